Source: an optimization exercise on an open RTL-to-GDS flow (aim: small area, a short achievable clock period and few clock cycles per item). Production flows keep margins and buffers that such runs may drop. At most, simulation tests tie the RTL to the original design; equivalence was not proved. The runs stand in the order in which they began. Some may have run side by side, so a run need not build on the results above it, and the first need not be the original design. Some runs may be left out. An edit can pass the tests and still lose a function that they never use. Function not checked in runs 2 to 4, 9, 10, 12 and 26: the RTL went through the layout flow alone. Power and IR drop assume default switching activity.

### design/flow/constraint.sdc
create_clock -name core_clock -period 5.0 [get_ports {clk}]
set_input_delay 1.0000 -clock core_clock [delete_from_list [all_inputs] [get_ports {clk}]]
set_output_delay 1.0000 -clock core_clock [all_outputs]
set_load 0.01 [all_outputs]
### design/flow/design.v
`default_nettype none
package dibw_pkg;
  typedef enum logic [2:0] {
    CMD_AND = 3'd0,
    CMD_OR  = 3'd1,
    CMD_XOR = 3'd2,
    CMD_NOT = 3'd3,
    CMD_SHL = 3'd4,
    CMD_SAR = 3'd5,
    CMD_SHR = 3'd6,
    CMD_NOP = 3'd7
  } cmd_t;
  localparam logic [10:0] EXP_MAX  = 11'h7FF;
  localparam logic [10:0] EXP_BIAS = 11'd1023;
  localparam logic [10:0] EXP_INT  = 11'd1075;
  function automatic logic [31:0] dbl_to_u32(input logic [63:0] bits);
    logic [10:0] expo;
    logic [52:0] mant;
    logic [84:0] wide;
    logic [10:0] sh;
    logic [31:0] mag;
    expo = bits[62:52];
    mant = {1'b1, bits[51:0]};
    mag  = '0;
    if (expo != EXP_MAX && expo >= EXP_BIAS) begin
      if (expo >= EXP_INT) begin
        sh = expo - EXP_INT;
        if (sh < 11'd32) begin
          wide = {32'd0, mant} << sh[4:0];
          mag  = wide[31:0];
        end
      end else begin
        sh   = EXP_INT - expo;
        wide = {32'd0, mant} >> sh[5:0];
        mag  = wide[31:0];
      end
    end
    if (bits[63]) mag = 32'd0 - mag;
    dbl_to_u32 = mag;
  endfunction
  function automatic logic [63:0] mag_to_dbl(input logic neg, input logic [32:0] mag);
    logic [5:0]  lz;
    logic [32:0] norm;
    logic [10:0] expo;
    lz = 6'd0;
    for (int i = 0; i < 33; i++) begin
      if (mag[i]) lz = 6'(32 - i);
    end
    norm = mag << lz;
    expo = EXP_BIAS + 11'd32 - 11'(lz);
    if (mag == 33'd0) mag_to_dbl = 64'd0;
    else mag_to_dbl = {neg, expo, norm[31:0], 20'd0};
  endfunction
endpackage
`default_nettype wire
`default_nettype none
module double_int32_wrap_bitwise_alu_core (
  input  wire logic        clk,
  input  wire logic        rst,
  input  wire logic        in_valid,
  output logic             in_stall,
  input  wire logic [2:0]  command,
  input  wire logic [63:0] operand_a,
  input  wire logic [63:0] operand_b,
  output logic             out_valid,
  input  wire logic        out_stall,
  output logic [63:0]      result_double,
  output logic [31:0]      result_word,
  output logic             result_unsigned
);
  logic        v1, v2, v3;
  dibw_pkg::cmd_t        cmd1;
  logic [31:0] a1, b1;
  logic [31:0] r2;
  logic        uns2, ok2;
  logic [31:0] r2_next;
  logic        uns2_next, ok2_next;
  logic        adv;
  assign adv      = !(v3 && out_stall);
  assign in_stall = !adv;
  always_comb begin
    r2_next   = '0;
    uns2_next = 1'b0;
    ok2_next  = 1'b1;
    case (cmd1)
      dibw_pkg::CMD_AND: r2_next = a1 & b1;
      dibw_pkg::CMD_OR:  r2_next = a1 | b1;
      dibw_pkg::CMD_XOR: r2_next = a1 ^ b1;
      dibw_pkg::CMD_NOT: r2_next = ~a1;
      dibw_pkg::CMD_SHL: r2_next = a1 << b1[4:0];
      dibw_pkg::CMD_SAR: r2_next = $unsigned($signed(a1) >>> b1[4:0]);
      dibw_pkg::CMD_SHR: begin
        r2_next   = a1 >> b1[4:0];
        uns2_next = 1'b1;
      end
      default: ok2_next = 1'b0;
    endcase
  end
  always_ff @(posedge clk) begin
    if (rst) begin
      v1 <= 1'b0;
      v2 <= 1'b0;
      v3 <= 1'b0;
    end else if (adv) begin
      v1 <= in_valid;
      v2 <= v1;
      v3 <= v2;
    end
    if (adv) begin
      cmd1            <= dibw_pkg::cmd_t'(command);
      a1              <= dibw_pkg::dbl_to_u32(operand_a);
      b1              <= dibw_pkg::dbl_to_u32(operand_b);
      r2              <= r2_next;
      uns2            <= uns2_next;
      ok2             <= ok2_next;
      result_word     <= r2;
      result_unsigned <= uns2;
      if (!ok2) begin
        result_double <= 64'd0;
      end else if (uns2 || !r2[31]) begin
        result_double <= dibw_pkg::mag_to_dbl(1'b0, {1'b0, r2});
      end else begin
        result_double <= dibw_pkg::mag_to_dbl(1'b1, 33'h1_0000_0000 - {1'b0, r2});
      end
    end
  end
  assign out_valid = v3;
endmodule
`default_nettype wire
### design/flow/run.sh
#!/bin/bash
# synth_recipe.tcl (not shown) runs the flow's synth.tcl, then flattens the netlist and writes it again
# the make line also repeats each setting of config.mk as NAME=value (left out here)
make -C /OpenROAD-flow-scripts/flow DESIGN_CONFIG=/design/flow/config.mk WORK_HOME=/design/flow/orfs CLKGATE_MAP_FILE= SYNTH_SCRIPT=/design/flow/synth_recipe.tcl finish
### design/flow/config.mk
export PLATFORM = sky130hd
export DESIGN_NAME = double_int32_wrap_bitwise_alu_core
export DESIGN_NICKNAME = double_int32_wrap_bitwise_alu_core
export VERILOG_FILES = /design/flow/design.v
export SDC_FILE = /design/flow/constraint.sdc
export NUM_CORES = 4
export LEC_CHECK = 0
export CAP_MARGIN = 20
export CORE_MARGIN = 2
export CORE_UTILIZATION = 40
export SLEW_MARGIN = 20
==> metrics.md, run 1 <==
| Metric | Value |
|---|---|
| Count of flip-flops with a built-in enable after synthesis | 174 |
| Fill cells | 6575 |
| Largest net degree at the start of global routing | 71 |
| Cell variety after synth | 93 |
| Synth Warn # | 1 |
| Hold Crit Depth | 2 |
| Cells after Synth | ~3200 |
| First-pass detailed-route iteration total | 7 |
| Hold Path Class | flip-flop to flip-flop |
| Worst reg-to-reg path cell count | 14 |
| Clock transition at the registers of the reported paths | around 0.070 ns |
| Residual DRC | 0 |
| Initial core utilization | 40.5% |
| Max-cap violations | 0 |
| Grt ovf | 0 |
| Clock Latency Late Sink | about 0.47 ns |
| Chip height | between 200 and 300 um |
| Core Util, Final | between 50% and 60% |
| Share of cells above drive strength 1 | 25.2% |
| Worst VDD drop | about 0.36 mV |
| Buffers on Ports | 213 |
| Total die area | slightly above 0.07 mm2 |
| Share of the synthesized area in the top cell type | 18.8% |
| Cts bufs inserted | 17 |
| Hold-fix buffers, CTS | 0 |
| PwrDens | 417 mW/mm2 |
| CP max stage delay | around 0.55 ns |
| Slew headroom | roughly 23% |
| Tot Pwr | ~15000 uW |
| Post-Place Setup Slack | -0.507 ns |
| FP Rows | between 90 and 100 |
| Outcome | timing/DRC/antenna clean |
| Final hold violations | 0 |
| Largest cells by area after synthesis | edfxtp_1 (19%), mux4_2 (17%), mux2i_1 (11%), nand2_1 (5.4%), o21ai_0 (3.9%) |
| Period minus WS final | 4.85 ns |
| Area leader, netlist | edfxtp_1 |
| CP Max Fanout | 5 |
| Leak | 0.0142 uW |
| Max-slew violation count | 0 |
| Main synth FF type | edfxtp_1 |
| RePlAce Congestion | 1.03 |
| Vias in the first global route | ~27000 |
| Crit path max-delay family | simple AND/OR/NAND/NOR gates |
| Mapped Area | 0.0279 mm2 |
| Avg Cell Area, Syn | 8.66 um2 |
| Total Nets Final | 3905 |
| CP Launch Type | input pin |
| #FFs+latches synth | 177 |
| Worst Path Required | around 5.2 ns |
| Root buf cell | clkbuf_16 |
| DR vias | around 28000 |
| Highest clock rate | 206 MHz |
| Clock tree sinks | 177 |
| H-tree depth | 4 |
| First-pass GRT wire length | 165 mm |
| Critical Setup Path Class | input pin to flip-flop |
| # setup viols final | 0 |
| Post-synthesis async set-or-reset flop share | 0% |
| Drt wl/cell | 23.6 um |
| Final ANT Viol Nets | 0 |
| PnR worst setup slack | 0.153 ns |
| Area growth from synthesis to layout | 25.2% |
| Vias/cell | 6.14 |
| Slowest CP cell | mux4_2 |
| Clock Path Buffers | 2 |
| Dpl hpwl | 89.1 mm |
| CTS tree | done |
| Wirelength, routed | 109 mm |
| Part of the cycle the worst path needs | 96.9% |
| Gr usage total | 29.9% |
| Arr. time, crit path | 5.06 ns |
| Crit path buf inv count | 4 |
| Initial antenna violation count | 4 |
| Top-level I/O count | 234 |
| Seq/Total Area, Yosys | between 10% and 20% |
| Worst-margin pin slew | approximately 1.1 ns |
| DRT iter0 DRCs | ~2800 |
| Critical-path cell list | clkdlybuf4s50_1, inv_1, ha_1, inv_2, mux4_2, mux4_2, a221oi_4, buf_4, a21oi_1, nor2_1, nand3_1, or3_4, or3_4, o31ai_2, xor2_1 |
| Crit. path cell count | 15 |
| Die width | around 270 um |
| CP Capture Type | flip-flop |
| Placeable Area | ~0.07 mm2 |
| Worst-case clock skew | ~0.015 ns |
-- layout make-up --
type	instances	area, um2	area share [%]
multi-input combinational	2656	21200	60.6
timing repair buffer	727	6180	17.7
sequential	177	5290	15.1
tap	931	1160	3.34
clock buffer	18	429	1.23
inverter	112	420	1.20
clock inverter	14	250	0.717
antenna	1	2.50	0.00717
-- state kept, by name (all words and copies together), names as in the netlist, 3 cells and up --
signal,count
cmd1,3
result_double,40
b1,32
result_word,32
a1,32
r2,32
-- layout by cell type (no fill, tap or decap), types with 13 or more instances in the layout --
cell	instances
o21a_1	13
ha_1	77
o21ai_0	213
or3_1	22
and2_1	26
xor2_1	44
edfxtp_1	174
or4_1	29
o211ai_1	45
clkbuf_16	17
mux2_2	91
a21oi_1	175
clkdlybuf4s50_1	207
nor4_1	18
buf_12	17
a22oi_1	28
nand3_1	74
buf_4	498
a21o_1	13
o22ai_1	58
conb_1	20
mux2i_1	293
nand2b_1	24
mux4_2	214
a22o_1	20
a31oi_1	23
a211oi_1	46
nor2_1	257
nor3_1	56
nand2_1	398
o31ai_1	26
or2_2	17
nand4_1	25
inv_1	108
nor2b_1	25
xnor2_1	58
-- cell usage after synthesis (all sizes together) (29+ instances only) --
cell type / n
edfxtp: 174
inv: 111
xor2: 46
mux2: 91
nor3: 57
o21ai: 221
mux2i: 294
or4: 31
nand3: 74
a21oi: 176
mux4: 214
o211ai: 46
a22oi: 30
o31ai: 29
xnor2: 62
a211oi: 47
clkbuf: 176
ha: 79
o22ai: 59
buf: 115
nand2: 401
nor2: 259
-- power by group --
| group | internal [uW] | leakage (uW) | switching (uW) | total, uW |
|---|---|---|---|---|
| registers | 2300 | 0.00193 | 432 | 2730 |
| clock network | 948 | 0.000324 | 659 | 1610 |
| logic | 4370 | 0.0119 | 5840 | 10200 |
-- metal layers --
| layer | part of all wire, % | global-route usage, % | wire length, um | vias to the layer above |
|---|---|---|---|---|
| met5 | 0.026 | 0 | 28 | - |
| met4 | 3.8 | 11.7 | 4200 | 6 |
| met3 | 6.4 | 3.16 | 6950 | 207 |
| met2 | 48 | 49.8 | 52300 | 1239 |
| met1 | 42 | 39.9 | 45900 | 13800 |
| li1 | - | - | - | 13200 |
-- final timing paths --
check | from | end | slack, ns
setup reg to reg | r2[0] | result_double[44] | 0.16
hold / removal | v1 | v1 | 0.46
hold reg to reg | v1 | v1 | 0.46
setup / recovery | operand_b[55] | b1[31] | 0.15
-- worst min-delay path, stage by stage (launching register included) --
cell and delay, ns:
dfxtp_1 0.31, nand2_1 0.05, a21oi_1 0.05
-- cell families (layout without fill, tap and decap cells) --
family | count (synthesis) | in the layout | share of synthesized area, %
buf+inv | 403 | 871 | 6.09
xor+xnor | 108 | 108 | 3.40
other cells | 1 | 21 | 0.0135
flops | 177 | 177 | 19.0
compound gates | 832 | 832 | 19.5
simple gates | 1018 | 1018 | 16.9
fa+ha+maj | 79 | 79 | 3.55
mux | 599 | 599 | 31.6
-- per-stage QoR --
step | hold slack (ns) | instances | area (um2) | TNS, ns
final | 0.455 | 4636 | 34900 | 0
after global routing | 0.477 | 4635 | 34900 | -0.0630
after CTS | 0.460 | 4630 | 34800 | 0
after detailed placement | 0.449 | 4598 | 34100 | -6.22
after global placement | 0.442 | 4598 | 34100 | -5.73
after floorplan | 0.424 | 3236 | 28000 | 0
-- timing repair --
| action | 4_1_cts | 5_1_grt |
|---|---|---|
| cloned | 0 | 0 |
| pin swaps | 0 | 2 |
| setup buffers | 0 | 5 |
| gates resized for setup | 1 | 17 |
| setup endpoints to repair | 1 | 32 |
Testbench counts, summed over its fixed seeds: cycles 24,024, items 24,000.
==> run 2, diff against run 1 <==
==> design/flow/design.v (replaced) <==
`default_nettype none
package dibw_pkg;
  typedef enum logic [2:0] {
    CMD_AND = 3'd0,
    CMD_OR  = 3'd1,
    CMD_XOR = 3'd2,
    CMD_NOT = 3'd3,
    CMD_SHL = 3'd4,
    CMD_SAR = 3'd5,
    CMD_SHR = 3'd6,
    CMD_NOP = 3'd7
  } cmd_t;
  function automatic logic [31:0] dbl_to_u32(input logic [63:0] bits);
    logic [10:0] expo;
    logic [82:0] wide;
    logic [31:0] mag;
    expo = bits[62:52];
    wide = {30'd0, 1'b1, bits[51:0]} << expo[6:0];
    if (expo[10:7] == 4'b1000) mag = wide[82:51];
    else                       mag = {31'd0, expo == 11'd1023};
    dbl_to_u32 = bits[63] ? (32'd0 - mag) : mag;
  endfunction
  function automatic logic [63:0] word_to_dbl(input logic uns, input logic [31:0] w);
    logic        neg;
    logic [31:0] m0, m1, m2, m3, m4, m5;
    logic [4:0]  lz;
    neg = !uns && w[31];
    m0  = neg ? (32'd0 - w) : w;
    lz[4] = (m0[31:16] == 16'd0);
    m1    = lz[4] ? {m0[15:0], 16'd0} : m0;
    lz[3] = (m1[31:24] == 8'd0);
    m2    = lz[3] ? {m1[23:0], 8'd0} : m1;
    lz[2] = (m2[31:28] == 4'd0);
    m3    = lz[2] ? {m2[27:0], 4'd0} : m2;
    lz[1] = (m3[31:30] == 2'd0);
    m4    = lz[1] ? {m3[29:0], 2'd0} : m3;
    lz[0] = !m4[31];
    m5    = lz[0] ? {m4[30:0], 1'b0} : m4;
    if (!m5[31]) word_to_dbl = 64'd0;
    else word_to_dbl = {neg, 11'd1054 - {6'd0, lz}, m5[30:0], 21'd0};
  endfunction
endpackage
`default_nettype wire
`default_nettype none
module double_int32_wrap_bitwise_alu_core (
  input  wire logic        clk,
  input  wire logic        rst,
  input  wire logic        in_valid,
  output logic             in_stall,
  input  wire logic [2:0]  command,
  input  wire logic [63:0] operand_a,
  input  wire logic [63:0] operand_b,
  output logic             out_valid,
  input  wire logic        out_stall,
  output logic [63:0]      result_double,
  output logic [31:0]      result_word,
  output logic             result_unsigned
);
  logic        v1, v2;
  dibw_pkg::cmd_t cmd1;
  logic [31:0] a1, b1;
  logic [31:0] r2;
  logic        uns2;
  logic        adv;
  logic [31:0] x, y, rev_y, r_next;
  logic        fill;
  logic [4:0]  n;
  assign adv      = !(v2 && out_stall);
  assign in_stall = !adv;
  always_comb begin
    n = b1[4:0];
    for (int i = 0; i < 32; i++) x[i] = (cmd1 == dibw_pkg::CMD_SHL) ? a1[31 - i] : a1[i];
    fill = (cmd1 == dibw_pkg::CMD_SAR) && a1[31];
    y    = 32'($signed({fill, x}) >>> n);
    for (int i = 0; i < 32; i++) rev_y[i] = y[31 - i];
    case (cmd1)
      dibw_pkg::CMD_AND: r_next = a1 & b1;
      dibw_pkg::CMD_OR:  r_next = a1 | b1;
      dibw_pkg::CMD_XOR: r_next = a1 ^ b1;
      dibw_pkg::CMD_NOT: r_next = ~a1;
      dibw_pkg::CMD_SHL: r_next = rev_y;
      dibw_pkg::CMD_SAR: r_next = y;
      dibw_pkg::CMD_SHR: r_next = y;
      default:           r_next = 32'd0;
    endcase
  end
  always_ff @(posedge clk) begin
    if (rst) begin
      v1 <= 1'b0;
      v2 <= 1'b0;
    end else if (adv) begin
      v1 <= in_valid;
      v2 <= v1;
    end
    if (adv) begin
      cmd1 <= dibw_pkg::cmd_t'(command);
      a1   <= dibw_pkg::dbl_to_u32(operand_a);
      b1   <= dibw_pkg::dbl_to_u32(operand_b);
      r2   <= r_next;
      uns2 <= (cmd1 == dibw_pkg::CMD_SHR);
    end
  end
  assign out_valid       = v2;
  assign result_word     = r2;
  assign result_unsigned = uns2;
  assign result_double   = dibw_pkg::word_to_dbl(uns2, r2);
endmodule
`default_nettype wire
--- a/design/flow/config.mk
+++ b/design/flow/config.mk
@@ -8,4 +8,5 @@
 export CAP_MARGIN = 20
 export CORE_MARGIN = 2
 export CORE_UTILIZATION = 40
+export GPL_TIMING_DRIVEN = 0
 export SLEW_MARGIN = 20
==> metrics.md, run 2 <==
| Metric | Value |
|---|---|
| Outcome | finished with violations |
| Layout check failures | negative setup slack |
| Wirelength, routed | 85.5 mm |
| CTS tree | done |
| CP Launch Type | flip-flop |
| Area leader, netlist | mux4_2 |
| First-pass GRT wire length | 128 mm |
| Worst min-delay path endpoint | v1 |
| PwrDens | 372 mW/mm2 |
| Sequential share of power | ~14% |
| Post-synthesis async set-or-reset flop share | 0% |
| Count of flip-flops with a built-in enable after synthesis | 100 |
| Period minus WS final | ~6.2 ns |
| Mapped Area | 0.0195 mm2 |
| DR vias | 21100 |
| Buffers on Ports | slightly above 200 |
| Vias/cell | 6.53 |
| Placed Instance Area | around 0.023 mm2 |
| Placeable Area | about 0.048 mm2 |
| Dpl hpwl | 69.2 mm |
| Drt wl/cell | 26.5 um |
| RSZ-0062 raised after global routing | yes |
| Hold Path Class | flip-flop to flip-flop |
| Synth Warn # | 1 |
| Max-cap violations | 0 |
| Worst Path Required | 4.00 ns |
| Residual DRC | 0 |
| Cells after Synth | 2287 |
| Grt ovf | 0 |
| Commonest cells post-synth | nand2_1 (242), nor2_1 (215), mux2i_1 (187) |
| Gr usage total | between 30 and 40% |
| Share of cells above drive strength 1 | 25.3% |
| Area growth from synthesis to layout | 26.9% |
| CP max stage delay | 0.58 ns |
| Tot Pwr | 9220 uW |
| P_int | 4730 uW |
| Leading cell type in the layout, fill and taps excluded | nand2_1 |
| Share of the synthesized area in the top cell type | 18.8% |
| Top-count cell post-synth | nand2_1 |
| Worst-case clock skew | 0.0135 ns |
| # setup viols final | 43 |
| Top-level I/O count | 234 |
| Slew headroom | 33.2% |
| Main synth FF type | edfxtp_1 |
| Root buf cell | clkbuf_16 |
| Post-route cell area | 0.0248 mm2 |
| Min-Delay Startpoint | v1 |
| Psw | 4490 uW |
| RePlAce Congestion | 0.999 |
| Initial core utilization | 40.7% |
| Final hold violations | 0 |
| Clock Path Buffers | 2 |
| Hold-fix buffers, CTS | 0 |
| CP Max Fanout | 7 |
| Die width | 225 um |
| R2R Path Start | cmd1[2] |
| Total Nets Final | 2810 |
| Total die area | approximately 0.051 mm2 |
| Vias in the first global route | 20100 |
| Largest net degree at the start of global routing | 56 |
| Cts bufs inserted | 9 |
| R2r endpoint | r2[9] |
| Critical-path cell list | or4_4, buf_8, or3_4, or4_4, a31o_1, o211a_1, and3_1, buf_4, a21oi_2, o31a_1, buf_6, o31ai_4, buf_6, a211o_4, nor3_4, buf_4, and4_1, buf_2 |
| Hold Crit Depth | 2 |
| Part of the power in combinational logic | 78.5% |
| Seq/Total Area, Yosys | between 10% and 20% |
| Final ANT Viol Nets | 0 |
| Initial antenna violation count | 1 |
| #FFs+latches synth | between 100 and 150 |
| CP Capture Type | output pin |
| Clock Latency Late Sink | 0.37 ns |
| PnR worst setup slack | -1.22 ns |
| R2R Setup Slk | 0.52 ns |
| Clock transition at the registers of the reported paths | 0.08 ns |
| Regs by FF count | a1: 32 flops, b1: 32 flops, r2: 32 flops |
| Leak | 0.0101 uW |
| Chip height | 225 um |
| Highest clock rate | 161 MHz |
| Cell variety after synth | just under 90 |
| Worst-margin pin slew | about 1 ns |
| Hold WS | 0.455 ns |
| # diodes | 0 |
| Largest cells by area after synthesis | mux4_2 (19%), edfxtp_1 (15%), mux2i_1 (9.6%), nand2_1 (4.6%), ha_1 (4.4%) |
| Critical Setup Path Class | flip-flop to output pin |
| Arr. time, crit path | 5.22 ns |
| Clock tree sinks | 102 |
| Avg Cell Area, Syn | about 8.5 um2 |
| Commonest non-fill, non-tap cells in the layout | nand2_1 (238), nor2_1 (206), mux2i_1 (167) |
| Worst reg-to-reg path cell count | 12 |
| Sw Ratio | around half |
| Worst VDD drop | between 0.2 and 0.3 mV |
| Max-slew violation count | 0 |
| First-pass detailed-route iteration total | 8 |
| Fin Setup TNS | -48.04 ns |
| Clock power share | 7.4% |
| H-tree depth | 3 |
| FP Rows | 80 |
| Part of the cycle the worst path needs | 124% |
| Fill cells | 4482 |
| DRT iter0 DRCs | 2403 |
| Slowest CP cell | or4_4 |
-- run 2: cell count changes after synthesis, moves of 23 or more --
cell	change
a21oi_1	-26
clkbuf_1	-43
edfxtp_1	-74
mux2i_1	-106
mux4_2	-51
nand2_1	-157
nand3_1	-25
nor2_1	-43
nor3_1	-30
o211ai_1	-24
o21ai_0	-108
or4_1	-23
-- run 2: cells by family after synthesis --
family                   after synthesis  synth area share, %
adder cells (fa/ha/maj)               68                 4.36
flip-flops                           102                 15.6
buffers and inverters                325                 6.85
multiplexers                         420                 32.4
AND/OR/NAND/NOR                      676                 15.7
other                                  1               0.0192
XOR/XNOR                              90                 4.03
AO/OA/AOI/OAI                        605                 21.1
-- run 2: what timing repair did --
item | CTS | global route
pin swaps | 38 | 38
gates cloned | 3 | 0
setup buffers | 59 | 24
setup endpoints to repair | 87 | 67
resized for setup | 388 | 139
-- run 2: worst max path at each step --
| stage | startpoint | endpoint | depth (start not counted) |
|---|---|---|---|
| after global routing | r2[3] | result_double[59] | 18 |
| after detailed placement | r2[0] | result_double[44] | 17 |
| after floorplan | r2[3] | result_double[56] | 16 |
| after global placement | r2[0] | result_double[44] | 17 |
| final | r2[2] | result_double[58] | 18 |
| after CTS | r2[4] | result_double[58] | 19 |
-- run 2: power by group through the flow --
stage          Sequential (uW)  Clock [uW]  Combinational [uW]
2_1_floorplan             1230           0                3590
6_report                  1300         687                7240
5_1_grt                   1310         737                7550
3_3_place_gp              1310           0                5670
4_1_cts                   1280         707                6620
3_5_place_dp              1310           0                5680
-- run 2: final cells by class --
class / count / area (um2) / area share (%)
Multi-Input combinational cell: 1880 / 16300 / 65.8
Inverter: 113 / 429 / 1.73
Tap cell: 615 / 769 / 3.10
Sequential cell: 102 / 3040 / 12.3
Buffer: 209 / 1210 / 4.88
Timing Repair Buffer: 292 / 2740 / 11.1
Clock inverter: 6 / 56.3 / 0.227
Clock buffer: 10 / 229 / 0.924
-- run 2: metrics by stage --
stage          cells  util (%)  setup WS, ns
6_report        3227      51.7         -1.22
5_1_grt         3227      51.7         -1.33
4_1_cts         3207      50.5         -1.32
3_5_place_dp    3130      47.4         -2.34
3_3_place_gp    3127      47.3         -2.37
2_1_floorplan   2307         -        -0.652
-- run 2: critical path, delay by kind of cell, from the launching register on --
family / cells / cell delay [ns]
flops: 1 / 0.46
buf+inv: 6 / 0.93
compound gates: 6 / 1.32
simple gates: 6 / 2.14
-- run 2: routing by layer --
layer	track usage, %	part of all wire (%)
met5	0	0
met4	13.4	4.3
met3	3.75	7.1
met2	54.5	47
met1	43.6	42
==> run 3, diff against run 2 <==
==> design/flow/design.v (replaced) <==
`default_nettype none
package dibw_pkg;
  typedef enum logic [2:0] {
    CMD_AND = 3'd0,
    CMD_OR  = 3'd1,
    CMD_XOR = 3'd2,
    CMD_NOT = 3'd3,
    CMD_SHL = 3'd4,
    CMD_SAR = 3'd5,
    CMD_SHR = 3'd6,
    CMD_NOP = 3'd7
  } cmd_t;
  function automatic logic [31:0] dbl_mag(input logic [63:0] bits);
    logic [10:0] expo;
    logic        ok;
    logic [82:0] s0, s1, s2, s3, s4, s5, s6, s7;
    expo = bits[62:52];
    ok   = (expo[10:7] == 4'b1000);
    s0   = {30'd0, ok, bits[51:0] & {52{ok}}};
    s1   = expo[6] ? (s0 << 64) : s0;
    s2   = expo[5] ? (s1 << 32) : s1;
    s3   = expo[4] ? (s2 << 16) : s2;
    s4   = expo[3] ? (s3 << 8)  : s3;
    s5   = expo[2] ? (s4 << 4)  : s4;
    s6   = expo[1] ? (s5 << 2)  : s5;
    s7   = expo[0] ? (s6 << 1)  : s6;
    dbl_mag = {s7[82:52], s7[51] | (expo == 11'd1023)};
  endfunction
  function automatic logic [31:0] cneg(input logic [31:0] v, input logic s);
    logic [31:0] p;
    p = v;
    for (int k = 1; k < 32; k = k * 2)
      for (int i = 31; i >= k; i--) p[i] = p[i] | p[i - k];
    cneg = v ^ ({p[30:0], 1'b0} & {32{s}});
  endfunction
  function automatic logic [63:0] mag_to_dbl(input logic neg, input logic [31:0] m);
    logic [31:0] m1, m2, m3, m4, m5;
    logic [4:0]  lz, p;
    lz[4] = (m[31:16] == 16'd0);
    m1    = lz[4] ? {m[15:0], 16'd0} : m;
    lz[3] = (m1[31:24] == 8'd0);
    m2    = lz[3] ? {m1[23:0], 8'd0} : m1;
    lz[2] = (m2[31:28] == 4'd0);
    m3    = lz[2] ? {m2[27:0], 4'd0} : m2;
    lz[1] = (m3[31:30] == 2'd0);
    m4    = lz[1] ? {m3[29:0], 2'd0} : m3;
    lz[0] = !m4[31];
    m5    = lz[0] ? {m4[30:0], 1'b0} : m4;
    p     = ~lz;   
    if (!m5[31]) mag_to_dbl = 64'd0;
    else mag_to_dbl = {neg, p != 5'd0, {5{p == 5'd0}}, p - 5'd1, m5[30:0], 21'd0};
  endfunction
endpackage
`default_nettype wire
`default_nettype none
module double_int32_wrap_bitwise_alu_core (
  input  wire logic        clk,
  input  wire logic        rst,
  input  wire logic        in_valid,
  output logic             in_stall,
  input  wire logic [2:0]  command,
  input  wire logic [63:0] operand_a,
  input  wire logic [63:0] operand_b,
  output logic             out_valid,
  input  wire logic        out_stall,
  output logic [63:0]      result_double,
  output logic [31:0]      result_word,
  output logic             result_unsigned
);
  logic           v1, v2;
  dibw_pkg::cmd_t cmd1;
  logic [31:0]    ma1, mb1;
  logic           sa1, sb1;
  logic [31:0]    m2;
  logic           neg2, uns2;
  logic           adv;
  logic [31:0] a, b, x, y, rev_y, r;
  logic        fill, uns, neg;
  logic [4:0]  n;
  assign adv      = !(v2 && out_stall);
  assign in_stall = !adv;
  always_comb begin
    a = dibw_pkg::cneg(ma1, sa1);
    b = dibw_pkg::cneg(mb1, sb1);
    n = b[4:0];
    for (int i = 0; i < 32; i++) x[i] = (cmd1 == dibw_pkg::CMD_SHL) ? a[31 - i] : a[i];
    fill = (cmd1 == dibw_pkg::CMD_SAR) && a[31];
    y    = n[4] ? {{16{fill}}, x[31:16]} : x;
    y    = n[3] ? {{8{fill}},  y[31:8]}  : y;
    y    = n[2] ? {{4{fill}},  y[31:4]}  : y;
    y    = n[1] ? {{2{fill}},  y[31:2]}  : y;
    y    = n[0] ? {fill,       y[31:1]}  : y;
    for (int i = 0; i < 32; i++) rev_y[i] = y[31 - i];
    case (cmd1)
      dibw_pkg::CMD_AND: r = a & b;
      dibw_pkg::CMD_OR:  r = a | b;
      dibw_pkg::CMD_XOR: r = a ^ b;
      dibw_pkg::CMD_NOT: r = ~a;
      dibw_pkg::CMD_SHL: r = rev_y;
      dibw_pkg::CMD_SAR: r = y;
      dibw_pkg::CMD_SHR: r = y;
      default:           r = 32'd0;
    endcase
    uns = (cmd1 == dibw_pkg::CMD_SHR);
    neg = !uns && r[31];
  end
  always_ff @(posedge clk) begin
    if (rst) begin
      v1 <= 1'b0;
      v2 <= 1'b0;
    end else if (adv) begin
      v1 <= in_valid;
      v2 <= v1;
    end
    if (adv) begin
      cmd1 <= dibw_pkg::cmd_t'(command);
      ma1  <= dibw_pkg::dbl_mag(operand_a);
      sa1  <= operand_a[63];
      mb1  <= dibw_pkg::dbl_mag(operand_b);
      sb1  <= operand_b[63];
      m2   <= dibw_pkg::cneg(r, neg);
      neg2 <= neg;
      uns2 <= uns;
    end
  end
  assign out_valid       = v2;
  assign result_word     = dibw_pkg::cneg(m2, neg2);
  assign result_unsigned = uns2;
  assign result_double   = dibw_pkg::mag_to_dbl(neg2, m2);
endmodule
`default_nettype wire
--- a/design/flow/config.mk
+++ b/design/flow/config.mk
@@ -8,5 +8,4 @@
 export CAP_MARGIN = 20
 export CORE_MARGIN = 2
 export CORE_UTILIZATION = 40
-export GPL_TIMING_DRIVEN = 0
 export SLEW_MARGIN = 20
==> metrics.md, run 3 <==
| Metric | Value |
|---|---|
| Worst-margin pin slew | about 0.97 ns |
| Leak | 0.0115 uW |
| H-tree depth | 3 |
| Commonest cells post-synth | nor2_1 (334), nand2_1 (285), a21oi_1 (233) |
| Max-cap violations | 0 |
| Vias/cell | 6.14 |
| Area growth from synthesis to layout | 40.8% |
| DRT iter0 DRCs | around 2300 |
| Clock Path Buffers | 2 |
| Placed cells | 3919 |
| RSZ-0062 raised after global routing | yes |
| Share of the synthesized area in the top cell type | around 16% |
| Chip height | 224 um |
| Vias in the first global route | ~23000 |
| Seq/Total Area, Yosys | 16.1% |
| Dpl hpwl | 73.2 mm |
| Largest net degree at the start of global routing | 76 |
| Clock Latency Late Sink | 0.38 ns |
| Synth Warn # | 1 |
| Cts bufs inserted | 9 |
| Highest clock rate | 148 MHz |
| Top-level I/O count | roughly 230 |
| Count of flip-flops with a built-in enable after synthesis | around 100 |
| Wirelength, routed | 90.6 mm |
| First-pass GRT wire length | around 140 mm |
| Outcome | finished with violations |
| RePlAce Congestion | 1.03 |
| Share of cells above drive strength 1 | 28.1% |
| Avg Cell Area, Syn | 7.07 um2 |
| # diodes | 0 |
| Initial antenna violation count | 0 |
| Main synth FF type | edfxtp_1 |
| Hold Path Class | flip-flop to flip-flop |
| CP Max Fanout | 5 |
| Clock transition at the registers of the reported paths | 0.08 ns |
| Area leader, netlist | edfxtp_1 |
| Slew headroom | 35.1% |
| Hold Crit Depth | 2 |
| DR vias | 24400 |
| Max-slew violation count | 0 |
| Leading cell type in the layout, fill and taps excluded | buf_4 |
| CP Launch Type | flip-flop |
| Post-Place Setup Slack | -1.74 ns |
| Commonest non-fill, non-tap cells in the layout | buf_4 (594), nor2_1 (325), nand2_1 (276) |
| Top-count cell post-synth | nor2_1 |
| #FFs+latches synth | 105 |
| First-pass detailed-route iteration total | 6 |
| Final hold violations | 0 |
| Cells after Synth | 2747 |
| Tot Pwr | a little over 10000 uW |
| Buffers on Ports | ~210 |
| PnR worst setup slack | -1.75 ns |
| R2R Setup Slk | -1.75 ns |
| Drt wl/cell | 22.7 um |
| Total Nets Final | between 3000 and 4000 |
| Clock tree sinks | 105 |
| Largest cells by area after synthesis | edfxtp_1 (16%), mux2i_1 (7.7%), nor2_1 (6.5%), a21oi_1 (6.0%), nand2_1 (5.5%) |
| Critical Setup Path Class | flip-flop to flip-flop |
| FP Rows | 80 |
| CTS tree | done |
| PwrDens | 371 mW/mm2 |
| Cell variety after synth | 87 |
| Worst reg-to-reg path cell count | 24 |
| Part of the cycle the worst path needs | 135% |
| CP Capture Type | flip-flop |
| Worst-case clock skew | 0.0157 ns |
| Hold-fix buffers, CTS | 0 |
| Regs by FF count | m2: 32 flops, ma1: 32 flops, mb1: 32 flops |
| Period minus WS final | 6.75 ns |
| Finished Layout Cells | about 4000 |
| Residual DRC | 0 |
| Arr. time, crit path | 6.87 ns |
| Grt ovf | 0 |
| Gr usage total | between 30% and 40% |
| Layout check failures | negative setup slack |
| Root buf cell | clkbuf_16 |
| Placeable Area | between 0.04 and 0.05 mm2 |
| Mapped Area | 0.0194 mm2 |
| Die width | 224 um |
| Final ANT Viol Nets | 0 |
| # setup viols final | 33 |
| Initial core utilization | 40.6% |
| Worst Path Required | 5.12 ns |
| Post-synthesis async set-or-reset flop share | 0% |
| Worst VDD drop | ~0.26 mV |
| Total die area | 0.0504 mm2 |
-- run 3: cell count changes in the layout (fill, tap and decap cells not counted), sizes merged, moves of 49 or more --
cell	delta
clkbuf	-113
nor2	+118
buf	+449
mux4	-143
o21ai	+70
a21oi	+84
nor3	+49
-- run 3: critical path, stage by stage (launching register included) --
cell       delay [ns]
edfxtp_1         0.39
or4_4            0.55
or4_4            0.43
or4_4            0.43
or3_4            0.34
or3_4            0.34
or4b_4           0.49
or3_4            0.36
nor4_4           0.16
nand2b_1         0.11
or3_4            0.34
or3_4            0.34
or3_4            0.35
o21ai_4          0.17
xnor2_2          0.08
ha_1             0.32
mux2_4           0.28
a21oi_2          0.16
nor2_2           0.06
nor2_1           0.12
o21a_2           0.19
buf_6            0.13
clkbuf_16        0.15
a31oi_1          0.06
xor2_1           0.17
-- run 3: repair_timing --
item,in CTS,in global routing
setup endpoints to repair,85,86
gates cloned,1,3
setup buffers,28,22
gates resized for setup,183,182
pin swaps,16,62
-- run 3: report_power, final --
| part | total (uW) | internal, uW | leakage, uW | switching [uW] |
|---|---|---|---|---|
| Combinational | 8070 | 3690 | 0.0102 | 4380 |
| Sequential | 1390 | 1210 | 0.00116 | 175 |
| Clock | 685 | 339 | 0.000127 | 346 |
| Total | 10100 | 5240 | 0.0115 | 4900 |
-- run 3: final timing paths --
check | end | from
max | m2[21] | mb1[0]
min | v1 | v1
max reg2reg | m2[21] | mb1[0]
min reg2reg | v1 | v1
-- run 3: cells by family after synthesis --
group,Yosys count,synth area share [%]
flip-flops,105,16.1
multiplexers,237,13.9
AND/OR/NAND/NOR,953,22.6
adder cells (fa/ha/maj),64,4.12
XOR/XNOR,118,5.32
AO/OA/AOI/OAI,896,30.1
buffers and inverters,373,7.78
other,1,0.0193
-- run 3: metal layers --
metal | vias to the layer above | GRT usage (%) | share of wire [%]
met5 | - | 0 | 0
met4 | 0 | 15.5 | 5.2
met3 | 212 | 6.02 | 7.4
met2 | 1043 | 59.0 | 48
met1 | 11700 | 42.9 | 40
li1 | 11500 | - | -
-- run 3: stage by stage --
step | hold WS (ns) | util [%] | instance area (um2) | setup TNS (ns)
after floorplan | 0.426 | - | 19600 | -47.09
after global placement | 0.436 | 54.2 | 25900 | -50.64
after detailed placement | 0.456 | 54.2 | 25900 | -55.44
after CTS | 0.469 | 55.6 | 26600 | -51.69
after global routing | 0.496 | 57.2 | 27400 | -62.39
final | 0.467 | 57.2 | 27400 | -53.33
-- run 3: final cells by class --
class / count / area [um2]
inverter: 111 / 427
multi-input combinational: 2289 / 15700
clock inverter: 6 / 41.3
timing repair buffer: 847 / 7030
clock buffer: 10 / 229
fill: 4580 / 20500
sequential: 105 / 3130
tap: 615 / 769
==> run 4, diff against run 3 <==
--- a/design/flow/config.mk
+++ b/design/flow/config.mk
@@ -8,4 +8,5 @@
 export CAP_MARGIN = 20
 export CORE_MARGIN = 2
 export CORE_UTILIZATION = 40
+export GPL_TIMING_DRIVEN = 0
 export SLEW_MARGIN = 20
==> metrics.md, run 4 <==
| Metric | Value |
|---|---|
| CP Launch Type | flip-flop |
| Gr usage total | 36.9% |
| Post-synthesis xor/xnor area fraction | 5.32% |
| Outcome | finished with violations |
| Share of cells above drive strength 1 | between 10% and 20% |
| Area growth from synthesis to layout | 28.7% |
| Initial core utilization | 40.6% |
| Final ANT Viol Nets | 0 |
| Layout check failures | negative setup slack |
| Part of the cycle the worst path needs | 137% |
| Clock Latency Late Sink | 0.40 ns |
| Most used cell, CP | or3_4 |
| Worst-case clock skew | 0.0277 ns |
| Hold WS | 0.468 ns |
| Total Nets Final | 3302 |
| Final hold violations | 0 |
| # setup viols final | 61 |
| DRT iter0 DRCs | 3008 |
| Cells after Synth | between 2000 and 3000 |
| P_int | 4800 uW |
| Clock power share | 8.2% |
| Largest family of logic cells by synthesized area | compound AO/OA/AOI/OAI gates |
| RSZ-0062 raised after global routing | yes |
| Post-synthesis async set-or-reset flop share | 0% |
| Chip height | roughly 220 um |
| Clock tree sinks | 105 |
| Wirelength, routed | 97.8 mm |
| Placeable Area | roughly 0.048 mm2 |
| RePlAce Congestion | 1.03 |
| CP max stage delay | between 0.5 and 0.6 ns |
| Post-synthesis mux area share | between 10% and 20% |
| Grt peak-use layer | met2 |
| Cell variety after synth | between 80 and 90 |
| Cts bufs inserted | 9 |
| Buffers on Ports | 206 |
| Compound-Gate Fraction of Synth Area | 30.1% |
| FP Rows | 80 |
| Main synth FF type | edfxtp_1 |
| Slew headroom | 22.7% |
| Hold-fix buffers, CTS | 0 |
| GR met2 Demand/Resource | between 60 and 70% |
| Largest net degree at the start of global routing | between 60 and 70 |
| Worst Path Required | 5.12 ns |
| Worst-margin pin slew | 1.16 ns |
| CTS tree | done |
| Met1 usage | approximately 45% |
| Vias/cell | roughly 6.6 |
| PnR worst setup slack | -1.84 ns |
| Leak | about 0.0095 uW |
| DR vias | 24700 |
| Drt wl/cell | roughly 26 um |
| Largest cells by area after synthesis | edfxtp_1 (16%), mux2i_1 (7.7%), nor2_1 (6.5%), a21oi_1 (6.0%), nand2_1 (5.5%) |
| Mapped Area | just under 0.02 mm2 |
| Max-slew violation count | 0 |
| Arr. time, crit path | 6.96 ns |
| PwrDens | between 300 and 400 mW/mm2 |
| Top-count cell post-synth | nor2_1 |
| Critical-path cell list | or4_4, or4_4, or4_4, or3_4, or3_4, or4b_4, or3_4, nor4_4, nand2b_1, or3_4, or3_4, or3_4, o21ai_4, xnor2_2, ha_1, mux2_4, a21oi_4, nor2_2, nor2_1, o21a_4, buf_8, a31oi_1, xor2_1 |
| #FFs+latches synth | between 100 and 150 |
| Highest clock rate | 146 MHz |
| Count of flip-flops with a built-in enable after synthesis | a little over 100 |
| Area leader, netlist | edfxtp_1 |
| Initial antenna violation count | 1 |
| Clock Path Buffers | 2 |
| First-pass detailed-route iteration total | 6 |
| Die width | around 220 um |
| Avg Cell Area, Syn | 7.07 um2 |
| M3 GR Usage | 4.47% |
| CP Max Fanout | 6 |
| Simple-Gate Fraction of Synth Area | 22.6% |
| Sw Ratio | 51.4% |
| Psw | 5070 uW |
| Part of the power in combinational logic | between 70% and 80% |
| Synth Warn # | 1 |
| Post-Place Setup Slack | -2.38 ns |
| Residual DRC | 0 |
| Crit path max-delay family | simple AND/OR/NAND/NOR gates |
| Grt ovf | 0 |
| Hold Path Class | flip-flop to flip-flop |
| Slowest CP cell | or4_4 |
| Max-cap violations | 0 |
| Root buf cell | clkbuf_16 |
| Total die area | 0.0504 mm2 |
| First-pass GRT wire length | roughly 140 mm |
| Crit path buf inv count | 1 |
| Period minus WS final | 6.84 ns |
| Seq/Total Area, Yosys | 16.1% |
| CP Capture Type | flip-flop |
| Share of the synthesized area in the top cell type | 15.9% |
| Worst VDD drop | between 0.2 and 0.3 mV |
| H-tree depth | 3 |
| Dpl hpwl | 75.9 mm |
| Commonest non-fill, non-tap cells in the layout | nor2_1 (318), nand2_1 (275), a21oi_1 (202) |
| Vias in the first global route | 23000 |
| Post-synthesis adder-cell area fraction | 4.12% |
| Regs by FF count | m2: 32 flops, ma1: 32 flops, mb1: 32 flops |
| Commonest cells post-synth | nor2_1 (334), nand2_1 (285), a21oi_1 (233) |
| Top-level I/O count | approximately 230 |
| Clock transition at the registers of the reported paths | 0.09 ns |
| Sequential share of power | around 14% |
| Leading cell type in the layout, fill and taps excluded | nor2_1 |
| Critical Setup Path Class | flip-flop to flip-flop |
==> run 4: cell types whose count changed in the layout (fill, tap and decap cells not counted), moves of 11 or more <==
cell | previous run | this run
buf_4 | 594 | 117
buf_1 | 0 | 35
a21oi_1 | 214 | 202
buf_2 | 29 | 41
dlygate4sd2_1 | 14 | 3
buf_6 | 22 | 33
clkbuf_1 | 1 | 170
==> run 4: power groups by stage <==
stage | clock network (uW) | logic [uW] | registers (uW)
floorplan | 0 | 3520 | 1360
global placement | 0 | 6030 | 1450
detailed placement | 0 | 6060 | 1450
CTS | 814 | 6770 | 1390
global route | 840 | 7990 | 1430
finish | 809 | 7650 | 1410
==> run 4: layer usage <==
layer | vias to the layer above | part of all wire, %
li1 | 10900 | -
met1 | 11800 | 38
met2 | 1585 | 47
met3 | 385 | 8.3
met4 | 0 | 6.6
met5 | - | 0
==> run 4: final timing paths <==
path | endpoint | start | slack, ns | depth (start not counted)
max | m2[14] | mb1[0] | -1.84 | 23
min reg2reg | v1 | v1 | 0.47 | 2
min | v1 | v1 | 0.47 | 2
max reg2reg | m2[14] | mb1[0] | -1.84 | 23
==> run 4: cells by family after synthesis <==
kind of cell	count (synthesis)
xor+xnor	118
simple gates	953
compound gates	896
fa+ha+maj	64
mux	237
flops	105
other cells	1
buf+inv	373
==> run 4: per-stage QoR <==
step,util (%),setup TNS [ns],area (um2),total power (uW),instances
after floorplan,-,-47.09,19600,4880,2767
after global placement,46.9,-149.00,22400,7480,3588
after detailed placement,47.1,-126.18,22500,7520,3593
after CTS,50.3,-58.34,24100,8970,3686
after global routing,52.3,-71.19,25000,10300,3724
final,52.3,-58.84,25000,9870,3724
==> run 4: area by class of cell <==
type                            count  area [um2]
Inverter                          111         427
Antenna cell                        1        2.50
Sequential cell                   105        3130
Multi-Input combinational cell   2289       16100
Fill cell                        4690       22800
Timing Repair Buffer              333        3030
Buffer                            254        1240
Clock inverter                      6        96.3
Tap cell                          615         769
Clock buffer                       10         229
==> run 4: tightest hold or removal path: stages (launching register included) <==
cell and delay [ns]:
dfxtp_1 0.32, nand2_1 0.05, a21oi_1 0.05
==> run 4: what timing repair did <==
action,in CTS,in global routing
setup buffers,89,41
resized for setup,342,187
cloned,2,5
endpoints found under the setup margin,90,103
pin swaps,44,52
==> run 5, diff against run 4 <==
--- a/design/flow/design.v
+++ b/design/flow/design.v
@@ -27,11 +27,7 @@
     dbl_mag = {s7[82:52], s7[51] | (expo == 11'd1023)};
   endfunction
   function automatic logic [31:0] cneg(input logic [31:0] v, input logic s);
-    logic [31:0] p;
-    p = v;
-    for (int k = 1; k < 32; k = k * 2)
-      for (int i = 31; i >= k; i--) p[i] = p[i] | p[i - k];
-    cneg = v ^ ({p[30:0], 1'b0} & {32{s}});
+    cneg = s ? (32'd0 - v) : v;
   endfunction
   function automatic logic [63:0] mag_to_dbl(input logic neg, input logic [31:0] m);
     logic [31:0] m1, m2, m3, m4, m5;
@@ -67,29 +63,31 @@
   output logic [31:0]      result_word,
   output logic             result_unsigned
 );
-  logic           v1, v2;
+  logic           v1, v2, v3;
   dibw_pkg::cmd_t cmd1;
   logic [31:0]    ma1, mb1;
   logic           sa1, sb1;
-  logic [31:0]    m2;
-  logic           neg2, uns2;
+  logic [4:0]     n1;
+  logic [31:0]    r2;
+  logic           uns2;
+  logic [63:21]   dbl3;
   logic           adv;
-  logic [31:0] a, b, x, y, rev_y, r;
-  logic        fill, uns, neg;
-  logic [4:0]  n;
-  assign adv      = !(v2 && out_stall);
+  logic [31:0] mb0, a, b, x, y, rev_y, r;
+  logic        fill;
+  logic [63:0] dbl2;
+  assign adv      = !(v3 && out_stall);
   assign in_stall = !adv;
   always_comb begin
+    mb0 = dibw_pkg::dbl_mag(operand_b);
     a = dibw_pkg::cneg(ma1, sa1);
     b = dibw_pkg::cneg(mb1, sb1);
-    n = b[4:0];
     for (int i = 0; i < 32; i++) x[i] = (cmd1 == dibw_pkg::CMD_SHL) ? a[31 - i] : a[i];
     fill = (cmd1 == dibw_pkg::CMD_SAR) && a[31];
-    y    = n[4] ? {{16{fill}}, x[31:16]} : x;
-    y    = n[3] ? {{8{fill}},  y[31:8]}  : y;
-    y    = n[2] ? {{4{fill}},  y[31:4]}  : y;
-    y    = n[1] ? {{2{fill}},  y[31:2]}  : y;
-    y    = n[0] ? {fill,       y[31:1]}  : y;
+    y    = n1[4] ? {{16{fill}}, x[31:16]} : x;
+    y    = n1[3] ? {{8{fill}},  y[31:8]}  : y;
+    y    = n1[2] ? {{4{fill}},  y[31:4]}  : y;
+    y    = n1[1] ? {{2{fill}},  y[31:2]}  : y;
+    y    = n1[0] ? {fill,       y[31:1]}  : y;
     for (int i = 0; i < 32; i++) rev_y[i] = y[31 - i];
     case (cmd1)
       dibw_pkg::CMD_AND: r = a & b;
@@ -101,31 +99,33 @@
       dibw_pkg::CMD_SHR: r = y;
       default:           r = 32'd0;
     endcase
-    uns = (cmd1 == dibw_pkg::CMD_SHR);
-    neg = !uns && r[31];
+    dbl2 = dibw_pkg::mag_to_dbl(!uns2 && r2[31], dibw_pkg::cneg(r2, !uns2 && r2[31]));
   end
   always_ff @(posedge clk) begin
     if (rst) begin
       v1 <= 1'b0;
       v2 <= 1'b0;
+      v3 <= 1'b0;
     end else if (adv) begin
       v1 <= in_valid;
       v2 <= v1;
+      v3 <= v2;
     end
     if (adv) begin
-      cmd1 <= dibw_pkg::cmd_t'(command);
-      ma1  <= dibw_pkg::dbl_mag(operand_a);
-      sa1  <= operand_a[63];
-      mb1  <= dibw_pkg::dbl_mag(operand_b);
-      sb1  <= operand_b[63];
-      m2   <= dibw_pkg::cneg(r, neg);
-      neg2 <= neg;
-      uns2 <= uns;
+      cmd1            <= dibw_pkg::cmd_t'(command);
+      ma1             <= dibw_pkg::dbl_mag(operand_a);
+      sa1             <= operand_a[63];
+      mb1             <= mb0;
+      sb1             <= operand_b[63];
+      n1              <= 5'(dibw_pkg::cneg(mb0, operand_b[63]));
+      r2              <= r;
+      uns2            <= (cmd1 == dibw_pkg::CMD_SHR);
+      result_word     <= r2;
+      result_unsigned <= uns2;
+      dbl3            <= dbl2[63:21];
     end
   end
-  assign out_valid       = v2;
-  assign result_word     = dibw_pkg::cneg(m2, neg2);
-  assign result_unsigned = uns2;
-  assign result_double   = dibw_pkg::mag_to_dbl(neg2, m2);
+  assign out_valid = v3;
+  assign result_double = {dbl3, 21'd0};
 endmodule
 `default_nettype wire
==> metrics.md, run 5 <==
| Metric | Value |
|---|---|
| Outcome | timing/DRC/antenna clean |
| R2r endpoint | r2[5] |
| Count of flip-flops with a built-in enable after synthesis | 178 |
| Total Nets Final | 2862 |
| RSZ-0062 raised after global routing | yes |
| DRT iter0 DRCs | 1691 |
| Hold-fix buffers, CTS | 0 |
| Critical-path cell list | inv_1, ha_1, nand2b_1, or4b_4, buf_6, o41ai_1, xnor2_1, mux2i_1, mux2_2, a221oi_2, o21ai_0, or4_1, o21ai_0, a211oi_1, nor3_1 |
| H-tree depth | 4 |
| Clock Path Buffers | 2 |
| Top-level I/O count | 234 |
| Cts bufs inserted | 17 |
| Tot Pwr | about 8700 uW |
| Max-slew violation count | 0 |
| Fill cells | about 4900 |
| R2R Path Start | ma1[0] |
| Finished Layout Cells | around 3300 |
| Slowest CP cell | or4b_4 |
| Placeable Area | about 0.05 mm2 |
| PwrDens | approximately 360 mW/mm2 |
| Highest clock rate | 205 MHz |
| Chip height | 230 um |
| Crit path from | ma1[0] |
| # diodes | 0 |
| Vias in the first global route | 19900 |
| CP Max Fanout | 10 |
| RePlAce Congestion | roughly 1 |
| Leading cell type in the layout, fill and taps excluded | nor2_1 |
| Commonest non-fill, non-tap cells in the layout | nor2_1 (272), clkdlybuf4s50_1 (204), nand2_1 (191) |
| Met1 usage | a little under two fifths |
| Grt peak-use layer | met2 |
| GR met2 Demand/Resource | 49.8% |
| Cells after Synth | 2388 |
| Vias/cell | 6.15 |
| Gr usage total | 29.7% |
| Avg Cell Area, Syn | around 8.5 um2 |
| Leak | ~0.0094 uW |
| Hold WS | 0.458 ns |
| Critical Setup Path Class | flip-flop to flip-flop |
| Worst VDD drop | 0.278 mV |
| Initial antenna violation count | 0 |
| Worst Path Required | approximately 5.3 ns |
| Area growth from synthesis to layout | 20.3% |
| Worst min-delay path endpoint | v2 |
| CTS tree | done |
| R2R Setup Slk | 0.13 ns |
| Residual DRC | 0 |
| CP Capture Type | flip-flop |
| Area leader, netlist | edfxtp_1 |
| Hold Path Class | flip-flop to flip-flop |
| # setup viols final | 0 |
| Min-Delay Startpoint | v1 |
| Total die area | around 0.053 mm2 |
| Top reg by flops | dbl3 |
| Max-cap violations | 0 |
| CP max stage delay | around 0.58 ns |
| Worst-case clock skew | 0.00935 ns |
| DR vias | between 20000 and 25000 |
| Placed cells | 3286 |
| Clock transition at the registers of the reported paths | about 0.070 ns |
| Root buf cell | clkbuf_16 |
| Share of the synthesized area in the top cell type | 26.3% |
| Post-synthesis async set-or-reset flop share | 0% |
| PnR worst setup slack | 0.127 ns |
| M3 GR Usage | 4.22% |
| Worst reg-to-reg path cell count | 15 |
| Grt ovf | 0 |
| Die width | 230 um |
| First-pass detailed-route iteration total | 6 |
| First-pass GRT wire length | ~120 mm |
| Slew headroom | approximately a quarter |
| Commonest cells post-synth | nor2_1 (275), nand2_1 (192), edfxtp_1 (178) |
| Largest net degree at the start of global routing | 78 |
| Crit path max-delay family | simple AND/OR/NAND/NOR gates |
| Worst-margin pin slew | 1.10 ns |
| Dpl hpwl | 65.4 mm |
| Clock Latency Late Sink | 0.50 ns |
| Main synth FF type | edfxtp_1 |
| Period minus WS final | 4.87 ns |
| Final hold violations | 0 |
| Register area | 0.00541 mm2 |
| Synth Warn # | 1 |
| FP Rows | 82 |
| Part of the cycle the worst path needs | between 90 and 100% |
| Post-Place Setup Slack | -0.733 ns |
| Largest cells by area after synthesis | edfxtp_1 (26%), mux2i_1 (7.6%), mux4_2 (6.4%), nor2_1 (5.1%), ha_1 (4.3%) |
| Core Util, Final | 48.8% |
| #FFs+latches synth | between 150 and 200 |
| Seq/Total Area, Yosys | about a quarter |
| Crit path buf inv count | 2 |
| Max reg flops | 39 |
| Cell variety after synth | about 110 |
| Share of cells above drive strength 1 | between 10% and 20% |
| Clock tree sinks | about 180 |
| Area of the multi-input gates | 0.0138 mm2 |
| Mapped Area | 0.0203 mm2 |
| CP Launch Type | flip-flop |
| Buffers on Ports | 204 |
| Hold Crit Depth | 2 |
| Arr. time, crit path | 5.21 ns |
| Final ANT Viol Nets | 0 |
| Initial core utilization | 40.6% |
| Most used cell, CP | o21ai_0 |
| Top-count cell post-synth | nor2_1 |
| Wirelength, routed | 79.6 mm |
| Drt wl/cell | 23.8 um |
run 5: per-stage QoR:
| stage | cell area, um2 | TNS (ns) |
|---|---|---|
| 4_1_cts | 24100 | -0.0290 |
| 6_report | 24500 | 0 |
| 3_3_place_gp | 23300 | -30.90 |
| 3_5_place_dp | 23400 | -23.11 |
| 2_1_floorplan | 20400 | 0 |
| 5_1_grt | 24500 | -0.102 |
run 5: cell type report:
cell class              count  area share [%]
multi-input cells        1877            56.6
clock inverters            15           0.670
flip-flops and latches    181            22.1
clock buffers              17            1.74
well taps                 672            3.44
plain buffers             218            4.10
repair buffers            231            9.34
inverters                 131            2.07
run 5: how the worst max path moves through the flow:
| stage | cells after the start | slack, ns | to |
|---|---|---|---|
| finish | 15 | 0.13 | r2[5] |
| global route | 17 | -0.09 | dbl3[56] |
| CTS | 18 | -0.03 | dbl3[56] |
| detailed placement | 18 | -0.73 | dbl3[56] |
| global placement | 4 | -1.35 | in_stall |
| floorplan | 2 | 0.41 | in_stall |
run 5: tightest hold or removal path, stage by stage (launching register included):
cell and delay, ns:
dfxtp_1 0.31, nand2_1 0.05, a21oi_1 0.05
run 5: cells by family (layout without fill, tap and decap cells):
| group | Yosys count | after routing | share of synthesized area [%] |
|---|---|---|---|
| compound gates | 713 | 713 | 23.7 |
| simple gates | 691 | 691 | 15.9 |
| buf+inv | 350 | 612 | 7.26 |
| mux | 284 | 284 | 18.0 |
| flops | 181 | 181 | 26.6 |
| xor+xnor | 98 | 98 | 4.29 |
| fa+ha+maj | 70 | 70 | 4.30 |
| other cells | 1 | 21 | 0.0184 |
run 5: per-layer routing:
layer,wire length [um],up-vias
li1,-,9461
met1,32800,9982
met2,38200,906
met3,4710,201
met4,3810,0
met5,0,-
run 5: power by group:
group / total (uW) / internal (uW) / leakage, uW / switching, uW
clock: 1360 / 705 / 0.000289 / 657
combinational: 4940 / 2030 / 0.00714 / 2910
sequential: 2420 / 2150 / 0.00201 / 269
total: 8730 / 4880 / 0.00944 / 3840
run 5: what timing repair did:
action,CTS,global route
gates resized for setup,18,55
endpoints found under the hold margin,0,0
setup buffers,7,18
pin swaps,1,9
setup endpoints to repair,45,64
Testbench counts for the RTL of run 5, summed over its fixed seeds: cycles 24,024, items 24,000.
==> run 6, diff against run 5 <==
--- a/design/flow/config.mk
+++ b/design/flow/config.mk
@@ -8,5 +8,4 @@
 export CAP_MARGIN = 20
 export CORE_MARGIN = 2
 export CORE_UTILIZATION = 40
-export GPL_TIMING_DRIVEN = 0
 export SLEW_MARGIN = 20
==> metrics.md, run 6 <==
| Metric | Value |
|---|---|
| Vias in the first global route | 18400 |
| Area leader, netlist | edfxtp_1 |
| Outcome | timing/DRC/antenna clean |
| Top reg by flops | dbl3 |
| Met1 usage | between 30% and 40% |
| Critical-path cell list | or4_4, or4_4, o41ai_2, xnor2_2, clkinv_2, a21o_1, mux4_2, o22a_1, mux2i_1, nor2_1, nor2_1, a211oi_2, o22ai_1 |
| Total Nets Final | 2750 |
| Crit path from | ma1[7] |
| Highest clock rate | ~210 MHz |
| First-pass detailed-route iteration total | 5 |
| Slew headroom | 31.8% |
| Cell variety after synth | 106 |
| DR vias | 19400 |
| Top-count cell post-synth | nor2_1 |
| PwrDens | 355 mW/mm2 |
| Die width | 230 um |
| Gr usage total | 26.7% |
| Clock tree sinks | 181 |
| Sequential share of power | around 28% |
| CP max stage delay | between 0.5 and 0.6 ns |
| Critical Path End | r2[12] |
| Critical Setup Path Class | flip-flop to flip-flop |
| # setup viols final | 0 |
| RSZ-0062 raised after global routing | no |
| Largest cells by area after synthesis | edfxtp_1 (26%), mux2i_1 (7.6%), mux4_2 (6.4%), nor2_1 (5.1%), ha_1 (4.3%) |
| R2R Setup Slk | 0.22 ns |
| CP Max Fanout | 10 |
| Initial core utilization | 40.6% |
| Vias/cell | roughly 6 |
| Grt peak-use layer | met2 |
| GR met2 Demand/Resource | 46.3% |
| Residual DRC | 0 |
| Core Util, Final | 47.8% |
| First-pass GRT wire length | between 100 and 150 mm |
| Post-synthesis async set-or-reset flop share | 0% |
| Part of the power in combinational logic | 55.9% |
| Leak | 0.00938 uW |
| # diodes | 0 |
| Hold-fix buffers, CTS | 0 |
| Final hold violations | 0 |
| Chip height | between 200 and 250 um |
| Clock Latency Late Sink | 0.51 ns |
| Count of flip-flops with a built-in enable after synthesis | 178 |
| FP Rows | 82 |
| Worst-margin pin slew | 1.02 ns |
| Hold WS | around 0.46 ns |
| Placeable Area | 0.0502 mm2 |
| Cts bufs inserted | 17 |
| Mapped Area | 0.0203 mm2 |
| Hold Path Class | flip-flop to flip-flop |
| Total die area | 0.0527 mm2 |
| H-tree depth | 4 |
| Final ANT Viol Nets | 0 |
| Cells after Synth | 2388 |
| Share of cells above drive strength 1 | 14.1% |
| Clock Path Buffers | 2 |
| R2R Path Start | ma1[7] |
| Commonest cells post-synth | nor2_1 (275), nand2_1 (192), edfxtp_1 (178) |
| Buffers on Ports | between 200 and 250 |
| Synth Warn # | 1 |
| P_int | 4860 uW |
| Worst-case clock skew | between 0.015 and 0.02 ns |
| Dpl hpwl | ~57 mm |
| #FFs+latches synth | around 180 |
| Arr. time, crit path | between 5 and 6 ns |
| Fill cells | a little under 5000 |
| Main synth FF type | edfxtp_1 |
| Slowest CP cell | or4_4 |
| Worst reg-to-reg path cell count | 13 |
| Period minus WS final | 4.78 ns |
| Commonest non-fill, non-tap cells in the layout | nor2_1 (274), clkdlybuf4s50_1 (205), nand2_1 (191) |
| R2r endpoint | r2[12] |
| Root buf cell | clkbuf_16 |
| M3 GR Usage | 3.30% |
| DRT iter0 DRCs | 1439 |
| CP Launch Type | flip-flop |
| Max-cap violations | 0 |
| Wirelength, routed | 71.5 mm |
| Sw Ratio | a little over two fifths |
| Post-CTS Setup Bufs | 0 |
| Drt wl/cell | 22.1 um |
| Seq/Total Area, Yosys | 26.6% |
| Share of the synthesized area in the top cell type | 26.3% |
| Avg Cell Area, Syn | 8.52 um2 |
| Clock power share | 15.7% |
| Part of the cycle the worst path needs | 95.6% |
| Top-level I/O count | 234 |
| Max-slew violation count | 0 |
| Worst VDD drop | 0.293 mV |
| Max reg flops | 39 |
| CTS tree | done |
| Psw | 3640 uW |
| Leading cell type in the layout, fill and taps excluded | nor2_1 |
| RePlAce Congestion | 0.959 |
| Initial antenna violation count | 0 |
| Area growth from synthesis to layout | 17.8% |
| Worst Path Required | 5.29 ns |
| Largest net degree at the start of global routing | 73 |
| Grt ovf | 0 |
| CP Capture Type | flip-flop |
| Clock transition at the registers of the reported paths | 0.07 ns |
run 6: cell counts after synthesis:
No cell type changed its count.
run 6: cells by family (layout without fill, tap and decap cells):
group	Yosys count	after routing	synth area share [%]
other cells	1	21	0.0184
simple gates	691	691	15.9
flops	181	181	26.6
xor+xnor	98	98	4.29
fa+ha+maj	70	70	4.30
mux	284	284	18.0
compound gates	713	713	23.7
buf+inv	350	500	7.26
run 6: repair_timing:
action	in CTS	in global routing
pin swaps	0	0
gates resized for setup	1	7
setup endpoints to repair	1	16
run 6: worst max-delay path: cells and delay by family (launching register included):
family / cells / cell delay (ns)
multiplexers: 2 / 0.78
flip-flops: 1 / 0.44
buffers and inverters: 1 / 0.27
XOR/XNOR: 1 / 0.25
AO/OA/AOI/OAI: 5 / 1.36
AND/OR/NAND/NOR: 4 / 1.46
run 6: worst min path at each step:
stage,from,to,slack [ns],cells after the start
after floorplan,r2[12],result_word[12],0.42,0
after global placement,v2,v2,0.44,2
after detailed placement,v1,v1,0.45,2
after CTS,v1,v1,0.46,2
after global routing,v1,v1,0.49,2
final,v1,v1,0.46,2
run 6: stage by stage:
stage | instances | cell area, um2 | setup slack (ns) | setup TNS (ns) | total power [uW]
2_1_floorplan | 2408 | 20400 | 0.405 | 0 | 5300
6_report | 3230 | 24000 | 0.221 | 0 | 8510
5_1_grt | 3230 | 24000 | 0.00714 | 0 | 9020
3_5_place_dp | 3198 | 23400 | -0.0328 | -0.0328 | 7150
3_3_place_gp | 3198 | 23400 | 0.0117 | 0 | 7110
4_1_cts | 3230 | 23900 | 0.00795 | 0 | 8520
run 6: final cells by class:
cell class,instances,area (um2),area share (%)
clock buffers,20,447,1.86
clock inverters,12,114,0.475
inverters,131,493,2.06
multi-input cells,1877,13600,56.8
flip-flops and latches,181,5410,22.5
well taps,672,841,3.51
repair buffers,337,3060,12.8
run 6: power groups by stage:
stage | Clock, uW | Combinational, uW | Sequential [uW]
6_report | 1330 | 4760 | 2420
5_1_grt | 1430 | 5130 | 2460
3_3_place_gp | 0 | 4670 | 2440
3_5_place_dp | 0 | 4690 | 2450
2_1_floorplan | 0 | 2840 | 2460
4_1_cts | 1380 | 4720 | 2420
run 6: metal layers:
layer  vias to the layer above  wire length [um]
li1                       9232                 -
met1                      9448             30000
met2                       634             35500
met3                       126              3170
met4                         0              2790
met5                         -                 0
==> run 7, diff against run 6 <==
==> design/flow/design.v (replaced) <==
`default_nettype none
package dibw_pkg;
  typedef enum logic [2:0] {
    CMD_AND = 3'd0,
    CMD_OR  = 3'd1,
    CMD_XOR = 3'd2,
    CMD_NOT = 3'd3,
    CMD_SHL = 3'd4,
    CMD_SAR = 3'd5,
    CMD_SHR = 3'd6,
    CMD_NOP = 3'd7
  } cmd_t;
  function automatic logic [38:0] dbl_shift_hi(input logic [63:0] bits);
    logic [10:0] expo;
    logic        ok;
    logic [82:0] s0, s1, s2, s3, s4;
    expo = bits[62:52];
    ok   = (expo[10:7] == 4'b1000);
    s0   = {30'd0, ok, bits[51:0] & {52{ok}}};
    s1   = expo[6] ? (s0 << 64) : s0;
    s2   = expo[5] ? (s1 << 32) : s1;
    s3   = expo[4] ? (s2 << 16) : s2;
    s4   = expo[3] ? (s3 << 8)  : s3;
    dbl_shift_hi = s4[82:44];
  endfunction
  function automatic logic [31:0] dbl_shift_lo(input logic [38:0] w, input logic [2:0] j,
                                               input logic one, input logic neg);
    logic [38:0] t1, t2, t3;
    logic [31:0] mag;
    t1  = j[2] ? (w << 4)  : w;
    t2  = j[1] ? (t1 << 2) : t1;
    t3  = j[0] ? (t2 << 1) : t2;
    mag = {t3[38:8], t3[7] | one};
    dbl_shift_lo = neg ? (32'd0 - mag) : mag;
  endfunction
  function automatic logic [4:0] lzc32(input logic [31:0] v);
    logic [15:0] z1; logic [15:0] c1;
    logic [7:0]  z2; logic [15:0] c2;
    logic [3:0]  z3; logic [11:0] c3;
    logic [1:0]  z4; logic [7:0]  c4;
    logic [4:0]  c5;
    for (int i = 0; i < 16; i++) begin
      z1[i] = !(v[2*i+1] | v[2*i]);
      c1[i] = !v[2*i+1];
    end
    for (int i = 0; i < 8; i++) begin
      z2[i]         = z1[2*i+1] & z1[2*i];
      c2[2*i +: 2]  = z1[2*i+1] ? {1'b1, c1[2*i]} : {1'b0, c1[2*i+1]};
    end
    for (int i = 0; i < 4; i++) begin
      z3[i]         = z2[2*i+1] & z2[2*i];
      c3[3*i +: 3]  = z2[2*i+1] ? {1'b1, c2[2*(2*i) +: 2]} : {1'b0, c2[2*(2*i+1) +: 2]};
    end
    for (int i = 0; i < 2; i++) begin
      z4[i]         = z3[2*i+1] & z3[2*i];
      c4[4*i +: 4]  = z3[2*i+1] ? {1'b1, c3[3*(2*i) +: 3]} : {1'b0, c3[3*(2*i+1) +: 3]};
    end
    c5 = z4[1] ? {1'b1, c4[3:0]} : {1'b0, c4[7:4]};
    lzc32 = c5;
  endfunction
  function automatic logic [63:21] word_to_dbl(input logic uns, input logic [31:0] w);
    logic        neg;
    logic [31:0] m;
    logic [4:0]  lz;
    logic [32:0] s;
    logic [4:0]  p;
    logic [10:0] expo;
    neg  = !uns && w[31];
    m    = neg ? (32'd0 - w) : w;
    lz   = lzc32(w ^ {32{neg}});
    s    = {1'b0, m} << lz;
    p    = ~lz;   
    expo = s[32] ? (11'd1024 + {6'd0, p}) : (11'd1023 + {6'd0, p});
    if (w == 32'd0) word_to_dbl = '0;
    else word_to_dbl = {neg, expo, s[30:0]};
  endfunction
endpackage
`default_nettype wire
`default_nettype none
module double_int32_wrap_bitwise_alu_core (
  input  wire logic        clk,
  input  wire logic        rst,
  input  wire logic        in_valid,
  output logic             in_stall,
  input  wire logic [2:0]  command,
  input  wire logic [63:0] operand_a,
  input  wire logic [63:0] operand_b,
  output logic             out_valid,
  input  wire logic        out_stall,
  output logic [63:0]      result_double,
  output logic [31:0]      result_word,
  output logic             result_unsigned
);
  logic           v1, v2, v3, v4;
  dibw_pkg::cmd_t cmd1;
  logic [38:0]    wa1, wb1;
  logic [2:0]     ja1, jb1;
  logic           oa1, ob1, sa1, sb1;
  dibw_pkg::cmd_t cmd2;
  logic [31:0]    x2, b2;
  logic           fill2;
  logic [31:0]    r3;
  logic           uns3;
  logic [63:21]   dbl4;
  logic           adv;
  logic [31:0] a, x, y, rev_y, r;
  logic [63:21] dbl;
  assign adv      = !(v4 && out_stall);
  assign in_stall = !adv;
  always_comb begin
    a = dibw_pkg::dbl_shift_lo(wa1, ja1, oa1, sa1);
    for (int i = 0; i < 32; i++) x[i] = (cmd1 == dibw_pkg::CMD_SHL) ? a[31 - i] : a[i];
    y = b2[4] ? {{16{fill2}}, x2[31:16]} : x2;
    y = b2[3] ? {{8{fill2}},  y[31:8]}   : y;
    y = b2[2] ? {{4{fill2}},  y[31:4]}   : y;
    y = b2[1] ? {{2{fill2}},  y[31:2]}   : y;
    y = b2[0] ? {fill2,       y[31:1]}   : y;
    for (int i = 0; i < 32; i++) rev_y[i] = y[31 - i];
    case (cmd2)
      dibw_pkg::CMD_AND: r = x2 & b2;
      dibw_pkg::CMD_OR:  r = x2 | b2;
      dibw_pkg::CMD_XOR: r = x2 ^ b2;
      dibw_pkg::CMD_NOT: r = ~x2;
      dibw_pkg::CMD_SHL: r = rev_y;
      dibw_pkg::CMD_SAR: r = y;
      dibw_pkg::CMD_SHR: r = y;
      default:           r = 32'd0;
    endcase
    dbl = dibw_pkg::word_to_dbl(uns3, r3);
  end
  always_ff @(posedge clk) begin
    if (rst) begin
      v1 <= 1'b0;
      v2 <= 1'b0;
      v3 <= 1'b0;
      v4 <= 1'b0;
    end else if (adv) begin
      v1 <= in_valid;
      v2 <= v1;
      v3 <= v2;
      v4 <= v3;
    end
    if (adv) begin
      cmd1            <= dibw_pkg::cmd_t'(command);
      wa1             <= dibw_pkg::dbl_shift_hi(operand_a);
      ja1             <= operand_a[54:52];
      oa1             <= (operand_a[62:52] == 11'd1023);
      sa1             <= operand_a[63];
      wb1             <= dibw_pkg::dbl_shift_hi(operand_b);
      jb1             <= operand_b[54:52];
      ob1             <= (operand_b[62:52] == 11'd1023);
      sb1             <= operand_b[63];
      cmd2            <= cmd1;
      x2              <= x;
      b2              <= dibw_pkg::dbl_shift_lo(wb1, jb1, ob1, sb1);
      fill2           <= (cmd1 == dibw_pkg::CMD_SAR) && a[31];
      r3              <= r;
      uns3            <= (cmd2 == dibw_pkg::CMD_SHR);
      result_word     <= r3;
      result_unsigned <= uns3;
      dbl4            <= dbl;
    end
  end
  assign out_valid = v4;
  assign result_double = {dbl4, 21'd0};
endmodule
`default_nettype wire
==> metrics.md, run 7 <==
| Metric | Value |
|---|---|
| H-tree depth | 1 |
| Placed Instance Area | 0.0258 mm2 |
| Post-synthesis adder-cell area fraction | 3.73% |
| Die width | 244 um |
| Clock transition at the registers of the reported paths | 0.07 ns |
| First-pass GRT wire length | 112 mm |
| Final hold violations | 0 |
| Share of the synthesized area in the top cell type | 34.7% |
| Share of cells above drive strength 1 | between 10% and 20% |
| Residual DRC | 0 |
| Leading cell type in the layout, fill and taps excluded | nand2_1 |
| Gr usage total | 23.5% |
| Period minus WS final | 4.42 ns |
| # diodes | 0 |
| Dpl hpwl | 55.3 mm |
| Worst-margin pin slew | 1.12 ns |
| Arr. time, crit path | 4.75 ns |
| Post-synthesis mux area share | between 10% and 20% |
| Largest net degree at the start of global routing | 186 |
| Hold WS | 0.456 ns |
| Psw | 4540 uW |
| Post-CTS Setup Bufs | 0 |
| Post-CTS sizing | 0 |
| CP Launch Type | flip-flop |
| Main synth FF type | edfxtp_1 |
| RePlAce Congestion | about 0.9 |
| CP Max Fanout | 24 |
| Seq/Total Area, Yosys | a little over a third |
| Initial antenna violation count | 0 |
| Worst Path Required | 5.33 ns |
| Top reg by flops | dbl4 |
| Sw Ratio | 40.1% |
| Cells after Synth | 2521 |
| Post-synthesis xor/xnor area fraction | 2.73% |
| Compound-Gate Fraction of Synth Area | 19.1% |
| Fin Setup TNS | 0 ns |
| Count of flip-flops with a built-in enable after synthesis | 267 |
| DR vias | ~20000 |
| Initial core utilization | 40.2% |
| Simple-Gate Fraction of Synth Area | 16.0% |
| Final ANT Viol Nets | 0 |
| PwrDens | 421 mW/mm2 |
| RSZ-0062 raised after global routing | no |
| Part of the cycle the worst path needs | approximately nine tenths |
| Worst VDD drop | 0.306 mV |
| Post-route cell area | ~0.027 mm2 |
| Drt wl/cell | 21.0 um |
| Total Nets Final | 2839 |
| Regs by FF count | dbl4: 42 flops, wa1: 39 flops, wb1: 39 flops |
| P_int | 6790 uW |
| Largest cells by area after synthesis | edfxtp_1 (35%), mux2i_1 (9.9%), mux4_2 (5.8%), nand2_1 (4.8%), o21ai_0 (3.9%) |
| Hold-fix buffers, CTS | 0 |
| Clock power share | 20.4% |
| Max reg flops | 42 |
| Avg Cell Area, Syn | 9.17 um2 |
| Root buf cell | clkbuf_16 |
| Cell variety after synth | about 100 |
| Max-slew violation count | 0 |
| CP Capture Type | flip-flop |
| Top-count cell post-synth | nand2_1 |
| Buffers on Ports | approximately 210 |
| Synth Warn # | 1 |
| Vias in the first global route | between 15000 and 20000 |
| Clock Path Buffers | 3 |
| Critical Setup Path Class | flip-flop to flip-flop |
| Placeable Area | 0.0575 mm2 |
| Chip height | 244 um |
| Post-synthesis async set-or-reset flop share | 0% |
| Grt ovf | 0 |
| Part of the power in combinational logic | 47.6% |
| Area growth from synthesis to layout | 16.2% |
| Max-cap violations | 0 |
| Leak | ~0.010 uW |
| Wirelength, routed | just over 70 mm |
| Cts bufs inserted | 30 |
| First-pass detailed-route iteration total | 6 |
| #FFs+latches synth | 271 |
| Sequential share of power | roughly a third |
| Largest family of logic cells by synthesized area | compound AO/OA/AOI/OAI gates |
| FP Rows | 88 |
| Slew headroom | 25.1% |
| DRT iter0 DRCs | 1549 |
| Area leader, netlist | edfxtp_1 |
| CTS tree | done |
| Outcome | timing/DRC/antenna clean |
| Highest clock rate | roughly 230 MHz |
| Top-level I/O count | 234 |
| Vias/cell | 5.90 |
| Clock Latency Late Sink | 0.59 ns |
| Clock tree sinks | 271 |
| Hold Path Class | flip-flop to flip-flop |
| Mapped Area | 0.0231 mm2 |
| Worst-case clock skew | 0.0178 ns |
| Total die area | 0.0598 mm2 |
| Commonest cells post-synth | nand2_1 (296), edfxtp_1 (267), nor2_1 (234) |
| Commonest non-fill, non-tap cells in the layout | nand2_1 (295), edfxtp_1 (267), nor2_1 (230) |
| # setup viols final | 0 |
-- run 7: cell types whose count changed in the layout (fill, tap and decap cells not counted), sizes merged, moves of 15 or more --
cell	before	now
nand2	193	300
edfxtp	178	267
mux2i	155	229
buf	132	69
nor2	276	235
inv	133	93
o21ai	150	190
xnor2	71	37
nand3	44	76
o22ai	52	20
mux2	71	40
a211oi	57	31
o31ai	36	11
o41ai	18	3
-- run 7: path summary, 6_finish.rpt --
check             startpoint     to  slack (ns)  depth (start not counted)
setup reg to reg      ja1[1]  x2[0]        0.58                          9
setup / recovery      ja1[1]  x2[0]        0.58                          9
hold reg to reg           v2     v2        0.46                          2
hold / removal            v2     v2        0.46                          2
-- run 7: power groups by stage --
stage	Combinational [uW]	Sequential [uW]	Clock, uW
after floorplan	3600	3500	0
after global placement	5300	3650	0
after detailed placement	5310	3670	0
after CTS	5320	3620	2370
after global routing	5860	3670	2450
final	5390	3620	2310
-- run 7: cell families (layout without fill, tap and decap cells) --
logic type	count (synthesis)	count (layout)
compound gates	668	668
xor+xnor	72	72
fa+ha+maj	69	69
buf+inv	310	425
flops	271	271
mux	329	329
other cells	1	21
simple gates	801	801
-- run 7: layout make-up --
type | instances | area (um2)
Clock buffer | 34 | 787
Clock inverter | 19 | 236
Fill cell | 5558 | 30600
Inverter | 95 | 359
Multi-Input combinational cell | 1960 | 13800
Sequential cell | 271 | 8100
Tap cell | 765 | 957
Timing Repair Buffer | 277 | 2620
-- run 7: worst max-delay path, cell delays in order (launching register included) --
cell      delay, ns
edfxtp_1       0.48
buf_4          0.40
mux4_2         0.66
a211o_1        0.36
nor4_1         0.46
nand4_1        0.36
o41ai_1        0.53
xor2_1         0.42
nor2_1         0.10
a21oi_1        0.39
-- run 7: through the flow --
step	cells	util (%)	power, uW	worst slack [ns]
floorplan	2541	-	7090	0.511
global placement	3366	44.9	8950	0.736
detailed placement	3366	44.9	8970	0.699
CTS	3419	46.7	11300	0.674
global route	3421	46.8	12000	0.387
finish	3421	46.8	11300	0.583
-- run 7: routing by layer --
metal	global-route usage [%]	vias to the layer above	share of wire (%)
met3	2.51	128	5.3
met1	31.3	9722	43
met4	7.87	0	3.4
met5	0	-	0
li1	-	9632	-
met2	39.8	701	48
Testbench counts for the RTL of run 7, summed over its fixed seeds: cycles 24,032, items 24,000.
==> run 8, diff against run 7 <==
--- a/design/flow/config.mk
+++ b/design/flow/config.mk
@@ -8,4 +8,5 @@
 export CAP_MARGIN = 20
 export CORE_MARGIN = 2
 export CORE_UTILIZATION = 40
+export SETUP_SLACK_MARGIN = 1.5
 export SLEW_MARGIN = 20
==> metrics.md, run 8 <==
| Metric | Value |
|---|---|
| Outcome | timing/DRC/antenna clean |
| Part of the cycle the worst path needs | 77.5% |
| Max-cap violations | 0 |
| Dpl hpwl | 53.6 mm |
| Worst Path Required | 5.35 ns |
| First-pass detailed-route iteration total | 6 |
| Regs by FF count | dbl4: 42 flops, wa1: 39 flops, wb1: 39 flops |
| Initial core utilization | 40.2% |
| Critical Setup Path Class | flip-flop to flip-flop |
| Highest clock rate | between 200 and 300 MHz |
| Seq/Total Area, Yosys | 35.0% |
| Cts bufs inserted | 29 |
| First-pass GRT wire length | 115 mm |
| R2R Path Start | jb1[1] |
| Top-count cell post-synth | nand2_1 |
| Hold Path Class | flip-flop to flip-flop |
| Share of the synthesized area in the top cell type | 34.7% |
| Placeable Area | 0.0575 mm2 |
| Min-Delay Startpoint | v2 |
| Slowest CP cell | mux4_2 |
| Clock Path Buffers | 3 |
| Core Util, Final | 51.6% |
| Total die area | around 0.06 mm2 |
| Vias in the first global route | 20000 |
| Commonest non-fill, non-tap cells in the layout | nand2_1 (291), edfxtp_1 (267), nor2_1 (219) |
| Post-synthesis async set-or-reset flop share | 0% |
| Leading cell type in the layout, fill and taps excluded | nand2_1 |
| PnR worst setup slack | 1.12 ns |
| CTS tree | done |
| Largest cells by area after synthesis | edfxtp_1 (35%), mux2i_1 (9.9%), mux4_2 (5.8%), nand2_1 (4.8%), o21ai_0 (3.9%) |
| # diodes | 0 |
| Drt wl/cell | 21.2 um |
| CP max stage delay | approximately 0.57 ns |
| Buffers on Ports | 212 |
| CP Launch Type | flip-flop |
| Arr. time, crit path | 4.23 ns |
| Clock tree sinks | 271 |
| # setup viols final | 0 |
| Crit path from | jb1[1] |
| Area of the multi-input gates | approximately 0.015 mm2 |
| Avg Cell Area, Syn | 9.17 um2 |
| Top-level I/O count | 234 |
| Total Nets Final | approximately 3000 |
| Clock Latency Late Sink | 0.61 ns |
| Max reg flops | 42 |
| Largest net degree at the start of global routing | 169 |
| Hold WS | 0.455 ns |
| Synth Warn # | 1 |
| Main synth FF type | edfxtp_1 |
| Gr usage total | 24.0% |
| Wirelength, routed | 76.0 mm |
| Top reg by flops | dbl4 |
| Area leader, netlist | edfxtp_1 |
| Cells after Synth | 2521 |
| RSZ-0062 raised after global routing | yes |
| Area growth from synthesis to layout | 28.3% |
| Chip height | roughly 240 um |
| RePlAce Congestion | 0.956 |
| Crit path max-delay family | simple AND/OR/NAND/NOR gates |
| Clock transition at the registers of the reported paths | 0.06 ns |
| Final ANT Viol Nets | 0 |
| H-tree depth | 1 |
| Residual DRC | 0 |
| Fill cells | about 5200 |
| Hold-fix buffers, CTS | 0 |
| Post-Place Setup Slack | 0.488 ns |
| DR vias | 21300 |
| Period minus WS final | just under 4 ns |
| Critical-path cell list | mux4_2, mux2i_2, ha_4, inv_2, or3_4, nor4b_4, nand2b_4, nor3_4, nand2_2, o31a_1, or3b_4, o31ai_4, xor2_1 |
| Worst-case clock skew | roughly 0.032 ns |
| Share of cells above drive strength 1 | 21.5% |
| Vias/cell | 5.94 |
| Worst VDD drop | 0.325 mV |
| Cell variety after synth | 101 |
| DRT iter0 DRCs | 1949 |
| #FFs+latches synth | 271 |
| Mapped Area | 0.0231 mm2 |
| Final hold violations | 0 |
| Root buf cell | clkbuf_16 |
| CP Max Fanout | 4 |
| Initial antenna violation count | 0 |
| Fin Setup TNS | 0 ns |
| PwrDens | ~450 mW/mm2 |
| Grt ovf | 0 |
| FP Rows | 88 |
| Register area | 0.00810 mm2 |
| Slew headroom | 26.7% |
| Count of flip-flops with a built-in enable after synthesis | 267 |
| Crit path buf inv count | 1 |
| Commonest cells post-synth | nand2_1 (296), edfxtp_1 (267), nor2_1 (234) |
| Leak | 0.0117 uW |
| Max-slew violation count | 0 |
| Worst-margin pin slew | 1.10 ns |
| Die width | around 240 um |
| CP Capture Type | flip-flop |
run 8: tightest hold or removal path: stages, from the launching register on:
cell and delay, ns:
dfxtp_1 0.31, nand2_1 0.05, a21oi_1 0.05
run 8: logic make-up after synthesis:
logic type / Yosys count / synth area share, %
AND/OR/NAND/NOR: 801 / 16.0
AO/OA/AOI/OAI: 668 / 19.1
multiplexers: 329 / 17.7
buffers and inverters: 310 / 5.77
flip-flops: 271 / 35.0
XOR/XNOR: 72 / 2.73
adder cells (fa/ha/maj): 69 / 3.73
other: 1 / 0.0162
run 8: routing by layer:
metal  vias to the layer above  track usage (%)  wire, um
met5                         -                0         0
met4                         0             8.32      2640
met3                       157             2.41      4270
met2                       900             41.6     37700
met1                     10300             31.2     31400
li1                       9966                -         -
run 8: path summary, 6_finish.rpt:
kind | slack, ns | cells past startpoint | end
max | 1.12 | 13 | b2[30]
min | 0.45 | 2 | v2
max reg2reg | 1.12 | 13 | b2[30]
min reg2reg | 0.45 | 2 | v2
run 8: cell type report:
| class | instances | share of cell area [%] |
|---|---|---|
| timing repair inverter | 4 | 0.0928 |
| multi-input combinational | 1962 | 50.8 |
| clock inverter | 18 | 0.708 |
| timing repair buffer | 442 | 14.0 |
| sequential | 271 | 27.3 |
| clock buffer | 33 | 2.50 |
| tap | 765 | 3.23 |
| inverter | 95 | 1.34 |
run 8: per-stage QoR:
step / std cells / cell area [um2] / total power (uW)
final: 3590 / 29700 / 13400
after global routing: 3590 / 29700 / 14000
after CTS: 3521 / 28300 / 12200
after detailed placement: 3353 / 25700 / 8920
after global placement: 3353 / 25700 / 8880
after floorplan: 2541 / 23300 / 7100
run 8: report_power, final:
group / internal [uW] / total (uW) / switching [uW]
logic: 3560 / 7630 / 4070
clock network: 1270 / 2190 / 927
registers: 3130 / 3530 / 401
run 8: what timing repair did:
action                     4_1_cts  5_1_grt
gates cloned                     7        3
pin swaps                       52       79
setup endpoints to repair       84       83
gates resized for setup        128      191
setup buffers                  110       66
==> run 9, diff against run 8 <==
==> design/flow/design.v (replaced) <==
`default_nettype none
package dibw_pkg;
  typedef enum logic [2:0] {
    CMD_AND = 3'd0,
    CMD_OR  = 3'd1,
    CMD_XOR = 3'd2,
    CMD_NOT = 3'd3,
    CMD_SHL = 3'd4,
    CMD_SAR = 3'd5,
    CMD_SHR = 3'd6,
    CMD_NOP = 3'd7
  } cmd_t;
endpackage
`default_nettype wire
`default_nettype none
module dibw_shift_hi (
  input  wire logic [63:0] bits,
  output logic [38:0]      w
);
  logic [10:0] expo;
  logic        ok;
  logic [82:0] s0, s1, s2, s3, s4;
  always_comb begin
    expo = bits[62:52];
    ok   = (expo[10:7] == 4'b1000);
    s0   = {30'd0, ok, bits[51:0] & {52{ok}}};
    s1   = expo[6] ? (s0 << 64) : s0;
    s2   = expo[5] ? (s1 << 32) : s1;
    s3   = expo[4] ? (s2 << 16) : s2;
    s4   = expo[3] ? (s3 << 8)  : s3;
    w    = s4[82:44];
  end
endmodule
module dibw_shift_lo (
  input  wire logic [38:0] w,
  input  wire logic [2:0]  j,
  input  wire logic        one,
  output logic [31:0]      mag
);
  logic [38:0] t1, t2, t3;
  always_comb begin
    t1  = j[2] ? (w << 4)  : w;
    t2  = j[1] ? (t1 << 2) : t1;
    t3  = j[0] ? (t2 << 1) : t2;
    mag = {t3[38:8], t3[7] | one};
  end
endmodule
module dibw_cneg (
  input  wire logic [31:0] v,
  input  wire logic        s,
  output logic [31:0]      r
);
  assign r = s ? (32'd0 - v) : v;
endmodule
module dibw_lzc (
  input  wire logic [31:0] v,
  output logic [4:0]       lz
);
  logic [15:0] z1; logic [15:0] c1;
  logic [7:0]  z2; logic [15:0] c2;
  logic [3:0]  z3; logic [11:0] c3;
  logic [1:0]  z4; logic [7:0]  c4;
  always_comb begin
    for (int i = 0; i < 16; i++) begin
      z1[i] = !(v[2*i+1] | v[2*i]);
      c1[i] = !v[2*i+1];
    end
    for (int i = 0; i < 8; i++) begin
      z2[i]        = z1[2*i+1] & z1[2*i];
      c2[2*i +: 2] = z1[2*i+1] ? {1'b1, c1[2*i]} : {1'b0, c1[2*i+1]};
    end
    for (int i = 0; i < 4; i++) begin
      z3[i]        = z2[2*i+1] & z2[2*i];
      c3[3*i +: 3] = z2[2*i+1] ? {1'b1, c2[2*(2*i) +: 2]} : {1'b0, c2[2*(2*i+1) +: 2]};
    end
    for (int i = 0; i < 2; i++) begin
      z4[i]        = z3[2*i+1] & z3[2*i];
      c4[4*i +: 4] = z3[2*i+1] ? {1'b1, c3[3*(2*i) +: 3]} : {1'b0, c3[3*(2*i+1) +: 3]};
    end
    lz = z4[1] ? {1'b1, c4[3:0]} : {1'b0, c4[7:4]};
  end
endmodule
module dibw_alu (
  input  wire logic [2:0]  cmd,
  input  wire logic [31:0] a,
  input  wire logic [31:0] b,
  output logic [31:0]      r
);
  logic [31:0] x, y, rev_y;
  logic        fill;
  always_comb begin
    for (int i = 0; i < 32; i++) x[i] = (cmd == 3'd4) ? a[31 - i] : a[i];
    fill = (cmd == 3'd5) && a[31];
    y = b[4] ? {{16{fill}}, x[31:16]} : x;
    y = b[3] ? {{8{fill}},  y[31:8]}  : y;
    y = b[2] ? {{4{fill}},  y[31:4]}  : y;
    y = b[1] ? {{2{fill}},  y[31:2]}  : y;
    y = b[0] ? {fill,       y[31:1]}  : y;
    for (int i = 0; i < 32; i++) rev_y[i] = y[31 - i];
    case (cmd)
      3'd0:    r = a & b;
      3'd1:    r = a | b;
      3'd2:    r = a ^ b;
      3'd3:    r = ~a;
      3'd4:    r = rev_y;
      3'd5:    r = y;
      3'd6:    r = y;
      default: r = 32'd0;
    endcase
  end
endmodule
module dibw_mag (
  input  wire logic        uns,
  input  wire logic [31:0] w,
  output logic             neg,
  output logic [31:0]      m,
  output logic [4:0]       lz
);
  assign neg = !uns && w[31];
  dibw_cneg u_neg (.v(w), .s(neg), .r(m));
  dibw_lzc  u_lzc (.v(w ^ {32{neg}}), .lz(lz));
endmodule
module dibw_norm (
  input  wire logic        neg,
  input  wire logic [31:0] m,
  input  wire logic [4:0]  lz,
  output logic [63:21]     d
);
  logic [32:0] s;
  logic [4:0]  p;
  logic [10:0] expo;
  always_comb begin
    s    = {1'b0, m} << lz;
    p    = ~lz;
    expo = s[32] ? (11'd1024 + {6'd0, p}) : (11'd1023 + {6'd0, p});
    if (s[32:31] == 2'b00) d = '0;
    else d = {neg, expo, s[30:0]};
  end
endmodule
module double_int32_wrap_bitwise_alu_core (
  input  wire logic        clk,
  input  wire logic        rst,
  input  wire logic        in_valid,
  output logic             in_stall,
  input  wire logic [2:0]  command,
  input  wire logic [63:0] operand_a,
  input  wire logic [63:0] operand_b,
  output logic             out_valid,
  input  wire logic        out_stall,
  output logic [63:0]      result_double,
  output logic [31:0]      result_word,
  output logic             result_unsigned
);
  logic           v1, v2, v3, v4;
  dibw_pkg::cmd_t cmd1;
  logic [38:0]    wa1, wb1;
  logic [2:0]     ja1, jb1;
  logic           oa1, ob1, sa1, sb1;
  dibw_pkg::cmd_t cmd2;
  logic [31:0]    a2, b2;
  logic [31:0]    r3;
  logic           uns3;
  logic [31:0]    m4;
  logic [4:0]     lz4;
  logic           neg4, uns4;
  logic           adv;
  logic [38:0]  wa0, wb0;
  logic [31:0]  ma, mb, a, b, r, m;
  logic [4:0]   lz;
  logic         neg;
  logic [63:21] dbl;
  assign adv      = !(v4 && out_stall);
  assign in_stall = !adv;
  dibw_shift_hi u_hi_a (.bits(operand_a), .w(wa0));
  dibw_shift_hi u_hi_b (.bits(operand_b), .w(wb0));
  dibw_shift_lo u_lo_a (.w(wa1), .j(ja1), .one(oa1), .mag(ma));
  dibw_shift_lo u_lo_b (.w(wb1), .j(jb1), .one(ob1), .mag(mb));
  dibw_cneg     u_ng_a (.v(ma), .s(sa1), .r(a));
  dibw_cneg     u_ng_b (.v(mb), .s(sb1), .r(b));
  dibw_alu      u_alu  (.cmd(cmd2), .a(a2), .b(b2), .r(r));
  dibw_mag      u_mag  (.uns(uns3), .w(r3), .neg(neg), .m(m), .lz(lz));
  dibw_norm     u_norm (.neg(neg4), .m(m4), .lz(lz4), .d(dbl));
  dibw_cneg     u_word (.v(m4), .s(neg4), .r(result_word));
  always_ff @(posedge clk) begin
    if (rst) begin
      v1 <= 1'b0;
      v2 <= 1'b0;
      v3 <= 1'b0;
      v4 <= 1'b0;
    end else if (adv) begin
      v1 <= in_valid;
      v2 <= v1;
      v3 <= v2;
      v4 <= v3;
    end
    if (adv) begin
      cmd1            <= dibw_pkg::cmd_t'(command);
      wa1             <= wa0;
      ja1             <= operand_a[54:52];
      oa1             <= (operand_a[62:52] == 11'd1023);
      sa1             <= operand_a[63];
      wb1             <= wb0;
      jb1             <= operand_b[54:52];
      ob1             <= (operand_b[62:52] == 11'd1023);
      sb1             <= operand_b[63];
      cmd2            <= cmd1;
      a2              <= a;
      b2              <= b;
      r3              <= r;
      uns3            <= (cmd2 == dibw_pkg::CMD_SHR);
      m4              <= m;
      lz4             <= lz;
      neg4            <= neg;
      uns4            <= uns3;
    end
  end
  assign out_valid       = v4;
  assign result_unsigned = uns4;
  assign result_double   = {dbl, 21'd0};
endmodule
`default_nettype wire
==> design/flow/flow/run.sh (new file) <==
#!/bin/bash
# Standard flow, except that the port buffers are buf_2 cells (not the default
# delay-buffer cells) and the resizer may swap cells across footprints.
set -uo pipefail
bash standard.sh MATCH_CELL_FOOTPRINT=0 "BUFFER_PORTS_ARGS=-buffer_cell sky130_fd_sc_hd__buf_2" finish > standard.log 2>&1
==> design/flow/standard.sh (new file) <==
#!/bin/bash
# synth_recipe.tcl (not shown) runs the flow's synth.tcl, then flattens the netlist and writes it again
# the make line also repeats each setting of config.mk as NAME=value (left out here)
make -C /OpenROAD-flow-scripts/flow DESIGN_CONFIG=/design/flow/config.mk WORK_HOME=/design/flow/orfs CLKGATE_MAP_FILE= SYNTH_SCRIPT=/design/flow/synth_recipe.tcl "${@:-finish}"
--- a/design/flow/config.mk
+++ b/design/flow/config.mk
@@ -8,5 +8,4 @@
 export CAP_MARGIN = 20
 export CORE_MARGIN = 2
 export CORE_UTILIZATION = 40
-export SETUP_SLACK_MARGIN = 1.5
 export SLEW_MARGIN = 20
removed: design/flow/run.sh
==> metrics.md, run 9 <==
| Metric | Value |
|---|---|
| DRT iter0 DRCs | 1917 |
| Residual DRC | 0 |
| Cts bufs inserted | 28 |
| Post-Place Setup Slack | approximately 0.75 ns |
| Highest clock rate | approximately 210 MHz |
| Period minus WS final | slightly below 5 ns |
| R2R Path Start | cmd2[0] |
| DRT met1 WL | 31.1 mm |
| FP Rows | 90 |
| Initial antenna violation count | 2 |
| Total Nets Final | 2940 |
| Drt wl/cell | about 21 um |
| Final hold violations | 0 |
| Share of cells above drive strength 1 | 19.0% |
| CP Launch Type | flip-flop |
| Chip height | 250 um |
| First-pass GRT wire length | approximately 120 mm |
| PwrDens | ~420 mW/mm2 |
| Worst Path Required | 4.00 ns |
| Top-level I/O count | 234 |
| Hold Path Class | flip-flop to flip-flop |
| # setup viols final | 0 |
| Post-CTS Setup Bufs | 0 |
| Share of the synthesized area in the top cell type | between 20 and 30% |
| Leak | approximately 0.010 uW |
| Fin Setup TNS | 0 ns |
| DR vias | 21800 |
| #FFs+latches synth | 234 |
| Cell variety after synth | between 90 and 100 |
| Avg Cell Area, Syn | 9.09 um2 |
| Area growth from synthesis to layout | 10.3% |
| Vias in the first global route | ~21000 |
| Gr usage total | 22.8% |
| Die width | 250 um |
| Total die area | 0.0625 mm2 |
| Worst-case clock skew | between 0.02 and 0.025 ns |
| Max-cap violations | 0 |
| Placeable Area | 0.0601 mm2 |
| Initial core utilization | 40.2% |
| # diodes | 0 |
| Count of flip-flops with a built-in enable after synthesis | 230 |
| Worst VDD drop | 0.314 mV |
| Arr. time, crit path | between 3 and 4 ns |
| Min-Delay Startpoint | cmd1[2] |
| Met2 wire len | ~35 mm |
| Area leader, netlist | edfxtp_1 |
| Outcome | timing/DRC/antenna clean |
| Mapped Area | 0.0242 mm2 |
| Critical Setup Path Class | flip-flop to output pin |
| RePlAce Congestion | 0.955 |
| Crit path from | m4[12] |
| Buffers on Ports | 212 |
| Placed Instance Area | 0.0257 mm2 |
| Worst-margin pin slew | 1.07 ns |
| Top-count cell post-synth | nand2_1 |
| Highest routed layer | met5 |
| Post-CTS sizing | 0 |
| Commonest cells post-synth | nand2_1 (273), edfxtp_1 (230), nor2_1 (219) |
| Commonest non-fill, non-tap cells in the layout | nand2_1 (272), edfxtp_1 (230), nor2_1 (217) |
| Hold WS | approximately 0.43 ns |
| CP Max Fanout | 8 |
| Clock Latency Late Sink | 0.57 ns |
| Post-synthesis async set-or-reset flop share | 0% |
| Slew headroom | 28.5% |
| Seq/Total Area, Yosys | 28.9% |
| First-pass detailed-route iteration total | 8 |
| CP Capture Type | output pin |
| Leading cell type in the layout, fill and taps excluded | nand2_1 |
| Dpl hpwl | 55.9 mm |
| Synth Warn # | 6 |
| Largest net degree at the start of global routing | 167 |
| Vias/cell | 6.16 |
| Core Util, Final | 44.4% |
| Regs by FF count | wa1: 39 flops, wb1: 39 flops |
| Root buf cell | clkbuf_16 |
| Main synth FF type | edfxtp_1 |
| Part of the cycle the worst path needs | 96.7% |
| PnR worst setup slack | 0.167 ns |
| Hold-fix buffers, CTS | 0 |
| DR WL met3 | between 4 and 5 mm |
| Clock Path Buffers | 3 |
| Clock tree sinks | 234 |
| H-tree depth | 1 |
| Largest cells by area after synthesis | edfxtp_1 (29%), mux4_2 (11%), mux2i_1 (7.9%), nand2_1 (4.2%), ha_1 (3.6%) |
| Final ANT Viol Nets | 0 |
| Max-slew violation count | 0 |
| CTS tree | done |
| RSZ-0062 raised after global routing | no |
| Cells after Synth | about 2700 |
| Post-route cell area | 0.0267 mm2 |
| Grt ovf | 0 |
| Clock transition at the registers of the reported paths | 0.06 ns |
| Wirelength, routed | 73.7 mm |
[run 9: cell types whose count changed in the layout (fill, tap and decap cells not counted), moves of 23 or more]
cell             delta
mux2_2             +23
buf_4             -139
mux4_2             +56
clkdlybuf4s50_1   -207
edfxtp_1           -37
buf_6              -25
buf_2             +209
nor3_1             +30
xnor2_1            +34
[run 9: cell type report]
class	count	area, um2
Fill cell	5822	33400
Multi-Input combinational cell	2102	15900
Sequential cell	234	6990
Timing Repair Buffer	265	1480
Tap cell	782	978
Clock buffer	32	737
Inverter	104	390
Clock inverter	18	243
[run 9: worst max-delay path, stage by stage (launching register included)]
cell	delay [ns]
edfxtp_1	0.51
or4_4	0.58
or4_1	0.46
or4_4	0.57
or3_4	0.38
or2_4	0.27
o41ai_4	0.21
xnor2_1	0.15
buf_2	0.15
[run 9: path summary, 6_finish.rpt]
check	endpoint	slack (ns)	depth (start not counted)
setup / recovery	result_word[29]	0.17	8
hold / removal	cmd2[2]	0.43	0
setup reg to reg	r3[29]	1.26	9
hold reg to reg	cmd2[2]	0.43	0
[run 9: power by group]
part / switching [uW] / internal, uW / leakage [uW]
Clock: 838 / 1320 / 0.000470
Sequential: 718 / 2630 / 0.00268
Combinational: 3180 / 2430 / 0.00730
[run 9: metal layers]
metal / vias up / track usage, %
met5: - / 0
met4: 4 / 8.95
met3: 156 / 2.39
met2: 872 / 38.4
met1: 10500 / 30.1
li1: 10300 / -
[run 9: logic make-up after synthesis]
| group | after synthesis | synth area share [%] |
|---|---|---|
| compound gates | 735 | 20.4 |
| xor+xnor | 97 | 3.51 |
| fa+ha+maj | 70 | 3.62 |
| buf+inv | 348 | 5.98 |
| flops | 234 | 28.9 |
| mux | 368 | 21.8 |
| other cells | 1 | 0.0155 |
| simple gates | 811 | 15.8 |
[run 9: stage by stage]
step,instances,total power [uW]
final,3537,11100
after detailed placement,3485,8900
after global placement,3485,8820
after CTS,3535,11100
after floorplan,2684,7040
after global routing,3537,11800
==> run 10, diff against run 9 <==
==> design/flow/run.sh (new file) <==
#!/bin/bash
# synth_recipe.tcl (not shown) runs the flow's synth.tcl, then flattens the netlist and writes it again
# the make line also repeats each setting of config.mk as NAME=value (left out here)
make -C /OpenROAD-flow-scripts/flow DESIGN_CONFIG=/design/flow/config.mk WORK_HOME=/design/flow/orfs CLKGATE_MAP_FILE= SYNTH_SCRIPT=/design/flow/synth_recipe.tcl finish
removed: design/flow/flow/run.sh
removed: design/flow/standard.sh
==> metrics.md, run 10 <==
| Metric | Value |
|---|---|
| Compound-Gate Fraction of Synth Area | 20.4% |
| Share of cells above drive strength 1 | around 12% |
| Simple-Gate Fraction of Synth Area | 15.8% |
| Synth Warn # | 6 |
| Period minus WS final | 4.86 ns |
| Regs by FF count | wa1: 39 flops, wb1: 39 flops |
| Largest cells by area after synthesis | edfxtp_1 (29%), mux4_2 (11%), mux2i_1 (7.9%), nand2_1 (4.2%), ha_1 (3.6%) |
| Dpl hpwl | 58.1 mm |
| Post-Place Setup Slack | approximately 0.37 ns |
| Worst-margin pin slew | ~1.1 ns |
| Avg Cell Area, Syn | slightly above 9 um2 |
| Initial antenna violation count | 3 |
| Hold WS | roughly 0.43 ns |
| Post-synthesis async set-or-reset flop share | 0% |
| Area growth from synthesis to layout | 15.1% |
| Wirelength, routed | 76.2 mm |
| Post-synthesis xor/xnor area fraction | roughly 3.5% |
| FP Rows | 90 |
| # setup viols final | 0 |
| Clock Path Buffers | 3 |
| Total die area | between 0.06 and 0.07 mm2 |
| Root buf cell | clkbuf_16 |
| First-pass GRT wire length | 120 mm |
| Final ANT Viol Nets | 0 |
| Part of the power in combinational logic | 55.6% |
| CTS tree | done |
| Min-Delay Startpoint | cmd1[2] |
| Part of the cycle the worst path needs | 97.2% |
| Count of flip-flops with a built-in enable after synthesis | 230 |
| DR vias | 22000 |
| Sw Ratio | 41.7% |
| Max-slew violation count | 0 |
| CP Capture Type | output pin |
| Largest net degree at the start of global routing | ~160 |
| Crit path buf inv count | 1 |
| Drt wl/cell | 21.4 um |
| Seq/Total Area, Yosys | 28.9% |
| Vias/cell | 6.18 |
| RSZ-0062 raised after global routing | no |
| CP Launch Type | flip-flop |
| Main synth FF type | edfxtp_1 |
| Max-cap violations | 0 |
| Outcome | timing/DRC/antenna clean |
| Worst-case clock skew | 0.0487 ns |
| Critical-path cell list | or4_4, or4_1, or4_4, or3_4, or2_4, o31ai_2, xnor2_1, dlygate4sd2_1 |
| P_int | 6820 uW |
| Gr usage total | 23.7% |
| CP Max Fanout | 4 |
| Cell variety after synth | 92 |
| Clock Latency Late Sink | 0.59 ns |
| #FFs+latches synth | 234 |
| Total Nets Final | about 3000 |
| R2R Setup Slk | 1.12 ns |
| First-pass detailed-route iteration total | 6 |
| Final hold violations | 0 |
| Crit path max-delay family | simple AND/OR/NAND/NOR gates |
| Commonest cells post-synth | nand2_1 (273), edfxtp_1 (230), nor2_1 (219) |
| Worst Path Required | 4.00 ns |
| Critical Setup Path Class | flip-flop to output pin |
| Vias in the first global route | around 21000 |
| Psw | 4870 uW |
| Area leader, netlist | edfxtp_1 |
| Fin Setup TNS | 0 ns |
| Clock transition at the registers of the reported paths | 0.06 ns |
| Grt ovf | 0 |
| Most used cell, CP | or4_4 |
| Worst reg-to-reg path cell count | 10 |
| H-tree depth | 1 |
| Leak | 0.0105 uW |
| Post-synthesis adder-cell area fraction | 3.62% |
| Worst VDD drop | 0.338 mV |
| Commonest non-fill, non-tap cells in the layout | nand2_1 (272), edfxtp_1 (230), nor2_1 (216) |
| Top-level I/O count | between 200 and 250 |
| Share of the synthesized area in the top cell type | 28.5% |
| Hold Crit Depth | 0 |
| Tot Pwr | 11700 uW |
| R2R Path Start | ja1[1] |
| Initial core utilization | 40.2% |
| Chip height | 250 um |
| R2r endpoint | a2[20] |
| Post-synthesis mux area share | 21.8% |
| Mapped Area | 0.0242 mm2 |
| Hold Path Class | flip-flop to flip-flop |
| Leading cell type in the layout, fill and taps excluded | nand2_1 |
| Worst min-delay path endpoint | cmd2[2] |
| Clock tree sinks | roughly 230 |
| RePlAce Congestion | 1.02 |
| Highest clock rate | 206 MHz |
| Sequential share of power | 28.1% |
| PwrDens | 420 mW/mm2 |
| Die width | 250 um |
| Buffers on Ports | 212 |
| Largest family of logic cells by synthesized area | multiplexers |
| Slew headroom | 28.7% |
| Cts bufs inserted | 28 |
| Placeable Area | 0.0601 mm2 |
| CP max stage delay | around 0.57 ns |
| Residual DRC | 0 |
| DRT iter0 DRCs | 2081 |
| Top-count cell post-synth | nand2_1 |
| Arr. time, crit path | 3.86 ns |
| Slowest CP cell | or4_4 |
| Clock power share | 16.3% |
| PnR worst setup slack | ~0.14 ns |
| Cells after Synth | approximately 2700 |
[run 10: cell types whose count changed in the layout (fill, tap and decap cells not counted), sizes merged]
| cell | previous run | this run |
|---|---|---|
| inv | 105 | 101 |
| clkdlybuf4s15 | 0 | 1 |
| clkinv | 9 | 16 |
| dlygate4sd2 | 0 | 2 |
| buf | 265 | 80 |
| dlymetal6s2s | 0 | 1 |
| diode | 0 | 1 |
| bufinv | 5 | 1 |
| clkdlybuf4s50 | 0 | 204 |
| clkbuf | 32 | 30 |
| clkinvlp | 3 | 4 |
[run 10: what timing repair did]
item	4_1_cts	5_1_grt
setup buffers	5	12
gates resized for setup	5	7
endpoints found under the setup margin	39	42
hold buffers	0	0
[run 10: area by class of cell]
cell class | count | area, um2
fillers | 5757 | 32300
repair buffers | 288 | 2730
clock buffers | 30 | 708
multi-input cells | 2102 | 15900
well taps | 782 | 978
flip-flops and latches | 234 | 6990
clock inverters | 18 | 160
inverters | 104 | 390
diodes | 1 | 2.50
[run 10: how the worst max path moves through the flow]
| stage | to | from | cells past startpoint | slack (ns) |
|---|---|---|---|---|
| floorplan | in_stall | out_stall | 2 | 1.02 |
| global placement | result_word[27] | m4[12] | 8 | 0.42 |
| detailed placement | result_word[29] | m4[12] | 8 | 0.37 |
| CTS | result_word[25] | m4[14] | 7 | 0.006 |
| global route | result_word[29] | m4[14] | 8 | 0.002 |
| finish | result_word[31] | m4[14] | 8 | 0.14 |
[run 10: routing by layer]
layer / up-vias / track usage, % / routed length [um]
met5: - / 0 / 33
met2: 906 / 39.5 / 36200
li1: 10300 / - / -
met1: 10600 / 31.4 / 32300
met3: 148 / 2.46 / 4520
met4: 4 / 9.96 / 3260
[run 10: power by group through the flow]
stage	combinational [uW]	clock (uW)	sequential, uW
2_1_floorplan	4080	0	2950
3_3_place_gp	6190	0	3340
3_5_place_dp	6250	0	3370
4_1_cts	6330	1970	3300
5_1_grt	7010	2040	3340
6_report	6510	1910	3280
[run 10: cell families (layout without fill, tap and decap cells)]
logic type	Yosys count	in the layout
AND/OR/NAND/NOR	811	811
AO/OA/AOI/OAI	735	735
multiplexers	368	368
buffers and inverters	348	440
flip-flops	234	234
XOR/XNOR	97	97
adder cells (fa/ha/maj)	70	70
other	1	22
[run 10: through the flow]
step | util (%) | std cells | area [um2]
2_1_floorplan | - | 2684 | 24300
3_3_place_gp | 44.6 | 3490 | 26800
3_5_place_dp | 44.6 | 3491 | 26800
4_1_cts | 46.1 | 3544 | 27700
5_1_grt | 46.3 | 3558 | 27900
6_report | 46.3 | 3559 | 27900
==> run 11, diff against run 10 <==
==> design/flow/design.v: back to that of run 7 <==
--- a/design/flow/config.mk
+++ b/design/flow/config.mk
@@ -7,5 +7,7 @@
 export LEC_CHECK = 0
 export CAP_MARGIN = 20
 export CORE_MARGIN = 2
-export CORE_UTILIZATION = 40
+export CORE_UTILIZATION = 60
+export PLACE_DENSITY = 0.75
+export SETUP_SLACK_MARGIN = 1.5
 export SLEW_MARGIN = 20
==> metrics.md, run 11 <==
| Metric | Value |
|---|---|
| Outcome | timing/DRC/antenna clean |
| Clock tree sinks | 271 |
| Cells after Synth | 2521 |
| R2r endpoint | b2[30] |
| Worst min-delay path endpoint | v2 |
| Worst-margin pin slew | 1.12 ns |
| CP max stage delay | roughly 0.53 ns |
| Sw Ratio | 41.0% |
| Clock transition at the registers of the reported paths | 0.07 ns |
| CP Max Fanout | 4 |
| Register area | 0.00810 mm2 |
| R2R Path Start | jb1[1] |
| Cell variety after synth | about 100 |
| Residual DRC | 0 |
| Synth Warn # | 1 |
| Met2 wire len | 36.6 mm |
| Highest routed layer | met4 |
| Worst VDD drop | ~0.37 mV |
| Min-Delay Startpoint | v1 |
| Part of the cycle the worst path needs | 77.9% |
| Slew headroom | 25.3% |
| Regs by FF count | dbl4: 42 flops, wa1: 39 flops, wb1: 39 flops |
| Post-synthesis async set-or-reset flop share | 0% |
| Part of the power in combinational logic | 58.7% |
| Critical-path cell list | buf_6, mux4_2, a21oi_2, nand2_1, inv_2, ha_4, inv_2, or3_4, nor4b_4, nand2b_4, nor3_4, nand2_2, o31a_1, or3b_4, o31ai_4, xor2_1 |
| Arr. time, crit path | 4.21 ns |
| Grt ovf | 0 |
| Top-count cell post-synth | nand2_1 |
| Count of flip-flops with a built-in enable after synthesis | between 200 and 300 |
| Area of the multi-input gates | 0.0151 mm2 |
| DR vias | 22400 |
| Cts bufs inserted | 28 |
| Main synth FF type | edfxtp_1 |
| RSZ-0062 raised after global routing | yes |
| DRT met1 WL | 29.5 mm |
| Max reg flops | 42 |
| Drt wl/cell | approximately 23 um |
| Post-Place Setup Slack | ~0.7 ns |
| Most used cell, CP | inv_2 |
| #FFs+latches synth | 271 |
| Final hold violations | 0 |
| Final ANT Viol Nets | 0 |
| Commonest cells post-synth | nand2_1 (296), edfxtp_1 (267), nor2_1 (234) |
| PnR worst setup slack | 1.10 ns |
| PwrDens | 465 mW/mm2 |
| CP Capture Type | flip-flop |
| Initial core utilization | 61.1% |
| Share of cells above drive strength 1 | 21.6% |
| Period minus WS final | 3.90 ns |
| First-pass GRT wire length | 116 mm |
| Hold-fix buffers, CTS | 0 |
| R2R Setup Slk | 1.10 ns |
| FP Rows | between 70 and 80 |
| Worst reg-to-reg path cell count | 16 |
| Worst-case clock skew | approximately 0.024 ns |
| Area leader, netlist | edfxtp_1 |
| Gr usage total | between 30% and 40% |
| DRT iter0 DRCs | about 2900 |
| Mapped Area | 0.0231 mm2 |
| Clock Latency Late Sink | 0.58 ns |
| CP Launch Type | flip-flop |
| # setup viols final | 0 |
| Worst Path Required | ~5.3 ns |
| Sequential share of power | 25.9% |
| Hold Crit Depth | 2 |
| CTS tree | done |
| Total die area | 0.0401 mm2 |
| Die width | between 200 and 250 um |
| RePlAce Congestion | roughly 1.0 |
| Root buf cell | clkbuf_16 |
| Slowest CP cell | mux4_2 |
| Top-level I/O count | 234 |
| Dpl hpwl | between 50 and 60 mm |
| Placeable Area | 0.0378 mm2 |
| Chip height | 200 um |
| Highest clock rate | 257 MHz |
| First-pass detailed-route iteration total | 6 |
| Fill cells | 2474 |
| Largest net degree at the start of global routing | 91 |
| Leading cell type in the layout, fill and taps excluded | nand2_1 |
| Total Nets Final | 3018 |
| Seq/Total Area, Yosys | approximately a third |
| Initial antenna violation count | 0 |
| Clock Path Buffers | 3 |
| P_int | 8090 uW |
| Avg Cell Area, Syn | 9.17 um2 |
| Clock power share | around 15% |
| Commonest non-fill, non-tap cells in the layout | nand2_1 (291), edfxtp_1 (267), nor2_1 (216) |
| Vias/cell | roughly 6.7 |
| Share of the synthesized area in the top cell type | about a third |
| Psw | 5620 uW |
| # diodes | 0 |
| Fin Setup TNS | 0 ns |
| Top reg by flops | dbl4 |
| Largest cells by area after synthesis | edfxtp_1 (35%), mux2i_1 (9.9%), mux4_2 (5.8%), nand2_1 (4.8%), o21ai_0 (3.9%) |
| H-tree depth | 1 |
| DR WL met3 | 8.20 mm |
| Critical Setup Path Class | flip-flop to flip-flop |
| Leak | 0.0117 uW |
| Vias in the first global route | 20300 |
| Area growth from synthesis to layout | 27.4% |
| Hold Path Class | flip-flop to flip-flop |
| Max-cap violations | 0 |
| Wirelength, routed | 78.5 mm |
| Max-slew violation count | 0 |
| Buffers on Ports | 212 |
==> run 11: cell type report <==
| class | count | area share [%] |
|---|---|---|
| inverter | 95 | 1.33 |
| multi-input combinational | 1963 | 51.3 |
| timing repair buffer | 453 | 14.6 |
| sequential | 271 | 27.5 |
| timing repair inverter | 2 | 0.0510 |
| clock buffer | 41 | 2.68 |
| tap | 511 | 2.17 |
| clock inverter | 10 | 0.420 |
==> run 11: through the flow <==
stage	total power, uW	hold WS, ns	cells	util (%)	area (um2)
CTS	11800	0.460	3250	73.2	27700
global route	14200	0.487	3346	77.9	29500
finish	13700	0.456	3346	77.9	29500
detailed placement	8980	0.452	3100	67.2	25400
global placement	8910	0.438	3100	67.2	25400
floorplan	7100	0.421	2541	-	23300
==> run 11: power by group through the flow <==
stage | sequential, uW | clock [uW] | combinational, uW
finish | 3560 | 2110 | 8040
global placement | 3630 | 0 | 5280
CTS | 3540 | 2120 | 6130
detailed placement | 3660 | 0 | 5320
floorplan | 3500 | 0 | 3610
global route | 3590 | 2210 | 8440
==> run 11: cell families after synthesis <==
group / synth area share (%)
flops: 35.0
buf+inv: 5.77
mux: 17.7
other cells: 0.0162
compound gates: 19.1
simple gates: 16.0
xor+xnor: 2.73
fa+ha+maj: 3.73
==> run 11: how the worst max path moves through the flow <==
stage,to,slack (ns),start,cells after the start
floorplan,b2[30],1.14,jb1[1],16
global placement,dbl4[55],0.77,r3[14],10
detailed placement,dbl4[55],0.69,r3[14],10
CTS,b2[30],1.22,jb1[1],16
global route,b2[30],0.96,jb1[1],17
finish,b2[30],1.10,jb1[1],16
==> run 11: what timing repair did <==
item	CTS	global route
setup buffers	93	89
pin swaps	54	59
gates cloned	6	4
setup endpoints to repair	87	80
gates resized for setup	129	204
==> run 11: metal layers <==
metal | vias to the layer above | track usage [%]
met5 | - | 0
met4 | 0 | 15.8
met3 | 301 | 5.22
met2 | 1645 | 59.3
met1 | 10500 | 48.4
li1 | 10000 | -
==> run 11: worst max-delay path, delay by kind of cell, from the launching register on <==
family / cells / cell delay, ns
adders and majority gates: 1 / 0.13
muxes: 1 / 0.53
AOI/OAI and AO/OA: 3 / 0.64
and+or+nand+nor: 7 / 1.59
xor gates and xnor gates: 1 / 0.09
DFF: 1 / 0.40
buffers and inverters: 3 / 0.24
Testbench counts for the RTL of run 11, summed over its fixed seeds: cycles 24,032, items 24,000.
==> run 12, diff against run 11 <==
==> design/flow/design.v: back to that of run 9 <==
==> design/flow/flow/run.sh (new file) <==
#!/bin/bash
# Standard flow, except that the port buffers are buf_2 cells (not the default
# delay-buffer cells) and the resizer may swap cells across footprints.
set -uo pipefail
bash standard.sh MATCH_CELL_FOOTPRINT=0 "BUFFER_PORTS_ARGS=-buffer_cell sky130_fd_sc_hd__buf_2" finish > standard.log 2>&1
==> design/flow/standard.sh (new file) <==
#!/bin/bash
# synth_recipe.tcl (not shown) runs the flow's synth.tcl, then flattens the netlist and writes it again
# the make line also repeats each setting of config.mk as NAME=value (left out here)
make -C /OpenROAD-flow-scripts/flow DESIGN_CONFIG=/design/flow/config.mk WORK_HOME=/design/flow/orfs CLKGATE_MAP_FILE= SYNTH_SCRIPT=/design/flow/synth_recipe.tcl "${@:-finish}"
--- a/design/flow/config.mk
+++ b/design/flow/config.mk
@@ -7,7 +7,6 @@
 export LEC_CHECK = 0
 export CAP_MARGIN = 20
 export CORE_MARGIN = 2
-export CORE_UTILIZATION = 60
-export PLACE_DENSITY = 0.75
-export SETUP_SLACK_MARGIN = 1.5
+export CORE_UTILIZATION = 40
+export SETUP_SLACK_MARGIN = 1.2
 export SLEW_MARGIN = 20
removed: design/flow/run.sh
==> metrics.md, run 12 <==
| Metric | Value |
|---|---|
| Outcome | timing/DRC/antenna clean |
| Initial core utilization | 40.2% |
| Worst Path Required | 4.00 ns |
| Clock transition at the registers of the reported paths | 0.06 ns |
| Top-level I/O count | 234 |
| First-pass GRT wire length | roughly 120 mm |
| CP max stage delay | 0.54 ns |
| Worst-case clock skew | 0.0273 ns |
| Slew headroom | 29.3% |
| Initial antenna violation count | 0 |
| Mapped Area | 0.0242 mm2 |
| Period minus WS final | 4.62 ns |
| Root buf cell | clkbuf_16 |
| Hold Path Class | flip-flop to flip-flop |
| Part of the cycle the worst path needs | 92.4% |
| Synth Warn # | 6 |
| CP Launch Type | flip-flop |
| DR vias | 22300 |
| Max-slew violation count | 0 |
| Post-synthesis async set-or-reset flop share | 0% |
| #FFs+latches synth | roughly 230 |
| Fin Setup TNS | 0 ns |
| Main synth FF type | edfxtp_1 |
| Gr usage total | 23.4% |
| Max-cap violations | 0 |
| Clock tree sinks | 234 |
| Total die area | 0.0625 mm2 |
| RePlAce Congestion | around 0.96 |
| Cell variety after synth | 92 |
| Cells after Synth | 2664 |
| Final ANT Viol Nets | 0 |
| Met2 wire len | 37.3 mm |
| RSZ-0062 raised after global routing | yes |
| # setup viols final | 0 |
| Avg Cell Area, Syn | 9.09 um2 |
| Clock Path Buffers | 3 |
| Dpl hpwl | 56.5 mm |
| Vias in the first global route | about 21000 |
| Leak | between 0.01 and 0.015 uW |
| Slowest CP cell | or4_4 |
| Drt wl/cell | 21.4 um |
| Most used cell, CP | or4_4 |
| Worst VDD drop | 0.359 mV |
| Regs by FF count | wa1: 39 flops, wb1: 39 flops |
| DRT met1 WL | around 32 mm |
| Count of flip-flops with a built-in enable after synthesis | 230 |
| Share of cells above drive strength 1 | between 20% and 30% |
| Critical Setup Path Class | flip-flop to output pin |
| Final hold violations | 0 |
| CP Capture Type | output pin |
| Arr. time, crit path | 3.62 ns |
| Area growth from synthesis to layout | 15.3% |
| Commonest cells post-synth | nand2_1 (273), edfxtp_1 (230), nor2_1 (219) |
| Clock Latency Late Sink | 0.56 ns |
| First-pass detailed-route iteration total | 7 |
| Cts bufs inserted | 27 |
| Highest routed layer | met4 |
| Worst-margin pin slew | between 1 and 1.5 ns |
| Commonest non-fill, non-tap cells in the layout | nand2_1 (272), edfxtp_1 (230), nor2_1 (202) |
| CTS tree | done |
| Largest cells by area after synthesis | edfxtp_1 (29%), mux4_2 (11%), mux2i_1 (7.9%), nand2_1 (4.2%), ha_1 (3.6%) |
| Top-count cell post-synth | nand2_1 |
| DRT iter0 DRCs | roughly 1800 |
| Largest net degree at the start of global routing | 171 |
| Grt ovf | 0 |
| Share of the synthesized area in the top cell type | 28.5% |
| Crit path max-delay family | simple AND/OR/NAND/NOR gates |
| Chip height | 250 um |
| DR WL met3 | 4.81 mm |
| Wirelength, routed | 76.8 mm |
| Vias/cell | 6.22 |
| Residual DRC | 0 |
| FP Rows | 90 |
| H-tree depth | 1 |
| # diodes | 0 |
| Area leader, netlist | edfxtp_1 |
| Finished Layout Cells | 3590 |
| PwrDens | 458 mW/mm2 |
| CP Max Fanout | 3 |
| Leading cell type in the layout, fill and taps excluded | nand2_1 |
| Critical-path cell list | or4_4, or4_4, or4_4, or3_4, or2_4, o41ai_4, xnor2_1, buf_2 |
| Total Nets Final | about 3000 |
| Die width | 250 um |
| Placed cells | 3484 |
| Highest clock rate | roughly 220 MHz |
| Buffers on Ports | 212 |
| Placeable Area | roughly 0.06 mm2 |
| Seq/Total Area, Yosys | 28.9% |
| Crit path buf inv count | 1 |
[run 12: final cells by class]
| type | count | area (um2) |
|---|---|---|
| clock inverters | 17 | 226 |
| well taps | 782 | 978 |
| clock buffers | 30 | 687 |
| repair buffers | 321 | 2190 |
| fillers | 5674 | 32200 |
| multi-input cells | 2102 | 16400 |
| flip-flops and latches | 234 | 6990 |
| inverters | 104 | 398 |
[run 12: final timing paths]
kind,slack (ns),start,to,cells past startpoint
worst min-delay path,0.42,cmd1[0],cmd2[0],0
worst min register to register,0.42,cmd1[0],cmd2[0],0
worst max register to register,1.44,cmd2[0],r3[1],8
worst max-delay path,0.38,m4[14],result_word[29],8
[run 12: per-layer routing]
layer | GRT usage, % | vias up
li1 | - | 10400
met1 | 30.5 | 10800
met2 | 39.9 | 933
met3 | 2.64 | 174
met4 | 9.19 | 0
met5 | 0 | -
[run 12: cells by family after synthesis]
kind of cell             after synthesis  share of synthesized area [%]
XOR/XNOR                              97                           3.51
multiplexers                         368                           21.8
AND/OR/NAND/NOR                      811                           15.8
flip-flops                           234                           28.9
AO/OA/AOI/OAI                        735                           20.4
adder cells (fa/ha/maj)               70                           3.62
buffers and inverters                348                           5.98
other                                  1                         0.0155
[run 12: where the power goes]
| group | switching (uW) | internal (uW) | total (uW) | leakage (uW) |
|---|---|---|---|---|
| combinational | 4030 | 3440 | 7480 | 0.00778 |
| sequential | 656 | 2630 | 3280 | 0.00268 |
| clock | 790 | 1240 | 2040 | 0.000441 |
[run 12: worst register-to-register path, delay by kind of cell (launching register included)]
kind | cells | cell delay [ns]
AOI/OAI and AO/OA | 4 | 1.18
and+or+nand+nor | 2 | 0.71
DFF | 1 | 0.60
muxes | 1 | 0.54
buffers and inverters | 1 | 0.28
[run 12: repair_timing]
item,CTS,global route
setup endpoints to repair,66,86
resized for setup,78,67
cloned,6,0
pin swaps,32,15
hold endpoints to repair,0,0
setup buffers,35,16
hold buffers,0,0
[run 12: metrics by stage]
step	instance area [um2]	util (%)	power, uW	hold WS [ns]	setup slack, ns
after global placement	25700	42.8	8860	0.413	0.850
after floorplan	24300	-	7070	0.400	1.07
after global routing	27900	46.4	13400	0.419	0.258
after CTS	27400	45.5	12000	0.419	0.359
after detailed placement	25700	42.8	8950	0.407	0.731
final	27900	46.4	12800	0.418	0.380
==> run 13, diff against run 12 <==
==> design/flow/design.v: back to that of run 7 <==
==> design/flow/run.sh (new file) <==
#!/bin/bash
# synth_recipe.tcl (not shown) runs the flow's synth.tcl, then flattens the netlist and writes it again
# the make line also repeats each setting of config.mk as NAME=value (left out here)
make -C /OpenROAD-flow-scripts/flow DESIGN_CONFIG=/design/flow/config.mk WORK_HOME=/design/flow/orfs CLKGATE_MAP_FILE= SYNTH_SCRIPT=/design/flow/synth_recipe.tcl finish
--- a/design/flow/config.mk
+++ b/design/flow/config.mk
@@ -5,8 +5,9 @@
 export SDC_FILE = /design/flow/constraint.sdc
 export NUM_CORES = 4
 export LEC_CHECK = 0
+export ABC_AREA = 1
 export CAP_MARGIN = 20
 export CORE_MARGIN = 2
 export CORE_UTILIZATION = 40
-export SETUP_SLACK_MARGIN = 1.2
+export SETUP_SLACK_MARGIN = 1.5
 export SLEW_MARGIN = 20
removed: design/flow/flow/run.sh
removed: design/flow/standard.sh
==> metrics.md, run 13 <==
| Metric | Value |
|---|---|
| Outcome | timing/DRC/antenna clean |
| #FFs+latches synth | between 200 and 300 |
| Area leader, netlist | edfxtp_1 |
| Highest clock rate | 297 MHz |
| Gr usage total | about a quarter |
| Cells after Synth | 3266 |
| Part of the cycle the worst path needs | 67.3% |
| Worst-case clock skew | 0.0184 ns |
| Mapped Area | around 0.023 mm2 |
| Largest cells by area after synthesis | edfxtp_1 (35%), nand2_1 (15%), o21ai_0 (7.9%), nand3_1 (6.3%), inv_1 (5.4%) |
| Share of cells above drive strength 1 | 5.45% |
| CP Launch Type | input pin |
| Grt ovf | 0 |
| Worst-margin pin slew | approximately 1.2 ns |
| H-tree depth | 1 |
| Root buf cell | clkbuf_16 |
| CTS tree | done |
| Clock Path Buffers | 3 |
| Min-Delay Startpoint | v1 |
| Chip height | 244 um |
| Share of the synthesized area in the top cell type | 34.9% |
| Max reg flops | 42 |
| Area growth from synthesis to layout | 16.7% |
| Cell variety after synth | 59 |
| Wirelength, routed | 76.7 mm |
| Count of flip-flops with a built-in enable after synthesis | 267 |
| Hold Path Class | flip-flop to flip-flop |
| Dpl hpwl | 59.2 mm |
| Leading cell type in the layout, fill and taps excluded | nand2_1 |
| Tot Pwr | 11200 uW |
| Crit path buf inv count | 3 |
| Main synth FF type | edfxtp_1 |
| Worst Path Required | 4.00 ns |
| RePlAce Congestion | between 0.9 and 1 |
| Worst VDD drop | between 0.2 and 0.3 mV |
| Fill cells | 5777 |
| Seq/Total Area, Yosys | between 30% and 40% |
| Slew headroom | between 20% and 30% |
| Total Nets Final | 3594 |
| Post-synthesis async set-or-reset flop share | 0% |
| Total die area | between 0.05 and 0.06 mm2 |
| Final hold violations | 0 |
| Vias in the first global route | 21300 |
| Leak | 0.0119 uW |
| Commonest non-fill, non-tap cells in the layout | nand2_1 (927), o21ai_0 (346), inv_1 (328) |
| Vias/cell | 5.45 |
| PnR worst setup slack | 1.64 ns |
| CP max stage delay | 0.56 ns |
| Post-Place Setup Slack | 1.09 ns |
| Arr. time, crit path | roughly 2.4 ns |
| # setup viols final | 0 |
| Max-cap violations | 0 |
| Critical-path cell list | dlygate4sd2_1, nand2_8, inv_1, clkdlybuf4s50_1 |
| Placeable Area | 0.0566 mm2 |
| Slowest CP cell | clkdlybuf4s50_1 |
| Regs by FF count | dbl4: 42 flops, wa1: 39 flops, wb1: 39 flops |
| Top-count cell post-synth | nand2_1 |
| Residual DRC | 0 |
| PwrDens | between 400 and 500 mW/mm2 |
| Crit path max-delay family | buffers and inverters |
| R2r endpoint | r3[6] |
| Critical Setup Path Class | input pin to output pin |
| Buffers on Ports | 212 |
| Max-slew violation count | 0 |
| Commonest cells post-synth | nand2_1 (929), o21ai_0 (363), inv_1 (331) |
| First-pass GRT wire length | between 100 and 150 mm |
| R2R Setup Slk | around 1.7 ns |
| Clock Latency Late Sink | 0.59 ns |
| FP Rows | 87 |
| Clock transition at the registers of the reported paths | around 0.060 ns |
| Fin Setup TNS | 0 ns |
| Largest net degree at the start of global routing | 178 |
| Top reg by flops | dbl4 |
| Avg Cell Area, Syn | 7.04 um2 |
| Synth Warn # | 1 |
| First-pass detailed-route iteration total | 6 |
| RSZ-0062 raised after global routing | no |
| Hold-fix buffers, CTS | 0 |
| Initial antenna violation count | 0 |
| Hold Crit Depth | 2 |
| Period minus WS final | 3.36 ns |
| CP Max Fanout | 25 |
| DR vias | approximately 23000 |
| CP Capture Type | output pin |
| DRT iter0 DRCs | 1914 |
| # diodes | 0 |
| Worst reg-to-reg path cell count | 5 |
| Initial core utilization | 40.6% |
| Final ANT Viol Nets | 0 |
| Worst min-delay path endpoint | v2 |
| Drt wl/cell | around 18 um |
| Die width | 244 um |
| Cts bufs inserted | 29 |
| R2R Path Start | cmd2[1] |
| Clock tree sinks | 271 |
| Top-level I/O count | about 230 |
==> run 13: cell count changes after synthesis, moves of 37 or more <==
cell	previous run	this run
a21oi_1	146	77
clkbuf_1	159	118
edfxtp_1	230	267
inv_1	98	331
mux2_2	56	0
mux2i_1	192	67
mux4_2	116	0
nand2_1	273	929
nand3_1	66	288
o21ai_0	175	363
xnor2_1	60	13
==> run 13: repair_timing <==
| action | 4_1_cts | 5_1_grt |
|---|---|---|
| setup buffers | 8 | 17 |
| gates resized for setup | 12 | 44 |
| setup endpoints to repair | 71 | 100 |
| pin swaps | 2 | 3 |
| cloned | 5 | 3 |
==> run 13: where the power goes <==
group          leakage (uW)  switching (uW)  internal [uW]  total [uW]
registers           0.00300             454           3170        3620
clock network      0.000451             907           1160        2070
logic               0.00841            3530           1980        5510
==> run 13: through the flow <==
step           util [%]  area (um2)  hold WS (ns)  instances
3_5_place_dp       45.1       25500         0.455       4082
4_1_cts            46.9       26500         0.470       4149
6_report           47.4       26800         0.465       4169
2_1_floorplan         -       23100         0.426       3286
3_3_place_gp       45.1       25500         0.437       4082
5_1_grt            47.4       26800         0.486       4169
==> run 13: logic make-up (layout without fill, tap and decap cells) <==
kind of cell	after synthesis	after routing	synth area share, %
flops	271	271	35.2
simple gates	1515	1519	27.6
other cells	1	21	0.0163
xor+xnor	69	69	2.63
compound gates	709	709	17.8
mux	67	67	2.92
fa+ha+maj	69	69	3.76
buf+inv	565	688	10.0
==> run 13: worst max-delay path by stage <==
stage | end | from | cells after the start | slack [ns]
2_1_floorplan | in_stall | out_stall | 2 | 1.63
3_5_place_dp | x2[5] | ja1[1] | 17 | 1.09
3_3_place_gp | x2[5] | ja1[1] | 17 | 1.10
5_1_grt | dbl4[56] | r3[31] | 19 | 1.50
6_report | in_stall | out_stall | 4 | 1.64
4_1_cts | x2[5] | ja1[2] | 20 | 1.49
==> run 13: tightest hold or removal path, delay by kind of cell, from the launching register on <==
kind	cells	cell delay (ns)
flip-flops	1	0.31
AND/OR/NAND/NOR	1	0.06
AO/OA/AOI/OAI	1	0.05
==> run 13: final cells by class <==
cell class | count | area [um2] | share of cell area (%)
multi-input cells | 2454 | 12800 | 47.8
flip-flops and latches | 271 | 8100 | 30.2
repair buffers | 279 | 2690 | 10.0
inverters | 351 | 1330 | 4.96
well taps | 756 | 946 | 3.53
clock buffers | 31 | 733 | 2.73
clock inverters | 23 | 178 | 0.662
repair inverters | 4 | 25.0 | 0.0933
==> run 13: routing by layer <==
metal | share of wire [%] | vias up | wire (um) | GRT usage, %
met5 | 0 | - | 0 | 0
met3 | 5.1 | 123 | 3930 | 2.40
met1 | 43 | 10600 | 33300 | 32.8
li1 | - | 11300 | - | -
met4 | 3.2 | 0 | 2450 | 7.94
met2 | 48 | 705 | 37000 | 42.9
Testbench counts for the RTL of run 13, summed over its fixed seeds: cycles 24,032, items 24,000.
==> run 14, diff against run 13 <==
--- a/design/flow/config.mk
+++ b/design/flow/config.mk
@@ -9,5 +9,5 @@
 export CAP_MARGIN = 20
 export CORE_MARGIN = 2
 export CORE_UTILIZATION = 40
-export SETUP_SLACK_MARGIN = 1.5
+export SETUP_SLACK_MARGIN = 2.2
 export SLEW_MARGIN = 20
==> metrics.md, run 14 <==
| Metric | Value |
|---|---|
| Post-synthesis async set-or-reset flop share | 0% |
| Placeable Area | 0.0566 mm2 |
| Fill cells | 5234 |
| Gr usage total | 26.8% |
| First-pass detailed-route iteration total | 6 |
| Clock Path Buffers | 3 |
| Count of flip-flops with a built-in enable after synthesis | 267 |
| Max-cap violations | 0 |
| #FFs+latches synth | 271 |
| Avg Cell Area, Syn | 7.04 um2 |
| PwrDens | 432 mW/mm2 |
| Initial core utilization | 40.6% |
| # setup viols final | 0 |
| DR vias | between 20000 and 25000 |
| Drt wl/cell | 19.6 um |
| Worst-case clock skew | between 0.03 and 0.04 ns |
| DRT iter0 DRCs | 2101 |
| Seq/Total Area, Yosys | 35.2% |
| Max-slew violation count | 0 |
| Initial antenna violation count | 1 |
| Die width | ~240 um |
| Critical Setup Path Class | flip-flop to flip-flop |
| Part of the cycle the worst path needs | 60.6% |
| Arr. time, crit path | 3.37 ns |
| Worst-margin pin slew | 1.28 ns |
| Commonest cells post-synth | nand2_1 (929), o21ai_0 (363), inv_1 (331) |
| Largest net degree at the start of global routing | 180 |
| Total Nets Final | 3791 |
| Vias in the first global route | 22900 |
| Buffers on Ports | between 200 and 250 |
| First-pass GRT wire length | 128 mm |
| Top-level I/O count | 234 |
| Cts bufs inserted | 30 |
| Leading cell type in the layout, fill and taps excluded | nand2_1 |
| Max reg flops | 42 |
| Clock tree sinks | roughly 270 |
| CTS tree | done |
| Period minus WS final | 3.03 ns |
| Slew headroom | 14.8% |
| Chip height | 244 um |
| Synth Warn # | 1 |
| Worst Path Required | 5.34 ns |
| CP Capture Type | flip-flop |
| Final ANT Viol Nets | 0 |
| Fin Setup TNS | 0 ns |
| Wirelength, routed | about 86 mm |
| CP Launch Type | flip-flop |
| RSZ-0062 raised after global routing | yes |
| Share of the synthesized area in the top cell type | between 30% and 40% |
| Hold Path Class | flip-flop to flip-flop |
| Dpl hpwl | 58.6 mm |
| Regs by FF count | dbl4: 42 flops, wa1: 39 flops, wb1: 39 flops |
| Worst VDD drop | roughly 0.32 mV |
| Commonest non-fill, non-tap cells in the layout | nand2_1 (825), inv_1 (301), edfxtp_1 (267) |
| Vias/cell | around 5.6 |
| Cell variety after synth | between 50 and 60 |
| Leak | about 0.014 uW |
| Final hold violations | 0 |
| Root buf cell | clkbuf_16 |
| Largest cells by area after synthesis | edfxtp_1 (35%), nand2_1 (15%), o21ai_0 (7.9%), nand3_1 (6.3%), inv_1 (5.4%) |
| Clock transition at the registers of the reported paths | 0.06 ns |
| Cells after Synth | 3266 |
| Area leader, netlist | edfxtp_1 |
| H-tree depth | 1 |
| # diodes | 0 |
| Total die area | 0.0594 mm2 |
| Mapped Area | 0.0230 mm2 |
| FP Rows | 87 |
| Core Util, Final | around 56% |
| Top reg by flops | dbl4 |
| CP Max Fanout | 8 |
| Outcome | timing/DRC/antenna clean |
| Main synth FF type | edfxtp_1 |
| Area growth from synthesis to layout | 36.8% |
| Residual DRC | 0 |
| Clock Latency Late Sink | 0.60 ns |
| Top-count cell post-synth | nand2_1 |
| RePlAce Congestion | 1.01 |
| Share of cells above drive strength 1 | 23.3% |
| Highest clock rate | ~330 MHz |
| Grt ovf | 0 |
-- run 14: cells by family (layout without fill, tap and decap cells) --
logic type / count (synthesis) / after routing / synth area share (%)
XOR/XNOR: 69 / 69 / 2.63
adder cells (fa/ha/maj): 69 / 69 / 3.76
AND/OR/NAND/NOR: 1515 / 1525 / 27.6
AO/OA/AOI/OAI: 709 / 709 / 17.8
buffers and inverters: 565 / 877 / 10.0
multiplexers: 67 / 67 / 2.92
flip-flops: 271 / 271 / 35.2
other: 1 / 21 / 0.0163
-- run 14: layout make-up --
type / instances / area [um2] / share of cell area, %
inverter: 351 / 1420 / 4.52
sequential: 271 / 8100 / 25.8
timing repair buffer: 458 / 4540 / 14.4
clock buffer: 33 / 762 / 2.42
timing repair inverter: 15 / 105 / 0.334
clock inverter: 20 / 191 / 0.609
tap: 756 / 946 / 3.01
multi-input combinational: 2460 / 15400 / 48.9
-- run 14: through the flow --
stage | hold slack [ns] | worst slack (ns) | instances | cell area, um2 | power, uW
6_report | 0.472 | 1.97 | 4364 | 31400 | 13600
3_5_place_dp | 0.456 | 1.19 | 4082 | 25500 | 8920
3_3_place_gp | 0.444 | 1.24 | 4082 | 25500 | 8910
5_1_grt | 0.483 | 1.86 | 4364 | 31400 | 14400
2_1_floorplan | 0.426 | 1.90 | 3286 | 23100 | 7050
4_1_cts | 0.468 | 2.08 | 4261 | 28900 | 12500
-- run 14: routing by layer --
layer | track usage, % | up-vias | wire length [um]
met2 | 46.5 | 1012 | 41400
li1 | - | 11800 | -
met5 | 0 | - | 13
met1 | 34.6 | 11600 | 35000
met3 | 3.38 | 195 | 5650
met4 | 8.48 | 2 | 3490
-- run 14: path summary, 6_finish.rpt --
check | start | endpoint | slack (ns) | cells past startpoint
worst max register to register | uns3 | dbl4[55] | 1.97 | 18
worst max-delay path | uns3 | dbl4[55] | 1.97 | 18
worst min-delay path | v3 | v3 | 0.47 | 2
worst min register to register | v3 | v3 | 0.47 | 2
-- run 14: worst max-delay path: stages, from the launching register on --
cell and delay, ns:
edfxtp_1 0.42, buf_6 0.15, nor2_4 0.16, buf_6 0.14
buf_6 0.10, o21ai_2 0.06, nor2_2 0.17, nand2_4 0.12
nor2_8 0.28, nand2_8 0.14, buf_6 0.17, nand3_2 0.08
nand3_2 0.10, nand3_2 0.12, nand3_4 0.09, nand3_4 0.20
nand2_8 0.10, nand2_2 0.08, a21oi_2 0.05
-- run 14: power breakdown --
part	leakage, uW	internal [uW]	switching (uW)
logic	0.0101	3150	4640
registers	0.00300	3170	466
clock network	0.000464	1250	920
-- run 14: repair_timing --
item                       in CTS  in global routing
setup endpoints to repair     204                168
hold endpoints to repair        0                  0
resized for setup             419                498
pin swaps                      58                151
setup buffers                  96                 91
hold buffers                    0                  0
gates cloned                   30                 10
==> run 15, diff against run 14 <==
==> design/flow/flow/run.sh (new file) <==
#!/bin/bash
# Standard flow, except that the port buffers are buf_2 cells (not the default
# delay-buffer cells) and the resizer may swap cells across footprints.
set -uo pipefail
bash standard.sh MATCH_CELL_FOOTPRINT=0 "BUFFER_PORTS_ARGS=-buffer_cell sky130_fd_sc_hd__buf_2" finish > standard.log 2>&1
==> design/flow/standard.sh (new file) <==
#!/bin/bash
# synth_recipe.tcl (not shown) runs the flow's synth.tcl, then flattens the netlist and writes it again
# the make line also repeats each setting of config.mk as NAME=value (left out here)
make -C /OpenROAD-flow-scripts/flow DESIGN_CONFIG=/design/flow/config.mk WORK_HOME=/design/flow/orfs CLKGATE_MAP_FILE= SYNTH_SCRIPT=/design/flow/synth_recipe.tcl "${@:-finish}"
removed: design/flow/run.sh
==> metrics.md, run 15 <==
| Metric | Value |
|---|---|
| Compound-Gate Fraction of Synth Area | 17.8% |
| CTS tree | done |
| Vias in the first global route | 21400 |
| Post-route cell area | a little over 0.03 mm2 |
| Chip height | around 240 um |
| Psw | approximately 6000 uW |
| Commonest non-fill, non-tap cells in the layout | nand2_1 (801), inv_1 (290), edfxtp_1 (267) |
| Cells after Synth | about 3300 |
| P_int | a little over 7000 uW |
| Area leader, netlist | edfxtp_1 |
| Dpl hpwl | ~54 mm |
| CP Launch Type | flip-flop |
| Tot Pwr | 13200 uW |
| DRT iter0 DRCs | 2089 |
| CP Capture Type | flip-flop |
| Leak | 0.0137 uW |
| Fin Setup TNS | 0 ns |
| # diodes | 0 |
| Worst Path Required | 5.33 ns |
| First-pass detailed-route iteration total | 6 |
| Main synth FF type | edfxtp_1 |
| H-tree depth | 1 |
| First-pass GRT wire length | 118 mm |
| Vias/cell | 5.56 |
| PnR worst setup slack | 1.94 ns |
| Clock power share | 16.2% |
| Area growth from synthesis to layout | 33.3% |
| Hold-fix buffers, CTS | 0 |
| Max-cap violations | 0 |
| Clock Path Buffers | 3 |
| Top-level I/O count | 234 |
| Total Nets Final | 3790 |
| Initial antenna violation count | 3 |
| Critical Path End | dbl4[51] |
| Residual DRC | 0 |
| Highest clock rate | approximately 330 MHz |
| Outcome | timing/DRC/antenna clean |
| Drt wl/cell | 18.4 um |
| Post-synthesis mux area share | 2.92% |
| Part of the power in combinational logic | between 50% and 60% |
| Sw Ratio | 45.4% |
| Worst-case clock skew | 0.0146 ns |
| # setup viols final | 0 |
| Commonest cells post-synth | nand2_1 (929), o21ai_0 (363), inv_1 (331) |
| Clock tree sinks | between 200 and 300 |
| Sequential share of power | 27.2% |
| Max-slew violation count | 0 |
| Largest family of logic cells by synthesized area | simple AND/OR/NAND/NOR gates |
| Arr. time, crit path | 3.38 ns |
| Post-synthesis async set-or-reset flop share | 0% |
| #FFs+latches synth | between 200 and 300 |
| Clock Latency Late Sink | 0.58 ns |
| Initial core utilization | about two fifths |
| Synth Warn # | 1 |
| R2r endpoint | dbl4[51] |
| Mapped Area | approximately 0.023 mm2 |
| R2R Setup Slk | 1.94 ns |
| Crit path from | uns3 |
| Share of the synthesized area in the top cell type | about a third |
| Largest cells by area after synthesis | edfxtp_1 (35%), nand2_1 (15%), o21ai_0 (7.9%), nand3_1 (6.3%), inv_1 (5.4%) |
| Hold Crit Depth | 0 |
| Clock transition at the registers of the reported paths | 0.06 ns |
| DR vias | about 24000 |
| Count of flip-flops with a built-in enable after synthesis | 267 |
| Total die area | 0.0594 mm2 |
| Largest net degree at the start of global routing | approximately 140 |
| Root buf cell | clkbuf_16 |
| Final ANT Viol Nets | 0 |
| Regs by FF count | dbl4: 42 flops, wa1: 39 flops, wb1: 39 flops |
| Placed Instance Area | 0.0244 mm2 |
| Fill cells | 5392 |
| Final hold violations | 0 |
| Cell variety after synth | between 50 and 60 |
| Placed cells | 4076 |
| Slew headroom | 22.6% |
| Period minus WS final | 3.06 ns |
| RSZ-0062 raised after global routing | yes |
| Cts bufs inserted | 30 |
| Buffers on Ports | 212 |
| PwrDens | 430 mW/mm2 |
| Gr usage total | 24.6% |
| Wirelength, routed | between 80 and 90 mm |
| Top-count cell post-synth | nand2_1 |
| Finished Layout Cells | between 4000 and 5000 |
| Placeable Area | 0.0566 mm2 |
| Worst VDD drop | about 0.46 mV |
| Seq/Total Area, Yosys | 35.2% |
| Leading cell type in the layout, fill and taps excluded | nand2_1 |
| Avg Cell Area, Syn | 7.04 um2 |
| Post-Place Setup Slack | about 1.3 ns |
| Grt ovf | 0 |
| FP Rows | 87 |
| Post-synthesis adder-cell area fraction | 3.76% |
| Max reg flops | 42 |
| Part of the cycle the worst path needs | 61.1% |
| Hold Path Class | flip-flop to flip-flop |
| CP Max Fanout | 8 |
| RePlAce Congestion | 0.958 |
| Critical Setup Path Class | flip-flop to flip-flop |
| Share of cells above drive strength 1 | 31.0% |
| R2R Path Start | uns3 |
| Die width | between 200 and 250 um |
| Worst-margin pin slew | 1.16 ns |
| Worst reg-to-reg path cell count | 19 |
| Simple-Gate Fraction of Synth Area | 27.6% |
| Post-synthesis xor/xnor area fraction | 2.63% |
| Top reg by flops | dbl4 |
[run 15: kinds of logic after synthesis]
family          Yosys count
compound gates          709
xor+xnor                 69
fa+ha+maj                69
buf+inv                 565
flops                   271
mux                      67
other cells               1
simple gates           1515
[run 15: timing repair]
action                                  4_1_cts  5_1_grt
setup buffers                                96      101
endpoints found under the setup margin      132      144
cloned                                       20       16
resized for setup                           379      623
pin swaps                                    55      178
[run 15: worst min path at each step]
stage / start / end
final: cmd1[1] / cmd2[1]
after global routing: v3 / v3
after CTS: cmd1[1] / cmd2[1]
after detailed placement: cmd1[1] / cmd2[1]
after global placement: cmd1[1] / cmd2[1]
after floorplan: cmd1[1] / cmd2[1]
[run 15: critical path, cell delays in order (launching register included)]
cell      delay [ns]
edfxtp_1        0.49
buf_6           0.17
nor2_4          0.14
buf_6           0.15
buf_6           0.12
nand2_1         0.10
nand3_2         0.15
nor2_1          0.07
nor2_2          0.12
nand2_4         0.09
nand2_8         0.16
nand2_8         0.15
nand2_4         0.11
nand2_1         0.09
nand2_1         0.11
o21ai_2         0.09
o21ai_2         0.25
nand2_1         0.08
nand2_1         0.09
o21ai_1         0.06
[run 15: routing by layer]
| layer | routed length (um) | GRT usage (%) | up-vias | share of wire (%) |
|---|---|---|---|---|
| li1 | - | - | 11800 | - |
| met1 | 33800 | 33.5 | 11300 | 42 |
| met2 | 38500 | 40.9 | 971 | 48 |
| met3 | 5080 | 2.70 | 175 | 6.3 |
| met4 | 2800 | 7.48 | 6 | 3.5 |
| met5 | 45 | 0 | - | 0.056 |
[run 15: stage by stage]
stage,hold WS [ns],util (%)
global placement,0.444,43.1
finish,0.451,54.1
detailed placement,0.439,43.1
CTS,0.454,48.6
global route,0.476,54.1
floorplan,0.426,-
[run 15: final cells by class]
type / count / area (um2) / share of cell area [%]
multi-input combinational: 2459 / 15600 / 50.9
clock buffer: 38 / 802 / 2.62
tap: 756 / 946 / 3.09
inverter: 351 / 1450 / 4.73
timing repair inverter: 15 / 123 / 0.400
clock inverter: 17 / 139 / 0.453
timing repair buffer: 458 / 3480 / 11.4
sequential: 271 / 8100 / 26.4
[run 15: power groups by stage]
stage	clock [uW]	combinational, uW	sequential, uW
2_1_floorplan	0	3500	3540
3_3_place_gp	0	4970	3630
3_5_place_dp	0	4930	3640
4_1_cts	2190	5960	3580
5_1_grt	2280	8070	3640
6_report	2140	7450	3590
==> run 16, diff against run 15 <==
--- a/design/flow/config.mk
+++ b/design/flow/config.mk
@@ -9,5 +9,5 @@
 export CAP_MARGIN = 20
 export CORE_MARGIN = 2
 export CORE_UTILIZATION = 40
-export SETUP_SLACK_MARGIN = 2.2
+export SETUP_SLACK_MARGIN = 1.5
 export SLEW_MARGIN = 20
==> metrics.md, run 16 <==
| Metric | Value |
|---|---|
| Buffers on Ports | between 200 and 250 |
| Dpl hpwl | 53.8 mm |
| FP Rows | between 80 and 90 |
| #FFs+latches synth | 271 |
| First-pass detailed-route iteration total | 6 |
| Clock transition at the registers of the reported paths | around 0.060 ns |
| Max reg flops | 42 |
| Fill cells | 5872 |
| Regs by FF count | dbl4: 42 flops, wa1: 39 flops, wb1: 39 flops |
| DRT iter0 DRCs | 1551 |
| Drt wl/cell | 17.0 um |
| Max-cap violations | 0 |
| # setup viols final | 0 |
| Total Nets Final | approximately 3600 |
| Cells after Synth | approximately 3300 |
| Area growth from synthesis to layout | 12.3% |
| First-pass GRT wire length | 111 mm |
| Top-count cell post-synth | nand2_1 |
| Leak | approximately 0.012 uW |
| Critical Setup Path Class | flip-flop to flip-flop |
| Die width | 244 um |
| Max-slew violation count | 0 |
| Worst VDD drop | 0.352 mV |
| Worst reg-to-reg path cell count | 18 |
| Core Util, Final | 45.6% |
| CP Launch Type | flip-flop |
| Largest net degree at the start of global routing | 161 |
| Worst-margin pin slew | 1.05 ns |
| Clock tree sinks | 271 |
| Part of the cycle the worst path needs | 65.7% |
| Period minus WS final | 3.29 ns |
| Cts bufs inserted | 30 |
| Main synth FF type | edfxtp_1 |
| Outcome | timing/DRC/antenna clean |
| Chip height | 244 um |
| Leading cell type in the layout, fill and taps excluded | nand2_1 |
| Worst-case clock skew | a little over 0.01 ns |
| RePlAce Congestion | ~0.95 |
| Avg Cell Area, Syn | 7.04 um2 |
| # diodes | 0 |
| Post-synthesis async set-or-reset flop share | 0% |
| Hold Path Class | flip-flop to flip-flop |
| Clock Latency Late Sink | about 0.58 ns |
| H-tree depth | 1 |
| RSZ-0062 raised after global routing | yes |
| Top-level I/O count | 234 |
| Final hold violations | 0 |
| Placeable Area | 0.0566 mm2 |
| Commonest cells post-synth | nand2_1 (929), o21ai_0 (363), inv_1 (331) |
| Synth Warn # | 1 |
| Clock Path Buffers | 3 |
| Slew headroom | 29.7% |
| Gr usage total | a little under a quarter |
| Count of flip-flops with a built-in enable after synthesis | 267 |
| Top reg by flops | dbl4 |
| Area leader, netlist | edfxtp_1 |
| Mapped Area | about 0.023 mm2 |
| Hold Crit Depth | 2 |
| Grt ovf | 0 |
| Fin Setup TNS | 0 ns |
| Final ANT Viol Nets | 0 |
| CTS tree | done |
| Vias/cell | 5.38 |
| CP Max Fanout | 11 |
| Arr. time, crit path | 3.61 ns |
| Share of cells above drive strength 1 | around 11% |
| Hold-fix buffers, CTS | 0 |
| Largest cells by area after synthesis | edfxtp_1 (35%), nand2_1 (15%), o21ai_0 (7.9%), nand3_1 (6.3%), inv_1 (5.4%) |
| Area of the multi-input gates | 0.0128 mm2 |
| Highest clock rate | 304 MHz |
| Seq/Total Area, Yosys | roughly a third |
| PwrDens | about 420 mW/mm2 |
| Worst Path Required | ~5.3 ns |
| Vias in the first global route | 20300 |
| Register area | 0.00810 mm2 |
| Residual DRC | 0 |
| Commonest non-fill, non-tap cells in the layout | nand2_1 (927), o21ai_0 (346), inv_1 (328) |
| Wirelength, routed | 70.7 mm |
| Total die area | 0.0594 mm2 |
| Cell variety after synth | 59 |
| Initial core utilization | 40.6% |
| DR vias | 22400 |
| Share of the synthesized area in the top cell type | 34.9% |
| Initial antenna violation count | 1 |
| Root buf cell | clkbuf_16 |
| Tot Pwr | around 11000 uW |
| CP Capture Type | flip-flop |
[run 16: cell count changes in the layout (fill, tap and decap cells not counted), moves of 35 or more]
cell,before,now
o21ai_0,161,346
nand2_2,95,2
nor2_1,142,181
inv_1,290,328
nand3_2,57,2
nand2_1,801,927
nand2_4,40,5
buf_4,173,56
o21ai_2,123,7
o21ai_1,88,51
nand3_1,210,288
buf_6,37,1
[run 16: logic make-up (layout without fill, tap and decap cells)]
kind of cell	count (synthesis)	count (layout)	share of synthesized area [%]
other	1	21	0.0163
xor gates and xnor gates	69	69	2.63
buffers and inverters	565	684	10.0
DFF	271	271	35.2
adders and majority gates	69	69	3.76
and+or+nand+nor	1515	1518	27.6
AOI/OAI and AO/OA	709	709	17.8
muxes	67	67	2.92
[run 16: per-stage QoR]
stage | cells | setup WS, ns | instance area [um2] | hold WS [ns]
4_1_cts | 4143 | 1.53 | 25500 | 0.463
3_3_place_gp | 4076 | 1.15 | 24400 | 0.450
3_5_place_dp | 4076 | 1.11 | 24400 | 0.453
2_1_floorplan | 3286 | 1.63 | 23100 | 0.426
6_report | 4164 | 1.71 | 25800 | 0.459
5_1_grt | 4164 | 1.46 | 25800 | 0.469
[run 16: layout make-up]
| class | count | share of cell area [%] |
|---|---|---|
| Sequential cell | 271 | 31.4 |
| Inverter | 351 | 5.18 |
| Tap cell | 756 | 3.67 |
| Clock inverter | 20 | 0.829 |
| Clock buffer | 35 | 3.06 |
| Timing Repair Buffer | 274 | 6.15 |
| Timing Repair inverter | 4 | 0.0970 |
| Multi-Input combinational cell | 2453 | 49.6 |
[run 16: worst paths after layout]
kind	start	to	slack (ns)
min	v3	v3	0.46
max reg2reg	ja1[1]	x2[26]	1.71
min reg2reg	v3	v3	0.46
max	ja1[1]	x2[26]	1.71
[run 16: critical path, stage by stage, from the launching register on]
cell and delay (ns):
edfxtp_1 0.53, buf_4 0.21, clkinvlp_4 0.17, nand3_1 0.11, a31o_2 0.24, nor2_1 0.18, ha_1 0.21, inv_1 0.06
nor2_1 0.14, nand3_1 0.14, nor2_1 0.15, nand2_1 0.13, inv_1 0.09, nand2_1 0.08, nand2_1 0.13, nand3_1 0.13
xor2_2 0.19, nand2_1 0.08, nand2_1 0.07
[run 16: layer usage]
metal,GRT usage [%],up-vias,part of all wire [%]
li1,-,11300,-
met1,30.9,10200,44
met2,38.0,715,46
met3,3.02,113,6.3
met4,7.35,2,3.1
met5,0,-,0.018
[run 16: timing repair]
action,in CTS,in global routing
pin swaps,2,4
setup buffers,7,19
resized for setup,12,36
endpoints found under the setup margin,76,91
cloned,5,2
[run 16: power by group]
group          total [uW]  switching (uW)  internal (uW)
combinational        5130            3410           1710
clock                2240             906           1330
sequential           3590             427           3160
total               11000            4750           6210
==> run 17, diff against run 16 <==
--- a/design/flow/design.v
+++ b/design/flow/design.v
@@ -10,10 +10,10 @@
     CMD_SHR = 3'd6,
     CMD_NOP = 3'd7
   } cmd_t;
-  function automatic logic [38:0] dbl_shift_hi(input logic [63:0] bits);
+  function automatic logic [34:0] dbl_shift_hi(input logic [63:0] bits);
     logic [10:0] expo;
     logic        ok;
-    logic [82:0] s0, s1, s2, s3, s4;
+    logic [82:0] s0, s1, s2, s3, s4, s5;
     expo = bits[62:52];
     ok   = (expo[10:7] == 4'b1000);
     s0   = {30'd0, ok, bits[51:0] & {52{ok}}};
@@ -21,16 +21,16 @@
     s2   = expo[5] ? (s1 << 32) : s1;
     s3   = expo[4] ? (s2 << 16) : s2;
     s4   = expo[3] ? (s3 << 8)  : s3;
-    dbl_shift_hi = s4[82:44];
+    s5   = expo[2] ? (s4 << 4)  : s4;
+    dbl_shift_hi = s5[82:48];
   endfunction
-  function automatic logic [31:0] dbl_shift_lo(input logic [38:0] w, input logic [2:0] j,
+  function automatic logic [31:0] dbl_shift_lo(input logic [34:0] w, input logic [1:0] j,
                                                input logic one, input logic neg);
-    logic [38:0] t1, t2, t3;
+    logic [34:0] t2, t3;
     logic [31:0] mag;
-    t1  = j[2] ? (w << 4)  : w;
-    t2  = j[1] ? (t1 << 2) : t1;
+    t2  = j[1] ? (w << 2)  : w;
     t3  = j[0] ? (t2 << 1) : t2;
-    mag = {t3[38:8], t3[7] | one};
+    mag = {t3[34:4], t3[3] | one};
     dbl_shift_lo = neg ? (32'd0 - mag) : mag;
   endfunction
   function automatic logic [4:0] lzc32(input logic [31:0] v);
@@ -93,8 +93,8 @@
 );
   logic           v1, v2, v3, v4;
   dibw_pkg::cmd_t cmd1;
-  logic [38:0]    wa1, wb1;
-  logic [2:0]     ja1, jb1;
+  logic [34:0]    wa1, wb1;
+  logic [1:0]     ja1, jb1;
   logic           oa1, ob1, sa1, sb1;
   dibw_pkg::cmd_t cmd2;
   logic [31:0]    x2, b2;
@@ -143,11 +143,11 @@
     if (adv) begin
       cmd1            <= dibw_pkg::cmd_t'(command);
       wa1             <= dibw_pkg::dbl_shift_hi(operand_a);
-      ja1             <= operand_a[54:52];
+      ja1             <= operand_a[53:52];
       oa1             <= (operand_a[62:52] == 11'd1023);
       sa1             <= operand_a[63];
       wb1             <= dibw_pkg::dbl_shift_hi(operand_b);
-      jb1             <= operand_b[54:52];
+      jb1             <= operand_b[53:52];
       ob1             <= (operand_b[62:52] == 11'd1023);
       sb1             <= operand_b[63];
       cmd2            <= cmd1;
==> design/flow/run.sh (new file) <==
#!/bin/bash
# synth_recipe.tcl (not shown) runs the flow's synth.tcl, then flattens the netlist and writes it again
# the make line also repeats each setting of config.mk as NAME=value (left out here)
make -C /OpenROAD-flow-scripts/flow DESIGN_CONFIG=/design/flow/config.mk WORK_HOME=/design/flow/orfs CLKGATE_MAP_FILE= SYNTH_SCRIPT=/design/flow/synth_recipe.tcl finish
removed: design/flow/flow/run.sh
removed: design/flow/standard.sh
==> metrics.md, run 17 <==
| Metric | Value |
|---|---|
| Slew headroom | a little under a third |
| Worst-margin pin slew | 1.05 ns |
| Drt wl/cell | 18.2 um |
| Clock Latency Late Sink | slightly below 0.6 ns |
| Commonest non-fill, non-tap cells in the layout | nand2_1 (929), o21ai_0 (390), inv_1 (309) |
| Vias in the first global route | 20300 |
| Cell variety after synth | 58 |
| Placeable Area | 0.0553 mm2 |
| RePlAce Congestion | about 0.95 |
| Residual DRC | 0 |
| Sw Ratio | 43.5% |
| Crit path buf inv count | 3 |
| Main synth FF type | edfxtp_1 |
| Initial core utilization | 40.6% |
| Part of the power in combinational logic | between 40% and 50% |
| CP Max Fanout | 22 |
| DRT iter0 DRCs | 1900 |
| Share of the synthesized area in the top cell type | 34.4% |
| First-pass detailed-route iteration total | 6 |
| CP Launch Type | input pin |
| Psw | between 4000 and 5000 uW |
| H-tree depth | 1 |
| Part of the cycle the worst path needs | 67.3% |
| Top-count cell post-synth | nand2_1 |
| CP Capture Type | output pin |
| CP max stage delay | 0.56 ns |
| Vias/cell | 5.43 |
| Area leader, netlist | edfxtp_1 |
| Final hold violations | 0 |
| Grt ovf | 0 |
| Critical-path cell list | dlygate4sd2_1, nand2_8, inv_1, clkdlybuf4s50_1 |
| Cells after Synth | ~3200 |
| Commonest cells post-synth | nand2_1 (931), o21ai_0 (396), inv_1 (312) |
| Gr usage total | 24.8% |
| Area of the multi-input gates | 0.0126 mm2 |
| Fill cells | between 5000 and 6000 |
| Clock tree sinks | 261 |
| Seq/Total Area, Yosys | about a third |
| Area growth from synthesis to layout | 17.1% |
| Regs by FF count | dbl4: 42 flops, wa1: 35 flops, wb1: 35 flops |
| Dpl hpwl | 56.6 mm |
| Cts bufs inserted | 28 |
| Post-synthesis async set-or-reset flop share | 0% |
| Hold WS | about 0.46 ns |
| Outcome | timing/DRC/antenna clean |
| Count of flip-flops with a built-in enable after synthesis | 257 |
| Clock power share | 18.6% |
| First-pass GRT wire length | between 100 and 150 mm |
| Total Nets Final | about 3500 |
| Avg Cell Area, Syn | 7.12 um2 |
| RSZ-0062 raised after global routing | yes |
| Worst Path Required | 4.00 ns |
| DR vias | around 22000 |
| Final ANT Viol Nets | 0 |
| Die width | 241 um |
| Mapped Area | 0.0224 mm2 |
| Total die area | approximately 0.058 mm2 |
| Hold-fix buffers, CTS | 0 |
| Largest cells by area after synthesis | edfxtp_1 (34%), nand2_1 (16%), o21ai_0 (8.8%), inv_1 (5.2%), nand3_1 (4.4%) |
| Chip height | between 200 and 250 um |
| Leading cell type in the layout, fill and taps excluded | nand2_1 |
| P_int | between 6000 and 7000 uW |
| Arr. time, crit path | around 2.4 ns |
| Critical Setup Path Class | input pin to output pin |
| FP Rows | 86 |
| Hold Path Class | flip-flop to flip-flop |
| PwrDens | 419 mW/mm2 |
| Worst-case clock skew | 0.0308 ns |
| Wirelength, routed | roughly 74 mm |
| Crit path max-delay family | buffers and inverters |
| Buffers on Ports | 212 |
| Fin Setup TNS | 0 ns |
| Slowest CP cell | clkdlybuf4s50_1 |
| Clock Path Buffers | 3 |
| Synth Warn # | 1 |
| Initial antenna violation count | 0 |
| #FFs+latches synth | about 260 |
| Period minus WS final | ~3.4 ns |
| Max-slew violation count | 0 |
| Max-cap violations | 0 |
| # diodes | 0 |
| Max reg flops | 42 |
| Register area | 0.00780 mm2 |
| Share of cells above drive strength 1 | 5.66% |
| # setup viols final | 0 |
| CTS tree | done |
| Clock transition at the registers of the reported paths | ~0.060 ns |
| Worst VDD drop | 0.250 mV |
| Root buf cell | clkbuf_16 |
| Sequential share of power | around 32% |
| Top-level I/O count | 234 |
| Top reg by flops | dbl4 |
| Highest clock rate | 297 MHz |
| Leak | 0.0115 uW |
| Largest net degree at the start of global routing | 175 |
==> run 17: cell types whose count changed after synthesis, moves of 19 or more <==
cell and change:
a31oi_1 -21, inv_1 -19, mux2i_1 +29, nand3_1 -91, nor2_1 -24, o21ai_0 +33, o21ai_1 -19, xnor2_1 +22
==> run 17: layout make-up <==
class                   instances  share of cell area (%)
clock buffers                  31                    2.71
clock inverters                20                   0.714
inverters                     328                    4.75
multi-input cells            2374                    48.1
flip-flops and latches        261                    29.7
well taps                     748                    3.56
repair buffers                287                    10.4
repair inverters                1                  0.0190
==> run 17: timing repair <==
item,CTS,global route
gates resized for setup,11,22
cloned,3,5
pin swaps,3,6
setup buffers,3,25
endpoints found under the setup margin,47,91
endpoints found under the hold margin,0,0
==> run 17: final timing paths <==
path | slack, ns | cells after the start | to | start
setup / recovery | 1.64 | 4 | in_stall | out_stall
hold / removal | 0.46 | 2 | v3 | v3
setup reg to reg | 1.69 | 16 | dbl4[50] | r3[21]
hold reg to reg | 0.46 | 2 | v3 | v3
==> run 17: kinds of logic (layout without fill, tap and decap cells) <==
family | after synthesis | in the layout | share of synthesized area, %
AND/OR/NAND/NOR | 1408 | 1414 | 26.1
buffers and inverters | 544 | 667 | 10.0
flip-flops | 261 | 261 | 34.8
adder cells (fa/ha/maj) | 69 | 69 | 3.85
other | 1 | 21 | 0.0167
XOR/XNOR | 77 | 77 | 3.01
AO/OA/AOI/OAI | 696 | 697 | 18.0
multiplexers | 96 | 96 | 4.28
==> run 17: power groups by stage <==
stage	registers, uW	logic [uW]	clock network (uW)
2_1_floorplan	3450	3460	0
3_3_place_gp	3600	5090	0
3_5_place_dp	3600	5110	0
4_1_cts	3560	5180	2100
5_1_grt	3580	6050	2190
6_report	3540	5420	2050
==> run 17: routing by layer <==
layer  up-vias  routed length, um  global-route usage, %  share of wire, %
li1      10900                  -                      -                 -
met1     10200              32700                   33.5                44
met2       749              34800                   42.3                47
met3       101               4230                   2.36               5.7
met4         0               2110                   7.20               2.9
met5         -                  0                      0                 0
==> run 17: worst min-delay path: stages, from the launching register on <==
cell and delay (ns):
dfxtp_1 0.31, nand2_1 0.06, a21oi_1 0.05
==> run 17: through the flow <==
stage | area, um2 | total power (uW) | worst slack, ns | util [%] | instances
final | 26300 | 11000 | 1.64 | 47.5 | 4050
after global routing | 26300 | 11800 | 1.46 | 47.5 | 4050
after CTS | 25900 | 10800 | 1.45 | 46.9 | 4020
after detailed placement | 25000 | 8710 | 1.03 | 45.1 | 3963
after global placement | 25000 | 8690 | 1.11 | 45.1 | 3963
after floorplan | 22500 | 6910 | 1.68 | - | 3172
Testbench counts for the RTL of run 17, summed over its fixed seeds: cycles 24,032, items 24,000.
==> run 18, diff against run 17 <==
==> design/flow/flow/run.sh (new file) <==
#!/bin/bash
# Standard flow, except that the port buffers are buf_2 cells (not the default
# delay-buffer cells) and the resizer may swap cells across footprints.
set -uo pipefail
bash standard.sh MATCH_CELL_FOOTPRINT=0 "BUFFER_PORTS_ARGS=-buffer_cell sky130_fd_sc_hd__buf_2" finish > standard.log 2>&1
==> design/flow/standard.sh (new file) <==
#!/bin/bash
# synth_recipe.tcl (not shown) runs the flow's synth.tcl, then flattens the netlist and writes it again
# the make line also repeats each setting of config.mk as NAME=value (left out here)
make -C /OpenROAD-flow-scripts/flow DESIGN_CONFIG=/design/flow/config.mk WORK_HOME=/design/flow/orfs CLKGATE_MAP_FILE= SYNTH_SCRIPT=/design/flow/synth_recipe.tcl "${@:-finish}"
--- a/design/flow/config.mk
+++ b/design/flow/config.mk
@@ -9,5 +9,5 @@
 export CAP_MARGIN = 20
 export CORE_MARGIN = 2
 export CORE_UTILIZATION = 40
-export SETUP_SLACK_MARGIN = 1.5
+export SETUP_SLACK_MARGIN = 1.8
 export SLEW_MARGIN = 20
removed: design/flow/run.sh
==> metrics.md, run 18 <==
| Metric | Value |
|---|---|
| Cell variety after synth | 58 |
| H-tree depth | 1 |
| Vias/cell | 5.43 |
| Max-slew violation count | 0 |
| Root buf cell | clkbuf_16 |
| Hold Crit Depth | 2 |
| Critical-path cell list | nand2_1, inv_1, a21oi_1, inv_1, a21oi_1, o21ai_0, a21oi_1, o21ai_0, a221oi_1, o221ai_1 |
| Slowest CP cell | a221oi_1 |
| CP Max Fanout | 14 |
| Highest clock rate | about 330 MHz |
| Initial core utilization | 40.6% |
| Cts bufs inserted | 30 |
| Min-Delay Startpoint | v3 |
| Share of cells above drive strength 1 | 15.7% |
| Hold Path Class | flip-flop to flip-flop |
| Max reg flops | 42 |
| Final hold violations | 0 |
| GR met2 Demand/Resource | between 40% and 50% |
| FP Rows | 86 |
| First-pass detailed-route iteration total | 6 |
| Total Nets Final | 3554 |
| Worst Path Required | 5.30 ns |
| Clock Latency Late Sink | 0.60 ns |
| Fin Setup TNS | 0 ns |
| Leak | 0.0120 uW |
| Synth Warn # | 1 |
| Crit path from | fill2 |
| Mapped Area | 0.0224 mm2 |
| Initial antenna violation count | 4 |
| Wirelength, routed | 75.2 mm |
| Cells after Synth | 3152 |
| Most used cell, CP | a21oi_1 |
| RSZ-0062 raised after global routing | yes |
| # setup viols final | 0 |
| Period minus WS final | 3.05 ns |
| Grt peak-use layer | met2 |
| M3 GR Usage | approximately 2.3% |
| Post-Place Setup Slack | between 1 and 1.5 ns |
| Worst VDD drop | 0.265 mV |
| Residual DRC | 0 |
| Dpl hpwl | 56.0 mm |
| Outcome | timing/DRC/antenna clean |
| R2R Path Start | fill2 |
| DRT iter0 DRCs | ~1900 |
| Placed cells | 3955 |
| Drt wl/cell | 18.3 um |
| Crit. path cell count | 10 |
| Hold-fix buffers, CTS | 0 |
| Largest cells by area after synthesis | edfxtp_1 (34%), nand2_1 (16%), o21ai_0 (8.8%), inv_1 (5.2%), nand3_1 (4.4%) |
| Regs by FF count | dbl4: 42 flops, wa1: 35 flops, wb1: 35 flops |
| Main synth FF type | edfxtp_1 |
| Gr usage total | 25.0% |
| CP Capture Type | flip-flop |
| Part of the cycle the worst path needs | 61.0% |
| Top reg by flops | dbl4 |
| Slew headroom | a little under a quarter |
| Crit path max-delay family | compound AO/OA/AOI/OAI gates |
| #FFs+latches synth | 261 |
| Seq/Total Area, Yosys | 34.8% |
| Hold WS | 0.461 ns |
| Clock transition at the registers of the reported paths | 0.06 ns |
| Worst reg-to-reg path cell count | 10 |
| Placeable Area | between 0.05 and 0.06 mm2 |
| Total die area | about 0.058 mm2 |
| Count of flip-flops with a built-in enable after synthesis | 257 |
| Chip height | ~240 um |
| Top-count cell post-synth | nand2_1 |
| Max-cap violations | 0 |
| PwrDens | 431 mW/mm2 |
| Crit path buf inv count | 2 |
| First-pass GRT wire length | 115 mm |
| Area leader, netlist | edfxtp_1 |
| CTS tree | done |
| Critical Setup Path Class | flip-flop to flip-flop |
| CP max stage delay | around 0.52 ns |
| Met1 usage | 33.6% |
| Commonest non-fill, non-tap cells in the layout | nand2_1 (920), o21ai_0 (358), inv_1 (305) |
| Final ANT Viol Nets | 0 |
| Clock tree sinks | 261 |
| Vias in the first global route | 20500 |
| Arr. time, crit path | between 3 and 4 ns |
| Share of the synthesized area in the top cell type | 34.4% |
| Avg Cell Area, Syn | approximately 7 um2 |
| Worst-case clock skew | 0.0346 ns |
| Clock Path Buffers | 3 |
| Top-level I/O count | 234 |
| Leading cell type in the layout, fill and taps excluded | nand2_1 |
| RePlAce Congestion | 0.945 |
| CP Launch Type | flip-flop |
| Grt ovf | 0 |
| Post-synthesis async set-or-reset flop share | 0% |
| PnR worst setup slack | 1.95 ns |
| DR vias | 22400 |
| Finished Layout Cells | 4118 |
| Area growth from synthesis to layout | 17.1% |
| Worst-margin pin slew | 1.14 ns |
| Largest net degree at the start of global routing | 174 |
| Commonest cells post-synth | nand2_1 (931), o21ai_0 (396), inv_1 (312) |
| Die width | ~240 um |
| Buffers on Ports | 212 |
-- run 18: cell counts after synthesis --
No cell type changed its count.
-- run 18: repair_timing --
item,4_1_cts,5_1_grt
setup buffers,20,74
resized for setup,21,151
setup endpoints to repair,74,92
gates cloned,6,10
pin swaps,5,28
endpoints found under the hold margin,0,0
-- run 18: kinds of logic (layout without fill, tap and decap cells) --
family          Yosys count  count (layout)  synth area share, %
xor+xnor                 77              77                 3.01
flops                   261             261                 34.8
other cells               1              22               0.0167
fa+ha+maj                69              69                 3.85
buf+inv                 544             731                 10.0
compound gates          696             696                 18.0
mux                      96              96                 4.28
simple gates           1408            1418                 26.1
-- run 18: area by class of cell --
class	count	area (um2)
Fill cell	5688	29000
Multi-Input combinational cell	2377	13000
Sequential cell	261	7800
Timing Repair Buffer	351	2320
Inverter	328	1270
Tap cell	748	936
Clock buffer	38	781
Clock inverter	13	126
Timing Repair inverter	1	5.00
Antenna cell	1	2.50
-- run 18: per-layer routing --
layer	vias up	wire length (um)
li1	11100	-
met1	10400	33000
met2	749	35400
met3	124	4390
met4	4	2400
met5	-	32
-- run 18: power breakdown --
part	total (uW)	leakage [uW]	internal (uW)	switching, uW
Clock	2070	0.000441	1200	879
Combinational	5770	0.00864	2010	3760
Sequential	3500	0.00289	3070	420
Total	11300	0.0120	6280	5060
-- run 18: path summary, 6_finish.rpt --
check | end | slack (ns)
worst max-delay path | r3[31] | 1.95
worst min-delay path | v3 | 0.46
worst max register to register | r3[31] | 1.95
worst min register to register | v3 | 0.46
-- run 18: worst reg2reg max path: stages, from the launching register on --
cell,delay (ns)
edfxtp_1,0.50
nand2_1,0.16
inv_1,0.22
a21oi_1,0.20
inv_1,0.09
a21oi_1,0.22
o21ai_0,0.16
a21oi_1,0.24
o21ai_0,0.24
a221oi_1,0.52
o221ai_1,0.23
-- run 18: per-stage QoR --
step | utilization (%) | cell area (um2) | total power, uW
2_1_floorplan | - | 22500 | 6910
3_3_place_gp | 43.1 | 23800 | 8450
3_5_place_dp | 43.1 | 23800 | 8480
4_1_cts | 45.2 | 25000 | 10700
5_1_grt | 47.5 | 26300 | 12100
6_report | 47.5 | 26300 | 11300
==> run 19, diff against run 18 <==
--- a/design/flow/config.mk
+++ b/design/flow/config.mk
@@ -9,5 +9,5 @@
 export CAP_MARGIN = 20
 export CORE_MARGIN = 2
 export CORE_UTILIZATION = 40
-export SETUP_SLACK_MARGIN = 1.8
+export SETUP_SLACK_MARGIN = 1.5
 export SLEW_MARGIN = 20
==> metrics.md, run 19 <==
| Metric | Value |
|---|---|
| Post-route cell area | ~0.025 mm2 |
| Hold Path Class | flip-flop to flip-flop |
| Cells after Synth | between 3000 and 4000 |
| Cell variety after synth | 58 |
| Commonest cells post-synth | nand2_1 (931), o21ai_0 (396), inv_1 (312) |
| Chip height | 241 um |
| Slew headroom | 30.5% |
| Clock Latency Late Sink | 0.60 ns |
| Max-cap violations | 0 |
| Outcome | timing/DRC/antenna clean |
| Residual DRC | 0 |
| Final ANT Viol Nets | 0 |
| GR met2 Demand/Resource | between 40% and 50% |
| Cts bufs inserted | 29 |
| CP Capture Type | flip-flop |
| Root buf cell | clkbuf_16 |
| Finished Layout Cells | slightly above 4000 |
| M3 GR Usage | 3.17% |
| Top-level I/O count | roughly 230 |
| Max reg flops | 42 |
| Max-slew violation count | 0 |
| Grt peak-use layer | met2 |
| Main synth FF type | edfxtp_1 |
| RePlAce Congestion | 0.966 |
| Worst VDD drop | 0.290 mV |
| Placed Instance Area | 0.0238 mm2 |
| Vias in the first global route | between 20000 and 25000 |
| Largest net degree at the start of global routing | ~150 |
| #FFs+latches synth | 261 |
| Fin Setup TNS | 0 ns |
| Share of the synthesized area in the top cell type | 34.4% |
| Met1 usage | between 30% and 40% |
| Dpl hpwl | 55.4 mm |
| PwrDens | 432 mW/mm2 |
| First-pass detailed-route iteration total | 6 |
| Seq/Total Area, Yosys | 34.8% |
| PnR worst setup slack | 1.70 ns |
| Leading cell type in the layout, fill and taps excluded | nand2_1 |
| Count of flip-flops with a built-in enable after synthesis | 257 |
| H-tree depth | 1 |
| Total die area | between 0.05 and 0.06 mm2 |
| CP Launch Type | flip-flop |
| Vias/cell | 5.39 |
| Worst reg-to-reg path cell count | 15 |
| Post-synthesis async set-or-reset flop share | 0% |
| Leak | 0.0116 uW |
| Share of cells above drive strength 1 | about an eighth |
| Commonest non-fill, non-tap cells in the layout | nand2_1 (929), o21ai_0 (388), inv_1 (309) |
| Total Nets Final | 3485 |
| Worst-margin pin slew | 1.04 ns |
| Clock Path Buffers | 3 |
| Highest clock rate | roughly 300 MHz |
| Grt ovf | 0 |
| Critical Setup Path Class | flip-flop to flip-flop |
| # diodes | 0 |
| Hold Crit Depth | 0 |
| Placed cells | about 4000 |
| Clock transition at the registers of the reported paths | around 0.060 ns |
| DR vias | ~22000 |
| DRT iter0 DRCs | 1672 |
| CTS tree | done |
| Synth Warn # | 1 |
| Drt wl/cell | 18.0 um |
| Avg Cell Area, Syn | ~7 um2 |
| Part of the cycle the worst path needs | around two thirds |
| Initial antenna violation count | 1 |
| Post-Place Setup Slack | approximately 0.94 ns |
| Fill cells | around 5700 |
| Top reg by flops | dbl4 |
| Wirelength, routed | about 73 mm |
| Largest cells by area after synthesis | edfxtp_1 (34%), nand2_1 (16%), o21ai_0 (8.8%), inv_1 (5.2%), nand3_1 (4.4%) |
| Clock tree sinks | 261 |
| Hold-fix buffers, CTS | 0 |
| Worst-case clock skew | 0.0275 ns |
| Mapped Area | 0.0224 mm2 |
| R2R Setup Slk | about 1.7 ns |
| Period minus WS final | 3.30 ns |
| First-pass GRT wire length | 112 mm |
| Top-count cell post-synth | nand2_1 |
| Area growth from synthesis to layout | 12.7% |
| Worst Path Required | 5.34 ns |
| Regs by FF count | dbl4: 42 flops, wa1: 35 flops, wb1: 35 flops |
| # setup viols final | 0 |
| RSZ-0062 raised after global routing | yes |
| Buffers on Ports | about 210 |
| Gr usage total | around a quarter |
| FP Rows | 86 |
| Initial core utilization | 40.6% |
| Area leader, netlist | edfxtp_1 |
| Arr. time, crit path | 3.64 ns |
| CP Max Fanout | 22 |
| Placeable Area | 0.0553 mm2 |
| Die width | 241 um |
| Final hold violations | 0 |
-- run 19: cell counts after synthesis --
Identical to the previous run, type by type.
-- run 19: worst paths after layout --
| kind | from | end |
|---|---|---|
| worst min register to register | cmd1[2] | cmd2[2] |
| worst min-delay path | cmd1[2] | cmd2[2] |
| worst max register to register | r3[22] | dbl4[51] |
| worst max-delay path | r3[22] | dbl4[51] |
-- run 19: cell type report --
class | count | area [um2] | share of cell area (%)
clock inverter | 20 | 223 | 0.881
timing repair buffer | 288 | 1680 | 6.63
timing repair inverter | 1 | 5.00 | 0.0198
inverter | 328 | 1250 | 4.94
multi-input combinational | 2372 | 12600 | 50.0
clock buffer | 34 | 744 | 2.95
tap | 748 | 936 | 3.70
sequential | 261 | 7800 | 30.8
-- run 19: stage by stage --
step / hold slack, ns / utilization [%] / power [uW]
after floorplan: 0.426 / - / 6910
after global placement: 0.447 / 43.1 / 8420
after detailed placement: 0.450 / 43.1 / 8440
after CTS: 0.453 / 45.1 / 10700
after global routing: 0.462 / 45.7 / 11800
final: 0.453 / 45.7 / 10900
-- run 19: power breakdown --
part | switching [uW] | internal [uW] | leakage (uW) | total [uW]
Combinational | 3510 | 1740 | 0.00821 | 5250
Sequential | 435 | 3070 | 0.00289 | 3510
Clock | 888 | 1280 | 0.000471 | 2160
-- run 19: timing repair --
item | CTS | global route
endpoints found under the hold margin | 0 | 0
setup buffers | 11 | 25
pin swaps | 3 | 5
gates cloned | 3 | 3
endpoints found under the setup margin | 62 | 61
resized for setup | 9 | 28
-- run 19: cell families (layout without fill, tap and decap cells) --
group | Yosys count | after routing | synth area share (%)
AO/OA/AOI/OAI | 696 | 696 | 18.0
XOR/XNOR | 77 | 77 | 3.01
adder cells (fa/ha/maj) | 69 | 69 | 3.85
buffers and inverters | 544 | 671 | 10.0
flip-flops | 261 | 261 | 34.8
multiplexers | 96 | 96 | 4.28
other | 1 | 21 | 0.0167
AND/OR/NAND/NOR | 1408 | 1413 | 26.1
-- run 19: layer usage --
| layer | vias to the layer above | share of wire [%] |
|---|---|---|
| met2 | 775 | 46 |
| met1 | 10000 | 44 |
| li1 | 10900 | - |
| met5 | - | 0.022 |
| met3 | 122 | 6.4 |
| met4 | 2 | 3.3 |
-- run 19: critical path: stages, from the launching register on --
cell	delay [ns]
edfxtp_1	0.52
nor2_2	0.24
inv_1	0.08
nand2_1	0.08
nand2_1	0.08
nor2_2	0.23
nand2_4	0.14
nor2_8	0.21
nand2_1	0.25
nand2_8	0.25
nand3_1	0.11
o21ai_1	0.16
o21ai_0	0.23
or2_1	0.28
nand3_1	0.08
nand3_1	0.08
==> run 20, diff against run 19 <==
==> design/flow/flow/run.sh (replaced) <==
#!/bin/bash
# Standard flow, except that the port buffers are buf_1 cells (not the default
# delay-buffer cells) and the resizer may swap cells across footprints.
set -uo pipefail
bash standard.sh MATCH_CELL_FOOTPRINT=0 "BUFFER_PORTS_ARGS=-buffer_cell sky130_fd_sc_hd__buf_1" finish > standard.log 2>&1
--- a/design/flow/config.mk
+++ b/design/flow/config.mk
@@ -9,5 +9,6 @@
 export CAP_MARGIN = 20
 export CORE_MARGIN = 2
 export CORE_UTILIZATION = 40
+export CTS_BUF_LIST = sky130_fd_sc_hd__clkbuf_4 sky130_fd_sc_hd__clkbuf_8
 export SETUP_SLACK_MARGIN = 1.5
 export SLEW_MARGIN = 20
==> metrics.md, run 20 <==
| Metric | Value |
|---|---|
| RePlAce Congestion | between 0.9 and 1 |
| Critical Path End | r3[5] |
| Clock Path Buffers | 3 |
| Crit path max-delay family | compound AO/OA/AOI/OAI gates |
| Buffers on Ports | 212 |
| Final ANT Viol Nets | 0 |
| Crit path buf inv count | 1 |
| Mapped Area | 0.0224 mm2 |
| Largest cells by area after synthesis | edfxtp_1 (34%), nand2_1 (16%), o21ai_0 (8.8%), inv_1 (5.2%), nand3_1 (4.4%) |
| Final hold violations | 0 |
| Hold-fix buffers, CTS | 0 |
| Clock tree sinks | 261 |
| Worst reg-to-reg path cell count | 7 |
| Post-Place Setup Slack | 0.908 ns |
| CP max stage delay | 0.78 ns |
| Slew headroom | 27.6% |
| Commonest non-fill, non-tap cells in the layout | nand2_1 (925), o21ai_0 (390), inv_1 (307) |
| Worst VDD drop | 0.262 mV |
| Drt wl/cell | between 15 and 20 um |
| Max-cap violations | 0 |
| #FFs+latches synth | ~260 |
| Placeable Area | 0.0553 mm2 |
| CP Max Fanout | 20 |
| Top-level I/O count | 234 |
| R2r endpoint | r3[5] |
| Critical Setup Path Class | flip-flop to flip-flop |
| # setup viols final | 0 |
| Synth Warn # | 1 |
| Avg Cell Area, Syn | about 7.1 um2 |
| Count of flip-flops with a built-in enable after synthesis | 257 |
| Initial antenna violation count | 1 |
| Met2 wire len | 31.9 mm |
| Cell variety after synth | 58 |
| Highest routed layer | met4 |
| Regs by FF count | dbl4: 42 flops, wa1: 35 flops, wb1: 35 flops |
| Wirelength, routed | 69.2 mm |
| Leak | 0.0109 uW |
| Period minus WS final | 3.39 ns |
| Main synth FF type | edfxtp_1 |
| Cells after Synth | 3152 |
| Dpl hpwl | 51.6 mm |
| Share of the synthesized area in the top cell type | ~34% |
| Largest net degree at the start of global routing | ~170 |
| Fin Setup TNS | 0 ns |
| Total Nets Final | roughly 3500 |
| Worst-margin pin slew | 1.08 ns |
| Vias in the first global route | 19600 |
| Max reg flops | 42 |
| R2R Path Start | b2[3] |
| First-pass detailed-route iteration total | 6 |
| Share of cells above drive strength 1 | 6.98% |
| DR vias | 21800 |
| Crit. path cell count | 7 |
| Cts bufs inserted | between 40 and 50 |
| Max-slew violation count | 0 |
| DRT iter0 DRCs | approximately 2100 |
| Commonest cells post-synth | nand2_1 (931), o21ai_0 (396), inv_1 (312) |
| Hold Path Class | flip-flop to flip-flop |
| Area growth from synthesis to layout | 11.4% |
| FP Rows | 86 |
| Seq/Total Area, Yosys | 34.8% |
| Arr. time, crit path | 3.64 ns |
| Critical-path cell list | clkinvlp_4, o21ai_0, o21ai_0, o21ai_0, mux2i_1, a221oi_1, o221ai_1 |
| Leading cell type in the layout, fill and taps excluded | nand2_1 |
| Area leader, netlist | edfxtp_1 |
| Gr usage total | 23.2% |
| DRT met1 WL | 31.1 mm |
| Chip height | 241 um |
| Top reg by flops | dbl4 |
| Clock transition at the registers of the reported paths | about 0.06 ns |
| Part of the cycle the worst path needs | 67.7% |
| Clock Latency Late Sink | about 0.63 ns |
| Die width | 241 um |
| CTS tree | done |
| Highest clock rate | 295 MHz |
| DR WL met3 | roughly 4.4 mm |
| Worst Path Required | 5.25 ns |
| CP Capture Type | flip-flop |
| Residual DRC | 0 |
| Worst-case clock skew | 0.0350 ns |
| Crit path from | b2[3] |
| Outcome | timing/DRC/antenna clean |
| Slowest CP cell | edfxtp_1 |
| First-pass GRT wire length | between 100 and 150 mm |
| Initial core utilization | 40.6% |
| Root buf cell | clkbuf_8 |
| Total die area | ~0.058 mm2 |
| RSZ-0062 raised after global routing | no |
| Most used cell, CP | o21ai_0 |
| Vias/cell | 5.33 |
| Top-count cell post-synth | nand2_1 |
| Grt ovf | 0 |
| PwrDens | 423 mW/mm2 |
| CP Launch Type | flip-flop |
| Post-synthesis async set-or-reset flop share | 0% |
| PnR worst setup slack | 1.61 ns |
| H-tree depth | 2 |
| R2R Setup Slk | 1.61 ns |
[run 20: cell types whose count changed in the layout (fill, tap and decap cells not counted), moves of 8 or more]
cell	change
clkbuf_8	+47
buf_1	+212
clkinv_2	+8
buf_2	-212
clkbuf_16	-29
clkbuf_4	+9
[run 20: timing repair]
item | in CTS | in global routing
cloned | 4 | 5
pin swaps | 2 | 6
resized for setup | 10 | 27
setup endpoints to repair | 78 | 72
setup buffers | 7 | 31
[run 20: worst min path at each step]
stage | startpoint | endpoint | depth (start not counted)
global route | cmd1[2] | cmd2[2] | 0
detailed placement | cmd1[2] | cmd2[2] | 0
CTS | cmd1[2] | cmd2[2] | 0
global placement | cmd1[2] | cmd2[2] | 0
floorplan | cmd1[2] | cmd2[2] | 0
finish | cmd1[2] | cmd2[2] | 0
[run 20: cells by family (layout without fill, tap and decap cells)]
logic type,after synthesis,after routing,share of synthesized area [%]
AND/OR/NAND/NOR,1408,1413,26.1
XOR/XNOR,77,77,3.01
buffers and inverters,544,704,10.0
multiplexers,96,96,4.28
adder cells (fa/ha/maj),69,69,3.85
AO/OA/AOI/OAI,696,697,18.0
other,1,22,0.0167
flip-flops,261,261,34.8
[run 20: through the flow]
step                cells  hold slack [ns]  util (%)  power (uW)  instance area [um2]
CTS                  4050            0.463      44.5       10400                24600
detailed placement   3955            0.437      42.6        8270                23600
global route         4087            0.479      45.2       11400                25000
global placement     3955            0.453      42.6        8270                23600
floorplan            3172            0.426         -        6910                22500
finish               4087            0.455      45.2       10600                25000
[run 20: cell type report]
type,count,area (um2)
Inverter,328,1250
Tap cell,748,936
Clock inverter,28,200
Clock buffer,56,714
Multi-Input combinational cell,2373,12700
Antenna cell,1,2.50
Sequential cell,261,7800
Timing Repair inverter,3,20.0
Timing Repair Buffer,289,1410
Fill cell,5794,30300
[run 20: power by group]
group | leakage [uW] | switching (uW) | internal [uW]
Sequential | 0.00289 | 443 | 3080
Clock | 0.000478 | 927 | 1060
Combinational | 0.00758 | 3430 | 1620
Total | 0.0109 | 4800 | 5760
[run 20: routing by layer]
layer  GRT usage [%]  vias to the layer above
li1                -                    11000
met1            31.7                     9900
met2            38.4                      779
met3            3.17                      118
met4            6.98                        0
met5               0                        -
==> run 21, diff against run 20 <==
--- a/design/flow/design.v
+++ b/design/flow/design.v
@@ -10,6 +10,15 @@
     CMD_SHR = 3'd6,
     CMD_NOP = 3'd7
   } cmd_t;
+  function automatic logic [31:0] cneg(input logic [31:0] v, input logic s);
+    logic [31:0] p;
+    p = v;
+    for (int k = 1; k < 32; k = k * 2)
+      for (int i = 2 * k - 1; i < 32; i += 2 * k) p[i] = p[i] | p[i - k];
+    for (int k = 8; k >= 1; k = k / 2)
+      for (int i = 3 * k - 1; i < 32; i += 2 * k) p[i] = p[i] | p[i - k];
+    cneg = v ^ ({p[30:0], 1'b0} & {32{s}});
+  endfunction
   function automatic logic [34:0] dbl_shift_hi(input logic [63:0] bits);
     logic [10:0] expo;
     logic        ok;
@@ -31,7 +40,7 @@
     t2  = j[1] ? (w << 2)  : w;
     t3  = j[0] ? (t2 << 1) : t2;
     mag = {t3[34:4], t3[3] | one};
-    dbl_shift_lo = neg ? (32'd0 - mag) : mag;
+    dbl_shift_lo = cneg(mag, neg);
   endfunction
   function automatic logic [4:0] lzc32(input logic [31:0] v);
     logic [15:0] z1; logic [15:0] c1;
@@ -66,7 +75,7 @@
     logic [4:0]  p;
     logic [10:0] expo;
     neg  = !uns && w[31];
-    m    = neg ? (32'd0 - w) : w;
+    m    = cneg(w, neg);
     lz   = lzc32(w ^ {32{neg}});
     s    = {1'b0, m} << lz;
     p    = ~lz;   
==> design/flow/flow/run.sh (replaced) <==
#!/bin/bash
# Standard flow, except that the port buffers are buf_2 cells (not the default
# delay-buffer cells) and the resizer may swap cells across footprints.
set -uo pipefail
bash standard.sh MATCH_CELL_FOOTPRINT=0 "BUFFER_PORTS_ARGS=-buffer_cell sky130_fd_sc_hd__buf_2" finish > standard.log 2>&1
--- a/design/flow/config.mk
+++ b/design/flow/config.mk
@@ -9,6 +9,5 @@
 export CAP_MARGIN = 20
 export CORE_MARGIN = 2
 export CORE_UTILIZATION = 40
-export CTS_BUF_LIST = sky130_fd_sc_hd__clkbuf_4 sky130_fd_sc_hd__clkbuf_8
 export SETUP_SLACK_MARGIN = 1.5
 export SLEW_MARGIN = 20
==> metrics.md, run 21 <==
| Metric | Value |
|---|---|
| Outcome | timing/DRC/antenna clean |
| Share of cells above drive strength 1 | 12.5% |
| Min-Delay Startpoint | v2 |
| Area leader, netlist | edfxtp_1 |
| Clock Latency Late Sink | 0.60 ns |
| DR WL met3 | 4.03 mm |
| Top-count cell post-synth | nand2_1 |
| Regs by FF count | dbl4: 42 flops, wa1: 35 flops, wb1: 35 flops |
| Area growth from synthesis to layout | 13.0% |
| RePlAce Congestion | ~1 |
| Count of flip-flops with a built-in enable after synthesis | 257 |
| # setup viols final | 0 |
| Max-slew violation count | 0 |
| Highest routed layer | met5 |
| DR vias | 21300 |
| Final ANT Viol Nets | 0 |
| Synth Warn # | 1 |
| Top reg by flops | dbl4 |
| Wirelength, routed | 69.4 mm |
| Share of the synthesized area in the top cell type | 35.2% |
| Vias/cell | 5.48 |
| Dpl hpwl | 52.8 mm |
| Leak | roughly 0.011 uW |
| Die width | 238 um |
| Mapped Area | roughly 0.022 mm2 |
| Slew headroom | 29.0% |
| Initial core utilization | 40.6% |
| CP Capture Type | flip-flop |
| Buffers on Ports | 212 |
| Total die area | approximately 0.057 mm2 |
| Cell variety after synth | 58 |
| #FFs+latches synth | 261 |
| Worst Path Required | 5.33 ns |
| Commonest non-fill, non-tap cells in the layout | nand2_1 (909), o21ai_0 (393), inv_1 (296) |
| Largest cells by area after synthesis | edfxtp_1 (35%), nand2_1 (16%), o21ai_0 (9.3%), inv_1 (5.2%), nand3_1 (4.2%) |
| Commonest cells post-synth | nand2_1 (910), o21ai_0 (407), inv_1 (302) |
| Hold-fix buffers, CTS | 0 |
| CTS tree | done |
| Max-cap violations | 0 |
| Worst VDD drop | about 0.3 mV |
| Part of the cycle the worst path needs | 65.5% |
| Crit path from | r3[1] |
| First-pass detailed-route iteration total | 6 |
| CP Launch Type | flip-flop |
| Arr. time, crit path | 3.60 ns |
| CP Max Fanout | 7 |
| Placed Instance Area | around 0.023 mm2 |
| Initial antenna violation count | 1 |
| Cells after Synth | 3052 |
| R2R Path Start | r3[1] |
| Worst-case clock skew | 0.0215 ns |
| RSZ-0062 raised after global routing | yes |
| Seq/Total Area, Yosys | a little over a third |
| # diodes | 0 |
| Post-synthesis async set-or-reset flop share | 0% |
| Met2 wire len | about 33 mm |
| Drt wl/cell | 17.8 um |
| Grt ovf | 0 |
| H-tree depth | 1 |
| Chip height | around 240 um |
| Largest net degree at the start of global routing | roughly 160 |
| Worst-margin pin slew | 1.06 ns |
| Highest clock rate | 305 MHz |
| Hold WS | 0.460 ns |
| DRT met1 WL | 30.9 mm |
| Clock transition at the registers of the reported paths | 0.06 ns |
| Max reg flops | 42 |
| Gr usage total | about a quarter |
| Placeable Area | 0.0540 mm2 |
| Fin Setup TNS | 0 ns |
| First-pass GRT wire length | 108 mm |
| Total Nets Final | approximately 3400 |
| DRT iter0 DRCs | 1855 |
| Clock tree sinks | between 200 and 300 |
| FP Rows | 85 |
| Root buf cell | clkbuf_16 |
| Avg Cell Area, Syn | 7.18 um2 |
| Hold Path Class | flip-flop to flip-flop |
| Final hold violations | 0 |
| Cts bufs inserted | 29 |
| Residual DRC | 0 |
| Post-route cell area | 0.0248 mm2 |
| Clock Path Buffers | 3 |
| Top-level I/O count | 234 |
| Leading cell type in the layout, fill and taps excluded | nand2_1 |
| PwrDens | 439 mW/mm2 |
| Main synth FF type | edfxtp_1 |
| Critical Setup Path Class | flip-flop to flip-flop |
| Vias in the first global route | just under 20000 |
| Period minus WS final | 3.27 ns |
==> run 21: logic make-up (layout without fill, tap and decap cells) <==
family / after synthesis / count (layout) / synth area share [%]
AND/OR/NAND/NOR: 1312 / 1315 / 25.0
AO/OA/AOI/OAI: 738 / 738 / 19.4
flip-flops: 261 / 261 / 35.6
buffers and inverters: 528 / 648 / 9.90
multiplexers: 79 / 79 / 3.61
adder cells (fa/ha/maj): 66 / 66 / 3.77
other: 1 / 21 / 0.0171
XOR/XNOR: 67 / 67 / 2.68
==> run 21: through the flow <==
step                total power, uW  worst slack [ns]  utilization (%)  instances
finish                        10900              1.73             45.8       3891
global route                  11700              1.48             45.8       3891
floorplan                      6890              1.68                -       3072
global placement               8380              1.10             43.0       3803
CTS                           10800              1.51             45.1       3865
detailed placement             8410              1.04             43.0       3803
==> run 21: cell type report <==
class	instances	area, um2
Clock buffer	31	733
Inverter	314	1200
Timing Repair Buffer	278	1690
Multi-Input combinational cell	2286	12200
Fill cell	5461	29300
Timing Repair inverter	2	10.0
Clock inverter	23	288
Tap cell	696	871
Sequential cell	261	7800
==> run 21: final timing paths <==
kind | slack (ns) | to | cells after the start
max | 1.73 | dbl4[55] | 17
min | 0.46 | v2 | 2
max reg2reg | 1.73 | dbl4[55] | 17
min reg2reg | 0.46 | v2 | 2
==> run 21: what timing repair did <==
action / in CTS / in global routing
setup buffers: 6 / 19
gates resized for setup: 15 / 41
setup endpoints to repair: 69 / 90
cloned: 2 / 6
pin swaps: 1 / 6
==> run 21: worst max-delay path, stage by stage (launching register included) <==
cell	delay (ns)
edfxtp_1	0.48
nor2_1	0.25
nand2_1	0.16
nor2_4	0.23
nand2_1	0.20
inv_1	0.22
nand3_1	0.19
nand2_1	0.12
xor2_1	0.32
nand2_1	0.13
nand3_1	0.09
nand3_1	0.14
nand3_1	0.12
nand2_1	0.07
inv_2	0.11
nand2_4	0.08
nand2_1	0.08
a21oi_2	0.06
==> run 21: routing by layer <==
metal | track usage (%) | vias up
li1 | - | 10600
met4 | 6.34 | 2
met1 | 32.5 | 9866
met2 | 40.0 | 754
met3 | 2.31 | 94
met5 | 0 | -
==> run 21: report_power, final <==
| part | internal [uW] | switching (uW) |
|---|---|---|
| registers | 3090 | 424 |
| clock network | 1380 | 918 |
| logic | 1690 | 3380 |
| total | 6160 | 4720 |
Testbench counts for the RTL of run 21, summed over its fixed seeds: cycles 24,032, items 24,000.
==> run 22, diff against run 21 <==
--- a/design/flow/config.mk
+++ b/design/flow/config.mk
@@ -9,5 +9,6 @@
 export CAP_MARGIN = 20
 export CORE_MARGIN = 2
 export CORE_UTILIZATION = 40
-export SETUP_SLACK_MARGIN = 1.5
+export GPL_TIMING_DRIVEN = 0
+export SETUP_SLACK_MARGIN = 1.8
 export SLEW_MARGIN = 20
==> metrics.md, run 22 <==
| Metric | Value |
|---|---|
| Outcome | timing/DRC/antenna clean |
| CP max stage delay | between 0.4 and 0.5 ns |
| Crit path buf inv count | 9 |
| DR vias | 22800 |
| Top-level I/O count | 234 |
| R2r endpoint | dbl4[56] |
| Clock tree sinks | between 200 and 300 |
| Initial core utilization | between 40% and 50% |
| Max reg flops | 42 |
| Total Nets Final | 3585 |
| Clock transition at the registers of the reported paths | 0.08 ns |
| Worst reg-to-reg path cell count | 24 |
| Sw Ratio | 44.7% |
| Gr usage total | between 20 and 30% |
| Worst-case clock skew | 0.0258 ns |
| Placeable Area | 0.0540 mm2 |
| # diodes | 0 |
| Worst min-delay path endpoint | v2 |
| Max-slew violation count | 0 |
| Cts bufs inserted | 27 |
| Cells after Synth | 3052 |
| Slowest CP cell | edfxtp_1 |
| Worst Path Required | roughly 5.4 ns |
| Clock Latency Late Sink | between 0.5 and 0.6 ns |
| PwrDens | between 400 and 500 mW/mm2 |
| Share of cells above drive strength 1 | 18.9% |
| CTS tree | done |
| Drt wl/cell | a little over 20 um |
| Mapped Area | roughly 0.022 mm2 |
| DRT iter0 DRCs | 1962 |
| Critical-path cell list | buf_6, nor2_4, buf_12, buf_8, buf_6, nand2_2, nand2_2, nor2_2, nand2_2, nor2_1, nor2_2, nand2_1, nand2_2, nand2_4, inv_4, buf_8, buf_8, ha_4, inv_2, nor3_1, ha_1, inv_1, nand2_1, a21oi_1 |
| Largest net degree at the start of global routing | 94 |
| Synth Warn # | 1 |
| Vias/cell | 5.55 |
| H-tree depth | 1 |
| Chip height | 238 um |
| Final ANT Viol Nets | 0 |
| Share of the synthesized area in the top cell type | 35.2% |
| Commonest non-fill, non-tap cells in the layout | nand2_1 (865), o21ai_0 (352), inv_1 (299) |
| Hold Crit Depth | 2 |
| Hold Path Class | flip-flop to flip-flop |
| # setup viols final | 0 |
| First-pass detailed-route iteration total | 6 |
| Clock power share | 17.1% |
| Grt ovf | 0 |
| Regs by FF count | dbl4: 42 flops, wa1: 35 flops, wb1: 35 flops |
| Part of the power in combinational logic | 54.7% |
| Arr. time, crit path | ~3.7 ns |
| Area growth from synthesis to layout | 21.9% |
| Clock Path Buffers | 3 |
| Leak | 0.0120 uW |
| Avg Cell Area, Syn | 7.18 um2 |
| CP Launch Type | flip-flop |
| Crit path from | uns3 |
| Critical Setup Path Class | flip-flop to flip-flop |
| Part of the cycle the worst path needs | 64.6% |
| R2R Path Start | uns3 |
| Vias in the first global route | 21600 |
| Fin Setup TNS | 0 ns |
| Worst VDD drop | 0.258 mV |
| #FFs+latches synth | 261 |
| Psw | 5570 uW |
| R2R Setup Slk | 1.77 ns |
| Root buf cell | clkbuf_16 |
| CP Capture Type | flip-flop |
| Main synth FF type | edfxtp_1 |
| Period minus WS final | 3.23 ns |
| Highest clock rate | 310 MHz |
| Slew headroom | 32.4% |
| Top reg by flops | dbl4 |
| RePlAce Congestion | approximately 0.99 |
| Sequential share of power | 28.3% |
| Dpl hpwl | 66.3 mm |
| Hold WS | 0.461 ns |
| Area leader, netlist | edfxtp_1 |
| CP Max Fanout | 6 |
| Count of flip-flops with a built-in enable after synthesis | 257 |
| Residual DRC | 0 |
| Initial antenna violation count | 1 |
| Wirelength, routed | 82.6 mm |
| Largest cells by area after synthesis | edfxtp_1 (35%), nand2_1 (16%), o21ai_0 (9.3%), inv_1 (5.2%), nand3_1 (4.2%) |
| Total die area | 0.0567 mm2 |
| Final hold violations | 0 |
| Seq/Total Area, Yosys | between 30% and 40% |
| Buffers on Ports | 208 |
| Max-cap violations | 0 |
| Die width | roughly 240 um |
| RSZ-0062 raised after global routing | yes |
| Post-synthesis async set-or-reset flop share | 0% |
| Cell variety after synth | 58 |
| Most used cell, CP | nand2_2 |
| Worst-margin pin slew | 1.01 ns |
| P_int | roughly 6900 uW |
| Min-Delay Startpoint | v2 |
| Top-count cell post-synth | nand2_1 |
| First-pass GRT wire length | 125 mm |
| FP Rows | 85 |
| Leading cell type in the layout, fill and taps excluded | nand2_1 |
| Commonest cells post-synth | nand2_1 (910), o21ai_0 (407), inv_1 (302) |
| Crit path max-delay family | simple AND/OR/NAND/NOR gates |
-- run 22: cell count changes in the layout (fill, tap and decap cells not counted), sizes merged --
cell      previous run  this run
clkbuf              34       174
buf                275       352
clkinvlp             8         2
inv                309       315
clkinv              16        11
nor2               122       120
bufinv               6         5
nand2              923       924
-- run 22: layout make-up --
type                       count  area (um2)
fill                        5394       27300
multi-input combinational   2285       13000
sequential                   261        7800
timing repair buffer         281        1740
inverter                     314        1190
buffer                       214        1160
tap                          696         871
clock buffer                  31         691
clock inverter                19         246
-- run 22: through the flow --
| step | worst slack, ns | cells | total power [uW] | util, % | cell area, um2 |
|---|---|---|---|---|---|
| finish | 1.77 | 4101 | 12500 | 49.4 | 26700 |
| global route | 1.56 | 4101 | 13300 | 49.4 | 26700 |
| CTS | 1.72 | 4046 | 11100 | 46.8 | 25300 |
| detailed placement | 1.30 | 3978 | 8750 | 44.4 | 24000 |
| global placement | 1.20 | 3976 | 8720 | 44.3 | 23900 |
| floorplan | 1.82 | 3072 | 6890 | - | 22000 |
-- run 22: metal layers --
layer  share of wire (%)  up-vias  track usage, %
li1                    -    11100               -
met1                  44    10800            37.3
met2                  48      798            49.9
met3                 5.6      121            2.90
met4                 2.3        2            6.33
met5               0.016        -               0
-- run 22: logic make-up after synthesis --
| group | after synthesis | synth area share (%) |
|---|---|---|
| simple gates | 1312 | 25.0 |
| xor+xnor | 67 | 2.68 |
| mux | 79 | 3.61 |
| fa+ha+maj | 66 | 3.77 |
| other cells | 1 | 0.0171 |
| buf+inv | 528 | 9.90 |
| compound gates | 738 | 19.4 |
| flops | 261 | 35.6 |
-- run 22: worst max-delay path by stage --
| stage | to | slack, ns | depth (start not counted) |
|---|---|---|---|
| CTS | r3[14] | 1.72 | 14 |
| detailed placement | wa1[1] | 1.30 | 11 |
| global route | dbl4[56] | 1.56 | 24 |
| global placement | in_stall | 1.20 | 4 |
| floorplan | in_stall | 1.82 | 2 |
| finish | dbl4[56] | 1.77 | 24 |
-- run 22: power groups by stage --
stage / combinational (uW) / sequential (uW) / clock (uW)
finish: 6820 / 3530 / 2130
global route: 7420 / 3570 / 2270
CTS: 5440 / 3530 / 2180
detailed placement: 5180 / 3570 / 0
global placement: 5160 / 3560 / 0
floorplan: 3420 / 3470 / 0
-- run 22: what timing repair did --
item / 4_1_cts / 5_1_grt
setup endpoints to repair: 67 / 103
setup buffers: 17 / 49
hold buffers: 0 / 0
cloned: 1 / 6
hold endpoints to repair: 0 / 0
gates resized for setup: 81 / 313
pin swaps: 17 / 53
-- run 22: worst register-to-register path, delay by kind of cell (launching register included) --
| kind | cells | cell delay [ns] |
|---|---|---|
| DFF | 1 | 0.48 |
| buffers and inverters | 9 | 0.97 |
| adders and majority gates | 2 | 0.39 |
| and+or+nand+nor | 12 | 1.09 |
| AOI/OAI and AO/OA | 1 | 0.13 |
==> run 23, diff against run 22 <==
--- a/design/flow/config.mk
+++ b/design/flow/config.mk
@@ -9,6 +9,5 @@
 export CAP_MARGIN = 20
 export CORE_MARGIN = 2
 export CORE_UTILIZATION = 40
-export GPL_TIMING_DRIVEN = 0
 export SETUP_SLACK_MARGIN = 1.8
 export SLEW_MARGIN = 20
==> metrics.md, run 23 <==
| Metric | Value |
|---|---|
| Outcome | timing/DRC/antenna clean |
| Final hold violations | 0 |
| Final ANT Viol Nets | 0 |
| P_int | 6360 uW |
| Buffers on Ports | 212 |
| Leak | 0.0117 uW |
| Cells after Synth | 3052 |
| Vias in the first global route | 20000 |
| Hold Path Class | flip-flop to flip-flop |
| Tot Pwr | 11500 uW |
| Total die area | 0.0567 mm2 |
| CP Max Fanout | 6 |
| Chip height | 238 um |
| Initial core utilization | 40.6% |
| Clock Path Buffers | 3 |
| Fin Setup TNS | 0 ns |
| Drt wl/cell | 18.3 um |
| Psw | 5140 uW |
| Period minus WS final | 3.10 ns |
| Top reg by flops | dbl4 |
| Cell variety after synth | 58 |
| Post-synthesis xor/xnor area fraction | 2.68% |
| Commonest cells post-synth | nand2_1 (910), o21ai_0 (407), inv_1 (302) |
| Met2 wire len | 33.8 mm |
| R2R Path Start | uns3 |
| #FFs+latches synth | ~260 |
| Largest net degree at the start of global routing | 166 |
| Highest routed layer | met4 |
| Compound-Gate Fraction of Synth Area | 19.4% |
| Min-Delay Startpoint | cmd1[1] |
| Wirelength, routed | 72.2 mm |
| Cts bufs inserted | 28 |
| Avg Cell Area, Syn | 7.18 um2 |
| Residual DRC | 0 |
| Sw Ratio | 44.7% |
| Top-count cell post-synth | nand2_1 |
| Fill cells | 5420 |
| Area growth from synthesis to layout | 18.5% |
| Gr usage total | 24.2% |
| Post-synthesis adder-cell area fraction | 3.77% |
| Sequential share of power | 30.6% |
| # setup viols final | 0 |
| H-tree depth | 1 |
| RSZ-0062 raised after global routing | yes |
| Seq/Total Area, Yosys | 35.6% |
| Share of cells above drive strength 1 | 17.9% |
| Critical Setup Path Class | flip-flop to flip-flop |
| DR WL met3 | 4.55 mm |
| FP Rows | 85 |
| Largest family of logic cells by synthesized area | simple AND/OR/NAND/NOR gates |
| Leading cell type in the layout, fill and taps excluded | nand2_1 |
| Vias/cell | 5.52 |
| Max-slew violation count | 0 |
| Main synth FF type | edfxtp_1 |
| Post-synthesis mux area share | 3.61% |
| Post-synthesis async set-or-reset flop share | 0% |
| Initial antenna violation count | 1 |
| Commonest non-fill, non-tap cells in the layout | nand2_1 (873), o21ai_0 (369), inv_1 (291) |
| Area leader, netlist | edfxtp_1 |
| Synth Warn # | 1 |
| Highest clock rate | 322 MHz |
| DRT iter0 DRCs | 1845 |
| Die width | roughly 240 um |
| Part of the power in combinational logic | 51.6% |
| DR vias | 21800 |
| Dpl hpwl | 52.7 mm |
| Hold-fix buffers, CTS | 0 |
| First-pass detailed-route iteration total | 9 |
| CP Capture Type | flip-flop |
| Most used cell, CP | nand2_1 |
| Placeable Area | between 0.05 and 0.06 mm2 |
| Clock Latency Late Sink | 0.58 ns |
| Worst Path Required | 5.32 ns |
| First-pass GRT wire length | 110 mm |
| Worst VDD drop | 0.290 mV |
| Regs by FF count | dbl4: 42 flops, wa1: 35 flops, wb1: 35 flops |
| Part of the cycle the worst path needs | 62.1% |
| RePlAce Congestion | 0.987 |
| R2R Setup Slk | 1.90 ns |
| Slew headroom | 38.0% |
| DRT met1 WL | 31.9 mm |
| Worst min-delay path endpoint | cmd2[1] |
| Simple-Gate Fraction of Synth Area | 25.0% |
| Critical-path cell list | clkinv_4, buf_12, buf_6, nand3_1, nand2_1, nand2_1, nand2_1, nand2_1, nand2_1, nand2_2, nand2_1, nand2_4, nand2_4, o21ai_0, nand2_1, o21ai_1, o21ai_0, o21bai_1, inv_1, o21ai_1 |
| Worst reg-to-reg path cell count | 20 |
| Total Nets Final | 3437 |
| Root buf cell | clkbuf_16 |
| R2r endpoint | dbl4[46] |
| Slowest CP cell | edfxtp_1 |
| Mapped Area | 0.0219 mm2 |
| Worst-margin pin slew | 0.929 ns |
| Clock transition at the registers of the reported paths | 0.06 ns |
| Clock tree sinks | 261 |
| PwrDens | about 440 mW/mm2 |
| Count of flip-flops with a built-in enable after synthesis | 257 |
| CP max stage delay | roughly 0.50 ns |
| CTS tree | done |
| Share of the synthesized area in the top cell type | approximately a third |
| Worst-case clock skew | between 0.02 and 0.025 ns |
| CP Launch Type | flip-flop |
| Max reg flops | 42 |
| Top-level I/O count | approximately 230 |
| Arr. time, crit path | 3.42 ns |
| Clock power share | about 18% |
| Max-cap violations | 0 |
| Hold Crit Depth | 0 |
| Largest cells by area after synthesis | edfxtp_1 (35%), nand2_1 (16%), o21ai_0 (9.3%), inv_1 (5.2%), nand3_1 (4.2%) |
| Grt ovf | 0 |
run 23: kinds of logic (layout without fill, tap and decap cells):
| family | count (synthesis) | after routing |
|---|---|---|
| flops | 261 | 261 |
| compound gates | 738 | 738 |
| buf+inv | 528 | 697 |
| mux | 79 | 79 |
| other cells | 1 | 22 |
| fa+ha+maj | 66 | 66 |
| simple gates | 1312 | 1324 |
| xor+xnor | 67 | 67 |
run 23: stage by stage:
| stage | utilization [%] | cells | area, um2 | setup slack (ns) | hold slack (ns) |
|---|---|---|---|---|---|
| CTS | 45.6 | 3886 | 24600 | 1.79 | 0.460 |
| global placement | 43.0 | 3802 | 23200 | 0.912 | 0.443 |
| global route | 48.1 | 3949 | 26000 | 1.72 | 0.463 |
| floorplan | - | 3072 | 22000 | 1.82 | 0.426 |
| finish | 48.1 | 3950 | 26000 | 1.90 | 0.455 |
| detailed placement | 43.0 | 3802 | 23200 | 0.772 | 0.445 |
run 23: what timing repair did:
item,in CTS,in global routing
setup endpoints to repair,89,91
pin swaps,8,48
cloned,8,14
resized for setup,55,201
setup buffers,29,47
endpoints found under the hold margin,0,0
run 23: power groups by stage:
stage	combinational, uW	clock [uW]	sequential [uW]
4_1_cts	5060	2110	3510
3_3_place_gp	4830	0	3570
2_1_floorplan	3420	0	3470
6_report	5930	2050	3510
5_1_grt	6520	2200	3560
3_5_place_dp	4850	0	3570
run 23: worst max-delay path: cells and delay by family (launching register included):
family	cells	cell delay (ns)
compound gates	5	0.76
simple gates	11	1.02
flops	1	0.50
buf+inv	4	0.54
run 23: per-layer routing:
layer	track usage [%]	vias to the layer above
met2	40.7	793
met4	6.88	0
met3	3.10	104
met5	0	-
li1	-	10800
met1	32.7	10200
run 23: worst max path at each step:
| stage | start | end | slack (ns) | depth (start not counted) |
|---|---|---|---|---|
| 3_3_place_gp | r3[31] | dbl4[52] | 0.91 | 15 |
| 3_5_place_dp | r3[31] | dbl4[55] | 0.77 | 15 |
| 2_1_floorplan | out_stall | in_stall | 1.82 | 2 |
| 4_1_cts | uns3 | dbl4[52] | 1.79 | 20 |
| 6_report | uns3 | dbl4[46] | 1.90 | 20 |
| 5_1_grt | uns3 | dbl4[52] | 1.72 | 22 |
run 23: final cells by class:
cell class,instances,area [um2],area share [%]
clock buffer,32,737,2.84
multi-input combinational,2295,12900,49.7
clock inverter,15,151,0.583
antenna,1,2.50,0.00963
sequential,261,7800,30.0
timing repair buffer,331,2240,8.64
timing repair inverter,5,40.0,0.154
tap,696,871,3.35
inverter,314,1230,4.74
==> run 24, diff against run 23 <==
--- a/design/flow/design.v
+++ b/design/flow/design.v
@@ -19,10 +19,10 @@
       for (int i = 3 * k - 1; i < 32; i += 2 * k) p[i] = p[i] | p[i - k];
     cneg = v ^ ({p[30:0], 1'b0} & {32{s}});
   endfunction
-  function automatic logic [34:0] dbl_shift_hi(input logic [63:0] bits);
+  function automatic logic [32:0] dbl_shift_hi(input logic [63:0] bits);
     logic [10:0] expo;
     logic        ok;
-    logic [82:0] s0, s1, s2, s3, s4, s5;
+    logic [82:0] s0, s1, s2, s3, s4, s5, s6;
     expo = bits[62:52];
     ok   = (expo[10:7] == 4'b1000);
     s0   = {30'd0, ok, bits[51:0] & {52{ok}}};
@@ -31,15 +31,15 @@
     s3   = expo[4] ? (s2 << 16) : s2;
     s4   = expo[3] ? (s3 << 8)  : s3;
     s5   = expo[2] ? (s4 << 4)  : s4;
-    dbl_shift_hi = s5[82:48];
+    s6   = expo[1] ? (s5 << 2)  : s5;
+    dbl_shift_hi = s6[82:50];
   endfunction
-  function automatic logic [31:0] dbl_shift_lo(input logic [34:0] w, input logic [1:0] j,
+  function automatic logic [31:0] dbl_shift_lo(input logic [32:0] w, input logic j,
                                                input logic one, input logic neg);
-    logic [34:0] t2, t3;
+    logic [32:0] t3;
     logic [31:0] mag;
-    t2  = j[1] ? (w << 2)  : w;
-    t3  = j[0] ? (t2 << 1) : t2;
-    mag = {t3[34:4], t3[3] | one};
+    t3  = j ? (w << 1) : w;
+    mag = {t3[32:2], t3[1] | one};
     dbl_shift_lo = cneg(mag, neg);
   endfunction
   function automatic logic [4:0] lzc32(input logic [31:0] v);
@@ -67,14 +67,12 @@
     c5 = z4[1] ? {1'b1, c4[3:0]} : {1'b0, c4[7:4]};
     lzc32 = c5;
   endfunction
-  function automatic logic [63:21] word_to_dbl(input logic uns, input logic [31:0] w);
-    logic        neg;
+  function automatic logic [63:21] word_to_dbl(input logic neg, input logic [31:0] w);
     logic [31:0] m;
     logic [4:0]  lz;
     logic [32:0] s;
     logic [4:0]  p;
     logic [10:0] expo;
-    neg  = !uns && w[31];
     m    = cneg(w, neg);
     lz   = lzc32(w ^ {32{neg}});
     s    = {1'b0, m} << lz;
@@ -102,14 +100,14 @@
 );
   logic           v1, v2, v3, v4;
   dibw_pkg::cmd_t cmd1;
-  logic [34:0]    wa1, wb1;
-  logic [1:0]     ja1, jb1;
+  logic [32:0]    wa1, wb1;
+  logic           ja1, jb1;
   logic           oa1, ob1, sa1, sb1;
   dibw_pkg::cmd_t cmd2;
   logic [31:0]    x2, b2;
   logic           fill2;
   logic [31:0]    r3;
-  logic           uns3;
+  logic           uns3, neg3;
   logic [63:21]   dbl4;
   logic           adv;
   logic [31:0] a, x, y, rev_y, r;
@@ -135,7 +133,7 @@
       dibw_pkg::CMD_SHR: r = y;
       default:           r = 32'd0;
     endcase
-    dbl = dibw_pkg::word_to_dbl(uns3, r3);
+    dbl = dibw_pkg::word_to_dbl(neg3, r3);
   end
   always_ff @(posedge clk) begin
     if (rst) begin
@@ -152,11 +150,11 @@
     if (adv) begin
       cmd1            <= dibw_pkg::cmd_t'(command);
       wa1             <= dibw_pkg::dbl_shift_hi(operand_a);
-      ja1             <= operand_a[53:52];
+      ja1             <= operand_a[52];
       oa1             <= (operand_a[62:52] == 11'd1023);
       sa1             <= operand_a[63];
       wb1             <= dibw_pkg::dbl_shift_hi(operand_b);
-      jb1             <= operand_b[53:52];
+      jb1             <= operand_b[52];
       ob1             <= (operand_b[62:52] == 11'd1023);
       sb1             <= operand_b[63];
       cmd2            <= cmd1;
@@ -165,6 +163,7 @@
       fill2           <= (cmd1 == dibw_pkg::CMD_SAR) && a[31];
       r3              <= r;
       uns3            <= (cmd2 == dibw_pkg::CMD_SHR);
+      neg3            <= (cmd2 != dibw_pkg::CMD_SHR) && r[31];
       result_word     <= r3;
       result_unsigned <= uns3;
       dbl4            <= dbl;
==> metrics.md, run 24 <==
| Metric | Value |
|---|---|
| Outcome | timing/DRC/antenna clean |
| Post-synthesis mux area share | 4.75% |
| Largest net degree at the start of global routing | 172 |
| Arr. time, crit path | 3.39 ns |
| Final hold violations | 0 |
| Top reg by flops | dbl4 |
| DR vias | a little over 20000 |
| Grt ovf | 0 |
| Total Nets Final | 3301 |
| Commonest cells post-synth | nand2_1 (907), o21ai_0 (379), inv_1 (278) |
| Count of flip-flops with a built-in enable after synthesis | 252 |
| Psw | 4810 uW |
| Top-level I/O count | ~230 |
| Hold Path Class | flip-flop to flip-flop |
| DRT iter0 DRCs | 1617 |
| Clock Path Buffers | 3 |
| Hold Crit Depth | 0 |
| FP Rows | between 80 and 90 |
| Slew headroom | 36.4% |
| Highest clock rate | 321 MHz |
| Max-slew violation count | 0 |
| Leak | 0.0113 uW |
| Sw Ratio | 43.9% |
| Vias in the first global route | 19200 |
| Sequential share of power | around a third |
| Share of cells above drive strength 1 | 14.9% |
| Share of the synthesized area in the top cell type | 35.6% |
| Max-cap violations | 0 |
| Post-synthesis xor/xnor area fraction | 2.76% |
| Final ANT Viol Nets | 0 |
| Residual DRC | 0 |
| Synth Warn # | 1 |
| Period minus WS final | 3.11 ns |
| CTS tree | done |
| RePlAce Congestion | between 0.9 and 1 |
| Worst-margin pin slew | 0.953 ns |
| Vias/cell | 5.40 |
| Seq/Total Area, Yosys | 35.9% |
| Hold-fix buffers, CTS | 0 |
| Fill cells | ~5300 |
| Initial antenna violation count | 0 |
| Main synth FF type | edfxtp_1 |
| Cell variety after synth | 55 |
| Total die area | between 0.05 and 0.06 mm2 |
| First-pass GRT wire length | 105 mm |
| Clock transition at the registers of the reported paths | roughly 0.060 ns |
| Area leader, netlist | edfxtp_1 |
| Placed Instance Area | around 0.023 mm2 |
| Dpl hpwl | 51.4 mm |
| #FFs+latches synth | 256 |
| CP Capture Type | flip-flop |
| Critical Setup Path Class | flip-flop to flip-flop |
| Clock tree sinks | 256 |
| Regs by FF count | dbl4: 42 flops, wa1: 33 flops, wb1: 33 flops |
| Gr usage total | 23.4% |
| P_int | 6150 uW |
| Simple-Gate Fraction of Synth Area | 24.6% |
| Core Util, Final | between 40% and 50% |
| CP Max Fanout | 23 |
| Avg Cell Area, Syn | 7.27 um2 |
| Placeable Area | 0.0526 mm2 |
| Wirelength, routed | 68.3 mm |
| Compound-Gate Fraction of Synth Area | 18.6% |
| Cells after Synth | 2928 |
| Finished Layout Cells | 3808 |
| Commonest non-fill, non-tap cells in the layout | nand2_1 (894), o21ai_0 (361), inv_1 (271) |
| Buffers on Ports | between 200 and 250 |
| Fin Setup TNS | 0 ns |
| Chip height | between 200 and 250 um |
| PwrDens | 446 mW/mm2 |
| Largest cells by area after synthesis | edfxtp_1 (36%), nand2_1 (16%), o21ai_0 (8.9%), inv_1 (4.9%), mux2i_1 (4.7%) |
| Die width | roughly 230 um |
| Clock power share | 20.0% |
| # diodes | 0 |
| Top-count cell post-synth | nand2_1 |
| H-tree depth | 1 |
| # setup viols final | 0 |
| Worst Path Required | around 5.3 ns |
| Hold WS | 0.436 ns |
| Placed cells | about 3700 |
| Largest family of logic cells by synthesized area | simple AND/OR/NAND/NOR gates |
| Part of the power in combinational logic | between 40% and 50% |
| Part of the cycle the worst path needs | 62.2% |
| CP Launch Type | flip-flop |
| Max reg flops | 42 |
| Drt wl/cell | approximately 18 um |
| Post-synthesis async set-or-reset flop share | 0% |
| Post-route cell area | between 0.02 and 0.025 mm2 |
| Area growth from synthesis to layout | 15.6% |
| Mapped Area | 0.0213 mm2 |
| Leading cell type in the layout, fill and taps excluded | nand2_1 |
| Worst reg-to-reg path cell count | 8 |
| RSZ-0062 raised after global routing | no |
| First-pass detailed-route iteration total | 6 |
| Worst-case clock skew | 0.0122 ns |
| Initial core utilization | between 40 and 50% |
| Clock Latency Late Sink | 0.57 ns |
| Post-synthesis adder-cell area fraction | 3.88% |
| Cts bufs inserted | 29 |
| Worst VDD drop | 0.285 mV |
| Root buf cell | clkbuf_16 |
## run 24: cell count changes after synthesis, moves of 13 or more
cell      change
a22oi_1      +15
o221ai_1     -25
mux2i_1      +23
inv_1        -24
o21ai_0      -28
nand3_1      -34
nor2_1       +16
a32oi_1      -13
a221oi_1     +18
a22o_1       +14
o21ai_1      -24
clkbuf_1     -16
## run 24: final cells by class
type | count | area [um2] | share of cell area [%]
repair buffers | 301 | 1900 | 7.72
clock buffers | 33 | 741 | 3.01
multi-input cells | 2215 | 12000 | 49.0
clock inverters | 18 | 235 | 0.956
repair inverters | 5 | 31.3 | 0.127
inverters | 292 | 1140 | 4.62
well taps | 688 | 861 | 3.50
flip-flops and latches | 256 | 7650 | 31.1
## run 24: worst paths after layout
path / startpoint / endpoint / slack (ns)
min: uns3 / result_unsigned / 0.44
max: b2[3] / r3[30] / 1.89
max reg2reg: b2[3] / r3[30] / 1.89
min reg2reg: uns3 / result_unsigned / 0.44
## run 24: worst max-delay path, stage by stage (launching register included)
cell and delay [ns]:
edfxtp_1 0.38, buf_4 0.31, clkinvlp_2 0.49, o21ai_0 0.38
o21ai_0 0.18, o21ai_0 0.37, mux2i_1 0.21, a221oi_1 0.29
nand3_1 0.19
## run 24: logic make-up (layout without fill, tap and decap cells)
family                     count (synthesis)  after routing
xor gates and xnor gates                  67             67
AOI/OAI and AO/OA                        679            679
buffers and inverters                    484            649
DFF                                      256            256
adders and majority gates                 66             66
and+or+nand+nor                         1274           1281
muxes                                    101            101
other                                      1             21
## run 24: layer usage
layer  vias to the layer above  track usage, %  part of all wire (%)  wire length (um)
li1                      10300               -                     -                 -
met1                      9490            30.8                    44             29800
met2                       698            40.2                    47             32400
met3                       127            2.36                   5.6              3800
met4                         0            7.54                   3.3              2270
met5                         -               0                     0                 0
## run 24: what timing repair did
item                                    CTS  global route
setup buffers                             6            47
gates cloned                              2            13
hold endpoints to repair                  0             0
endpoints found under the setup margin   49           142
gates resized for setup                  25            89
pin swaps                                 1            19
## run 24: through the flow
stage               power, uW  setup WS (ns)
finish                  11000           1.89
global route            11800           1.76
CTS                     10600           1.72
detailed placement       8310           1.24
global placement         8290           1.28
floorplan                6760           1.84
## run 24: power by group through the flow
stage / registers, uW / logic [uW] / clock network, uW
finish: 3480 / 5280 / 2190
global route: 3540 / 5900 / 2330
CTS: 3490 / 4890 / 2240
detailed placement: 3540 / 4770 / 0
global placement: 3530 / 4760 / 0
floorplan: 3440 / 3320 / 0
Testbench counts for the RTL of run 24, summed over its fixed seeds: cycles 24,032, items 24,000.
==> run 25, diff against run 24 <==
--- a/design/flow/config.mk
+++ b/design/flow/config.mk
@@ -9,5 +9,5 @@
 export CAP_MARGIN = 20
 export CORE_MARGIN = 2
 export CORE_UTILIZATION = 40
-export SETUP_SLACK_MARGIN = 1.8
+export SETUP_SLACK_MARGIN = 2.2
 export SLEW_MARGIN = 20
==> metrics.md, run 25 <==
| Metric | Value |
|---|---|
| Cts bufs inserted | 28 |
| Area leader, netlist | edfxtp_1 |
| Area growth from synthesis to layout | 27.8% |
| Final hold violations | 0 |
| Hold Path Class | flip-flop to flip-flop |
| Compound-Gate Fraction of Synth Area | 18.6% |
| H-tree depth | 1 |
| Mapped Area | 0.0213 mm2 |
| Regs by FF count | dbl4: 42 flops, wa1: 33 flops, wb1: 33 flops |
| # diodes | 0 |
| Top-count cell post-synth | nand2_1 |
| Chip height | about 230 um |
| Placeable Area | 0.0526 mm2 |
| Highest clock rate | 328 MHz |
| Largest family of logic cells by synthesized area | simple AND/OR/NAND/NOR gates |
| Max-cap violations | 0 |
| Commonest non-fill, non-tap cells in the layout | nand2_1 (812), o21ai_0 (279), inv_1 (261) |
| Post-route cell area | 0.0272 mm2 |
| Wirelength, routed | 73.3 mm |
| P_int | 6920 uW |
| Max-slew violation count | 0 |
| Share of the synthesized area in the top cell type | 35.6% |
| Core Util, Final | 51.8% |
| Clock Latency Late Sink | 0.57 ns |
| Largest net degree at the start of global routing | 136 |
| Top-level I/O count | 234 |
| Leak | 0.0125 uW |
| Placed Instance Area | 0.0227 mm2 |
| Clock transition at the registers of the reported paths | roughly 0.060 ns |
| PnR worst setup slack | around 1.9 ns |
| Fin Setup TNS | 0 ns |
| Post-synthesis adder-cell area fraction | 3.88% |
| Cells after Synth | slightly below 3000 |
| Simple-Gate Fraction of Synth Area | approximately a quarter |
| Vias/cell | 5.47 |
| First-pass detailed-route iteration total | 6 |
| Worst VDD drop | 0.300 mV |
| Worst Path Required | 5.32 ns |
| DRT iter0 DRCs | 1735 |
| Buffers on Ports | 212 |
| Clock tree sinks | 256 |
| Residual DRC | 0 |
| RSZ-0062 raised after global routing | yes |
| Cell variety after synth | 55 |
| Seq/Total Area, Yosys | 35.9% |
| Count of flip-flops with a built-in enable after synthesis | 252 |
| Post-Place Setup Slack | 1.05 ns |
| CP Launch Type | flip-flop |
| Register area | 0.00765 mm2 |
| Final ANT Viol Nets | 0 |
| Fill cells | 5044 |
| Total Nets Final | approximately 3400 |
| Clock power share | 18.3% |
| Synth Warn # | 1 |
| Area of the multi-input gates | 0.0132 mm2 |
| Sw Ratio | 43.9% |
| Top reg by flops | dbl4 |
| Critical Setup Path Class | flip-flop to flip-flop |
| Leading cell type in the layout, fill and taps excluded | nand2_1 |
| Worst-case clock skew | around 0.020 ns |
| Arr. time, crit path | 3.37 ns |
| DR vias | 21600 |
| Slew headroom | just under 40% |
| Worst-margin pin slew | about 0.91 ns |
| Max reg flops | 42 |
| Hold-fix buffers, CTS | 0 |
| Avg Cell Area, Syn | 7.27 um2 |
| Clock Path Buffers | 3 |
| Dpl hpwl | between 50 and 60 mm |
| Total die area | 0.0551 mm2 |
| Die width | 235 um |
| Largest cells by area after synthesis | edfxtp_1 (36%), nand2_1 (16%), o21ai_0 (8.9%), inv_1 (4.9%), mux2i_1 (4.7%) |
| Commonest cells post-synth | nand2_1 (907), o21ai_0 (379), inv_1 (278) |
| Sequential share of power | about 28% |
| Post-synthesis xor/xnor area fraction | 2.76% |
| Hold WS | roughly 0.42 ns |
| Root buf cell | clkbuf_16 |
| # setup viols final | 0 |
| Outcome | timing/DRC/antenna clean |
| Initial core utilization | about 41% |
| Period minus WS final | 3.05 ns |
| PwrDens | ~450 mW/mm2 |
| Grt ovf | 0 |
| FP Rows | 84 |
| #FFs+latches synth | between 200 and 300 |
| CP Capture Type | flip-flop |
| First-pass GRT wire length | 111 mm |
| Part of the power in combinational logic | 53.3% |
| Share of cells above drive strength 1 | around a quarter |
| Post-synthesis mux area share | 4.75% |
| CP Max Fanout | 6 |
| Drt wl/cell | between 15 and 20 um |
| Gr usage total | 24.7% |
| Psw | 5410 uW |
| RePlAce Congestion | 0.933 |
| Part of the cycle the worst path needs | 61.0% |
| Initial antenna violation count | 2 |
| Main synth FF type | edfxtp_1 |
| CTS tree | done |
| Post-synthesis async set-or-reset flop share | 0% |
| Vias in the first global route | ~20000 |
[run 25: cell families after synthesis]
| family | after synthesis |
|---|---|
| flops | 256 |
| xor+xnor | 67 |
| buf+inv | 484 |
| mux | 101 |
| other cells | 1 |
| fa+ha+maj | 66 |
| simple gates | 1274 |
| compound gates | 679 |
[run 25: worst max-delay path: stages (launching register included)]
cell and delay (ns):
edfxtp_1 0.40, buf_6 0.17, buf_6 0.14, clkinv_8 0.07
buf_8 0.12, nand2_4 0.05, nand2_2 0.06, nand2_2 0.06
nor2_4 0.14, nand2_4 0.11, nor2_8 0.18, nand3_4 0.10
buf_12 0.14, buf_12 0.15, nand2_8 0.12, nand2_4 0.07
nand3_4 0.09, nand3_2 0.11, nand3_4 0.13, nand3_4 0.14
a21oi_2 0.16, nor2_1 0.06
[run 25: metrics by stage]
step	total power (uW)	std cells
2_1_floorplan	6760	2948
3_3_place_gp	8250	3688
3_5_place_dp	8270	3688
4_1_cts	11500	3868
5_1_grt	13100	3942
6_report	12300	3942
[run 25: timing repair]
item,CTS,global route
setup endpoints to repair,189,172
gates resized for setup,245,278
gates cloned,28,6
setup buffers,103,68
pin swaps,58,102
[run 25: area by class of cell]
cell class | count | share of cell area (%)
multi-input combinational | 2222 | 48.5
sequential | 256 | 28.1
timing repair buffer | 429 | 12.0
inverter | 292 | 4.35
tap | 688 | 3.16
clock buffer | 32 | 2.71
clock inverter | 17 | 0.993
timing repair inverter | 6 | 0.189
[run 25: power groups by stage]
| stage | combinational [uW] | sequential [uW] | clock (uW) |
|---|---|---|---|
| after floorplan | 3320 | 3440 | 0 |
| final | 6570 | 3500 | 2260 |
| after global placement | 4690 | 3560 | 0 |
| after global routing | 7140 | 3550 | 2390 |
| after detailed placement | 4700 | 3570 | 0 |
| after CTS | 5650 | 3510 | 2310 |
[run 25: metal layers]
layer	wire length, um	up-vias	GRT usage [%]
met3	4680	169	3.31
met1	30200	10000	31.7
li1	-	10600	-
met2	35700	783	42.7
met4	2750	0	8.52
met5	0	-	0
[run 25: path summary, 6_finish.rpt]
kind         start         endpoint  slack, ns  depth (start not counted)
max reg2reg   neg3         dbl4[55]       1.95                         21
max           neg3         dbl4[55]       1.95                         21
min reg2reg   uns3  result_unsigned       0.42                          0
min           uns3  result_unsigned       0.42                          0
==> run 26, diff against run 25 <==
--- a/design/flow/design.v
+++ b/design/flow/design.v
@@ -13,10 +13,9 @@
   function automatic logic [31:0] cneg(input logic [31:0] v, input logic s);
     logic [31:0] p;
     p = v;
-    for (int k = 1; k < 32; k = k * 2)
-      for (int i = 2 * k - 1; i < 32; i += 2 * k) p[i] = p[i] | p[i - k];
-    for (int k = 8; k >= 1; k = k / 2)
-      for (int i = 3 * k - 1; i < 32; i += 2 * k) p[i] = p[i] | p[i - k];
+    for (int k = 0; k < 5; k++)
+      for (int i = 0; i < 32; i++)
+        if (((i >> k) & 1) == 1) p[i] = p[i] | p[((i >> k) << k) - 1];
     cneg = v ^ ({p[30:0], 1'b0} & {32{s}});
   endfunction
   function automatic logic [32:0] dbl_shift_hi(input logic [63:0] bits);
--- a/design/flow/config.mk
+++ b/design/flow/config.mk
@@ -9,5 +9,5 @@
 export CAP_MARGIN = 20
 export CORE_MARGIN = 2
 export CORE_UTILIZATION = 40
-export SETUP_SLACK_MARGIN = 2.2
+export SETUP_SLACK_MARGIN = 2.0
 export SLEW_MARGIN = 20
==> metrics.md, run 26 <==
| Metric | Value |
|---|---|
| Gr usage total | 23.1% |
| Worst-case clock skew | 0.0327 ns |
| First-pass GRT wire length | 104 mm |
| Worst-margin pin slew | 0.904 ns |
| Worst VDD drop | 0.275 mV |
| Leak | 0.0118 uW |
| Worst Path Required | 5.34 ns |
| Period minus WS final | a little over 3 ns |
| Tot Pwr | 12600 uW |
| Finished Layout Cells | 3847 |
| RePlAce Congestion | between 0.9 and 1 |
| CP Capture Type | flip-flop |
| Cell variety after synth | 60 |
| Placed cells | 3672 |
| Max-cap violations | 0 |
| Final hold violations | 0 |
| Residual DRC | 0 |
| RSZ-0062 raised after global routing | yes |
| Die width | 236 um |
| Area growth from synthesis to layout | 21.5% |
| Total Nets Final | 3338 |
| Wirelength, routed | 69.5 mm |
| Seq/Total Area, Yosys | 35.6% |
| #FFs+latches synth | 256 |
| Share of the synthesized area in the top cell type | 35.2% |
| Regs by FF count | dbl4: 42 flops, wa1: 33 flops, wb1: 33 flops |
| Initial core utilization | 40.6% |
| Arr. time, crit path | 3.37 ns |
| CP Max Fanout | 7 |
| H-tree depth | 1 |
| Post-synthesis async set-or-reset flop share | 0% |
| Max reg flops | 42 |
| Dpl hpwl | 49.6 mm |
| Drt wl/cell | around 18 um |
| Outcome | timing/DRC/antenna clean |
| Total die area | 0.0556 mm2 |
| Highest clock rate | 331 MHz |
| Buffers on Ports | 212 |
| Hold Path Class | flip-flop to flip-flop |
| Vias in the first global route | roughly 19000 |
| # diodes | 0 |
| Mapped Area | about 0.021 mm2 |
| Critical Setup Path Class | flip-flop to flip-flop |
| Clock tree sinks | about 260 |
| Critical-path cell list | buf_12, buf_16, xnor2_2, nand2_1, nor3_2, nand2_4, nor2_8, buf_4, nand2_8, nand2_8, buf_6, nand3_1, nand3_2, nand3_4, nand3_4, nand4_1, nand2_1, inv_1 |
| Count of flip-flops with a built-in enable after synthesis | 252 |
| Synth Warn # | 1 |
| Leading cell type in the layout, fill and taps excluded | nand2_1 |
| Chip height | 236 um |
| DR vias | 21000 |
| Share of cells above drive strength 1 | between 20% and 30% |
| Commonest cells post-synth | nand2_1 (824), o21ai_0 (385), inv_1 (298) |
| Part of the cycle the worst path needs | between 60% and 70% |
| Largest cells by area after synthesis | edfxtp_1 (35%), nand2_1 (14%), o21ai_0 (9.0%), inv_1 (5.2%), mux2i_1 (4.9%) |
| Root buf cell | clkbuf_16 |
| Slowest CP cell | edfxtp_1 |
| First-pass detailed-route iteration total | 6 |
| Top reg by flops | dbl4 |
| # setup viols final | 0 |
| Initial antenna violation count | 0 |
| DRT iter0 DRCs | a little over 2000 |
| Cts bufs inserted | 29 |
| R2R Setup Slk | 1.97 ns |
| Fin Setup TNS | 0 ns |
| FP Rows | 84 |
| Placeable Area | roughly 0.053 mm2 |
| Largest net degree at the start of global routing | 147 |
| Top-level I/O count | 234 |
| Fill cells | roughly 5100 |
| Final ANT Viol Nets | 0 |
| Max-slew violation count | 0 |
| CP Launch Type | flip-flop |
| CTS tree | done |
| Grt ovf | 0 |
| Commonest non-fill, non-tap cells in the layout | nand2_1 (793), o21ai_0 (343), inv_1 (286) |
| Clock transition at the registers of the reported paths | ~0.060 ns |
| Cells after Synth | between 2000 and 3000 |
| PwrDens | a little under 500 mW/mm2 |
| Avg Cell Area, Syn | 7.37 um2 |
| Slew headroom | around two fifths |
| Top-count cell post-synth | nand2_1 |
| Main synth FF type | edfxtp_1 |
| Hold-fix buffers, CTS | 0 |
| Clock Latency Late Sink | 0.58 ns |
| Area leader, netlist | edfxtp_1 |
| CP max stage delay | 0.46 ns |
| Vias/cell | 5.46 |
| Clock Path Buffers | 3 |
-- run 26: changes by cell type after synthesis, sizes merged, moves of 10 or more --
cell    before  now
nand2      918  837
nor2       138  116
inv        288  308
xor2        28   48
a221oi      41   27
nand3      157  171
o22ai       53   65
o211ai      28   39
a22oi       15   25
buf         74   84
-- run 26: per-stage QoR --
stage	hold WS, ns	worst slack [ns]	utilization [%]	area (um2)
CTS	0.426	1.98	46.1	24400
global placement	0.411	1.04	43.3	22900
finish	0.425	1.97	49.4	26100
detailed placement	0.415	1.00	43.3	22900
global route	0.441	1.82	49.4	26100
floorplan	0.400	1.95	-	21600
-- run 26: final cells by class --
class / count / area (um2) / share of cell area, %
multi-input cells: 2184 / 12900 / 49.3
flip-flops and latches: 256 / 7650 / 29.3
repair buffers: 348 / 2560 / 9.82
inverters: 313 / 1240 / 4.77
well taps: 688 / 861 / 3.30
clock buffers: 33 / 741 / 2.84
clock inverters: 20 / 151 / 0.580
repair inverters: 5 / 37.5 / 0.144
-- run 26: metal layers --
layer  vias up  routed length (um)  global-route usage [%]
met3       159                4390                    2.26
met4         0                2540                    7.57
met2       774               33600                    40.6
li1      10400                   -                       -
met5         -                   0                       0
met1      9695               29000                    29.8
-- run 26: critical path: cells and delay by family (launching register included) --
| family | cells | cell delay, ns |
|---|---|---|
| XOR/XNOR | 1 | 0.14 |
| flip-flops | 1 | 0.46 |
| AND/OR/NAND/NOR | 12 | 1.52 |
| buffers and inverters | 5 | 0.68 |
-- run 26: timing repair --
action,CTS,global route
endpoints found under the hold margin,0,0
gates cloned,11,21
setup buffers,26,64
endpoints found under the setup margin,114,160
pin swaps,12,63
resized for setup,52,233
-- run 26: cells by family after synthesis --
logic type,after synthesis,synth area share [%]
XOR/XNOR,82,3.38
buffers and inverters,509,9.82
other,1,0.0175
multiplexers,105,4.89
adder cells (fa/ha/maj),66,3.84
AND/OR/NAND/NOR,1198,23.6
flip-flops,256,35.6
AO/OA/AOI/OAI,699,18.9
-- run 26: power breakdown --
group / total [uW] / switching [uW] / internal (uW)
clock: 1990 / 871 / 1120
combinational: 6960 / 4390 / 2570
sequential: 3610 / 481 / 3130
-- run 26: worst paths after layout --
path,start,endpoint,cells past startpoint
setup reg to reg,neg3,dbl4[62],18
hold reg to reg,uns3,result_unsigned,0
hold / removal,uns3,result_unsigned,0
setup / recovery,neg3,dbl4[62],18
==> run 27, diff against run 26 <==
--- a/design/flow/design.v
+++ b/design/flow/design.v
@@ -13,9 +13,10 @@
   function automatic logic [31:0] cneg(input logic [31:0] v, input logic s);
     logic [31:0] p;
     p = v;
-    for (int k = 0; k < 5; k++)
-      for (int i = 0; i < 32; i++)
-        if (((i >> k) & 1) == 1) p[i] = p[i] | p[((i >> k) << k) - 1];
+    for (int k = 1; k < 32; k = k * 2)
+      for (int i = 2 * k - 1; i < 32; i += 2 * k) p[i] = p[i] | p[i - k];
+    for (int k = 8; k >= 1; k = k / 2)
+      for (int i = 3 * k - 1; i < 32; i += 2 * k) p[i] = p[i] | p[i - k];
     cneg = v ^ ({p[30:0], 1'b0} & {32{s}});
   endfunction
   function automatic logic [32:0] dbl_shift_hi(input logic [63:0] bits);
==> metrics.md, run 27 <==
| Metric | Value |
|---|---|
| Cts bufs inserted | 29 |
| Placeable Area | roughly 0.053 mm2 |
| Vias/cell | 5.42 |
| PnR worst setup slack | 2.03 ns |
| Count of flip-flops with a built-in enable after synthesis | roughly 250 |
| Placed Instance Area | 0.0226 mm2 |
| Sw Ratio | 43.8% |
| Part of the cycle the worst path needs | 59.4% |
| Period minus WS final | slightly below 3 ns |
| Post-synthesis async set-or-reset flop share | 0% |
| Synth Warn # | 1 |
| Worst-case clock skew | 0.0187 ns |
| R2R Path Start | b2[4] |
| Placed cells | between 3000 and 4000 |
| # setup viols final | 0 |
| Hold WS | 0.436 ns |
| Worst VDD drop | 0.323 mV |
| Avg Cell Area, Syn | 7.27 um2 |
| Largest cells by area after synthesis | edfxtp_1 (36%), nand2_1 (16%), o21ai_0 (8.9%), inv_1 (4.9%), mux2i_1 (4.7%) |
| Hold-fix buffers, CTS | 0 |
| Commonest cells post-synth | nand2_1 (907), o21ai_0 (379), inv_1 (278) |
| Share of cells above drive strength 1 | 18.5% |
| Fin Setup TNS | 0 ns |
| Critical-path cell list | nand2_2, clkinvlp_4, buf_12, a21oi_1, o21ai_0, nand2_1, nand2_1, o21ai_0, mux2i_1, nand2_1, o2111ai_1 |
| First-pass GRT wire length | 107 mm |
| Commonest non-fill, non-tap cells in the layout | nand2_1 (868), o21ai_0 (326), inv_1 (266) |
| Top-level I/O count | 234 |
| Largest net degree at the start of global routing | 174 |
| Most used cell, CP | nand2_1 |
| Die width | 235 um |
| PwrDens | 446 mW/mm2 |
| # diodes | 0 |
| Finished Layout Cells | between 3000 and 4000 |
| Met2 wire len | 33.3 mm |
| DR vias | 20900 |
| Part of the power in combinational logic | 50.1% |
| Total Nets Final | roughly 3300 |
| Slowest CP cell | edfxtp_1 |
| CP Launch Type | flip-flop |
| Vias in the first global route | 19700 |
| Cells after Synth | 2928 |
| Initial core utilization | 40.5% |
| DRT iter0 DRCs | 1614 |
| #FFs+latches synth | 256 |
| CP Capture Type | flip-flop |
| Gr usage total | 23.5% |
| Root buf cell | clkbuf_16 |
| Area leader, netlist | edfxtp_1 |
| P_int | 6400 uW |
| Critical Setup Path Class | flip-flop to flip-flop |
| Initial antenna violation count | 0 |
| Post-Place Setup Slack | 1.08 ns |
| CTS tree | done |
| Max-cap violations | 0 |
| Highest clock rate | between 300 and 400 MHz |
| Post-route cell area | 0.0256 mm2 |
| Drt wl/cell | 17.9 um |
| Area growth from synthesis to layout | 20.1% |
| Final ANT Viol Nets | 0 |
| Leading cell type in the layout, fill and taps excluded | nand2_1 |
| Buffers on Ports | 212 |
| Worst Path Required | 5.24 ns |
| RSZ-0062 raised after global routing | yes |
| Sequential share of power | 30.6% |
| Dpl hpwl | 50.3 mm |
| Crit path from | b2[4] |
| Top-count cell post-synth | nand2_1 |
| Seq/Total Area, Yosys | 35.9% |
| Clock power share | 19.3% |
| Top reg by flops | dbl4 |
| Clock Path Buffers | 3 |
| Max-slew violation count | 0 |
| Chip height | around 230 um |
| Residual DRC | 0 |
| Wirelength, routed | 68.8 mm |
| R2R Setup Slk | between 2 and 2.5 ns |
| Psw | 5000 uW |
| Mapped Area | 0.0213 mm2 |
| Highest routed layer | met4 |
| Hold Path Class | flip-flop to flip-flop |
| Clock Latency Late Sink | about 0.56 ns |
| FP Rows | 84 |
| Outcome | timing/DRC/antenna clean |
| Cell variety after synth | 55 |
| Regs by FF count | dbl4: 42 flops, wa1: 33 flops, wb1: 33 flops |
| Slew headroom | between 30% and 40% |
| Share of the synthesized area in the top cell type | 35.6% |
| Total die area | 0.0551 mm2 |
| CP max stage delay | approximately 0.58 ns |
| H-tree depth | 1 |
| Arr. time, crit path | about 3.2 ns |
| First-pass detailed-route iteration total | 6 |
| Max reg flops | between 40 and 50 |
| Min-Delay Startpoint | uns3 |
| DRT met1 WL | just under 30 mm |
| Clock transition at the registers of the reported paths | around 0.060 ns |
| Grt ovf | 0 |
| Final hold violations | 0 |
| Leak | 0.0117 uW |
| DR WL met3 | approximately 4.0 mm |
| Main synth FF type | edfxtp_1 |
| Worst-margin pin slew | 1.01 ns |
| RePlAce Congestion | between 0.9 and 1 |
| CP Max Fanout | 6 |
| Clock tree sinks | 256 |
==> run 27: cell types whose count changed in the layout (fill, tap and decap cells not counted), moves of 10 or more <==
cell	previous run	this run
nand2_1	793	868
inv_1	286	266
o21ai_1	32	52
xor2_1	45	26
a221oi_1	21	39
nor2_1	88	106
o21ai_0	343	326
o22ai_1	65	53
o211ai_1	39	28
a22oi_1	25	15
==> run 27: worst paths after layout <==
path / end / cells after the start
setup / recovery: r3[23] / 11
hold / removal: result_unsigned / 0
setup reg to reg: r3[23] / 11
hold reg to reg: result_unsigned / 0
==> run 27: power groups by stage <==
stage | Sequential [uW] | Combinational [uW] | Clock (uW)
floorplan | 3440 | 3320 | 0
global placement | 3550 | 4700 | 0
detailed placement | 3560 | 4730 | 0
CTS | 3500 | 5020 | 2250
global route | 3540 | 6340 | 2330
finish | 3490 | 5710 | 2200
==> run 27: critical path, delay by kind of cell (launching register included) <==
kind	cells	cell delay (ns)
compound gates	4	1.00
flops	1	0.58
simple gates	4	0.45
buf+inv	2	0.34
mux	1	0.29
==> run 27: logic make-up (layout without fill, tap and decap cells) <==
family	after synthesis	in the layout	share of synthesized area [%]
AND/OR/NAND/NOR	1274	1282	24.6
XOR/XNOR	67	67	2.76
AO/OA/AOI/OAI	679	679	18.6
multiplexers	101	101	4.75
buffers and inverters	484	693	9.53
flip-flops	256	256	35.9
other	1	21	0.0176
adder cells (fa/ha/maj)	66	66	3.88
==> run 27: per-layer routing <==
layer | up-vias | global-route usage [%]
met5 | - | 0
met4 | 0 | 7.58
met3 | 90 | 2.48
met2 | 650 | 40.3
met1 | 9784 | 31.0
li1 | 10400 | -
==> run 27: layout make-up <==
type / count / area [um2]
sequential: 256 / 7650
tap: 688 / 861
clock inverter: 18 / 236
fill: 5302 / 27000
multi-input combinational: 2216 / 12400
clock buffer: 35 / 748
timing repair inverter: 6 / 38.8
inverter: 292 / 1170
timing repair buffer: 342 / 2410
==> run 27: stage by stage <==
stage / power [uW] / util, %
2_1_floorplan: 6760 / -
3_3_place_gp: 8240 / 43.1
3_5_place_dp: 8280 / 43.1
4_1_cts: 10800 / 46.1
5_1_grt: 12200 / 48.6
6_report: 11400 / 48.6
==> run 27: what timing repair did <==
item                       in CTS  in global routing
cloned                         10                 15
setup endpoints to repair     153                159
pin swaps                      13                 35
hold endpoints to repair        0                  0
setup buffers                  30                 60
resized for setup              74                198
Testbench counts for the RTL of run 27, summed over its fixed seeds: cycles 24,032, items 24,000.
==> run 28, diff against run 27 <==
--- a/design/flow/config.mk
+++ b/design/flow/config.mk
@@ -9,5 +9,5 @@
 export CAP_MARGIN = 20
 export CORE_MARGIN = 2
 export CORE_UTILIZATION = 40
-export SETUP_SLACK_MARGIN = 2.0
+export SETUP_SLACK_MARGIN = 2.1
 export SLEW_MARGIN = 20
==> metrics.md, run 28 <==
| Metric | Value |
|---|---|
| CTS tree | done |
| Hold-fix buffers, CTS | 0 |
| Max reg flops | 42 |
| CP Launch Type | flip-flop |
| FP Rows | 84 |
| Mapped Area | 0.0213 mm2 |
| Clock tree sinks | 256 |
| Fin Setup TNS | 0 ns |
| Worst-margin pin slew | 0.978 ns |
| Total die area | 0.0551 mm2 |
| Leading cell type in the layout, fill and taps excluded | nand2_1 |
| Slew headroom | 34.7% |
| Buffers on Ports | 212 |
| Seq/Total Area, Yosys | 35.9% |
| Leak | 0.0119 uW |
| Finished Layout Cells | 3868 |
| RSZ-0062 raised after global routing | yes |
| Drt wl/cell | 18.2 um |
| Share of cells above drive strength 1 | 20.9% |
| Synth Warn # | 1 |
| Placeable Area | between 0.05 and 0.06 mm2 |
| Main synth FF type | edfxtp_1 |
| Clock Latency Late Sink | 0.56 ns |
| Hold Path Class | flip-flop to flip-flop |
| Gr usage total | a little under a quarter |
| Worst-case clock skew | 0.0162 ns |
| Clock transition at the registers of the reported paths | 0.06 ns |
| Initial antenna violation count | 0 |
| Initial core utilization | approximately 41% |
| CP Capture Type | flip-flop |
| P_int | roughly 6600 uW |
| Commonest cells post-synth | nand2_1 (907), o21ai_0 (379), inv_1 (278) |
| Psw | 5240 uW |
| Top-level I/O count | 234 |
| Cells after Synth | ~2900 |
| Grt ovf | 0 |
| Highest clock rate | 338 MHz |
| Top reg by flops | dbl4 |
| Placed Instance Area | 0.0226 mm2 |
| Cts bufs inserted | 29 |
| Total Nets Final | 3359 |
| Post-route cell area | between 0.02 and 0.03 mm2 |
| Tot Pwr | ~12000 uW |
| Vias in the first global route | 19900 |
| Vias/cell | 5.46 |
| Die width | roughly 230 um |
| Arr. time, crit path | 3.27 ns |
| DRT iter0 DRCs | between 1500 and 2000 |
| Avg Cell Area, Syn | 7.27 um2 |
| Count of flip-flops with a built-in enable after synthesis | ~250 |
| Wirelength, routed | 70.3 mm |
| # setup viols final | 0 |
| Largest net degree at the start of global routing | 174 |
| Post-synthesis async set-or-reset flop share | 0% |
| Part of the cycle the worst path needs | 59.3% |
| Area leader, netlist | edfxtp_1 |
| Commonest non-fill, non-tap cells in the layout | nand2_1 (845), o21ai_0 (302), inv_1 (264) |
| Outcome | timing/DRC/antenna clean |
| Final hold violations | 0 |
| Chip height | 235 um |
| First-pass detailed-route iteration total | 5 |
| Residual DRC | 0 |
| PwrDens | around 450 mW/mm2 |
| Worst Path Required | ~5.3 ns |
| Regs by FF count | dbl4: 42 flops, wa1: 33 flops, wb1: 33 flops |
| H-tree depth | 1 |
| Area growth from synthesis to layout | 22.8% |
| Share of the synthesized area in the top cell type | 35.6% |
| Worst VDD drop | approximately 0.33 mV |
| Clock power share | 18.5% |
| RePlAce Congestion | about 0.92 |
| Clock Path Buffers | 3 |
| Top-count cell post-synth | nand2_1 |
| Max-cap violations | 0 |
| Part of the power in combinational logic | ~52% |
| Sequential share of power | 29.3% |
| First-pass GRT wire length | 108 mm |
| Max-slew violation count | 0 |
| CP Max Fanout | 9 |
| Placed cells | 3685 |
| Cell variety after synth | 55 |
| Final ANT Viol Nets | 0 |
| DR vias | 21100 |
| Hold WS | around 0.44 ns |
| Root buf cell | clkbuf_16 |
| Largest cells by area after synthesis | edfxtp_1 (36%), nand2_1 (16%), o21ai_0 (8.9%), inv_1 (4.9%), mux2i_1 (4.7%) |
| Sw Ratio | 44.2% |
| Dpl hpwl | 50.3 mm |
| #FFs+latches synth | approximately 260 |
| Critical Setup Path Class | flip-flop to flip-flop |
| # diodes | 0 |
| Period minus WS final | 2.96 ns |
-- run 28: cell types whose count changed in the layout (fill, tap and decap cells not counted), sizes merged --
cell,change
buf,+8
clkinvlp,+3
clkbuf,+2
nand2,+2
-- run 28: final cells by class --
type / instances / area, um2
Clock inverter: 18 / 236
Sequential cell: 256 / 7650
Timing Repair inverter: 9 / 65.1
Fill cell: 5228 / 26400
Tap cell: 688 / 861
Multi-Input combinational cell: 2218 / 12800
Inverter: 292 / 1180
Timing Repair Buffer: 352 / 2550
Clock buffer: 35 / 748
-- run 28: what timing repair did --
item                       CTS  global route
pin swaps                   24            62
setup endpoints to repair  180           154
resized for setup          137           269
gates cloned                15            16
setup buffers               40            59
-- run 28: kinds of logic after synthesis --
family                     Yosys count  share of synthesized area, %
and+or+nand+nor                   1274                          24.6
AOI/OAI and AO/OA                  679                          18.6
buffers and inverters              484                          9.53
DFF                                256                          35.9
muxes                              101                          4.75
xor gates and xnor gates            67                          2.76
adders and majority gates           66                          3.88
other                                1                        0.0176
-- run 28: worst paths after layout --
kind / to / from / slack, ns / cells past startpoint
max: dbl4[55] / neg3 / 2.04 / 19
min: result_unsigned / uns3 / 0.44 / 0
max reg2reg: dbl4[55] / neg3 / 2.04 / 19
min reg2reg: result_unsigned / uns3 / 0.44 / 0
-- run 28: power by group through the flow --
stage	Clock [uW]	Combinational (uW)	Sequential (uW)
after floorplan	0	3320	3440
after global routing	2330	6800	3530
after global placement	0	4700	3550
after CTS	2250	5160	3500
after detailed placement	0	4730	3560
final	2200	6180	3480
-- run 28: routing by layer --
layer,track usage (%),vias up,wire length (um)
li1,-,10400,-
met1,31.2,9886,30200
met2,40.8,709,33900
met3,2.41,122,3870
met4,8.00,0,2380
met5,0,-,0
-- run 28: through the flow --
stage | setup WS [ns] | utilization [%]
after floorplan | 1.95 | -
after global placement | 1.13 | 43.1
after detailed placement | 1.08 | 43.1
after CTS | 2.08 | 46.7
after global routing | 1.88 | 49.7
final | 2.04 | 49.7
-- run 28: critical path, stage by stage, from the launching register on --
cell and delay, ns:
edfxtp_1 0.37, buf_12 0.18, buf_4 0.14, nand2_1 0.05, nand2_2 0.12, nand2_2 0.08, nor2_4 0.18, nand2_4 0.12
nor2_8 0.18, nand3_4 0.16, buf_4 0.19, buf_4 0.14, nand3_2 0.10, nand3_2 0.10, nand3_2 0.09, nand2_2 0.10
nand2_2 0.09, nand2_4 0.09, a21oi_2 0.15, nor2_1 0.06
==> run 29, diff against run 28 <==
--- a/design/flow/config.mk
+++ b/design/flow/config.mk
@@ -9,5 +9,5 @@
 export CAP_MARGIN = 20
 export CORE_MARGIN = 2
 export CORE_UTILIZATION = 40
-export SETUP_SLACK_MARGIN = 2.1
+export SETUP_SLACK_MARGIN = 1.9
 export SLEW_MARGIN = 20
==> metrics.md, run 29 <==
| Metric | Value |
|---|---|
| R2r endpoint | dbl4[55] |
| CP Capture Type | flip-flop |
| Clock Latency Late Sink | 0.58 ns |
| Mapped Area | 0.0213 mm2 |
| Wirelength, routed | 67.0 mm |
| Initial antenna violation count | 0 |
| Share of cells above drive strength 1 | 16.0% |
| Most used cell, CP | nand2_1 |
| Regs by FF count | dbl4: 42 flops, wa1: 33 flops, wb1: 33 flops |
| DRT met1 WL | 28.7 mm |
| Top-count cell post-synth | nand2_1 |
| Worst VDD drop | 0.321 mV |
| Leak | 0.0114 uW |
| First-pass detailed-route iteration total | 7 |
| Highest clock rate | 333 MHz |
| Crit path max-delay family | simple AND/OR/NAND/NOR gates |
| DRT iter0 DRCs | around 1600 |
| Cells after Synth | a little under 3000 |
| Worst reg-to-reg path cell count | 21 |
| CTS tree | done |
| Total Nets Final | 3309 |
| Worst-margin pin slew | 0.887 ns |
| Avg Cell Area, Syn | 7.27 um2 |
| Clock Path Buffers | 3 |
| Slowest CP cell | edfxtp_1 |
| Core Util, Final | 47.3% |
| Final hold violations | 0 |
| Met2 wire len | 32.1 mm |
| Top-level I/O count | 234 |
| Commonest cells post-synth | nand2_1 (907), o21ai_0 (379), inv_1 (278) |
| #FFs+latches synth | 256 |
| Part of the cycle the worst path needs | 60.0% |
| FP Rows | 84 |
| Cell variety after synth | 55 |
| Main synth FF type | edfxtp_1 |
| Area growth from synthesis to layout | 16.8% |
| Chip height | roughly 230 um |
| Placeable Area | 0.0526 mm2 |
| CP Max Fanout | 16 |
| # diodes | 0 |
| Vias in the first global route | about 19000 |
| Largest net degree at the start of global routing | 97 |
| Post-synthesis async set-or-reset flop share | 0% |
| Hold-fix buffers, CTS | 0 |
| Final ANT Viol Nets | 0 |
| # setup viols final | 0 |
| Crit path from | neg3 |
| Die width | roughly 230 um |
| R2R Setup Slk | 2.00 ns |
| Critical Setup Path Class | flip-flop to flip-flop |
| Vias/cell | 5.42 |
| Outcome | timing/DRC/antenna clean |
| Commonest non-fill, non-tap cells in the layout | nand2_1 (877), o21ai_0 (360), inv_1 (267) |
| Max-cap violations | 0 |
| Worst Path Required | 5.32 ns |
| Max-slew violation count | 0 |
| R2R Path Start | neg3 |
| Highest routed layer | met4 |
| Critical Path End | dbl4[55] |
| Clock tree sinks | 256 |
| Drt wl/cell | 17.6 um |
| Root buf cell | clkbuf_16 |
| Initial core utilization | 40.5% |
| Largest cells by area after synthesis | edfxtp_1 (36%), nand2_1 (16%), o21ai_0 (8.9%), inv_1 (4.9%), mux2i_1 (4.7%) |
| Buffers on Ports | between 200 and 250 |
| Seq/Total Area, Yosys | 35.9% |
| Fin Setup TNS | 0 ns |
| Gr usage total | 23.2% |
| Crit. path cell count | 21 |
| First-pass GRT wire length | 104 mm |
| DR vias | 20700 |
| Count of flip-flops with a built-in enable after synthesis | 252 |
| H-tree depth | 1 |
| Total die area | 0.0551 mm2 |
| Clock transition at the registers of the reported paths | about 0.060 ns |
| PwrDens | 445 mW/mm2 |
| RSZ-0062 raised after global routing | yes |
| Hold Path Class | flip-flop to flip-flop |
| Share of the synthesized area in the top cell type | 35.6% |
| Crit path buf inv count | 5 |
| Leading cell type in the layout, fill and taps excluded | nand2_1 |
| Area leader, netlist | edfxtp_1 |
| Synth Warn # | 1 |
| Residual DRC | 0 |
| Grt ovf | 0 |
| Critical-path cell list | buf_4, buf_4, clkinv_8, nand2_1, nand2_1, nand2_1, nor2_4, nand2_4, inv_4, nand2_4, nand3_4, buf_12, nand2_8, nand2_1, nand3_1, nand3_1, nand2_1, nand2_1, nand2_2, a21oi_1, nor2_1 |
| Worst-case clock skew | 0.0200 ns |
| CP max stage delay | 0.39 ns |
| Cts bufs inserted | 29 |
| Dpl hpwl | just under 50 mm |
| DR WL met3 | 4.11 mm |
| Slew headroom | 40.7% |
| Top reg by flops | dbl4 |
| Arr. time, crit path | 3.32 ns |
| RePlAce Congestion | 0.930 |
| Max reg flops | between 40 and 50 |
| CP Launch Type | flip-flop |
| Period minus WS final | between 2 and 3 ns |
[run 29: cell counts after synthesis]
Identical to the previous run, type by type.
[run 29: logic make-up (layout without fill, tap and decap cells)]
kind of cell | after synthesis | count (layout) | synth area share [%]
fa+ha+maj | 66 | 66 | 3.88
simple gates | 1274 | 1278 | 24.6
compound gates | 679 | 679 | 18.6
xor+xnor | 67 | 67 | 2.76
buf+inv | 484 | 661 | 9.53
other cells | 1 | 21 | 0.0176
mux | 101 | 101 | 4.75
flops | 256 | 256 | 35.9
[run 29: cell type report]
| cell class | count | area [um2] |
|---|---|---|
| clock inverter | 20 | 240 |
| timing repair buffer | 313 | 2060 |
| timing repair inverter | 4 | 33.8 |
| inverter | 292 | 1150 |
| fill | 5304 | 27700 |
| sequential | 256 | 7650 |
| clock buffer | 32 | 737 |
| multi-input combinational | 2212 | 12100 |
| tap | 688 | 861 |
[run 29: worst reg2reg max path: stages, from the launching register on]
cell and delay [ns]:
edfxtp_1 0.39, buf_4 0.17, buf_4 0.16, clkinv_8 0.09
nand2_1 0.06, nand2_1 0.06, nand2_1 0.09, nor2_4 0.11
nand2_4 0.10, inv_4 0.09, nand2_4 0.09, nand3_4 0.17
buf_12 0.13, nand2_8 0.09, nand2_1 0.10, nand3_1 0.11
nand3_1 0.15, nand2_1 0.13, nand2_1 0.11, nand2_2 0.10
a21oi_1 0.18, nor2_1 0.06
[run 29: per-stage QoR]
stage | cells | hold WS [ns] | total power (uW) | area (um2) | worst slack (ns)
floorplan | 2948 | 0.400 | 6760 | 21400 | 1.92
global placement | 3690 | 0.419 | 8230 | 22700 | 1.05
detailed placement | 3690 | 0.416 | 8250 | 22700 | 1.05
CTS | 3776 | 0.430 | 10700 | 24100 | 1.91
global route | 3817 | 0.439 | 11900 | 24900 | 1.83
finish | 3817 | 0.425 | 11100 | 24900 | 2.00
[run 29: where the power goes]
part,internal [uW],total [uW],switching [uW]
logic,1870,5400,3530
registers,3060,3490,422
clock network,1320,2190,870
[run 29: worst min path at each step]
stage | start | cells past startpoint | endpoint | slack [ns]
after CTS | uns3 | 0 | result_unsigned | 0.43
after floorplan | uns3 | 0 | result_unsigned | 0.40
after global routing | uns3 | 0 | result_unsigned | 0.44
final | uns3 | 0 | result_unsigned | 0.42
after detailed placement | uns3 | 0 | result_unsigned | 0.42
after global placement | uns3 | 0 | result_unsigned | 0.42
[run 29: repair_timing]
item | in CTS | in global routing
setup buffers | 27 | 34
gates resized for setup | 44 | 120
pin swaps | 10 | 25
hold endpoints to repair | 0 | 0
cloned | 7 | 6
endpoints found under the setup margin | 88 | 142
[run 29: layer usage]
metal,vias to the layer above,track usage (%)
li1,10300,-
met1,9530,30.5
met2,746,39.5
met3,122,2.67
met4,0,7.67
met5,-,0
==> run 30, diff against run 29 <==
--- a/design/flow/config.mk
+++ b/design/flow/config.mk
@@ -9,5 +9,6 @@
 export CAP_MARGIN = 20
 export CORE_MARGIN = 2
 export CORE_UTILIZATION = 40
+export CTS_BUF_LIST = sky130_fd_sc_hd__clkbuf_8
 export SETUP_SLACK_MARGIN = 1.9
 export SLEW_MARGIN = 20
==> metrics.md, run 30 <==
| Metric | Value |
|---|---|
| First-pass detailed-route iteration total | 8 |
| Worst-case clock skew | 0.0215 ns |
| CP Launch Type | flip-flop |
| Max-cap violations | 0 |
| Worst-margin pin slew | between 0.8 and 0.9 ns |
| Initial core utilization | 40.5% |
| CP max stage delay | around 0.38 ns |
| Vias in the first global route | ~19000 |
| DR vias | 20800 |
| Max reg flops | 42 |
| Top-count cell post-synth | nand2_1 |
| Hold Path Class | flip-flop to flip-flop |
| CP Max Fanout | 17 |
| CP Capture Type | flip-flop |
| Worst Path Required | 5.38 ns |
| Slowest CP cell | edfxtp_1 |
| Clock Path Buffers | 3 |
| Total Nets Final | around 3300 |
| Synth Warn # | 1 |
| Main synth FF type | edfxtp_1 |
| Share of cells above drive strength 1 | around 16% |
| Wirelength, routed | 67.5 mm |
| PwrDens | 432 mW/mm2 |
| Critical Setup Path Class | flip-flop to flip-flop |
| Dpl hpwl | 49.6 mm |
| Clock tree sinks | 256 |
| Highest clock rate | 332 MHz |
| Cells after Synth | 2928 |
| Part of the cycle the worst path needs | approximately 60% |
| Chip height | approximately 230 um |
| Final ANT Viol Nets | 0 |
| Gr usage total | 23.5% |
| Initial antenna violation count | 2 |
| Residual DRC | 0 |
| DRT iter0 DRCs | 1484 |
| Placeable Area | 0.0526 mm2 |
| Max-slew violation count | 0 |
| Die width | around 230 um |
| Avg Cell Area, Syn | 7.27 um2 |
| Buffers on Ports | 212 |
| Commonest non-fill, non-tap cells in the layout | nand2_1 (882), o21ai_0 (365), inv_1 (275) |
| FP Rows | 84 |
| Top-level I/O count | about 230 |
| CTS tree | done |
| RSZ-0062 raised after global routing | yes |
| Area leader, netlist | edfxtp_1 |
| Clock transition at the registers of the reported paths | roughly 0.060 ns |
| Total die area | 0.0551 mm2 |
| Arr. time, crit path | 3.39 ns |
| # setup viols final | 0 |
| RePlAce Congestion | just over 0.9 |
| Final hold violations | 0 |
| Post-Place Setup Slack | 1.05 ns |
| Tot Pwr | 10700 uW |
| Cts bufs inserted | 44 |
| Top reg by flops | dbl4 |
| Largest cells by area after synthesis | edfxtp_1 (36%), nand2_1 (16%), o21ai_0 (8.9%), inv_1 (4.9%), mux2i_1 (4.7%) |
| Mapped Area | around 0.021 mm2 |
| Area growth from synthesis to layout | 16.0% |
| First-pass GRT wire length | 105 mm |
| PnR worst setup slack | 1.99 ns |
| Fin Setup TNS | 0 ns |
| Regs by FF count | dbl4: 42 flops, wa1: 33 flops, wb1: 33 flops |
| Seq/Total Area, Yosys | 35.9% |
| Most used cell, CP | nand2_1 |
| Critical-path cell list | buf_6, inv_8, nand2_1, nand2_1, nand2_1, nor2_4, nand2_4, inv_2, nand2_4, nand3_4, buf_4, nand2_8, nand2_1, nand3_1, nand3_1, nand2_1, nand2_1, nand2_2, a21oi_1, nor2_1 |
| Vias/cell | 5.42 |
| #FFs+latches synth | 256 |
| Slew headroom | 40.4% |
| Commonest cells post-synth | nand2_1 (907), o21ai_0 (379), inv_1 (278) |
| Drt wl/cell | 17.6 um |
| Cell variety after synth | 55 |
| Leading cell type in the layout, fill and taps excluded | nand2_1 |
| Post-synthesis async set-or-reset flop share | 0% |
| H-tree depth | 2 |
| Period minus WS final | approximately 3 ns |
| Leak | between 0.01 and 0.015 uW |
| Share of the synthesized area in the top cell type | approximately 36% |
| Count of flip-flops with a built-in enable after synthesis | 252 |
| Worst VDD drop | 0.214 mV |
| Root buf cell | clkbuf_8 |
| Grt ovf | 0 |
| Outcome | timing/DRC/antenna clean |
| Clock Latency Late Sink | 0.63 ns |
| Largest net degree at the start of global routing | 97 |
## run 30: worst paths after layout
kind	from	endpoint	slack, ns	cells after the start
worst max-delay path	neg3	dbl4[55]	1.99	20
worst min-delay path	uns3	result_unsigned	0.43	0
worst max register to register	neg3	dbl4[55]	1.99	20
worst min register to register	uns3	result_unsigned	0.43	0
## run 30: routing by layer
layer  wire length (um)  GRT usage, %  share of wire (%)
met5                  0             0                  0
met4               2540          9.57                3.8
met3               4430          3.29                6.6
met2              31900          39.5                 47
met1              28600          30.3                 42
## run 30: through the flow
| stage | utilization, % | instance area [um2] | hold WS [ns] | cells |
|---|---|---|---|---|
| after floorplan | - | 21400 | 0.400 | 2948 |
| after global placement | 43.1 | 22700 | 0.419 | 3690 |
| after detailed placement | 43.1 | 22700 | 0.416 | 3690 |
| after CTS | 45.6 | 24000 | 0.430 | 3798 |
| after global routing | 47.0 | 24700 | 0.439 | 3843 |
| final | 47.0 | 24700 | 0.427 | 3843 |
## run 30: repair_timing
item / in CTS / in global routing
endpoints found under the setup margin: 85 / 138
pin swaps: 11 / 22
resized for setup: 57 / 97
cloned: 11 / 9
hold buffers: 0 / 0
setup buffers: 23 / 34
## run 30: final cells by class
type | instances | area (um2)
Fill cell | 5334 | 27900
Inverter | 292 | 1140
Clock inverter | 30 | 200
Tap cell | 688 | 861
Timing Repair inverter | 6 | 51.3
Antenna cell | 1 | 2.50
Sequential cell | 256 | 7650
Timing Repair Buffer | 308 | 2010
Clock buffer | 44 | 606
Multi-Input combinational cell | 2218 | 12200
## run 30: cell families after synthesis
group / share of synthesized area (%)
simple gates: 24.6
compound gates: 18.6
fa+ha+maj: 3.88
flops: 35.9
mux: 4.75
xor+xnor: 2.76
other cells: 0.0176
buf+inv: 9.53
## run 30: power breakdown
part	internal (uW)	leakage (uW)	switching (uW)
Sequential	3060	0.00282	419
Clock	929	0.000437	886
Combinational	1830	0.00813	3540
## run 30: worst max-delay path: cells and delay by family (launching register included)
family          cells  cell delay (ns)
compound gates      1             0.17
buf+inv             4             0.56
flops               1             0.38
simple gates       15             1.63
==> run 31, diff against run 30 <==
--- a/design/flow/config.mk
+++ b/design/flow/config.mk
@@ -8,7 +8,6 @@
 export ABC_AREA = 1
 export CAP_MARGIN = 20
 export CORE_MARGIN = 2
-export CORE_UTILIZATION = 40
-export CTS_BUF_LIST = sky130_fd_sc_hd__clkbuf_8
+export CORE_UTILIZATION = 55
 export SETUP_SLACK_MARGIN = 1.9
 export SLEW_MARGIN = 20
==> metrics.md, run 31 <==
| Metric | Value |
|---|---|
| Sw Ratio | 44.6% |
| R2R Path Start | neg3 |
| Slowest CP cell | a21boi_0 |
| Top-level I/O count | about 230 |
| Worst-case clock skew | 0.0144 ns |
| Top reg by flops | dbl4 |
| DRT iter0 DRCs | 1994 |
| Outcome | timing/DRC/antenna clean |
| Placed cells | 3514 |
| Gr usage total | about a third |
| Total die area | 0.0403 mm2 |
| PwrDens | 454 mW/mm2 |
| Clock power share | 18.7% |
| RePlAce Congestion | 0.988 |
| #FFs+latches synth | 256 |
| Seq/Total Area, Yosys | between 30% and 40% |
| Max reg flops | 42 |
| Fill cells | 3416 |
| CP Max Fanout | 8 |
| Dpl hpwl | 48.5 mm |
| Core Util, Final | ~65% |
| Area growth from synthesis to layout | 16.7% |
| Residual DRC | 0 |
| Clock transition at the registers of the reported paths | roughly 0.06 ns |
| Psw | 5020 uW |
| Total Nets Final | 3312 |
| Die width | 201 um |
| Arr. time, crit path | roughly 3.3 ns |
| Grt ovf | 0 |
| Vias/cell | 5.76 |
| Chip height | 201 um |
| P_int | 6250 uW |
| Buffers on Ports | 212 |
| CP max stage delay | 0.50 ns |
| R2R Setup Slk | ~2.0 ns |
| First-pass GRT wire length | ~100 mm |
| Share of the synthesized area in the top cell type | 35.6% |
| Crit path max-delay family | simple AND/OR/NAND/NOR gates |
| Clock Latency Late Sink | 0.57 ns |
| H-tree depth | 1 |
| Top-count cell post-synth | nand2_1 |
| Part of the power in combinational logic | 50.1% |
| Largest net degree at the start of global routing | 164 |
| Clock Path Buffers | 3 |
| Worst-margin pin slew | 1.07 ns |
| RSZ-0062 raised after global routing | yes |
| Max-slew violation count | 0 |
| Area of the multi-input gates | ~0.012 mm2 |
| Slew headroom | between 20% and 30% |
| Critical-path cell list | buf_4, buf_8, inv_6, nand2_1, nand2_1, nand4_1, a21boi_0, nand2_4, clkinvlp_4, buf_4, mux2i_2, nand2_1, nand3_1, nand2_1 |
| Largest cells by area after synthesis | edfxtp_1 (36%), nand2_1 (16%), o21ai_0 (8.9%), inv_1 (4.9%), mux2i_1 (4.7%) |
| FP Rows | ~70 |
| Leading cell type in the layout, fill and taps excluded | nand2_1 |
| Sequential share of power | between 30% and 40% |
| DR vias | roughly 21000 |
| Area leader, netlist | edfxtp_1 |
| Critical Setup Path Class | flip-flop to flip-flop |
| Cell variety after synth | 55 |
| Mapped Area | 0.0213 mm2 |
| Period minus WS final | 3.03 ns |
| CTS tree | done |
| Post-synthesis async set-or-reset flop share | 0% |
| Worst Path Required | 5.31 ns |
| Crit. path cell count | 14 |
| CP Capture Type | flip-flop |
| Crit path buf inv count | 5 |
| Max-cap violations | 0 |
| Regs by FF count | dbl4: 42 flops, wa1: 33 flops, wb1: 33 flops |
| # setup viols final | 0 |
| Part of the cycle the worst path needs | 60.6% |
| Clock tree sinks | 256 |
| Main synth FF type | edfxtp_1 |
| Final ANT Viol Nets | 0 |
| Final hold violations | 0 |
| Cts bufs inserted | 29 |
| Finished Layout Cells | ~3600 |
| Cells after Synth | 2928 |
| Drt wl/cell | approximately 18 um |
| Initial core utilization | 55.3% |
| Avg Cell Area, Syn | between 7 and 8 um2 |
| Initial antenna violation count | 0 |
| Commonest non-fill, non-tap cells in the layout | nand2_1 (874), o21ai_0 (360), inv_1 (268) |
| Placeable Area | 0.0385 mm2 |
| Highest clock rate | 330 MHz |
| Critical Path End | dbl4[50] |
| Synth Warn # | 1 |
| R2r endpoint | dbl4[50] |
| Worst reg-to-reg path cell count | 14 |
| Hold Path Class | flip-flop to flip-flop |
| Worst VDD drop | 0.343 mV |
| Leak | 0.0115 uW |
| CP Launch Type | flip-flop |
| Vias in the first global route | 19200 |
| Commonest cells post-synth | nand2_1 (907), o21ai_0 (379), inv_1 (278) |
| Hold-fix buffers, CTS | 0 |
| # diodes | 0 |
| Share of cells above drive strength 1 | 16.9% |
| Count of flip-flops with a built-in enable after synthesis | 252 |
| Crit path from | neg3 |
| Wirelength, routed | 67.5 mm |
| Most used cell, CP | nand2_1 |
| First-pass detailed-route iteration total | 6 |
| Fin Setup TNS | 0 ns |
| Register area | 0.00765 mm2 |
| Root buf cell | clkbuf_16 |
run 31: cell counts after synthesis:
Identical to the previous run, type by type.
run 31: how the worst min path moves through the flow:
| stage | start | cells after the start | endpoint | slack, ns |
|---|---|---|---|---|
| after floorplan | uns3 | 0 | result_unsigned | 0.40 |
| after global placement | uns3 | 0 | result_unsigned | 0.43 |
| after detailed placement | uns3 | 0 | result_unsigned | 0.43 |
| after CTS | uns3 | 0 | result_unsigned | 0.44 |
| after global routing | uns3 | 0 | result_unsigned | 0.45 |
| final | uns3 | 0 | result_unsigned | 0.45 |
run 31: layer usage:
metal  vias up  track usage, %  part of all wire, %  wire, um
li1      10300               -                    -         -
met1      9694            41.8                   42     28400
met5         -               0                    0         0
met3       161            3.34                  6.8      4560
met2       895            53.7                   47     32000
met4         0            11.0                  3.7      2460
run 31: cells by family after synthesis:
logic type	Yosys count	synth area share, %
AND/OR/NAND/NOR	1274	24.6
AO/OA/AOI/OAI	679	18.6
buffers and inverters	484	9.53
flip-flops	256	35.9
multiplexers	101	4.75
XOR/XNOR	67	2.76
adder cells (fa/ha/maj)	66	3.88
other	1	0.0176
run 31: power groups by stage:
| stage | clock [uW] | sequential [uW] | combinational [uW] |
|---|---|---|---|
| after floorplan | 0 | 3440 | 3320 |
| after global placement | 0 | 3560 | 4600 |
| after detailed placement | 0 | 3560 | 4670 |
| after CTS | 2130 | 3510 | 4890 |
| after global routing | 2210 | 3550 | 6220 |
| final | 2110 | 3510 | 5650 |
run 31: worst register-to-register path, stage by stage (launching register included):
cell        delay, ns
edfxtp_1         0.38
buf_4            0.16
buf_8            0.15
inv_6            0.10
nand2_1          0.07
nand2_1          0.10
nand4_1          0.21
a21boi_0         0.50
nand2_4          0.21
clkinvlp_4       0.22
buf_4            0.16
mux2i_2          0.27
nand2_1          0.10
nand3_1          0.10
nand2_1          0.05
run 31: what timing repair did:
item | CTS | global route
setup buffers | 17 | 44
cloned | 6 | 17
endpoints found under the hold margin | 0 | 0
endpoints found under the setup margin | 113 | 131
gates resized for setup | 45 | 152
pin swaps | 5 | 40
run 31: final cells by class:
type / count / share of cell area [%]
well taps: 518 / 2.61
flip-flops and latches: 256 / 30.8
clock inverters: 19 / 0.765
multi-input cells: 2217 / 49.8
repair inverters: 6 / 0.201
inverters: 292 / 4.63
clock buffers: 32 / 2.97
repair buffers: 309 / 8.30
run 31: per-stage QoR:
step                area (um2)  power, uW  hold slack (ns)  worst slack (ns)
global route             24800      12000            0.449              1.82
CTS                      23700      10500            0.444              1.90
floorplan                21400       6760            0.400              1.92
finish                   24800      11300            0.450              1.97
global placement         22400       8160            0.433              1.03
detailed placement       22400       8230            0.426              1.04
==> run 32, diff against run 31 <==
--- a/design/flow/config.mk
+++ b/design/flow/config.mk
@@ -8,6 +8,7 @@
 export ABC_AREA = 1
 export CAP_MARGIN = 20
 export CORE_MARGIN = 2
-export CORE_UTILIZATION = 55
+export CORE_UTILIZATION = 40
+export PLACE_DENSITY = 0.72
 export SETUP_SLACK_MARGIN = 1.9
 export SLEW_MARGIN = 20
==> metrics.md, run 32 <==
| Metric | Value |
|---|---|
| First-pass GRT wire length | 93.7 mm |
| Top-count cell post-synth | nand2_1 |
| Leak | 0.0113 uW |
| Largest net degree at the start of global routing | around 120 |
| DR vias | 20400 |
| FP Rows | 84 |
| Vias/cell | approximately 5.4 |
| Part of the cycle the worst path needs | 59.3% |
| Core Util, Final | ~47% |
| Worst VDD drop | 0.289 mV |
| Max-slew violation count | 0 |
| CP Capture Type | flip-flop |
| CP Max Fanout | 7 |
| Arr. time, crit path | 3.29 ns |
| Cts bufs inserted | 29 |
| Synth Warn # | 1 |
| Worst-margin pin slew | around 0.93 ns |
| Grt ovf | 0 |
| Share of cells above drive strength 1 | 15.5% |
| Post-synthesis async set-or-reset flop share | 0% |
| Area growth from synthesis to layout | 15.8% |
| Grt peak-use layer | met2 |
| Max-cap violations | 0 |
| Total die area | 0.0551 mm2 |
| Initial antenna violation count | 1 |
| Leading cell type in the layout, fill and taps excluded | nand2_1 |
| Commonest non-fill, non-tap cells in the layout | nand2_1 (885), o21ai_0 (364), inv_1 (269) |
| Hold WS | 0.433 ns |
| Cells after Synth | ~3000 |
| Critical Setup Path Class | flip-flop to flip-flop |
| Top reg by flops | dbl4 |
| Largest cells by area after synthesis | edfxtp_1 (36%), nand2_1 (16%), o21ai_0 (8.9%), inv_1 (4.9%), mux2i_1 (4.7%) |
| Hold-fix buffers, CTS | 0 |
| RePlAce Congestion | between 0.9 and 1 |
| Chip height | 235 um |
| Mapped Area | 0.0213 mm2 |
| Fin Setup TNS | 0 ns |
| Post-Place Setup Slack | 1.16 ns |
| Fill cells | 5261 |
| Clock tree sinks | 256 |
| Final hold violations | 0 |
| Placeable Area | ~0.053 mm2 |
| Worst Path Required | approximately 5.3 ns |
| Vias in the first global route | 18000 |
| Root buf cell | clkbuf_16 |
| Top-level I/O count | 234 |
| Clock Latency Late Sink | 0.57 ns |
| Clock transition at the registers of the reported paths | around 0.060 ns |
| DRT iter0 DRCs | 1705 |
| First-pass detailed-route iteration total | 7 |
| Residual DRC | 0 |
| Hold Path Class | flip-flop to flip-flop |
| Buffers on Ports | 212 |
| Count of flip-flops with a built-in enable after synthesis | ~250 |
| Max reg flops | 42 |
| CP Launch Type | flip-flop |
| Highest clock rate | between 300 and 400 MHz |
| Met1 usage | between 20% and 30% |
| Commonest cells post-synth | nand2_1 (907), o21ai_0 (379), inv_1 (278) |
| Period minus WS final | 2.97 ns |
| Worst-case clock skew | 0.0128 ns |
| PnR worst setup slack | 2.03 ns |
| Area leader, netlist | edfxtp_1 |
| PwrDens | 430 mW/mm2 |
| Regs by FF count | dbl4: 42 flops, wa1: 33 flops, wb1: 33 flops |
| Die width | 235 um |
| H-tree depth | 1 |
| Total Nets Final | 3298 |
| Share of the synthesized area in the top cell type | 35.6% |
| Clock Path Buffers | 3 |
| Cell variety after synth | 55 |
| Initial core utilization | 40.5% |
| M3 GR Usage | roughly 2.7% |
| Avg Cell Area, Syn | 7.27 um2 |
| Gr usage total | 20.4% |
| Wirelength, routed | between 60 and 70 mm |
| Slew headroom | 37.8% |
| Drt wl/cell | 16.0 um |
| # setup viols final | 0 |
| Dpl hpwl | 44.2 mm |
| Final ANT Viol Nets | 0 |
| #FFs+latches synth | 256 |
| Outcome | timing/DRC/antenna clean |
| CTS tree | done |
| RSZ-0062 raised after global routing | yes |
| GR met2 Demand/Resource | 33.3% |
| Main synth FF type | edfxtp_1 |
| Seq/Total Area, Yosys | between 30 and 40% |
## run 32: cell families (layout without fill, tap and decap cells)
kind of cell	count (synthesis)	in the layout	share of synthesized area, %
muxes	101	101	4.75
adders and majority gates	66	66	3.88
xor gates and xnor gates	67	67	2.76
buffers and inverters	484	649	9.53
and+or+nand+nor	1274	1280	24.6
AOI/OAI and AO/OA	679	679	18.6
DFF	256	256	35.9
other	1	22	0.0176
## run 32: final timing paths
path / from / end / slack (ns) / depth (start not counted)
setup reg to reg: neg3 / dbl4[54] / 2.03 / 19
hold / removal: uns3 / result_unsigned / 0.43 / 0
hold reg to reg: uns3 / result_unsigned / 0.43 / 0
setup / recovery: neg3 / dbl4[54] / 2.03 / 19
## run 32: area by class of cell
| cell class | instances | area [um2] | area share, % |
|---|---|---|---|
| well taps | 688 | 861 | 3.49 |
| inverters | 292 | 1150 | 4.66 |
| diodes | 1 | 2.50 | 0.0101 |
| repair inverters | 5 | 33.8 | 0.137 |
| clock inverters | 21 | 159 | 0.644 |
| flip-flops and latches | 256 | 7650 | 31.0 |
| clock buffers | 32 | 737 | 2.99 |
| repair buffers | 299 | 1980 | 8.03 |
| multi-input cells | 2214 | 12100 | 49.0 |
## run 32: power breakdown
| part | switching (uW) | internal (uW) |
|---|---|---|
| Combinational | 3350 | 1800 |
| Clock | 876 | 1120 |
| Sequential | 399 | 3060 |
## run 32: metrics by stage
stage               power, uW  std cells  area, um2
floorplan                6760       2948      21400
global placement         8010       3687      22600
detailed placement       8050       3687      22600
CTS                     10200       3750      23700
global route            11400       3807      24700
finish                  10600       3808      24700
## run 32: worst max-delay path, cell delays in order (launching register included)
cell and delay, ns:
edfxtp_1 0.37, buf_12 0.17, buf_4 0.14, nand2_1 0.09
nand2_2 0.12, nand2_1 0.09, nor2_4 0.16, nand2_4 0.11
nor2_8 0.14, nand3_4 0.19, buf_6 0.18, buf_4 0.13
nand3_1 0.09, nand3_1 0.12, nand3_2 0.11, nand2_1 0.09
nand2_1 0.12, nand2_4 0.09, a21oi_1 0.15, nor2_1 0.06
## run 32: what timing repair did
action                                  CTS  global route
setup buffers                             7            42
endpoints found under the setup margin   86           138
resized for setup                        30           110
pin swaps                                 0            22
cloned                                    3            15
## run 32: metal layers
metal | wire (um) | vias to the layer above
met5 | 0 | -
met4 | 2160 | 0
met3 | 4370 | 134
met2 | 27700 | 802
met1 | 26600 | 9208
li1 | - | 10300
==> run 33, diff against run 32 <==
--- a/design/flow/config.mk
+++ b/design/flow/config.mk
@@ -10,5 +10,5 @@
 export CORE_MARGIN = 2
 export CORE_UTILIZATION = 40
 export PLACE_DENSITY = 0.72
-export SETUP_SLACK_MARGIN = 1.9
+export SETUP_SLACK_MARGIN = 2.0
 export SLEW_MARGIN = 20
==> metrics.md, run 33 <==
| Metric | Value |
|---|---|
| Area growth from synthesis to layout | 18.4% |
| Synth Warn # | 1 |
| Vias/cell | 5.47 |
| DRT iter0 DRCs | 2206 |
| Clock tree sinks | around 260 |
| Worst VDD drop | ~0.28 mV |
| Mapped Area | between 0.02 and 0.025 mm2 |
| Slowest CP cell | edfxtp_1 |
| Clock transition at the registers of the reported paths | 0.06 ns |
| Max reg flops | 42 |
| Drt wl/cell | 16.4 um |
| Main synth FF type | edfxtp_1 |
| Grt ovf | 0 |
| Worst Path Required | 5.30 ns |
| CTS tree | done |
| Tot Pwr | roughly 11000 uW |
| Crit path buf inv count | 3 |
| Crit path max-delay family | simple AND/OR/NAND/NOR gates |
| CP Capture Type | flip-flop |
| Vias in the first global route | 18100 |
| Regs by FF count | dbl4: 42 flops, wa1: 33 flops, wb1: 33 flops |
| Share of cells above drive strength 1 | 17.8% |
| DR WL met3 | 5.11 mm |
| Dpl hpwl | 43.6 mm |
| Die width | 235 um |
| DRT met1 WL | ~26 mm |
| Top-count cell post-synth | nand2_1 |
| Worst-case clock skew | 0.00769 ns |
| RePlAce Congestion | slightly below 1 |
| Worst-margin pin slew | 0.917 ns |
| Largest net degree at the start of global routing | about 150 |
| Avg Cell Area, Syn | 7.27 um2 |
| Outcome | timing/DRC/antenna clean |
| Clock Path Buffers | 3 |
| Hold Path Class | flip-flop to flip-flop |
| Leak | 0.0115 uW |
| Critical-path cell list | buf_12, buf_4, nand2_1, o21ai_1, nand2_2, nor3_4, nand2_2, nor2_4, nand2_2, nor2_4, buf_4, nand2_1, nand2_1, xnor2_1, o21ai_0 |
| Post-synthesis async set-or-reset flop share | 0% |
| Leading cell type in the layout, fill and taps excluded | nand2_1 |
| Clock Latency Late Sink | ~0.57 ns |
| Total die area | 0.0551 mm2 |
| Largest cells by area after synthesis | edfxtp_1 (36%), nand2_1 (16%), o21ai_0 (8.9%), inv_1 (4.9%), mux2i_1 (4.7%) |
| Final ANT Viol Nets | 0 |
| Wirelength, routed | between 60 and 70 mm |
| Count of flip-flops with a built-in enable after synthesis | 252 |
| H-tree depth | 1 |
| CP Max Fanout | 6 |
| Fin Setup TNS | 0 ns |
| Top reg by flops | dbl4 |
| Cells after Synth | 2928 |
| Met2 wire len | 28.5 mm |
| First-pass detailed-route iteration total | 7 |
| Slew headroom | 38.6% |
| Critical Setup Path Class | flip-flop to flip-flop |
| PwrDens | 438 mW/mm2 |
| DR vias | between 20000 and 25000 |
| Max-slew violation count | 0 |
| Period minus WS final | 2.94 ns |
| Commonest non-fill, non-tap cells in the layout | nand2_1 (862), o21ai_0 (349), inv_1 (265) |
| R2R Setup Slk | roughly 2 ns |
| Max-cap violations | 0 |
| Initial core utilization | 40.5% |
| Cell variety after synth | 55 |
| Root buf cell | clkbuf_16 |
| CP Launch Type | flip-flop |
| FP Rows | 84 |
| # setup viols final | 0 |
| Residual DRC | 0 |
| Top-level I/O count | about 230 |
| Gr usage total | between 20% and 30% |
| Total Nets Final | 3323 |
| Cts bufs inserted | 29 |
| Commonest cells post-synth | nand2_1 (907), o21ai_0 (379), inv_1 (278) |
| Part of the cycle the worst path needs | 58.8% |
| Highest routed layer | met4 |
| Post-route cell area | 0.0252 mm2 |
| Final hold violations | 0 |
| Buffers on Ports | 212 |
| Seq/Total Area, Yosys | 35.9% |
| CP max stage delay | 0.49 ns |
| Placed Instance Area | 0.0226 mm2 |
| First-pass GRT wire length | 95.1 mm |
| Placeable Area | 0.0526 mm2 |
| Area leader, netlist | edfxtp_1 |
| #FFs+latches synth | 256 |
| Share of the synthesized area in the top cell type | a little over a third |
| RSZ-0062 raised after global routing | yes |
| Initial antenna violation count | 1 |
| Chip height | 235 um |
| Highest clock rate | 340 MHz |
| Arr. time, crit path | 3.24 ns |
-- run 33: cell counts after synthesis --
No cell type changed its count.
-- run 33: logic make-up after synthesis --
group / count (synthesis) / synth area share [%]
AO/OA/AOI/OAI: 679 / 18.6
XOR/XNOR: 67 / 2.76
adder cells (fa/ha/maj): 66 / 3.88
buffers and inverters: 484 / 9.53
flip-flops: 256 / 35.9
multiplexers: 101 / 4.75
other: 1 / 0.0176
AND/OR/NAND/NOR: 1274 / 24.6
-- run 33: worst register-to-register path: stages (launching register included) --
cell and delay, ns:
edfxtp_1 0.49, buf_12 0.16, buf_4 0.13, nand2_1 0.07
o21ai_1 0.22, nand2_2 0.14, nor3_4 0.21, nand2_2 0.11
nor2_4 0.13, nand2_2 0.09, nor2_4 0.12, buf_4 0.13
nand2_1 0.04, nand2_1 0.08, xnor2_1 0.10, o21ai_0 0.44
-- run 33: power breakdown --
| group | internal, uW | total [uW] | switching, uW | leakage (uW) |
|---|---|---|---|---|
| combinational | 1930 | 5490 | 3560 | 0.00820 |
| sequential | 3060 | 3470 | 406 | 0.00282 |
| clock | 1170 | 2060 | 889 | 0.000444 |
-- run 33: final cells by class --
type                            instances  area (um2)
Clock buffer                           32         737
Clock inverter                         20         181
Multi-Input combinational cell       2217       12400
Fill cell                            5200       27400
Timing Repair inverter                 12        92.6
Tap cell                              688         861
Antenna cell                            1        2.50
Timing Repair Buffer                  314        2080
Inverter                              292        1170
Sequential cell                       256        7650
-- run 33: metal layers --
| metal | vias to the layer above | GRT usage [%] |
|---|---|---|
| li1 | 10300 | - |
| met1 | 9421 | 28.0 |
| met2 | 1015 | 33.7 |
| met3 | 189 | 2.81 |
| met4 | 0 | 7.73 |
| met5 | - | 0 |
-- run 33: what timing repair did --
item | 4_1_cts | 5_1_grt
gates resized for setup | 54 | 197
hold buffers | 0 | 0
setup buffers | 26 | 46
pin swaps | 10 | 46
endpoints found under the setup margin | 145 | 157
gates cloned | 6 | 19
-- run 33: path summary, 6_finish.rpt --
| check | cells past startpoint | to | startpoint |
|---|---|---|---|
| setup / recovery | 15 | x2[13] | ja1 |
| hold / removal | 0 | result_unsigned | uns3 |
| setup reg to reg | 15 | x2[13] | ja1 |
| hold reg to reg | 0 | result_unsigned | uns3 |
-- run 33: metrics by stage --
step           cells  hold WS [ns]  utilization, %  setup WS [ns]
2_1_floorplan   2948         0.400               -           1.95
4_1_cts         3766         0.428            45.6           2.00
6_report        3832         0.433            47.9           2.06
3_3_place_gp    3682         0.411            43.0          0.808
3_5_place_dp    3682         0.428            43.0          0.885
5_1_grt         3831         0.438            47.9           1.89
==> run 34, diff against run 33 <==
--- a/design/flow/config.mk
+++ b/design/flow/config.mk
@@ -9,6 +9,6 @@
 export CAP_MARGIN = 20
 export CORE_MARGIN = 2
 export CORE_UTILIZATION = 40
-export PLACE_DENSITY = 0.72
-export SETUP_SLACK_MARGIN = 2.0
+export PLACE_DENSITY = 0.8
+export SETUP_SLACK_MARGIN = 1.9
 export SLEW_MARGIN = 20
==> metrics.md, run 34 <==
| Metric | Value |
|---|---|
| Max reg flops | 42 |
| Cts bufs inserted | 27 |
| Critical-path cell list | buf_4, buf_12, xor2_1, nor2_1, nand2_2, nor2_4, nand2_2, nand3_4, buf_4, nand2_8, nand2_1, nand3_1, nand3_1, nand2_1, nand2_1, nand2_2, a21oi_2, nor2_1 |
| Leading cell type in the layout, fill and taps excluded | nand2_1 |
| Sw Ratio | 43.5% |
| Placed Instance Area | 0.0226 mm2 |
| Slew headroom | 38.5% |
| M3 GR Usage | 2.15% |
| CP Launch Type | flip-flop |
| Largest cells by area after synthesis | edfxtp_1 (36%), nand2_1 (16%), o21ai_0 (8.9%), inv_1 (4.9%), mux2i_1 (4.7%) |
| Post-synthesis xor/xnor area fraction | 2.76% |
| Max-cap violations | 0 |
| #FFs+latches synth | 256 |
| First-pass detailed-route iteration total | 6 |
| Seq/Total Area, Yosys | 35.9% |
| P_int | 5960 uW |
| Outcome | timing/DRC/antenna clean |
| # setup viols final | 0 |
| Max-slew violation count | 0 |
| Worst Path Required | 5.31 ns |
| Cells after Synth | 2928 |
| Cell variety after synth | 55 |
| Psw | 4590 uW |
| Mapped Area | roughly 0.021 mm2 |
| Grt peak-use layer | met2 |
| Clock Path Buffers | 3 |
| DR vias | 20700 |
| Root buf cell | clkbuf_16 |
| Compound-Gate Fraction of Synth Area | 18.6% |
| Commonest cells post-synth | nand2_1 (907), o21ai_0 (379), inv_1 (278) |
| Top-level I/O count | 234 |
| Residual DRC | 0 |
| Fin Setup TNS | 0 ns |
| Regs by FF count | dbl4: 42 flops, wa1: 33 flops, wb1: 33 flops |
| Top reg by flops | dbl4 |
| Part of the power in combinational logic | 48.4% |
| Vias in the first global route | 18300 |
| Highest clock rate | 327 MHz |
| Area of the multi-input gates | 0.0121 mm2 |
| Part of the cycle the worst path needs | roughly three fifths |
| CP Max Fanout | 40 |
| Post-synthesis async set-or-reset flop share | 0% |
| Total die area | approximately 0.055 mm2 |
| Crit path from | neg3 |
| Period minus WS final | 3.06 ns |
| Met1 usage | approximately 27% |
| FP Rows | 84 |
| Avg Cell Area, Syn | 7.27 um2 |
| Share of cells above drive strength 1 | between 10% and 20% |
| CP Capture Type | flip-flop |
| Register area | roughly 0.0076 mm2 |
| Gr usage total | 20.5% |
| First-pass GRT wire length | 94.4 mm |
| DRT iter0 DRCs | 2222 |
| Share of the synthesized area in the top cell type | 35.6% |
| Placeable Area | 0.0526 mm2 |
| Die width | 235 um |
| Clock tree sinks | 256 |
| Final hold violations | 0 |
| Initial antenna violation count | 0 |
| GR met2 Demand/Resource | 34.1% |
| Clock transition at the registers of the reported paths | 0.06 ns |
| Post-synthesis adder-cell area fraction | 3.88% |
| Clock Latency Late Sink | roughly 0.57 ns |
| RSZ-0062 raised after global routing | yes |
| Crit path buf inv count | 3 |
| Worst VDD drop | 0.301 mV |
| Fill cells | 5171 |
| Grt ovf | 0 |
| Worst-case clock skew | 0.0126 ns |
| Largest net degree at the start of global routing | approximately 150 |
| Chip height | 235 um |
| Arr. time, crit path | ~3.4 ns |
| Drt wl/cell | 16.0 um |
| Crit path max-delay family | simple AND/OR/NAND/NOR gates |
| CP max stage delay | 0.38 ns |
| H-tree depth | 1 |
| Critical Setup Path Class | flip-flop to flip-flop |
| RePlAce Congestion | approximately 1 |
| Total Nets Final | 3301 |
| Final ANT Viol Nets | 0 |
| PwrDens | 430 mW/mm2 |
| Area leader, netlist | edfxtp_1 |
| Post-synthesis mux area share | 4.75% |
| Initial core utilization | 40.5% |
| Slowest CP cell | edfxtp_1 |
| Area growth from synthesis to layout | 15.2% |
| Leak | about 0.011 uW |
| Hold Path Class | flip-flop to flip-flop |
| Post-Place Setup Slack | 1.21 ns |
| CTS tree | done |
| Vias/cell | 5.44 |
| Clock power share | 18.8% |
| Largest family of logic cells by synthesized area | simple AND/OR/NAND/NOR gates |
| Worst-margin pin slew | 0.921 ns |
| Synth Warn # | 1 |
| # diodes | 0 |
| Hold-fix buffers, CTS | 0 |
| Simple-Gate Fraction of Synth Area | 24.6% |
| Wirelength, routed | 61.1 mm |
| Count of flip-flops with a built-in enable after synthesis | roughly 250 |
| Min-Delay Startpoint | uns3 |
| Top-count cell post-synth | nand2_1 |
| Dpl hpwl | 44.1 mm |
| Post-route cell area | 0.0245 mm2 |
| Buffers on Ports | 212 |
| R2R Path Start | neg3 |
| PnR worst setup slack | 1.94 ns |
| Sequential share of power | 32.8% |
| Commonest non-fill, non-tap cells in the layout | nand2_1 (887), o21ai_0 (359), inv_1 (267) |
| Main synth FF type | edfxtp_1 |
[run 34: path summary, 6_finish.rpt]
kind | endpoint | slack, ns | cells past startpoint
hold reg to reg | result_unsigned | 0.43 | 0
setup / recovery | dbl4[55] | 1.94 | 18
hold / removal | result_unsigned | 0.43 | 0
setup reg to reg | dbl4[55] | 1.94 | 18
[run 34: repair_timing]
item | 4_1_cts | 5_1_grt
resized for setup | 29 | 102
endpoints found under the setup margin | 90 | 149
pin swaps | 2 | 23
endpoints found under the hold margin | 0 | 0
cloned | 5 | 14
setup buffers | 12 | 42
[run 34: layout make-up]
cell class | instances | share of cell area (%)
Timing Repair inverter | 8 | 0.209
Tap cell | 688 | 3.51
Clock buffer | 31 | 2.82
Timing Repair Buffer | 299 | 7.57
Clock inverter | 17 | 0.735
Inverter | 292 | 4.71
Sequential cell | 256 | 31.2
Multi-Input combinational cell | 2216 | 49.3
[run 34: worst reg2reg max path, delay by kind of cell (launching register included)]
family	cells	cell delay, ns
compound gates	1	0.17
xor+xnor	1	0.20
buf+inv	3	0.50
flops	1	0.38
simple gates	13	1.57
[run 34: cells by family (layout without fill, tap and decap cells)]
| family | count (synthesis) | after routing |
|---|---|---|
| AOI/OAI and AO/OA | 679 | 680 |
| other | 1 | 21 |
| adders and majority gates | 66 | 66 |
| buffers and inverters | 484 | 647 |
| and+or+nand+nor | 1274 | 1281 |
| DFF | 256 | 256 |
| muxes | 101 | 101 |
| xor gates and xnor gates | 67 | 67 |
[run 34: metal layers]
layer  part of all wire [%]  wire [um]
met5                      0          0
met4                    3.9       2400
met3                    6.9       4210
met2                     47      28500
met1                     43      26000
[run 34: power groups by stage]
stage / Combinational, uW / Sequential (uW) / Clock [uW]
after CTS: 4680 / 3470 / 2020
after global routing: 5680 / 3520 / 2100
after detailed placement: 4530 / 3520 / 0
after global placement: 4470 / 3510 / 0
final: 5100 / 3460 / 1980
after floorplan: 3320 / 3440 / 0
[run 34: per-stage QoR]
stage	hold slack (ns)	instances	utilization, %	total power, uW
2_1_floorplan	0.400	2948	-	6760
3_3_place_gp	0.406	3686	43.1	7990
3_5_place_dp	0.428	3686	43.1	8060
4_1_cts	0.442	3751	45.2	10200
5_1_grt	0.465	3807	46.7	11300
6_report	0.433	3807	46.7	10600

-- static timing again, ports no longer ideal --
The flow's constraints put no driver on any port. The routed layouts listed below were extracted and timed again, unchanged, in two steps. Step 1 (the two cells are an assumption about what drives the block):
set clk [get_ports {clk}]
set_driving_cell -lib_cell sky130_fd_sc_hd__clkbuf_16 $clk
set_driving_cell -lib_cell sky130_fd_sc_hd__buf_2 [delete_from_list [all_inputs] $clk]
Step 2 adds t to the input delays and takes it off the output delays; t is the mean of the earliest and latest rising clock arrival at the registers after step 1. Input paths then give back, and output paths get back, about the clock's delay inside the block. Three values: ideal ports, drivers, drivers and shift; two values: the first two.
| run | t, ns | setup slack, ns | worst slew at a driven data input, ns |
|---|---|---|---|
| run 1 | 0.517 | 0.153 / 0.161 / -0.334 | 0.10 |
| run 2 | 0.413 | -1.219 / -1.270 / -0.857 | 0.09 |
| run 3 | 0.437 | -1.747 / -1.747 / -1.747 | 0.07 |
| run 4 | 0.451 | -1.835 / -1.835 / -1.835 | 0.10 |
| run 5 | 0.551 | 0.127 / 0.127 / 0.016 | 0.09 |
| run 6 | 0.560 | 0.221 / 0.221 / 0.165 | 0.06 |
| run 7 | 0.637 | 0.583 / 0.583 / 0.583 | 0.05 |
| run 8 | 0.651 | 1.124 / 1.124 / 1.053 | 0.05 |
| run 9 | 0.627 | 0.167 / 0.104 / 0.731 | 0.05 |
| run 10 | 0.628 | 0.140 / 0.082 / 0.710 | 0.05 |
| run 11 | 0.621 | 1.105 / 1.105 / 1.073 | 0.05 |
| run 12 | 0.611 | 0.380 / 0.321 / 0.931 | 0.05 |
| run 13 | 0.637 | 1.636 / 1.613 / 1.224 | 0.05 |
| run 14 | 0.643 | 1.971 / 1.971 / 1.649 | 0.05 |
| run 15 | 0.633 | 1.943 / 1.943 / 1.815 | 0.05 |
| run 16 | 0.634 | 1.713 / 1.713 / 1.599 | 0.04 |
| run 17 | 0.632 | 1.637 / 1.613 / 1.146 | 0.06 |
| run 18 | 0.643 | 1.951 / 1.951 / 1.554 | 0.06 |
| run 19 | 0.641 | 1.702 / 1.702 / 1.338 | 0.06 |
| run 20 | 0.669 | 1.615 / 1.615 / 1.449 | 0.05 |
| run 21 | 0.641 | 1.726 / 1.726 / 1.322 | 0.07 |
| run 22 | 0.621 | 1.772 / 1.772 / 1.396 | 0.08 |
| run 23 | 0.627 | 1.896 / 1.896 / 1.673 | 0.06 |
| run 24 | 0.623 | 1.889 / 1.889 / 1.386 | 0.05 |
| run 25 | 0.605 | 1.948 / 1.948 / 1.710 | 0.04 |
| run 26 | 0.622 | 1.974 / 1.974 / 1.568 | 0.05 |
| run 27 | 0.609 | 2.030 / 2.030 / 1.555 | 0.05 |
| run 28 | 0.607 | 2.037 / 2.037 / 1.688 | 0.05 |
| run 29 | 0.623 | 2.001 / 2.001 / 1.489 | 0.04 |
| run 30 | 0.675 | 1.991 / 1.991 / 1.494 | 0.05 |
| run 31 | 0.619 | 1.971 / 1.971 / 1.538 | 0.05 |
| run 32 | 0.616 | 2.034 / 2.034 / 1.566 | 0.05 |
| run 33 | 0.615 | 2.060 / 2.060 / 1.595 | 0.07 |
| run 34 | 0.611 | 1.945 / 1.945 / 1.550 | 0.04 |
Met with ideal ports but missed after step 2: setup timing in run 1. The setup slack of run 29, which loses most, moves by 0.000 ns with the drivers and by -0.512 ns with both steps.
